Context: an optimization exercise on an open-source flow, tuned for small area, a short achievable clock period and few clock cycles per item. The choices shown serve that exercise and are no tape-out recipe.
Where RTL was checked, it was by simulation tests only, not by an equivalence proof against the original.
Runs are listed by start time; runs that overlapped did not see each other's results, and the first one shown may already differ from the original design.
The series may have gaps, and a smaller design here may also do less where the tests do not look.
For runs 2 to 8, 10, 14 to 16, 19 and 20, only the layout was checked, not whether the RTL still works.
No activity file was given, so power comes from the tool's default toggle rates.

==> design/flow/design.v <==
module proc_simd_sat_alu_pipe #(
   parameter int p_nbits       = 32,
   parameter int p_ov_set_wins = 1
) (
   input  logic               clk,
   input  logic               reset,
   input  logic               req_val,
   output logic               req_rdy,
   input  logic [3:0]         req_fn,
   input  logic [1:0]         req_ew,
   input  logic [p_nbits-1:0] req_in0,
   input  logic [p_nbits-1:0] req_in1,
   output logic               resp_val,
   input  logic               resp_rdy,
   output logic [p_nbits-1:0] resp_out,
   output logic               resp_sat,
   input  logic               ov_clr,
   output logic               ov_flag
);
   function automatic logic [32:0] lane_op(input logic [3:0] fn, input logic [31:0] a,
                                           input logic [31:0] b, input int w);
      logic signed [63:0] as, bs, s, smax, smin;
      logic [63:0]        ua, ub, u, umask;
      logic [4:0]         sh;
      logic [31:0]        r;
      logic               sat;
      umask = (64'd1 << w) - 64'd1;
      ua    = {32'd0, a} & umask;
      ub    = {32'd0, b} & umask;
      as    = $signed(ua << (64 - w)) >>> (64 - w);
      bs    = $signed(ub << (64 - w)) >>> (64 - w);
      smax  = $signed(umask >> 1);
      smin  = -smax - 64'sd1;
      sh    = 5'(ub) & 5'(w - 1);
      sat   = 1'b0;
      s     = '0;
      u     = '0;
      r     = '0;
      case (fn)
         4'd0:  r = 32'(ua + ub);
         4'd1:  r = 32'(ua - ub);
         4'd2, 4'd3, 4'd15: begin
            if (fn == 4'd2)      s = as + bs;
            else if (fn == 4'd3) s = as - bs;
            else                 s = as <<< sh;
            if (s > smax) begin
               r = 32'(smax); sat = 1'b1;
            end else if (s < smin) begin
               r = 32'(smin); sat = 1'b1;
            end else begin
               r = 32'(s);
            end
         end
         4'd4: begin
            u = ua + ub;
            if (u > umask) begin
               r = umask[31:0]; sat = 1'b1;
            end else begin
               r = 32'(u);
            end
         end
         4'd5: begin
            if (ua < ub) sat = 1'b1;
            else         r = 32'(ua - ub);
         end
         4'd6:  r = 32'((as > bs) ? ua : ub);
         4'd7:  r = 32'((as < bs) ? ua : ub);
         4'd8:  r = 32'((ua > ub) ? ua : ub);
         4'd9:  r = 32'((ua < ub) ? ua : ub);
         4'd10: r = (as < bs) ? umask[31:0] : 32'd0;
         4'd11: r = (ua < ub) ? umask[31:0] : 32'd0;
         4'd12: r = 32'(ua << sh);
         4'd13: r = 32'(ua >> sh);
         default: r = 32'(as >>> sh);
      endcase
      lane_op = {sat, r & umask[31:0]};
   endfunction
   logic               s1_val, s2_val, s1_adv, s2_adv;
   logic [3:0]         s1_fn;
   logic [1:0]         s1_ew;
   logic [p_nbits-1:0] s1_in0, s1_in1;
   logic [p_nbits-1:0] s2_out, out8, out16, out32, sp_out, res_out;
   logic               s2_sat, sat8, sat16, sat32, res_sat, ov_set, ov_next;
   logic [32:0]        lane_t;
   assign s2_adv   = !s2_val || resp_rdy;
   assign s1_adv   = !s1_val || s2_adv;
   assign req_rdy  = s1_adv;
   assign resp_val = s2_val;
   assign resp_out = s2_out;
   assign resp_sat = s2_sat;
   always_comb begin
      lane_t = '0;
      out8 = '0; out16 = '0; out32 = '0;
      sat8 = 1'b0; sat16 = 1'b0; sat32 = 1'b0;
      for (int i = 0; i < p_nbits / 8; i++) begin
         lane_t = lane_op(s1_fn, 32'(s1_in0[8*i +: 8]), 32'(s1_in1[8*i +: 8]), 8);
         out8   = out8 | (p_nbits'(lane_t[31:0]) << (8 * i));
         sat8   = sat8 | lane_t[32];
      end
      for (int i = 0; i < p_nbits / 16; i++) begin
         lane_t = lane_op(s1_fn, 32'(s1_in0[16*i +: 16]), 32'(s1_in1[16*i +: 16]), 16);
         out16  = out16 | (p_nbits'(lane_t[31:0]) << (16 * i));
         sat16  = sat16 | lane_t[32];
      end
      for (int i = 0; i < p_nbits / 32; i++) begin
         lane_t = lane_op(s1_fn, s1_in0[32*i +: 32], s1_in1[32*i +: 32], 32);
         out32  = out32 | (p_nbits'(lane_t[31:0]) << (32 * i));
         sat32  = sat32 | lane_t[32];
      end
   end
   logic [p_nbits-1:0] acc, sad_sum;
   always_comb begin
      sad_sum = '0;
      for (int i = 0; i < p_nbits / 8; i++) begin
         if (s1_in0[8*i +: 8] > s1_in1[8*i +: 8])
            sad_sum = sad_sum + p_nbits'(8'(s1_in0[8*i +: 8] - s1_in1[8*i +: 8]));
         else
            sad_sum = sad_sum + p_nbits'(8'(s1_in1[8*i +: 8] - s1_in0[8*i +: 8]));
      end
      sp_out = (s1_fn[0] ? '0 : acc) + sad_sum;
   end
   always_ff @(posedge clk) begin
      if (!reset)
         acc <= '0;
      else if (s1_val && s2_adv && s1_ew == 2'b11)
         acc <= sp_out;
   end
   always_comb begin
      res_out = sp_out;
      res_sat = 1'b0;
      case (s1_ew)
         2'b00:   begin res_out = out8;  res_sat = sat8;  end
         2'b01:   begin res_out = out16; res_sat = sat16; end
         2'b10:   begin res_out = out32; res_sat = sat32; end
         default: begin res_out = sp_out; res_sat = 1'b0; end
      endcase
   end
   always_comb begin
      ov_set  = s2_val && resp_rdy && s2_sat;
      ov_next = ov_flag;
      if (ov_set && ov_clr) ov_next = (p_ov_set_wins != 0);
      else if (ov_set)      ov_next = 1'b1;
      else if (ov_clr)      ov_next = 1'b0;
   end
   always_ff @(posedge clk) begin
      if (!reset) begin
         s1_val  <= 1'b0;
         s2_val  <= 1'b0;
         s2_out  <= '0;
         s2_sat  <= 1'b0;
         ov_flag <= 1'b0;
      end else begin
         if (s1_adv) s1_val <= req_val;
         if (s2_adv) s2_val <= s1_val;
         if (s2_adv && s1_val) begin
            s2_out <= res_out;
            s2_sat <= res_sat;
         end
         ov_flag <= ov_next;
      end
   end
   always_ff @(posedge clk) begin
      if (req_val && req_rdy) begin
         s1_fn  <= req_fn;
         s1_ew  <= req_ew;
         s1_in0 <= req_in0;
         s1_in1 <= req_in1;
      end
   end
endmodule
==> design/flow/run.sh <==
#!/bin/bash
# synth_recipe.tcl (not shown) runs the flow's synth.tcl, then flattens the netlist and writes it again
# the make line also repeats each setting of config.mk as NAME=value (left out here)
make -C /OpenROAD-flow-scripts/flow DESIGN_CONFIG=/design/flow/config.mk WORK_HOME=/design/flow/orfs CLKGATE_MAP_FILE= SYNTH_SCRIPT=/design/flow/synth_recipe.tcl finish
==> design/flow/config.mk <==
export PLATFORM = sky130hd
export DESIGN_NAME = proc_simd_sat_alu_pipe
export DESIGN_NICKNAME = proc_simd_sat_alu_pipe
export VERILOG_FILES = /design/flow/design.v
export SDC_FILE = /design/flow/constraint.sdc
export NUM_CORES = 4
export LEC_CHECK = 0
export CAP_MARGIN = 20
export CORE_MARGIN = 2
export CORE_UTILIZATION = 40
export SLEW_MARGIN = 20
==> design/flow/constraint.sdc <==
create_clock -name core_clock -period 11.0 [get_ports {clk}]
set_input_delay 2.2000 -clock core_clock [delete_from_list [all_inputs] [get_ports {clk}]]
set_output_delay 2.2000 -clock core_clock [all_outputs]
set_load 0.01 [all_outputs]
==> report_table.html, run 1 <==
<table>
<tr><th>Metric</th><th>Value</th></tr>
<tr><th colspan="2">Layout</th></tr>
<tr><td>Layout Area Growth over Synthesis</td><td>8.888%</td></tr>
<tr><td>Final net count</td><td>between 4000 and 5000</td></tr>
<tr><td>Fraction of final layout cells sized beyond drive strength 1</td><td>11.27%</td></tr>
<tr><td>Fin util</td><td>between 40% and 50%</td></tr>
<tr><th colspan="2">Synth</th></tr>
<tr><td>List of most frequent post-synthesis cells</td><td>sky130_fd_sc_hd__nand2_1 (485), sky130_fd_sc_hd__nor2_1 (474), sky130_fd_sc_hd__a21oi_1 (468)</td></tr>
<tr><td>Most used flip-flop cell after synthesis</td><td>sky130_fd_sc_hd__edfxtp_1</td></tr>
<tr><td>Sequential-to-total area share from yosys stat</td><td>10.27%</td></tr>
<tr><td>Top-count cell post-synth</td><td>sky130_fd_sc_hd__nand2_1</td></tr>
<tr><td>Synth top area cells</td><td>sky130_fd_sc_hd__a21oi_1 (6.9%), sky130_fd_sc_hd__edfxtp_1 (6.2%), sky130_fd_sc_hd__mux4_2 (6.2%), sky130_fd_sc_hd__o21ai_0 (5.6%), sky130_fd_sc_hd__nand2_1 (5.4%)</td></tr>
<tr><td>Synthesized flop and latch total</td><td>138</td></tr>
<tr><td>Cell type with the largest total area after synthesis</td><td>sky130_fd_sc_hd__a21oi_1</td></tr>
<tr><td>Area of the mapped netlist</td><td>roughly 34000 sq um</td></tr>
<tr><td>Average cell area after synthesis</td><td>7.017 sq um</td></tr>
<tr><td>Share of synthesized registers carrying an async set or reset</td><td>0%</td></tr>
<tr><td>Cells after synthesis</td><td>around 4800</td></tr>
<tr><td>Warnings, synthesis</td><td>1</td></tr>
<tr><td>Portion of synthesized cell area occupied by the leading cell type</td><td>6.947%</td></tr>
<tr><td>Number of nets produced by synthesis</td><td>a little over 5000</td></tr>
<tr><td>Post-synth cell types</td><td>104</td></tr>
<tr><td>Number of flops mapped to enable cells by yosys</td><td>70</td></tr>
<tr><th colspan="2">Setup path</th></tr>
<tr><td>Arr. time, crit path</td><td>about 9800 ps</td></tr>
<tr><td>Slowest stage cell, crit path</td><td>sky130_fd_sc_hd__xnor2_1</td></tr>
<tr><td>Required time reported for the critical path endpoint</td><td>between 10000 and 15000 ps</td></tr>
<tr><td>Cell type group with the largest total delay on the critical path</td><td>compound AO/OA/AOI/OAI gates</td></tr>
<tr><td>Largest incremental delay on the critical path</td><td>740 ps</td></tr>
<tr><td>Crit. End Element</td><td>flip-flop</td></tr>
<tr><td>Path type of the worst setup path</td><td>flip-flop to flip-flop</td></tr>
<tr><td>Worst reg2reg path endpoint</td><td>s2_out[26]$_SDFFE_PN0P_</td></tr>
<tr><td>Length in cells of the worst reg-to-reg path</td><td>37</td></tr>
<tr><td>Register-to-Register Setup Slack</td><td>between 1500 and 2000 ps</td></tr>
<tr><td>Number of buffer and inverter instances along the worst setup path</td><td>6</td></tr>
<tr><td>Origin of the critical flop-to-flop path</td><td>s1_in0[0]$_DFFE_PP_</td></tr>
<tr><td>Biggest fanout along the worst timing path</td><td>16</td></tr>
<tr><td>Nature of the critical path startpoint</td><td>flip-flop</td></tr>
<tr><th colspan="2">Clock tree</th></tr>
<tr><td>Maximum buffer depth of the clock tree</td><td>2</td></tr>
<tr><td>Clock slew at reported path FFs</td><td>roughly 80 ps</td></tr>
<tr><td>Clock tree from TritonCTS</td><td>built</td></tr>
<tr><td>Worst-skew pair later-pin latency</td><td>slightly below 600 ps</td></tr>
<tr><td>Resize count post-CTS</td><td>0</td></tr>
<tr><td>H-Tree Level Count</td><td>4</td></tr>
<tr><td>TritonCTS Buffers</td><td>17</td></tr>
<tr><td>CTS sink count</td><td>138</td></tr>
<tr><td># Post-CTS Setup Buffers</td><td>0</td></tr>
<tr><td>Hold_buf cts</td><td>0</td></tr>
<tr><td>Clock root buffer</td><td>sky130_fd_sc_hd__clkbuf_16</td></tr>
<tr><th colspan="2">Timing</th></tr>
<tr><td>Fin crit period</td><td>9358 ps</td></tr>
<tr><td>Tcrit/Tclk final</td><td>between 80% and 90%</td></tr>
<tr><td>Worst hold-check slack</td><td>452.7 ps</td></tr>
<tr><td>Number of pins with negative max-slew slack in the final report</td><td>0</td></tr>
<tr><td>Slew at the pin closest to its max-slew limit</td><td>1392 ps</td></tr>
<tr><td>Setup TNS Final</td><td>0 ps</td></tr>
<tr><td>Setup Skew</td><td>~48 ps</td></tr>
<tr><td>Relative slew margins</td><td>under 10%</td></tr>
<tr><td>Unrepaired setup endpoints after global routing</td><td>false</td></tr>
<tr><td>Setup violators final</td><td>0</td></tr>
<tr><td>Fmax</td><td>0.1069 GHz</td></tr>
<tr><td>Total count of hold-check failures in the final report</td><td>0</td></tr>
<tr><th colspan="2">GRT</th></tr>
<tr><td>Via count of the first global-routing pass</td><td>about 40000</td></tr>
<tr><td>Largest net degree at the start of global routing</td><td>118</td></tr>
<tr><td>First-pass GRT wire length</td><td>328.3 mm</td></tr>
<tr><td>Total Routing Usage GR</td><td>53.79%</td></tr>
<tr><td>Initial antenna violation count</td><td>32</td></tr>
<tr><td>Total overflow reported by the global router</td><td>0</td></tr>
<tr><th colspan="2">Run status</th></tr>
<tr><td>Run status</td><td>finished clean</td></tr>
<tr><th colspan="2">Hold path</th></tr>
<tr><td>Worst Hold Path Cells</td><td>2</td></tr>
<tr><td>Hold_sp</td><td>acc[6]$_SDFFE_PN0P_</td></tr>
<tr><td>Type of the worst min-delay path</td><td>flip-flop to flip-flop</td></tr>
<tr><td>Sink of the worst hold path</td><td>acc[6]$_SDFFE_PN0P_</td></tr>
<tr><th colspan="2">Flow run</th></tr>
<tr><td>Maximum Capacitance Violations</td><td>0</td></tr>
<tr><th colspan="2">Floorplanning</th></tr>
<tr><td>DIE AREA</td><td>86630 sq um</td></tr>
<tr><td>Horiz. Die Dim</td><td>294.3 microns</td></tr>
<tr><td>Cell Rows</td><td>106</td></tr>
<tr><td>Initial standard-cell utilization of the core</td><td>about two fifths</td></tr>
<tr><td>Die Ht</td><td>294.3 microns</td></tr>
<tr><td>Placeable Area</td><td>83560 sq um</td></tr>
<tr><td>Count of boundary I/O pins</td><td>~110</td></tr>
<tr><th colspan="2">Placement</th></tr>
<tr><td>Final Wtd Congestion</td><td>1.132</td></tr>
<tr><td>IO buf count</td><td>110</td></tr>
<tr><td>Half-perimeter wire length of the detailed placement result</td><td>179.0 mm</td></tr>
<tr><th colspan="2">Drt</th></tr>
<tr><td>Count of routing violations after the opening detailed-route iteration</td><td>9265</td></tr>
<tr><td>Average wire per standard cell</td><td>41.83 microns</td></tr>
<tr><td>Detailed-route wire length</td><td>242.4 mm</td></tr>
<tr><td>Via total after detailed routing</td><td>45770</td></tr>
<tr><td>Vias per inst</td><td>7.897</td></tr>
<tr><td>First-pass iteration count of the detailed router</td><td>13</td></tr>
<tr><td>Remaining DRCs</td><td>0</td></tr>
<tr><td>Post-detailed-route count of antenna-violating nets</td><td>0</td></tr>
<tr><th colspan="2">Power and ir drop</th></tr>
<tr><td>Leak pwr</td><td>between 10 and 15 nW</td></tr>
<tr><td>Peak supply drop</td><td>0.5921 mV</td></tr>
<tr><td>Power density cells</td><td>141.9 nW/um^2</td></tr>
</table>
-- state kept, by name (all words and copies together), names as in the netlist --
| signal | flops |
|---|---|
| s1_fn | 4 |
| s1_in0 | 32 |
| ov_flag | 1 |
| s1_val | 1 |
| s2_sat | 1 |
| s1_in1 | 32 |
| acc | 32 |
| s2_val | 1 |
| s2_out | 32 |
| s1_ew | 2 |
-- stage by stage --
stage	instance area [sq um]	total power (W)	worst slack, ps	cells
after floorplan	33720	0.003010	1772	4805
after detailed placement	36030	0.004299	2021	5739
after CTS	36610	0.004996	1942	5771
after global routing	36660	0.005380	971.9	5775
after global placement	36020	0.004299	2093	5738
final	36710	0.005209	1642	5796
-- cells by family (layout without fill, tap and decap cells) --
| group | count (synthesis) | count (layout) | synth area share [%] |
|---|---|---|---|
| XOR/XNOR | 148 | 148 | 3.844 |
| flip-flops | 138 | 138 | 10.27 |
| AND/OR/NAND/NOR | 1500 | 1500 | 20.54 |
| adder cells (fa/ha/maj) | 146 | 146 | 5.774 |
| AO/OA/AOI/OAI | 1950 | 1950 | 38.99 |
| other | 0 | 24 | 0 |
| multiplexers | 313 | 313 | 13.17 |
| buffers and inverters | 610 | 497 | 7.407 |
-- tightest hold or removal path, stage by stage, from the launching register on --
cell	delay [ps]
sky130_fd_sc_hd__dfxtp_1	310
sky130_fd_sc_hd__nand2_1	50
sky130_fd_sc_hd__a21oi_1	50
-- layer usage --
metal / global-route usage, % / vias up / wire (microns)
met2: 68.37 / 4601 / 88070
met5: 1.078 / - / 393
met3: 28.56 / 1092 / 43310
met1: 69.86 / 21910 / 92020
li1: - / 18130 / -
met4: 32.47 / 32 / 18630
-- cell usage in the layout (no fill, tap or decap), types with 55 or more instances in the layout --
| master | n |
|---|---|
| sky130_fd_sc_hd__edfxtp_1 | 70 |
| sky130_fd_sc_hd__inv_1 | 112 |
| sky130_fd_sc_hd__a31oi_1 | 84 |
| sky130_fd_sc_hd__xnor2_1 | 118 |
| sky130_fd_sc_hd__nand2_1 | 483 |
| sky130_fd_sc_hd__o22ai_1 | 71 |
| sky130_fd_sc_hd__a21oi_1 | 464 |
| sky130_fd_sc_hd__nand3_1 | 86 |
| sky130_fd_sc_hd__clkdlybuf4s50_1 | 110 |
| sky130_fd_sc_hd__a22oi_1 | 65 |
| sky130_fd_sc_hd__mux2i_1 | 163 |
| sky130_fd_sc_hd__mux4_2 | 93 |
| sky130_fd_sc_hd__nor3_1 | 74 |
| sky130_fd_sc_hd__nor2b_1 | 65 |
| sky130_fd_sc_hd__ha_1 | 130 |
| sky130_fd_sc_hd__o221ai_1 | 55 |
| sky130_fd_sc_hd__o21ai_0 | 376 |
| sky130_fd_sc_hd__o211ai_1 | 93 |
| sky130_fd_sc_hd__a211oi_1 | 91 |
| sky130_fd_sc_hd__buf_4 | 217 |
| sky130_fd_sc_hd__a221oi_1 | 77 |
| sky130_fd_sc_hd__nor2_1 | 468 |
| sky130_fd_sc_hd__dfxtp_1 | 68 |
| sky130_fd_sc_hd__a21o_1 | 62 |
-- final cells by class --
type	instances	area, sq um
fillers	8789	46840
multi-input cells	4057	27940
flip-flops and latches	138	3463
repair buffers	333	2823
well taps	1080	1351
inverters	132	495.5
clock buffers	18	439.2
clock inverters	14	146.4
diodes	24	60.06
-- report_power, final --
group | switching, W | internal [W] | total, W
registers | 0.0000431 | 0.000578 | 0.000621
clock network | 0.000359 | 0.000327 | 0.000685
logic | 0.00261 | 0.00130 | 0.00390
total | 0.00301 | 0.00220 | 0.00521
-- how the worst max path moves through the flow --
stage	start	endpoint	slack (ps)	cells past startpoint
3_5_place_dp	s1_in0[0]$_DFFE_PP_	s2_out[26]$_SDFFE_PN0P_	2020	37
2_1_floorplan	s1_in1[3]$_DFFE_PP_	s2_out[26]$_SDFFE_PN0P_	1770	43
6_report	s1_in0[0]$_DFFE_PP_	s2_out[26]$_SDFFE_PN0P_	1640	37
3_3_place_gp	s1_in0[0]$_DFFE_PP_	s2_out[26]$_SDFFE_PN0P_	2090	37
5_1_grt	s1_in0[0]$_DFFE_PP_	s2_out[26]$_SDFFE_PN0P_	970	37
4_1_cts	s1_in0[0]$_DFFE_PP_	s2_out[26]$_SDFFE_PN0P_	1940	37
Testbench counts, summed over its fixed seeds: cycles 16,016, items 16,000.
==> inputs of run 2 (changes only) <==
==> design/flow/design.v (replaced) <==
module proc_simd_sat_alu_pipe #(
   parameter int p_nbits       = 32,
   parameter int p_ov_set_wins = 1
) (
   input  logic               clk,
   input  logic               reset,
   input  logic               req_val,
   output logic               req_rdy,
   input  logic [3:0]         req_fn,
   input  logic [1:0]         req_ew,
   input  logic [p_nbits-1:0] req_in0,
   input  logic [p_nbits-1:0] req_in1,
   output logic               resp_val,
   input  logic               resp_rdy,
   output logic [p_nbits-1:0] resp_out,
   output logic               resp_sat,
   input  logic               ov_clr,
   output logic               ov_flag
);
   logic        s1_val;
   logic [3:0]  fn;
   logic [1:0]  ew;
   logic [31:0] a, b;
   logic m8, m16, m32, sad;
   assign sad = (ew == 2'd3);
   assign m8  = (ew == 2'd0) || sad;
   assign m16 = (ew == 2'd1);
   assign m32 = (ew == 2'd2);
   logic brk1, brk2, brk3;
   assign brk1 = m8;
   assign brk2 = m8 | m16;
   assign brk3 = m8;
   logic        sub;
   logic [31:0] bx;
   assign sub = sad || !(fn == 4'd0 || fn == 4'd2 || fn == 4'd4);
   assign bx  = b ^ {32{sub}};
   logic        ga1, gb1, ga2, gb2, ga3, gb3;
   assign ga1 = brk1 ? sub : 1'b1;  assign gb1 = brk1 ? sub : 1'b0;
   assign ga2 = brk2 ? sub : 1'b1;  assign gb2 = brk2 ? sub : 1'b0;
   assign ga3 = brk3 ? sub : 1'b1;  assign gb3 = brk3 ? sub : 1'b0;
   logic [36:0] xa, xb, xs;
   assign xa = {1'b0, a[31:24], ga3, a[23:16], ga2, a[15:8], ga1, a[7:0], 1'b1};
   assign xb = {1'b0, bx[31:24], gb3, bx[23:16], gb2, bx[15:8], gb1, bx[7:0], sub};
   assign xs = xa + xb;
   logic [31:0] s;
   logic [3:0]  cb;    
   assign s  = {xs[35:28], xs[26:19], xs[17:10], xs[8:1]};
   assign cb = {xs[36], xs[27], xs[18], xs[9]};
   logic [3:0] nb, ab, vb, sgnb;
   always_comb begin
      for (int i = 0; i < 4; i++) begin
         nb[i]   = s[8*i+7];
         ab[i]   = a[8*i+7];
         vb[i]   = s[8*i+7] ^ a[8*i+7] ^ bx[8*i+7] ^ cb[i];
      end
   end
   logic [3:0] cl, vl, nl, al;    
   always_comb begin
      for (int i = 0; i < 4; i++) begin
         int t;
         t = m8 ? i : (m16 ? (i | 1) : 3);
         cl[i] = cb[t];
         vl[i] = vb[t];
         nl[i] = nb[t];
         al[i] = ab[t];
      end
   end
   logic [3:0] ult, slt;
   assign ult = ~cl;
   assign slt = nl ^ vl;
   logic [31:0] msb;
   always_comb begin
      for (int j = 0; j < 32; j++)
         msb[j] = m8 ? ((j % 8) == 7) : (m16 ? ((j % 16) == 15) : (j == 31));
   end
   logic [4:0] shb [4];
   always_comb begin
      for (int i = 0; i < 4; i++) begin
         if (m8)       shb[i] = {2'b00, b[8*i +: 3]};
         else if (m16) shb[i] = {1'b0, b[16*(i/2) +: 4]};
         else          shb[i] = b[4:0];
      end
   end
   logic        right;
   logic [31:0] x, y;
   logic [4:0]  shx [4];
   logic [3:0]  fill;
   logic [31:0] st [6];
   assign right = (fn == 4'd13) || (fn == 4'd14);
   always_comb begin
      for (int j = 0; j < 32; j++) x[j] = right ? a[31-j] : a[j];
      for (int i = 0; i < 4; i++) begin
         shx[i]  = right ? shb[3-i] : shb[i];
         fill[i] = (fn == 4'd14) ? al[3-i] : 1'b0;
      end
      st[0] = x;
      for (int k = 0; k < 5; k++) begin
         for (int j = 0; j < 32; j++) begin
            int base;
            base = m8 ? (j / 8) * 8 : (m16 ? (j / 16) * 16 : 0);
            if (shx[j/8][k]) begin
               if (j - (1 << k) >= base) st[k+1][j] = st[k][j - (1 << k)];
               else                      st[k+1][j] = fill[j/8];
            end else
               st[k+1][j] = st[k][j];
         end
      end
      for (int j = 0; j < 32; j++) y[j] = right ? st[5][31-j] : st[5][j];
   end
   logic [3:0] ovb, ovs;
   always_comb begin
      for (int i = 0; i < 4; i++) begin
         logic [1:0] d, hi;
         logic       any, part;
         d    = m8 ? 2'd0 : (m16 ? 2'(~i & 1) : 2'(3 - i));
         hi   = shb[i][4:3];
         any  = 1'b0;
         part = 1'b0;
         for (int q = 0; q < 8; q++) begin
            logic df;
            df  = a[8*i+q] ^ al[i];
            any = any | df;
            if (shb[i][2:0] >= 3'(7 - q)) part = part | df;
         end
         ovb[i] = (hi > d) ? any : ((hi == d) ? part : 1'b0);
      end
      for (int i = 0; i < 4; i++)
         ovs[i] = m8 ? ovb[i] : (m16 ? (ovb[i|1] | ovb[i & 2]) : (|ovb));
   end
   logic [31:0] acc, acc_g, sp_out;
   logic [21:0] acc_hi_inc;
   logic [7:0]  ad [4];
   logic [3:0]  bw;    
   assign bw         = ~cb;
   assign acc_g      = fn[0] ? 32'd0 : acc;
   assign acc_hi_inc = acc_g[31:10] + 22'd1;
   always_comb for (int i = 0; i < 4; i++) ad[i] = s[8*i +: 8] ^ {8{bw[i]}};
   logic [10:0] t0a, t0b, t1a, t1b, t2a, t2b, t3a, t3b, t4a, t4b, t5a, t5b;
   logic [10:0] sad_lo;
   assign t0a = 11'(ad[0]) ^ 11'(ad[1]) ^ 11'(ad[2]);
   assign t0b = {2'b0, (ad[0] & ad[1]) | (ad[0] & ad[2]) | (ad[1] & ad[2]), bw[1]};
   assign t1a = 11'(ad[3]) ^ 11'(acc_g[9:0]) ^ 11'(bw[0]);
   assign t1b = {(11'(ad[3]) & 11'(acc_g[9:0])) | (11'(ad[3]) & 11'(bw[0]))
                 | (11'(acc_g[9:0]) & 11'(bw[0])), 1'b0} | 11'(bw[2]);
   assign t2a = t0a ^ t0b ^ t1a;
   assign t2b = {(t0a & t0b) | (t0a & t1a) | (t0b & t1a), 1'b0} | 11'(bw[3]);
   assign t3a = t2a ^ t2b ^ t1b;
   assign t3b = {(t2a & t2b) | (t2a & t1b) | (t2b & t1b), 1'b0};
   assign sad_lo = t3a + t3b;
   assign sp_out = {sad_lo[10] ? acc_hi_inc : acc_g[31:10], sad_lo[9:0]};
   logic [3:0] e_s, e_a, e_b, e_y, e_one, e_svm, e_svo, satb;
   always_comb begin
      for (int i = 0; i < 4; i++) begin
         logic e_sv;
         e_s[i]  = (fn == 4'd0) || (fn == 4'd1) || ((fn == 4'd2 || fn == 4'd3) && !vl[i])
                || (fn == 4'd4 && !cl[i]) || (fn == 4'd5 && cl[i]);
         e_one[i] = (fn == 4'd4 && cl[i]) || (fn == 4'd10 && slt[i]) || (fn == 4'd11 && ult[i]);
         e_sv    = ((fn == 4'd2 || fn == 4'd3) && vl[i]) || (fn == 4'd15 && ovs[i]);
         e_a[i]  = (fn == 4'd6 && !slt[i]) || (fn == 4'd7 && slt[i])
                || (fn == 4'd8 && !ult[i]) || (fn == 4'd9 && ult[i]);
         e_b[i]  = (fn == 4'd6 && slt[i]) || (fn == 4'd7 && !slt[i])
                || (fn == 4'd8 && ult[i]) || (fn == 4'd9 && !ult[i]);
         e_y[i]  = (fn == 4'd12) || (fn == 4'd13) || (fn == 4'd14) || (fn == 4'd15 && !ovs[i]);
         e_svm[i] = e_one[i] || (e_sv && al[i]);
         e_svo[i] = e_one[i] || (e_sv && !al[i]);
         case (fn)
            4'd2, 4'd3: satb[i] = vl[i];
            4'd4:       satb[i] = cl[i];
            4'd5:       satb[i] = ~cl[i];
            4'd15:      satb[i] = ovs[i];
            default:    satb[i] = 1'b0;
         endcase
      end
   end
   logic [31:0] res;
   always_comb begin
      for (int j = 0; j < 32; j++) begin
         int i;
         i = j / 8;
         res[j] = (e_s[i] & s[j]) | (e_a[i] & a[j]) | (e_b[i] & b[j]) | (e_y[i] & y[j])
                | (msb[j] ? e_svm[i] : e_svo[i]);
      end
   end
   logic [31:0] alu_out;
   logic        alu_sat;
   assign alu_out = sad ? sp_out : res;
   assign alu_sat = !sad && (|satb);
   logic        o_val, k_val;
   logic [31:0] o_out, k_out;
   logic        o_sat, k_sat;
   logic        take, mv, ov_set;
   assign req_rdy  = !(s1_val && k_val);
   assign take     = o_val && resp_rdy;
   assign mv       = s1_val && !k_val;
   assign resp_val = o_val;
   assign resp_out = o_out;
   assign resp_sat = o_sat;
   assign ov_set   = take && o_sat;
   always_ff @(posedge clk) begin
      if (!reset) begin
         s1_val  <= 1'b0;
         o_val   <= 1'b0;
         k_val   <= 1'b0;
         acc     <= '0;
         ov_flag <= 1'b0;
      end else begin
         if (req_rdy) s1_val <= req_val;
         if (!o_val || resp_rdy) o_val <= k_val || mv;
         k_val <= k_val ? !resp_rdy : (mv && o_val && !resp_rdy);
         if (mv && sad) acc <= sp_out;
         if (ov_set && ov_clr) ov_flag <= (p_ov_set_wins != 0);
         else if (ov_set)      ov_flag <= 1'b1;
         else if (ov_clr)      ov_flag <= 1'b0;
      end
   end
   always_ff @(posedge clk) begin
      if (req_rdy) begin
         fn <= req_fn;
         ew <= req_ew;
         a  <= req_in0;
         b  <= req_in1;
      end
      if (!o_val || resp_rdy) begin
         o_out <= k_val ? k_out : alu_out;
         o_sat <= k_val ? k_sat : alu_sat;
      end
      if (!k_val) begin
         k_out <= alu_out;
         k_sat <= alu_sat;
      end
   end
endmodule
==> run 2 against run 1 <==
  * Non-clock buffer count down 178
  * Area after synthesis down 51%
  * Total power down 7.8%
  * Synthesized cell count down 58%
  * First-iteration DRC count down 71%
  * Clock power down 7.6%
  * Worst setup slack worse by 44 ps
  * Combinational power down 16%
  * Hold slack better by 13 ps
  * Critical path type unchanged
  * Highest routed layer is now met4
==> report_table.html, run 2 <==
<table>
<tr><th>Metric</th><th>Value</th></tr>
<tr><th colspan="2">Floorplanning</th></tr>
<tr><td>Initial standard-cell utilization of the core</td><td>about two fifths</td></tr>
<tr><td>Die Ht</td><td>207.5 microns</td></tr>
<tr><td>DIE AREA</td><td>approximately 43000 sq um</td></tr>
<tr><td>Horiz. Die Dim</td><td>207.5 microns</td></tr>
<tr><td>Placeable Area</td><td>40830 sq um</td></tr>
<tr><td>Cell Rows</td><td>74</td></tr>
<tr><td>Count of boundary I/O pins</td><td>111</td></tr>
<tr><th colspan="2">GRT</th></tr>
<tr><td>Total overflow reported by the global router</td><td>0</td></tr>
<tr><td>Total Routing Usage GR</td><td>32.18%</td></tr>
<tr><td>Largest net degree at the start of global routing</td><td>71</td></tr>
<tr><td>Via count of the first global-routing pass</td><td>15580</td></tr>
<tr><td>Initial antenna violation count</td><td>1</td></tr>
<tr><td>First-pass GRT wire length</td><td>103.6 mm</td></tr>
<tr><th colspan="2">Drt</th></tr>
<tr><td>Average wire per standard cell</td><td>27.15 microns</td></tr>
<tr><td>Post-detailed-route count of antenna-violating nets</td><td>0</td></tr>
<tr><td>Metal-1 WL</td><td>31.69 mm</td></tr>
<tr><td>First-pass iteration count of the detailed router</td><td>7</td></tr>
<tr><td>Detailed-route wire length</td><td>71.04 mm</td></tr>
<tr><td>Via total after detailed routing</td><td>16840</td></tr>
<tr><td>Met3 wire length</td><td>between 6 and 7 mm</td></tr>
<tr><td>Top layer reached by signal wires</td><td>met4</td></tr>
<tr><td>Vias per inst</td><td>6.439</td></tr>
<tr><td>Routed met2 length</td><td>29.36 mm</td></tr>
<tr><td>Count of routing violations after the opening detailed-route iteration</td><td>2675</td></tr>
<tr><td>Remaining DRCs</td><td>0</td></tr>
<tr><th colspan="2">Synth</th></tr>
<tr><td>List of most frequent post-synthesis cells</td><td>sky130_fd_sc_hd__nand2_1 (196), sky130_fd_sc_hd__o21ai_0 (158), sky130_fd_sc_hd__a21oi_1 (127)</td></tr>
<tr><td>Warnings, synthesis</td><td>36</td></tr>
<tr><td>Post-synth cell types</td><td>89</td></tr>
<tr><td>Synth top area cells</td><td>sky130_fd_sc_hd__edfxtp_1 (19%), sky130_fd_sc_hd__dfxtp_1 (8.3%), sky130_fd_sc_hd__xnor2_1 (4.8%), sky130_fd_sc_hd__o21ai_0 (4.8%), sky130_fd_sc_hd__nand2_1 (4.4%)</td></tr>
<tr><td>Cells after synthesis</td><td>2024</td></tr>
<tr><td>Number of flops mapped to enable cells by yosys</td><td>103</td></tr>
<tr><td>Number of nets produced by synthesis</td><td>2182</td></tr>
<tr><td>Share of synthesized registers carrying an async set or reset</td><td>0%</td></tr>
<tr><td>Synthesized flop and latch total</td><td>172</td></tr>
<tr><td>Top-count cell post-synth</td><td>sky130_fd_sc_hd__nand2_1</td></tr>
<tr><td>Cell type with the largest total area after synthesis</td><td>sky130_fd_sc_hd__edfxtp_1</td></tr>
<tr><td>Sequential-to-total area share from yosys stat</td><td>27.02%</td></tr>
<tr><td>Area of the mapped netlist</td><td>~17000 sq um</td></tr>
<tr><td>Average cell area after synthesis</td><td>8.182 sq um</td></tr>
<tr><td>Most used flip-flop cell after synthesis</td><td>sky130_fd_sc_hd__edfxtp_1</td></tr>
<tr><td>Portion of synthesized cell area occupied by the leading cell type</td><td>between 10% and 20%</td></tr>
<tr><th colspan="2">Clock tree</th></tr>
<tr><td>Resize count post-CTS</td><td>0</td></tr>
<tr><td>Hold_buf cts</td><td>0</td></tr>
<tr><td>Maximum buffer depth of the clock tree</td><td>2</td></tr>
<tr><td>CTS sink count</td><td>roughly 170</td></tr>
<tr><td>Clock slew at reported path FFs</td><td>80 ps</td></tr>
<tr><td>Clock root buffer</td><td>sky130_fd_sc_hd__clkbuf_16</td></tr>
<tr><td>Clock tree from TritonCTS</td><td>built</td></tr>
<tr><td>H-Tree Level Count</td><td>4</td></tr>
<tr><td>Worst-skew pair later-pin latency</td><td>480 ps</td></tr>
<tr><td>TritonCTS Buffers</td><td>17</td></tr>
<tr><td># Post-CTS Setup Buffers</td><td>0</td></tr>
<tr><th colspan="2">Layout</th></tr>
<tr><td>Fraction of final layout cells sized beyond drive strength 1</td><td>approximately 7.2%</td></tr>
<tr><td>Commonest non-fill, non-tap cell in the layout</td><td>sky130_fd_sc_hd__nand2_1</td></tr>
<tr><td>Final net count</td><td>2228</td></tr>
<tr><td>Top library cells by usage in the layout, fill and taps aside</td><td>sky130_fd_sc_hd__nand2_1 (194), sky130_fd_sc_hd__o21ai_0 (157), sky130_fd_sc_hd__a21oi_1 (127), sky130_fd_sc_hd__nor2_1 (112), sky130_fd_sc_hd__clkdlybuf4s50_1 (110)</td></tr>
<tr><td>Layout Area Growth over Synthesis</td><td>13.52%</td></tr>
<tr><th colspan="2">Setup path</th></tr>
<tr><td>Biggest fanout along the worst timing path</td><td>21</td></tr>
<tr><td>Nature of the critical path startpoint</td><td>flip-flop</td></tr>
<tr><td>Length in cells of the worst reg-to-reg path</td><td>32</td></tr>
<tr><td>Path type of the worst setup path</td><td>flip-flop to flip-flop</td></tr>
<tr><td>Slowest stage cell, crit path</td><td>sky130_fd_sc_hd__edfxtp_1</td></tr>
<tr><td>Crit. End Element</td><td>flip-flop</td></tr>
<tr><td>Required time reported for the critical path endpoint</td><td>11280 ps</td></tr>
<tr><td>Arr. time, crit path</td><td>9680 ps</td></tr>
<tr><td>Library cell appearing most often on the critical path</td><td>sky130_fd_sc_hd__fa_1</td></tr>
<tr><td>Largest incremental delay on the critical path</td><td>680 ps</td></tr>
<tr><th colspan="2">Timing</th></tr>
<tr><td>Setup Skew</td><td>14.12 ps</td></tr>
<tr><td>Number of pins with negative max-slew slack in the final report</td><td>0</td></tr>
<tr><td>Setup violators final</td><td>0</td></tr>
<tr><td>Setup TNS Final</td><td>0 ps</td></tr>
<tr><td>Relative slew margins</td><td>26.83%</td></tr>
<tr><td>Tcrit/Tclk final</td><td>85.47%</td></tr>
<tr><td>Slew at the pin closest to its max-slew limit</td><td>1070 ps</td></tr>
<tr><td>Fmax</td><td>0.1064 GHz</td></tr>
<tr><td>Fin crit period</td><td>9402 ps</td></tr>
<tr><td>Total count of hold-check failures in the final report</td><td>0</td></tr>
<tr><td>Unrepaired setup endpoints after global routing</td><td>false</td></tr>
<tr><th colspan="2">Power and ir drop</th></tr>
<tr><td>Total internal power</td><td>0.002426 W</td></tr>
<tr><td>Switching Power</td><td>0.002376 W</td></tr>
<tr><td>Leak pwr</td><td>7.158 nW</td></tr>
<tr><td>Share of power burned in the clock network</td><td>13.2%</td></tr>
<tr><td>PnR Total Power</td><td>0.004801 W</td></tr>
<tr><td>Reg power frac</td><td>a little under a fifth</td></tr>
<tr><td>Gate power share</td><td>approximately two thirds</td></tr>
<tr><td>Power density cells</td><td>255.4 nW/um^2</td></tr>
<tr><td>Net switching share of the total power</td><td>49.48%</td></tr>
<tr><td>Peak supply drop</td><td>0.4234 mV</td></tr>
<tr><th colspan="2">Placement</th></tr>
<tr><td>Final Wtd Congestion</td><td>around 1.0</td></tr>
<tr><td>Half-perimeter wire length of the detailed placement result</td><td>about 55 mm</td></tr>
<tr><td>IO buf count</td><td>between 100 and 150</td></tr>
<tr><th colspan="2">Run status</th></tr>
<tr><td>Run status</td><td>finished clean</td></tr>
<tr><th colspan="2">Hold path</th></tr>
<tr><td>Worst Hold Path Cells</td><td>2</td></tr>
<tr><td>Type of the worst min-delay path</td><td>flip-flop to flip-flop</td></tr>
<tr><th colspan="2">Flow run</th></tr>
<tr><td>Maximum Capacitance Violations</td><td>0</td></tr>
</table>
## run 2: cell count changes after synthesis, sizes merged, moves of 104 or more
cell	previous run	this run
a21oi	468	127
nand2	485	196
clkbuf	334	98
nor2	475	114
o21ai	387	168
buf	144	30
mux2i	164	60
## run 2: final timing paths
check	slack (ps)	end	from
worst min-delay path	470	k_out[14]$_DFF_P_	k_out[14]$_DFF_P_
worst max-delay path	1600	o_out[31]$_DFFE_PP_	fn[2]$_DFFE_PN_
worst min register to register	470	k_out[14]$_DFF_P_	k_out[14]$_DFF_P_
worst max register to register	1600	o_out[31]$_DFFE_PP_	fn[2]$_DFFE_PN_
## run 2: cell type report
class / count / area [sq um]
sequential: 172 / 4474
antenna: 1 / 2.502
fill: 4006 / 22030
inverter: 97 / 364.1
clock buffer: 19 / 452.9
tap: 532 / 665.6
multi-input combinational: 1627 / 11250
clock inverter: 13 / 147.6
timing repair buffer: 155 / 1439
## run 2: stage by stage
| stage | cells | instance area (sq um) | setup slack [ps] | hold slack [ps] | util [%] |
|---|---|---|---|---|---|
| after floorplan | 2024 | 16560 | 1486 | 422.5 | - |
| after detailed placement | 2583 | 18180 | 1466 | 447.1 | 44.54 |
| after global placement | 2583 | 18180 | 1497 | 436.5 | 44.54 |
| after global routing | 2615 | 18800 | 923.8 | 489.6 | 46.03 |
| final | 2616 | 18800 | 1598 | 466.1 | 46.04 |
| after CTS | 2615 | 18790 | 1410 | 469.5 | 46.01 |
## run 2: metal layers
metal	global-route usage, %	up-vias
met3	6.021	146
met1	46.66	8099
li1	-	7648
met4	14.36	0
met2	46.16	951
met5	0	-
## run 2: cell families (layout without fill, tap and decap cells)
| group | after synthesis | in the layout | share of synthesized area [%] |
|---|---|---|---|
| and+or+nand+nor | 605 | 605 | 17.97 |
| AOI/OAI and AO/OA | 716 | 716 | 29.47 |
| muxes | 84 | 84 | 5.395 |
| DFF | 172 | 172 | 27.02 |
| adders and majority gates | 83 | 83 | 7.495 |
| xor gates and xnor gates | 139 | 139 | 7.435 |
| buffers and inverters | 225 | 284 | 5.213 |
| other | 0 | 1 | 0 |
## run 2: power groups by stage
stage | clock network [W] | registers (W) | logic (W)
2_1_floorplan | 0 | 0.000898 | 0.00223
3_3_place_gp | 0 | 0.000911 | 0.00318
3_5_place_dp | 0 | 0.000910 | 0.00321
4_1_cts | 0.000642 | 0.000898 | 0.00323
5_1_grt | 0.000668 | 0.000909 | 0.00358
6_report | 0.000633 | 0.000899 | 0.00327
## run 2: worst max-delay path: cells and delay by family (launching register included)
family                   cells  cell delay (ps)
flip-flops                   1              680
XOR/XNOR                     4             1130
AND/OR/NAND/NOR              6              960
adder cells (fa/ha/maj)      5             2110
AO/OA/AOI/OAI               13             3580
buffers and inverters        4              690
==> inputs of run 3 (changes only) <==
--- a/design/flow/design.v
+++ b/design/flow/design.v
@@ -20,19 +20,19 @@
    logic        s1_val;
    logic [3:0]  fn;
-   logic [1:0]  ew;
-   logic [31:0] a, b;
-   logic m8, m16, m32, sad;
-   assign sad = (ew == 2'd3);
-   assign m8  = (ew == 2'd0) || sad;
-   assign m16 = (ew == 2'd1);
-   assign m32 = (ew == 2'd2);
+   logic [31:0] a, bx;    
+   logic        sub, m8, m16, sad, right;
+   logic        d_sub, d_m8, d_m16, d_sad, d_right;
+   assign d_sad   = (req_ew == 2'd3);
+   assign d_m8    = (req_ew == 2'd0) || d_sad;
+   assign d_m16   = (req_ew == 2'd1);
+   assign d_sub   = d_sad || (!req_fn[3] && !(req_fn == 4'd0 || req_fn == 4'd2 || req_fn == 4'd4))
+                 || (req_fn == 4'd8) || (req_fn == 4'd9) || (req_fn == 4'd10) || (req_fn == 4'd11);
+   assign d_right = (req_fn == 4'd13) || (req_fn == 4'd14);
+   logic [31:0] b;
+   assign b = bx ^ {32{sub}};
    logic brk1, brk2, brk3;
    assign brk1 = m8;
    assign brk2 = m8 | m16;
    assign brk3 = m8;
-   logic        sub;
-   logic [31:0] bx;
-   assign sub = sad || !(fn == 4'd0 || fn == 4'd2 || fn == 4'd4);
-   assign bx  = b ^ {32{sub}};
    logic        ga1, gb1, ga2, gb2, ga3, gb3;
    assign ga1 = brk1 ? sub : 1'b1;  assign gb1 = brk1 ? sub : 1'b0;
@@ -82,10 +82,8 @@
       end
    end
-   logic        right;
    logic [31:0] x, y;
    logic [4:0]  shx [4];
    logic [3:0]  fill;
    logic [31:0] st [6];
-   assign right = (fn == 4'd13) || (fn == 4'd14);
    always_comb begin
       for (int j = 0; j < 32; j++) x[j] = right ? a[31-j] : a[j];
@@ -106,5 +104,5 @@
          end
       end
-      for (int j = 0; j < 32; j++) y[j] = right ? st[5][31-j] : st[5][j];
+      y = st[5];
    end
    logic [3:0] ovb, ovs;
@@ -149,5 +147,5 @@
    assign sad_lo = t3a + t3b;
    assign sp_out = {sad_lo[10] ? acc_hi_inc : acc_g[31:10], sad_lo[9:0]};
-   logic [3:0] e_s, e_a, e_b, e_y, e_one, e_svm, e_svo, satb;
+   logic [3:0] e_s, e_a, e_b, e_y, e_yr, e_one, e_svm, e_svo, satb;
    always_comb begin
       for (int i = 0; i < 4; i++) begin
@@ -161,5 +159,6 @@
          e_b[i]  = (fn == 4'd6 && slt[i]) || (fn == 4'd7 && !slt[i])
                 || (fn == 4'd8 && ult[i]) || (fn == 4'd9 && !ult[i]);
-         e_y[i]  = (fn == 4'd12) || (fn == 4'd13) || (fn == 4'd14) || (fn == 4'd15 && !ovs[i]);
+         e_y[i]  = (fn == 4'd12) || (fn == 4'd15 && !ovs[i]);
+         e_yr[i] = (fn == 4'd13) || (fn == 4'd14);
          e_svm[i] = e_one[i] || (e_sv && al[i]);
          e_svo[i] = e_one[i] || (e_sv && !al[i]);
@@ -178,5 +177,5 @@
          int i;
          i = j / 8;
-         res[j] = (e_s[i] & s[j]) | (e_a[i] & a[j]) | (e_b[i] & b[j]) | (e_y[i] & y[j])
+         res[j] = (e_s[i] & s[j]) | (e_a[i] & a[j]) | (e_b[i] & b[j]) | (e_y[i] & y[j]) | (e_yr[i] & y[31-j])
                 | (msb[j] ? e_svm[i] : e_svo[i]);
       end
@@ -216,8 +215,12 @@
    always_ff @(posedge clk) begin
       if (req_rdy) begin
-         fn <= req_fn;
-         ew <= req_ew;
-         a  <= req_in0;
-         b  <= req_in1;
+         fn    <= req_fn;
+         a     <= req_in0;
+         bx    <= req_in1 ^ {32{d_sub}};
+         sub   <= d_sub;
+         m8    <= d_m8;
+         m16   <= d_m16;
+         sad   <= d_sad;
+         right <= d_right;
       end
       if (!o_val || resp_rdy) begin
--- a/design/flow/config.mk
+++ b/design/flow/config.mk
@@ -9,3 +9,4 @@
 export CORE_MARGIN = 2
 export CORE_UTILIZATION = 40
+export SETUP_SLACK_MARGIN = 5
 export SLEW_MARGIN = 20
==> run 3 against run 2 <==
  * Total power grew 74%
  * Sequential power grew 5.2%
  * Sequential share of layout area shrank 3.4 points
  * Die area grew 5.6%
  * First-iteration DRC count shrank 10%
  * Maximum frequency grew 36%
  * Worst setup slack gained 2500 ps
  * Combinational power grew 110%
  * Hold slack lost 7.5 ps
  * Cell count grew 12%
  * Core utilization grew 5.9 points
  * Flip-flop and latch count grew 3
  * Largest power group unchanged
==> report_table.html, run 3 <==
<table>
<tr><th>Metric</th><th>Value</th></tr>
<tr><th colspan="2">Run status</th></tr>
<tr><td>Run status</td><td>finished clean</td></tr>
<tr><th colspan="2">Floorplanning</th></tr>
<tr><td>Horiz. Die Dim</td><td>213.2 microns</td></tr>
<tr><td>Placeable Area</td><td>between 40000 and 50000 sq um</td></tr>
<tr><td>Cell Rows</td><td>76</td></tr>
<tr><td>Count of boundary I/O pins</td><td>111</td></tr>
<tr><td>Die Ht</td><td>between 200 and 250 microns</td></tr>
<tr><td>DIE AREA</td><td>between 40000 and 50000 sq um</td></tr>
<tr><td>Initial standard-cell utilization of the core</td><td>40.55%</td></tr>
<tr><th colspan="2">Synth</th></tr>
<tr><td>Cell type with the largest total area after synthesis</td><td>sky130_fd_sc_hd__edfxtp_1</td></tr>
<tr><td>Average cell area after synthesis</td><td>8.131 sq um</td></tr>
<tr><td>Portion of synthesized cell area occupied by the leading cell type</td><td>18.18%</td></tr>
<tr><td>Synth top area cells</td><td>sky130_fd_sc_hd__edfxtp_1 (18%), sky130_fd_sc_hd__dfxtp_1 (7.9%), sky130_fd_sc_hd__xnor2_1 (6.5%), sky130_fd_sc_hd__nand2_1 (4.7%), sky130_fd_sc_hd__a21oi_1 (4.4%)</td></tr>
<tr><td>Area of the mapped netlist</td><td>17510 sq um</td></tr>
<tr><td>List of most frequent post-synthesis cells</td><td>sky130_fd_sc_hd__nand2_1 (219), sky130_fd_sc_hd__a21oi_1 (154), sky130_fd_sc_hd__nor2_1 (144)</td></tr>
<tr><td>Share of synthesized registers carrying an async set or reset</td><td>0%</td></tr>
<tr><td>Number of nets produced by synthesis</td><td>2310</td></tr>
<tr><td>Number of flops mapped to enable cells by yosys</td><td>around 110</td></tr>
<tr><td>Post-synth cell types</td><td>103</td></tr>
<tr><td>Synthesized flop and latch total</td><td>175</td></tr>
<tr><td>Top-count cell post-synth</td><td>sky130_fd_sc_hd__nand2_1</td></tr>
<tr><td>Sequential-to-total area share from yosys stat</td><td>26.07%</td></tr>
<tr><td>Cells after synthesis</td><td>2153</td></tr>
<tr><td>Most used flip-flop cell after synthesis</td><td>sky130_fd_sc_hd__edfxtp_1</td></tr>
<tr><td>Warnings, synthesis</td><td>36</td></tr>
<tr><th colspan="2">Clock tree</th></tr>
<tr><td>TritonCTS Buffers</td><td>17</td></tr>
<tr><td>H-Tree Level Count</td><td>4</td></tr>
<tr><td>Worst-skew pair later-pin latency</td><td>roughly 500 ps</td></tr>
<tr><td>Clock slew at reported path FFs</td><td>80 ps</td></tr>
<tr><td>Hold_buf cts</td><td>0</td></tr>
<tr><td>Maximum buffer depth of the clock tree</td><td>2</td></tr>
<tr><td>Clock root buffer</td><td>sky130_fd_sc_hd__clkbuf_16</td></tr>
<tr><td>CTS sink count</td><td>175</td></tr>
<tr><td>Clock tree from TritonCTS</td><td>built</td></tr>
<tr><th colspan="2">GRT</th></tr>
<tr><td>Initial antenna violation count</td><td>1</td></tr>
<tr><td>Largest net degree at the start of global routing</td><td>between 70 and 80</td></tr>
<tr><td>Total overflow reported by the global router</td><td>0</td></tr>
<tr><td>First-pass GRT wire length</td><td>116.2 mm</td></tr>
<tr><td>Total Routing Usage GR</td><td>34.82%</td></tr>
<tr><td>Via count of the first global-routing pass</td><td>17960</td></tr>
<tr><th colspan="2">Power and ir drop</th></tr>
<tr><td>Total internal power</td><td>0.004300 W</td></tr>
<tr><td>Peak supply drop</td><td>a little under 0.7 mV</td></tr>
<tr><td>Reg power frac</td><td>11.3%</td></tr>
<tr><td>Switching Power</td><td>~0.0041 W</td></tr>
<tr><td>Gate power share</td><td>81.1%</td></tr>
<tr><td>Leak pwr</td><td>roughly 8.5 nW</td></tr>
<tr><td>Share of power burned in the clock network</td><td>7.6%</td></tr>
<tr><td>Power density cells</td><td>373.3 nW/um^2</td></tr>
<tr><td>Net switching share of the total power</td><td>48.59%</td></tr>
<tr><th colspan="2">Setup path</th></tr>
<tr><td>Biggest fanout along the worst timing path</td><td>4</td></tr>
<tr><td>Required time reported for the critical path endpoint</td><td>11200 ps</td></tr>
<tr><td>Worst reg2reg path endpoint</td><td>o_out[13]$_DFFE_PP_</td></tr>
<tr><td>Nature of the critical path startpoint</td><td>flip-flop</td></tr>
<tr><td>Arr. time, crit path</td><td>between 7000 and 8000 ps</td></tr>
<tr><td>Slowest stage cell, crit path</td><td>sky130_fd_sc_hd__fa_2</td></tr>
<tr><td>Largest incremental delay on the critical path</td><td>550 ps</td></tr>
<tr><td>Crit. End Element</td><td>flip-flop</td></tr>
<tr><td>Length in cells of the worst reg-to-reg path</td><td>32</td></tr>
<tr><td>Library cell appearing most often on the critical path</td><td>sky130_fd_sc_hd__buf_4</td></tr>
<tr><td>Path type of the worst setup path</td><td>flip-flop to flip-flop</td></tr>
<tr><td>Register-to-Register Setup Slack</td><td>4090 ps</td></tr>
<tr><td>Origin of the critical flop-to-flop path</td><td>a[11]$_DFFE_PN_</td></tr>
<tr><th colspan="2">Drt</th></tr>
<tr><td>Average wire per standard cell</td><td>27.11 microns</td></tr>
<tr><td>Detailed-route wire length</td><td>79.50 mm</td></tr>
<tr><td>Vias per inst</td><td>6.544</td></tr>
<tr><td>Via total after detailed routing</td><td>between 15000 and 20000</td></tr>
<tr><td>First-pass iteration count of the detailed router</td><td>6</td></tr>
<tr><td>Post-detailed-route count of antenna-violating nets</td><td>0</td></tr>
<tr><td>Count of routing violations after the opening detailed-route iteration</td><td>2395</td></tr>
<tr><td>Remaining DRCs</td><td>0</td></tr>
<tr><th colspan="2">Layout</th></tr>
<tr><td>FILL cells</td><td>4049</td></tr>
<tr><td>Fraction of final layout cells sized beyond drive strength 1</td><td>about a fifth</td></tr>
<tr><td>Area of the multi-input gates</td><td>13250 sq um</td></tr>
<tr><td>Seq. cell area</td><td>4566 sq um</td></tr>
<tr><td>Commonest non-fill, non-tap cell in the layout</td><td>sky130_fd_sc_hd__nand2_1</td></tr>
<tr><td>Layout Area Growth over Synthesis</td><td>27.99%</td></tr>
<tr><td>Top library cells by usage in the layout, fill and taps aside</td><td>sky130_fd_sc_hd__nand2_1 (209), sky130_fd_sc_hd__buf_4 (161), sky130_fd_sc_hd__nor2_1 (135), sky130_fd_sc_hd__a21oi_1 (129), sky130_fd_sc_hd__o21ai_0 (114)</td></tr>
<tr><td>Final net count</td><td>around 2500</td></tr>
<tr><td>Area of all placed cells without fillers</td><td>22410 sq um</td></tr>
<tr><th colspan="2">Timing</th></tr>
<tr><td>Total count of hold-check failures in the final report</td><td>0</td></tr>
<tr><td>Unrepaired setup endpoints after global routing</td><td>true</td></tr>
<tr><td>Fmax</td><td>0.1447 GHz</td></tr>
<tr><td>Setup Skew</td><td>between 10 and 15 ps</td></tr>
<tr><td>Setup TNS Final</td><td>0 ps</td></tr>
<tr><td>Number of pins with negative max-slew slack in the final report</td><td>0</td></tr>
<tr><td>Relative slew margins</td><td>about 29%</td></tr>
<tr><td>Slew at the pin closest to its max-slew limit</td><td>1067 ps</td></tr>
<tr><td>Tcrit/Tclk final</td><td>62.81%</td></tr>
<tr><td>Fin crit period</td><td>approximately 6900 ps</td></tr>
<tr><td>Setup violators final</td><td>0</td></tr>
<tr><th colspan="2">Placement</th></tr>
<tr><td>Final Wtd Congestion</td><td>1.043</td></tr>
<tr><td>Half-perimeter wire length of the detailed placement result</td><td>55.56 mm</td></tr>
<tr><td>IO buf count</td><td>110</td></tr>
<tr><td>Post-detailed-placement cell area</td><td>about 19000 sq um</td></tr>
<tr><th colspan="2">Hold path</th></tr>
<tr><td>Hold_sp</td><td>k_out[30]$_DFF_P_</td></tr>
<tr><td>Sink of the worst hold path</td><td>k_out[30]$_DFF_P_</td></tr>
<tr><td>Worst Hold Path Cells</td><td>2</td></tr>
<tr><td>Type of the worst min-delay path</td><td>flip-flop to flip-flop</td></tr>
<tr><th colspan="2">Flow run</th></tr>
<tr><td>Maximum Capacitance Violations</td><td>0</td></tr>
</table>
run 3: cell count changes in the layout (fill, tap and decap cells not counted), sizes merged, moves of 16 or more:
cell / previous run / this run
a21oi: 127 / 155
buf: 45 / 187
a21o: 31 / 15
a211oi: 47 / 24
nor2: 114 / 145
o21ai: 168 / 146
nor3: 32 / 48
nand2: 196 / 219
xnor2: 91 / 131
run 3: repair_timing:
action / in CTS / in global routing
setup buffers: 121 / 33
setup endpoints to repair: 90 / 82
pin swaps: 77 / 60
resized for setup: 162 / 76
gates cloned: 8 / 0
run 3: cell families (layout without fill, tap and decap cells):
family	count (synthesis)	in the layout	share of synthesized area, %
AOI/OAI and AO/OA	693	694	27.03
xor gates and xnor gates	185	185	9.298
adders and majority gates	82	82	7.061
buffers and inverters	240	433	5.403
DFF	175	175	26.07
muxes	99	99	6.404
other	0	1	0
and+or+nand+nor	679	679	18.73
run 3: stage by stage:
| stage | power [W] | utilization, % | hold WS, ps | std cells | setup WS [ps] |
|---|---|---|---|---|---|
| after floorplan | 0.004034 | - | 418.4 | 2153 | 4682 |
| after CTS | 0.007459 | 50.49 | 462.0 | 2899 | 4281 |
| final | 0.008364 | 51.90 | 458.5 | 2933 | 4091 |
| after detailed placement | 0.005430 | 44.57 | 443.6 | 2738 | 3147 |
| after global placement | 0.005346 | 44.57 | 436.6 | 2738 | 3347 |
| after global routing | 0.008775 | 51.90 | 481.7 | 2932 | 3874 |
run 3: cell type report:
cell class | count | area share (%)
Multi-Input combinational cell | 1739 | 59.12
Sequential cell | 175 | 20.38
Timing Repair Buffer | 304 | 12.88
Tap cell | 585 | 3.267
Clock buffer | 17 | 1.898
Inverter | 97 | 1.625
Clock inverter | 15 | 0.8208
Antenna cell | 1 | 0.01117
run 3: metal layers:
metal | GRT usage [%] | up-vias | part of all wire [%]
li1 | - | 8366 | -
met4 | 22.53 | 2 | 7.6
met1 | 45.99 | 9215 | 39
met5 | 0 | - | 0.016
met2 | 50.71 | 1312 | 41
met3 | 8.295 | 300 | 12
run 3: worst max-delay path: cells and delay by family, from the launching register on:
family                   cells  cell delay (ps)
AO/OA/AOI/OAI               12             1860
XOR/XNOR                     3              480
adder cells (fa/ha/maj)      5             2070
buffers and inverters        8              960
flip-flops                   1              510
AND/OR/NAND/NOR              4              740
run 3: power groups by stage:
stage | registers, W | clock network, W | logic, W
after detailed placement | 0.000992 | 0 | 0.00444
after CTS | 0.000944 | 0.000650 | 0.00587
after global routing | 0.000955 | 0.000675 | 0.00715
after floorplan | 0.000950 | 0 | 0.00308
after global placement | 0.000990 | 0 | 0.00436
final | 0.000946 | 0.000638 | 0.00678
run 3: worst max-delay path by stage:
stage	depth (start not counted)	slack, ps	endpoint	startpoint
6_report	32	4090	o_out[13]$_DFFE_PP_	a[11]$_DFFE_PN_
5_1_grt	32	3870	o_out[13]$_DFFE_PP_	a[0]$_DFFE_PN_
4_1_cts	31	4280	o_out[28]$_DFFE_PP_	sub$_DFFE_PN_
3_5_place_dp	27	3150	o_out[18]$_DFFE_PP_	a[12]$_DFFE_PN_
3_3_place_gp	27	3350	o_out[28]$_DFFE_PP_	a[12]$_DFFE_PN_
2_1_floorplan	29	4680	o_out[22]$_DFFE_PP_	a[17]$_DFFE_PN_
==> inputs of run 4 (changes only) <==
--- a/design/flow/design.v
+++ b/design/flow/design.v
@@ -126,25 +126,13 @@
          ovs[i] = m8 ? ovb[i] : (m16 ? (ovb[i|1] | ovb[i & 2]) : (|ovb));
    end
-   logic [31:0] acc, acc_g, sp_out;
-   logic [21:0] acc_hi_inc;
    logic [7:0]  ad [4];
    logic [3:0]  bw;    
-   assign bw         = ~cb;
-   assign acc_g      = fn[0] ? 32'd0 : acc;
-   assign acc_hi_inc = acc_g[31:10] + 22'd1;
+   logic [10:0] x1, y1, sv1, cv1;
+   assign bw = ~cb;
    always_comb for (int i = 0; i < 4; i++) ad[i] = s[8*i +: 8] ^ {8{bw[i]}};
-   logic [10:0] t0a, t0b, t1a, t1b, t2a, t2b, t3a, t3b, t4a, t4b, t5a, t5b;
-   logic [10:0] sad_lo;
-   assign t0a = 11'(ad[0]) ^ 11'(ad[1]) ^ 11'(ad[2]);
-   assign t0b = {2'b0, (ad[0] & ad[1]) | (ad[0] & ad[2]) | (ad[1] & ad[2]), bw[1]};
-   assign t1a = 11'(ad[3]) ^ 11'(acc_g[9:0]) ^ 11'(bw[0]);
-   assign t1b = {(11'(ad[3]) & 11'(acc_g[9:0])) | (11'(ad[3]) & 11'(bw[0]))
-                 | (11'(acc_g[9:0]) & 11'(bw[0])), 1'b0} | 11'(bw[2]);
-   assign t2a = t0a ^ t0b ^ t1a;
-   assign t2b = {(t0a & t0b) | (t0a & t1a) | (t0b & t1a), 1'b0} | 11'(bw[3]);
-   assign t3a = t2a ^ t2b ^ t1b;
-   assign t3b = {(t2a & t2b) | (t2a & t1b) | (t2b & t1b), 1'b0};
-   assign sad_lo = t3a + t3b;
-   assign sp_out = {sad_lo[10] ? acc_hi_inc : acc_g[31:10], sad_lo[9:0]};
+   assign x1  = 11'(ad[0] ^ ad[1] ^ ad[2]);
+   assign y1  = 11'({(ad[0] & ad[1]) | (ad[0] & ad[2]) | (ad[1] & ad[2]), bw[0]});
+   assign sv1 = x1 ^ y1 ^ 11'(ad[3]);
+   assign cv1 = {(x1[9:0] & y1[9:0]) | (x1[9:0] & 10'(ad[3])) | (y1[9:0] & 10'(ad[3])), bw[1]};
    logic [3:0] e_s, e_a, e_b, e_y, e_yr, e_one, e_svm, e_svo, satb;
    always_comb begin
@@ -177,19 +165,37 @@
          int i;
          i = j / 8;
-         res[j] = (e_s[i] & s[j]) | (e_a[i] & a[j]) | (e_b[i] & b[j]) | (e_y[i] & y[j]) | (e_yr[i] & y[31-j])
-                | (msb[j] ? e_svm[i] : e_svo[i]);
-      end
-   end
-   logic [31:0] alu_out;
-   logic        alu_sat;
-   assign alu_out = sad ? sp_out : res;
-   assign alu_sat = !sad && (|satb);
+         res[j] = (e_s[i] & s[j]) | (e_a[i] & a[j]) | (e_b[i] & b[j]) | (e_y[i] & y[j])
+                | (e_yr[i] & y[31-j]) | (msb[j] ? e_svm[i] : e_svo[i]);
+      end
+   end
+   logic [31:0] s2_in;
+   logic        s2_sat_in;
+   assign s2_in     = sad ? {8'd0, bw[3], bw[2], cv1, sv1} : res;
+   assign s2_sat_in = !sad && (|satb);
+   logic        s2_val, s2_sat, s2_sad, s2_clr;
+   logic [31:0] s2_r;
+   logic [31:0] acc, acc_g, sp_out, o_in;
+   logic [21:0] acc_hi_run;    
+   logic [10:0] x3, y3;
+   logic [11:0] sad_lo;
+   assign acc_g = s2_clr ? 32'd0 : acc;
+   always_comb begin
+      acc_hi_run[0] = 1'b1;
+      for (int k = 1; k < 22; k++) acc_hi_run[k] = acc_hi_run[k-1] & acc_g[9+k];
+   end
+   assign x3     = 11'(acc_g[9:0]) ^ s2_r[10:0] ^ s2_r[21:11];
+   assign y3     = {(10'(acc_g[9:0]) & s2_r[9:0]) | (10'(acc_g[9:0]) & s2_r[20:11])
+                    | (s2_r[9:0] & s2_r[20:11]), s2_r[22]};
+   assign sad_lo = {x3, 1'b1} + {y3, s2_r[23]};
+   assign sp_out = {acc_g[31:10] ^ ({22{sad_lo[11]}} & acc_hi_run), sad_lo[10:1]};
+   assign o_in   = s2_sad ? sp_out : s2_r;
    logic        o_val, k_val;
    logic [31:0] o_out, k_out;
    logic        o_sat, k_sat;
-   logic        take, mv, ov_set;
-   assign req_rdy  = !(s1_val && k_val);
+   logic        take, mv2, s2_ld, ov_set;
+   assign mv2      = s2_val && !k_val;           
+   assign s2_ld    = !s2_val || !k_val;          
+   assign req_rdy  = !s1_val || s2_ld;           
    assign take     = o_val && resp_rdy;
-   assign mv       = s1_val && !k_val;
    assign resp_val = o_val;
    assign resp_out = o_out;
@@ -199,4 +205,5 @@
       if (!reset) begin
          s1_val  <= 1'b0;
+         s2_val  <= 1'b0;
          o_val   <= 1'b0;
          k_val   <= 1'b0;
@@ -205,7 +212,8 @@
       end else begin
          if (req_rdy) s1_val <= req_val;
-         if (!o_val || resp_rdy) o_val <= k_val || mv;
-         k_val <= k_val ? !resp_rdy : (mv && o_val && !resp_rdy);
-         if (mv && sad) acc <= sp_out;
+         if (s2_ld)   s2_val <= s1_val;
+         if (!o_val || resp_rdy) o_val <= k_val || mv2;
+         k_val <= k_val ? !resp_rdy : (mv2 && o_val && !resp_rdy);
+         if (mv2 && s2_sad) acc <= sp_out;
          if (ov_set && ov_clr) ov_flag <= (p_ov_set_wins != 0);
          else if (ov_set)      ov_flag <= 1'b1;
@@ -224,11 +232,17 @@
          right <= d_right;
       end
+      if (s2_ld) begin
+         s2_r   <= s2_in;
+         s2_sat <= s2_sat_in;
+         s2_sad <= sad;
+         s2_clr <= fn[0];
+      end
       if (!o_val || resp_rdy) begin
-         o_out <= k_val ? k_out : alu_out;
-         o_sat <= k_val ? k_sat : alu_sat;
+         o_out <= k_val ? k_out : o_in;
+         o_sat <= k_val ? k_sat : s2_sat;
       end
       if (!k_val) begin
-         k_out <= alu_out;
-         k_sat <= alu_sat;
+         k_out <= o_in;
+         k_sat <= s2_sat;
       end
    end
--- a/design/flow/config.mk
+++ b/design/flow/config.mk
@@ -11,2 +11,3 @@
 export SETUP_SLACK_MARGIN = 5
 export SLEW_MARGIN = 20
+export TNS_END_PERCENT = 0
==> run 4 against run 3 <==
  * First-iteration DRC count up 1.1%
  * Critical path depth down 18
  * Non-clock buffer count down 151
  * Maximum frequency up 23%
  * Area after synthesis up 10%
  * Synthesized cell count up 4.6%
  * Flip-flop and latch count up 36
  * Design area down 3.1%
  * Worst setup slack better by 1300 ps
==> report_table.html, run 4 <==
<table>
<tr><th>Metric</th><th>Value</th></tr>
<tr><th colspan="2">Synth</th></tr>
<tr><td>Number of nets produced by synthesis</td><td>~2400</td></tr>
<tr><td>Number of flops mapped to enable cells by yosys</td><td>141</td></tr>
<tr><td>Synthesized flop and latch total</td><td>~210</td></tr>
<tr><td>Portion of synthesized cell area occupied by the leading cell type</td><td>21.99%</td></tr>
<tr><td>Sequential-to-total area share from yosys stat</td><td>29.27%</td></tr>
<tr><td>Warnings, synthesis</td><td>36</td></tr>
<tr><td>Top-count cell post-synth</td><td>sky130_fd_sc_hd__nand2_1</td></tr>
<tr><td>Average cell area after synthesis</td><td>8.545 sq um</td></tr>
<tr><td>Share of synthesized registers carrying an async set or reset</td><td>0%</td></tr>
<tr><td>Post-synth cell types</td><td>about 110</td></tr>
<tr><td>Cells after synthesis</td><td>2253</td></tr>
<tr><td>Most used flip-flop cell after synthesis</td><td>sky130_fd_sc_hd__edfxtp_1</td></tr>
<tr><td>List of most frequent post-synthesis cells</td><td>sky130_fd_sc_hd__nand2_1 (211), sky130_fd_sc_hd__a21oi_1 (169), sky130_fd_sc_hd__nor2_1 (151)</td></tr>
<tr><td>Area of the mapped netlist</td><td>19250 sq um</td></tr>
<tr><td>Cell type with the largest total area after synthesis</td><td>sky130_fd_sc_hd__edfxtp_1</td></tr>
<tr><td>Synth top area cells</td><td>sky130_fd_sc_hd__edfxtp_1 (22%), sky130_fd_sc_hd__dfxtp_1 (7.3%), sky130_fd_sc_hd__xnor2_1 (6.1%), sky130_fd_sc_hd__a21oi_1 (4.4%), sky130_fd_sc_hd__nand2_1 (4.1%)</td></tr>
<tr><th colspan="2">Floorplanning</th></tr>
<tr><td>Count of boundary I/O pins</td><td>about 110</td></tr>
<tr><td>Horiz. Die Dim</td><td>223.4 microns</td></tr>
<tr><td>Cell Rows</td><td>80</td></tr>
<tr><td>Die Ht</td><td>between 200 and 250 microns</td></tr>
<tr><td>Initial standard-cell utilization of the core</td><td>about two fifths</td></tr>
<tr><td>DIE AREA</td><td>49900 sq um</td></tr>
<tr><td>Placeable Area</td><td>around 48000 sq um</td></tr>
<tr><th colspan="2">Timing</th></tr>
<tr><td>Number of pins with negative max-slew slack in the final report</td><td>0</td></tr>
<tr><td>Crit path setup slack, layout</td><td>5392 ps</td></tr>
<tr><td>Relative slew margins</td><td>18.09%</td></tr>
<tr><td>Setup violators final</td><td>0</td></tr>
<tr><td>Fmax</td><td>between 0.15 and 0.2 GHz</td></tr>
<tr><td>Tcrit/Tclk final</td><td>between 50% and 60%</td></tr>
<tr><td>Slew at the pin closest to its max-slew limit</td><td>1229 ps</td></tr>
<tr><td>Setup Skew</td><td>around 12 ps</td></tr>
<tr><td>Fin crit period</td><td>5608 ps</td></tr>
<tr><td>Unrepaired setup endpoints after global routing</td><td>false</td></tr>
<tr><td>Setup TNS Final</td><td>0 ps</td></tr>
<tr><td>Total count of hold-check failures in the final report</td><td>0</td></tr>
<tr><td>Worst hold-check slack</td><td>449.0 ps</td></tr>
<tr><th colspan="2">Layout</th></tr>
<tr><td>Ant diodes</td><td>0</td></tr>
<tr><td>Area of the multi-input gates</td><td>12850 sq um</td></tr>
<tr><td>Fin util</td><td>45.59%</td></tr>
<tr><td>Layout Area Growth over Synthesis</td><td>12.82%</td></tr>
<tr><td>Final standard cell count with taps included and fillers excluded</td><td>2922</td></tr>
<tr><td>Top library cells by usage in the layout, fill and taps aside</td><td>sky130_fd_sc_hd__nand2_1 (210), sky130_fd_sc_hd__a21oi_1 (168), sky130_fd_sc_hd__nor2_1 (151), sky130_fd_sc_hd__edfxtp_1 (141), sky130_fd_sc_hd__xnor2_1 (135)</td></tr>
<tr><td>Commonest non-fill, non-tap cell in the layout</td><td>sky130_fd_sc_hd__nand2_1</td></tr>
<tr><td>Final net count</td><td>2438</td></tr>
<tr><td>FILL cells</td><td>4671</td></tr>
<tr><td>Fraction of final layout cells sized beyond drive strength 1</td><td>7.499%</td></tr>
<tr><td>Seq. cell area</td><td>5637 sq um</td></tr>
<tr><th colspan="2">GRT</th></tr>
<tr><td>Via count of the first global-routing pass</td><td>18140</td></tr>
<tr><td>Largest net degree at the start of global routing</td><td>75</td></tr>
<tr><td>Total overflow reported by the global router</td><td>0</td></tr>
<tr><td>Initial antenna violation count</td><td>6</td></tr>
<tr><td>First-pass GRT wire length</td><td>about 130 mm</td></tr>
<tr><td>Total Routing Usage GR</td><td>34.36%</td></tr>
<tr><th colspan="2">Drt</th></tr>
<tr><td>Vias per inst</td><td>between 6 and 7</td></tr>
<tr><td>Count of routing violations after the opening detailed-route iteration</td><td>2422</td></tr>
<tr><td>Metal-1 WL</td><td>36.08 mm</td></tr>
<tr><td>First-pass iteration count of the detailed router</td><td>6</td></tr>
<tr><td>Remaining DRCs</td><td>0</td></tr>
<tr><td>Detailed-route wire length</td><td>87.33 mm</td></tr>
<tr><td>Met3 wire length</td><td>7.956 mm</td></tr>
<tr><td>Via total after detailed routing</td><td>19370</td></tr>
<tr><td>Average wire per standard cell</td><td>around 30 microns</td></tr>
<tr><td>Post-detailed-route count of antenna-violating nets</td><td>0</td></tr>
<tr><td>Top layer reached by signal wires</td><td>met5</td></tr>
<tr><td>Routed met2 length</td><td>around 37 mm</td></tr>
<tr><th colspan="2">Hold path</th></tr>
<tr><td>Hold_sp</td><td>acc[4]$_SDFFE_PN0P_</td></tr>
<tr><td>Type of the worst min-delay path</td><td>flip-flop to flip-flop</td></tr>
<tr><th colspan="2">Power and ir drop</th></tr>
<tr><td>Switching Power</td><td>0.002232 W</td></tr>
<tr><td>Power density cells</td><td>around 220 nW/um^2</td></tr>
<tr><td>Reg power frac</td><td>25.7%</td></tr>
<tr><td>Leak pwr</td><td>a little under 8 nW</td></tr>
<tr><td>Gate power share</td><td>56.3%</td></tr>
<tr><td>Peak supply drop</td><td>0.1162 mV</td></tr>
<tr><td>Total internal power</td><td>0.002622 W</td></tr>
<tr><td>Net switching share of the total power</td><td>45.98%</td></tr>
<tr><td>Share of power burned in the clock network</td><td>18.0%</td></tr>
<tr><th colspan="2">Setup path</th></tr>
<tr><td>Capture point of the worst path</td><td>s2_r[18]$_DFFE_PP_</td></tr>
<tr><td>Nature of the critical path startpoint</td><td>flip-flop</td></tr>
<tr><td>Biggest fanout along the worst timing path</td><td>67</td></tr>
<tr><td>Origin of the critical flop-to-flop path</td><td>sub$_DFFE_PP_</td></tr>
<tr><td>Register-to-Register Setup Slack</td><td>5390 ps</td></tr>
<tr><td>Length in cells of the worst reg-to-reg path</td><td>14</td></tr>
<tr><td>Largest incremental delay on the critical path</td><td>approximately 730 ps</td></tr>
<tr><td>Crit. End Element</td><td>flip-flop</td></tr>
<tr><td>Slowest stage cell, crit path</td><td>sky130_fd_sc_hd__buf_4</td></tr>
<tr><td>Start point of the critical path</td><td>sub$_DFFE_PP_</td></tr>
<tr><td>Arr. time, crit path</td><td>5940 ps</td></tr>
<tr><td>Worst reg2reg path endpoint</td><td>s2_r[18]$_DFFE_PP_</td></tr>
<tr><td>Required time reported for the critical path endpoint</td><td>around 11000 ps</td></tr>
<tr><td>Path type of the worst setup path</td><td>flip-flop to flip-flop</td></tr>
<tr><td>Cell chain of the critical path</td><td>buf_4 &gt; buf_4 &gt; xor2_1 &gt; buf_4 &gt; nand2_1 &gt; nand3_1 &gt; a32oi_1 &gt; a32oi_1 &gt; o22ai_1 &gt; a211o_1 &gt; o21ai_0 &gt; o221ai_1 &gt; a21o_1 &gt; o41a_1</td></tr>
<tr><td>Library cell appearing most often on the critical path</td><td>sky130_fd_sc_hd__buf_4</td></tr>
<tr><th colspan="2">Clock tree</th></tr>
<tr><td>TritonCTS Buffers</td><td>26</td></tr>
<tr><td>Clock tree from TritonCTS</td><td>built</td></tr>
<tr><td>Hold_buf cts</td><td>0</td></tr>
<tr><td>Worst-skew pair later-pin latency</td><td>a little under 600 ps</td></tr>
<tr><td>Clock slew at reported path FFs</td><td>70 ps</td></tr>
<tr><td>Maximum buffer depth of the clock tree</td><td>3</td></tr>
<tr><td>Clock root buffer</td><td>sky130_fd_sc_hd__clkbuf_16</td></tr>
<tr><td>H-Tree Level Count</td><td>1</td></tr>
<tr><td># Post-CTS Setup Buffers</td><td>0</td></tr>
<tr><td>CTS sink count</td><td>211</td></tr>
<tr><th colspan="2">Flow run</th></tr>
<tr><td>Maximum Capacitance Violations</td><td>0</td></tr>
<tr><th colspan="2">Run status</th></tr>
<tr><td>Run status</td><td>finished clean</td></tr>
<tr><th colspan="2">Placement</th></tr>
<tr><td>Half-perimeter wire length of the detailed placement result</td><td>67.66 mm</td></tr>
<tr><td>Placed insts</td><td>around 2900</td></tr>
<tr><td>IO buf count</td><td>110</td></tr>
<tr><td>Post-place setup slack</td><td>5432 ps</td></tr>
<tr><td>Final Wtd Congestion</td><td>1.038</td></tr>
</table>
-- run 4: how the worst min path moves through the flow --
stage                               end  slack (ps)  depth (start not counted)
floorplan             k_out[13]$_DFF_P_         420                          2
global placement    acc[9]$_SDFFE_PN0P_         440                          2
detailed placement    k_out[30]$_DFF_P_         440                          2
CTS                 acc[9]$_SDFFE_PN0P_         450                          2
global route        acc[6]$_SDFFE_PN0P_         470                          2
finish              acc[4]$_SDFFE_PN0P_         450                          2
-- run 4: final cells by class --
class,instances,share of cell area (%)
Multi-Input combinational cell,1847,59.16
Sequential cell,211,25.95
Timing Repair Buffer,153,6.556
Tap cell,615,3.543
Clock buffer,29,3.047
Inverter,50,0.8814
Clock inverter,17,0.8583
-- run 4: through the flow --
step	total power [W]	instance area, sq um
after floorplan	0.002911	19250
after global placement	0.003897	20870
after detailed placement	0.003918	20870
after CTS	0.004811	21710
after global routing	0.005098	21720
final	0.004853	21720
-- run 4: critical path: cells and delay by family, from the launching register on --
family,cells,cell delay [ps]
flip-flops,1,320
XOR/XNOR,1,200
buffers and inverters,3,1370
AND/OR/NAND/NOR,2,730
AO/OA/AOI/OAI,8,2670
-- run 4: cell families after synthesis --
family / after synthesis / share of synthesized area [%]
xor+xnor: 187 / 8.586
mux: 89 / 5.043
buf+inv: 195 / 4.127
simple gates: 743 / 19.54
compound gates: 754 / 27.53
fa+ha+maj: 74 / 5.901
flops: 211 / 29.27
-- run 4: power groups by stage --
stage,Combinational [W],Sequential [W],Clock [W]
floorplan,0.00172,0.00119,0
global placement,0.00264,0.00126,0
detailed placement,0.00266,0.00126,0
CTS,0.00267,0.00125,0.000891
global route,0.00292,0.00126,0.000917
finish,0.00273,0.00125,0.000872
-- run 4: per-layer routing --
metal	vias to the layer above	global-route usage (%)
li1	8619	-
met1	9428	46.10
met2	1080	52.11
met3	233	6.387
met4	8	19.23
met5	-	0
-- run 4: timing repair --
item | in CTS | in global routing
gates resized for setup | 0 | 2
endpoints found under the hold margin | 0 | 0
setup endpoints to repair | 0 | 12
==> inputs of run 5 (changes only) <==
--- a/design/flow/design.v
+++ b/design/flow/design.v
@@ -21,5 +21,6 @@
    logic [3:0]  fn;
    logic [31:0] a, bx;    
-   logic        sub, m8, m16, sad, right;
+   logic        m8, m16, sad, right;
+   logic        cin, gk1, gp1, gk2, gp2;    
    logic        d_sub, d_m8, d_m16, d_sad, d_right;
    assign d_sad   = (req_ew == 2'd3);
@@ -29,6 +30,4 @@
                  || (req_fn == 4'd8) || (req_fn == 4'd9) || (req_fn == 4'd10) || (req_fn == 4'd11);
    assign d_right = (req_fn == 4'd13) || (req_fn == 4'd14);
-   logic [31:0] b;
-   assign b = bx ^ {32{sub}};
    logic brk1, brk2, brk3;
    assign brk1 = m8;
@@ -36,10 +35,10 @@
    assign brk3 = m8;
    logic        ga1, gb1, ga2, gb2, ga3, gb3;
-   assign ga1 = brk1 ? sub : 1'b1;  assign gb1 = brk1 ? sub : 1'b0;
-   assign ga2 = brk2 ? sub : 1'b1;  assign gb2 = brk2 ? sub : 1'b0;
-   assign ga3 = brk3 ? sub : 1'b1;  assign gb3 = brk3 ? sub : 1'b0;
+   assign ga1 = gk1 | gp1;  assign gb1 = gk1;
+   assign ga2 = gk2 | gp2;  assign gb2 = gk2;
+   assign ga3 = gk1 | gp1;  assign gb3 = gk1;
    logic [36:0] xa, xb, xs;
    assign xa = {1'b0, a[31:24], ga3, a[23:16], ga2, a[15:8], ga1, a[7:0], 1'b1};
-   assign xb = {1'b0, bx[31:24], gb3, bx[23:16], gb2, bx[15:8], gb1, bx[7:0], sub};
+   assign xb = {1'b0, bx[31:24], gb3, bx[23:16], gb2, bx[15:8], gb1, bx[7:0], cin};
    assign xs = xa + xb;
    logic [31:0] s;
@@ -77,7 +76,7 @@
    always_comb begin
       for (int i = 0; i < 4; i++) begin
-         if (m8)       shb[i] = {2'b00, b[8*i +: 3]};
-         else if (m16) shb[i] = {1'b0, b[16*(i/2) +: 4]};
-         else          shb[i] = b[4:0];
+         if (m8)       shb[i] = {2'b00, bx[8*i +: 3]};
+         else if (m16) shb[i] = {1'b0, bx[16*(i/2) +: 4]};
+         else          shb[i] = bx[4:0];
       end
    end
@@ -165,5 +164,5 @@
          int i;
          i = j / 8;
-         res[j] = (e_s[i] & s[j]) | (e_a[i] & a[j]) | (e_b[i] & b[j]) | (e_y[i] & y[j])
+         res[j] = (e_s[i] & s[j]) | (e_a[i] & a[j]) | (e_b[i] & ~bx[j]) | (e_y[i] & y[j])
                 | (e_yr[i] & y[31-j]) | (msb[j] ? e_svm[i] : e_svo[i]);
       end
@@ -196,5 +195,9 @@
    assign mv2      = s2_val && !k_val;           
    assign s2_ld    = !s2_val || !k_val;          
-   assign req_rdy  = !s1_val || s2_ld;           
+   logic        s1_val_n, s2_val_n, k_val_n, rdy_q;
+   assign req_rdy  = rdy_q;
+   assign s1_val_n = req_rdy ? req_val : s1_val;
+   assign s2_val_n = s2_ld ? s1_val : s2_val;
+   assign k_val_n  = k_val ? !resp_rdy : (mv2 && o_val && !resp_rdy);
    assign take     = o_val && resp_rdy;
    assign resp_val = o_val;
@@ -206,4 +209,5 @@
          s1_val  <= 1'b0;
          s2_val  <= 1'b0;
+         rdy_q   <= 1'b1;
          o_val   <= 1'b0;
          k_val   <= 1'b0;
@@ -211,8 +215,9 @@
          ov_flag <= 1'b0;
       end else begin
-         if (req_rdy) s1_val <= req_val;
-         if (s2_ld)   s2_val <= s1_val;
+         s1_val <= s1_val_n;
+         s2_val <= s2_val_n;
+         k_val  <= k_val_n;
+         rdy_q  <= !s1_val_n || !s2_val_n || !k_val_n;
          if (!o_val || resp_rdy) o_val <= k_val || mv2;
-         k_val <= k_val ? !resp_rdy : (mv2 && o_val && !resp_rdy);
          if (mv2 && s2_sad) acc <= sp_out;
          if (ov_set && ov_clr) ov_flag <= (p_ov_set_wins != 0);
@@ -226,9 +231,13 @@
          a     <= req_in0;
          bx    <= req_in1 ^ {32{d_sub}};
-         sub   <= d_sub;
          m8    <= d_m8;
          m16   <= d_m16;
          sad   <= d_sad;
          right <= d_right;
+         cin   <= d_sub;
+         gk1   <= d_m8 & d_sub;
+         gp1   <= !d_m8;
+         gk2   <= (d_m8 | d_m16) & d_sub;
+         gp2   <= !(d_m8 | d_m16);
       end
       if (s2_ld) begin
==> design/flow/flow/run.sh (new file) <==
#!/bin/bash
set -o pipefail
export SETUP_SLACK_MARGIN=8
export TNS_END_PERCENT=0
bash standard.sh finish > standard_flow.log 2>&1
==> design/flow/standard.sh (new file) <==
#!/bin/bash
# synth_recipe.tcl (not shown) runs the flow's synth.tcl, then flattens the netlist and writes it again
# the make line also repeats each setting of config.mk as NAME=value (left out here)
make -C /OpenROAD-flow-scripts/flow DESIGN_CONFIG=/design/flow/config.mk WORK_HOME=/design/flow/orfs CLKGATE_MAP_FILE= SYNTH_SCRIPT=/design/flow/synth_recipe.tcl "${@:-finish}"
--- a/design/flow/config.mk
+++ b/design/flow/config.mk
@@ -9,5 +9,3 @@
 export CORE_MARGIN = 2
 export CORE_UTILIZATION = 40
-export SETUP_SLACK_MARGIN = 5
 export SLEW_MARGIN = 20
-export TNS_END_PERCENT = 0
removed: design/flow/run.sh
==> run 5 against run 4 <==
  * Still clean
  * Worst setup slack improved by 1200 ps
  * Core utilization increased by 5.2 points
  * Total power decreased by 2.2%
  * Non-clock buffer count increased by 111
  * Combinational power decreased by 1%
  * Clock power decreased by 4.6%
  * Critical path type unchanged
  * Highest routed layer unchanged
==> report_table.html, run 5 <==
<table>
<tr><th>Metric</th><th>Value</th></tr>
<tr><th colspan="2">Layout</th></tr>
<tr><td>Fraction of final layout cells sized beyond drive strength 1</td><td>approximately a fifth</td></tr>
<tr><td>Layout Area Growth over Synthesis</td><td>25.44%</td></tr>
<tr><td>Final standard cell count with taps included and fillers excluded</td><td>2748</td></tr>
<tr><td>Final net count</td><td>2285</td></tr>
<tr><td>Commonest non-fill, non-tap cell in the layout</td><td>sky130_fd_sc_hd__nand2_1</td></tr>
<tr><td>Top library cells by usage in the layout, fill and taps aside</td><td>sky130_fd_sc_hd__nand2_1 (172), sky130_fd_sc_hd__edfxtp_1 (145), sky130_fd_sc_hd__o21ai_0 (137), sky130_fd_sc_hd__buf_4 (133), sky130_fd_sc_hd__a21oi_1 (122)</td></tr>
<tr><th colspan="2">Clock tree</th></tr>
<tr><td>Worst-skew pair later-pin latency</td><td>570 ps</td></tr>
<tr><td>Maximum buffer depth of the clock tree</td><td>3</td></tr>
<tr><td>Clock tree from TritonCTS</td><td>built</td></tr>
<tr><td>Clock slew at reported path FFs</td><td>roughly 70 ps</td></tr>
<tr><td>Clock root buffer</td><td>sky130_fd_sc_hd__clkbuf_16</td></tr>
<tr><td>H-Tree Level Count</td><td>1</td></tr>
<tr><td>Hold_buf cts</td><td>0</td></tr>
<tr><td>CTS sink count</td><td>approximately 220</td></tr>
<tr><td>TritonCTS Buffers</td><td>25</td></tr>
<tr><th colspan="2">Setup path</th></tr>
<tr><td>Register-to-Register Setup Slack</td><td>6630 ps</td></tr>
<tr><td>Worst reg2reg path endpoint</td><td>s2_r[19]$_DFFE_PN_</td></tr>
<tr><td>Capture point of the worst path</td><td>s2_r[19]$_DFFE_PN_</td></tr>
<tr><td>Arr. time, crit path</td><td>roughly 4600 ps</td></tr>
<tr><td>Nature of the critical path startpoint</td><td>flip-flop</td></tr>
<tr><td>Required time reported for the critical path endpoint</td><td>11260 ps</td></tr>
<tr><td>Start point of the critical path</td><td>a[0]$_DFFE_PP_</td></tr>
<tr><td>Origin of the critical flop-to-flop path</td><td>a[0]$_DFFE_PP_</td></tr>
<tr><td>Length in cells of the worst reg-to-reg path</td><td>16</td></tr>
<tr><td>Path type of the worst setup path</td><td>flip-flop to flip-flop</td></tr>
<tr><td>Biggest fanout along the worst timing path</td><td>5</td></tr>
<tr><td>Crit. End Element</td><td>flip-flop</td></tr>
<tr><th colspan="2">Drt</th></tr>
<tr><td>Average wire per standard cell</td><td>27.57 microns</td></tr>
<tr><td>Via total after detailed routing</td><td>17720</td></tr>
<tr><td>Vias per inst</td><td>6.447</td></tr>
<tr><td>Remaining DRCs</td><td>0</td></tr>
<tr><td>Detailed-route wire length</td><td>75.76 mm</td></tr>
<tr><td>Post-detailed-route count of antenna-violating nets</td><td>0</td></tr>
<tr><td>Count of routing violations after the opening detailed-route iteration</td><td>approximately 2300</td></tr>
<tr><td>First-pass iteration count of the detailed router</td><td>8</td></tr>
<tr><th colspan="2">Power and ir drop</th></tr>
<tr><td>Power density cells</td><td>211.8 nW/um^2</td></tr>
<tr><td>Peak supply drop</td><td>0.1379 mV</td></tr>
<tr><td>Leak pwr</td><td>about 8.1 nW</td></tr>
<tr><td>PnR Total Power</td><td>0.004744 W</td></tr>
<tr><th colspan="2">Floorplanning</th></tr>
<tr><td>Placeable Area</td><td>roughly 44000 sq um</td></tr>
<tr><td>Horiz. Die Dim</td><td>215.3 microns</td></tr>
<tr><td>Cell Rows</td><td>a little under 80</td></tr>
<tr><td>Count of boundary I/O pins</td><td>111</td></tr>
<tr><td>Die Ht</td><td>215.3 microns</td></tr>
<tr><td>Initial standard-cell utilization of the core</td><td>40.47%</td></tr>
<tr><td>DIE AREA</td><td>46350 sq um</td></tr>
<tr><th colspan="2">GRT</th></tr>
<tr><td>Initial antenna violation count</td><td>2</td></tr>
<tr><td>Total Routing Usage GR</td><td>31.43%</td></tr>
<tr><td>Total overflow reported by the global router</td><td>0</td></tr>
<tr><td>First-pass GRT wire length</td><td>approximately 110 mm</td></tr>
<tr><td>Largest net degree at the start of global routing</td><td>72</td></tr>
<tr><td>Via count of the first global-routing pass</td><td>16220</td></tr>
<tr><th colspan="2">Placement</th></tr>
<tr><td>Half-perimeter wire length of the detailed placement result</td><td>56.39 mm</td></tr>
<tr><td>Post-place setup slack</td><td>5356 ps</td></tr>
<tr><td>IO buf count</td><td>110</td></tr>
<tr><td>Placed insts</td><td>between 2000 and 3000</td></tr>
<tr><td>Final Wtd Congestion</td><td>a little over 1</td></tr>
<tr><th colspan="2">Synth</th></tr>
<tr><td>Share of synthesized registers carrying an async set or reset</td><td>0%</td></tr>
<tr><td>Number of nets produced by synthesis</td><td>roughly 2100</td></tr>
<tr><td>List of most frequent post-synthesis cells</td><td>sky130_fd_sc_hd__nand2_1 (175), sky130_fd_sc_hd__o21ai_0 (156), sky130_fd_sc_hd__edfxtp_1 (145)</td></tr>
<tr><td>Cell type with the largest total area after synthesis</td><td>sky130_fd_sc_hd__edfxtp_1</td></tr>
<tr><td>Most used flip-flop cell after synthesis</td><td>sky130_fd_sc_hd__edfxtp_1</td></tr>
<tr><td>Top-count cell post-synth</td><td>sky130_fd_sc_hd__nand2_1</td></tr>
<tr><td>Average cell area after synthesis</td><td>9.074 sq um</td></tr>
<tr><td>Number of flops mapped to enable cells by yosys</td><td>145</td></tr>
<tr><td>Cells after synthesis</td><td>1968</td></tr>
<tr><td>Area of the mapped netlist</td><td>17860 sq um</td></tr>
<tr><td>Warnings, synthesis</td><td>36</td></tr>
<tr><td>Synthesized flop and latch total</td><td>approximately 220</td></tr>
<tr><td>Synth top area cells</td><td>sky130_fd_sc_hd__edfxtp_1 (24%), sky130_fd_sc_hd__dfxtp_1 (8.0%), sky130_fd_sc_hd__xnor2_1 (5.1%), sky130_fd_sc_hd__mux2i_1 (4.4%), sky130_fd_sc_hd__o21ai_0 (4.4%)</td></tr>
<tr><td>Sequential-to-total area share from yosys stat</td><td>32.34%</td></tr>
<tr><td>Post-synth cell types</td><td>101</td></tr>
<tr><td>Portion of synthesized cell area occupied by the leading cell type</td><td>around 24%</td></tr>
<tr><th colspan="2">Timing</th></tr>
<tr><td>Crit path setup slack, layout</td><td>approximately 6600 ps</td></tr>
<tr><td>Relative slew margins</td><td>30.46%</td></tr>
<tr><td>Setup violators final</td><td>0</td></tr>
<tr><td>Fmax</td><td>0.2289 GHz</td></tr>
<tr><td>Slew at the pin closest to its max-slew limit</td><td>1035 ps</td></tr>
<tr><td>Tcrit/Tclk final</td><td>slightly below 40%</td></tr>
<tr><td>Unrepaired setup endpoints after global routing</td><td>true</td></tr>
<tr><td>Setup TNS Final</td><td>0 ps</td></tr>
<tr><td>Number of pins with negative max-slew slack in the final report</td><td>0</td></tr>
<tr><td>Setup Skew</td><td>18.25 ps</td></tr>
<tr><td>Total count of hold-check failures in the final report</td><td>0</td></tr>
<tr><td>Fin crit period</td><td>approximately 4400 ps</td></tr>
<tr><th colspan="2">Flow run</th></tr>
<tr><td>Maximum Capacitance Violations</td><td>0</td></tr>
<tr><th colspan="2">Hold path</th></tr>
<tr><td>Type of the worst min-delay path</td><td>flip-flop to flip-flop</td></tr>
<tr><th colspan="2">Run status</th></tr>
<tr><td>Run status</td><td>finished clean</td></tr>
</table>
[run 5: cell count changes after synthesis, sizes merged, moves of 16 or more]
cell,previous run,this run
xor2,51,32
o21ai,138,169
a21oi,169,138
mux4,2,28
and2,34,14
xnor2,135,107
nor2,153,117
nor3,52,32
nand2b,37,21
nand3,77,51
nand2,212,175
[run 5: layout make-up]
class                      count  area, sq um
clock buffer                  37        753.2
tap                          592        740.7
clock inverter                 9        68.82
fill                        4215        21720
multi-input combinational   1571        12420
inverter                      57        219.0
sequential                   216         5781
antenna                        2        5.005
timing repair buffer         264         2415
[run 5: timing repair]
item / CTS / global route
cloned: 0 / 1
endpoints found under the hold margin: 0 / 0
pin swaps: 29 / 42
resized for setup: 112 / 112
setup endpoints to repair: 187 / 229
setup buffers: 45 / 53
[run 5: power by group]
group | switching [W] | internal, W
Clock | 0.000353 | 0.000479
Combinational | 0.00158 | 0.00111
Sequential | 0.000127 | 0.00109
[run 5: per-layer routing]
layer  global-route usage (%)  share of wire (%)
met5                        0              0.083
met4                    17.20                6.4
met3                    5.464                9.5
met2                    47.74                 43
met1                    42.56                 41
[run 5: through the flow]
step / cell area [sq um] / hold WS [ps] / util [%]
3_3_place_gp: 19700 / 439.2 / 44.64
2_1_floorplan: 17970 / 422.5 / -
4_1_cts: 21380 / 450.2 / 48.45
6_report: 22400 / 452.1 / 50.77
5_1_grt: 22400 / 463.1 / 50.76
3_5_place_dp: 19700 / 442.1 / 44.64
[run 5: kinds of logic (layout without fill, tap and decap cells)]
group	Yosys count	count (layout)	share of synthesized area (%)
xor+xnor	142	142	7.385
flops	216	216	32.34
buf+inv	182	367	4.050
compound gates	675	675	25.42
fa+ha+maj	75	75	6.432
mux	123	123	8.968
other cells	0	2	0
simple gates	555	556	15.41
[run 5: worst min path at each step]
stage,from,endpoint,slack (ps),cells after the start
2_1_floorplan,k_out[13]$_DFF_P_,k_out[13]$_DFF_P_,420,2
3_3_place_gp,acc[8]$_SDFFE_PN0P_,acc[8]$_SDFFE_PN0P_,440,2
3_5_place_dp,acc[5]$_SDFFE_PN0P_,acc[5]$_SDFFE_PN0P_,440,2
4_1_cts,acc[5]$_SDFFE_PN0P_,acc[5]$_SDFFE_PN0P_,450,2
5_1_grt,acc[5]$_SDFFE_PN0P_,acc[5]$_SDFFE_PN0P_,460,2
6_report,acc[5]$_SDFFE_PN0P_,acc[5]$_SDFFE_PN0P_,450,2
[run 5: critical path, stage by stage, from the launching register on]
cell and delay, ps:
sky130_fd_sc_hd__edfxtp_1 540, sky130_fd_sc_hd__ha_4 310, sky130_fd_sc_hd__a211oi_4 270, sky130_fd_sc_hd__o211ai_1 110
sky130_fd_sc_hd__buf_4 170, sky130_fd_sc_hd__a31oi_4 210, sky130_fd_sc_hd__buf_12 140, sky130_fd_sc_hd__buf_4 110
sky130_fd_sc_hd__o32a_1 210, sky130_fd_sc_hd__o211ai_1 120, sky130_fd_sc_hd__buf_4 170, sky130_fd_sc_hd__mux2i_1 160
sky130_fd_sc_hd__a211oi_4 290, sky130_fd_sc_hd__mux2i_4 140, sky130_fd_sc_hd__a222oi_1 650, sky130_fd_sc_hd__o211a_1 300
sky130_fd_sc_hd__a32oi_2 160
==> inputs of run 6 (changes only) <==
--- a/design/flow/config.mk
+++ b/design/flow/config.mk
@@ -8,4 +8,6 @@
 export CAP_MARGIN = 20
 export CORE_MARGIN = 2
-export CORE_UTILIZATION = 40
+export CORE_UTILIZATION = 55
+export CTS_BUF_LIST = sky130_fd_sc_hd__clkbuf_4 sky130_fd_sc_hd__clkbuf_8
+export CTS_CLUSTER_SIZE = 30
 export SLEW_MARGIN = 20
==> run 6 against run 5 <==
  * Worst setup slack lost 68 ps
  * Global-route usage grew 13 points
  * Clock skew grew 36 ps
  * Clock power grew 2.4%
  * Maximum frequency shrank 1.5%
  * Count of clock-buffer cells in the layout grew 9
  * Non-clock buffer count shrank 29
  * Wire length is essentially flat
  * Hold slack gained 1.4 ps
  * Cell count shrank 6.1%
  * Critical endpoint is now s2_r[16]$_DFFE_PN_
==> report_table.html, run 6 <==
<table>
<tr><th>Metric</th><th>Value</th></tr>
<tr><th colspan="2">Layout</th></tr>
<tr><td>Seq. cell area</td><td>between 5000 and 6000 sq um</td></tr>
<tr><td>Area of all placed cells without fillers</td><td>21810 sq um</td></tr>
<tr><td>Final net count</td><td>2267</td></tr>
<tr><td>Layout Area Growth over Synthesis</td><td>22.13%</td></tr>
<tr><td>Final standard cell count with taps included and fillers excluded</td><td>roughly 2600</td></tr>
<tr><td>Top library cells by usage in the layout, fill and taps aside</td><td>sky130_fd_sc_hd__nand2_1 (173), sky130_fd_sc_hd__edfxtp_1 (145), sky130_fd_sc_hd__o21ai_0 (135), sky130_fd_sc_hd__a21oi_1 (122), sky130_fd_sc_hd__nor2_1 (113)</td></tr>
<tr><td>Commonest non-fill, non-tap cell in the layout</td><td>sky130_fd_sc_hd__nand2_1</td></tr>
<tr><td>Fraction of final layout cells sized beyond drive strength 1</td><td>17.83%</td></tr>
<tr><td>Area of the multi-input gates</td><td>12200 sq um</td></tr>
<tr><td>FILL cells</td><td>2374</td></tr>
<tr><th colspan="2">Setup path</th></tr>
<tr><td>Crit. End Element</td><td>flip-flop</td></tr>
<tr><td>Nature of the critical path startpoint</td><td>flip-flop</td></tr>
<tr><td>Path type of the worst setup path</td><td>flip-flop to flip-flop</td></tr>
<tr><td>Biggest fanout along the worst timing path</td><td>7</td></tr>
<tr><td>Arr. time, crit path</td><td>4760 ps</td></tr>
<tr><td>Required time reported for the critical path endpoint</td><td>11330 ps</td></tr>
<tr><th colspan="2">GRT</th></tr>
<tr><td>Via count of the first global-routing pass</td><td>17450</td></tr>
<tr><td>Total overflow reported by the global router</td><td>0</td></tr>
<tr><td>GR Layer Usage met3</td><td>12.96%</td></tr>
<tr><td>Initial antenna violation count</td><td>1</td></tr>
<tr><td>Global-route track usage on met1</td><td>a little under three fifths</td></tr>
<tr><td>Routing usage on met2</td><td>between 60% and 70%</td></tr>
<tr><td>First-pass GRT wire length</td><td>110.0 mm</td></tr>
<tr><td>Routing layer with the top usage in global route</td><td>met2</td></tr>
<tr><td>Total Routing Usage GR</td><td>between 40% and 50%</td></tr>
<tr><td>Largest net degree at the start of global routing</td><td>74</td></tr>
<tr><th colspan="2">Floorplanning</th></tr>
<tr><td>DIE AREA</td><td>between 30000 and 40000 sq um</td></tr>
<tr><td>Count of boundary I/O pins</td><td>111</td></tr>
<tr><td>Placeable Area</td><td>between 30000 and 40000 sq um</td></tr>
<tr><td>Initial standard-cell utilization of the core</td><td>between 50% and 60%</td></tr>
<tr><td>Die Ht</td><td>around 180 microns</td></tr>
<tr><td>Cell Rows</td><td>65</td></tr>
<tr><td>Horiz. Die Dim</td><td>about 180 microns</td></tr>
<tr><th colspan="2">Power and ir drop</th></tr>
<tr><td>Share of power burned in the clock network</td><td>17.7%</td></tr>
<tr><td>Leak pwr</td><td>7.960 nW</td></tr>
<tr><td>Gate power share</td><td>56.5%</td></tr>
<tr><td>Net switching share of the total power</td><td>between 40% and 50%</td></tr>
<tr><td>Total internal power</td><td>about 0.0027 W</td></tr>
<tr><td>Reg power frac</td><td>25.8%</td></tr>
<tr><td>Power density cells</td><td>roughly 220 nW/um^2</td></tr>
<tr><td>Peak supply drop</td><td>0.1612 mV</td></tr>
<tr><td>Switching Power</td><td>~0.0021 W</td></tr>
<tr><th colspan="2">Placement</th></tr>
<tr><td>Half-perimeter wire length of the detailed placement result</td><td>53.31 mm</td></tr>
<tr><td>IO buf count</td><td>110</td></tr>
<tr><td>Post-place setup slack</td><td>5536 ps</td></tr>
<tr><td>Post-detailed-placement cell area</td><td>19420 sq um</td></tr>
<tr><td>Placed insts</td><td>2432</td></tr>
<tr><td>Final Wtd Congestion</td><td>1.080</td></tr>
<tr><th colspan="2">Timing</th></tr>
<tr><td>Fin crit period</td><td>4436 ps</td></tr>
<tr><td>Fmax</td><td>0.2254 GHz</td></tr>
<tr><td>Slew at the pin closest to its max-slew limit</td><td>between 1000 and 1500 ps</td></tr>
<tr><td>Unrepaired setup endpoints after global routing</td><td>true</td></tr>
<tr><td>Crit path setup slack, layout</td><td>6564 ps</td></tr>
<tr><td>Setup violators final</td><td>0</td></tr>
<tr><td>Setup Skew</td><td>around 54 ps</td></tr>
<tr><td>Relative slew margins</td><td>22.37%</td></tr>
<tr><td>Worst hold-check slack</td><td>453.4 ps</td></tr>
<tr><td>Number of pins with negative max-slew slack in the final report</td><td>0</td></tr>
<tr><td>Total count of hold-check failures in the final report</td><td>0</td></tr>
<tr><td>Tcrit/Tclk final</td><td>40.32%</td></tr>
<tr><td>Setup TNS Final</td><td>0 ps</td></tr>
<tr><th colspan="2">Synth</th></tr>
<tr><td>Share of synthesized registers carrying an async set or reset</td><td>0%</td></tr>
<tr><td>List of most frequent post-synthesis cells</td><td>sky130_fd_sc_hd__nand2_1 (175), sky130_fd_sc_hd__o21ai_0 (156), sky130_fd_sc_hd__edfxtp_1 (145)</td></tr>
<tr><td>Cells after synthesis</td><td>1968</td></tr>
<tr><td>Portion of synthesized cell area occupied by the leading cell type</td><td>24.38%</td></tr>
<tr><td>Cell type with the largest total area after synthesis</td><td>sky130_fd_sc_hd__edfxtp_1</td></tr>
<tr><td>Top-count cell post-synth</td><td>sky130_fd_sc_hd__nand2_1</td></tr>
<tr><td>Post-synth cell types</td><td>101</td></tr>
<tr><td>Most used flip-flop cell after synthesis</td><td>sky130_fd_sc_hd__edfxtp_1</td></tr>
<tr><td>Synthesized flop and latch total</td><td>216</td></tr>
<tr><td>Number of flops mapped to enable cells by yosys</td><td>145</td></tr>
<tr><td>Number of nets produced by synthesis</td><td>between 2000 and 2500</td></tr>
<tr><td>Warnings, synthesis</td><td>36</td></tr>
<tr><td>Average cell area after synthesis</td><td>9.074 sq um</td></tr>
<tr><td>Synth top area cells</td><td>sky130_fd_sc_hd__edfxtp_1 (24%), sky130_fd_sc_hd__dfxtp_1 (8.0%), sky130_fd_sc_hd__xnor2_1 (5.1%), sky130_fd_sc_hd__mux2i_1 (4.4%), sky130_fd_sc_hd__o21ai_0 (4.4%)</td></tr>
<tr><td>Sequential-to-total area share from yosys stat</td><td>~32%</td></tr>
<tr><td>Area of the mapped netlist</td><td>about 18000 sq um</td></tr>
<tr><th colspan="2">Drt</th></tr>
<tr><td>First-pass iteration count of the detailed router</td><td>8</td></tr>
<tr><td>Vias per inst</td><td>7.192</td></tr>
<tr><td>Via total after detailed routing</td><td>18560</td></tr>
<tr><td>Detailed-route wire length</td><td>75.82 mm</td></tr>
<tr><td>Post-detailed-route count of antenna-violating nets</td><td>0</td></tr>
<tr><td>Average wire per standard cell</td><td>approximately 29 microns</td></tr>
<tr><td>Remaining DRCs</td><td>0</td></tr>
<tr><td>Count of routing violations after the opening detailed-route iteration</td><td>between 2000 and 3000</td></tr>
<tr><th colspan="2">Flow run</th></tr>
<tr><td>Maximum Capacitance Violations</td><td>0</td></tr>
<tr><th colspan="2">Clock tree</th></tr>
<tr><td>Maximum buffer depth of the clock tree</td><td>3</td></tr>
<tr><td>Clock tree from TritonCTS</td><td>built</td></tr>
<tr><td>TritonCTS Buffers</td><td>37</td></tr>
<tr><td>H-Tree Level Count</td><td>2</td></tr>
<tr><td>Clock root buffer</td><td>sky130_fd_sc_hd__clkbuf_8</td></tr>
<tr><td>Hold_buf cts</td><td>0</td></tr>
<tr><td>Worst-skew pair later-pin latency</td><td>between 600 and 700 ps</td></tr>
<tr><td>CTS sink count</td><td>about 220</td></tr>
<tr><td>Clock slew at reported path FFs</td><td>70 ps</td></tr>
<tr><th colspan="2">Hold path</th></tr>
<tr><td>Type of the worst min-delay path</td><td>flip-flop to flip-flop</td></tr>
<tr><th colspan="2">Run status</th></tr>
<tr><td>Run status</td><td>finished clean</td></tr>
</table>
-- run 6: changes by cell type in the layout (fill, tap and decap cells not counted), moves of 5 or more --
cell | previous run | this run
sky130_fd_sc_hd__clkbuf_8 | 4 | 42
sky130_fd_sc_hd__clkbuf_16 | 28 | 0
sky130_fd_sc_hd__buf_4 | 133 | 107
sky130_fd_sc_hd__buf_6 | 12 | 6
sky130_fd_sc_hd__clkbuf_1 | 6 | 0
sky130_fd_sc_hd__ha_1 | 26 | 32
sky130_fd_sc_hd__mux2i_1 | 76 | 70
sky130_fd_sc_hd__bufinv_16 | 0 | 5
sky130_fd_sc_hd__clkinv_1 | 2 | 7
sky130_fd_sc_hd__mux2i_2 | 2 | 7
sky130_fd_sc_hd__xnor2_1 | 93 | 98
-- run 6: final timing paths --
kind	startpoint	to	slack (ps)	cells past startpoint
setup reg to reg	bx[18]$_DFFE_PP_	s2_r[16]$_DFFE_PN_	6560	12
hold reg to reg	acc[7]$_SDFFE_PN0P_	acc[7]$_SDFFE_PN0P_	450	2
setup / recovery	bx[18]$_DFFE_PP_	s2_r[16]$_DFFE_PN_	6560	12
hold / removal	acc[7]$_SDFFE_PN0P_	acc[7]$_SDFFE_PN0P_	450	2
-- run 6: power by group through the flow --
| stage | combinational (W) | sequential (W) | clock (W) |
|---|---|---|---|
| after floorplan | 0.00157 | 0.00121 | 0 |
| after global placement | 0.00224 | 0.00126 | 0 |
| after detailed placement | 0.00229 | 0.00127 | 0 |
| after CTS | 0.00254 | 0.00123 | 0.000855 |
| after global routing | 0.00286 | 0.00125 | 0.000892 |
| final | 0.00272 | 0.00124 | 0.000852 |
-- run 6: cell type report --
class | instances | area share, %
diodes | 3 | 0.03442
clock buffers | 46 | 2.788
clock inverters | 19 | 1.061
inverters | 57 | 0.9810
multi-input cells | 1570 | 55.94
flip-flops and latches | 216 | 26.50
well taps | 435 | 2.495
repair buffers | 235 | 10.20
-- run 6: per-stage QoR --
stage | total power [W] | utilization (%)
detailed placement | 0.003558 | 61.06
CTS | 0.004624 | 67.47
finish | 0.004808 | 68.59
global route | 0.005002 | 68.57
global placement | 0.003499 | 61.06
floorplan | 0.002777 | -
-- run 6: what timing repair did --
item | in CTS | in global routing
gates cloned | 2 | 0
resized for setup | 131 | 54
setup endpoints to repair | 187 | 222
pin swaps | 35 | 25
setup buffers | 66 | 13
-- run 6: worst max-delay path, cell delays in order, from the launching register on --
cell	delay, ps
sky130_fd_sc_hd__edfxtp_1	640
sky130_fd_sc_hd__ha_4	310
sky130_fd_sc_hd__a211oi_2	250
sky130_fd_sc_hd__o21ai_1	110
sky130_fd_sc_hd__a41o_1	280
sky130_fd_sc_hd__or3_1	380
sky130_fd_sc_hd__o21ai_4	240
sky130_fd_sc_hd__xnor2_1	240
sky130_fd_sc_hd__a211oi_2	350
sky130_fd_sc_hd__mux2i_4	160
sky130_fd_sc_hd__a222oi_1	710
sky130_fd_sc_hd__o211a_1	340
sky130_fd_sc_hd__a32oi_1	140
-- run 6: cell families (layout without fill, tap and decap cells) --
logic type	after synthesis	in the layout	synth area share [%]
compound gates	675	675	25.42
xor+xnor	142	142	7.385
fa+ha+maj	75	75	6.432
buf+inv	182	357	4.050
flops	216	216	32.34
mux	123	123	8.968
other cells	0	3	0
simple gates	555	555	15.41
-- run 6: routing by layer --
metal  wire (microns)  share of wire (%)  up-vias
li1                 -                  -     7832
met1            27660                 36     8785
met2            31420                 41     1547
met3             9988                 13      399
met4             6756                8.9        0
met5                0                  0        -
==> inputs of run 7 (changes only) <==
--- a/design/flow/config.mk
+++ b/design/flow/config.mk
@@ -6,4 +6,5 @@
 export NUM_CORES = 4
 export LEC_CHECK = 0
+export ABC_AREA = 1
 export CAP_MARGIN = 20
 export CORE_MARGIN = 2
==> run 7 against run 6 <==
  * First-iteration DRC count up 8.3%
  * Clock skew down 14 ps
  * Total power up 4.4%
  * Combinational power up 6%
  * Highest routed layer unchanged
  * Clock power up 4.5%
  * Sequential share of layout area down 0.70 points
  * Largest power group unchanged
  * Via count up 7.5%
  * Register-to-register slack better by 500 ps
  * Die area down 2.3%
  * Largest cell class unchanged
  * Wire length up 1.4%
  * Maximum frequency up 13%
  * Area after synthesis down 2.4%
==> report_table.html, run 7 <==
<table>
<tr><th>Metric</th><th>Value</th></tr>
<tr><th colspan="2">Synth</th></tr>
<tr><td>List of most frequent post-synthesis cells</td><td>sky130_fd_sc_hd__nand2_1 (781), sky130_fd_sc_hd__inv_1 (281), sky130_fd_sc_hd__o21ai_0 (240)</td></tr>
<tr><td>Number of flops mapped to enable cells by yosys</td><td>145</td></tr>
<tr><td>Top-count cell post-synth</td><td>sky130_fd_sc_hd__nand2_1</td></tr>
<tr><td>Warnings, synthesis</td><td>36</td></tr>
<tr><td>Cells after synthesis</td><td>~2500</td></tr>
<tr><td>Post-synth cell types</td><td>61</td></tr>
<tr><td>Most used flip-flop cell after synthesis</td><td>sky130_fd_sc_hd__edfxtp_1</td></tr>
<tr><td>Synthesized flop and latch total</td><td>216</td></tr>
<tr><td>Average cell area after synthesis</td><td>6.920 sq um</td></tr>
<tr><td>Number of nets produced by synthesis</td><td>around 2700</td></tr>
<tr><td>Synth top area cells</td><td>sky130_fd_sc_hd__edfxtp_1 (25%), sky130_fd_sc_hd__nand2_1 (17%), sky130_fd_sc_hd__dfxtp_1 (8.2%), sky130_fd_sc_hd__o21ai_0 (6.9%), sky130_fd_sc_hd__inv_1 (6.0%)</td></tr>
<tr><td>Cell type with the largest total area after synthesis</td><td>sky130_fd_sc_hd__edfxtp_1</td></tr>
<tr><td>Sequential-to-total area share from yosys stat</td><td>around 33%</td></tr>
<tr><td>Area of the mapped netlist</td><td>17440 sq um</td></tr>
<tr><td>Share of synthesized registers carrying an async set or reset</td><td>0%</td></tr>
<tr><td>Portion of synthesized cell area occupied by the leading cell type</td><td>24.97%</td></tr>
<tr><th colspan="2">Floorplanning</th></tr>
<tr><td>Cell Rows</td><td>65</td></tr>
<tr><td>DIE AREA</td><td>33150 sq um</td></tr>
<tr><td>Die Ht</td><td>~180 microns</td></tr>
<tr><td>Horiz. Die Dim</td><td>roughly 180 microns</td></tr>
<tr><td>Initial standard-cell utilization of the core</td><td>around 56%</td></tr>
<tr><td>Count of boundary I/O pins</td><td>111</td></tr>
<tr><td>Placeable Area</td><td>~31000 sq um</td></tr>
<tr><th colspan="2">Placement</th></tr>
<tr><td>Placed insts</td><td>2975</td></tr>
<tr><td>Final Wtd Congestion</td><td>~1.1</td></tr>
<tr><td>Post-place setup slack</td><td>between 6000 and 7000 ps</td></tr>
<tr><td>IO buf count</td><td>110</td></tr>
<tr><td>Post-detailed-placement cell area</td><td>19010 sq um</td></tr>
<tr><td>Half-perimeter wire length of the detailed placement result</td><td>53.75 mm</td></tr>
<tr><th colspan="2">Timing</th></tr>
<tr><td>Crit path setup slack, layout</td><td>7061 ps</td></tr>
<tr><td>Fin crit period</td><td>3939 ps</td></tr>
<tr><td>Tcrit/Tclk final</td><td>35.80%</td></tr>
<tr><td>Setup TNS Final</td><td>0 ps</td></tr>
<tr><td>Number of pins with negative max-slew slack in the final report</td><td>0</td></tr>
<tr><td>Unrepaired setup endpoints after global routing</td><td>true</td></tr>
<tr><td>Setup violators final</td><td>0</td></tr>
<tr><td>Slew at the pin closest to its max-slew limit</td><td>1021 ps</td></tr>
<tr><td>Total count of hold-check failures in the final report</td><td>0</td></tr>
<tr><td>Fmax</td><td>0.2539 GHz</td></tr>
<tr><td>Setup Skew</td><td>40.14 ps</td></tr>
<tr><td>Relative slew margins</td><td>31.88%</td></tr>
<tr><th colspan="2">GRT</th></tr>
<tr><td>First-pass GRT wire length</td><td>111.5 mm</td></tr>
<tr><td>Via count of the first global-routing pass</td><td>18800</td></tr>
<tr><td>Total Routing Usage GR</td><td>44.56%</td></tr>
<tr><td>Initial antenna violation count</td><td>0</td></tr>
<tr><td>Largest net degree at the start of global routing</td><td>77</td></tr>
<tr><td>Total overflow reported by the global router</td><td>0</td></tr>
<tr><th colspan="2">Setup path</th></tr>
<tr><td>Arr. time, crit path</td><td>4300 ps</td></tr>
<tr><td>Biggest fanout along the worst timing path</td><td>4</td></tr>
<tr><td>Slowest stage cell, crit path</td><td>sky130_fd_sc_hd__edfxtp_1</td></tr>
<tr><td>Required time reported for the critical path endpoint</td><td>11360 ps</td></tr>
<tr><td>Number of buffer and inverter instances along the worst setup path</td><td>2</td></tr>
<tr><td>Library cell appearing most often on the critical path</td><td>sky130_fd_sc_hd__nand2_1</td></tr>
<tr><td>Largest incremental delay on the critical path</td><td>520 ps</td></tr>
<tr><td>Crit. End Element</td><td>flip-flop</td></tr>
<tr><td>Register-to-Register Setup Slack</td><td>7060 ps</td></tr>
<tr><td>Cell chain of the critical path</td><td>ha_4 &gt; nand2_1 &gt; o21ai_1 &gt; nand2_1 &gt; nand2_1 &gt; a21oi_2 &gt; nand2_2 &gt; nand2_1 &gt; nand2_4 &gt; buf_4 &gt; xor2_2 &gt; fa_1 &gt; fa_2 &gt; or2_4 &gt; nand2_1 &gt; inv_1</td></tr>
<tr><td>Cell type group with the largest total delay on the critical path</td><td>adder cells</td></tr>
<tr><td>Nature of the critical path startpoint</td><td>flip-flop</td></tr>
<tr><td>Path type of the worst setup path</td><td>flip-flop to flip-flop</td></tr>
<tr><th colspan="2">Drt</th></tr>
<tr><td>Via total after detailed routing</td><td>19960</td></tr>
<tr><td>Average wire per standard cell</td><td>24.10 microns</td></tr>
<tr><td>Post-detailed-route count of antenna-violating nets</td><td>0</td></tr>
<tr><td>Detailed-route wire length</td><td>76.91 mm</td></tr>
<tr><td>First-pass iteration count of the detailed router</td><td>9</td></tr>
<tr><td>Count of routing violations after the opening detailed-route iteration</td><td>2816</td></tr>
<tr><td>Vias per inst</td><td>6.253</td></tr>
<tr><td>Remaining DRCs</td><td>0</td></tr>
<tr><th colspan="2">Flow run</th></tr>
<tr><td>Maximum Capacitance Violations</td><td>0</td></tr>
<tr><th colspan="2">Layout</th></tr>
<tr><td>Top library cells by usage in the layout, fill and taps aside</td><td>sky130_fd_sc_hd__nand2_1 (732), sky130_fd_sc_hd__inv_1 (272), sky130_fd_sc_hd__o21ai_0 (196), sky130_fd_sc_hd__nand3_1 (170), sky130_fd_sc_hd__buf_4 (153)</td></tr>
<tr><td>Commonest non-fill, non-tap cell in the layout</td><td>sky130_fd_sc_hd__nand2_1</td></tr>
<tr><td>Area of all placed cells without fillers</td><td>between 20000 and 25000 sq um</td></tr>
<tr><td>Final net count</td><td>a little under 3000</td></tr>
<tr><td>Final standard cell count with taps included and fillers excluded</td><td>3192</td></tr>
<tr><td>Fraction of final layout cells sized beyond drive strength 1</td><td>about a fifth</td></tr>
<tr><td>Layout Area Growth over Synthesis</td><td>28.46%</td></tr>
<tr><td>Ant diodes</td><td>0</td></tr>
<tr><th colspan="2">Clock tree</th></tr>
<tr><td>Clock slew at reported path FFs</td><td>about 80 ps</td></tr>
<tr><td>CTS sink count</td><td>216</td></tr>
<tr><td>H-Tree Level Count</td><td>2</td></tr>
<tr><td>Maximum buffer depth of the clock tree</td><td>3</td></tr>
<tr><td>TritonCTS Buffers</td><td>37</td></tr>
<tr><td>Clock root buffer</td><td>sky130_fd_sc_hd__clkbuf_8</td></tr>
<tr><td>Hold_buf cts</td><td>0</td></tr>
<tr><td>Worst-skew pair later-pin latency</td><td>590 ps</td></tr>
<tr><td>Clock tree from TritonCTS</td><td>built</td></tr>
<tr><th colspan="2">Power and ir drop</th></tr>
<tr><td>Leak pwr</td><td>10.14 nW</td></tr>
<tr><td>Power density cells</td><td>224.0 nW/um^2</td></tr>
<tr><td>Peak supply drop</td><td>0.1534 mV</td></tr>
<tr><th colspan="2">Run status</th></tr>
<tr><td>Run status</td><td>finished clean</td></tr>
<tr><th colspan="2">Hold path</th></tr>
<tr><td>Type of the worst min-delay path</td><td>flip-flop to flip-flop</td></tr>
</table>
==> run 7: cell types whose count changed after synthesis, moves of 34 or more <==
cell                       previous run  this run
sky130_fd_sc_hd__a211oi_1            34         0
sky130_fd_sc_hd__clkbuf_1            90        44
sky130_fd_sc_hd__inv_1               54       281
sky130_fd_sc_hd__mux2i_1             79         5
sky130_fd_sc_hd__nand2_1            175       781
sky130_fd_sc_hd__nand3_1             51       189
sky130_fd_sc_hd__nor2_1             117       154
sky130_fd_sc_hd__o21ai_0            156       240
sky130_fd_sc_hd__xnor2_1            104        24
sky130_fd_sc_hd__xor2_1              32        95
==> run 7: area by class of cell <==
type	count	area (sq um)
Clock inverter	12	193.9
Clock buffer	55	694.4
Sequential cell	216	5781
Timing Repair inverter	1	8.758
Timing Repair Buffer	272	2410
Fill cell	2336	8992
Tap cell	402	503.0
Inverter	301	1175
Multi-Input combinational cell	1933	11630
==> run 7: tightest hold or removal path: cells and delay by family, from the launching register on <==
family        cells  cell delay, ps
flops             1             310
simple gates      2             120
==> run 7: layer usage <==
metal  GRT usage, %  wire length (microns)  up-vias  share of wire, %
met3          10.06                   9378      391                12
li1               -                      -     8778                 -
met1          56.52                  28040     9274                36
met5              0                      0        -                 0
met2          70.05                  33350     1517                43
met4          26.23                   6154        0               8.0
==> run 7: cells by family after synthesis <==
kind of cell	after synthesis	synth area share, %
DFF	216	33.12
buffers and inverters	375	8.373
adders and majority gates	75	6.587
AOI/OAI and AO/OA	507	15.75
muxes	5	0.2870
xor gates and xnor gates	119	5.977
and+or+nand+nor	1223	29.91
==> run 7: report_power, final <==
group	total (W)	internal, W	switching [W]
Combinational	0.00288	0.00111	0.00177
Clock	0.000890	0.000526	0.000364
Sequential	0.00125	0.00109	0.000164
Total	0.00502	0.00272	0.00230
==> run 7: timing repair <==
| item | 4_1_cts | 5_1_grt |
|---|---|---|
| gates resized for setup | 206 | 112 |
| cloned | 1 | 5 |
| endpoints found under the setup margin | 222 | 221 |
| pin swaps | 77 | 68 |
| setup buffers | 105 | 39 |
==> run 7: worst paths after layout <==
kind,from,end,cells after the start
setup reg to reg,a[18]$_DFFE_PP_,s2_r[14]$_DFFE_PN_,16
hold reg to reg,k_out[31]$_DFF_P_,k_out[31]$_DFF_P_,2
setup / recovery,a[18]$_DFFE_PP_,s2_r[14]$_DFFE_PN_,16
hold / removal,k_out[31]$_DFF_P_,k_out[31]$_DFF_P_,2
==> run 7: through the flow <==
stage	total power [W]	util (%)	hold slack, ps
after floorplan	0.002633	-	418.4
after global placement	0.003373	60.57	435.6
after detailed placement	0.003426	60.57	437.2
after CTS	0.004669	69.07	455.4
after global routing	0.005228	71.36	494.9
final	0.005018	71.36	457.1
==> inputs of run 8 (changes only) <==
--- a/design/flow/design.v
+++ b/design/flow/design.v
@@ -22,5 +22,7 @@
    logic [31:0] a, bx;    
    logic        m8, m16, sad, right;
-   logic        cin, gk1, gp1, gk2, gp2;    
+   logic        nm8, nm16;      
+   logic [3:0]  gg, gp;        
+   logic        sub;
    logic        d_sub, d_m8, d_m16, d_sad, d_right;
    assign d_sad   = (req_ew == 2'd3);
@@ -30,20 +32,34 @@
                  || (req_fn == 4'd8) || (req_fn == 4'd9) || (req_fn == 4'd10) || (req_fn == 4'd11);
    assign d_right = (req_fn == 4'd13) || (req_fn == 4'd14);
-   logic brk1, brk2, brk3;
-   assign brk1 = m8;
-   assign brk2 = m8 | m16;
-   assign brk3 = m8;
-   logic        ga1, gb1, ga2, gb2, ga3, gb3;
-   assign ga1 = gk1 | gp1;  assign gb1 = gk1;
-   assign ga2 = gk2 | gp2;  assign gb2 = gk2;
-   assign ga3 = gk1 | gp1;  assign gb3 = gk1;
-   logic [36:0] xa, xb, xs;
-   assign xa = {1'b0, a[31:24], ga3, a[23:16], ga2, a[15:8], ga1, a[7:0], 1'b1};
-   assign xb = {1'b0, bx[31:24], gb3, bx[23:16], gb2, bx[15:8], gb1, bx[7:0], cin};
-   assign xs = xa + xb;
+   logic [31:0] d_bx;
+   logic [3:0]  d_g, d_p;
+   assign d_bx = req_in1 ^ {32{d_sub}};
+   always_comb begin
+      for (int i = 0; i < 4; i++) begin
+         logic [8:0] gs;
+         gs     = 9'(req_in0[8*i +: 8]) + 9'(d_bx[8*i +: 8]);
+         d_g[i] = gs[8];
+         d_p[i] = &(req_in0[8*i +: 8] ^ d_bx[8*i +: 8]);
+      end
+   end
+   logic [3:0] cy, cb;    
+   always_comb begin
+      cy[0] = sub;
+      cb[0] = gg[0] | (gp[0] & cy[0]);
+      cy[1] = m8 ? sub : cb[0];
+      cb[1] = gg[1] | (gp[1] & cy[1]);
+      cy[2] = (m8 | m16) ? sub : cb[1];
+      cb[2] = gg[2] | (gp[2] & cy[2]);
+      cy[3] = m8 ? sub : cb[2];
+      cb[3] = gg[3] | (gp[3] & cy[3]);
+   end
    logic [31:0] s;
-   logic [3:0]  cb;    
-   assign s  = {xs[35:28], xs[26:19], xs[17:10], xs[8:1]};
-   assign cb = {xs[36], xs[27], xs[18], xs[9]};
+   always_comb begin
+      for (int i = 0; i < 4; i++) begin
+         logic [8:0] bs;
+         bs = {a[8*i +: 8], 1'b1} + {bx[8*i +: 8], cy[i]};
+         s[8*i +: 8] = bs[8:1];
+      end
+   end
    logic [3:0] nb, ab, vb, sgnb;
    always_comb begin
@@ -65,7 +81,10 @@
       end
    end
-   logic [3:0] ult, slt;
+   logic [3:0] ult, slt, sltb;
+   always_comb for (int i = 0; i < 4; i++)
+      sltb[i] = (a[8*i+7] == bx[8*i+7]) ? a[8*i+7] : ~cb[i];
    assign ult = ~cl;
-   assign slt = nl ^ vl;
+   always_comb for (int i = 0; i < 4; i++)
+      slt[i] = m8 ? sltb[i] : (m16 ? sltb[i | 1] : sltb[3]);
    logic [31:0] msb;
    always_comb begin
@@ -76,6 +95,6 @@
    always_comb begin
       for (int i = 0; i < 4; i++) begin
-         if (m8)       shb[i] = {2'b00, bx[8*i +: 3]};
-         else if (m16) shb[i] = {1'b0, bx[16*(i/2) +: 4]};
+         if (!nm8)       shb[i] = {2'b00, bx[8*i +: 3]};
+         else if (!nm16) shb[i] = {1'b0, bx[16*(i/2) +: 4]};
          else          shb[i] = bx[4:0];
       end
@@ -95,5 +114,5 @@
          for (int j = 0; j < 32; j++) begin
             int base;
-            base = m8 ? (j / 8) * 8 : (m16 ? (j / 16) * 16 : 0);
+            base = !nm8 ? (j / 8) * 8 : (!nm16 ? (j / 16) * 16 : 0);
             if (shx[j/8][k]) begin
                if (j - (1 << k) >= base) st[k+1][j] = st[k][j - (1 << k)];
@@ -235,9 +254,9 @@
          sad   <= d_sad;
          right <= d_right;
-         cin   <= d_sub;
-         gk1   <= d_m8 & d_sub;
-         gp1   <= !d_m8;
-         gk2   <= (d_m8 | d_m16) & d_sub;
-         gp2   <= !(d_m8 | d_m16);
+         nm8   <= !d_m8;
+         nm16  <= !d_m16;
+         sub   <= d_sub;
+         gg    <= d_g;
+         gp    <= d_p;
       end
       if (s2_ld) begin
==> design/flow/flow/run.sh (replaced) <==
#!/bin/bash
set -o pipefail
export SETUP_SLACK_MARGIN=7
export TNS_END_PERCENT=0
bash standard.sh finish > standard_flow.log 2>&1
==> design/flow/config.mk (replaced) <==
export PLATFORM = sky130hd
export DESIGN_NAME = proc_simd_sat_alu_pipe
export DESIGN_NICKNAME = proc_simd_sat_alu_pipe
export VERILOG_FILES = /design/flow/design.v
export SDC_FILE = /design/flow/constraint.sdc
export NUM_CORES = 4
export LEC_CHECK = 0
export CAP_MARGIN = 20
export CORE_MARGIN = 2
export CORE_UTILIZATION = 40
export SLEW_MARGIN = 20
==> run 8 against run 7 <==
  * Critical path type unchanged
  * Highest routed layer unchanged
  * Worst setup slack got worse by 150 ps
  * Total power fell by 7.7%
  * Sequential power rose by 3%
  * Sequential share of layout area rose by 0.34 points
  * First-iteration DRC count fell by 23%
  * Wire length fell by 0.11%
  * Area after synthesis rose by 6.8%
==> report_table.html, run 8 <==
<table>
<tr><th>Metric</th><th>Value</th></tr>
<tr><th colspan="2">Setup path</th></tr>
<tr><td>Origin of the critical flop-to-flop path</td><td>m8$_DFFE_PP_</td></tr>
<tr><td>Worst reg2reg path endpoint</td><td>s2_r[1]$_DFFE_PN_</td></tr>
<tr><td>Length in cells of the worst reg-to-reg path</td><td>13</td></tr>
<tr><td>Nature of the critical path startpoint</td><td>flip-flop</td></tr>
<tr><td>Biggest fanout along the worst timing path</td><td>7</td></tr>
<tr><td>Start point of the critical path</td><td>m8$_DFFE_PP_</td></tr>
<tr><td>Register-to-Register Setup Slack</td><td>6910 ps</td></tr>
<tr><td>Required time reported for the critical path endpoint</td><td>roughly 11000 ps</td></tr>
<tr><td>Path type of the worst setup path</td><td>flip-flop to flip-flop</td></tr>
<tr><td>Crit. End Element</td><td>flip-flop</td></tr>
<tr><td>Capture point of the worst path</td><td>s2_r[1]$_DFFE_PN_</td></tr>
<tr><td>Arr. time, crit path</td><td>4380 ps</td></tr>
<tr><th colspan="2">Placement</th></tr>
<tr><td>IO buf count</td><td>110</td></tr>
<tr><td>Final Wtd Congestion</td><td>1.026</td></tr>
<tr><td>Half-perimeter wire length of the detailed placement result</td><td>57.55 mm</td></tr>
<tr><th colspan="2">Floorplanning</th></tr>
<tr><td>Count of boundary I/O pins</td><td>111</td></tr>
<tr><td>DIE AREA</td><td>slightly below 50000 sq um</td></tr>
<tr><td>Initial standard-cell utilization of the core</td><td>40.25%</td></tr>
<tr><td>Horiz. Die Dim</td><td>219.8 microns</td></tr>
<tr><td>Placeable Area</td><td>46260 sq um</td></tr>
<tr><td>Cell Rows</td><td>79</td></tr>
<tr><td>Die Ht</td><td>219.8 microns</td></tr>
<tr><th colspan="2">Clock tree</th></tr>
<tr><td>Hold_buf cts</td><td>0</td></tr>
<tr><td>Clock root buffer</td><td>sky130_fd_sc_hd__clkbuf_16</td></tr>
<tr><td>TritonCTS Buffers</td><td>26</td></tr>
<tr><td>Clock slew at reported path FFs</td><td>60 ps</td></tr>
<tr><td>Clock tree from TritonCTS</td><td>built</td></tr>
<tr><td>Worst-skew pair later-pin latency</td><td>about 580 ps</td></tr>
<tr><td>Maximum buffer depth of the clock tree</td><td>3</td></tr>
<tr><td>CTS sink count</td><td>222</td></tr>
<tr><td>H-Tree Level Count</td><td>1</td></tr>
<tr><th colspan="2">Drt</th></tr>
<tr><td>Remaining DRCs</td><td>0</td></tr>
<tr><td>First-pass iteration count of the detailed router</td><td>8</td></tr>
<tr><td>Vias per inst</td><td>roughly 6.4</td></tr>
<tr><td>Average wire per standard cell</td><td>27.24 microns</td></tr>
<tr><td>Via total after detailed routing</td><td>17950</td></tr>
<tr><td>Count of routing violations after the opening detailed-route iteration</td><td>between 2000 and 2500</td></tr>
<tr><td>Detailed-route wire length</td><td>76.83 mm</td></tr>
<tr><td>Post-detailed-route count of antenna-violating nets</td><td>0</td></tr>
<tr><th colspan="2">Power and ir drop</th></tr>
<tr><td>Switching Power</td><td>~0.002 W</td></tr>
<tr><td>Peak supply drop</td><td>0.1790 mV</td></tr>
<tr><td>Power density cells</td><td>slightly above 200 nW/um^2</td></tr>
<tr><td>Share of power burned in the clock network</td><td>18.1%</td></tr>
<tr><td>Net switching share of the total power</td><td>a little over two fifths</td></tr>
<tr><td>Reg power frac</td><td>27.8%</td></tr>
<tr><td>Gate power share</td><td>54.0%</td></tr>
<tr><td>Total internal power</td><td>0.002640 W</td></tr>
<tr><td>Leak pwr</td><td>8.540 nW</td></tr>
<tr><th colspan="2">Synth</th></tr>
<tr><td>Sequential-to-total area share from yosys stat</td><td>31.98%</td></tr>
<tr><td>Warnings, synthesis</td><td>36</td></tr>
<tr><td>Number of flops mapped to enable cells by yosys</td><td>151</td></tr>
<tr><td>Synthesized flop and latch total</td><td>222</td></tr>
<tr><td>Number of nets produced by synthesis</td><td>2209</td></tr>
<tr><td>Average cell area after synthesis</td><td>9.187 sq um</td></tr>
<tr><td>Cell type with the largest total area after synthesis</td><td>sky130_fd_sc_hd__edfxtp_1</td></tr>
<tr><td>Most used flip-flop cell after synthesis</td><td>sky130_fd_sc_hd__edfxtp_1</td></tr>
<tr><td>Share of synthesized registers carrying an async set or reset</td><td>0%</td></tr>
<tr><td>List of most frequent post-synthesis cells</td><td>sky130_fd_sc_hd__nand2_1 (188), sky130_fd_sc_hd__edfxtp_1 (151), sky130_fd_sc_hd__a21oi_1 (150)</td></tr>
<tr><td>Synth top area cells</td><td>sky130_fd_sc_hd__edfxtp_1 (24%), sky130_fd_sc_hd__dfxtp_1 (7.6%), sky130_fd_sc_hd__ha_1 (5.1%), sky130_fd_sc_hd__xnor2_1 (4.8%), sky130_fd_sc_hd__a21oi_1 (4.0%)</td></tr>
<tr><td>Top-count cell post-synth</td><td>sky130_fd_sc_hd__nand2_1</td></tr>
<tr><td>Post-synth cell types</td><td>116</td></tr>
<tr><td>Cells after synthesis</td><td>2027</td></tr>
<tr><td>Portion of synthesized cell area occupied by the leading cell type</td><td>24.35%</td></tr>
<tr><td>Area of the mapped netlist</td><td>18620 sq um</td></tr>
<tr><th colspan="2">Layout</th></tr>
<tr><td>Fraction of final layout cells sized beyond drive strength 1</td><td>18.12%</td></tr>
<tr><td>Top library cells by usage in the layout, fill and taps aside</td><td>sky130_fd_sc_hd__nand2_1 (183), sky130_fd_sc_hd__edfxtp_1 (151), sky130_fd_sc_hd__a21oi_1 (142), sky130_fd_sc_hd__nor2_1 (138), sky130_fd_sc_hd__buf_4 (124)</td></tr>
<tr><td>Layout Area Growth over Synthesis</td><td>22.42%</td></tr>
<tr><td>Ant diodes</td><td>0</td></tr>
<tr><td>Commonest non-fill, non-tap cell in the layout</td><td>sky130_fd_sc_hd__nand2_1</td></tr>
<tr><td>FILL cells</td><td>4366</td></tr>
<tr><td>Final net count</td><td>2377</td></tr>
<tr><th colspan="2">GRT</th></tr>
<tr><td>First-pass GRT wire length</td><td>~110 mm</td></tr>
<tr><td>Total overflow reported by the global router</td><td>0</td></tr>
<tr><td>Total Routing Usage GR</td><td>a little under a third</td></tr>
<tr><td>Initial antenna violation count</td><td>0</td></tr>
<tr><td>Via count of the first global-routing pass</td><td>~17000</td></tr>
<tr><td>Largest net degree at the start of global routing</td><td>70</td></tr>
<tr><th colspan="2">Timing</th></tr>
<tr><td>Setup violators final</td><td>0</td></tr>
<tr><td>Fmax</td><td>0.2446 GHz</td></tr>
<tr><td>Unrepaired setup endpoints after global routing</td><td>true</td></tr>
<tr><td>Worst hold-check slack</td><td>455.5 ps</td></tr>
<tr><td>Setup TNS Final</td><td>0 ps</td></tr>
<tr><td>Slew at the pin closest to its max-slew limit</td><td>1095 ps</td></tr>
<tr><td>Tcrit/Tclk final</td><td>a little under two fifths</td></tr>
<tr><td>Relative slew margins</td><td>26.70%</td></tr>
<tr><td>Setup Skew</td><td>23.48 ps</td></tr>
<tr><td>Fin crit period</td><td>4088 ps</td></tr>
<tr><td>Total count of hold-check failures in the final report</td><td>0</td></tr>
<tr><td>Number of pins with negative max-slew slack in the final report</td><td>0</td></tr>
<tr><th colspan="2">Hold path</th></tr>
<tr><td>Worst Hold Path Cells</td><td>1</td></tr>
<tr><td>Type of the worst min-delay path</td><td>flip-flop to flip-flop</td></tr>
<tr><th colspan="2">Flow run</th></tr>
<tr><td>Maximum Capacitance Violations</td><td>0</td></tr>
<tr><th colspan="2">Run status</th></tr>
<tr><td>Run status</td><td>finished clean</td></tr>
</table>
==> run 8: changes by cell type in the layout (fill, tap and decap cells not counted), sizes merged, moves of 35 or more <==
cell,change
xnor2,+78
o21ai,-170
nand3,-157
a31oi,+35
xor2,-55
inv,-231
mux2i,+55
a21o,+50
nand2,-610
==> run 8: worst min-delay path by stage <==
stage / to / slack, ps / startpoint
2_1_floorplan: k_out[12]$_DFF_P_ / 420 / k_out[12]$_DFF_P_
3_3_place_gp: k_out[12]$_DFF_P_ / 440 / k_out[12]$_DFF_P_
3_5_place_dp: acc[8]$_SDFFE_PN0P_ / 450 / acc[8]$_SDFFE_PN0P_
4_1_cts: acc[8]$_SDFFE_PN0P_ / 460 / acc[8]$_SDFFE_PN0P_
5_1_grt: k_out[25]$_DFF_P_ / 480 / k_out[25]$_DFF_P_
6_report: k_out[12]$_DFF_P_ / 460 / k_out[12]$_DFF_P_
==> run 8: cell type report <==
type / instances / area [sq um] / share of cell area (%)
tap: 607 / 759.5 / 3.331
sequential: 222 / 5959 / 26.14
inverter: 66 / 252.7 / 1.109
multi-input combinational: 1622 / 12520 / 54.92
clock buffer: 29 / 661.9 / 2.903
clock inverter: 17 / 153.9 / 0.6751
timing repair buffer: 257 / 2490 / 10.92
==> run 8: critical path, cell delays in order, from the launching register on <==
cell	delay [ps]
sky130_fd_sc_hd__edfxtp_1	420
sky130_fd_sc_hd__buf_12	160
sky130_fd_sc_hd__buf_4	130
sky130_fd_sc_hd__o21ai_2	460
sky130_fd_sc_hd__nand2_2	320
sky130_fd_sc_hd__o311ai_0	440
sky130_fd_sc_hd__o211a_1	330
sky130_fd_sc_hd__o22a_2	230
sky130_fd_sc_hd__buf_4	130
sky130_fd_sc_hd__o211ai_4	100
sky130_fd_sc_hd__a221oi_4	330
sky130_fd_sc_hd__o21ai_2	180
sky130_fd_sc_hd__a221o_1	320
sky130_fd_sc_hd__o22a_1	250
==> run 8: timing repair <==
action	4_1_cts	5_1_grt
endpoints found under the setup margin	87	61
setup buffers	39	70
gates cloned	4	0
gates resized for setup	84	87
pin swaps	19	56
==> run 8: metrics by stage <==
step	cell area (sq um)	utilization [%]	total power (W)	worst slack [ps]	instances
after global routing	22800	49.28	0.004898	6861	2820
after detailed placement	20200	43.68	0.003528	5937	2661
final	22800	49.28	0.004632	6912	2820
after global placement	20200	43.68	0.003497	5975	2661
after floorplan	18630	-	0.002775	6719	2027
after CTS	21850	47.24	0.004482	6914	2750
==> run 8: per-layer routing <==
metal / GRT usage (%) / part of all wire [%]
met5: 0 / 0
met3: 5.728 / 8.4
met1: 39.25 / 40
met4: 17.38 / 6.7
met2: 49.95 / 45
==> run 8: power groups by stage <==
stage | Sequential, W | Clock, W | Combinational [W]
floorplan | 0.00124 | 0 | 0.00154
global placement | 0.00131 | 0 | 0.00219
detailed placement | 0.00131 | 0 | 0.00222
finish | 0.00129 | 0.000840 | 0.00250
global route | 0.00130 | 0.000886 | 0.00271
CTS | 0.00129 | 0.000859 | 0.00233
==> run 8: cell families after synthesis <==
family          count (synthesis)  share of synthesized area (%)
compound gates                674                          26.11
mux                           101                          6.739
simple gates                  596                          15.67
xor+xnor                      142                          6.679
fa+ha+maj                     109                          8.547
flops                         222                          31.98
buf+inv                       183                          4.273
==> inputs of run 9 (changes only) <==
--- a/design/flow/design.v
+++ b/design/flow/design.v
@@ -21,8 +21,6 @@
    logic [3:0]  fn;
    logic [31:0] a, bx;    
-   logic        m8, m16, sad, right;
-   logic        nm8, nm16;      
-   logic [3:0]  gg, gp;        
-   logic        sub;
+   logic        sub, m8, m16, sad, right;
+   logic        cin, gk1, gp1, gk2, gp2;    
    logic        d_sub, d_m8, d_m16, d_sad, d_right;
    assign d_sad   = (req_ew == 2'd3);
@@ -32,34 +30,20 @@
                  || (req_fn == 4'd8) || (req_fn == 4'd9) || (req_fn == 4'd10) || (req_fn == 4'd11);
    assign d_right = (req_fn == 4'd13) || (req_fn == 4'd14);
-   logic [31:0] d_bx;
-   logic [3:0]  d_g, d_p;
-   assign d_bx = req_in1 ^ {32{d_sub}};
-   always_comb begin
-      for (int i = 0; i < 4; i++) begin
-         logic [8:0] gs;
-         gs     = 9'(req_in0[8*i +: 8]) + 9'(d_bx[8*i +: 8]);
-         d_g[i] = gs[8];
-         d_p[i] = &(req_in0[8*i +: 8] ^ d_bx[8*i +: 8]);
-      end
-   end
-   logic [3:0] cy, cb;    
-   always_comb begin
-      cy[0] = sub;
-      cb[0] = gg[0] | (gp[0] & cy[0]);
-      cy[1] = m8 ? sub : cb[0];
-      cb[1] = gg[1] | (gp[1] & cy[1]);
-      cy[2] = (m8 | m16) ? sub : cb[1];
-      cb[2] = gg[2] | (gp[2] & cy[2]);
-      cy[3] = m8 ? sub : cb[2];
-      cb[3] = gg[3] | (gp[3] & cy[3]);
-   end
+   logic brk1, brk2, brk3;
+   assign brk1 = m8;
+   assign brk2 = m8 | m16;
+   assign brk3 = m8;
+   logic        ga1, gb1, ga2, gb2, ga3, gb3;
+   assign ga1 = gk1 | gp1;  assign gb1 = gk1;
+   assign ga2 = gk2 | gp2;  assign gb2 = gk2;
+   assign ga3 = gk1 | gp1;  assign gb3 = gk1;
+   logic [36:0] xa, xb, xs;
+   assign xa = {1'b0, a[31:24], ga3, a[23:16], ga2, a[15:8], ga1, a[7:0], 1'b1};
+   assign xb = {1'b0, bx[31:24], gb3, bx[23:16], gb2, bx[15:8], gb1, bx[7:0], cin};
+   assign xs = xa + xb;
    logic [31:0] s;
-   always_comb begin
-      for (int i = 0; i < 4; i++) begin
-         logic [8:0] bs;
-         bs = {a[8*i +: 8], 1'b1} + {bx[8*i +: 8], cy[i]};
-         s[8*i +: 8] = bs[8:1];
-      end
-   end
+   logic [3:0]  cb;    
+   assign s  = {xs[35:28], xs[26:19], xs[17:10], xs[8:1]};
+   assign cb = {xs[36], xs[27], xs[18], xs[9]};
    logic [3:0] nb, ab, vb, sgnb;
    always_comb begin
@@ -81,10 +65,7 @@
       end
    end
-   logic [3:0] ult, slt, sltb;
-   always_comb for (int i = 0; i < 4; i++)
-      sltb[i] = (a[8*i+7] == bx[8*i+7]) ? a[8*i+7] : ~cb[i];
+   logic [3:0] ult, slt;
    assign ult = ~cl;
-   always_comb for (int i = 0; i < 4; i++)
-      slt[i] = m8 ? sltb[i] : (m16 ? sltb[i | 1] : sltb[3]);
+   assign slt = nl ^ vl;
    logic [31:0] msb;
    always_comb begin
@@ -95,6 +76,6 @@
    always_comb begin
       for (int i = 0; i < 4; i++) begin
-         if (!nm8)       shb[i] = {2'b00, bx[8*i +: 3]};
-         else if (!nm16) shb[i] = {1'b0, bx[16*(i/2) +: 4]};
+         if (m8)       shb[i] = {2'b00, bx[8*i +: 3]};
+         else if (m16) shb[i] = {1'b0, bx[16*(i/2) +: 4]};
          else          shb[i] = bx[4:0];
       end
@@ -114,5 +95,5 @@
          for (int j = 0; j < 32; j++) begin
             int base;
-            base = !nm8 ? (j / 8) * 8 : (!nm16 ? (j / 16) * 16 : 0);
+            base = m8 ? (j / 8) * 8 : (m16 ? (j / 16) * 16 : 0);
             if (shx[j/8][k]) begin
                if (j - (1 << k) >= base) st[k+1][j] = st[k][j - (1 << k)];
@@ -214,9 +195,5 @@
    assign mv2      = s2_val && !k_val;           
    assign s2_ld    = !s2_val || !k_val;          
-   logic        s1_val_n, s2_val_n, k_val_n, rdy_q;
-   assign req_rdy  = rdy_q;
-   assign s1_val_n = req_rdy ? req_val : s1_val;
-   assign s2_val_n = s2_ld ? s1_val : s2_val;
-   assign k_val_n  = k_val ? !resp_rdy : (mv2 && o_val && !resp_rdy);
+   assign req_rdy  = !s1_val || s2_ld;           
    assign take     = o_val && resp_rdy;
    assign resp_val = o_val;
@@ -228,5 +205,4 @@
          s1_val  <= 1'b0;
          s2_val  <= 1'b0;
-         rdy_q   <= 1'b1;
          o_val   <= 1'b0;
          k_val   <= 1'b0;
@@ -234,9 +210,8 @@
          ov_flag <= 1'b0;
       end else begin
-         s1_val <= s1_val_n;
-         s2_val <= s2_val_n;
-         k_val  <= k_val_n;
-         rdy_q  <= !s1_val_n || !s2_val_n || !k_val_n;
+         if (req_rdy) s1_val <= req_val;
+         if (s2_ld)   s2_val <= s1_val;
          if (!o_val || resp_rdy) o_val <= k_val || mv2;
+         k_val <= k_val ? !resp_rdy : (mv2 && o_val && !resp_rdy);
          if (mv2 && s2_sad) acc <= sp_out;
          if (ov_set && ov_clr) ov_flag <= (p_ov_set_wins != 0);
@@ -250,13 +225,14 @@
          a     <= req_in0;
          bx    <= req_in1 ^ {32{d_sub}};
+         sub   <= d_sub;
          m8    <= d_m8;
          m16   <= d_m16;
          sad   <= d_sad;
          right <= d_right;
-         nm8   <= !d_m8;
-         nm16  <= !d_m16;
-         sub   <= d_sub;
-         gg    <= d_g;
-         gp    <= d_p;
+         cin   <= d_sub;
+         gk1   <= d_m8 & d_sub;
+         gp1   <= !d_m8;
+         gk2   <= (d_m8 | d_m16) & d_sub;
+         gp2   <= !(d_m8 | d_m16);
       end
       if (s2_ld) begin
==> run 9 against run 8 <==
  * Sequential power fell by 5%
  * Hold slack improved by 3.2 ps
  * Critical path type unchanged
  * Core utilization rose by 0.56 points
  * Die area fell by 4.0%
  * Wire length fell by 3.1%
  * Via count fell by 3.7%
  * Flip-flop and latch count fell by 7
  * Area after synthesis fell by 4.1%
  * Largest cell class unchanged
  * Critical endpoint is now s2_r[2]$_DFFE_PP_
  * Total power rose by 2.5%
==> report_table.html, run 9 <==
<table>
<tr><th>Metric</th><th>Value</th></tr>
<tr><th colspan="2">Drt</th></tr>
<tr><td>Vias per inst</td><td>6.301</td></tr>
<tr><td>Post-detailed-route count of antenna-violating nets</td><td>0</td></tr>
<tr><td>Count of routing violations after the opening detailed-route iteration</td><td>~1800</td></tr>
<tr><td>Remaining DRCs</td><td>0</td></tr>
<tr><td>Via total after detailed routing</td><td>17280</td></tr>
<tr><td>Detailed-route wire length</td><td>74.48 mm</td></tr>
<tr><td>Average wire per standard cell</td><td>27.16 microns</td></tr>
<tr><td>First-pass iteration count of the detailed router</td><td>5</td></tr>
<tr><th colspan="2">Floorplanning</th></tr>
<tr><td>Count of boundary I/O pins</td><td>between 100 and 150</td></tr>
<tr><td>Horiz. Die Dim</td><td>roughly 220 microns</td></tr>
<tr><td>Initial standard-cell utilization of the core</td><td>between 40% and 50%</td></tr>
<tr><td>Cell Rows</td><td>77</td></tr>
<tr><td>Die Ht</td><td>215.3 microns</td></tr>
<tr><td>DIE AREA</td><td>46370 sq um</td></tr>
<tr><td>Placeable Area</td><td>44120 sq um</td></tr>
<tr><th colspan="2">Timing</th></tr>
<tr><td>Setup Skew</td><td>12.97 ps</td></tr>
<tr><td>Relative slew margins</td><td>28.65%</td></tr>
<tr><td>Setup violators final</td><td>0</td></tr>
<tr><td>Unrepaired setup endpoints after global routing</td><td>true</td></tr>
<tr><td>Fin crit period</td><td>4383 ps</td></tr>
<tr><td>Crit path setup slack, layout</td><td>6617 ps</td></tr>
<tr><td>Setup TNS Final</td><td>0 ps</td></tr>
<tr><td>Number of pins with negative max-slew slack in the final report</td><td>0</td></tr>
<tr><td>Total count of hold-check failures in the final report</td><td>0</td></tr>
<tr><td>Slew at the pin closest to its max-slew limit</td><td>1068 ps</td></tr>
<tr><td>Worst hold-check slack</td><td>between 400 and 500 ps</td></tr>
<tr><td>Fmax</td><td>0.2282 GHz</td></tr>
<tr><td>Tcrit/Tclk final</td><td>between 30% and 40%</td></tr>
<tr><th colspan="2">Synth</th></tr>
<tr><td>Synthesized flop and latch total</td><td>roughly 220</td></tr>
<tr><td>Warnings, synthesis</td><td>36</td></tr>
<tr><td>Most used flip-flop cell after synthesis</td><td>sky130_fd_sc_hd__edfxtp_1</td></tr>
<tr><td>Area of the mapped netlist</td><td>17860 sq um</td></tr>
<tr><td>Sequential-to-total area share from yosys stat</td><td>32.22%</td></tr>
<tr><td>Share of synthesized registers carrying an async set or reset</td><td>0%</td></tr>
<tr><td>Number of nets produced by synthesis</td><td>2133</td></tr>
<tr><td>List of most frequent post-synthesis cells</td><td>sky130_fd_sc_hd__nand2_1 (191), sky130_fd_sc_hd__a21oi_1 (150), sky130_fd_sc_hd__edfxtp_1 (145)</td></tr>
<tr><td>Cells after synthesis</td><td>1983</td></tr>
<tr><td>Post-synth cell types</td><td>roughly 110</td></tr>
<tr><td>Portion of synthesized cell area occupied by the leading cell type</td><td>about a quarter</td></tr>
<tr><td>Top-count cell post-synth</td><td>sky130_fd_sc_hd__nand2_1</td></tr>
<tr><td>Average cell area after synthesis</td><td>9.009 sq um</td></tr>
<tr><td>Synth top area cells</td><td>sky130_fd_sc_hd__edfxtp_1 (24%), sky130_fd_sc_hd__dfxtp_1 (7.8%), sky130_fd_sc_hd__xnor2_1 (5.4%), sky130_fd_sc_hd__a21oi_1 (4.2%), sky130_fd_sc_hd__nand2_1 (4.0%)</td></tr>
<tr><td>Cell type with the largest total area after synthesis</td><td>sky130_fd_sc_hd__edfxtp_1</td></tr>
<tr><td>Number of flops mapped to enable cells by yosys</td><td>roughly 150</td></tr>
<tr><th colspan="2">Setup path</th></tr>
<tr><td>Start point of the critical path</td><td>a[7]$_DFFE_PP_</td></tr>
<tr><td>Biggest fanout along the worst timing path</td><td>7</td></tr>
<tr><td>Worst reg2reg path endpoint</td><td>s2_r[2]$_DFFE_PP_</td></tr>
<tr><td>Cell type group with the largest total delay on the critical path</td><td>compound AO/OA/AOI/OAI gates</td></tr>
<tr><td>Arr. time, crit path</td><td>4660 ps</td></tr>
<tr><td>Capture point of the worst path</td><td>s2_r[2]$_DFFE_PP_</td></tr>
<tr><td>Stages on the worst setup path</td><td>15</td></tr>
<tr><td>Path type of the worst setup path</td><td>flip-flop to flip-flop</td></tr>
<tr><td>Length in cells of the worst reg-to-reg path</td><td>15</td></tr>
<tr><td>Origin of the critical flop-to-flop path</td><td>a[7]$_DFFE_PP_</td></tr>
<tr><td>Nature of the critical path startpoint</td><td>flip-flop</td></tr>
<tr><td>Number of buffer and inverter instances along the worst setup path</td><td>2</td></tr>
<tr><td>Largest incremental delay on the critical path</td><td>510 ps</td></tr>
<tr><td>Register-to-Register Setup Slack</td><td>6620 ps</td></tr>
<tr><td>Cell chain of the critical path</td><td>buf_12 &gt; ha_4 &gt; and4b_1 &gt; and3_1 &gt; o221ai_4 &gt; buf_4 &gt; a21bo_1 &gt; a211o_4 &gt; xnor2_4 &gt; xor2_4 &gt; a221oi_4 &gt; xor2_1 &gt; a221o_2 &gt; a21oi_1 &gt; a31oi_2</td></tr>
<tr><td>Slowest stage cell, crit path</td><td>sky130_fd_sc_hd__a221o_2</td></tr>
<tr><td>Crit. End Element</td><td>flip-flop</td></tr>
<tr><td>Required time reported for the critical path endpoint</td><td>11280 ps</td></tr>
<tr><th colspan="2">GRT</th></tr>
<tr><td>First-pass GRT wire length</td><td>around 110 mm</td></tr>
<tr><td>Largest net degree at the start of global routing</td><td>69</td></tr>
<tr><td>Initial antenna violation count</td><td>2</td></tr>
<tr><td>Via count of the first global-routing pass</td><td>approximately 17000</td></tr>
<tr><td>Total overflow reported by the global router</td><td>0</td></tr>
<tr><td>Total Routing Usage GR</td><td>31.65%</td></tr>
<tr><th colspan="2">Clock tree</th></tr>
<tr><td>H-Tree Level Count</td><td>1</td></tr>
<tr><td>Clock slew at reported path FFs</td><td>60 ps</td></tr>
<tr><td>Maximum buffer depth of the clock tree</td><td>3</td></tr>
<tr><td>CTS sink count</td><td>215</td></tr>
<tr><td>TritonCTS Buffers</td><td>26</td></tr>
<tr><td>Worst-skew pair later-pin latency</td><td>560 ps</td></tr>
<tr><td>Clock tree from TritonCTS</td><td>built</td></tr>
<tr><td>Clock root buffer</td><td>sky130_fd_sc_hd__clkbuf_16</td></tr>
<tr><th colspan="2">Placement</th></tr>
<tr><td>Final Wtd Congestion</td><td>0.9915</td></tr>
<tr><td>Post-place setup slack</td><td>5335 ps</td></tr>
<tr><td>Post-detailed-placement cell area</td><td>between 15000 and 20000 sq um</td></tr>
<tr><td>Half-perimeter wire length of the detailed placement result</td><td>~55 mm</td></tr>
<tr><td>IO buf count</td><td>110</td></tr>
<tr><th colspan="2">Layout</th></tr>
<tr><td>Ant diodes</td><td>0</td></tr>
<tr><td>Fin util</td><td>49.84%</td></tr>
<tr><td>Final net count</td><td>~2300</td></tr>
<tr><td>Commonest non-fill, non-tap cell in the layout</td><td>sky130_fd_sc_hd__nand2_1</td></tr>
<tr><td>Fraction of final layout cells sized beyond drive strength 1</td><td>17.77%</td></tr>
<tr><td>Area of all placed cells without fillers</td><td>~22000 sq um</td></tr>
<tr><td>Top library cells by usage in the layout, fill and taps aside</td><td>sky130_fd_sc_hd__nand2_1 (190), sky130_fd_sc_hd__edfxtp_1 (145), sky130_fd_sc_hd__a21oi_1 (138), sky130_fd_sc_hd__nor2_1 (137), sky130_fd_sc_hd__o21ai_0 (126)</td></tr>
<tr><td>Layout Area Growth over Synthesis</td><td>23.11%</td></tr>
<tr><th colspan="2">Run status</th></tr>
<tr><td>Run status</td><td>finished clean</td></tr>
<tr><th colspan="2">Power and ir drop</th></tr>
<tr><td>Leak pwr</td><td>around 8 nW</td></tr>
<tr><td>Total internal power</td><td>roughly 0.0027 W</td></tr>
<tr><td>Peak supply drop</td><td>0.1366 mV</td></tr>
<tr><td>Gate power share</td><td>~56%</td></tr>
<tr><td>Power density cells</td><td>215.9 nW/um^2</td></tr>
<tr><td>Switching Power</td><td>just over 0.002 W</td></tr>
<tr><td>Reg power frac</td><td>25.9%</td></tr>
<tr><td>Share of power burned in the clock network</td><td>18.2%</td></tr>
<tr><td>Net switching share of the total power</td><td>a little over two fifths</td></tr>
<tr><th colspan="2">Flow run</th></tr>
<tr><td>Maximum Capacitance Violations</td><td>0</td></tr>
<tr><th colspan="2">Hold path</th></tr>
<tr><td>Worst Hold Path Cells</td><td>2</td></tr>
<tr><td>Type of the worst min-delay path</td><td>flip-flop to flip-flop</td></tr>
</table>
-- run 9: cell families after synthesis --
family                     count (synthesis)  synth area share [%]
adders and majority gates                 75                 6.429
DFF                                      215                 32.22
and+or+nand+nor                          614                 16.73
xor gates and xnor gates                 149                 7.599
muxes                                    112                 8.334
buffers and inverters                    177                 4.251
AOI/OAI and AO/OA                        641                 24.44
-- run 9: repair_timing --
item / 4_1_cts / 5_1_grt
setup buffers: 92 / 5
cloned: 4 / 0
endpoints found under the hold margin: 0 / 0
pin swaps: 45 / 9
hold buffers: 0 / 0
resized for setup: 160 / 10
endpoints found under the setup margin: 80 / 72
-- run 9: final cells by class --
| class | count | area [sq um] |
|---|---|---|
| Inverter | 47 | 183.9 |
| Clock buffer | 28 | 668.1 |
| Multi-Input combinational cell | 1592 | 12130 |
| Timing Repair Buffer | 248 | 2321 |
| Timing Repair inverter | 1 | 5.005 |
| Tap cell | 592 | 740.7 |
| Clock inverter | 19 | 186.4 |
| Fill cell | 4259 | 22130 |
| Sequential cell | 215 | 5757 |
-- run 9: how the worst min path moves through the flow --
| stage | startpoint | to | slack, ps |
|---|---|---|---|
| detailed placement | acc[8]$_SDFFE_PN0P_ | acc[8]$_SDFFE_PN0P_ | 450 |
| finish | acc[8]$_SDFFE_PN0P_ | acc[8]$_SDFFE_PN0P_ | 460 |
| floorplan | k_out[0]$_DFF_P_ | k_out[0]$_DFF_P_ | 430 |
| global route | acc[7]$_SDFFE_PN0P_ | acc[7]$_SDFFE_PN0P_ | 470 |
| global placement | k_out[10]$_DFF_P_ | k_out[10]$_DFF_P_ | 440 |
| CTS | acc[8]$_SDFFE_PN0P_ | acc[8]$_SDFFE_PN0P_ | 460 |
-- run 9: per-layer routing --
metal	part of all wire (%)	track usage [%]	vias to the layer above	routed length (microns)
met5	0	0	-	0
met2	44	49.14	931	32760
li1	-	-	7753	-
met1	40	41.92	8377	29980
met4	7.0	18.34	0	5191
met3	8.8	4.883	217	6558
-- run 9: power by group through the flow --
| stage | sequential [W] | combinational (W) | clock, W |
|---|---|---|---|
| 3_5_place_dp | 0.00128 | 0.00231 | 0 |
| 5_1_grt | 0.00125 | 0.00284 | 0.000912 |
| 2_1_floorplan | 0.00120 | 0.00156 | 0 |
| 6_report | 0.00123 | 0.00265 | 0.000863 |
| 4_1_cts | 0.00123 | 0.00258 | 0.000878 |
| 3_3_place_gp | 0.00127 | 0.00230 | 0 |
-- run 9: tightest hold or removal path, cell delays in order (launching register included) --
cell	delay (ps)
sky130_fd_sc_hd__dfxtp_1	300
sky130_fd_sc_hd__nand2_1	40
sky130_fd_sc_hd__a21boi_0	60
-- run 9: through the flow --
step | total power, W | std cells
after floorplan | 0.002765 | 1983
after global placement | 0.003575 | 2594
after detailed placement | 0.003590 | 2594
after CTS | 0.004691 | 2737
after global routing | 0.005001 | 2742
final | 0.004749 | 2742
Testbench counts for the RTL of run 9, summed over its fixed seeds: cycles 16,024, items 16,000.
==> inputs of run 10 (changes only) <==
==> design/flow/design.v: back to that of run 8 <==
==> design/flow/flow/run.sh (replaced) <==
#!/bin/bash
set -o pipefail
export SETUP_SLACK_MARGIN=8
export TNS_END_PERCENT=0
bash standard.sh finish > standard_flow.log 2>&1
==> run 10 against run 9 <==
  * Still clean on timing, DRC and antenna
  * Clock skew up 8.4 ps
  * Core utilization fell by 1.7 points
  * Largest power group unchanged
  * Total power down 3.3%
==> report_table.html, run 10 <==
<table>
<tr><th>Metric</th><th>Value</th></tr>
<tr><th colspan="2">Synth</th></tr>
<tr><td>List of most frequent post-synthesis cells</td><td>sky130_fd_sc_hd__nand2_1 (188), sky130_fd_sc_hd__edfxtp_1 (151), sky130_fd_sc_hd__a21oi_1 (150)</td></tr>
<tr><td>Most used flip-flop cell after synthesis</td><td>sky130_fd_sc_hd__edfxtp_1</td></tr>
<tr><td>Cell type with the largest total area after synthesis</td><td>sky130_fd_sc_hd__edfxtp_1</td></tr>
<tr><td>Cells after synthesis</td><td>2027</td></tr>
<tr><td>Number of nets produced by synthesis</td><td>2209</td></tr>
<tr><td>Average cell area after synthesis</td><td>9.187 sq um</td></tr>
<tr><td>Area of the mapped netlist</td><td>18620 sq um</td></tr>
<tr><td>Portion of synthesized cell area occupied by the leading cell type</td><td>24.35%</td></tr>
<tr><td>Synth top area cells</td><td>sky130_fd_sc_hd__edfxtp_1 (24%), sky130_fd_sc_hd__dfxtp_1 (7.6%), sky130_fd_sc_hd__ha_1 (5.1%), sky130_fd_sc_hd__xnor2_1 (4.8%), sky130_fd_sc_hd__a21oi_1 (4.0%)</td></tr>
<tr><td>Number of flops mapped to enable cells by yosys</td><td>151</td></tr>
<tr><td>Synthesized flop and latch total</td><td>between 200 and 250</td></tr>
<tr><td>Share of synthesized registers carrying an async set or reset</td><td>0%</td></tr>
<tr><td>Top-count cell post-synth</td><td>sky130_fd_sc_hd__nand2_1</td></tr>
<tr><td>Warnings, synthesis</td><td>36</td></tr>
<tr><td>Sequential-to-total area share from yosys stat</td><td>31.98%</td></tr>
<tr><td>Post-synth cell types</td><td>116</td></tr>
<tr><th colspan="2">Timing</th></tr>
<tr><td>Slew at the pin closest to its max-slew limit</td><td>1059 ps</td></tr>
<tr><td>Unrepaired setup endpoints after global routing</td><td>true</td></tr>
<tr><td>Setup violators final</td><td>0</td></tr>
<tr><td>Fin crit period</td><td>4191 ps</td></tr>
<tr><td>Setup Skew</td><td>around 21 ps</td></tr>
<tr><td>Relative slew margins</td><td>29.42%</td></tr>
<tr><td>Worst hold-check slack</td><td>450.9 ps</td></tr>
<tr><td>Tcrit/Tclk final</td><td>38.10%</td></tr>
<tr><td>Fmax</td><td>~0.24 GHz</td></tr>
<tr><td>Setup TNS Final</td><td>0 ps</td></tr>
<tr><td>Total count of hold-check failures in the final report</td><td>0</td></tr>
<tr><td>Number of pins with negative max-slew slack in the final report</td><td>0</td></tr>
<tr><th colspan="2">Floorplanning</th></tr>
<tr><td>Die Ht</td><td>219.8 microns</td></tr>
<tr><td>Count of boundary I/O pins</td><td>111</td></tr>
<tr><td>Horiz. Die Dim</td><td>219.8 microns</td></tr>
<tr><td>Placeable Area</td><td>46260 sq um</td></tr>
<tr><td>DIE AREA</td><td>48300 sq um</td></tr>
<tr><td>Initial standard-cell utilization of the core</td><td>40.25%</td></tr>
<tr><td>Cell Rows</td><td>79</td></tr>
<tr><th colspan="2">Placement</th></tr>
<tr><td>IO buf count</td><td>110</td></tr>
<tr><td>Post-detailed-placement cell area</td><td>20200 sq um</td></tr>
<tr><td>Final Wtd Congestion</td><td>about 1.1</td></tr>
<tr><td>Half-perimeter wire length of the detailed placement result</td><td>55.05 mm</td></tr>
<tr><th colspan="2">Setup path</th></tr>
<tr><td>Biggest fanout along the worst timing path</td><td>6</td></tr>
<tr><td>Cell type group with the largest total delay on the critical path</td><td>compound AO/OA/AOI/OAI gates</td></tr>
<tr><td>Required time reported for the critical path endpoint</td><td>11340 ps</td></tr>
<tr><td>Number of buffer and inverter instances along the worst setup path</td><td>3</td></tr>
<tr><td>Largest incremental delay on the critical path</td><td>between 500 and 600 ps</td></tr>
<tr><td>Crit. End Element</td><td>flip-flop</td></tr>
<tr><td>Path type of the worst setup path</td><td>flip-flop to flip-flop</td></tr>
<tr><td>Cell chain of the critical path</td><td>buf_12 &gt; buf_4 &gt; buf_4 &gt; or3b_1 &gt; a211oi_1 &gt; nor2_1 &gt; a32oi_1 &gt; nor2_1 &gt; a21oi_1 &gt; a21oi_1 &gt; a22oi_1 &gt; a22oi_1 &gt; a31oi_1</td></tr>
<tr><td>Arr. time, crit path</td><td>4530 ps</td></tr>
<tr><td>Slowest stage cell, crit path</td><td>sky130_fd_sc_hd__or3b_1</td></tr>
<tr><td>Nature of the critical path startpoint</td><td>flip-flop</td></tr>
<tr><th colspan="2">Power and ir drop</th></tr>
<tr><td>Gate power share</td><td>53.6%</td></tr>
<tr><td>Peak supply drop</td><td>approximately 0.15 mV</td></tr>
<tr><td>Share of power burned in the clock network</td><td>a little under a fifth</td></tr>
<tr><td>Leak pwr</td><td>8.224 nW</td></tr>
<tr><td>Power density cells</td><td>206.2 nW/um^2</td></tr>
<tr><td>Reg power frac</td><td>28.3%</td></tr>
<tr><td>Total internal power</td><td>0.002638 W</td></tr>
<tr><td>Switching Power</td><td>roughly 0.002 W</td></tr>
<tr><td>Net switching share of the total power</td><td>42.53%</td></tr>
<tr><th colspan="2">Clock tree</th></tr>
<tr><td>Clock root buffer</td><td>sky130_fd_sc_hd__clkbuf_16</td></tr>
<tr><td>Maximum buffer depth of the clock tree</td><td>3</td></tr>
<tr><td>TritonCTS Buffers</td><td>25</td></tr>
<tr><td>Clock tree from TritonCTS</td><td>built</td></tr>
<tr><td>CTS sink count</td><td>222</td></tr>
<tr><td>Clock slew at reported path FFs</td><td>60 ps</td></tr>
<tr><td>Worst-skew pair later-pin latency</td><td>about 570 ps</td></tr>
<tr><td>H-Tree Level Count</td><td>1</td></tr>
<tr><th colspan="2">GRT</th></tr>
<tr><td>First-pass GRT wire length</td><td>between 100 and 150 mm</td></tr>
<tr><td>Via count of the first global-routing pass</td><td>17060</td></tr>
<tr><td>Initial antenna violation count</td><td>1</td></tr>
<tr><td>Total Routing Usage GR</td><td>30.03%</td></tr>
<tr><td>Largest net degree at the start of global routing</td><td>71</td></tr>
<tr><td>Total overflow reported by the global router</td><td>0</td></tr>
<tr><th colspan="2">Layout</th></tr>
<tr><td>Layout Area Growth over Synthesis</td><td>19.57%</td></tr>
<tr><td>Final net count</td><td>2327</td></tr>
<tr><td>Top library cells by usage in the layout, fill and taps aside</td><td>sky130_fd_sc_hd__nand2_1 (186), sky130_fd_sc_hd__edfxtp_1 (151), sky130_fd_sc_hd__a21oi_1 (140), sky130_fd_sc_hd__nor2_1 (140), sky130_fd_sc_hd__clkdlybuf4s50_1 (106)</td></tr>
<tr><td>Area of all placed cells without fillers</td><td>22270 sq um</td></tr>
<tr><td>FILL cells</td><td>4444</td></tr>
<tr><td>Commonest non-fill, non-tap cell in the layout</td><td>sky130_fd_sc_hd__nand2_1</td></tr>
<tr><td>Fraction of final layout cells sized beyond drive strength 1</td><td>15.62%</td></tr>
<tr><td>Fin util</td><td>approximately half</td></tr>
<tr><th colspan="2">Drt</th></tr>
<tr><td>Via total after detailed routing</td><td>17810</td></tr>
<tr><td>First-pass iteration count of the detailed router</td><td>8</td></tr>
<tr><td>Post-detailed-route count of antenna-violating nets</td><td>0</td></tr>
<tr><td>Average wire per standard cell</td><td>26.80 microns</td></tr>
<tr><td>Remaining DRCs</td><td>0</td></tr>
<tr><td>Detailed-route wire length</td><td>between 70 and 80 mm</td></tr>
<tr><td>Vias per inst</td><td>6.424</td></tr>
<tr><td>Count of routing violations after the opening detailed-route iteration</td><td>2120</td></tr>
<tr><th colspan="2">Flow run</th></tr>
<tr><td>Maximum Capacitance Violations</td><td>0</td></tr>
<tr><th colspan="2">Hold path</th></tr>
<tr><td>Type of the worst min-delay path</td><td>flip-flop to flip-flop</td></tr>
<tr><th colspan="2">Run status</th></tr>
<tr><td>Run status</td><td>finished clean</td></tr>
</table>
run 10: cell types whose count changed after synthesis, sizes merged, moves of 14 or more:
| cell | previous run | this run |
|---|---|---|
| ha | 47 | 76 |
| a21boi | 30 | 5 |
| a21o | 28 | 52 |
| clkbuf | 88 | 66 |
| inv | 44 | 63 |
| o21ai | 139 | 123 |
| nor3 | 47 | 33 |
run 10: cell families (layout without fill, tap and decap cells):
kind of cell | Yosys count | count (layout) | share of synthesized area [%]
muxes | 101 | 101 | 6.739
AOI/OAI and AO/OA | 674 | 674 | 26.11
xor gates and xnor gates | 142 | 142 | 6.679
buffers and inverters | 183 | 320 | 4.273
DFF | 222 | 222 | 31.98
adders and majority gates | 109 | 109 | 8.547
and+or+nand+nor | 596 | 596 | 15.67
other | 0 | 1 | 0
run 10: power by group through the flow:
stage / Sequential [W] / Combinational, W / Clock [W]
floorplan: 0.00124 / 0.00154 / 0
global placement: 0.00131 / 0.00219 / 0
detailed placement: 0.00132 / 0.00223 / 0
CTS: 0.00130 / 0.00231 / 0.000854
global route: 0.00131 / 0.00266 / 0.000883
finish: 0.00130 / 0.00246 / 0.000835
run 10: metal layers:
layer / wire length (microns) / GRT usage [%] / part of all wire, % / up-vias
li1: - / - / - / 7913
met2: 33820 / 48.91 / 46 / 1010
met4: 4409 / 15.35 / 5.9 / 0
met3: 6907 / 5.714 / 9.3 / 265
met1: 29150 / 37.89 / 39 / 8619
met5: 0 / 0 / 0 / -
run 10: path summary, 6_finish.rpt:
check / end / slack [ps] / depth (start not counted) / startpoint
worst min-delay path: acc[3]$_SDFFE_PN0P_ / 450 / 2 / acc[3]$_SDFFE_PN0P_
worst max register to register: s2_r[10]$_SDFFCE_PP0N_ / 6810 / 13 / m8$_DFFE_PP_
worst min register to register: acc[3]$_SDFFE_PN0P_ / 450 / 2 / acc[3]$_SDFFE_PN0P_
worst max-delay path: s2_r[10]$_SDFFCE_PP0N_ / 6810 / 13 / m8$_DFFE_PP_
run 10: cell type report:
cell class | instances | area [sq um] | share of cell area, %
antenna | 1 | 2.502 | 0.01124
clock buffer | 36 | 719.4 | 3.231
clock inverter | 10 | 91.34 | 0.4102
inverter | 66 | 260.3 | 1.169
multi-input combinational | 1622 | 12430 | 55.84
sequential | 222 | 5959 | 26.77
tap | 607 | 759.5 | 3.411
timing repair buffer | 207 | 2034 | 9.137
timing repair inverter | 1 | 5.005 | 0.02248
run 10: stage by stage:
| step | power, W | setup WS [ps] | cells |
|---|---|---|---|
| 4_1_cts | 0.004463 | 6850 | 2737 |
| 3_5_place_dp | 0.003543 | 5954 | 2654 |
| 2_1_floorplan | 0.002781 | 6907 | 2027 |
| 3_3_place_gp | 0.003502 | 6007 | 2654 |
| 6_report | 0.004591 | 6809 | 2772 |
| 5_1_grt | 0.004850 | 6721 | 2771 |
run 10: worst reg2reg max path, stage by stage (launching register included):
cell                       delay (ps)
sky130_fd_sc_hd__edfxtp_1         430
sky130_fd_sc_hd__buf_12           170
sky130_fd_sc_hd__buf_4            160
sky130_fd_sc_hd__buf_4            150
sky130_fd_sc_hd__or3b_1           540
sky130_fd_sc_hd__a211oi_1         520
sky130_fd_sc_hd__nor2_1           120
sky130_fd_sc_hd__a32oi_1          340
sky130_fd_sc_hd__nor2_1           110
sky130_fd_sc_hd__a21oi_1          210
sky130_fd_sc_hd__a21oi_1          120
sky130_fd_sc_hd__a22oi_1          510
sky130_fd_sc_hd__a22oi_1          200
sky130_fd_sc_hd__a31oi_1          380
run 10: repair_timing:
item	in CTS	in global routing
endpoints found under the setup margin	200	232
hold buffers	0	0
resized for setup	60	72
gates cloned	4	0
pin swaps	11	28
setup buffers	33	33
==> inputs of run 11 (changes only) <==
--- a/design/flow/design.v
+++ b/design/flow/design.v
@@ -21,5 +21,6 @@
    logic [3:0]  fn;
    logic [31:0] a, bx;    
-   logic        m8, m16, sad, right;
+   logic        m8, m16, sad;
+   logic [4:0]  shx [4];       
    logic        nm8, nm16;      
    logic [3:0]  gg, gp;        
@@ -31,15 +32,29 @@
    assign d_sub   = d_sad || (!req_fn[3] && !(req_fn == 4'd0 || req_fn == 4'd2 || req_fn == 4'd4))
                  || (req_fn == 4'd8) || (req_fn == 4'd9) || (req_fn == 4'd10) || (req_fn == 4'd11);
-   assign d_right = (req_fn == 4'd13) || (req_fn == 4'd14);
-   logic [31:0] d_bx;
+   assign d_right = ((req_fn == 4'd13) || (req_fn == 4'd14)) && !d_sad;
    logic [3:0]  d_g, d_p;
-   assign d_bx = req_in1 ^ {32{d_sub}};
-   always_comb begin
-      for (int i = 0; i < 4; i++) begin
-         logic [8:0] gs;
-         gs     = 9'(req_in0[8*i +: 8]) + 9'(d_bx[8*i +: 8]);
-         d_g[i] = gs[8];
-         d_p[i] = &(req_in0[8*i +: 8] ^ d_bx[8*i +: 8]);
-      end
+   always_comb begin
+      for (int i = 0; i < 4; i++) begin
+         logic [8:0] ga, gs;
+         logic [7:0] nb;
+         nb     = ~req_in1[8*i +: 8];
+         ga     = 9'(req_in0[8*i +: 8]) + 9'(req_in1[8*i +: 8]);
+         gs     = 9'(req_in0[8*i +: 8]) + 9'(nb);
+         d_g[i] = d_sub ? gs[8] : ga[8];
+         d_p[i] = d_sub ? (req_in0[8*i +: 8] == req_in1[8*i +: 8])
+                        : (&(req_in0[8*i +: 8] ^ req_in1[8*i +: 8]));
+      end
+   end
+   logic [31:0] d_a;
+   logic [4:0]  d_shb [4];
+   logic [4:0]  d_shx [4];
+   always_comb begin
+      for (int j = 0; j < 32; j++) d_a[j] = d_right ? req_in0[31-j] : req_in0[j];
+      for (int i = 0; i < 4; i++) begin
+         if (d_m8)       d_shb[i] = {2'b00, req_in1[8*i +: 3]};
+         else if (d_m16) d_shb[i] = {1'b0, req_in1[16*(i/2) +: 4]};
+         else            d_shb[i] = req_in1[4:0];
+      end
+      for (int i = 0; i < 4; i++) d_shx[i] = d_right ? d_shb[3-i] : d_shb[i];
    end
    logic [3:0] cy, cb;    
@@ -92,22 +107,11 @@
          msb[j] = m8 ? ((j % 8) == 7) : (m16 ? ((j % 16) == 15) : (j == 31));
    end
-   logic [4:0] shb [4];
-   always_comb begin
-      for (int i = 0; i < 4; i++) begin
-         if (!nm8)       shb[i] = {2'b00, bx[8*i +: 3]};
-         else if (!nm16) shb[i] = {1'b0, bx[16*(i/2) +: 4]};
-         else          shb[i] = bx[4:0];
-      end
-   end
    logic [31:0] x, y;
-   logic [4:0]  shx [4];
    logic [3:0]  fill;
    logic [31:0] st [6];
    always_comb begin
-      for (int j = 0; j < 32; j++) x[j] = right ? a[31-j] : a[j];
-      for (int i = 0; i < 4; i++) begin
-         shx[i]  = right ? shb[3-i] : shb[i];
-         fill[i] = (fn == 4'd14) ? al[3-i] : 1'b0;
-      end
+      x = a;
+      for (int i = 0; i < 4; i++)
+         fill[i] = (fn == 4'd14) && (!nm8 ? a[8*i] : (!nm16 ? a[16*(i/2)] : a[0]));
       st[0] = x;
       for (int k = 0; k < 5; k++) begin
@@ -130,5 +134,5 @@
          logic       any, part;
          d    = m8 ? 2'd0 : (m16 ? 2'(~i & 1) : 2'(3 - i));
-         hi   = shb[i][4:3];
+         hi   = shx[i][4:3];
          any  = 1'b0;
          part = 1'b0;
@@ -137,5 +141,5 @@
             df  = a[8*i+q] ^ al[i];
             any = any | df;
-            if (shb[i][2:0] >= 3'(7 - q)) part = part | df;
+            if (shx[i][2:0] >= 3'(7 - q)) part = part | df;
          end
          ovb[i] = (hi > d) ? any : ((hi == d) ? part : 1'b0);
@@ -248,10 +252,10 @@
       if (req_rdy) begin
          fn    <= req_fn;
-         a     <= req_in0;
+         a     <= d_a;
          bx    <= req_in1 ^ {32{d_sub}};
          m8    <= d_m8;
          m16   <= d_m16;
          sad   <= d_sad;
-         right <= d_right;
+         for (int i = 0; i < 4; i++) shx[i] <= d_shx[i];
          nm8   <= !d_m8;
          nm16  <= !d_m16;
--- a/design/flow/config.mk
+++ b/design/flow/config.mk
@@ -6,6 +6,10 @@
 export NUM_CORES = 4
 export LEC_CHECK = 0
+export ABC_AREA = 1
 export CAP_MARGIN = 20
 export CORE_MARGIN = 2
-export CORE_UTILIZATION = 40
+export CORE_UTILIZATION = 65
+export CTS_BUF_LIST = sky130_fd_sc_hd__clkbuf_4 sky130_fd_sc_hd__clkbuf_8
+export CTS_CLUSTER_SIZE = 30
+export PLACE_DENSITY = 0.75
 export SLEW_MARGIN = 20
==> run 11 against run 10 <==
  * Still clean on timing, DRC and antenna
  * Combinational power barely moved
  * Count of clock-buffer cells in the layout grew 19
  * Non-clock buffer count shrank 51
  * Register-to-register slack got worse by 40 ps
  * Critical path type unchanged
  * Critical endpoint is now o_out[30]$_DFFE_PP_
  * Highest routed layer unchanged
==> report_table.html, run 11 <==
<table>
<tr><th>Metric</th><th>Value</th></tr>
<tr><th colspan="2">Layout</th></tr>
<tr><td>Fin util</td><td>76.78%</td></tr>
<tr><td>Final net count</td><td>2826</td></tr>
<tr><td>Final standard cell count with taps included and fillers excluded</td><td>3059</td></tr>
<tr><td>Commonest non-fill, non-tap cell in the layout</td><td>sky130_fd_sc_hd__nand2_1</td></tr>
<tr><td>Top library cells by usage in the layout, fill and taps aside</td><td>sky130_fd_sc_hd__nand2_1 (674), sky130_fd_sc_hd__inv_1 (301), sky130_fd_sc_hd__o21ai_0 (269), sky130_fd_sc_hd__nor2_1 (191), sky130_fd_sc_hd__edfxtp_1 (165)</td></tr>
<tr><td>FILL cells</td><td>approximately 1900</td></tr>
<tr><td>Fraction of final layout cells sized beyond drive strength 1</td><td>between 8 and 9%</td></tr>
<tr><td>Layout Area Growth over Synthesis</td><td>16.56%</td></tr>
<tr><th colspan="2">Clock tree</th></tr>
<tr><td>H-Tree Level Count</td><td>2</td></tr>
<tr><td>Maximum buffer depth of the clock tree</td><td>3</td></tr>
<tr><td>Worst-skew pair later-pin latency</td><td>between 500 and 600 ps</td></tr>
<tr><td>TritonCTS Buffers</td><td>39</td></tr>
<tr><td>Hold_buf cts</td><td>0</td></tr>
<tr><td>Clock slew at reported path FFs</td><td>60 ps</td></tr>
<tr><td>CTS sink count</td><td>236</td></tr>
<tr><td>Clock tree from TritonCTS</td><td>built</td></tr>
<tr><td>Clock root buffer</td><td>sky130_fd_sc_hd__clkbuf_8</td></tr>
<tr><th colspan="2">GRT</th></tr>
<tr><td>Total overflow reported by the global router</td><td>0</td></tr>
<tr><td>Total Routing Usage GR</td><td>between 40% and 50%</td></tr>
<tr><td>Initial antenna violation count</td><td>6</td></tr>
<tr><td>Routing layer with the top usage in global route</td><td>met2</td></tr>
<tr><td>Global-route track usage on met1</td><td>between 50 and 60%</td></tr>
<tr><td>First-pass GRT wire length</td><td>105.0 mm</td></tr>
<tr><td>Via count of the first global-routing pass</td><td>18740</td></tr>
<tr><td>Largest net degree at the start of global routing</td><td>71</td></tr>
<tr><td>GR Layer Usage met3</td><td>10.75%</td></tr>
<tr><td>Routing usage on met2</td><td>between 70% and 80%</td></tr>
<tr><th colspan="2">Setup path</th></tr>
<tr><td>Cell chain of the critical path</td><td>buf_12 &gt; nor2_1 &gt; fa_1 &gt; ha_4 &gt; a21oi_2 &gt; o31a_1 &gt; nand3_1 &gt; nand2_1 &gt; nand2_4 &gt; inv_4 &gt; nand4_1 &gt; nor2_2 &gt; inv_1 &gt; nor3_4 &gt; nand2_1 &gt; nand2_1 &gt; a21oi_1 &gt; o21ai_0</td></tr>
<tr><td>Slowest stage cell, crit path</td><td>sky130_fd_sc_hd__fa_1</td></tr>
<tr><td>Nature of the critical path startpoint</td><td>flip-flop</td></tr>
<tr><td>Largest incremental delay on the critical path</td><td>560 ps</td></tr>
<tr><td>Path type of the worst setup path</td><td>flip-flop to flip-flop</td></tr>
<tr><td>Biggest fanout along the worst timing path</td><td>11</td></tr>
<tr><td>Crit. End Element</td><td>flip-flop</td></tr>
<tr><td>Arr. time, crit path</td><td>4570 ps</td></tr>
<tr><td>Required time reported for the critical path endpoint</td><td>11340 ps</td></tr>
<tr><td>Library cell appearing most often on the critical path</td><td>sky130_fd_sc_hd__nand2_1</td></tr>
<tr><th colspan="2">Timing</th></tr>
<tr><td>Fin crit period</td><td>4232 ps</td></tr>
<tr><td>Relative slew margins</td><td>32.99%</td></tr>
<tr><td>Tcrit/Tclk final</td><td>roughly 38%</td></tr>
<tr><td>Number of pins with negative max-slew slack in the final report</td><td>0</td></tr>
<tr><td>Total count of hold-check failures in the final report</td><td>0</td></tr>
<tr><td>Setup TNS Final</td><td>0 ps</td></tr>
<tr><td>Worst hold-check slack</td><td>475.9 ps</td></tr>
<tr><td>Setup violators final</td><td>0</td></tr>
<tr><td>Slew at the pin closest to its max-slew limit</td><td>approximately 1000 ps</td></tr>
<tr><td>Setup Skew</td><td>20.86 ps</td></tr>
<tr><td>Fmax</td><td>0.2363 GHz</td></tr>
<tr><td>Unrepaired setup endpoints after global routing</td><td>true</td></tr>
<tr><th colspan="2">Placement</th></tr>
<tr><td>IO buf count</td><td>110</td></tr>
<tr><td>Half-perimeter wire length of the detailed placement result</td><td>between 50 and 60 mm</td></tr>
<tr><td>Placed insts</td><td>just under 3000</td></tr>
<tr><td>Final Wtd Congestion</td><td>1.070</td></tr>
<tr><th colspan="2">Floorplanning</th></tr>
<tr><td>Horiz. Die Dim</td><td>171.6 microns</td></tr>
<tr><td>Placeable Area</td><td>27710 sq um</td></tr>
<tr><td>Cell Rows</td><td>61</td></tr>
<tr><td>Count of boundary I/O pins</td><td>111</td></tr>
<tr><td>DIE AREA</td><td>29430 sq um</td></tr>
<tr><td>Initial standard-cell utilization of the core</td><td>65.87%</td></tr>
<tr><td>Die Ht</td><td>171.6 microns</td></tr>
<tr><th colspan="2">Power and ir drop</th></tr>
<tr><td>Switching Power</td><td>0.002143 W</td></tr>
<tr><td>Share of power burned in the clock network</td><td>18.3%</td></tr>
<tr><td>Peak supply drop</td><td>0.1672 mV</td></tr>
<tr><td>Net switching share of the total power</td><td>between 40% and 50%</td></tr>
<tr><td>Gate power share</td><td>a little over half</td></tr>
<tr><td>Total internal power</td><td>0.002517 W</td></tr>
<tr><td>Reg power frac</td><td>29.5%</td></tr>
<tr><td>Power density cells</td><td>219.1 nW/um^2</td></tr>
<tr><td>Leak pwr</td><td>9.649 nW</td></tr>
<tr><th colspan="2">Drt</th></tr>
<tr><td>Detailed-route wire length</td><td>between 70 and 80 mm</td></tr>
<tr><td>Vias per inst</td><td>6.571</td></tr>
<tr><td>Remaining DRCs</td><td>0</td></tr>
<tr><td>Via total after detailed routing</td><td>20100</td></tr>
<tr><td>First-pass iteration count of the detailed router</td><td>10</td></tr>
<tr><td>Post-detailed-route count of antenna-violating nets</td><td>0</td></tr>
<tr><td>Count of routing violations after the opening detailed-route iteration</td><td>approximately 3700</td></tr>
<tr><td>Average wire per standard cell</td><td>24.16 microns</td></tr>
<tr><th colspan="2">Synth</th></tr>
<tr><td>Post-synth cell types</td><td>52</td></tr>
<tr><td>Share of synthesized registers carrying an async set or reset</td><td>0%</td></tr>
<tr><td>Average cell area after synthesis</td><td>just over 7 sq um</td></tr>
<tr><td>Most used flip-flop cell after synthesis</td><td>sky130_fd_sc_hd__edfxtp_1</td></tr>
<tr><td>Cells after synthesis</td><td>~2500</td></tr>
<tr><td>Cell type with the largest total area after synthesis</td><td>sky130_fd_sc_hd__edfxtp_1</td></tr>
<tr><td>Warnings, synthesis</td><td>37</td></tr>
<tr><td>Number of nets produced by synthesis</td><td>~2700</td></tr>
<tr><td>Portion of synthesized cell area occupied by the leading cell type</td><td>27.15%</td></tr>
<tr><td>Sequential-to-total area share from yosys stat</td><td>34.94%</td></tr>
<tr><td>Top-count cell post-synth</td><td>sky130_fd_sc_hd__nand2_1</td></tr>
<tr><td>Number of flops mapped to enable cells by yosys</td><td>165</td></tr>
<tr><td>List of most frequent post-synthesis cells</td><td>sky130_fd_sc_hd__nand2_1 (680), sky130_fd_sc_hd__inv_1 (301), sky130_fd_sc_hd__o21ai_0 (274)</td></tr>
<tr><td>Synth top area cells</td><td>sky130_fd_sc_hd__edfxtp_1 (27%), sky130_fd_sc_hd__nand2_1 (14%), sky130_fd_sc_hd__dfxtp_1 (7.8%), sky130_fd_sc_hd__o21ai_0 (7.5%), sky130_fd_sc_hd__inv_1 (6.2%)</td></tr>
<tr><td>Synthesized flop and latch total</td><td>236</td></tr>
<tr><td>Area of the mapped netlist</td><td>18250 sq um</td></tr>
<tr><th colspan="2">Flow run</th></tr>
<tr><td>Maximum Capacitance Violations</td><td>0</td></tr>
<tr><th colspan="2">Run status</th></tr>
<tr><td>Run status</td><td>finished clean</td></tr>
<tr><th colspan="2">Hold path</th></tr>
<tr><td>Type of the worst min-delay path</td><td>flip-flop to flip-flop</td></tr>
</table>
run 11: changes by cell type after synthesis, moves of 36 or more:
cell,delta
sky130_fd_sc_hd__mux2i_1,-51
sky130_fd_sc_hd__nand2_1,+492
sky130_fd_sc_hd__nand3_1,+107
sky130_fd_sc_hd__o21ai_0,+169
sky130_fd_sc_hd__xor2_1,+40
sky130_fd_sc_hd__a21o_1,-48
sky130_fd_sc_hd__inv_1,+243
sky130_fd_sc_hd__nor2_1,+56
sky130_fd_sc_hd__xnor2_1,-36
run 11: power by group through the flow:
stage | Clock [W] | Sequential (W) | Combinational, W
global placement | 0 | 0.00135 | 0.00190
CTS | 0.000839 | 0.00134 | 0.00211
global route | 0.000880 | 0.00139 | 0.00257
detailed placement | 0 | 0.00136 | 0.00200
finish | 0.000851 | 0.00137 | 0.00244
floorplan | 0 | 0.00130 | 0.00133
run 11: worst max-delay path, delay by kind of cell, from the launching register on:
kind	cells	cell delay [ps]
AOI/OAI and AO/OA	4	810
adders and majority gates	2	870
buffers and inverters	3	440
DFF	1	430
and+or+nand+nor	9	1460
run 11: path summary, 6_finish.rpt:
check | startpoint | to | slack [ps] | cells after the start
max | s2_clr$_DFFE_PN_ | o_out[30]$_DFFE_PP_ | 6770 | 18
min | k_sat$_DFF_P_ | k_sat$_DFF_P_ | 480 | 2
min reg2reg | k_sat$_DFF_P_ | k_sat$_DFF_P_ | 480 | 2
max reg2reg | s2_clr$_DFFE_PN_ | o_out[30]$_DFFE_PP_ | 6770 | 18
run 11: metrics by stage:
step,power [W],setup WS (ps),cell area [sq um]
2_1_floorplan,0.002629,6693,18280
3_5_place_dp,0.003361,5361,19640
6_report,0.004660,6769,21270
5_1_grt,0.004838,6584,21260
3_3_place_gp,0.003247,5681,19640
4_1_cts,0.004293,7035,21030
run 11: timing repair:
item / 4_1_cts / 5_1_grt
gates cloned: 3 / 0
gates resized for setup: 74 / 31
endpoints found under the setup margin: 280 / 281
setup buffers: 19 / 9
pin swaps: 20 / 25
run 11: cell families after synthesis:
family / after synthesis / synth area share, %
simple gates: 1132 / 25.98
compound gates: 515 / 15.26
buf+inv: 394 / 8.172
flops: 236 / 34.94
xor+xnor: 147 / 7.096
fa+ha+maj: 103 / 8.337
mux: 4 / 0.2194
run 11: routing by layer:
metal	up-vias	share of wire, %
met5	-	0
met4	0	10
met3	570	14
met2	1895	44
met1	9027	32
li1	8608	-
run 11: area by class of cell:
cell class	instances	area [sq um]	area share [%]
Multi-Input combinational cell	1901	10760	50.60
Sequential cell	236	6380	29.99
Timing Repair Buffer	156	1599	7.517
Inverter	314	1202	5.653
Clock buffer	55	681.9	3.206
Tap cell	378	473.0	2.223
Clock inverter	15	161.4	0.7588
Antenna cell	4	10.01	0.04706
Testbench counts for the RTL of run 11, summed over its fixed seeds: cycles 16,024, items 16,000.
==> inputs of run 12 (changes only) <==
--- a/design/flow/config.mk
+++ b/design/flow/config.mk
@@ -9,7 +9,6 @@
 export CAP_MARGIN = 20
 export CORE_MARGIN = 2
-export CORE_UTILIZATION = 65
+export CORE_UTILIZATION = 55
 export CTS_BUF_LIST = sky130_fd_sc_hd__clkbuf_4 sky130_fd_sc_hd__clkbuf_8
 export CTS_CLUSTER_SIZE = 30
-export PLACE_DENSITY = 0.75
 export SLEW_MARGIN = 20
==> run 12 against run 11 <==
  * Critical path depth shrank 7
  * Sequential power is essentially flat
  * Hold slack lost 28 ps
  * Clock power is 4.6% lower
  * Global-route usage shrank 10 points
  * Sequential share of layout area is 0.15 points lower
  * Highest routed layer unchanged
  * Design area increased by 0.49%
  * Die area up 18%
  * Register-to-register slack better by 370 ps
  * Synthesized cell count stayed put
  * Worst setup slack improved by 320 ps
  * Critical path type is now input pin to flip-flop
==> report_table.html, run 12 <==
<table>
<tr><th>Metric</th><th>Value</th></tr>
<tr><th colspan="2">Synth</th></tr>
<tr><td>Most used flip-flop cell after synthesis</td><td>sky130_fd_sc_hd__edfxtp_1</td></tr>
<tr><td>Share of synthesized registers carrying an async set or reset</td><td>0%</td></tr>
<tr><td>Top-count cell post-synth</td><td>sky130_fd_sc_hd__nand2_1</td></tr>
<tr><td>Post-synth cell types</td><td>52</td></tr>
<tr><td>Average cell area after synthesis</td><td>between 7 and 8 sq um</td></tr>
<tr><td>Synthesized flop and latch total</td><td>236</td></tr>
<tr><td>Warnings, synthesis</td><td>37</td></tr>
<tr><td>Cells after synthesis</td><td>2531</td></tr>
<tr><td>Portion of synthesized cell area occupied by the leading cell type</td><td>27.15%</td></tr>
<tr><td>Sequential-to-total area share from yosys stat</td><td>34.94%</td></tr>
<tr><td>Area of the mapped netlist</td><td>roughly 18000 sq um</td></tr>
<tr><td>Cell type with the largest total area after synthesis</td><td>sky130_fd_sc_hd__edfxtp_1</td></tr>
<tr><td>Number of flops mapped to enable cells by yosys</td><td>165</td></tr>
<tr><td>List of most frequent post-synthesis cells</td><td>sky130_fd_sc_hd__nand2_1 (680), sky130_fd_sc_hd__inv_1 (301), sky130_fd_sc_hd__o21ai_0 (274)</td></tr>
<tr><td>Synth top area cells</td><td>sky130_fd_sc_hd__edfxtp_1 (27%), sky130_fd_sc_hd__nand2_1 (14%), sky130_fd_sc_hd__dfxtp_1 (7.8%), sky130_fd_sc_hd__o21ai_0 (7.5%), sky130_fd_sc_hd__inv_1 (6.2%)</td></tr>
<tr><td>Number of nets produced by synthesis</td><td>2709</td></tr>
<tr><th colspan="2">Clock tree</th></tr>
<tr><td>Clock slew at reported path FFs</td><td>60 ps</td></tr>
<tr><td>H-Tree Level Count</td><td>2</td></tr>
<tr><td>TritonCTS Buffers</td><td>40</td></tr>
<tr><td>Clock tree from TritonCTS</td><td>built</td></tr>
<tr><td>Maximum buffer depth of the clock tree</td><td>3</td></tr>
<tr><td>Clock root buffer</td><td>sky130_fd_sc_hd__clkbuf_8</td></tr>
<tr><td>CTS sink count</td><td>236</td></tr>
<tr><td>Hold_buf cts</td><td>0</td></tr>
<tr><td>Worst-skew pair later-pin latency</td><td>620 ps</td></tr>
<tr><th colspan="2">Placement</th></tr>
<tr><td>Half-perimeter wire length of the detailed placement result</td><td>49.70 mm</td></tr>
<tr><td>Final Wtd Congestion</td><td>1.020</td></tr>
<tr><td>IO buf count</td><td>110</td></tr>
<tr><th colspan="2">Layout</th></tr>
<tr><td>Top library cells by usage in the layout, fill and taps aside</td><td>sky130_fd_sc_hd__nand2_1 (673), sky130_fd_sc_hd__inv_1 (299), sky130_fd_sc_hd__o21ai_0 (268), sky130_fd_sc_hd__nor2_1 (193), sky130_fd_sc_hd__edfxtp_1 (165)</td></tr>
<tr><td>Commonest non-fill, non-tap cell in the layout</td><td>sky130_fd_sc_hd__nand2_1</td></tr>
<tr><td>Area of the multi-input gates</td><td>about 11000 sq um</td></tr>
<tr><td>Fin util</td><td>roughly two thirds</td></tr>
<tr><td>Ant diodes</td><td>0</td></tr>
<tr><td>Fraction of final layout cells sized beyond drive strength 1</td><td>under 10%</td></tr>
<tr><td>Layout Area Growth over Synthesis</td><td>17.13%</td></tr>
<tr><td>Final net count</td><td>2840</td></tr>
<tr><td>Seq. cell area</td><td>around 6400 sq um</td></tr>
<tr><td>FILL cells</td><td>between 2000 and 3000</td></tr>
<tr><th colspan="2">Flow run</th></tr>
<tr><td>Maximum Capacitance Violations</td><td>0</td></tr>
<tr><th colspan="2">Floorplanning</th></tr>
<tr><td>Horiz. Die Dim</td><td>186.2 microns</td></tr>
<tr><td>Die Ht</td><td>186.2 microns</td></tr>
<tr><td>Initial standard-cell utilization of the core</td><td>55.95%</td></tr>
<tr><td>Count of boundary I/O pins</td><td>111</td></tr>
<tr><td>DIE AREA</td><td>34660 sq um</td></tr>
<tr><td>Cell Rows</td><td>66</td></tr>
<tr><td>Placeable Area</td><td>32620 sq um</td></tr>
<tr><th colspan="2">Drt</th></tr>
<tr><td>Vias per inst</td><td>5.851</td></tr>
<tr><td>Detailed-route wire length</td><td>roughly 64 mm</td></tr>
<tr><td>Count of routing violations after the opening detailed-route iteration</td><td>1877</td></tr>
<tr><td>Average wire per standard cell</td><td>20.57 microns</td></tr>
<tr><td>Remaining DRCs</td><td>0</td></tr>
<tr><td>Via total after detailed routing</td><td>18340</td></tr>
<tr><td>Post-detailed-route count of antenna-violating nets</td><td>0</td></tr>
<tr><td>First-pass iteration count of the detailed router</td><td>6</td></tr>
<tr><th colspan="2">Power and ir drop</th></tr>
<tr><td>Power density cells</td><td>between 200 and 250 nW/um^2</td></tr>
<tr><td>Leak pwr</td><td>9.696 nW</td></tr>
<tr><td>Peak supply drop</td><td>0.1342 mV</td></tr>
<tr><td>Reg power frac</td><td>31.3%</td></tr>
<tr><td>Share of power burned in the clock network</td><td>18.9%</td></tr>
<tr><td>Net switching share of the total power</td><td>43.68%</td></tr>
<tr><td>Total internal power</td><td>~0.0024 W</td></tr>
<tr><td>Switching Power</td><td>0.001879 W</td></tr>
<tr><td>Gate power share</td><td>49.9%</td></tr>
<tr><th colspan="2">Timing</th></tr>
<tr><td>Setup TNS Final</td><td>0 ps</td></tr>
<tr><td>Fin crit period</td><td>~3900 ps</td></tr>
<tr><td>Fmax</td><td>0.2556 GHz</td></tr>
<tr><td>Number of pins with negative max-slew slack in the final report</td><td>0</td></tr>
<tr><td>Unrepaired setup endpoints after global routing</td><td>true</td></tr>
<tr><td>Slew at the pin closest to its max-slew limit</td><td>1030 ps</td></tr>
<tr><td>Setup Skew</td><td>36.31 ps</td></tr>
<tr><td>Total count of hold-check failures in the final report</td><td>0</td></tr>
<tr><td>Tcrit/Tclk final</td><td>35.57%</td></tr>
<tr><td>Relative slew margins</td><td>31.24%</td></tr>
<tr><td>Setup violators final</td><td>0</td></tr>
<tr><th colspan="2">GRT</th></tr>
<tr><td>Routing usage on met2</td><td>roughly 61%</td></tr>
<tr><td>Total Routing Usage GR</td><td>37.25%</td></tr>
<tr><td>Largest net degree at the start of global routing</td><td>73</td></tr>
<tr><td>Global-route track usage on met1</td><td>between 40% and 50%</td></tr>
<tr><td>Routing layer with the top usage in global route</td><td>met2</td></tr>
<tr><td>GR Layer Usage met3</td><td>5.257%</td></tr>
<tr><td>First-pass GRT wire length</td><td>96.55 mm</td></tr>
<tr><td>Via count of the first global-routing pass</td><td>17250</td></tr>
<tr><td>Initial antenna violation count</td><td>0</td></tr>
<tr><td>Total overflow reported by the global router</td><td>0</td></tr>
<tr><th colspan="2">Hold path</th></tr>
<tr><td>Type of the worst min-delay path</td><td>flip-flop to flip-flop</td></tr>
<tr><td>Hold_sp</td><td>k_sat$_DFF_P_</td></tr>
<tr><th colspan="2">Setup path</th></tr>
<tr><td>Nature of the critical path startpoint</td><td>input pin</td></tr>
<tr><td>Path type of the worst setup path</td><td>input pin to flip-flop</td></tr>
<tr><td>Required time reported for the critical path endpoint</td><td>11340 ps</td></tr>
<tr><td>Biggest fanout along the worst timing path</td><td>5</td></tr>
<tr><td>Origin of the critical flop-to-flop path</td><td>m8$_DFFE_PP_</td></tr>
<tr><td>Crit. End Element</td><td>flip-flop</td></tr>
<tr><td>Arr. time, crit path</td><td>around 4300 ps</td></tr>
<tr><td>Start point of the critical path</td><td>req_fn[3]</td></tr>
<tr><th colspan="2">Run status</th></tr>
<tr><td>Run status</td><td>finished clean</td></tr>
</table>
==> run 12: changes by cell type in the layout (fill, tap and decap cells not counted), sizes merged, moves of 2 or more <==
| cell | previous run | this run |
|---|---|---|
| clkbuf | 55 | 60 |
| bufinv | 3 | 1 |
| inv | 311 | 313 |
| dlygate4sd2 | 2 | 0 |
| diode | 4 | 0 |
| buf | 47 | 60 |
==> run 12: kinds of logic after synthesis <==
family,count (synthesis),synth area share [%]
mux,4,0.2194
buf+inv,394,8.172
flops,236,34.94
simple gates,1132,25.98
fa+ha+maj,103,8.337
compound gates,515,15.26
xor+xnor,147,7.096
==> run 12: worst paths after layout <==
path	endpoint	slack, ps	depth (start not counted)
worst min-delay path	k_sat$_DFF_P_	450	2
worst min register to register	k_sat$_DFF_P_	450	2
worst max-delay path	gg[1]$_DFFE_PP_	7090	11
worst max register to register	s2_r[5]$_DFFE_PN_	7140	17
==> run 12: final cells by class <==
class | instances | share of cell area [%]
clock buffers | 57 | 3.289
repair buffers | 169 | 7.861
clock inverters | 15 | 0.5092
flip-flops and latches | 236 | 29.84
multi-input cells | 1901 | 50.31
inverters | 314 | 5.596
well taps | 442 | 2.587
==> run 12: critical path: stages <==
cell and delay [ps]:
sky130_fd_sc_hd__clkdlybuf4s15_1 230, sky130_fd_sc_hd__a2111o_1 410, sky130_fd_sc_hd__nand2_4 190, sky130_fd_sc_hd__buf_12 190
sky130_fd_sc_hd__xnor2_2 130, sky130_fd_sc_hd__ha_1 250, sky130_fd_sc_hd__a31o_2 240, sky130_fd_sc_hd__nand3_1 80
sky130_fd_sc_hd__nand2_2 70, sky130_fd_sc_hd__a21oi_2 170, sky130_fd_sc_hd__o21ai_1 80
==> run 12: through the flow <==
step           hold slack (ps)  instances  instance area, sq um  worst slack [ps]  total power (W)
3_3_place_gp             435.9       3015                 19700              5656         0.003286
6_report                 447.8       3134                 21380              7088         0.004303
4_1_cts                  451.1       3118                 21150              7082         0.004220
5_1_grt                  474.9       3134                 21380              7020         0.004576
3_5_place_dp             438.0       3015                 19700              5509         0.003336
2_1_floorplan            418.4       2531                 18280              6693         0.002629
==> run 12: power by group through the flow <==
stage | clock, W | sequential [W] | combinational, W
floorplan | 0 | 0.00130 | 0.00133
global placement | 0 | 0.00136 | 0.00193
detailed placement | 0 | 0.00136 | 0.00197
CTS | 0.000821 | 0.00134 | 0.00206
global route | 0.000853 | 0.00136 | 0.00236
finish | 0.000812 | 0.00135 | 0.00215
==> run 12: timing repair <==
| action | CTS | global route |
|---|---|---|
| endpoints found under the hold margin | 0 | 0 |
| pin swaps | 26 | 17 |
| endpoints found under the setup margin | 284 | 278 |
| resized for setup | 87 | 28 |
| setup buffers | 27 | 16 |
| gates cloned | 4 | 0 |
==> run 12: routing by layer <==
layer  vias up  wire (microns)  part of all wire [%]
li1       8636               -                     -
met1      8530           25470                    40
met2       966           29410                    46
met3       206            5292                   8.2
met4         0            4294                   6.7
met5         -               0                     0
==> inputs of run 13 (changes only) <==
==> design/flow/flow/run.sh (replaced) <==
#!/bin/bash
set -o pipefail
export SETUP_SLACK_MARGIN=8
export TNS_END_PERCENT=0
export BUFFER_PORTS_ARGS="-buffer_cell sky130_fd_sc_hd__buf_2"
bash standard.sh finish > standard_flow.log 2>&1
==> run 13 against run 12 <==
  * Flip-flop and latch count unchanged
  * Design area down 4.3%
  * Via count down 2.4%
  * Hold slack better by 14 ps
  * Largest cell class unchanged
  * Highest routed layer unchanged
==> report_table.html, run 13 <==
<table>
<tr><th>Metric</th><th>Value</th></tr>
<tr><th colspan="2">Synth</th></tr>
<tr><td>Portion of synthesized cell area occupied by the leading cell type</td><td>27.15%</td></tr>
<tr><td>Adder-cell share of the synthesized area</td><td>8.337%</td></tr>
<tr><td>Average cell area after synthesis</td><td>a little over 7 sq um</td></tr>
<tr><td>Area of the mapped netlist</td><td>18250 sq um</td></tr>
<tr><td>Sequential-to-total area share from yosys stat</td><td>34.94%</td></tr>
<tr><td>Share of the synthesized area in compound gates (AO/OA/AOI/OAI)</td><td>15.26%</td></tr>
<tr><td>Post-synth cell types</td><td>52</td></tr>
<tr><td>Warnings, synthesis</td><td>37</td></tr>
<tr><td>Multiplexer area fraction after synthesis</td><td>0.2194%</td></tr>
<tr><td>XOR/XNOR share of the synthesized area</td><td>7.096%</td></tr>
<tr><td>List of most frequent post-synthesis cells</td><td>sky130_fd_sc_hd__nand2_1 (680), sky130_fd_sc_hd__inv_1 (301), sky130_fd_sc_hd__o21ai_0 (274)</td></tr>
<tr><td>Most used flip-flop cell after synthesis</td><td>sky130_fd_sc_hd__edfxtp_1</td></tr>
<tr><td>Synthesized flop and latch total</td><td>236</td></tr>
<tr><td>Area fraction in and, or, nand and nor cells after synthesis</td><td>between 20% and 30%</td></tr>
<tr><td>Number of flops mapped to enable cells by yosys</td><td>~170</td></tr>
<tr><td>Top-count cell post-synth</td><td>sky130_fd_sc_hd__nand2_1</td></tr>
<tr><td>Share of synthesized registers carrying an async set or reset</td><td>0%</td></tr>
<tr><td>Synth top area cells</td><td>sky130_fd_sc_hd__edfxtp_1 (27%), sky130_fd_sc_hd__nand2_1 (14%), sky130_fd_sc_hd__dfxtp_1 (7.8%), sky130_fd_sc_hd__o21ai_0 (7.5%), sky130_fd_sc_hd__inv_1 (6.2%)</td></tr>
<tr><td>Combinational family with the most area after synthesis</td><td>simple AND/OR/NAND/NOR gates</td></tr>
<tr><td>Number of nets produced by synthesis</td><td>2709</td></tr>
<tr><td>Cells after synthesis</td><td>2531</td></tr>
<tr><td>Cell type with the largest total area after synthesis</td><td>sky130_fd_sc_hd__edfxtp_1</td></tr>
<tr><th colspan="2">Layout</th></tr>
<tr><td>Area of the multi-input gates</td><td>10550 sq um</td></tr>
<tr><td>Final net count</td><td>2821</td></tr>
<tr><td>Layout Area Growth over Synthesis</td><td>12.11%</td></tr>
<tr><td>FILL cells</td><td>3012</td></tr>
<tr><td>Fraction of final layout cells sized beyond drive strength 1</td><td>a little under an eighth</td></tr>
<tr><td>Commonest non-fill, non-tap cell in the layout</td><td>sky130_fd_sc_hd__nand2_1</td></tr>
<tr><td>Top library cells by usage in the layout, fill and taps aside</td><td>sky130_fd_sc_hd__nand2_1 (673), sky130_fd_sc_hd__inv_1 (301), sky130_fd_sc_hd__o21ai_0 (272), sky130_fd_sc_hd__nor2_1 (194), sky130_fd_sc_hd__edfxtp_1 (165)</td></tr>
<tr><td>Ant diodes</td><td>0</td></tr>
<tr><td>Fin util</td><td>62.72%</td></tr>
<tr><td>Seq. cell area</td><td>6380 sq um</td></tr>
<tr><td>Final standard cell count with taps included and fillers excluded</td><td>3117</td></tr>
<tr><th colspan="2">Drt</th></tr>
<tr><td>First-pass iteration count of the detailed router</td><td>6</td></tr>
<tr><td>Vias per inst</td><td>5.744</td></tr>
<tr><td>Count of routing violations after the opening detailed-route iteration</td><td>1838</td></tr>
<tr><td>Average wire per standard cell</td><td>19.96 microns</td></tr>
<tr><td>Remaining DRCs</td><td>0</td></tr>
<tr><td>Via total after detailed routing</td><td>17910</td></tr>
<tr><td>Detailed-route wire length</td><td>between 60 and 70 mm</td></tr>
<tr><td>Post-detailed-route count of antenna-violating nets</td><td>0</td></tr>
<tr><th colspan="2">GRT</th></tr>
<tr><td>Total Routing Usage GR</td><td>35.83%</td></tr>
<tr><td>Largest net degree at the start of global routing</td><td>between 60 and 70</td></tr>
<tr><td>Initial antenna violation count</td><td>0</td></tr>
<tr><td>First-pass GRT wire length</td><td>93.16 mm</td></tr>
<tr><td>Via count of the first global-routing pass</td><td>16780</td></tr>
<tr><td>Total overflow reported by the global router</td><td>0</td></tr>
<tr><th colspan="2">Floorplanning</th></tr>
<tr><td>Horiz. Die Dim</td><td>186.2 microns</td></tr>
<tr><td>Die Ht</td><td>around 190 microns</td></tr>
<tr><td>Cell Rows</td><td>66</td></tr>
<tr><td>Count of boundary I/O pins</td><td>~110</td></tr>
<tr><td>Placeable Area</td><td>approximately 33000 sq um</td></tr>
<tr><td>DIE AREA</td><td>about 35000 sq um</td></tr>
<tr><td>Initial standard-cell utilization of the core</td><td>55.95%</td></tr>
<tr><th colspan="2">Setup path</th></tr>
<tr><td>Start point of the critical path</td><td>req_ew[0]</td></tr>
<tr><td>Largest incremental delay on the critical path</td><td>360 ps</td></tr>
<tr><td>Required time reported for the critical path endpoint</td><td>11330 ps</td></tr>
<tr><td>Biggest fanout along the worst timing path</td><td>11</td></tr>
<tr><td>Crit. End Element</td><td>flip-flop</td></tr>
<tr><td>Nature of the critical path startpoint</td><td>input pin</td></tr>
<tr><td>Number of buffer and inverter instances along the worst setup path</td><td>2</td></tr>
<tr><td>Slowest stage cell, crit path</td><td>sky130_fd_sc_hd__a2111o_1</td></tr>
<tr><td>Cell type group with the largest total delay on the critical path</td><td>compound AO/OA/AOI/OAI gates</td></tr>
<tr><td>Library cell appearing most often on the critical path</td><td>sky130_fd_sc_hd__ha_1</td></tr>
<tr><td>Arr. time, crit path</td><td>4360 ps</td></tr>
<tr><td>Cell chain of the critical path</td><td>buf_2 &gt; ha_1 &gt; a2111o_1 &gt; nand2_4 &gt; buf_12 &gt; xnor2_1 &gt; ha_1 &gt; a31o_2 &gt; nand3_1 &gt; nand2_1 &gt; a21oi_1 &gt; o21ai_0</td></tr>
<tr><td>Path type of the worst setup path</td><td>input pin to flip-flop</td></tr>
<tr><td>Origin of the critical flop-to-flop path</td><td>m8$_DFFE_PP_</td></tr>
<tr><th colspan="2">Clock tree</th></tr>
<tr><td>Clock root buffer</td><td>sky130_fd_sc_hd__clkbuf_8</td></tr>
<tr><td>Worst-skew pair later-pin latency</td><td>620 ps</td></tr>
<tr><td>Maximum buffer depth of the clock tree</td><td>3</td></tr>
<tr><td>Clock tree from TritonCTS</td><td>built</td></tr>
<tr><td>Clock slew at reported path FFs</td><td>about 60 ps</td></tr>
<tr><td>TritonCTS Buffers</td><td>42</td></tr>
<tr><td>H-Tree Level Count</td><td>2</td></tr>
<tr><td>CTS sink count</td><td>236</td></tr>
<tr><th colspan="2">Timing</th></tr>
<tr><td>Tcrit/Tclk final</td><td>36.70%</td></tr>
<tr><td>Number of pins with negative max-slew slack in the final report</td><td>0</td></tr>
<tr><td>Worst hold-check slack</td><td>about 460 ps</td></tr>
<tr><td>Total count of hold-check failures in the final report</td><td>0</td></tr>
<tr><td>Fin crit period</td><td>around 4000 ps</td></tr>
<tr><td>Relative slew margins</td><td>33.48%</td></tr>
<tr><td>Setup violators final</td><td>0</td></tr>
<tr><td>Fmax</td><td>~0.25 GHz</td></tr>
<tr><td>Unrepaired setup endpoints after global routing</td><td>true</td></tr>
<tr><td>Setup Skew</td><td>38.28 ps</td></tr>
<tr><td>Setup TNS Final</td><td>0 ps</td></tr>
<tr><td>Slew at the pin closest to its max-slew limit</td><td>996.8 ps</td></tr>
<tr><th colspan="2">Run status</th></tr>
<tr><td>Run status</td><td>finished clean</td></tr>
<tr><th colspan="2">Power and ir drop</th></tr>
<tr><td>Net switching share of the total power</td><td>43.55%</td></tr>
<tr><td>Peak supply drop</td><td>0.1289 mV</td></tr>
<tr><td>Reg power frac</td><td>32.0%</td></tr>
<tr><td>Power density cells</td><td>205.1 nW/um^2</td></tr>
<tr><td>Share of power burned in the clock network</td><td>20.5%</td></tr>
<tr><td>PnR Total Power</td><td>0.004196 W</td></tr>
<tr><td>Leak pwr</td><td>~9.5 nW</td></tr>
<tr><td>Switching Power</td><td>0.001828 W</td></tr>
<tr><td>Total internal power</td><td>0.002369 W</td></tr>
<tr><td>Gate power share</td><td>47.6%</td></tr>
<tr><th colspan="2">Hold path</th></tr>
<tr><td>Hold_sp</td><td>ov_flag$_SDFFE_PN0P_</td></tr>
<tr><td>Type of the worst min-delay path</td><td>flip-flop to flip-flop</td></tr>
<tr><th colspan="2">Placement</th></tr>
<tr><td>Final Wtd Congestion</td><td>approximately 1.0</td></tr>
<tr><td>Placed insts</td><td>about 3000</td></tr>
<tr><td>Half-perimeter wire length of the detailed placement result</td><td>48.75 mm</td></tr>
<tr><td>IO buf count</td><td>110</td></tr>
<tr><th colspan="2">Flow run</th></tr>
<tr><td>Maximum Capacitance Violations</td><td>0</td></tr>
</table>
run 13: cells by family (layout without fill, tap and decap cells):
family          count (synthesis)  after routing
compound gates                515            515
fa+ha+maj                     103            103
xor+xnor                      147            147
mux                             4              4
flops                         236            236
simple gates                 1132           1132
buf+inv                       394            538
run 13: what timing repair did:
action,4_1_cts,5_1_grt
setup buffers,21,3
gates resized for setup,26,22
hold buffers,0,0
setup endpoints to repair,242,232
pin swaps,13,6
gates cloned,0,2
hold endpoints to repair,0,0
run 13: layout make-up:
class | instances | area share, %
Multi-Input combinational cell | 1901 | 51.57
Sequential cell | 236 | 31.18
Inverter | 314 | 5.810
Timing Repair Buffer | 148 | 4.403
Clock buffer | 61 | 3.767
Tap cell | 442 | 2.703
Clock inverter | 15 | 0.5626
run 13: power groups by stage:
| stage | sequential (W) | combinational, W | clock, W |
|---|---|---|---|
| finish | 0.00134 | 0.00200 | 0.000858 |
| global route | 0.00136 | 0.00222 | 0.000908 |
| CTS | 0.00134 | 0.00193 | 0.000873 |
| detailed placement | 0.00136 | 0.00188 | 0 |
| global placement | 0.00136 | 0.00185 | 0 |
| floorplan | 0.00130 | 0.00133 | 0 |
run 13: tightest hold or removal path: cells and delay by family, from the launching register on:
family | cells | cell delay (ps)
DFF | 1 | 310
and+or+nand+nor | 1 | 60
AOI/OAI and AO/OA | 1 | 50
run 13: per-layer routing:
layer  wire (microns)  track usage [%]  part of all wire [%]
met1            24960            45.09                    40
met2            28960            59.58                    47
met3             4612            5.179                   7.4
met4             3662            19.69                   5.9
met5                0                0                     0
run 13: path summary, 6_finish.rpt:
kind | end | slack [ps] | depth (start not counted)
setup / recovery | gg[1]$_DFFE_PP_ | 6960 | 12
hold reg to reg | ov_flag$_SDFFE_PN0P_ | 460 | 2
hold / removal | ov_flag$_SDFFE_PN0P_ | 460 | 2
setup reg to reg | s2_r[7]$_DFFE_PN_ | 6990 | 18
run 13: metrics by stage:
stage / area, sq um / worst slack [ps]
after global placement: 19150 / 6032
after global routing: 20460 / 6907
final: 20460 / 6963
after floorplan: 18280 / 6693
after detailed placement: 19150 / 5874
after CTS: 20290 / 6933
==> inputs of run 14 (changes only) <==
--- a/design/flow/design.v
+++ b/design/flow/design.v
@@ -24,5 +24,7 @@
    logic [4:0]  shx [4];       
    logic        nm8, nm16;      
-   logic [3:0]  gg, gp;        
+   logic [3:0]  ga, pa, gs, ps;    
+   logic [3:0]  gg, gp;            
+   logic        cj13, cb2;     
    logic        sub;
    logic        d_sub, d_m8, d_m16, d_sad, d_right;
@@ -33,15 +35,16 @@
                  || (req_fn == 4'd8) || (req_fn == 4'd9) || (req_fn == 4'd10) || (req_fn == 4'd11);
    assign d_right = ((req_fn == 4'd13) || (req_fn == 4'd14)) && !d_sad;
-   logic [3:0]  d_g, d_p;
-   always_comb begin
-      for (int i = 0; i < 4; i++) begin
-         logic [8:0] ga, gs;
+   logic [3:0]  d_ga, d_pa, d_gs, d_ps;
+   always_comb begin
+      for (int i = 0; i < 4; i++) begin
+         logic [8:0] sa, ss;
          logic [7:0] nb;
-         nb     = ~req_in1[8*i +: 8];
-         ga     = 9'(req_in0[8*i +: 8]) + 9'(req_in1[8*i +: 8]);
-         gs     = 9'(req_in0[8*i +: 8]) + 9'(nb);
-         d_g[i] = d_sub ? gs[8] : ga[8];
-         d_p[i] = d_sub ? (req_in0[8*i +: 8] == req_in1[8*i +: 8])
-                        : (&(req_in0[8*i +: 8] ^ req_in1[8*i +: 8]));
+         nb      = ~req_in1[8*i +: 8];
+         sa      = 9'(req_in0[8*i +: 8]) + 9'(req_in1[8*i +: 8]);
+         ss      = 9'(req_in0[8*i +: 8]) + 9'(nb);
+         d_ga[i] = sa[8];
+         d_gs[i] = ss[8];
+         d_pa[i] = &(req_in0[8*i +: 8] ^ req_in1[8*i +: 8]);
+         d_ps[i] = (req_in0[8*i +: 8] == req_in1[8*i +: 8]);
       end
    end
@@ -59,12 +62,14 @@
    end
    logic [3:0] cy, cb;    
+   assign gg = sub ? gs : ga;
+   assign gp = sub ? ps : pa;
    always_comb begin
       cy[0] = sub;
       cb[0] = gg[0] | (gp[0] & cy[0]);
-      cy[1] = m8 ? sub : cb[0];
+      cy[1] = cj13 ? cb[0] : sub;
       cb[1] = gg[1] | (gp[1] & cy[1]);
-      cy[2] = (m8 | m16) ? sub : cb[1];
+      cy[2] = cb2 ? sub : cb[1];
       cb[2] = gg[2] | (gp[2] & cy[2]);
-      cy[3] = m8 ? sub : cb[2];
+      cy[3] = cj13 ? cb[2] : sub;
       cb[3] = gg[3] | (gp[3] & cy[3]);
    end
@@ -195,5 +200,5 @@
    assign s2_in     = sad ? {8'd0, bw[3], bw[2], cv1, sv1} : res;
    assign s2_sat_in = !sad && (|satb);
-   logic        s2_val, s2_sat, s2_sad, s2_clr;
+   logic        s2_val, s2_sat, s2_sad, s2_clr, s2_keep;    
    logic [31:0] s2_r;
    logic [31:0] acc, acc_g, sp_out, o_in;
@@ -201,5 +206,5 @@
    logic [10:0] x3, y3;
    logic [11:0] sad_lo;
-   assign acc_g = s2_clr ? 32'd0 : acc;
+   assign acc_g = {acc[31:10] & {22{s2_keep}}, s2_clr ? 10'd0 : acc[9:0]};
    always_comb begin
       acc_hi_run[0] = 1'b1;
@@ -261,6 +266,10 @@
          nm16  <= !d_m16;
          sub   <= d_sub;
-         gg    <= d_g;
-         gp    <= d_p;
+         ga    <= d_ga;
+         pa    <= d_pa;
+         gs    <= d_gs;
+         ps    <= d_ps;
+         cj13  <= !d_m8;
+         cb2   <= d_m8 | d_m16;
       end
       if (s2_ld) begin
@@ -269,4 +278,5 @@
          s2_sad <= sad;
          s2_clr <= fn[0];
+         s2_keep <= !fn[0];
       end
       if (!o_val || resp_rdy) begin
==> design/flow/flow/run.sh (replaced) <==
#!/bin/bash
set -o pipefail
export SETUP_SLACK_MARGIN=8
export TNS_END_PERCENT=0
bash standard.sh finish > standard_flow.log 2>&1
==> run 14 against run 13 <==
  * Core utilization is 1.8 points higher
  * Global-route usage is 0.50 points higher
  * Hold slack worse by 13 ps
  * Highest routed layer unchanged
  * First-iteration DRC count shrank 2.2%
  * Sequential power up 4%
  * Non-clock buffer count is 3 lower
  * Sequential share of layout area is 0.60 points lower
  * Clock power is 3.7% higher
  * Combinational power increased by 3%
  * Wire length is 4.4% higher
==> report_table.html, run 14 <==
<table>
<tr><th>Metric</th><th>Value</th></tr>
<tr><th colspan="2">Synth</th></tr>
<tr><td>Synth top area cells</td><td>sky130_fd_sc_hd__edfxtp_1 (28%), sky130_fd_sc_hd__nand2_1 (13%), sky130_fd_sc_hd__dfxtp_1 (7.5%), sky130_fd_sc_hd__ha_1 (7.2%), sky130_fd_sc_hd__o21ai_0 (6.8%)</td></tr>
<tr><td>Number of nets produced by synthesis</td><td>2776</td></tr>
<tr><td>Most used flip-flop cell after synthesis</td><td>sky130_fd_sc_hd__edfxtp_1</td></tr>
<tr><td>Cells after synthesis</td><td>2561</td></tr>
<tr><td>Sequential-to-total area share from yosys stat</td><td>35.12%</td></tr>
<tr><td>Synthesized flop and latch total</td><td>245</td></tr>
<tr><td>Post-synth cell types</td><td>between 60 and 70</td></tr>
<tr><td>Cell type with the largest total area after synthesis</td><td>sky130_fd_sc_hd__edfxtp_1</td></tr>
<tr><td>Number of flops mapped to enable cells by yosys</td><td>174</td></tr>
<tr><td>Portion of synthesized cell area occupied by the leading cell type</td><td>around 28%</td></tr>
<tr><td>Top-count cell post-synth</td><td>sky130_fd_sc_hd__nand2_1</td></tr>
<tr><td>Area of the mapped netlist</td><td>18930 sq um</td></tr>
<tr><td>Average cell area after synthesis</td><td>between 7 and 8 sq um</td></tr>
<tr><td>Warnings, synthesis</td><td>37</td></tr>
<tr><td>Share of synthesized registers carrying an async set or reset</td><td>0%</td></tr>
<tr><td>List of most frequent post-synthesis cells</td><td>sky130_fd_sc_hd__nand2_1 (680), sky130_fd_sc_hd__inv_1 (284), sky130_fd_sc_hd__o21ai_0 (256)</td></tr>
<tr><th colspan="2">Timing</th></tr>
<tr><td>Slew at the pin closest to its max-slew limit</td><td>1054 ps</td></tr>
<tr><td>Fin crit period</td><td>approximately 4000 ps</td></tr>
<tr><td>Fmax</td><td>0.2474 GHz</td></tr>
<tr><td>Unrepaired setup endpoints after global routing</td><td>true</td></tr>
<tr><td>Setup Skew</td><td>46.83 ps</td></tr>
<tr><td>Setup violators final</td><td>0</td></tr>
<tr><td>Tcrit/Tclk final</td><td>a little under two fifths</td></tr>
<tr><td>Setup TNS Final</td><td>0 ps</td></tr>
<tr><td>Number of pins with negative max-slew slack in the final report</td><td>0</td></tr>
<tr><td>Total count of hold-check failures in the final report</td><td>0</td></tr>
<tr><td>Worst hold-check slack</td><td>448.7 ps</td></tr>
<tr><td>Relative slew margins</td><td>29.65%</td></tr>
<tr><th colspan="2">Floorplanning</th></tr>
<tr><td>Horiz. Die Dim</td><td>around 190 microns</td></tr>
<tr><td>Placeable Area</td><td>33700 sq um</td></tr>
<tr><td>DIE AREA</td><td>approximately 36000 sq um</td></tr>
<tr><td>Cell Rows</td><td>67</td></tr>
<tr><td>Die Ht</td><td>189.5 microns</td></tr>
<tr><td>Initial standard-cell utilization of the core</td><td>between 50% and 60%</td></tr>
<tr><td>Count of boundary I/O pins</td><td>~110</td></tr>
<tr><th colspan="2">Layout</th></tr>
<tr><td>FILL cells</td><td>just under 3000</td></tr>
<tr><td>Fin util</td><td>between 60% and 70%</td></tr>
<tr><td>Seq. cell area</td><td>6651 sq um</td></tr>
<tr><td>Commonest non-fill, non-tap cell in the layout</td><td>sky130_fd_sc_hd__nand2_1</td></tr>
<tr><td>Fraction of final layout cells sized beyond drive strength 1</td><td>8.081%</td></tr>
<tr><td>Final net count</td><td>just under 3000</td></tr>
<tr><td>Area of the multi-input gates</td><td>11010 sq um</td></tr>
<tr><td>Layout Area Growth over Synthesis</td><td>14.90%</td></tr>
<tr><td>Top library cells by usage in the layout, fill and taps aside</td><td>sky130_fd_sc_hd__nand2_1 (669), sky130_fd_sc_hd__inv_1 (284), sky130_fd_sc_hd__o21ai_0 (250), sky130_fd_sc_hd__nor2_1 (215), sky130_fd_sc_hd__edfxtp_1 (174)</td></tr>
<tr><td>Ant diodes</td><td>0</td></tr>
<tr><th colspan="2">GRT</th></tr>
<tr><td>Via count of the first global-routing pass</td><td>around 18000</td></tr>
<tr><td>Routing layer with the top usage in global route</td><td>met2</td></tr>
<tr><td>Global-route track usage on met1</td><td>44.54%</td></tr>
<tr><td>GR Layer Usage met3</td><td>under 10%</td></tr>
<tr><td>Largest net degree at the start of global routing</td><td>56</td></tr>
<tr><td>First-pass GRT wire length</td><td>99.20 mm</td></tr>
<tr><td>Initial antenna violation count</td><td>0</td></tr>
<tr><td>Routing usage on met2</td><td>between 50% and 60%</td></tr>
<tr><td>Total overflow reported by the global router</td><td>0</td></tr>
<tr><td>Total Routing Usage GR</td><td>36.33%</td></tr>
<tr><th colspan="2">Setup path</th></tr>
<tr><td>Crit. End Element</td><td>flip-flop</td></tr>
<tr><td>Required time reported for the critical path endpoint</td><td>11360 ps</td></tr>
<tr><td>Slowest stage cell, crit path</td><td>sky130_fd_sc_hd__fa_1</td></tr>
<tr><td>Cell chain of the critical path</td><td>buf_6 &gt; nand2_2 &gt; nand2_2 &gt; nand3_4 &gt; nand3_2 &gt; nand3_2 &gt; nand3_2 &gt; nand3_2 &gt; nand2_1 &gt; fa_1 &gt; o21ai_2 &gt; nand2_1 &gt; o311a_1 &gt; nand3b_1 &gt; nand3_1 &gt; nand2_1 &gt; nand2_1 &gt; nand3_2 &gt; nand2_1 &gt; o21ai_0 &gt; a21oi_1 &gt; a21oi_1</td></tr>
<tr><td>Cell type group with the largest total delay on the critical path</td><td>simple AND/OR/NAND/NOR gates</td></tr>
<tr><td>Largest incremental delay on the critical path</td><td>490 ps</td></tr>
<tr><td>Start point of the critical path</td><td>sub$_DFFE_PP_</td></tr>
<tr><td>Arr. time, crit path</td><td>roughly 4400 ps</td></tr>
<tr><td>Length in cells of the worst reg-to-reg path</td><td>22</td></tr>
<tr><td>Biggest fanout along the worst timing path</td><td>8</td></tr>
<tr><td>Register-to-Register Setup Slack</td><td>slightly below 7000 ps</td></tr>
<tr><td>Stages on the worst setup path</td><td>22</td></tr>
<tr><td>Number of buffer and inverter instances along the worst setup path</td><td>1</td></tr>
<tr><td>Nature of the critical path startpoint</td><td>flip-flop</td></tr>
<tr><td>Path type of the worst setup path</td><td>flip-flop to flip-flop</td></tr>
<tr><td>Origin of the critical flop-to-flop path</td><td>sub$_DFFE_PP_</td></tr>
<tr><th colspan="2">Power and ir drop</th></tr>
<tr><td>Power density cells</td><td>199.5 nW/um^2</td></tr>
<tr><td>Net switching share of the total power</td><td>42.91%</td></tr>
<tr><td>Switching Power</td><td>0.001862 W</td></tr>
<tr><td>Gate power share</td><td>47.4%</td></tr>
<tr><td>Total internal power</td><td>0.002477 W</td></tr>
<tr><td>Leak pwr</td><td>10.08 nW</td></tr>
<tr><td>Peak supply drop</td><td>roughly 0.17 mV</td></tr>
<tr><td>Reg power frac</td><td>between 30 and 40%</td></tr>
<tr><td>Share of power burned in the clock network</td><td>roughly 20%</td></tr>
<tr><th colspan="2">Hold path</th></tr>
<tr><td>Worst Hold Path Cells</td><td>2</td></tr>
<tr><td>Hold_sp</td><td>k_sat$_DFF_P_</td></tr>
<tr><td>Type of the worst min-delay path</td><td>flip-flop to flip-flop</td></tr>
<tr><th colspan="2">Clock tree</th></tr>
<tr><td>CTS sink count</td><td>245</td></tr>
<tr><td>TritonCTS Buffers</td><td>43</td></tr>
<tr><td>H-Tree Level Count</td><td>2</td></tr>
<tr><td>Worst-skew pair later-pin latency</td><td>630 ps</td></tr>
<tr><td>Clock root buffer</td><td>sky130_fd_sc_hd__clkbuf_8</td></tr>
<tr><td>Maximum buffer depth of the clock tree</td><td>3</td></tr>
<tr><td>Clock tree from TritonCTS</td><td>built</td></tr>
<tr><td>Clock slew at reported path FFs</td><td>~60 ps</td></tr>
<tr><th colspan="2">Drt</th></tr>
<tr><td>Average wire per standard cell</td><td>20.56 microns</td></tr>
<tr><td>Vias per inst</td><td>5.852</td></tr>
<tr><td>Via total after detailed routing</td><td>18480</td></tr>
<tr><td>Count of routing violations after the opening detailed-route iteration</td><td>1798</td></tr>
<tr><td>Detailed-route wire length</td><td>about 65 mm</td></tr>
<tr><td>Remaining DRCs</td><td>0</td></tr>
<tr><td>First-pass iteration count of the detailed router</td><td>6</td></tr>
<tr><td>Post-detailed-route count of antenna-violating nets</td><td>0</td></tr>
<tr><th colspan="2">Flow run</th></tr>
<tr><td>Maximum Capacitance Violations</td><td>0</td></tr>
<tr><th colspan="2">Placement</th></tr>
<tr><td>IO buf count</td><td>110</td></tr>
<tr><td>Half-perimeter wire length of the detailed placement result</td><td>51.04 mm</td></tr>
<tr><td>Final Wtd Congestion</td><td>about 1.0</td></tr>
<tr><th colspan="2">Run status</th></tr>
<tr><td>Run status</td><td>finished clean</td></tr>
</table>
run 14: cell types whose count changed after synthesis, moves of 10 or more:
cell and delta:
sky130_fd_sc_hd__nand3_1 +10, sky130_fd_sc_hd__xnor2_1 -50, sky130_fd_sc_hd__inv_1 -17, sky130_fd_sc_hd__ha_1 +37, sky130_fd_sc_hd__mux2i_1 +13, sky130_fd_sc_hd__o211ai_1 +16
sky130_fd_sc_hd__o21ai_0 -18, sky130_fd_sc_hd__nor2_1 +19
run 14: stage by stage:
stage	setup slack (ps)	power (W)	cell area, sq um	cells
detailed placement	5407	0.003326	20450	3057
global placement	5536	0.003285	20420	3056
floorplan	6950	0.002611	18960	2561
global route	6778	0.004602	21750	3158
CTS	6997	0.004294	21710	3155
finish	6958	0.004339	21750	3158
run 14: final cells by class:
class	count	share of cell area (%)
flip-flops and latches	245	30.59
repair buffers	145	6.570
clock inverters	12	0.4890
repair inverters	1	0.02877
multi-input cells	1938	50.63
clock buffers	66	3.745
inverters	303	5.374
well taps	448	2.578
run 14: worst register-to-register path: stages (launching register included):
cell,delay (ps)
sky130_fd_sc_hd__edfxtp_1,460
sky130_fd_sc_hd__buf_6,170
sky130_fd_sc_hd__nand2_2,50
sky130_fd_sc_hd__nand2_2,70
sky130_fd_sc_hd__nand3_4,110
sky130_fd_sc_hd__nand3_2,90
sky130_fd_sc_hd__nand3_2,80
sky130_fd_sc_hd__nand3_2,100
sky130_fd_sc_hd__nand3_2,100
sky130_fd_sc_hd__nand2_1,210
sky130_fd_sc_hd__fa_1,490
sky130_fd_sc_hd__o21ai_2,230
sky130_fd_sc_hd__nand2_1,80
sky130_fd_sc_hd__o311a_1,180
sky130_fd_sc_hd__nand3b_1,250
sky130_fd_sc_hd__nand3_1,210
sky130_fd_sc_hd__nand2_1,70
sky130_fd_sc_hd__nand2_1,70
sky130_fd_sc_hd__nand3_2,220
sky130_fd_sc_hd__nand2_1,130
sky130_fd_sc_hd__o21ai_0,80
sky130_fd_sc_hd__a21oi_1,230
sky130_fd_sc_hd__a21oi_1,130
run 14: power groups by stage:
stage / Clock, W / Sequential [W] / Combinational, W
6_report: 0.000890 / 0.00139 / 0.00206
5_1_grt: 0.000943 / 0.00141 / 0.00225
4_1_cts: 0.000901 / 0.00139 / 0.00200
3_5_place_dp: 0 / 0.00141 / 0.00192
3_3_place_gp: 0 / 0.00140 / 0.00188
2_1_floorplan: 0 / 0.00134 / 0.00127
run 14: kinds of logic (layout without fill, tap and decap cells):
group | count (synthesis) | after routing | synth area share (%)
AO/OA/AOI/OAI | 511 | 511 | 14.86
AND/OR/NAND/NOR | 1164 | 1164 | 26.06
XOR/XNOR | 106 | 106 | 4.945
buffers and inverters | 378 | 527 | 7.635
multiplexers | 17 | 17 | 0.8990
adder cells (fa/ha/maj) | 140 | 140 | 10.48
flip-flops | 245 | 245 | 35.12
run 14: metal layers:
layer	wire (microns)	up-vias
li1	-	8749
met1	25440	8574
met2	29660	927
met3	5222	231
met4	4601	0
met5	0	-
run 14: worst paths after layout:
kind / end
setup / recovery: s2_r[8]$_DFFE_PN_
setup reg to reg: s2_r[8]$_DFFE_PN_
hold / removal: k_sat$_DFF_P_
hold reg to reg: k_sat$_DFF_P_
run 14: timing repair:
item / 4_1_cts / 5_1_grt
setup buffers: 18 / 3
setup endpoints to repair: 279 / 281
pin swaps: 18 / 1
hold buffers: 0 / 0
gates resized for setup: 44 / 5
gates cloned: 2 / 0
==> inputs of run 15 (changes only) <==
--- a/design/flow/design.v
+++ b/design/flow/design.v
@@ -74,10 +74,23 @@
       cb[3] = gg[3] | (gp[3] & cy[3]);
    end
-   logic [31:0] s;
-   always_comb begin
-      for (int i = 0; i < 4; i++) begin
-         logic [8:0] bs;
-         bs = {a[8*i +: 8], 1'b1} + {bx[8*i +: 8], cy[i]};
-         s[8*i +: 8] = bs[8:1];
+   logic [31:0] s, bp, bg;
+   assign bp = a ^ bx;
+   assign bg = a & bx;
+   always_comb begin
+      for (int i = 0; i < 4; i++) begin
+         logic [7:0] g, p, g2, p2;
+         g = bg[8*i +: 8];
+         p = bp[8*i +: 8];
+         for (int d = 1; d < 8; d = d * 2) begin
+            g2 = g; p2 = p;
+            for (int k = d; k < 8; k++) begin
+               g2[k] = g[k] | (p[k] & g[k-d]);
+               p2[k] = p[k] & p[k-d];
+            end
+            g = g2; p = p2;
+         end
+         s[8*i] = bp[8*i] ^ cy[i];
+         for (int k = 1; k < 8; k++)
+            s[8*i+k] = bp[8*i+k] ^ (g[k-1] | (p[k-1] & cy[i]));
       end
    end
@@ -156,5 +169,5 @@
    logic [3:0]  bw;    
    logic [10:0] x1, y1, sv1, cv1;
-   assign bw = ~cb;
+   assign bw = ~(gs | ps);
    always_comb for (int i = 0; i < 4; i++) ad[i] = s[8*i +: 8] ^ {8{bw[i]}};
    assign x1  = 11'(ad[0] ^ ad[1] ^ ad[2]);
==> design/flow/flow/run.sh (replaced) <==
#!/bin/bash
set -o pipefail
export SETUP_SLACK_MARGIN=8
export TNS_END_PERCENT=0
export BUFFER_PORTS_ARGS="-buffer_cell sky130_fd_sc_hd__buf_2"
bash standard.sh finish > standard_flow.log 2>&1
==> run 15 against run 14 <==
  * Clock skew down 16 ps
  * Critical path type unchanged
  * Sequential power is essentially flat
  * Largest cell class unchanged
  * Maximum frequency increased by 7.0%
  * Via count grew 3.3%
  * Largest power group unchanged
==> report_table.html, run 15 <==
<table>
<tr><th>Metric</th><th>Value</th></tr>
<tr><th colspan="2">Run status</th></tr>
<tr><td>Run status</td><td>finished clean</td></tr>
<tr><th colspan="2">Timing</th></tr>
<tr><td>Unrepaired setup endpoints after global routing</td><td>true</td></tr>
<tr><td>Slew at the pin closest to its max-slew limit</td><td>1109 ps</td></tr>
<tr><td>Total count of hold-check failures in the final report</td><td>0</td></tr>
<tr><td>Setup violators final</td><td>0</td></tr>
<tr><td>Setup TNS Final</td><td>0 ps</td></tr>
<tr><td>Fin crit period</td><td>approximately 3800 ps</td></tr>
<tr><td>Fmax</td><td>0.2648 GHz</td></tr>
<tr><td>Setup Skew</td><td>roughly 30 ps</td></tr>
<tr><td>Number of pins with negative max-slew slack in the final report</td><td>0</td></tr>
<tr><td>Crit path setup slack, layout</td><td>7224 ps</td></tr>
<tr><td>Tcrit/Tclk final</td><td>34.33%</td></tr>
<tr><td>Relative slew margins</td><td>~26%</td></tr>
<tr><th colspan="2">Drt</th></tr>
<tr><td>Detailed-route wire length</td><td>69.51 mm</td></tr>
<tr><td>Vias per inst</td><td>5.840</td></tr>
<tr><td>Remaining DRCs</td><td>0</td></tr>
<tr><td>Average wire per standard cell</td><td>~21 microns</td></tr>
<tr><td>Post-detailed-route count of antenna-violating nets</td><td>0</td></tr>
<tr><td>Count of routing violations after the opening detailed-route iteration</td><td>approximately 1700</td></tr>
<tr><td>Via total after detailed routing</td><td>19100</td></tr>
<tr><td>First-pass iteration count of the detailed router</td><td>6</td></tr>
<tr><th colspan="2">Floorplanning</th></tr>
<tr><td>Horiz. Die Dim</td><td>191.4 microns</td></tr>
<tr><td>Cell Rows</td><td>68</td></tr>
<tr><td>Initial standard-cell utilization of the core</td><td>55.94%</td></tr>
<tr><td>Count of boundary I/O pins</td><td>111</td></tr>
<tr><td>DIE AREA</td><td>36650 sq um</td></tr>
<tr><td>Die Ht</td><td>191.4 microns</td></tr>
<tr><td>Placeable Area</td><td>between 30000 and 40000 sq um</td></tr>
<tr><th colspan="2">Placement</th></tr>
<tr><td>Final Wtd Congestion</td><td>1.045</td></tr>
<tr><td>Post-place setup slack</td><td>between 6000 and 7000 ps</td></tr>
<tr><td>IO buf count</td><td>110</td></tr>
<tr><td>Half-perimeter wire length of the detailed placement result</td><td>54.42 mm</td></tr>
<tr><th colspan="2">Synth</th></tr>
<tr><td>Average cell area after synthesis</td><td>7.259 sq um</td></tr>
<tr><td>List of most frequent post-synthesis cells</td><td>sky130_fd_sc_hd__nand2_1 (770), sky130_fd_sc_hd__inv_1 (310), sky130_fd_sc_hd__o21ai_0 (266)</td></tr>
<tr><td>Top-count cell post-synth</td><td>sky130_fd_sc_hd__nand2_1</td></tr>
<tr><td>Cell type with the largest total area after synthesis</td><td>sky130_fd_sc_hd__edfxtp_1</td></tr>
<tr><td>Portion of synthesized cell area occupied by the leading cell type</td><td>a little over a quarter</td></tr>
<tr><td>Sequential-to-total area share from yosys stat</td><td>34.39%</td></tr>
<tr><td>Cells after synthesis</td><td>2662</td></tr>
<tr><td>Synth top area cells</td><td>sky130_fd_sc_hd__edfxtp_1 (27%), sky130_fd_sc_hd__nand2_1 (15%), sky130_fd_sc_hd__dfxtp_1 (7.4%), sky130_fd_sc_hd__ha_1 (7.1%), sky130_fd_sc_hd__o21ai_0 (6.9%)</td></tr>
<tr><td>Number of flops mapped to enable cells by yosys</td><td>174</td></tr>
<tr><td>Post-synth cell types</td><td>63</td></tr>
<tr><td>Warnings, synthesis</td><td>37</td></tr>
<tr><td>Number of nets produced by synthesis</td><td>2877</td></tr>
<tr><td>Share of synthesized registers carrying an async set or reset</td><td>0%</td></tr>
<tr><td>Area of the mapped netlist</td><td>19320 sq um</td></tr>
<tr><td>Most used flip-flop cell after synthesis</td><td>sky130_fd_sc_hd__edfxtp_1</td></tr>
<tr><td>Synthesized flop and latch total</td><td>245</td></tr>
<tr><th colspan="2">Setup path</th></tr>
<tr><td>Path type of the worst setup path</td><td>flip-flop to flip-flop</td></tr>
<tr><td>Required time reported for the critical path endpoint</td><td>between 10000 and 15000 ps</td></tr>
<tr><td>Nature of the critical path startpoint</td><td>flip-flop</td></tr>
<tr><td>Crit. End Element</td><td>flip-flop</td></tr>
<tr><td>Origin of the critical flop-to-flop path</td><td>s2_clr$_DFFE_PN_</td></tr>
<tr><td>Length in cells of the worst reg-to-reg path</td><td>19</td></tr>
<tr><td>Worst reg2reg path endpoint</td><td>o_out[31]$_DFFE_PP_</td></tr>
<tr><td>Biggest fanout along the worst timing path</td><td>10</td></tr>
<tr><td>Register-to-Register Setup Slack</td><td>7220 ps</td></tr>
<tr><td>Arr. time, crit path</td><td>4220 ps</td></tr>
<tr><th colspan="2">Clock tree</th></tr>
<tr><td>H-Tree Level Count</td><td>2</td></tr>
<tr><td>TritonCTS Buffers</td><td>41</td></tr>
<tr><td>Hold_buf cts</td><td>0</td></tr>
<tr><td>Clock tree from TritonCTS</td><td>built</td></tr>
<tr><td>Maximum buffer depth of the clock tree</td><td>3</td></tr>
<tr><td>Clock slew at reported path FFs</td><td>about 60 ps</td></tr>
<tr><td>CTS sink count</td><td>245</td></tr>
<tr><td>Clock root buffer</td><td>sky130_fd_sc_hd__clkbuf_8</td></tr>
<tr><td>Worst-skew pair later-pin latency</td><td>slightly above 600 ps</td></tr>
<tr><th colspan="2">Layout</th></tr>
<tr><td>Top library cells by usage in the layout, fill and taps aside</td><td>sky130_fd_sc_hd__nand2_1 (752), sky130_fd_sc_hd__inv_1 (307), sky130_fd_sc_hd__o21ai_0 (259), sky130_fd_sc_hd__nor2_1 (189), sky130_fd_sc_hd__edfxtp_1 (174)</td></tr>
<tr><td>Fraction of final layout cells sized beyond drive strength 1</td><td>13.32%</td></tr>
<tr><td>Final net count</td><td>3000</td></tr>
<tr><td>Commonest non-fill, non-tap cell in the layout</td><td>sky130_fd_sc_hd__nand2_1</td></tr>
<tr><td>Layout Area Growth over Synthesis</td><td>13.07%</td></tr>
<tr><td>FILL cells</td><td>3031</td></tr>
<tr><td>Ant diodes</td><td>0</td></tr>
<tr><th colspan="2">Power and ir drop</th></tr>
<tr><td>Share of power burned in the clock network</td><td>20.2%</td></tr>
<tr><td>Gate power share</td><td>48.1%</td></tr>
<tr><td>Switching Power</td><td>0.001845 W</td></tr>
<tr><td>Reg power frac</td><td>about a third</td></tr>
<tr><td>Net switching share of the total power</td><td>42.70%</td></tr>
<tr><td>Peak supply drop</td><td>roughly 0.18 mV</td></tr>
<tr><td>Total internal power</td><td>0.002476 W</td></tr>
<tr><td>Leak pwr</td><td>just over 10 nW</td></tr>
<tr><td>Power density cells</td><td>slightly below 200 nW/um^2</td></tr>
<tr><th colspan="2">GRT</th></tr>
<tr><td>First-pass GRT wire length</td><td>about 100 mm</td></tr>
<tr><td>Total Routing Usage GR</td><td>approximately 38%</td></tr>
<tr><td>Largest net degree at the start of global routing</td><td>81</td></tr>
<tr><td>Via count of the first global-routing pass</td><td>18120</td></tr>
<tr><td>Initial antenna violation count</td><td>0</td></tr>
<tr><td>Total overflow reported by the global router</td><td>0</td></tr>
<tr><th colspan="2">Hold path</th></tr>
<tr><td>Type of the worst min-delay path</td><td>flip-flop to flip-flop</td></tr>
<tr><td>Sink of the worst hold path</td><td>k_out[25]$_DFF_P_</td></tr>
<tr><td>Hold_sp</td><td>k_out[25]$_DFF_P_</td></tr>
<tr><td>Worst Hold Path Cells</td><td>2</td></tr>
<tr><th colspan="2">Flow run</th></tr>
<tr><td>Maximum Capacitance Violations</td><td>0</td></tr>
</table>
## run 15: cell count changes in the layout (fill, tap and decap cells not counted), moves of 11 or more
cell	previous run	this run
sky130_fd_sc_hd__nand2_1	669	752
sky130_fd_sc_hd__nor3_1	8	21
sky130_fd_sc_hd__clkbuf_4	15	4
sky130_fd_sc_hd__xor2_1	86	69
sky130_fd_sc_hd__inv_1	284	307
sky130_fd_sc_hd__o21ai_1	21	4
sky130_fd_sc_hd__buf_2	0	110
sky130_fd_sc_hd__nor2_1	215	189
sky130_fd_sc_hd__clkdlybuf4s50_1	110	0
## run 15: layout make-up
type	instances	area, sq um	share of cell area [%]
Timing Repair Buffer	157	985.9	4.512
Multi-Input combinational cell	2014	11540	52.83
Tap cell	455	569.3	2.605
Sequential cell	245	6650	30.43
Clock inverter	25	224.0	1.025
Inverter	326	1242	5.686
Clock buffer	48	635.6	2.909
## run 15: worst max-delay path by stage
stage | cells past startpoint | slack, ps | to | from
after floorplan | 11 | 7580 | ga[0]$_DFFE_PP_ | req_in1[1]
after global placement | 9 | 6480 | shx[2][1]$_DFFE_PP_ | req_ew[0]
after detailed placement | 9 | 6430 | shx[3][1]$_DFFE_PP_ | req_ew[0]
after CTS | 18 | 7280 | o_out[30]$_DFFE_PP_ | s2_clr$_DFFE_PN_
after global routing | 19 | 7060 | o_out[31]$_DFFE_PP_ | s2_clr$_DFFE_PN_
final | 19 | 7220 | o_out[31]$_DFFE_PP_ | s2_clr$_DFFE_PN_
## run 15: cells by family (layout without fill, tap and decap cells)
family,after synthesis,after routing,synth area share (%)
DFF,245,245,34.39
and+or+nand+nor,1253,1253,27.72
adders and majority gates,140,140,10.27
buffers and inverters,403,556,8.022
xor gates and xnor gates,102,102,4.623
muxes,14,14,0.7316
AOI/OAI and AO/OA,505,505,14.24
## run 15: per-stage QoR
step / power, W / hold WS [ps] / instances / cell area [sq um] / util (%)
final: 0.004321 / 466.6 / 3270 / 21850 / 63.26
after global routing: 0.004572 / 494.6 / 3270 / 21850 / 63.26
after floorplan: 0.002584 / 418.4 / 2662 / 19390 / -
after detailed placement: 0.003196 / 452.9 / 3162 / 20270 / 58.69
after global placement: 0.003160 / 442.4 / 3162 / 20270 / 58.69
after CTS: 0.004194 / 463.0 / 3255 / 21550 / 62.39
## run 15: worst max-delay path: stages (launching register included)
cell                       delay, ps
sky130_fd_sc_hd__edfxtp_1        430
sky130_fd_sc_hd__buf_12          180
sky130_fd_sc_hd__nor2_2          150
sky130_fd_sc_hd__fa_1            480
sky130_fd_sc_hd__ha_4            330
sky130_fd_sc_hd__nand2_1          80
sky130_fd_sc_hd__nor2_2          160
sky130_fd_sc_hd__nand3_2         100
sky130_fd_sc_hd__nand4_1         120
sky130_fd_sc_hd__nand2_2         120
sky130_fd_sc_hd__or2_4           290
sky130_fd_sc_hd__nor2_4          130
sky130_fd_sc_hd__nand4_1         160
sky130_fd_sc_hd__nor2_2          170
sky130_fd_sc_hd__nand2_2         100
sky130_fd_sc_hd__nor2_4          160
sky130_fd_sc_hd__nand2_1         110
sky130_fd_sc_hd__o21ai_2          90
sky130_fd_sc_hd__nor2_1           70
sky130_fd_sc_hd__o21ai_2         180
## run 15: per-layer routing
layer	GRT usage [%]	share of wire, %	wire, microns	vias to the layer above
li1	-	-	-	9019
met1	47.52	40	27540	8862
met2	62.43	47	32440	999
met3	5.636	7.9	5467	217
met4	21.54	5.9	4067	0
met5	0	0	0	-
## run 15: power groups by stage
stage               Sequential, W  Combinational (W)  Clock, W
finish                    0.00137            0.00208  0.000872
global route              0.00138            0.00227  0.000913
global placement          0.00138            0.00177         0
detailed placement        0.00139            0.00181         0
CTS                       0.00136            0.00196  0.000875
floorplan                 0.00133            0.00125         0
## run 15: what timing repair did
| item | 4_1_cts | 5_1_grt |
|---|---|---|
| pin swaps | 23 | 30 |
| cloned | 0 | 1 |
| setup endpoints to repair | 231 | 238 |
| gates resized for setup | 46 | 46 |
| endpoints found under the hold margin | 0 | 0 |
| setup buffers | 20 | 13 |
==> inputs of run 16 (changes only) <==
--- a/design/flow/design.v
+++ b/design/flow/design.v
@@ -294,5 +294,5 @@
       end
       if (!o_val || resp_rdy) begin
-         o_out <= k_val ? k_out : o_in;
+         o_out <= (s2_sad && !k_val) ? sp_out : (k_val ? k_out : s2_r);
          o_sat <= k_val ? k_sat : s2_sat;
       end
==> run 16 against run 15 <==
  * Highest routed layer unchanged
  * Largest power group unchanged
  * Sequential power rose by 4%
  * Still clean
  * Flip-flop and latch count unchanged
  * Wire length up 2.9%
  * First-iteration DRC count grew 3.1%
  * Die area rose by 2.1%
  * Sequential share of layout area rose by 0.61 points
  * Critical path type unchanged
==> report_table.html, run 16 <==
<table>
<tr><th>Metric</th><th>Value</th></tr>
<tr><th colspan="2">Run status</th></tr>
<tr><td>Run status</td><td>finished clean</td></tr>
<tr><th colspan="2">Floorplanning</th></tr>
<tr><td>Horiz. Die Dim</td><td>193.5 microns</td></tr>
<tr><td>Count of boundary I/O pins</td><td>between 100 and 150</td></tr>
<tr><td>Cell Rows</td><td>69</td></tr>
<tr><td>Die Ht</td><td>roughly 190 microns</td></tr>
<tr><td>DIE AREA</td><td>37430 sq um</td></tr>
<tr><td>Initial standard-cell utilization of the core</td><td>55.64%</td></tr>
<tr><td>Placeable Area</td><td>between 30000 and 40000 sq um</td></tr>
<tr><th colspan="2">Timing</th></tr>
<tr><td>Total count of hold-check failures in the final report</td><td>0</td></tr>
<tr><td>Crit path setup slack, layout</td><td>7209 ps</td></tr>
<tr><td>Fin crit period</td><td>approximately 3800 ps</td></tr>
<tr><td>Setup violators final</td><td>0</td></tr>
<tr><td>Setup TNS Final</td><td>0 ps</td></tr>
<tr><td>Setup Skew</td><td>34.53 ps</td></tr>
<tr><td>Relative slew margins</td><td>24.75%</td></tr>
<tr><td>Number of pins with negative max-slew slack in the final report</td><td>0</td></tr>
<tr><td>Fmax</td><td>0.2638 GHz</td></tr>
<tr><td>Unrepaired setup endpoints after global routing</td><td>true</td></tr>
<tr><td>Slew at the pin closest to its max-slew limit</td><td>about 1100 ps</td></tr>
<tr><td>Tcrit/Tclk final</td><td>roughly a third</td></tr>
<tr><th colspan="2">Synth</th></tr>
<tr><td>Sequential-to-total area share from yosys stat</td><td>35.29%</td></tr>
<tr><td>Area of the mapped netlist</td><td>slightly below 20000 sq um</td></tr>
<tr><td>Number of nets produced by synthesis</td><td>between 2000 and 3000</td></tr>
<tr><td>Average cell area after synthesis</td><td>7.213 sq um</td></tr>
<tr><td>Synth top area cells</td><td>sky130_fd_sc_hd__edfxtp_1 (31%), sky130_fd_sc_hd__nand2_1 (17%), sky130_fd_sc_hd__ha_1 (6.9%), sky130_fd_sc_hd__inv_1 (6.2%), sky130_fd_sc_hd__o21ai_0 (5.6%)</td></tr>
<tr><td>List of most frequent post-synthesis cells</td><td>sky130_fd_sc_hd__nand2_1 (911), sky130_fd_sc_hd__inv_1 (325), sky130_fd_sc_hd__o21ai_0 (220)</td></tr>
<tr><td>Most used flip-flop cell after synthesis</td><td>sky130_fd_sc_hd__edfxtp_1</td></tr>
<tr><td>Cells after synthesis</td><td>2737</td></tr>
<tr><td>Portion of synthesized cell area occupied by the leading cell type</td><td>a little under a third</td></tr>
<tr><td>Cell type with the largest total area after synthesis</td><td>sky130_fd_sc_hd__edfxtp_1</td></tr>
<tr><td>Number of flops mapped to enable cells by yosys</td><td>206</td></tr>
<tr><td>Top-count cell post-synth</td><td>sky130_fd_sc_hd__nand2_1</td></tr>
<tr><td>Warnings, synthesis</td><td>37</td></tr>
<tr><td>Post-synth cell types</td><td>57</td></tr>
<tr><td>Synthesized flop and latch total</td><td>245</td></tr>
<tr><td>Share of synthesized registers carrying an async set or reset</td><td>0%</td></tr>
<tr><th colspan="2">GRT</th></tr>
<tr><td>Via count of the first global-routing pass</td><td>18710</td></tr>
<tr><td>Total overflow reported by the global router</td><td>0</td></tr>
<tr><td>First-pass GRT wire length</td><td>between 100 and 150 mm</td></tr>
<tr><td>Initial antenna violation count</td><td>0</td></tr>
<tr><td>Largest net degree at the start of global routing</td><td>73</td></tr>
<tr><td>Total Routing Usage GR</td><td>37.33%</td></tr>
<tr><th colspan="2">Setup path</th></tr>
<tr><td>Worst reg2reg path endpoint</td><td>o_out[31]$_DFFE_PP_</td></tr>
<tr><td>Arr. time, crit path</td><td>4160 ps</td></tr>
<tr><td>Cell chain of the critical path</td><td>buf_12 &gt; nor2_4 &gt; fa_1 &gt; ha_4 &gt; nand2_2 &gt; nor2_1 &gt; nand2_1 &gt; nand2_2 &gt; nand2_1 &gt; o21ai_2 &gt; nand2_1 &gt; nand2_1 &gt; nand2_2 &gt; nand2_4 &gt; xor2_4 &gt; nand4_1 &gt; nor2_4 &gt; nand4_1 &gt; nand2_1 &gt; nand2_2 &gt; nand2_1 &gt; nand2_1</td></tr>
<tr><td>Nature of the critical path startpoint</td><td>flip-flop</td></tr>
<tr><td>Origin of the critical flop-to-flop path</td><td>s2_clr$_DFFE_PN_</td></tr>
<tr><td>Length in cells of the worst reg-to-reg path</td><td>22</td></tr>
<tr><td>Slowest stage cell, crit path</td><td>sky130_fd_sc_hd__fa_1</td></tr>
<tr><td>Register-to-Register Setup Slack</td><td>7210 ps</td></tr>
<tr><td>Number of buffer and inverter instances along the worst setup path</td><td>1</td></tr>
<tr><td>Largest incremental delay on the critical path</td><td>460 ps</td></tr>
<tr><td>Cell type group with the largest total delay on the critical path</td><td>simple AND/OR/NAND/NOR gates</td></tr>
<tr><td>Required time reported for the critical path endpoint</td><td>11370 ps</td></tr>
<tr><td>Crit. End Element</td><td>flip-flop</td></tr>
<tr><td>Biggest fanout along the worst timing path</td><td>6</td></tr>
<tr><td>Path type of the worst setup path</td><td>flip-flop to flip-flop</td></tr>
<tr><td>Library cell appearing most often on the critical path</td><td>sky130_fd_sc_hd__nand2_1</td></tr>
<tr><th colspan="2">Power and ir drop</th></tr>
<tr><td>Leak pwr</td><td>10.96 nW</td></tr>
<tr><td>Peak supply drop</td><td>0.2276 mV</td></tr>
<tr><td>Power density cells</td><td>201.2 nW/um^2</td></tr>
<tr><th colspan="2">Drt</th></tr>
<tr><td>Detailed-route wire length</td><td>71.54 mm</td></tr>
<tr><td>First-pass iteration count of the detailed router</td><td>6</td></tr>
<tr><td>Post-detailed-route count of antenna-violating nets</td><td>0</td></tr>
<tr><td>Count of routing violations after the opening detailed-route iteration</td><td>1783</td></tr>
<tr><td>Vias per inst</td><td>5.804</td></tr>
<tr><td>Remaining DRCs</td><td>0</td></tr>
<tr><td>Via total after detailed routing</td><td>19560</td></tr>
<tr><td>Average wire per standard cell</td><td>21.22 microns</td></tr>
<tr><th colspan="2">Placement</th></tr>
<tr><td>Half-perimeter wire length of the detailed placement result</td><td>55.06 mm</td></tr>
<tr><td>Final Wtd Congestion</td><td>1.056</td></tr>
<tr><td>Post-place setup slack</td><td>6553 ps</td></tr>
<tr><td>IO buf count</td><td>110</td></tr>
<tr><th colspan="2">Hold path</th></tr>
<tr><td>Hold_sp</td><td>k_sat$_DFF_P_</td></tr>
<tr><td>Type of the worst min-delay path</td><td>flip-flop to flip-flop</td></tr>
<tr><td>Worst Hold Path Cells</td><td>2</td></tr>
<tr><td>Sink of the worst hold path</td><td>k_sat$_DFF_P_</td></tr>
<tr><th colspan="2">Clock tree</th></tr>
<tr><td>Clock root buffer</td><td>sky130_fd_sc_hd__clkbuf_8</td></tr>
<tr><td>Clock slew at reported path FFs</td><td>60 ps</td></tr>
<tr><td>H-Tree Level Count</td><td>2</td></tr>
<tr><td>Worst-skew pair later-pin latency</td><td>620 ps</td></tr>
<tr><td>TritonCTS Buffers</td><td>42</td></tr>
<tr><td>Clock tree from TritonCTS</td><td>built</td></tr>
<tr><td>Maximum buffer depth of the clock tree</td><td>3</td></tr>
<tr><td>CTS sink count</td><td>245</td></tr>
<tr><th colspan="2">Layout</th></tr>
<tr><td>Final net count</td><td>3092</td></tr>
<tr><td>Fraction of final layout cells sized beyond drive strength 1</td><td>13.71%</td></tr>
<tr><td>Ant diodes</td><td>0</td></tr>
<tr><td>Top library cells by usage in the layout, fill and taps aside</td><td>sky130_fd_sc_hd__nand2_1 (882), sky130_fd_sc_hd__inv_1 (322), sky130_fd_sc_hd__o21ai_0 (212), sky130_fd_sc_hd__edfxtp_1 (206), sky130_fd_sc_hd__nor2_1 (174)</td></tr>
<tr><td>Layout Area Growth over Synthesis</td><td>13.74%</td></tr>
<tr><td>Commonest non-fill, non-tap cell in the layout</td><td>sky130_fd_sc_hd__nand2_1</td></tr>
<tr><th colspan="2">Flow run</th></tr>
<tr><td>Maximum Capacitance Violations</td><td>0</td></tr>
</table>
-- run 16: worst max-delay path by stage --
| stage | end | from | cells after the start |
|---|---|---|---|
| 2_1_floorplan | ga[0]$_DFFE_PP_ | req_in1[1] | 11 |
| 3_3_place_gp | shx[2][2]$_DFFE_PP_ | req_ew[0] | 9 |
| 3_5_place_dp | shx[3][0]$_DFFE_PP_ | req_ew[0] | 9 |
| 4_1_cts | s2_r[1]$_DFFE_PN_ | sub$_DFFE_PP_ | 15 |
| 5_1_grt | o_out[31]$_DFFE_PP_ | s2_clr$_DFFE_PN_ | 22 |
| 6_report | o_out[31]$_DFFE_PP_ | s2_clr$_DFFE_PN_ | 22 |
-- run 16: per-layer routing --
metal  global-route usage, %  part of all wire (%)  wire length (microns)  vias up
met5                       0                     0                      0        -
met4                   22.34                   7.2                   5126        0
met3                   6.799                   7.7                   5539      249
met2                   61.32                    46                  32950      989
met1                   45.93                    39                  27930     9083
li1                        -                     -                      -     9243
-- run 16: final cells by class --
type | count | area (sq um)
multi-input combinational | 2077 | 11730
inverter | 342 | 1296
clock buffer | 57 | 709.4
sequential | 245 | 6970
fill | 3132 | 13030
tap | 461 | 576.8
timing repair buffer | 169 | 1049
clock inverter | 20 | 121.4
-- run 16: repair_timing --
action | in CTS | in global routing
gates resized for setup | 77 | 34
endpoints found under the hold margin | 0 | 0
pin swaps | 63 | 31
setup buffers | 39 | 5
setup endpoints to repair | 236 | 245
hold buffers | 0 | 0
-- run 16: worst register-to-register path, cell delays in order (launching register included) --
cell and delay, ps:
sky130_fd_sc_hd__edfxtp_1 440, sky130_fd_sc_hd__buf_12 180, sky130_fd_sc_hd__nor2_4 80, sky130_fd_sc_hd__fa_1 460, sky130_fd_sc_hd__ha_4 310, sky130_fd_sc_hd__nand2_2 80
sky130_fd_sc_hd__nor2_1 170, sky130_fd_sc_hd__nand2_1 120, sky130_fd_sc_hd__nand2_2 90, sky130_fd_sc_hd__nand2_1 60, sky130_fd_sc_hd__o21ai_2 150, sky130_fd_sc_hd__nand2_1 70
sky130_fd_sc_hd__nand2_1 90, sky130_fd_sc_hd__nand2_2 70, sky130_fd_sc_hd__nand2_4 100, sky130_fd_sc_hd__xor2_4 210, sky130_fd_sc_hd__nand4_1 210, sky130_fd_sc_hd__nor2_4 210
sky130_fd_sc_hd__nand4_1 150, sky130_fd_sc_hd__nand2_1 130, sky130_fd_sc_hd__nand2_2 70, sky130_fd_sc_hd__nand2_1 50, sky130_fd_sc_hd__nand2_1 60
-- run 16: stage by stage --
stage          instance area, sq um  power (W)  instances  hold slack, ps  utilization [%]
2_1_floorplan                 19820   0.002680       2737           418.4                -
3_3_place_gp                  20750   0.003278       3250           434.4            58.49
3_5_place_dp                  20750   0.003324       3250           441.4            58.49
4_1_cts                       22260   0.004367       3366           456.1            62.73
5_1_grt                       22460   0.004780       3371           482.0            63.29
6_report                      22460   0.004517       3371           457.8            63.29
-- run 16: where the power goes --
group | switching [W] | total, W | internal (W) | leakage (nW)
Sequential | 0.000162 | 0.00142 | 0.00126 | 2.55
Combinational | 0.00139 | 0.00226 | 0.000870 | 7.96
Clock | 0.000390 | 0.000835 | 0.000445 | 0.447
-- run 16: kinds of logic (layout without fill, tap and decap cells) --
group           after synthesis  after routing  synth area share, %
simple gates               1367           1367                28.66
fa+ha+maj                   140            140                10.05
mux                          10             10               0.5070
xor+xnor                    107            107                4.842
buf+inv                     415            588                8.004
flops                       245            245                35.29
compound gates              453            453                12.64
==> inputs of run 17 (changes only) <==
--- a/design/flow/design.v
+++ b/design/flow/design.v
@@ -24,5 +24,4 @@
    logic [4:0]  shx [4];       
    logic        nm8, nm16;      
-   logic [3:0]  ga, pa, gs, ps;    
    logic [3:0]  gg, gp;            
    logic        cj13, cb2;     
@@ -35,16 +34,13 @@
                  || (req_fn == 4'd8) || (req_fn == 4'd9) || (req_fn == 4'd10) || (req_fn == 4'd11);
    assign d_right = ((req_fn == 4'd13) || (req_fn == 4'd14)) && !d_sad;
-   logic [3:0]  d_ga, d_pa, d_gs, d_ps;
+   logic [31:0] d_bx;
+   logic [3:0]  d_g, d_p;
+   assign d_bx = req_in1 ^ {32{d_sub}};
    always_comb begin
       for (int i = 0; i < 4; i++) begin
-         logic [8:0] sa, ss;
-         logic [7:0] nb;
-         nb      = ~req_in1[8*i +: 8];
-         sa      = 9'(req_in0[8*i +: 8]) + 9'(req_in1[8*i +: 8]);
-         ss      = 9'(req_in0[8*i +: 8]) + 9'(nb);
-         d_ga[i] = sa[8];
-         d_gs[i] = ss[8];
-         d_pa[i] = &(req_in0[8*i +: 8] ^ req_in1[8*i +: 8]);
-         d_ps[i] = (req_in0[8*i +: 8] == req_in1[8*i +: 8]);
+         logic [8:0] gsum;
+         gsum   = 9'(req_in0[8*i +: 8]) + 9'(d_bx[8*i +: 8]);
+         d_g[i] = gsum[8];
+         d_p[i] = &(req_in0[8*i +: 8] ^ d_bx[8*i +: 8]);
       end
    end
@@ -62,6 +58,4 @@
    end
    logic [3:0] cy, cb;    
-   assign gg = sub ? gs : ga;
-   assign gp = sub ? ps : pa;
    always_comb begin
       cy[0] = sub;
@@ -169,5 +163,5 @@
    logic [3:0]  bw;    
    logic [10:0] x1, y1, sv1, cv1;
-   assign bw = ~(gs | ps);
+   assign bw = ~(gg | gp);
    always_comb for (int i = 0; i < 4; i++) ad[i] = s[8*i +: 8] ^ {8{bw[i]}};
    assign x1  = 11'(ad[0] ^ ad[1] ^ ad[2]);
@@ -271,5 +265,5 @@
          fn    <= req_fn;
          a     <= d_a;
-         bx    <= req_in1 ^ {32{d_sub}};
+         bx    <= d_bx;
          m8    <= d_m8;
          m16   <= d_m16;
@@ -279,8 +273,6 @@
          nm16  <= !d_m16;
          sub   <= d_sub;
-         ga    <= d_ga;
-         pa    <= d_pa;
-         gs    <= d_gs;
-         ps    <= d_ps;
+         gg    <= d_g;
+         gp    <= d_p;
          cj13  <= !d_m8;
          cb2   <= d_m8 | d_m16;
==> run 17 against run 16 <==
  * Sequential power is essentially flat
  * Total power shrank 4.9%
  * Worst setup slack lost 94 ps
  * Still clean on timing, DRC and antenna
  * Core utilization shrank 0.20 points
  * Largest power group unchanged
  * Critical path type is now input pin to flip-flop
==> report_table.html, run 17 <==
<table>
<tr><th>Metric</th><th>Value</th></tr>
<tr><th colspan="2">Run status</th></tr>
<tr><td>Run status</td><td>finished clean</td></tr>
<tr><th colspan="2">Placement</th></tr>
<tr><td>Half-perimeter wire length of the detailed placement result</td><td>50.09 mm</td></tr>
<tr><td>IO buf count</td><td>110</td></tr>
<tr><td>Final Wtd Congestion</td><td>1.068</td></tr>
<tr><td>Placed insts</td><td>about 3000</td></tr>
<tr><th colspan="2">Drt</th></tr>
<tr><td>Via total after detailed routing</td><td>17960</td></tr>
<tr><td>First-pass iteration count of the detailed router</td><td>5</td></tr>
<tr><td>Vias per inst</td><td>5.763</td></tr>
<tr><td>Average wire per standard cell</td><td>20.98 microns</td></tr>
<tr><td>Count of routing violations after the opening detailed-route iteration</td><td>1749</td></tr>
<tr><td>Detailed-route wire length</td><td>65.38 mm</td></tr>
<tr><td>Post-detailed-route count of antenna-violating nets</td><td>0</td></tr>
<tr><td>Remaining DRCs</td><td>0</td></tr>
<tr><th colspan="2">Synth</th></tr>
<tr><td>Average cell area after synthesis</td><td>7.367 sq um</td></tr>
<tr><td>Post-synth cell types</td><td>64</td></tr>
<tr><td>Synth top area cells</td><td>sky130_fd_sc_hd__edfxtp_1 (32%), sky130_fd_sc_hd__nand2_1 (16%), sky130_fd_sc_hd__o21ai_0 (5.9%), sky130_fd_sc_hd__ha_1 (5.2%), sky130_fd_sc_hd__inv_1 (5.1%)</td></tr>
<tr><td>Area of the mapped netlist</td><td>18510 sq um</td></tr>
<tr><td>Most used flip-flop cell after synthesis</td><td>sky130_fd_sc_hd__edfxtp_1</td></tr>
<tr><td>List of most frequent post-synthesis cells</td><td>sky130_fd_sc_hd__nand2_1 (795), sky130_fd_sc_hd__inv_1 (249), sky130_fd_sc_hd__o21ai_0 (220)</td></tr>
<tr><td>Cell type with the largest total area after synthesis</td><td>sky130_fd_sc_hd__edfxtp_1</td></tr>
<tr><td>Number of nets produced by synthesis</td><td>2695</td></tr>
<tr><td>Share of synthesized registers carrying an async set or reset</td><td>0%</td></tr>
<tr><td>Synthesized flop and latch total</td><td>238</td></tr>
<tr><td>Sequential-to-total area share from yosys stat</td><td>36.51%</td></tr>
<tr><td>Warnings, synthesis</td><td>37</td></tr>
<tr><td>Number of flops mapped to enable cells by yosys</td><td>199</td></tr>
<tr><td>Cells after synthesis</td><td>roughly 2500</td></tr>
<tr><td>Top-count cell post-synth</td><td>sky130_fd_sc_hd__nand2_1</td></tr>
<tr><td>Portion of synthesized cell area occupied by the leading cell type</td><td>32.29%</td></tr>
<tr><th colspan="2">Timing</th></tr>
<tr><td>Number of pins with negative max-slew slack in the final report</td><td>0</td></tr>
<tr><td>Worst hold-check slack</td><td>460.3 ps</td></tr>
<tr><td>Fin crit period</td><td>3885 ps</td></tr>
<tr><td>Tcrit/Tclk final</td><td>35.32%</td></tr>
<tr><td>Unrepaired setup endpoints after global routing</td><td>true</td></tr>
<tr><td>Fmax</td><td>0.2574 GHz</td></tr>
<tr><td>Setup TNS Final</td><td>0 ps</td></tr>
<tr><td>Relative slew margins</td><td>20.64%</td></tr>
<tr><td>Slew at the pin closest to its max-slew limit</td><td>1186 ps</td></tr>
<tr><td>Setup violators final</td><td>0</td></tr>
<tr><td>Setup Skew</td><td>approximately 30 ps</td></tr>
<tr><td>Total count of hold-check failures in the final report</td><td>0</td></tr>
<tr><th colspan="2">Power and ir drop</th></tr>
<tr><td>Peak supply drop</td><td>about 0.14 mV</td></tr>
<tr><td>Power density cells</td><td>204.1 nW/um^2</td></tr>
<tr><td>PnR Total Power</td><td>0.004296 W</td></tr>
<tr><td>Leak pwr</td><td>9.852 nW</td></tr>
<tr><th colspan="2">Clock tree</th></tr>
<tr><td>Maximum buffer depth of the clock tree</td><td>3</td></tr>
<tr><td>Clock tree from TritonCTS</td><td>built</td></tr>
<tr><td>Clock root buffer</td><td>sky130_fd_sc_hd__clkbuf_8</td></tr>
<tr><td>H-Tree Level Count</td><td>2</td></tr>
<tr><td>TritonCTS Buffers</td><td>42</td></tr>
<tr><td>Clock slew at reported path FFs</td><td>about 60 ps</td></tr>
<tr><td>Hold_buf cts</td><td>0</td></tr>
<tr><td>CTS sink count</td><td>between 200 and 250</td></tr>
<tr><td>Worst-skew pair later-pin latency</td><td>630 ps</td></tr>
<tr><th colspan="2">Setup path</th></tr>
<tr><td>Register-to-Register Setup Slack</td><td>around 7000 ps</td></tr>
<tr><td>Required time reported for the critical path endpoint</td><td>11380 ps</td></tr>
<tr><td>Arr. time, crit path</td><td>4260 ps</td></tr>
<tr><td>Crit. End Element</td><td>flip-flop</td></tr>
<tr><td>Nature of the critical path startpoint</td><td>input pin</td></tr>
<tr><td>Path type of the worst setup path</td><td>input pin to flip-flop</td></tr>
<tr><td>Biggest fanout along the worst timing path</td><td>8</td></tr>
<tr><th colspan="2">GRT</th></tr>
<tr><td>First-pass GRT wire length</td><td>98.01 mm</td></tr>
<tr><td>Global-route track usage on met1</td><td>45.85%</td></tr>
<tr><td>Total Routing Usage GR</td><td>36.89%</td></tr>
<tr><td>Total overflow reported by the global router</td><td>0</td></tr>
<tr><td>GR Layer Usage met3</td><td>about 6.3%</td></tr>
<tr><td>Via count of the first global-routing pass</td><td>around 17000</td></tr>
<tr><td>Routing usage on met2</td><td>61.50%</td></tr>
<tr><td>Largest net degree at the start of global routing</td><td>84</td></tr>
<tr><td>Initial antenna violation count</td><td>0</td></tr>
<tr><td>Routing layer with the top usage in global route</td><td>met2</td></tr>
<tr><th colspan="2">Floorplanning</th></tr>
<tr><td>Horiz. Die Dim</td><td>between 150 and 200 microns</td></tr>
<tr><td>Initial standard-cell utilization of the core</td><td>55.46%</td></tr>
<tr><td>Cell Rows</td><td>67</td></tr>
<tr><td>DIE AREA</td><td>around 35000 sq um</td></tr>
<tr><td>Placeable Area</td><td>approximately 33000 sq um</td></tr>
<tr><td>Die Ht</td><td>187.4 microns</td></tr>
<tr><td>Count of boundary I/O pins</td><td>111</td></tr>
<tr><th colspan="2">Flow run</th></tr>
<tr><td>Maximum Capacitance Violations</td><td>0</td></tr>
<tr><th colspan="2">Layout</th></tr>
<tr><td>Ant diodes</td><td>0</td></tr>
<tr><td>Fraction of final layout cells sized beyond drive strength 1</td><td>14.13%</td></tr>
<tr><td>Top library cells by usage in the layout, fill and taps aside</td><td>sky130_fd_sc_hd__nand2_1 (784), sky130_fd_sc_hd__inv_1 (246), sky130_fd_sc_hd__o21ai_0 (216), sky130_fd_sc_hd__edfxtp_1 (199), sky130_fd_sc_hd__nor2_1 (183)</td></tr>
<tr><td>Final net count</td><td>2819</td></tr>
<tr><td>Commonest non-fill, non-tap cell in the layout</td><td>sky130_fd_sc_hd__nand2_1</td></tr>
<tr><td>Layout Area Growth over Synthesis</td><td>13.74%</td></tr>
<tr><td>Final standard cell count with taps included and fillers excluded</td><td>3117</td></tr>
<tr><th colspan="2">Hold path</th></tr>
<tr><td>Type of the worst min-delay path</td><td>flip-flop to flip-flop</td></tr>
</table>
## run 17: critical path, stage by stage
cell                       delay (ps)
sky130_fd_sc_hd__buf_8            100
sky130_fd_sc_hd__ha_4             190
sky130_fd_sc_hd__a2111o_2         520
sky130_fd_sc_hd__nand2_8          210
sky130_fd_sc_hd__buf_6            150
sky130_fd_sc_hd__buf_4            120
sky130_fd_sc_hd__xnor2_2           60
sky130_fd_sc_hd__ha_1             330
sky130_fd_sc_hd__nand2_1           90
sky130_fd_sc_hd__inv_1             40
sky130_fd_sc_hd__o21ai_1          130
sky130_fd_sc_hd__o211ai_1         100
## run 17: cell type report
| class | count | area, sq um |
|---|---|---|
| Multi-Input combinational cell | 1930 | 10880 |
| Timing Repair Buffer | 158 | 1005 |
| Tap cell | 448 | 560.5 |
| Fill cell | 3088 | 12320 |
| Clock buffer | 63 | 742.0 |
| Sequential cell | 238 | 6760 |
| Clock inverter | 14 | 77.57 |
| Inverter | 266 | 1023 |
## run 17: layer usage
metal / wire length, microns / part of all wire (%) / up-vias
li1: - / - / 8576
met1: 25390 / 39 / 8343
met2: 31030 / 47 / 844
met3: 5126 / 7.8 / 199
met4: 3835 / 5.9 / 0
met5: 0 / 0 / -
## run 17: kinds of logic (layout without fill, tap and decap cells)
kind of cell,after synthesis,in the layout,share of synthesized area [%]
buffers and inverters,347,501,7.194
xor gates and xnor gates,111,111,5.294
AOI/OAI and AO/OA,452,452,13.67
muxes,6,6,0.3246
and+or+nand+nor,1250,1253,28.44
adders and majority gates,108,108,8.560
DFF,238,238,36.51
## run 17: what timing repair did
action | in CTS | in global routing
pin swaps | 9 | 20
gates cloned | 3 | 1
resized for setup | 34 | 62
setup buffers | 14 | 20
endpoints found under the setup margin | 230 | 233
## run 17: final timing paths
path	start	end	depth (start not counted)
worst max register to register	nm8$_DFFE_PP_	s2_r[13]$_DFFE_PN_	15
worst min-delay path	ov_flag$_SDFFE_PN0P_	ov_flag$_SDFFE_PN0P_	2
worst min register to register	ov_flag$_SDFFE_PN0P_	ov_flag$_SDFFE_PN0P_	2
worst max-delay path	req_ew[0]	gg[1]$_DFFE_PP_	12
## run 17: per-stage QoR
| step | instance area (sq um) | setup WS [ps] | utilization (%) |
|---|---|---|---|
| final | 21050 | 7115 | 63.08 |
| after detailed placement | 19400 | 5758 | 58.15 |
| after global placement | 19400 | 5906 | 58.15 |
| after floorplan | 18520 | 6882 | - |
| after CTS | 20530 | 7047 | 61.55 |
| after global routing | 21050 | 7044 | 63.08 |
## run 17: report_power, final
group | total (W) | internal, W | leakage, nW | switching, W
combinational | 0.00207 | 0.000754 | 6.94 | 0.00132
sequential | 0.00140 | 0.00124 | 2.48 | 0.000162
clock | 0.000821 | 0.000435 | 0.437 | 0.000387
total | 0.00430 | 0.00243 | 9.85 | 0.00187
Testbench counts for the RTL of run 17, summed over its fixed seeds: cycles 16,024, items 16,000.
==> inputs of run 18 (changes only) <==
--- a/design/flow/config.mk
+++ b/design/flow/config.mk
@@ -10,5 +10,3 @@
 export CORE_MARGIN = 2
 export CORE_UTILIZATION = 55
-export CTS_BUF_LIST = sky130_fd_sc_hd__clkbuf_4 sky130_fd_sc_hd__clkbuf_8
-export CTS_CLUSTER_SIZE = 30
 export SLEW_MARGIN = 20
==> run 18 against run 17 <==
  * Still clean on timing, DRC and antenna
  * Non-clock buffer count grew 2
  * Worst setup slack better by 10 ps
  * Clock skew fell by 18 ps
  * Critical path type unchanged
  * Critical endpoint is now gg[0]$_DFFE_PP_
  * Largest cell class unchanged
  * Largest power group unchanged
  * Highest routed layer unchanged
==> report_table.html, run 18 <==
<table>
<tr><th>Metric</th><th>Value</th></tr>
<tr><th colspan="2">Hold path</th></tr>
<tr><td>Sink of the worst hold path</td><td>ov_flag$_SDFFE_PN0P_</td></tr>
<tr><td>Worst Hold Path Cells</td><td>2</td></tr>
<tr><td>Hold_sp</td><td>ov_flag$_SDFFE_PN0P_</td></tr>
<tr><td>Type of the worst min-delay path</td><td>flip-flop to flip-flop</td></tr>
<tr><th colspan="2">Synth</th></tr>
<tr><td>Area of the mapped netlist</td><td>between 15000 and 20000 sq um</td></tr>
<tr><td>Warnings, synthesis</td><td>37</td></tr>
<tr><td>Number of flops mapped to enable cells by yosys</td><td>199</td></tr>
<tr><td>Cell type with the largest total area after synthesis</td><td>sky130_fd_sc_hd__edfxtp_1</td></tr>
<tr><td>Top-count cell post-synth</td><td>sky130_fd_sc_hd__nand2_1</td></tr>
<tr><td>Most used flip-flop cell after synthesis</td><td>sky130_fd_sc_hd__edfxtp_1</td></tr>
<tr><td>Post-synth cell types</td><td>64</td></tr>
<tr><td>Portion of synthesized cell area occupied by the leading cell type</td><td>32.29%</td></tr>
<tr><td>Share of synthesized registers carrying an async set or reset</td><td>0%</td></tr>
<tr><td>Sequential-to-total area share from yosys stat</td><td>36.51%</td></tr>
<tr><td>Cells after synthesis</td><td>2512</td></tr>
<tr><td>List of most frequent post-synthesis cells</td><td>sky130_fd_sc_hd__nand2_1 (795), sky130_fd_sc_hd__inv_1 (249), sky130_fd_sc_hd__o21ai_0 (220)</td></tr>
<tr><td>Synth top area cells</td><td>sky130_fd_sc_hd__edfxtp_1 (32%), sky130_fd_sc_hd__nand2_1 (16%), sky130_fd_sc_hd__o21ai_0 (5.9%), sky130_fd_sc_hd__ha_1 (5.2%), sky130_fd_sc_hd__inv_1 (5.1%)</td></tr>
<tr><td>Number of nets produced by synthesis</td><td>around 2700</td></tr>
<tr><td>Synthesized flop and latch total</td><td>238</td></tr>
<tr><td>Average cell area after synthesis</td><td>~7.4 sq um</td></tr>
<tr><th colspan="2">Setup path</th></tr>
<tr><td>Crit. End Element</td><td>flip-flop</td></tr>
<tr><td>Path type of the worst setup path</td><td>input pin to flip-flop</td></tr>
<tr><td>Cell chain of the critical path</td><td>buf_8 &gt; ha_4 &gt; a2111o_2 &gt; nand2_8 &gt; buf_4 &gt; xor2_1 &gt; ha_1 &gt; a21oi_1 &gt; nor2_1 &gt; a211oi_2 &gt; o211ai_1</td></tr>
<tr><td>Register-to-Register Setup Slack</td><td>between 7000 and 8000 ps</td></tr>
<tr><td>Length in cells of the worst reg-to-reg path</td><td>14</td></tr>
<tr><td>Arr. time, crit path</td><td>4180 ps</td></tr>
<tr><td>Worst reg2reg path endpoint</td><td>s2_r[13]$_DFFE_PN_</td></tr>
<tr><td>Slowest stage cell, crit path</td><td>sky130_fd_sc_hd__a2111o_2</td></tr>
<tr><td>Origin of the critical flop-to-flop path</td><td>sub$_DFFE_PP_</td></tr>
<tr><td>Required time reported for the critical path endpoint</td><td>11310 ps</td></tr>
<tr><td>Biggest fanout along the worst timing path</td><td>8</td></tr>
<tr><td>Largest incremental delay on the critical path</td><td>between 400 and 500 ps</td></tr>
<tr><td>Nature of the critical path startpoint</td><td>input pin</td></tr>
<tr><th colspan="2">Drt</th></tr>
<tr><td>Average wire per standard cell</td><td>20.80 microns</td></tr>
<tr><td>Detailed-route wire length</td><td>64.22 mm</td></tr>
<tr><td>Post-detailed-route count of antenna-violating nets</td><td>0</td></tr>
<tr><td>Remaining DRCs</td><td>0</td></tr>
<tr><td>Count of routing violations after the opening detailed-route iteration</td><td>1643</td></tr>
<tr><td>First-pass iteration count of the detailed router</td><td>6</td></tr>
<tr><td>Via total after detailed routing</td><td>17920</td></tr>
<tr><td>Vias per inst</td><td>roughly 5.8</td></tr>
<tr><th colspan="2">GRT</th></tr>
<tr><td>Total Routing Usage GR</td><td>36.03%</td></tr>
<tr><td>Initial antenna violation count</td><td>0</td></tr>
<tr><td>Via count of the first global-routing pass</td><td>16970</td></tr>
<tr><td>Largest net degree at the start of global routing</td><td>84</td></tr>
<tr><td>Total overflow reported by the global router</td><td>0</td></tr>
<tr><td>First-pass GRT wire length</td><td>96.81 mm</td></tr>
<tr><th colspan="2">Floorplanning</th></tr>
<tr><td>Die Ht</td><td>187.4 microns</td></tr>
<tr><td>Placeable Area</td><td>33360 sq um</td></tr>
<tr><td>DIE AREA</td><td>35130 sq um</td></tr>
<tr><td>Horiz. Die Dim</td><td>roughly 190 microns</td></tr>
<tr><td>Count of boundary I/O pins</td><td>~110</td></tr>
<tr><td>Cell Rows</td><td>67</td></tr>
<tr><td>Initial standard-cell utilization of the core</td><td>between 50 and 60%</td></tr>
<tr><th colspan="2">Clock tree</th></tr>
<tr><td>Clock slew at reported path FFs</td><td>60 ps</td></tr>
<tr><td>H-Tree Level Count</td><td>1</td></tr>
<tr><td>Hold_buf cts</td><td>0</td></tr>
<tr><td>Clock tree from TritonCTS</td><td>built</td></tr>
<tr><td>Maximum buffer depth of the clock tree</td><td>3</td></tr>
<tr><td>CTS sink count</td><td>238</td></tr>
<tr><td>TritonCTS Buffers</td><td>25</td></tr>
<tr><td>Clock root buffer</td><td>sky130_fd_sc_hd__clkbuf_16</td></tr>
<tr><td>Worst-skew pair later-pin latency</td><td>570 ps</td></tr>
<tr><th colspan="2">Layout</th></tr>
<tr><td>Ant diodes</td><td>0</td></tr>
<tr><td>Fraction of final layout cells sized beyond drive strength 1</td><td>12.58%</td></tr>
<tr><td>Area of all placed cells without fillers</td><td>20960 sq um</td></tr>
<tr><td>Fin util</td><td>62.82%</td></tr>
<tr><td>Final net count</td><td>2803</td></tr>
<tr><td>Commonest non-fill, non-tap cell in the layout</td><td>sky130_fd_sc_hd__nand2_1</td></tr>
<tr><td>Layout Area Growth over Synthesis</td><td>13.27%</td></tr>
<tr><td>Final standard cell count with taps included and fillers excluded</td><td>3087</td></tr>
<tr><td>Top library cells by usage in the layout, fill and taps aside</td><td>sky130_fd_sc_hd__nand2_1 (786), sky130_fd_sc_hd__inv_1 (247), sky130_fd_sc_hd__o21ai_0 (218), sky130_fd_sc_hd__edfxtp_1 (199), sky130_fd_sc_hd__nor2_1 (183)</td></tr>
<tr><th colspan="2">Placement</th></tr>
<tr><td>Final Wtd Congestion</td><td>1.068</td></tr>
<tr><td>Half-perimeter wire length of the detailed placement result</td><td>roughly 50 mm</td></tr>
<tr><td>IO buf count</td><td>110</td></tr>
<tr><td>Placed insts</td><td>3002</td></tr>
<tr><td>Post-detailed-placement cell area</td><td>19400 sq um</td></tr>
<tr><th colspan="2">Timing</th></tr>
<tr><td>Setup violators final</td><td>0</td></tr>
<tr><td>Tcrit/Tclk final</td><td>35.23%</td></tr>
<tr><td>Slew at the pin closest to its max-slew limit</td><td>1098 ps</td></tr>
<tr><td>Fin crit period</td><td>between 3000 and 4000 ps</td></tr>
<tr><td>Setup TNS Final</td><td>0 ps</td></tr>
<tr><td>Number of pins with negative max-slew slack in the final report</td><td>0</td></tr>
<tr><td>Fmax</td><td>0.2581 GHz</td></tr>
<tr><td>Setup Skew</td><td>between 10 and 15 ps</td></tr>
<tr><td>Total count of hold-check failures in the final report</td><td>0</td></tr>
<tr><td>Relative slew margins</td><td>26.82%</td></tr>
<tr><td>Unrepaired setup endpoints after global routing</td><td>true</td></tr>
<tr><th colspan="2">Power and ir drop</th></tr>
<tr><td>Power density cells</td><td>207.6 nW/um^2</td></tr>
<tr><td>PnR Total Power</td><td>between 0.004 and 0.005 W</td></tr>
<tr><td>Leak pwr</td><td>just under 10 nW</td></tr>
<tr><td>Peak supply drop</td><td>0.1450 mV</td></tr>
<tr><th colspan="2">Run status</th></tr>
<tr><td>Run status</td><td>finished clean</td></tr>
<tr><th colspan="2">Flow run</th></tr>
<tr><td>Maximum Capacitance Violations</td><td>0</td></tr>
</table>
==> run 18: metal layers <==
metal / GRT usage (%) / up-vias / part of all wire [%]
met5: 0 / - / 0
met4: 18.96 / 0 / 6.4
met3: 5.704 / 191 / 7.8
met2: 60.57 / 846 / 47
met1: 44.86 / 8348 / 39
li1: - / 8534 / -
==> run 18: critical path, delay by kind of cell <==
| family | cells | cell delay [ps] |
|---|---|---|
| compound gates | 4 | 850 |
| xor+xnor | 1 | 200 |
| fa+ha+maj | 2 | 470 |
| buf+inv | 2 | 230 |
| simple gates | 2 | 220 |
==> run 18: layout make-up <==
| type | instances | area, sq um |
|---|---|---|
| clock buffer | 33 | 686.9 |
| fill | 3082 | 12400 |
| tap | 448 | 560.5 |
| multi-input combinational | 1929 | 10750 |
| sequential | 238 | 6760 |
| clock inverter | 13 | 180.2 |
| inverter | 266 | 1018 |
| timing repair buffer | 160 | 1001 |
==> run 18: timing repair <==
action | in CTS | in global routing
cloned | 1 | 2
setup buffers | 13 | 23
gates resized for setup | 30 | 42
pin swaps | 12 | 16
endpoints found under the setup margin | 229 | 233
==> run 18: report_power, final <==
group	switching [W]	internal, W	total (W)	leakage (nW)
combinational	0.00131	0.000748	0.00206	6.92
clock	0.000360	0.000536	0.000895	0.425
sequential	0.000161	0.00124	0.00140	2.48
total	0.00183	0.00252	0.00435	9.82
==> run 18: through the flow <==
step | hold WS, ps | worst slack, ps
floorplan | 418.4 | 6882
global placement | 435.1 | 5906
detailed placement | 452.0 | 5758
CTS | 459.3 | 7066
global route | 495.2 | 7058
finish | 460.0 | 7125
==> run 18: kinds of logic (layout without fill, tap and decap cells) <==
| family | after synthesis | in the layout | synth area share, % |
|---|---|---|---|
| AO/OA/AOI/OAI | 452 | 452 | 13.67 |
| XOR/XNOR | 111 | 111 | 5.294 |
| adder cells (fa/ha/maj) | 108 | 108 | 8.560 |
| buffers and inverters | 347 | 472 | 7.194 |
| flip-flops | 238 | 238 | 36.51 |
| multiplexers | 6 | 6 | 0.3246 |
| AND/OR/NAND/NOR | 1250 | 1252 | 28.44 |
==> run 18: how the worst max path moves through the flow <==
| stage | startpoint | end | cells after the start |
|---|---|---|---|
| global placement | req_ew[0] | gg[1]$_DFFE_PP_ | 10 |
| detailed placement | req_ew[0] | gg[2]$_DFFE_PP_ | 10 |
| finish | req_ew[1] | gg[0]$_DFFE_PP_ | 11 |
| floorplan | req_ew[0] | gg[3]$_DFFE_PP_ | 10 |
| CTS | req_ew[1] | gg[1]$_DFFE_PP_ | 11 |
| global route | a[9]$_DFFE_PP_ | s2_r[6]$_DFFE_PN_ | 17 |
==> inputs of run 19 (changes only) <==
--- a/design/flow/design.v
+++ b/design/flow/design.v
@@ -162,11 +162,12 @@
    logic [7:0]  ad [4];
    logic [3:0]  bw;    
-   logic [10:0] x1, y1, sv1, cv1;
+   logic [10:0] sv1, cv1;
+   logic [9:0]  p01, p23;
    assign bw = ~(gg | gp);
    always_comb for (int i = 0; i < 4; i++) ad[i] = s[8*i +: 8] ^ {8{bw[i]}};
-   assign x1  = 11'(ad[0] ^ ad[1] ^ ad[2]);
-   assign y1  = 11'({(ad[0] & ad[1]) | (ad[0] & ad[2]) | (ad[1] & ad[2]), bw[0]});
-   assign sv1 = x1 ^ y1 ^ 11'(ad[3]);
-   assign cv1 = {(x1[9:0] & y1[9:0]) | (x1[9:0] & 10'(ad[3])) | (y1[9:0] & 10'(ad[3])), bw[1]};
+   assign p01 = {1'b0, ad[0], 1'b1} + {1'b0, ad[1], bw[0]};
+   assign p23 = {1'b0, ad[2], 1'b1} + {1'b0, ad[3], bw[2]};
+   assign sv1 = 11'(p01[9:1]);
+   assign cv1 = 11'(p23[9:1]);
    logic [3:0] e_s, e_a, e_b, e_y, e_yr, e_one, e_svm, e_svo, satb;
    always_comb begin
@@ -205,5 +206,5 @@
    logic [31:0] s2_in;
    logic        s2_sat_in;
-   assign s2_in     = sad ? {8'd0, bw[3], bw[2], cv1, sv1} : res;
+   assign s2_in     = sad ? {8'd0, bw[3], bw[1], cv1, sv1} : res;
    assign s2_sat_in = !sad && (|satb);
    logic        s2_val, s2_sat, s2_sad, s2_clr, s2_keep;    
==> run 19 against run 18 <==
  * Total power increased by 0.63%
  * Global-route usage decreased by 0.072 points
  * Core utilization increased by 0.27 points
  * Die area increased by 0.32%
  * Design area increased by 0.43%
  * First-iteration DRC count increased by 0.55%
  * Cell count increased by 1.6%
  * Count of clock-buffer cells in the layout increased by 7
  * Critical path type unchanged
  * Largest cell class unchanged
  * Highest routed layer unchanged
==> report_table.html, run 19 <==
<table>
<tr><th>Metric</th><th>Value</th></tr>
<tr><th colspan="2">Run status</th></tr>
<tr><td>Run status</td><td>finished clean</td></tr>
<tr><th colspan="2">Timing</th></tr>
<tr><td>Tcrit/Tclk final</td><td>35.77%</td></tr>
<tr><td>Relative slew margins</td><td>39.77%</td></tr>
<tr><td>Number of pins with negative max-slew slack in the final report</td><td>0</td></tr>
<tr><td>Setup violators final</td><td>0</td></tr>
<tr><td>Fin crit period</td><td>3935 ps</td></tr>
<tr><td>Setup TNS Final</td><td>0 ps</td></tr>
<tr><td>Unrepaired setup endpoints after global routing</td><td>true</td></tr>
<tr><td>Slew at the pin closest to its max-slew limit</td><td>897.8 ps</td></tr>
<tr><td>Fmax</td><td>0.2541 GHz</td></tr>
<tr><td>Setup Skew</td><td>23.39 ps</td></tr>
<tr><td>Total count of hold-check failures in the final report</td><td>0</td></tr>
<tr><td>Worst hold-check slack</td><td>455.0 ps</td></tr>
<tr><th colspan="2">Clock tree</th></tr>
<tr><td>Clock root buffer</td><td>sky130_fd_sc_hd__clkbuf_16</td></tr>
<tr><td>H-Tree Level Count</td><td>1</td></tr>
<tr><td>TritonCTS Buffers</td><td>26</td></tr>
<tr><td>Clock tree from TritonCTS</td><td>built</td></tr>
<tr><td>Maximum buffer depth of the clock tree</td><td>3</td></tr>
<tr><td>CTS sink count</td><td>238</td></tr>
<tr><td>Hold_buf cts</td><td>0</td></tr>
<tr><td>Worst-skew pair later-pin latency</td><td>560 ps</td></tr>
<tr><td>Clock slew at reported path FFs</td><td>60 ps</td></tr>
<tr><th colspan="2">Synth</th></tr>
<tr><td>Number of nets produced by synthesis</td><td>2744</td></tr>
<tr><td>Cell type with the largest total area after synthesis</td><td>sky130_fd_sc_hd__edfxtp_1</td></tr>
<tr><td>Cells after synthesis</td><td>2561</td></tr>
<tr><td>Sequential-to-total area share from yosys stat</td><td>36.39%</td></tr>
<tr><td>List of most frequent post-synthesis cells</td><td>sky130_fd_sc_hd__nand2_1 (798), sky130_fd_sc_hd__inv_1 (277), sky130_fd_sc_hd__o21ai_0 (254)</td></tr>
<tr><td>Warnings, synthesis</td><td>37</td></tr>
<tr><td>Area of the mapped netlist</td><td>around 19000 sq um</td></tr>
<tr><td>Most used flip-flop cell after synthesis</td><td>sky130_fd_sc_hd__edfxtp_1</td></tr>
<tr><td>Portion of synthesized cell area occupied by the leading cell type</td><td>32.19%</td></tr>
<tr><td>Number of flops mapped to enable cells by yosys</td><td>199</td></tr>
<tr><td>Post-synth cell types</td><td>60</td></tr>
<tr><td>Synth top area cells</td><td>sky130_fd_sc_hd__edfxtp_1 (32%), sky130_fd_sc_hd__nand2_1 (16%), sky130_fd_sc_hd__o21ai_0 (6.8%), sky130_fd_sc_hd__ha_1 (6.3%), sky130_fd_sc_hd__inv_1 (5.6%)</td></tr>
<tr><td>Share of synthesized registers carrying an async set or reset</td><td>0%</td></tr>
<tr><td>Synthesized flop and latch total</td><td>approximately 240</td></tr>
<tr><td>Average cell area after synthesis</td><td>7.250 sq um</td></tr>
<tr><td>Top-count cell post-synth</td><td>sky130_fd_sc_hd__nand2_1</td></tr>
<tr><th colspan="2">Drt</th></tr>
<tr><td>First-pass iteration count of the detailed router</td><td>7</td></tr>
<tr><td>Remaining DRCs</td><td>0</td></tr>
<tr><td>Via total after detailed routing</td><td>18210</td></tr>
<tr><td>Post-detailed-route count of antenna-violating nets</td><td>0</td></tr>
<tr><td>Detailed-route wire length</td><td>64.33 mm</td></tr>
<tr><td>Vias per inst</td><td>5.804</td></tr>
<tr><td>Average wire per standard cell</td><td>20.51 microns</td></tr>
<tr><td>Count of routing violations after the opening detailed-route iteration</td><td>1652</td></tr>
<tr><th colspan="2">Layout</th></tr>
<tr><td>Final net count</td><td>roughly 2900</td></tr>
<tr><td>Seq. cell area</td><td>6760 sq um</td></tr>
<tr><td>Fraction of final layout cells sized beyond drive strength 1</td><td>a little under an eighth</td></tr>
<tr><td>Ant diodes</td><td>0</td></tr>
<tr><td>FILL cells</td><td>around 3000</td></tr>
<tr><td>Area of all placed cells without fillers</td><td>21050 sq um</td></tr>
<tr><td>Layout Area Growth over Synthesis</td><td>13.38%</td></tr>
<tr><td>Top library cells by usage in the layout, fill and taps aside</td><td>sky130_fd_sc_hd__nand2_1 (790), sky130_fd_sc_hd__inv_1 (275), sky130_fd_sc_hd__o21ai_0 (251), sky130_fd_sc_hd__edfxtp_1 (199), sky130_fd_sc_hd__nor2_1 (175)</td></tr>
<tr><td>Commonest non-fill, non-tap cell in the layout</td><td>sky130_fd_sc_hd__nand2_1</td></tr>
<tr><td>Area of the multi-input gates</td><td>roughly 11000 sq um</td></tr>
<tr><th colspan="2">Power and ir drop</th></tr>
<tr><td>Peak supply drop</td><td>0.1337 mV</td></tr>
<tr><td>Leak pwr</td><td>9.959 nW</td></tr>
<tr><td>Power density cells</td><td>approximately 210 nW/um^2</td></tr>
<tr><td>PnR Total Power</td><td>0.004379 W</td></tr>
<tr><th colspan="2">Floorplanning</th></tr>
<tr><td>DIE AREA</td><td>35240 sq um</td></tr>
<tr><td>Initial standard-cell utilization of the core</td><td>55.65%</td></tr>
<tr><td>Cell Rows</td><td>67</td></tr>
<tr><td>Die Ht</td><td>~190 microns</td></tr>
<tr><td>Horiz. Die Dim</td><td>187.7 microns</td></tr>
<tr><td>Count of boundary I/O pins</td><td>111</td></tr>
<tr><td>Placeable Area</td><td>33360 sq um</td></tr>
<tr><th colspan="2">Hold path</th></tr>
<tr><td>Type of the worst min-delay path</td><td>flip-flop to flip-flop</td></tr>
<tr><td>Hold_sp</td><td>k_sat$_DFF_P_</td></tr>
<tr><td>Sink of the worst hold path</td><td>k_sat$_DFF_P_</td></tr>
<tr><td>Worst Hold Path Cells</td><td>2</td></tr>
<tr><th colspan="2">Setup path</th></tr>
<tr><td>Path type of the worst setup path</td><td>input pin to flip-flop</td></tr>
<tr><td>Origin of the critical flop-to-flop path</td><td>a[9]$_DFFE_PP_</td></tr>
<tr><td>Required time reported for the critical path endpoint</td><td>11280 ps</td></tr>
<tr><td>Crit. End Element</td><td>flip-flop</td></tr>
<tr><td>Register-to-Register Setup Slack</td><td>7100 ps</td></tr>
<tr><td>Biggest fanout along the worst timing path</td><td>6</td></tr>
<tr><td>Nature of the critical path startpoint</td><td>input pin</td></tr>
<tr><td>Length in cells of the worst reg-to-reg path</td><td>19</td></tr>
<tr><td>Worst reg2reg path endpoint</td><td>s2_r[7]$_DFFE_PN_</td></tr>
<tr><td>Arr. time, crit path</td><td>around 4200 ps</td></tr>
<tr><th colspan="2">GRT</th></tr>
<tr><td>Via count of the first global-routing pass</td><td>17080</td></tr>
<tr><td>Total Routing Usage GR</td><td>35.96%</td></tr>
<tr><td>First-pass GRT wire length</td><td>~97 mm</td></tr>
<tr><td>Total overflow reported by the global router</td><td>0</td></tr>
<tr><td>Initial antenna violation count</td><td>0</td></tr>
<tr><td>Largest net degree at the start of global routing</td><td>67</td></tr>
<tr><th colspan="2">Flow run</th></tr>
<tr><td>Maximum Capacitance Violations</td><td>0</td></tr>
<tr><th colspan="2">Placement</th></tr>
<tr><td>Post-detailed-placement cell area</td><td>19490 sq um</td></tr>
<tr><td>Final Wtd Congestion</td><td>around 1.1</td></tr>
<tr><td>IO buf count</td><td>110</td></tr>
<tr><td>Half-perimeter wire length of the detailed placement result</td><td>roughly 50 mm</td></tr>
</table>
## run 19: cell count changes after synthesis, sizes merged, moves of 6 or more
cell and change:
a21oi +18, fa -16, ha +16, inv +26, mux2i +9, nand2 -8
nand4 +6, nor2 -15, o211ai -6, o21ai +31
## run 19: critical path, cell delays in order
cell and delay, ps:
sky130_fd_sc_hd__buf_2 130, sky130_fd_sc_hd__ha_4 180, sky130_fd_sc_hd__a2111o_2 420, sky130_fd_sc_hd__nand2_8 150, sky130_fd_sc_hd__buf_12 170, sky130_fd_sc_hd__xor2_2 160, sky130_fd_sc_hd__ha_1 270, sky130_fd_sc_hd__a21oi_1 180
sky130_fd_sc_hd__nor2_1 60, sky130_fd_sc_hd__a211oi_1 160, sky130_fd_sc_hd__o211ai_1 100
## run 19: per-stage QoR
step	setup WS, ps	cells	util [%]
detailed placement	5888	3057	58.42
floorplan	6877	2561	-
finish	7065	3137	63.09
CTS	7054	3124	62.35
global route	6878	3137	63.09
global placement	5986	3057	58.42
## run 19: power by group
part / total, W / internal [W] / switching [W] / leakage, nW
logic: 0.00212 / 0.000754 / 0.00136 / 7.04
clock network: 0.000884 / 0.000526 / 0.000359 / 0.425
registers: 0.00138 / 0.00122 / 0.000155 / 2.50
## run 19: logic make-up (layout without fill, tap and decap cells)
kind of cell,count (synthesis),in the layout,share of synthesized area (%)
simple gates,1225,1226,27.45
buf+inv,368,495,7.575
compound gates,492,492,14.43
fa+ha+maj,108,108,7.885
mux,15,15,0.8087
flops,238,238,36.39
xor+xnor,115,115,5.465
## run 19: how the worst max path moves through the flow
stage / start / endpoint / depth (start not counted)
after floorplan: req_ew[0] / gg[0]$_DFFE_PP_ / 10
after global placement: req_ew[0] / gg[0]$_DFFE_PP_ / 10
after detailed placement: req_ew[0] / gg[0]$_DFFE_PP_ / 10
after CTS: req_ew[1] / gg[3]$_DFFE_PP_ / 11
after global routing: nm8$_DFFE_PP_ / s2_r[19]$_DFFE_PN_ / 24
final: req_ew[1] / gg[3]$_DFFE_PP_ / 11
## run 19: final cells by class
| cell class | count | share of cell area (%) |
|---|---|---|
| clock buffers | 40 | 3.632 |
| clock inverters | 8 | 0.4636 |
| inverters | 293 | 5.284 |
| multi-input cells | 1956 | 51.12 |
| flip-flops and latches | 238 | 32.11 |
| well taps | 448 | 2.663 |
| repair buffers | 154 | 4.719 |
## run 19: repair_timing
action,in CTS,in global routing
pin swaps,14,18
resized for setup,45,30
gates cloned,2,1
hold endpoints to repair,0,0
setup endpoints to repair,232,237
setup buffers,17,11
## run 19: layer usage
metal  vias up  GRT usage (%)  share of wire (%)
li1       8714              -                  -
met2       888          61.47                 47
met4         0          19.02                6.0
met3       211          4.342                7.7
met1      8395          44.66                 39
met5         -              0                  0
==> inputs of run 20 (changes only) <==
--- a/design/flow/design.v
+++ b/design/flow/design.v
@@ -24,4 +24,5 @@
    logic [4:0]  shx [4];       
    logic        nm8, nm16;      
+   logic [3:0]  ga, pa, gs, ps;    
    logic [3:0]  gg, gp;            
    logic        cj13, cb2;     
@@ -34,13 +35,16 @@
                  || (req_fn == 4'd8) || (req_fn == 4'd9) || (req_fn == 4'd10) || (req_fn == 4'd11);
    assign d_right = ((req_fn == 4'd13) || (req_fn == 4'd14)) && !d_sad;
-   logic [31:0] d_bx;
-   logic [3:0]  d_g, d_p;
-   assign d_bx = req_in1 ^ {32{d_sub}};
+   logic [3:0]  d_ga, d_pa, d_gs, d_ps;
    always_comb begin
       for (int i = 0; i < 4; i++) begin
-         logic [8:0] gsum;
-         gsum   = 9'(req_in0[8*i +: 8]) + 9'(d_bx[8*i +: 8]);
-         d_g[i] = gsum[8];
-         d_p[i] = &(req_in0[8*i +: 8] ^ d_bx[8*i +: 8]);
+         logic [8:0] sa, ss;
+         logic [7:0] nb;
+         nb      = ~req_in1[8*i +: 8];
+         sa      = 9'(req_in0[8*i +: 8]) + 9'(req_in1[8*i +: 8]);
+         ss      = 9'(req_in0[8*i +: 8]) + 9'(nb);
+         d_ga[i] = sa[8];
+         d_gs[i] = ss[8];
+         d_pa[i] = &(req_in0[8*i +: 8] ^ req_in1[8*i +: 8]);
+         d_ps[i] = (req_in0[8*i +: 8] == req_in1[8*i +: 8]);
       end
    end
@@ -58,4 +62,6 @@
    end
    logic [3:0] cy, cb;    
+   assign gg = sub ? gs : ga;
+   assign gp = sub ? ps : pa;
    always_comb begin
       cy[0] = sub;
@@ -164,5 +170,5 @@
    logic [10:0] sv1, cv1;
    logic [9:0]  p01, p23;
-   assign bw = ~(gg | gp);
+   assign bw = ~(gs | ps);
    always_comb for (int i = 0; i < 4; i++) ad[i] = s[8*i +: 8] ^ {8{bw[i]}};
    assign p01 = {1'b0, ad[0], 1'b1} + {1'b0, ad[1], bw[0]};
@@ -266,5 +272,5 @@
          fn    <= req_fn;
          a     <= d_a;
-         bx    <= d_bx;
+         bx    <= req_in1 ^ {32{d_sub}};
          m8    <= d_m8;
          m16   <= d_m16;
@@ -274,6 +280,8 @@
          nm16  <= !d_m16;
          sub   <= d_sub;
-         gg    <= d_g;
-         gp    <= d_p;
+         ga    <= d_ga;
+         pa    <= d_pa;
+         gs    <= d_gs;
+         ps    <= d_ps;
          cj13  <= !d_m8;
          cb2   <= d_m8 | d_m16;
==> run 20 against run 19 <==
  * Still clean on timing, DRC and antenna
  * Sequential share of layout area decreased by 0.34 points
  * Worst setup slack got worse by 5.1 ps
  * Design area increased by 4.2%
  * Flip-flop and latch count increased by 7
  * Register-to-register slack got worse by 40 ps
  * Synthesized cell count increased by 3.7%
  * Wire length increased by 1.7%
  * Die area increased by 5.3%
  * Combinational power increased by 2%
  * Critical path type is now flip-flop to flip-flop
  * Critical endpoint is now s2_r[17]$_DFFE_PN_
  * Highest routed layer unchanged
==> report_table.html, run 20 <==
<table>
<tr><th>Metric</th><th>Value</th></tr>
<tr><th colspan="2">Run status</th></tr>
<tr><td>Run status</td><td>finished clean</td></tr>
<tr><th colspan="2">Synth</th></tr>
<tr><td>Area of the mapped netlist</td><td>slightly below 20000 sq um</td></tr>
<tr><td>Average cell area after synthesis</td><td>7.374 sq um</td></tr>
<tr><td>Sequential-to-total area share from yosys stat</td><td>35.59%</td></tr>
<tr><td>Portion of synthesized cell area occupied by the leading cell type</td><td>31.60%</td></tr>
<tr><td>Share of synthesized registers carrying an async set or reset</td><td>0%</td></tr>
<tr><td>Synth top area cells</td><td>sky130_fd_sc_hd__edfxtp_1 (32%), sky130_fd_sc_hd__nand2_1 (15%), sky130_fd_sc_hd__ha_1 (8.0%), sky130_fd_sc_hd__o21ai_0 (6.8%), sky130_fd_sc_hd__inv_1 (5.6%)</td></tr>
<tr><td>Warnings, synthesis</td><td>37</td></tr>
<tr><td>Number of flops mapped to enable cells by yosys</td><td>a little over 200</td></tr>
<tr><td>Cell type with the largest total area after synthesis</td><td>sky130_fd_sc_hd__edfxtp_1</td></tr>
<tr><td>Synthesized flop and latch total</td><td>245</td></tr>
<tr><td>Post-synth cell types</td><td>65</td></tr>
<tr><td>Top-count cell post-synth</td><td>sky130_fd_sc_hd__nand2_1</td></tr>
<tr><td>List of most frequent post-synthesis cells</td><td>sky130_fd_sc_hd__nand2_1 (801), sky130_fd_sc_hd__inv_1 (292), sky130_fd_sc_hd__o21ai_0 (267)</td></tr>
<tr><td>Most used flip-flop cell after synthesis</td><td>sky130_fd_sc_hd__edfxtp_1</td></tr>
<tr><td>Number of nets produced by synthesis</td><td>~2900</td></tr>
<tr><td>Cells after synthesis</td><td>2655</td></tr>
<tr><th colspan="2">Power and ir drop</th></tr>
<tr><td>PnR Total Power</td><td>0.004572 W</td></tr>
<tr><td>Peak supply drop</td><td>around 0.19 mV</td></tr>
<tr><td>Leak pwr</td><td>10.48 nW</td></tr>
<tr><td>Power density cells</td><td>between 200 and 250 nW/um^2</td></tr>
<tr><th colspan="2">Clock tree</th></tr>
<tr><td>Clock tree from TritonCTS</td><td>built</td></tr>
<tr><td>Clock slew at reported path FFs</td><td>60 ps</td></tr>
<tr><td>Hold_buf cts</td><td>0</td></tr>
<tr><td>TritonCTS Buffers</td><td>27</td></tr>
<tr><td>Worst-skew pair later-pin latency</td><td>around 560 ps</td></tr>
<tr><td>Maximum buffer depth of the clock tree</td><td>3</td></tr>
<tr><td>CTS sink count</td><td>about 250</td></tr>
<tr><td>Clock root buffer</td><td>sky130_fd_sc_hd__clkbuf_16</td></tr>
<tr><td>H-Tree Level Count</td><td>1</td></tr>
<tr><th colspan="2">Drt</th></tr>
<tr><td>Detailed-route wire length</td><td>between 60 and 70 mm</td></tr>
<tr><td>Vias per inst</td><td>5.841</td></tr>
<tr><td>First-pass iteration count of the detailed router</td><td>9</td></tr>
<tr><td>Count of routing violations after the opening detailed-route iteration</td><td>2183</td></tr>
<tr><td>Average wire per standard cell</td><td>about 20 microns</td></tr>
<tr><td>Remaining DRCs</td><td>0</td></tr>
<tr><td>Post-detailed-route count of antenna-violating nets</td><td>0</td></tr>
<tr><td>Via total after detailed routing</td><td>18900</td></tr>
<tr><th colspan="2">Layout</th></tr>
<tr><td>Ant diodes</td><td>0</td></tr>
<tr><td>Layout Area Growth over Synthesis</td><td>12.04%</td></tr>
<tr><td>Top library cells by usage in the layout, fill and taps aside</td><td>sky130_fd_sc_hd__nand2_1 (792), sky130_fd_sc_hd__inv_1 (288), sky130_fd_sc_hd__o21ai_0 (262), sky130_fd_sc_hd__edfxtp_1 (206), sky130_fd_sc_hd__nor2_1 (168)</td></tr>
<tr><td>Fraction of final layout cells sized beyond drive strength 1</td><td>10.56%</td></tr>
<tr><td>Final net count</td><td>2970</td></tr>
<tr><td>Final standard cell count with taps included and fillers excluded</td><td>3236</td></tr>
<tr><td>Commonest non-fill, non-tap cell in the layout</td><td>sky130_fd_sc_hd__nand2_1</td></tr>
<tr><th colspan="2">Floorplanning</th></tr>
<tr><td>Initial standard-cell utilization of the core</td><td>55.44%</td></tr>
<tr><td>Horiz. Die Dim</td><td>around 190 microns</td></tr>
<tr><td>Cell Rows</td><td>a little under 70</td></tr>
<tr><td>Placeable Area</td><td>between 30000 and 40000 sq um</td></tr>
<tr><td>Die Ht</td><td>192.7 microns</td></tr>
<tr><td>Count of boundary I/O pins</td><td>between 100 and 150</td></tr>
<tr><td>DIE AREA</td><td>37120 sq um</td></tr>
<tr><th colspan="2">Placement</th></tr>
<tr><td>Final Wtd Congestion</td><td>0.9978</td></tr>
<tr><td>IO buf count</td><td>110</td></tr>
<tr><td>Half-perimeter wire length of the detailed placement result</td><td>51.54 mm</td></tr>
<tr><td>Placed insts</td><td>3162</td></tr>
<tr><th colspan="2">Setup path</th></tr>
<tr><td>Library cell appearing most often on the critical path</td><td>sky130_fd_sc_hd__nand3_4</td></tr>
<tr><td>Biggest fanout along the worst timing path</td><td>6</td></tr>
<tr><td>Path type of the worst setup path</td><td>flip-flop to flip-flop</td></tr>
<tr><td>Start point of the critical path</td><td>sub$_DFFE_PP_</td></tr>
<tr><td>Origin of the critical flop-to-flop path</td><td>sub$_DFFE_PP_</td></tr>
<tr><td>Required time reported for the critical path endpoint</td><td>11350 ps</td></tr>
<tr><td>Register-to-Register Setup Slack</td><td>7060 ps</td></tr>
<tr><td>Arr. time, crit path</td><td>4290 ps</td></tr>
<tr><td>Slowest stage cell, crit path</td><td>sky130_fd_sc_hd__ha_1</td></tr>
<tr><td>Crit. End Element</td><td>flip-flop</td></tr>
<tr><td>Largest incremental delay on the critical path</td><td>400 ps</td></tr>
<tr><td>Nature of the critical path startpoint</td><td>flip-flop</td></tr>
<tr><th colspan="2">Timing</th></tr>
<tr><td>Setup TNS Final</td><td>0 ps</td></tr>
<tr><td>Unrepaired setup endpoints after global routing</td><td>true</td></tr>
<tr><td>Relative slew margins</td><td>24.27%</td></tr>
<tr><td>Setup violators final</td><td>0</td></tr>
<tr><td>Number of pins with negative max-slew slack in the final report</td><td>0</td></tr>
<tr><td>Fin crit period</td><td>3940 ps</td></tr>
<tr><td>Fmax</td><td>0.2538 GHz</td></tr>
<tr><td>Slew at the pin closest to its max-slew limit</td><td>1122 ps</td></tr>
<tr><td>Total count of hold-check failures in the final report</td><td>0</td></tr>
<tr><td>Setup Skew</td><td>16.31 ps</td></tr>
<tr><td>Tcrit/Tclk final</td><td>a little over a third</td></tr>
<tr><th colspan="2">GRT</th></tr>
<tr><td>First-pass GRT wire length</td><td>98.14 mm</td></tr>
<tr><td>Total Routing Usage GR</td><td>roughly a third</td></tr>
<tr><td>Largest net degree at the start of global routing</td><td>55</td></tr>
<tr><td>Total overflow reported by the global router</td><td>0</td></tr>
<tr><td>Via count of the first global-routing pass</td><td>17370</td></tr>
<tr><td>Initial antenna violation count</td><td>0</td></tr>
<tr><th colspan="2">Hold path</th></tr>
<tr><td>Type of the worst min-delay path</td><td>flip-flop to flip-flop</td></tr>
<tr><td>Hold_sp</td><td>k_sat$_DFF_P_</td></tr>
<tr><th colspan="2">Flow run</th></tr>
<tr><td>Maximum Capacitance Violations</td><td>0</td></tr>
</table>
[run 20: cell count changes after synthesis, sizes merged, moves of 6 or more]
| cell | delta |
|---|---|
| edfxtp | +7 |
| nand3 | -12 |
| o31ai | +6 |
| inv | +12 |
| nand4 | -9 |
| buf | +9 |
| o21ai | +21 |
| o21bai | +7 |
| ha | +32 |
| xnor2 | -14 |
| xor2 | +26 |
| nand2 | -6 |
[run 20: final timing paths]
path	cells past startpoint	end
worst max-delay path	25	s2_r[17]$_DFFE_PN_
worst min-delay path	2	k_sat$_DFF_P_
worst max register to register	25	s2_r[17]$_DFFE_PN_
worst min register to register	2	k_sat$_DFF_P_
[run 20: cells by family after synthesis]
logic type / after synthesis / synth area share, %
flip-flops: 245 / 35.59
XOR/XNOR: 127 / 5.720
AO/OA/AOI/OAI: 545 / 15.57
buffers and inverters: 386 / 7.484
adder cells (fa/ha/maj): 140 / 9.523
AND/OR/NAND/NOR: 1201 / 25.56
multiplexers: 11 / 0.5624
[run 20: metal layers]
metal  wire length, microns  GRT usage (%)
met3                   5398          4.219
met1                  25930          45.07
met2                  30430          58.29
met4                   3679          17.62
met5                      0              0
[run 20: where the power goes]
group | switching, W | leakage, nW | internal (W)
Combinational | 0.00137 | 7.45 | 0.000798
Clock | 0.000387 | 0.466 | 0.000597
Sequential | 0.000161 | 2.56 | 0.00126
Total | 0.00192 | 10.5 | 0.00265
[run 20: timing repair]
item / 4_1_cts / 5_1_grt
pin swaps: 13 / 16
setup buffers: 16 / 8
resized for setup: 25 / 25
endpoints found under the setup margin: 231 / 245
cloned: 1 / 0
[run 20: area by class of cell]
type	count	area (sq um)
Clock buffer	30	696.9
Sequential cell	245	6970
Clock inverter	19	256.5
Inverter	307	1172
Tap cell	461	576.8
Timing Repair Buffer	150	908.4
Fill cell	3177	13380
Multi-Input combinational cell	2024	11350
[run 20: metrics by stage]
step	setup WS (ps)	hold WS (ps)	utilization [%]	area, sq um
after floorplan	7435	418.4	-	19630
after global placement	5867	433.4	58.22	20560
after detailed placement	5758	445.9	58.22	20560
after CTS	7156	459.2	61.64	21760
after global routing	6887	481.4	62.12	21930
final	7060	457.3	62.12	21930
[run 20: worst max-delay path: cells and delay by family, from the launching register on]
family,cells,cell delay [ps]
xor gates and xnor gates,2,330
adders and majority gates,2,770
buffers and inverters,5,510
and+or+nand+nor,9,730
AOI/OAI and AO/OA,7,1020
DFF,1,380

==> port drivers added, routing unchanged <==
No port has a modelled driver above. Below, the same layouts with a new extraction and two added sets of constraints. Step 1: set_driving_cell puts a clkbuf_16 on clk and a buf_2 on each other input, an assumption about the parent block. Step 2 moves the port delays by t, midway between the first and last clock arrival at a register: inputs arrive t later, outputs are due t later. That takes back most of the time a late clock gives input paths. Three values: ideal, step 1, step 2; two values: the first two.
run | shift t [ns] | slack for setup (ns) | worst setup path after step 2 | worst data-port slew with drivers (ns) | cell pins on the clock port's net
run 1 | 0.638 | 1.642 / 1.642 / 1.642 | register to register | 0.08 | 1
run 2 | 0.530 | 1.598 / 1.598 / 1.598 | register to register | 0.04 | 1
run 3 | 0.550 | 4.091 / 4.091 / 4.091 | register to register | 0.04 | 1
run 4 | 0.631 | 5.392 / 5.392 / 5.392 | register to register | 0.06 | 1
run 5 | 0.625 | 6.632 / 6.632 / 6.632 | register to register | 0.05 | 1
run 6 | 0.658 | 6.564 / 6.564 / 6.564 | register to register | 0.04 | 1
run 7 | 0.623 | 7.061 / 7.061 / 6.679 | input to register | 0.05 | 1
run 8 | 0.629 | 6.912 / 6.912 / 6.380 | input to register | 0.07 | 1
run 9 | 0.617 | 6.617 / 6.617 / 6.617 | register to register | 0.05 | 1
run 10 | 0.613 | 6.809 / 6.809 / 6.389 | input to register | 0.05 | 1
run 11 | 0.605 | 6.768 / 6.768 / 6.293 | input to register | 0.05 | 1
run 12 | 0.657 | 7.088 / 7.116 / 6.458 | input to register | 0.05 | 1
run 13 | 0.651 | 6.963 / 6.994 / 6.347 | input to register | 0.03 | 1
run 14 | 0.665 | 6.958 / 6.958 / 6.362 | input to register | 0.04 | 1
run 15 | 0.649 | 7.224 / 7.224 / 6.742 | input to register | 0.05 | 1
run 16 | 0.661 | 7.209 / 7.209 / 6.802 | input to register | 0.04 | 1
run 17 | 0.671 | 7.115 / 7.125 / 6.454 | input to register | 0.06 | 1
run 18 | 0.615 | 7.125 / 7.133 / 6.520 | input to register | 0.06 | 1
run 19 | 0.600 | 7.065 / 7.098 / 6.500 | input to register | 0.03 | 1
run 20 | 0.607 | 7.060 / 7.060 / 6.547 | input to register | 0.06 | 1
After both steps setup and hold are still met in every run listed. For run 17, which loses most, drivers alone change the setup slack by +0.010 ns; drivers and shift together by -0.661 ns.
